Context: an optimization exercise on an open-source flow, tuned for small area, a short achievable clock period and few clock cycles per item. The choices shown serve that exercise and are no tape-out recipe. Where RTL was checked, it was by simulation tests only, not by an equivalence proof against the original. Runs are listed by start time; runs that overlapped did not see each other's results, and the first one shown may already differ from the original design. Not every run is shown, and edits may drop behaviour that the tests do not exercise. Function not checked in runs 1, 2, 7 to 9, 19, 22, 23, 28, 31 and 32: the RTL went through the layout flow alone.

`design.v`:
```
module vm_fa (input logic a, b, ci, output logic s, co);
    assign s  = a ^ b ^ ci;
    assign co = (a & b) | (a & ci) | (b & ci);
endmodule
module vm_ha (input logic a, b, output logic s, co);
    assign s  = a ^ b;
    assign co = a & b;
endmodule
module vm_ha1 (input logic a, b, output logic s, co);
    assign s  = ~(a ^ b);
    assign co = a | b;
endmodule
module vm_inv (input logic a, output logic y);
    assign y = ~a;
endmodule
module vm_x (input logic a, b, output logic y);
    assign y = a ^ b;
endmodule
module vm_xn (input logic a, b, output logic y);
    assign y = ~(a ^ b);
endmodule
module vm_nand (input logic a, b, output logic y);
    assign y = ~(a & b);
endmodule
module vm_nor (input logic a, b, output logic y);
    assign y = ~(a | b);
endmodule
module vm_sel (input logic onen, twon, xn1, xn0, output logic m);
    assign m = ~((onen | xn1) & (twon | xn0));
endmodule
module vm_sel0 (input logic onen, xn1, output logic m);
    assign m = ~(onen | xn1);
endmodule
module vm_aoi (input logic gh, ph, gl, output logic g);
    assign g = ~(gh | (ph & gl));
endmodule
module vm_oai (input logic gh, ph, gl, output logic g);
    assign g = ~(gh & (ph | gl));
endmodule
module vedic_mult_pipe #(
    parameter int WIDTH = 32
) (
    input  logic              clk,
    input  logic              rst_n,
    input  logic              in_valid,
    output logic              in_ready,
    input  logic [WIDTH-1:0]  in_a,
    input  logic [WIDTH-1:0]  in_b,
    input  logic              in_signed,
    output logic              out_valid,
    input  logic              out_ready,
    output logic [2*WIDTH-1:0] out_p,
    output logic              busy
);
    logic sgn;
    assign sgn = in_signed;
    logic sv, v0, v1, vo, rdy, busy_q;
    logic sv_d, v0_d, v1_d, vo_d;
    logic adv;
    logic [31:0] ska, skb;
    logic        sks;
    logic [31:0] ma, mb;
    logic        ms;
    logic [31:0] a0n;
    logic        xa0n;
    logic [16:0] bonen0;
    logic [15:0] btwon0, bneg0;
    logic [16:0] bone_d, btwo_d, bneg_d;
    logic [34:0] yb;       
    logic [174:0] cs1, cs_d;
    logic [63:0] po, res;
    logic m1;
    logic pp2;
    logic m3;
    logic pp4;
    logic m5;
    logic pp6;
    logic m7;
    logic pp8;
    logic m9;
    logic pp10;
    logic m11;
    logic pp12;
    logic m13;
    logic pp14;
    logic m15;
    logic pp16;
    logic m17;
    logic pp18;
    logic m19;
    logic pp20;
    logic m21;
    logic pp22;
    logic m23;
    logic pp24;
    logic m25;
    logic pp26;
    logic m27;
    logic pp28;
    logic m29;
    logic pp30;
    logic m31;
    logic pp32;
    logic m33;
    logic pp34;
    logic m35;
    logic pp36;
    logic m37;
    logic pp38;
    logic m39;
    logic pp40;
    logic m41;
    logic pp42;
    logic m43;
    logic pp44;
    logic m45;
    logic pp46;
    logic m47;
    logic pp48;
    logic m49;
    logic pp50;
    logic m51;
    logic pp52;
    logic m53;
    logic pp54;
    logic m55;
    logic pp56;
    logic m57;
    logic pp58;
    logic m59;
    logic pp60;
    logic m61;
    logic pp62;
    logic m63;
    logic pp64;
    logic m65;
    logic pp66;
    logic m67;
    logic pp68;
    logic m69;
    logic pp70;
    logic m71;
    logic pp72;
    logic m73;
    logic pp74;
    logic m75;
    logic pp76;
    logic m77;
    logic pp78;
    logic m79;
    logic pp80;
    logic m81;
    logic pp82;
    logic m83;
    logic pp84;
    logic m85;
    logic pp86;
    logic m87;
    logic pp88;
    logic m89;
    logic pp90;
    logic m91;
    logic pp92;
    logic m93;
    logic pp94;
    logic m95;
    logic pp96;
    logic m97;
    logic pp98;
    logic m99;
    logic pp100;
    logic m101;
    logic pp102;
    logic m103;
    logic pp104;
    logic m105;
    logic pp106;
    logic m107;
    logic pp108;
    logic m109;
    logic pp110;
    logic m111;
    logic pp112;
    logic m113;
    logic pp114;
    logic m115;
    logic pp116;
    logic m117;
    logic pp118;
    logic m119;
    logic pp120;
    logic m121;
    logic pp122;
    logic m123;
    logic pp124;
    logic m125;
    logic pp126;
    logic m127;
    logic pp128;
    logic m129;
    logic pp130;
    logic m131;
    logic pp132;
    logic m133;
    logic pp134;
    logic m135;
    logic pp136;
    logic m137;
    logic pp138;
    logic m139;
    logic pp140;
    logic m141;
    logic pp142;
    logic m143;
    logic pp144;
    logic m145;
    logic pp146;
    logic m147;
    logic pp148;
    logic m149;
    logic pp150;
    logic m151;
    logic pp152;
    logic m153;
    logic pp154;
    logic m155;
    logic pp156;
    logic m157;
    logic pp158;
    logic m159;
    logic pp160;
    logic m161;
    logic pp162;
    logic m163;
    logic pp164;
    logic m165;
    logic pp166;
    logic m167;
    logic pp168;
    logic m169;
    logic pp170;
    logic m171;
    logic pp172;
    logic m173;
    logic pp174;
    logic m175;
    logic pp176;
    logic m177;
    logic pp178;
    logic m179;
    logic pp180;
    logic m181;
    logic pp182;
    logic m183;
    logic pp184;
    logic m185;
    logic pp186;
    logic m187;
    logic pp188;
    logic m189;
    logic pp190;
    logic m191;
    logic pp192;
    logic m193;
    logic pp194;
    logic m195;
    logic pp196;
    logic m197;
    logic pp198;
    logic m199;
    logic pp200;
    logic m201;
    logic pp202;
    logic m203;
    logic pp204;
    logic m205;
    logic pp206;
    logic m207;
    logic pp208;
    logic m209;
    logic pp210;
    logic m211;
    logic pp212;
    logic m213;
    logic pp214;
    logic m215;
    logic pp216;
    logic m217;
    logic pp218;
    logic m219;
    logic pp220;
    logic m221;
    logic pp222;
    logic m223;
    logic pp224;
    logic m225;
    logic pp226;
    logic m227;
    logic pp228;
    logic m229;
    logic pp230;
    logic m231;
    logic pp232;
    logic m233;
    logic pp234;
    logic m235;
    logic pp236;
    logic m237;
    logic pp238;
    logic m239;
    logic pp240;
    logic m241;
    logic pp242;
    logic m243;
    logic pp244;
    logic m245;
    logic pp246;
    logic m247;
    logic pp248;
    logic m249;
    logic pp250;
    logic m251;
    logic pp252;
    logic m253;
    logic pp254;
    logic m255;
    logic pp256;
    logic m257;
    logic pp258;
    logic m259;
    logic pp260;
    logic m261;
    logic pp262;
    logic m263;
    logic pp264;
    logic m265;
    logic pp266;
    logic m267;
    logic pp268;
    logic m269;
    logic pp270;
    logic m271;
    logic pp272;
    logic m273;
    logic pp274;
    logic m275;
    logic pp276;
    logic m277;
    logic pp278;
    logic m279;
    logic pp280;
    logic m281;
    logic pp282;
    logic m283;
    logic pp284;
    logic m285;
    logic pp286;
    logic m287;
    logic pp288;
    logic m289;
    logic pp290;
    logic m291;
    logic pp292;
    logic m293;
    logic pp294;
    logic m295;
    logic pp296;
    logic m297;
    logic pp298;
    logic m299;
    logic pp300;
    logic m301;
    logic pp302;
    logic m303;
    logic pp304;
    logic m305;
    logic pp306;
    logic m307;
    logic pp308;
    logic m309;
    logic pp310;
    logic m311;
    logic pp312;
    logic m313;
    logic pp314;
    logic m315;
    logic pp316;
    logic m317;
    logic pp318;
    logic m319;
    logic pp320;
    logic m321;
    logic pp322;
    logic m323;
    logic pp324;
    logic m325;
    logic pp326;
    logic m327;
    logic pp328;
    logic m329;
    logic pp330;
    logic m331;
    logic pp332;
    logic m333;
    logic pp334;
    logic m335;
    logic pp336;
    logic m337;
    logic pp338;
    logic m339;
    logic pp340;
    logic m341;
    logic pp342;
    logic m343;
    logic pp344;
    logic m345;
    logic pp346;
    logic m347;
    logic pp348;
    logic m349;
    logic pp350;
    logic m351;
    logic pp352;
    logic m353;
    logic pp354;
    logic m355;
    logic pp356;
    logic m357;
    logic pp358;
    logic m359;
    logic pp360;
    logic m361;
    logic pp362;
    logic m363;
    logic pp364;
    logic m365;
    logic pp366;
    logic m367;
    logic pp368;
    logic m369;
    logic pp370;
    logic m371;
    logic pp372;
    logic m373;
    logic pp374;
    logic m375;
    logic pp376;
    logic m377;
    logic pp378;
    logic m379;
    logic pp380;
    logic m381;
    logic pp382;
    logic m383;
    logic pp384;
    logic m385;
    logic pp386;
    logic m387;
    logic pp388;
    logic m389;
    logic pp390;
    logic m391;
    logic pp392;
    logic m393;
    logic pp394;
    logic m395;
    logic pp396;
    logic m397;
    logic pp398;
    logic m399;
    logic pp400;
    logic m401;
    logic pp402;
    logic m403;
    logic pp404;
    logic m405;
    logic pp406;
    logic m407;
    logic pp408;
    logic m409;
    logic pp410;
    logic m411;
    logic pp412;
    logic m413;
    logic pp414;
    logic m415;
    logic pp416;
    logic m417;
    logic pp418;
    logic m419;
    logic pp420;
    logic m421;
    logic pp422;
    logic m423;
    logic pp424;
    logic m425;
    logic pp426;
    logic m427;
    logic pp428;
    logic m429;
    logic pp430;
    logic m431;
    logic pp432;
    logic m433;
    logic pp434;
    logic m435;
    logic pp436;
    logic m437;
    logic pp438;
    logic m439;
    logic pp440;
    logic m441;
    logic pp442;
    logic m443;
    logic pp444;
    logic m445;
    logic pp446;
    logic m447;
    logic pp448;
    logic m449;
    logic pp450;
    logic m451;
    logic pp452;
    logic m453;
    logic pp454;
    logic m455;
    logic pp456;
    logic m457;
    logic pp458;
    logic m459;
    logic pp460;
    logic m461;
    logic pp462;
    logic m463;
    logic pp464;
    logic m465;
    logic pp466;
    logic m467;
    logic pp468;
    logic m469;
    logic pp470;
    logic m471;
    logic pp472;
    logic m473;
    logic pp474;
    logic m475;
    logic pp476;
    logic m477;
    logic pp478;
    logic m479;
    logic pp480;
    logic m481;
    logic pp482;
    logic m483;
    logic pp484;
    logic m485;
    logic pp486;
    logic m487;
    logic pp488;
    logic m489;
    logic pp490;
    logic m491;
    logic pp492;
    logic m493;
    logic pp494;
    logic m495;
    logic pp496;
    logic m497;
    logic pp498;
    logic m499;
    logic pp500;
    logic m501;
    logic pp502;
    logic m503;
    logic pp504;
    logic m505;
    logic pp506;
    logic m507;
    logic pp508;
    logic m509;
    logic pp510;
    logic m511;
    logic pp512;
    logic m513;
    logic pp514;
    logic m515;
    logic pp516;
    logic m517;
    logic pp518;
    logic m519;
    logic pp520;
    logic m521;
    logic pp522;
    logic m523;
    logic pp524;
    logic m525;
    logic pp526;
    logic m527;
    logic pp528;
    logic m529;
    logic pp530;
    logic m531;
    logic pp532;
    logic m533;
    logic pp534;
    logic m535;
    logic pp536;
    logic m537;
    logic pp538;
    logic m539;
    logic pp540;
    logic m541;
    logic pp542;
    logic m543;
    logic pp544;
    logic m545;
    logic pp546;
    logic m547;
    logic pp548;
    logic m549;
    logic pp550;
    logic m551;
    logic pp552;
    logic m553;
    logic pp554;
    logic m555;
    logic pp556;
    logic m557;
    logic pp558;
    logic m559;
    logic pp560;
    logic m561;
    logic pp562;
    logic m563;
    logic pp564;
    logic m565;
    logic pp566;
    logic m567;
    logic pp568;
    logic m569;
    logic pp570;
    logic m571;
    logic pp572;
    logic m573;
    logic pp574;
    logic m575;
    logic pp576;
    logic m577;
    logic pp578;
    logic m579;
    logic pp580;
    logic m581;
    logic pp582;
    logic m583;
    logic pp584;
    logic m585;
    logic pp586;
    logic m587;
    logic pp588;
    logic m589;
    logic pp590;
    logic m591;
    logic pp592;
    logic m593;
    logic pp594;
    logic m595;
    logic pp596;
    logic m597;
    logic pp598;
    logic m599;
    logic pp600;
    logic m601;
    logic pp602;
    logic m603;
    logic pp604;
    logic m605;
    logic pp606;
    logic m607;
    logic pp608;
    logic m609;
    logic pp610;
    logic m611;
    logic pp612;
    logic m613;
    logic pp614;
    logic m615;
    logic pp616;
    logic m617;
    logic pp618;
    logic m619;
    logic pp620;
    logic m621;
    logic pp622;
    logic m623;
    logic pp624;
    logic m625;
    logic pp626;
    logic m627;
    logic pp628;
    logic m629;
    logic pp630;
    logic m631;
    logic pp632;
    logic m633;
    logic pp634;
    logic m635;
    logic pp636;
    logic m637;
    logic pp638;
    logic m639;
    logic pp640;
    logic m641;
    logic pp642;
    logic m643;
    logic pp644;
    logic m645;
    logic pp646;
    logic m647;
    logic pp648;
    logic m649;
    logic pp650;
    logic m651;
    logic pp652;
    logic m653;
    logic pp654;
    logic m655;
    logic pp656;
    logic m657;
    logic pp658;
    logic m659;
    logic pp660;
    logic m661;
    logic pp662;
    logic m663;
    logic pp664;
    logic m665;
    logic pp666;
    logic m667;
    logic pp668;
    logic m669;
    logic pp670;
    logic m671;
    logic pp672;
    logic m673;
    logic pp674;
    logic m675;
    logic pp676;
    logic m677;
    logic pp678;
    logic m679;
    logic pp680;
    logic m681;
    logic pp682;
    logic m683;
    logic pp684;
    logic m685;
    logic pp686;
    logic m687;
    logic pp688;
    logic m689;
    logic pp690;
    logic m691;
    logic pp692;
    logic m693;
    logic pp694;
    logic m695;
    logic pp696;
    logic m697;
    logic pp698;
    logic m699;
    logic pp700;
    logic m701;
    logic pp702;
    logic m703;
    logic pp704;
    logic m705;
    logic pp706;
    logic m707;
    logic pp708;
    logic m709;
    logic pp710;
    logic m711;
    logic pp712;
    logic m713;
    logic pp714;
    logic m715;
    logic pp716;
    logic m717;
    logic pp718;
    logic m719;
    logic pp720;
    logic m721;
    logic pp722;
    logic m723;
    logic pp724;
    logic m725;
    logic pp726;
    logic m727;
    logic pp728;
    logic m729;
    logic pp730;
    logic m731;
    logic pp732;
    logic m733;
    logic pp734;
    logic m735;
    logic pp736;
    logic m737;
    logic pp738;
    logic m739;
    logic pp740;
    logic m741;
    logic pp742;
    logic m743;
    logic pp744;
    logic m745;
    logic pp746;
    logic m747;
    logic pp748;
    logic m749;
    logic pp750;
    logic m751;
    logic pp752;
    logic m753;
    logic pp754;
    logic m755;
    logic pp756;
    logic m757;
    logic pp758;
    logic m759;
    logic pp760;
    logic m761;
    logic pp762;
    logic m763;
    logic pp764;
    logic m765;
    logic pp766;
    logic m767;
    logic pp768;
    logic m769;
    logic pp770;
    logic m771;
    logic pp772;
    logic m773;
    logic pp774;
    logic m775;
    logic pp776;
    logic m777;
    logic pp778;
    logic m779;
    logic pp780;
    logic m781;
    logic pp782;
    logic m783;
    logic pp784;
    logic m785;
    logic pp786;
    logic m787;
    logic pp788;
    logic m789;
    logic pp790;
    logic m791;
    logic pp792;
    logic m793;
    logic pp794;
    logic m795;
    logic pp796;
    logic m797;
    logic pp798;
    logic m799;
    logic pp800;
    logic m801;
    logic pp802;
    logic m803;
    logic pp804;
    logic m805;
    logic pp806;
    logic m807;
    logic pp808;
    logic m809;
    logic pp810;
    logic m811;
    logic pp812;
    logic m813;
    logic pp814;
    logic m815;
    logic pp816;
    logic m817;
    logic pp818;
    logic m819;
    logic pp820;
    logic m821;
    logic pp822;
    logic m823;
    logic pp824;
    logic m825;
    logic pp826;
    logic m827;
    logic pp828;
    logic m829;
    logic pp830;
    logic m831;
    logic pp832;
    logic m833;
    logic pp834;
    logic m835;
    logic pp836;
    logic m837;
    logic pp838;
    logic m839;
    logic pp840;
    logic m841;
    logic pp842;
    logic m843;
    logic pp844;
    logic m845;
    logic pp846;
    logic m847;
    logic pp848;
    logic m849;
    logic pp850;
    logic m851;
    logic pp852;
    logic m853;
    logic pp854;
    logic m855;
    logic pp856;
    logic m857;
    logic pp858;
    logic m859;
    logic pp860;
    logic m861;
    logic pp862;
    logic m863;
    logic pp864;
    logic m865;
    logic pp866;
    logic m867;
    logic pp868;
    logic m869;
    logic pp870;
    logic m871;
    logic pp872;
    logic m873;
    logic pp874;
    logic m875;
    logic pp876;
    logic m877;
    logic pp878;
    logic m879;
    logic pp880;
    logic m881;
    logic pp882;
    logic m883;
    logic pp884;
    logic m885;
    logic pp886;
    logic m887;
    logic pp888;
    logic m889;
    logic pp890;
    logic m891;
    logic pp892;
    logic m893;
    logic pp894;
    logic m895;
    logic pp896;
    logic m897;
    logic pp898;
    logic m899;
    logic pp900;
    logic m901;
    logic pp902;
    logic m903;
    logic pp904;
    logic m905;
    logic pp906;
    logic m907;
    logic pp908;
    logic m909;
    logic pp910;
    logic m911;
    logic pp912;
    logic m913;
    logic pp914;
    logic m915;
    logic pp916;
    logic m917;
    logic pp918;
    logic m919;
    logic pp920;
    logic m921;
    logic pp922;
    logic m923;
    logic pp924;
    logic m925;
    logic pp926;
    logic m927;
    logic pp928;
    logic m929;
    logic pp930;
    logic m931;
    logic pp932;
    logic m933;
    logic pp934;
    logic m935;
    logic pp936;
    logic m937;
    logic pp938;
    logic m939;
    logic pp940;
    logic m941;
    logic pp942;
    logic m943;
    logic pp944;
    logic m945;
    logic pp946;
    logic m947;
    logic pp948;
    logic m949;
    logic pp950;
    logic m951;
    logic pp952;
    logic m953;
    logic pp954;
    logic m955;
    logic pp956;
    logic m957;
    logic pp958;
    logic m959;
    logic pp960;
    logic m961;
    logic pp962;
    logic m963;
    logic pp964;
    logic m965;
    logic pp966;
    logic m967;
    logic pp968;
    logic m969;
    logic pp970;
    logic m971;
    logic pp972;
    logic m973;
    logic pp974;
    logic m975;
    logic pp976;
    logic m977;
    logic pp978;
    logic m979;
    logic pp980;
    logic m981;
    logic pp982;
    logic m983;
    logic pp984;
    logic m985;
    logic pp986;
    logic m987;
    logic pp988;
    logic m989;
    logic pp990;
    logic m991;
    logic pp992;
    logic m993;
    logic pp994;
    logic m995;
    logic pp996;
    logic m997;
    logic pp998;
    logic m999;
    logic pp1000;
    logic m1001;
    logic pp1002;
    logic m1003;
    logic pp1004;
    logic m1005;
    logic pp1006;
    logic m1007;
    logic pp1008;
    logic m1009;
    logic pp1010;
    logic m1011;
    logic pp1012;
    logic m1013;
    logic pp1014;
    logic m1015;
    logic pp1016;
    logic m1017;
    logic pp1018;
    logic m1019;
    logic pp1020;
    logic m1021;
    logic pp1022;
    logic m1023;
    logic pp1024;
    logic m1025;
    logic pp1026;
    logic m1027;
    logic pp1028;
    logic m1029;
    logic pp1030;
    logic m1031;
    logic pp1032;
    logic m1033;
    logic pp1034;
    logic m1035;
    logic pp1036;
    logic m1037;
    logic pp1038;
    logic m1039;
    logic pp1040;
    logic m1041;
    logic pp1042;
    logic m1043;
    logic pp1044;
    logic m1045;
    logic pp1046;
    logic m1047;
    logic pp1048;
    logic m1049;
    logic pp1050;
    logic m1051;
    logic pp1052;
    logic m1053;
    logic pp1054;
    logic m1055;
    logic pp1056;
    logic m1057;
    logic pp1058;
    logic m1059;
    logic pp1060;
    logic m1061;
    logic pp1062;
    logic m1063;
    logic pp1064;
    logic m1065;
    logic pp1066;
    logic m1067;
    logic pp1068;
    logic m1069;
    logic pp1070;
    logic m1071;
    logic pp1072;
    logic m1073;
    logic pp1074;
    logic m1075;
    logic pp1076;
    logic m1077;
    logic pp1078;
    logic m1079;
    logic pp1080;
    logic m1081;
    logic pp1082;
    logic m1083;
    logic pp1084;
    logic m1085;
    logic pp1086;
    logic m1087;
    logic pp1088;
    logic pp1089;
    logic pp1090;
    logic pp1091;
    logic pp1092;
    logic pp1093;
    logic pp1094;
    logic pp1095;
    logic pp1096;
    logic pp1097;
    logic pp1098;
    logic pp1099;
    logic pp1100;
    logic pp1101;
    logic pp1102;
    logic pp1103;
    logic pp1104;
    logic pp1105;
    logic pp1106;
    logic pp1107;
    logic pp1108;
    logic pp1109;
    logic pp1110;
    logic pp1111;
    logic pp1112;
    logic pp1113;
    logic pp1114;
    logic pp1115;
    logic pp1116;
    logic pp1117;
    logic pp1118;
    logic pp1119;
    logic pp1120;
    logic s1121;
    logic c1122;
    logic s1123;
    logic c1124;
    logic s1125;
    logic c1126;
    logic s1127;
    logic c1128;
    logic s1129;
    logic c1130;
    logic s1131;
    logic c1132;
    logic s1133;
    logic c1134;
    logic s1135;
    logic c1136;
    logic s1137;
    logic c1138;
    logic s1139;
    logic c1140;
    logic s1141;
    logic c1142;
    logic s1143;
    logic c1144;
    logic s1145;
    logic c1146;
    logic s1147;
    logic c1148;
    logic s1149;
    logic c1150;
    logic s1151;
    logic c1152;
    logic s1153;
    logic c1154;
    logic s1155;
    logic c1156;
    logic s1157;
    logic c1158;
    logic s1159;
    logic c1160;
    logic s1161;
    logic c1162;
    logic s1163;
    logic c1164;
    logic s1165;
    logic c1166;
    logic s1167;
    logic c1168;
    logic s1169;
    logic c1170;
    logic s1171;
    logic c1172;
    logic s1173;
    logic c1174;
    logic s1175;
    logic c1176;
    logic s1177;
    logic c1178;
    logic s1179;
    logic c1180;
    logic s1181;
    logic c1182;
    logic s1183;
    logic c1184;
    logic s1185;
    logic c1186;
    logic s1187;
    logic c1188;
    logic s1189;
    logic c1190;
    logic s1191;
    logic c1192;
    logic s1193;
    logic c1194;
    logic s1195;
    logic c1196;
    logic s1197;
    logic c1198;
    logic s1199;
    logic c1200;
    logic s1201;
    logic c1202;
    logic s1203;
    logic c1204;
    logic s1205;
    logic c1206;
    logic s1207;
    logic c1208;
    logic s1209;
    logic c1210;
    logic s1211;
    logic c1212;
    logic s1213;
    logic c1214;
    logic s1215;
    logic c1216;
    logic s1217;
    logic c1218;
    logic s1219;
    logic c1220;
    logic s1221;
    logic c1222;
    logic s1223;
    logic c1224;
    logic s1225;
    logic c1226;
    logic s1227;
    logic c1228;
    logic s1229;
    logic c1230;
    logic s1231;
    logic c1232;
    logic s1233;
    logic c1234;
    logic s1235;
    logic c1236;
    logic s1237;
    logic c1238;
    logic s1239;
    logic c1240;
    logic s1241;
    logic c1242;
    logic s1243;
    logic c1244;
    logic s1245;
    logic c1246;
    logic s1247;
    logic c1248;
    logic s1249;
    logic c1250;
    logic s1251;
    logic c1252;
    logic s1253;
    logic c1254;
    logic s1255;
    logic c1256;
    logic s1257;
    logic c1258;
    logic s1259;
    logic c1260;
    logic s1261;
    logic c1262;
    logic s1263;
    logic c1264;
    logic s1265;
    logic c1266;
    logic s1267;
    logic c1268;
    logic s1269;
    logic c1270;
    logic s1271;
    logic c1272;
    logic s1273;
    logic c1274;
    logic s1275;
    logic c1276;
    logic s1277;
    logic c1278;
    logic s1279;
    logic c1280;
    logic s1281;
    logic c1282;
    logic s1283;
    logic c1284;
    logic s1285;
    logic c1286;
    logic s1287;
    logic c1288;
    logic s1289;
    logic c1290;
    logic s1291;
    logic c1292;
    logic s1293;
    logic c1294;
    logic s1295;
    logic c1296;
    logic s1297;
    logic c1298;
    logic s1299;
    logic c1300;
    logic s1301;
    logic c1302;
    logic s1303;
    logic c1304;
    logic s1305;
    logic c1306;
    logic s1307;
    logic c1308;
    logic s1309;
    logic c1310;
    logic s1311;
    logic c1312;
    logic s1313;
    logic c1314;
    logic s1315;
    logic c1316;
    logic s1317;
    logic c1318;
    logic s1319;
    logic c1320;
    logic s1321;
    logic c1322;
    logic s1323;
    logic c1324;
    logic s1325;
    logic c1326;
    logic s1327;
    logic c1328;
    logic s1329;
    logic c1330;
    logic s1331;
    logic c1332;
    logic s1333;
    logic c1334;
    logic s1335;
    logic c1336;
    logic s1337;
    logic c1338;
    logic s1339;
    logic c1340;
    logic s1341;
    logic c1342;
    logic s1343;
    logic c1344;
    logic s1345;
    logic c1346;
    logic s1347;
    logic c1348;
    logic s1349;
    logic c1350;
    logic s1351;
    logic c1352;
    logic s1353;
    logic c1354;
    logic s1355;
    logic c1356;
    logic s1357;
    logic c1358;
    logic s1359;
    logic c1360;
    logic s1361;
    logic c1362;
    logic s1363;
    logic c1364;
    logic s1365;
    logic c1366;
    logic s1367;
    logic c1368;
    logic s1369;
    logic c1370;
    logic s1371;
    logic c1372;
    logic s1373;
    logic c1374;
    logic s1375;
    logic c1376;
    logic s1377;
    logic c1378;
    logic s1379;
    logic c1380;
    logic s1381;
    logic c1382;
    logic s1383;
    logic c1384;
    logic s1385;
    logic c1386;
    logic s1387;
    logic c1388;
    logic s1389;
    logic c1390;
    logic s1391;
    logic c1392;
    logic s1393;
    logic c1394;
    logic s1395;
    logic c1396;
    logic s1397;
    logic c1398;
    logic s1399;
    logic c1400;
    logic s1401;
    logic c1402;
    logic s1403;
    logic c1404;
    logic s1405;
    logic c1406;
    logic s1407;
    logic c1408;
    logic s1409;
    logic c1410;
    logic s1411;
    logic c1412;
    logic s1413;
    logic c1414;
    logic s1415;
    logic c1416;
    logic s1417;
    logic c1418;
    logic s1419;
    logic c1420;
    logic s1421;
    logic c1422;
    logic s1423;
    logic c1424;
    logic s1425;
    logic c1426;
    logic s1427;
    logic c1428;
    logic s1429;
    logic c1430;
    logic s1431;
    logic c1432;
    logic s1433;
    logic c1434;
    logic s1435;
    logic c1436;
    logic s1437;
    logic c1438;
    logic s1439;
    logic c1440;
    logic s1441;
    logic c1442;
    logic s1443;
    logic c1444;
    logic s1445;
    logic c1446;
    logic s1447;
    logic c1448;
    logic s1449;
    logic c1450;
    logic s1451;
    logic c1452;
    logic s1453;
    logic c1454;
    logic s1455;
    logic c1456;
    logic s1457;
    logic c1458;
    logic s1459;
    logic c1460;
    logic s1461;
    logic c1462;
    logic s1463;
    logic c1464;
    logic s1465;
    logic c1466;
    logic s1467;
    logic c1468;
    logic s1469;
    logic c1470;
    logic s1471;
    logic c1472;
    logic s1473;
    logic c1474;
    logic s1475;
    logic c1476;
    logic s1477;
    logic c1478;
    logic s1479;
    logic c1480;
    logic s1481;
    logic c1482;
    logic s1483;
    logic c1484;
    logic s1485;
    logic c1486;
    logic s1487;
    logic c1488;
    logic s1489;
    logic c1490;
    logic s1491;
    logic c1492;
    logic s1493;
    logic c1494;
    logic s1495;
    logic c1496;
    logic s1497;
    logic c1498;
    logic s1499;
    logic c1500;
    logic s1501;
    logic c1502;
    logic s1503;
    logic c1504;
    logic s1505;
    logic c1506;
    logic s1507;
    logic c1508;
    logic s1509;
    logic c1510;
    logic s1511;
    logic c1512;
    logic s1513;
    logic c1514;
    logic s1515;
    logic c1516;
    logic s1517;
    logic c1518;
    logic s1519;
    logic c1520;
    logic s1521;
    logic c1522;
    logic s1523;
    logic c1524;
    logic s1525;
    logic c1526;
    logic s1527;
    logic c1528;
    logic s1529;
    logic c1530;
    logic s1531;
    logic c1532;
    logic s1533;
    logic c1534;
    logic s1535;
    logic c1536;
    logic s1537;
    logic c1538;
    logic s1539;
    logic c1540;
    logic s1541;
    logic c1542;
    logic s1543;
    logic c1544;
    logic s1545;
    logic c1546;
    logic s1547;
    logic c1548;
    logic s1549;
    logic c1550;
    logic s1551;
    logic c1552;
    logic s1553;
    logic c1554;
    logic s1555;
    logic c1556;
    logic s1557;
    logic c1558;
    logic s1559;
    logic c1560;
    logic s1561;
    logic c1562;
    logic s1563;
    logic c1564;
    logic s1565;
    logic c1566;
    logic s1567;
    logic c1568;
    logic s1569;
    logic c1570;
    logic s1571;
    logic c1572;
    logic s1573;
    logic c1574;
    logic s1575;
    logic c1576;
    logic s1577;
    logic c1578;
    logic s1579;
    logic c1580;
    logic s1581;
    logic c1582;
    logic s1583;
    logic c1584;
    logic s1585;
    logic c1586;
    logic s1587;
    logic c1588;
    logic s1589;
    logic c1590;
    logic s1591;
    logic c1592;
    logic s1593;
    logic c1594;
    logic s1595;
    logic c1596;
    logic s1597;
    logic c1598;
    logic s1599;
    logic c1600;
    logic s1601;
    logic c1602;
    logic s1603;
    logic c1604;
    logic s1605;
    logic c1606;
    logic s1607;
    logic c1608;
    logic s1609;
    logic c1610;
    logic s1611;
    logic c1612;
    logic s1613;
    logic c1614;
    logic s1615;
    logic c1616;
    logic s1617;
    logic c1618;
    logic s1619;
    logic c1620;
    logic s1621;
    logic c1622;
    logic s1623;
    logic c1624;
    logic s1625;
    logic c1626;
    logic s1627;
    logic c1628;
    logic s1629;
    logic c1630;
    logic s1631;
    logic c1632;
    logic s1633;
    logic c1634;
    logic s1635;
    logic c1636;
    logic s1637;
    logic c1638;
    logic s1639;
    logic c1640;
    logic s1641;
    logic c1642;
    logic s1643;
    logic c1644;
    logic s1645;
    logic c1646;
    logic s1647;
    logic c1648;
    logic s1649;
    logic c1650;
    logic s1651;
    logic c1652;
    logic s1653;
    logic c1654;
    logic s1655;
    logic c1656;
    logic s1657;
    logic c1658;
    logic s1659;
    logic c1660;
    logic s1661;
    logic c1662;
    logic s1663;
    logic c1664;
    logic s1665;
    logic c1666;
    logic s1667;
    logic c1668;
    logic s1669;
    logic c1670;
    logic s1671;
    logic c1672;
    logic s1673;
    logic c1674;
    logic s1675;
    logic c1676;
    logic s1677;
    logic c1678;
    logic s1679;
    logic c1680;
    logic s1681;
    logic c1682;
    logic s1683;
    logic c1684;
    logic s1685;
    logic c1686;
    logic s1687;
    logic c1688;
    logic s1689;
    logic c1690;
    logic s1691;
    logic c1692;
    logic s1693;
    logic c1694;
    logic s1695;
    logic c1696;
    logic s1697;
    logic c1698;
    logic s1699;
    logic c1700;
    logic s1701;
    logic c1702;
    logic s1703;
    logic c1704;
    logic s1705;
    logic c1706;
    logic s1707;
    logic c1708;
    logic s1709;
    logic c1710;
    logic s1711;
    logic c1712;
    logic s1713;
    logic c1714;
    logic s1715;
    logic c1716;
    logic s1717;
    logic c1718;
    logic s1719;
    logic c1720;
    logic s1721;
    logic c1722;
    logic s1723;
    logic c1724;
    logic s1725;
    logic c1726;
    logic s1727;
    logic c1728;
    logic s1729;
    logic c1730;
    logic s1731;
    logic c1732;
    logic s1733;
    logic c1734;
    logic s1735;
    logic c1736;
    logic s1737;
    logic c1738;
    logic s1739;
    logic c1740;
    logic s1741;
    logic c1742;
    logic s1743;
    logic c1744;
    logic s1745;
    logic c1746;
    logic s1747;
    logic c1748;
    logic s1749;
    logic c1750;
    logic s1751;
    logic c1752;
    logic s1753;
    logic c1754;
    logic s1755;
    logic c1756;
    logic s1757;
    logic c1758;
    logic s1759;
    logic c1760;
    logic s1761;
    logic c1762;
    logic s1763;
    logic c1764;
    logic s1765;
    logic c1766;
    logic s1767;
    logic c1768;
    logic s1769;
    logic c1770;
    logic s1771;
    logic c1772;
    logic s1773;
    logic c1774;
    logic s1775;
    logic c1776;
    logic s1777;
    logic c1778;
    logic s1779;
    logic c1780;
    logic s1781;
    logic c1782;
    logic s1783;
    logic c1784;
    logic s1785;
    logic c1786;
    logic s1787;
    logic c1788;
    logic s1789;
    logic c1790;
    logic s1791;
    logic c1792;
    logic s1793;
    logic c1794;
    logic s1795;
    logic c1796;
    logic s1797;
    logic c1798;
    logic s1799;
    logic c1800;
    logic s1801;
    logic c1802;
    logic s1803;
    logic c1804;
    logic s1805;
    logic c1806;
    logic s1807;
    logic c1808;
    logic s1809;
    logic c1810;
    logic s1811;
    logic c1812;
    logic s1813;
    logic c1814;
    logic s1815;
    logic c1816;
    logic s1817;
    logic c1818;
    logic s1819;
    logic c1820;
    logic s1821;
    logic c1822;
    logic s1823;
    logic c1824;
    logic s1825;
    logic c1826;
    logic s1827;
    logic c1828;
    logic s1829;
    logic c1830;
    logic s1831;
    logic c1832;
    logic s1833;
    logic c1834;
    logic s1835;
    logic c1836;
    logic s1837;
    logic c1838;
    logic s1839;
    logic c1840;
    logic s1841;
    logic c1842;
    logic s1843;
    logic c1844;
    logic s1845;
    logic c1846;
    logic s1847;
    logic c1848;
    logic s1849;
    logic c1850;
    logic s1851;
    logic c1852;
    logic s1853;
    logic c1854;
    logic s1855;
    logic c1856;
    logic s1857;
    logic c1858;
    logic s1859;
    logic c1860;
    logic s1861;
    logic c1862;
    logic s1863;
    logic c1864;
    logic s1865;
    logic c1866;
    logic s1867;
    logic c1868;
    logic s1869;
    logic c1870;
    logic s1871;
    logic c1872;
    logic s1873;
    logic c1874;
    logic s1875;
    logic c1876;
    logic s1877;
    logic c1878;
    logic s1879;
    logic c1880;
    logic s1881;
    logic c1882;
    logic s1883;
    logic c1884;
    logic s1885;
    logic c1886;
    logic s1887;
    logic c1888;
    logic s1889;
    logic c1890;
    logic s1891;
    logic c1892;
    logic s1893;
    logic c1894;
    logic s1895;
    logic c1896;
    logic s1897;
    logic c1898;
    logic s1899;
    logic c1900;
    logic s1901;
    logic c1902;
    logic s1903;
    logic c1904;
    logic s1905;
    logic c1906;
    logic s1907;
    logic c1908;
    logic s1909;
    logic c1910;
    logic s1911;
    logic c1912;
    logic s1913;
    logic c1914;
    logic s1915;
    logic c1916;
    logic s1917;
    logic c1918;
    logic s1919;
    logic c1920;
    logic s1921;
    logic c1922;
    logic s1923;
    logic c1924;
    logic s1925;
    logic c1926;
    logic s1927;
    logic c1928;
    logic s1929;
    logic c1930;
    logic s1931;
    logic c1932;
    logic s1933;
    logic c1934;
    logic s1935;
    logic c1936;
    logic s1937;
    logic c1938;
    logic s1939;
    logic c1940;
    logic s1941;
    logic c1942;
    logic s1943;
    logic c1944;
    logic s1945;
    logic c1946;
    logic s1947;
    logic c1948;
    logic s1949;
    logic c1950;
    logic s1951;
    logic c1952;
    logic s1953;
    logic c1954;
    logic s1955;
    logic c1956;
    logic s1957;
    logic c1958;
    logic s1959;
    logic c1960;
    logic s1961;
    logic c1962;
    logic s1963;
    logic c1964;
    logic s1965;
    logic c1966;
    logic s1967;
    logic c1968;
    logic s1969;
    logic c1970;
    logic s1971;
    logic c1972;
    logic s1973;
    logic c1974;
    logic s1975;
    logic c1976;
    logic s1977;
    logic c1978;
    logic s1979;
    logic c1980;
    logic s1981;
    logic c1982;
    logic s1983;
    logic c1984;
    logic s1985;
    logic c1986;
    logic s1987;
    logic c1988;
    logic s1989;
    logic c1990;
    logic s1991;
    logic c1992;
    logic s1993;
    logic c1994;
    logic s1995;
    logic c1996;
    logic s1997;
    logic c1998;
    logic s1999;
    logic c2000;
    logic s2001;
    logic c2002;
    logic s2003;
    logic c2004;
    logic s2005;
    logic c2006;
    logic s2007;
    logic c2008;
    logic s2009;
    logic c2010;
    logic s2011;
    logic c2012;
    logic s2013;
    logic c2014;
    logic s2015;
    logic c2016;
    logic s2017;
    logic c2018;
    logic s2019;
    logic c2020;
    logic s2021;
    logic c2022;
    logic s2023;
    logic c2024;
    logic s2025;
    logic c2026;
    logic s2027;
    logic c2028;
    logic s2029;
    logic c2030;
    logic s2031;
    logic c2032;
    logic s2033;
    logic c2034;
    logic s2035;
    logic c2036;
    logic s2037;
    logic c2038;
    logic s2039;
    logic c2040;
    logic s2041;
    logic c2042;
    logic s2043;
    logic c2044;
    logic s2045;
    logic c2046;
    logic s2047;
    logic c2048;
    logic s2049;
    logic c2050;
    logic s2051;
    logic c2052;
    logic s2053;
    logic c2054;
    logic s2055;
    logic c2056;
    logic s2057;
    logic c2058;
    logic s2059;
    logic c2060;
    logic s2061;
    logic c2062;
    logic s2063;
    logic c2064;
    logic s2065;
    logic c2066;
    logic s2067;
    logic c2068;
    logic s2069;
    logic c2070;
    logic s2071;
    logic c2072;
    logic s2073;
    logic c2074;
    logic s2075;
    logic c2076;
    logic s2077;
    logic c2078;
    logic s2079;
    logic c2080;
    logic s2081;
    logic c2082;
    logic s2083;
    logic c2084;
    logic s2085;
    logic c2086;
    logic s2087;
    logic c2088;
    logic s2089;
    logic c2090;
    logic s2091;
    logic c2092;
    logic s2093;
    logic c2094;
    logic s2095;
    logic c2096;
    logic s2097;
    logic c2098;
    logic s2099;
    logic c2100;
    logic s2101;
    logic c2102;
    logic s2103;
    logic c2104;
    logic s2105;
    logic c2106;
    logic s2107;
    logic c2108;
    logic s2109;
    logic c2110;
    logic s2111;
    logic c2112;
    logic s2113;
    logic c2114;
    logic s2115;
    logic c2116;
    logic s2117;
    logic c2118;
    logic s2119;
    logic c2120;
    logic s2121;
    logic c2122;
    logic s2123;
    logic c2124;
    logic s2125;
    logic c2126;
    logic s2127;
    logic c2128;
    logic s2129;
    logic c2130;
    logic s2131;
    logic c2132;
    logic s2133;
    logic c2134;
    logic s2135;
    logic c2136;
    logic s2137;
    logic c2138;
    logic s2139;
    logic c2140;
    logic s2141;
    logic c2142;
    logic s2143;
    logic c2144;
    logic s2145;
    logic c2146;
    logic s2147;
    logic c2148;
    logic s2149;
    logic c2150;
    logic s2151;
    logic c2152;
    logic s2153;
    logic c2154;
    logic s2155;
    logic c2156;
    logic s2157;
    logic c2158;
    logic s2159;
    logic c2160;
    logic s2161;
    logic c2162;
    logic s2163;
    logic c2164;
    logic s2165;
    logic c2166;
    logic s2167;
    logic c2168;
    logic s2169;
    logic c2170;
    logic s2171;
    logic c2172;
    logic g2173;
    logic p2174;
    logic g2175;
    logic p2176;
    logic g2177;
    logic p2178;
    logic g2179;
    logic p2180;
    logic g2181;
    logic p2182;
    logic g2183;
    logic p2184;
    logic g2185;
    logic p2186;
    logic g2187;
    logic p2188;
    logic g2189;
    logic p2190;
    logic g2191;
    logic p2192;
    logic g2193;
    logic p2194;
    logic g2195;
    logic p2196;
    logic g2197;
    logic p2198;
    logic g2199;
    logic p2200;
    logic g2201;
    logic p2202;
    logic g2203;
    logic p2204;
    logic g2205;
    logic p2206;
    logic g2207;
    logic p2208;
    logic g2209;
    logic p2210;
    logic g2211;
    logic p2212;
    logic g2213;
    logic p2214;
    logic g2215;
    logic p2216;
    logic g2217;
    logic p2218;
    logic g2219;
    logic p2220;
    logic g2221;
    logic p2222;
    logic g2223;
    logic p2224;
    logic g2225;
    logic p2226;
    logic g2227;
    logic p2228;
    logic g2229;
    logic p2230;
    logic g2231;
    logic p2232;
    logic g2233;
    logic p2234;
    logic g2235;
    logic p2236;
    logic g2237;
    logic p2238;
    logic g2239;
    logic p2240;
    logic g2241;
    logic p2242;
    logic g2243;
    logic p2244;
    logic g2245;
    logic p2246;
    logic g2247;
    logic p2248;
    logic g2249;
    logic p2250;
    logic g2251;
    logic p2252;
    logic g2253;
    logic p2254;
    logic g2255;
    logic p2256;
    logic g2257;
    logic p2258;
    logic g2259;
    logic p2260;
    logic g2261;
    logic p2262;
    logic g2263;
    logic p2264;
    logic g2265;
    logic p2266;
    logic g2267;
    logic p2268;
    logic g2269;
    logic p2270;
    logic g2271;
    logic p2272;
    logic g2273;
    logic p2274;
    logic g2275;
    logic p2276;
    logic g2277;
    logic p2278;
    logic g2279;
    logic p2280;
    logic g2281;
    logic p2282;
    logic g2283;
    logic p2284;
    logic g2285;
    logic p2286;
    logic g2287;
    logic p2288;
    logic pg2289;
    logic pg2290;
    logic pp_2291;
    logic pg2292;
    logic pp_2293;
    logic pg2294;
    logic pp_2295;
    logic pg2296;
    logic pp_2297;
    logic pg2298;
    logic pp_2299;
    logic pg2300;
    logic pp_2301;
    logic pg2302;
    logic pp_2303;
    logic pg2304;
    logic pp_2305;
    logic pg2306;
    logic pp_2307;
    logic pg2308;
    logic pp_2309;
    logic pg2310;
    logic pp_2311;
    logic pg2312;
    logic pp_2313;
    logic pg2314;
    logic pp_2315;
    logic pg2316;
    logic pp_2317;
    logic pg2318;
    logic pp_2319;
    logic pg2320;
    logic pp_2321;
    logic pg2322;
    logic pp_2323;
    logic pg2324;
    logic pp_2325;
    logic pg2326;
    logic pp_2327;
    logic pg2328;
    logic pp_2329;
    logic pg2330;
    logic pp_2331;
    logic pg2332;
    logic pp_2333;
    logic pg2334;
    logic pp_2335;
    logic pg2336;
    logic pp_2337;
    logic pg2338;
    logic pp_2339;
    logic pg2340;
    logic pp_2341;
    logic pg2342;
    logic pp_2343;
    logic pg2344;
    logic pp_2345;
    logic pg2346;
    logic pp_2347;
    logic pg2348;
    logic pp_2349;
    logic pg2350;
    logic pg2351;
    logic pp_2352;
    logic pg2353;
    logic pp_2354;
    logic pg2355;
    logic pp_2356;
    logic pg2357;
    logic pp_2358;
    logic pg2359;
    logic pp_2360;
    logic pg2361;
    logic pp_2362;
    logic pg2363;
    logic pp_2364;
    logic pg2365;
    logic pp_2366;
    logic pg2367;
    logic pp_2368;
    logic pg2369;
    logic pp_2370;
    logic pg2371;
    logic pp_2372;
    logic pg2373;
    logic pp_2374;
    logic pg2375;
    logic pp_2376;
    logic pg2377;
    logic pp_2378;
    logic pg2379;
    logic pp_2380;
    logic pg2381;
    logic pp_2382;
    logic pg2383;
    logic pp_2384;
    logic pg2385;
    logic pp_2386;
    logic pg2387;
    logic pp_2388;
    logic pg2389;
    logic pp_2390;
    logic pg2391;
    logic pp_2392;
    logic pg2393;
    logic pp_2394;
    logic pg2395;
    logic pp_2396;
    logic pg2397;
    logic pp_2398;
    logic pg2399;
    logic pp_2400;
    logic pg2401;
    logic pp_2402;
    logic pg2403;
    logic pp_2404;
    logic pg2405;
    logic pp_2406;
    logic pg2407;
    logic pp_2408;
    logic pg2409;
    logic ni2410;
    logic pg2411;
    logic pg2412;
    logic pp_2413;
    logic pg2414;
    logic pp_2415;
    logic pg2416;
    logic pp_2417;
    logic pg2418;
    logic pp_2419;
    logic pg2420;
    logic pp_2421;
    logic pg2422;
    logic pp_2423;
    logic pg2424;
    logic pp_2425;
    logic pg2426;
    logic pp_2427;
    logic pg2428;
    logic pp_2429;
    logic pg2430;
    logic pp_2431;
    logic pg2432;
    logic pp_2433;
    logic pg2434;
    logic pp_2435;
    logic pg2436;
    logic pp_2437;
    logic pg2438;
    logic pp_2439;
    logic pg2440;
    logic pp_2441;
    logic pg2442;
    logic pp_2443;
    logic pg2444;
    logic pp_2445;
    logic pg2446;
    logic pp_2447;
    logic pg2448;
    logic pp_2449;
    logic pg2450;
    logic pp_2451;
    logic pg2452;
    logic pp_2453;
    logic pg2454;
    logic pp_2455;
    logic pg2456;
    logic pp_2457;
    logic pg2458;
    logic pp_2459;
    logic pg2460;
    logic pp_2461;
    logic pg2462;
    logic pp_2463;
    logic pg2464;
    logic pp_2465;
    logic pg2466;
    logic pg2467;
    logic ni2468;
    logic pg2469;
    logic pg2470;
    logic pg2471;
    logic pp_2472;
    logic pg2473;
    logic pp_2474;
    logic pg2475;
    logic pp_2476;
    logic pg2477;
    logic pp_2478;
    logic pg2479;
    logic pp_2480;
    logic pg2481;
    logic pp_2482;
    logic pg2483;
    logic pp_2484;
    logic pg2485;
    logic pp_2486;
    logic pg2487;
    logic pp_2488;
    logic pg2489;
    logic pp_2490;
    logic pg2491;
    logic pp_2492;
    logic pg2493;
    logic pp_2494;
    logic pg2495;
    logic pp_2496;
    logic pg2497;
    logic pp_2498;
    logic pg2499;
    logic pp_2500;
    logic pg2501;
    logic pp_2502;
    logic pg2503;
    logic pp_2504;
    logic pg2505;
    logic pp_2506;
    logic pg2507;
    logic pp_2508;
    logic pg2509;
    logic pp_2510;
    logic pg2511;
    logic pp_2512;
    logic pg2513;
    logic pp_2514;
    logic pg2515;
    logic pp_2516;
    logic pg2517;
    logic pg2518;
    logic pg2519;
    logic ni2520;
    logic pg2521;
    logic ni2522;
    logic pg2523;
    logic pg2524;
    logic pg2525;
    logic pg2526;
    logic pg2527;
    logic pp_2528;
    logic pg2529;
    logic pp_2530;
    logic pg2531;
    logic pp_2532;
    logic pg2533;
    logic pp_2534;
    logic pg2535;
    logic pp_2536;
    logic pg2537;
    logic pp_2538;
    logic pg2539;
    logic pp_2540;
    logic pg2541;
    logic pp_2542;
    logic pg2543;
    logic pp_2544;
    logic pg2545;
    logic pp_2546;
    logic pg2547;
    logic pp_2548;
    logic pg2549;
    logic pp_2550;
    logic pg2551;
    logic pp_2552;
    logic pg2553;
    logic pp_2554;
    logic pg2555;
    logic pp_2556;
    logic pg2557;
    logic pg2558;
    logic pg2559;
    logic pg2560;
    logic pg2561;
    logic ni2562;
    logic pg2563;
    logic ni2564;
    logic pg2565;
    logic ni2566;
    logic pg2567;
    logic ni2568;
    logic pg2569;
    logic pg2570;
    logic pg2571;
    logic pg2572;
    logic pg2573;
    logic pg2574;
    logic pg2575;
    logic pg2576;
    logic pg2577;
    logic pg2578;
    logic pg2579;
    logic pg2580;
    logic pg2581;
    logic pg2582;
    logic pg2583;
    logic pg2584;
    logic ni2585;
    logic pg2586;
    logic ni2587;
    logic pg2588;
    logic ni2589;
    logic pg2590;
    logic ni2591;
    logic pg2592;
    logic ni2593;
    logic pg2594;
    logic ni2595;
    logic pg2596;
    logic ni2597;
    logic pg2598;
    logic ni2599;
    logic pg2600;
    logic pg2601;
    logic pg2602;
    logic pg2603;
    logic pg2604;
    logic pg2605;
    logic pg2606;
    logic pg2607;
    logic pg2608;
    logic pg2609;
    logic pg2610;
    logic pg2611;
    logic pg2612;
    logic pg2613;
    logic pg2614;
    logic sum2615;
    logic sum2616;
    logic sum2617;
    logic sum2618;
    logic sum2619;
    logic sum2620;
    logic sum2621;
    logic sum2622;
    logic sum2623;
    logic sum2624;
    logic sum2625;
    logic sum2626;
    logic sum2627;
    logic sum2628;
    logic sum2629;
    logic sum2630;
    logic sum2631;
    logic sum2632;
    logic sum2633;
    logic sum2634;
    logic sum2635;
    logic sum2636;
    logic sum2637;
    logic sum2638;
    logic sum2639;
    logic sum2640;
    logic sum2641;
    logic sum2642;
    logic sum2643;
    logic sum2644;
    logic sum2645;
    logic sum2646;
    logic sum2647;
    logic sum2648;
    logic sum2649;
    logic sum2650;
    logic sum2651;
    logic sum2652;
    logic sum2653;
    logic sum2654;
    logic sum2655;
    logic sum2656;
    logic sum2657;
    logic sum2658;
    logic sum2659;
    logic sum2660;
    logic sum2661;
    logic sum2662;
    logic sum2663;
    logic sum2664;
    logic sum2665;
    logic sum2666;
    logic sum2667;
    logic sum2668;
    logic sum2669;
    logic sum2670;
    logic sum2671;
    logic sum2672;
    logic sum2673;
    logic sum2674;
    logic sum2675;
    logic sum2676;
    logic sum2677;
    assign ma = sv ? ska : in_a;
    assign mb = sv ? skb : in_b;
    assign ms = sv ? sks : sgn;
    assign yb = {{2{ms & mb[31]}}, mb, 1'b0};
    always_comb begin
        for (int j = 0; j < 17; j++) begin
            bneg_d[j] = yb[2*j+2];
            bone_d[j] = yb[2*j+1] ^ yb[2*j];
            btwo_d[j] = (yb[2*j+2] & ~yb[2*j+1] & ~yb[2*j]) | (~yb[2*j+2] & yb[2*j+1] & yb[2*j]);
        end
    end
    vm_sel0 u_m1 (.onen(bonen0[0]), .xn1(a0n[0]), .m(m1));
    vm_x u_pp2 (.a(m1), .b(bneg0[0]), .y(pp2));
    vm_sel u_m3 (.onen(bonen0[0]), .twon(btwon0[0]), .xn1(a0n[1]), .xn0(a0n[0]), .m(m3));
    vm_x u_pp4 (.a(m3), .b(bneg0[0]), .y(pp4));
    vm_sel u_m5 (.onen(bonen0[0]), .twon(btwon0[0]), .xn1(a0n[2]), .xn0(a0n[1]), .m(m5));
    vm_x u_pp6 (.a(m5), .b(bneg0[0]), .y(pp6));
    vm_sel u_m7 (.onen(bonen0[0]), .twon(btwon0[0]), .xn1(a0n[3]), .xn0(a0n[2]), .m(m7));
    vm_x u_pp8 (.a(m7), .b(bneg0[0]), .y(pp8));
    vm_sel u_m9 (.onen(bonen0[0]), .twon(btwon0[0]), .xn1(a0n[4]), .xn0(a0n[3]), .m(m9));
    vm_x u_pp10 (.a(m9), .b(bneg0[0]), .y(pp10));
    vm_sel u_m11 (.onen(bonen0[0]), .twon(btwon0[0]), .xn1(a0n[5]), .xn0(a0n[4]), .m(m11));
    vm_x u_pp12 (.a(m11), .b(bneg0[0]), .y(pp12));
    vm_sel u_m13 (.onen(bonen0[0]), .twon(btwon0[0]), .xn1(a0n[6]), .xn0(a0n[5]), .m(m13));
    vm_x u_pp14 (.a(m13), .b(bneg0[0]), .y(pp14));
    vm_sel u_m15 (.onen(bonen0[0]), .twon(btwon0[0]), .xn1(a0n[7]), .xn0(a0n[6]), .m(m15));
    vm_x u_pp16 (.a(m15), .b(bneg0[0]), .y(pp16));
    vm_sel u_m17 (.onen(bonen0[0]), .twon(btwon0[0]), .xn1(a0n[8]), .xn0(a0n[7]), .m(m17));
    vm_x u_pp18 (.a(m17), .b(bneg0[0]), .y(pp18));
    vm_sel u_m19 (.onen(bonen0[0]), .twon(btwon0[0]), .xn1(a0n[9]), .xn0(a0n[8]), .m(m19));
    vm_x u_pp20 (.a(m19), .b(bneg0[0]), .y(pp20));
    vm_sel u_m21 (.onen(bonen0[0]), .twon(btwon0[0]), .xn1(a0n[10]), .xn0(a0n[9]), .m(m21));
    vm_x u_pp22 (.a(m21), .b(bneg0[0]), .y(pp22));
    vm_sel u_m23 (.onen(bonen0[0]), .twon(btwon0[0]), .xn1(a0n[11]), .xn0(a0n[10]), .m(m23));
    vm_x u_pp24 (.a(m23), .b(bneg0[0]), .y(pp24));
    vm_sel u_m25 (.onen(bonen0[0]), .twon(btwon0[0]), .xn1(a0n[12]), .xn0(a0n[11]), .m(m25));
    vm_x u_pp26 (.a(m25), .b(bneg0[0]), .y(pp26));
    vm_sel u_m27 (.onen(bonen0[0]), .twon(btwon0[0]), .xn1(a0n[13]), .xn0(a0n[12]), .m(m27));
    vm_x u_pp28 (.a(m27), .b(bneg0[0]), .y(pp28));
    vm_sel u_m29 (.onen(bonen0[0]), .twon(btwon0[0]), .xn1(a0n[14]), .xn0(a0n[13]), .m(m29));
    vm_x u_pp30 (.a(m29), .b(bneg0[0]), .y(pp30));
    vm_sel u_m31 (.onen(bonen0[0]), .twon(btwon0[0]), .xn1(a0n[15]), .xn0(a0n[14]), .m(m31));
    vm_x u_pp32 (.a(m31), .b(bneg0[0]), .y(pp32));
    vm_sel u_m33 (.onen(bonen0[0]), .twon(btwon0[0]), .xn1(a0n[16]), .xn0(a0n[15]), .m(m33));
    vm_x u_pp34 (.a(m33), .b(bneg0[0]), .y(pp34));
    vm_sel u_m35 (.onen(bonen0[0]), .twon(btwon0[0]), .xn1(a0n[17]), .xn0(a0n[16]), .m(m35));
    vm_x u_pp36 (.a(m35), .b(bneg0[0]), .y(pp36));
    vm_sel u_m37 (.onen(bonen0[0]), .twon(btwon0[0]), .xn1(a0n[18]), .xn0(a0n[17]), .m(m37));
    vm_x u_pp38 (.a(m37), .b(bneg0[0]), .y(pp38));
    vm_sel u_m39 (.onen(bonen0[0]), .twon(btwon0[0]), .xn1(a0n[19]), .xn0(a0n[18]), .m(m39));
    vm_x u_pp40 (.a(m39), .b(bneg0[0]), .y(pp40));
    vm_sel u_m41 (.onen(bonen0[0]), .twon(btwon0[0]), .xn1(a0n[20]), .xn0(a0n[19]), .m(m41));
    vm_x u_pp42 (.a(m41), .b(bneg0[0]), .y(pp42));
    vm_sel u_m43 (.onen(bonen0[0]), .twon(btwon0[0]), .xn1(a0n[21]), .xn0(a0n[20]), .m(m43));
    vm_x u_pp44 (.a(m43), .b(bneg0[0]), .y(pp44));
    vm_sel u_m45 (.onen(bonen0[0]), .twon(btwon0[0]), .xn1(a0n[22]), .xn0(a0n[21]), .m(m45));
    vm_x u_pp46 (.a(m45), .b(bneg0[0]), .y(pp46));
    vm_sel u_m47 (.onen(bonen0[0]), .twon(btwon0[0]), .xn1(a0n[23]), .xn0(a0n[22]), .m(m47));
    vm_x u_pp48 (.a(m47), .b(bneg0[0]), .y(pp48));
    vm_sel u_m49 (.onen(bonen0[0]), .twon(btwon0[0]), .xn1(a0n[24]), .xn0(a0n[23]), .m(m49));
    vm_x u_pp50 (.a(m49), .b(bneg0[0]), .y(pp50));
    vm_sel u_m51 (.onen(bonen0[0]), .twon(btwon0[0]), .xn1(a0n[25]), .xn0(a0n[24]), .m(m51));
    vm_x u_pp52 (.a(m51), .b(bneg0[0]), .y(pp52));
    vm_sel u_m53 (.onen(bonen0[0]), .twon(btwon0[0]), .xn1(a0n[26]), .xn0(a0n[25]), .m(m53));
    vm_x u_pp54 (.a(m53), .b(bneg0[0]), .y(pp54));
    vm_sel u_m55 (.onen(bonen0[0]), .twon(btwon0[0]), .xn1(a0n[27]), .xn0(a0n[26]), .m(m55));
    vm_x u_pp56 (.a(m55), .b(bneg0[0]), .y(pp56));
    vm_sel u_m57 (.onen(bonen0[0]), .twon(btwon0[0]), .xn1(a0n[28]), .xn0(a0n[27]), .m(m57));
    vm_x u_pp58 (.a(m57), .b(bneg0[0]), .y(pp58));
    vm_sel u_m59 (.onen(bonen0[0]), .twon(btwon0[0]), .xn1(a0n[29]), .xn0(a0n[28]), .m(m59));
    vm_x u_pp60 (.a(m59), .b(bneg0[0]), .y(pp60));
    vm_sel u_m61 (.onen(bonen0[0]), .twon(btwon0[0]), .xn1(a0n[30]), .xn0(a0n[29]), .m(m61));
    vm_x u_pp62 (.a(m61), .b(bneg0[0]), .y(pp62));
    vm_sel u_m63 (.onen(bonen0[0]), .twon(btwon0[0]), .xn1(a0n[31]), .xn0(a0n[30]), .m(m63));
    vm_x u_pp64 (.a(m63), .b(bneg0[0]), .y(pp64));
    vm_sel u_m65 (.onen(bonen0[0]), .twon(btwon0[0]), .xn1(xa0n), .xn0(a0n[31]), .m(m65));
    vm_x u_pp66 (.a(m65), .b(bneg0[0]), .y(pp66));
    vm_sel u_m67 (.onen(bonen0[0]), .twon(btwon0[0]), .xn1(xa0n), .xn0(xa0n), .m(m67));
    vm_xn u_pp68 (.a(m67), .b(bneg0[0]), .y(pp68));
    vm_sel0 u_m69 (.onen(bonen0[1]), .xn1(a0n[0]), .m(m69));
    vm_x u_pp70 (.a(m69), .b(bneg0[1]), .y(pp70));
    vm_sel u_m71 (.onen(bonen0[1]), .twon(btwon0[1]), .xn1(a0n[1]), .xn0(a0n[0]), .m(m71));
    vm_x u_pp72 (.a(m71), .b(bneg0[1]), .y(pp72));
    vm_sel u_m73 (.onen(bonen0[1]), .twon(btwon0[1]), .xn1(a0n[2]), .xn0(a0n[1]), .m(m73));
    vm_x u_pp74 (.a(m73), .b(bneg0[1]), .y(pp74));
    vm_sel u_m75 (.onen(bonen0[1]), .twon(btwon0[1]), .xn1(a0n[3]), .xn0(a0n[2]), .m(m75));
    vm_x u_pp76 (.a(m75), .b(bneg0[1]), .y(pp76));
    vm_sel u_m77 (.onen(bonen0[1]), .twon(btwon0[1]), .xn1(a0n[4]), .xn0(a0n[3]), .m(m77));
    vm_x u_pp78 (.a(m77), .b(bneg0[1]), .y(pp78));
    vm_sel u_m79 (.onen(bonen0[1]), .twon(btwon0[1]), .xn1(a0n[5]), .xn0(a0n[4]), .m(m79));
    vm_x u_pp80 (.a(m79), .b(bneg0[1]), .y(pp80));
    vm_sel u_m81 (.onen(bonen0[1]), .twon(btwon0[1]), .xn1(a0n[6]), .xn0(a0n[5]), .m(m81));
    vm_x u_pp82 (.a(m81), .b(bneg0[1]), .y(pp82));
    vm_sel u_m83 (.onen(bonen0[1]), .twon(btwon0[1]), .xn1(a0n[7]), .xn0(a0n[6]), .m(m83));
    vm_x u_pp84 (.a(m83), .b(bneg0[1]), .y(pp84));
    vm_sel u_m85 (.onen(bonen0[1]), .twon(btwon0[1]), .xn1(a0n[8]), .xn0(a0n[7]), .m(m85));
    vm_x u_pp86 (.a(m85), .b(bneg0[1]), .y(pp86));
    vm_sel u_m87 (.onen(bonen0[1]), .twon(btwon0[1]), .xn1(a0n[9]), .xn0(a0n[8]), .m(m87));
    vm_x u_pp88 (.a(m87), .b(bneg0[1]), .y(pp88));
    vm_sel u_m89 (.onen(bonen0[1]), .twon(btwon0[1]), .xn1(a0n[10]), .xn0(a0n[9]), .m(m89));
    vm_x u_pp90 (.a(m89), .b(bneg0[1]), .y(pp90));
    vm_sel u_m91 (.onen(bonen0[1]), .twon(btwon0[1]), .xn1(a0n[11]), .xn0(a0n[10]), .m(m91));
    vm_x u_pp92 (.a(m91), .b(bneg0[1]), .y(pp92));
    vm_sel u_m93 (.onen(bonen0[1]), .twon(btwon0[1]), .xn1(a0n[12]), .xn0(a0n[11]), .m(m93));
    vm_x u_pp94 (.a(m93), .b(bneg0[1]), .y(pp94));
    vm_sel u_m95 (.onen(bonen0[1]), .twon(btwon0[1]), .xn1(a0n[13]), .xn0(a0n[12]), .m(m95));
    vm_x u_pp96 (.a(m95), .b(bneg0[1]), .y(pp96));
    vm_sel u_m97 (.onen(bonen0[1]), .twon(btwon0[1]), .xn1(a0n[14]), .xn0(a0n[13]), .m(m97));
    vm_x u_pp98 (.a(m97), .b(bneg0[1]), .y(pp98));
    vm_sel u_m99 (.onen(bonen0[1]), .twon(btwon0[1]), .xn1(a0n[15]), .xn0(a0n[14]), .m(m99));
    vm_x u_pp100 (.a(m99), .b(bneg0[1]), .y(pp100));
    vm_sel u_m101 (.onen(bonen0[1]), .twon(btwon0[1]), .xn1(a0n[16]), .xn0(a0n[15]), .m(m101));
    vm_x u_pp102 (.a(m101), .b(bneg0[1]), .y(pp102));
    vm_sel u_m103 (.onen(bonen0[1]), .twon(btwon0[1]), .xn1(a0n[17]), .xn0(a0n[16]), .m(m103));
    vm_x u_pp104 (.a(m103), .b(bneg0[1]), .y(pp104));
    vm_sel u_m105 (.onen(bonen0[1]), .twon(btwon0[1]), .xn1(a0n[18]), .xn0(a0n[17]), .m(m105));
    vm_x u_pp106 (.a(m105), .b(bneg0[1]), .y(pp106));
    vm_sel u_m107 (.onen(bonen0[1]), .twon(btwon0[1]), .xn1(a0n[19]), .xn0(a0n[18]), .m(m107));
    vm_x u_pp108 (.a(m107), .b(bneg0[1]), .y(pp108));
    vm_sel u_m109 (.onen(bonen0[1]), .twon(btwon0[1]), .xn1(a0n[20]), .xn0(a0n[19]), .m(m109));
    vm_x u_pp110 (.a(m109), .b(bneg0[1]), .y(pp110));
    vm_sel u_m111 (.onen(bonen0[1]), .twon(btwon0[1]), .xn1(a0n[21]), .xn0(a0n[20]), .m(m111));
    vm_x u_pp112 (.a(m111), .b(bneg0[1]), .y(pp112));
    vm_sel u_m113 (.onen(bonen0[1]), .twon(btwon0[1]), .xn1(a0n[22]), .xn0(a0n[21]), .m(m113));
    vm_x u_pp114 (.a(m113), .b(bneg0[1]), .y(pp114));
    vm_sel u_m115 (.onen(bonen0[1]), .twon(btwon0[1]), .xn1(a0n[23]), .xn0(a0n[22]), .m(m115));
    vm_x u_pp116 (.a(m115), .b(bneg0[1]), .y(pp116));
    vm_sel u_m117 (.onen(bonen0[1]), .twon(btwon0[1]), .xn1(a0n[24]), .xn0(a0n[23]), .m(m117));
    vm_x u_pp118 (.a(m117), .b(bneg0[1]), .y(pp118));
    vm_sel u_m119 (.onen(bonen0[1]), .twon(btwon0[1]), .xn1(a0n[25]), .xn0(a0n[24]), .m(m119));
    vm_x u_pp120 (.a(m119), .b(bneg0[1]), .y(pp120));
    vm_sel u_m121 (.onen(bonen0[1]), .twon(btwon0[1]), .xn1(a0n[26]), .xn0(a0n[25]), .m(m121));
    vm_x u_pp122 (.a(m121), .b(bneg0[1]), .y(pp122));
    vm_sel u_m123 (.onen(bonen0[1]), .twon(btwon0[1]), .xn1(a0n[27]), .xn0(a0n[26]), .m(m123));
    vm_x u_pp124 (.a(m123), .b(bneg0[1]), .y(pp124));
    vm_sel u_m125 (.onen(bonen0[1]), .twon(btwon0[1]), .xn1(a0n[28]), .xn0(a0n[27]), .m(m125));
    vm_x u_pp126 (.a(m125), .b(bneg0[1]), .y(pp126));
    vm_sel u_m127 (.onen(bonen0[1]), .twon(btwon0[1]), .xn1(a0n[29]), .xn0(a0n[28]), .m(m127));
    vm_x u_pp128 (.a(m127), .b(bneg0[1]), .y(pp128));
    vm_sel u_m129 (.onen(bonen0[1]), .twon(btwon0[1]), .xn1(a0n[30]), .xn0(a0n[29]), .m(m129));
    vm_x u_pp130 (.a(m129), .b(bneg0[1]), .y(pp130));
    vm_sel u_m131 (.onen(bonen0[1]), .twon(btwon0[1]), .xn1(a0n[31]), .xn0(a0n[30]), .m(m131));
    vm_x u_pp132 (.a(m131), .b(bneg0[1]), .y(pp132));
    vm_sel u_m133 (.onen(bonen0[1]), .twon(btwon0[1]), .xn1(xa0n), .xn0(a0n[31]), .m(m133));
    vm_x u_pp134 (.a(m133), .b(bneg0[1]), .y(pp134));
    vm_sel u_m135 (.onen(bonen0[1]), .twon(btwon0[1]), .xn1(xa0n), .xn0(xa0n), .m(m135));
    vm_xn u_pp136 (.a(m135), .b(bneg0[1]), .y(pp136));
    vm_sel0 u_m137 (.onen(bonen0[2]), .xn1(a0n[0]), .m(m137));
    vm_x u_pp138 (.a(m137), .b(bneg0[2]), .y(pp138));
    vm_sel u_m139 (.onen(bonen0[2]), .twon(btwon0[2]), .xn1(a0n[1]), .xn0(a0n[0]), .m(m139));
    vm_x u_pp140 (.a(m139), .b(bneg0[2]), .y(pp140));
    vm_sel u_m141 (.onen(bonen0[2]), .twon(btwon0[2]), .xn1(a0n[2]), .xn0(a0n[1]), .m(m141));
    vm_x u_pp142 (.a(m141), .b(bneg0[2]), .y(pp142));
    vm_sel u_m143 (.onen(bonen0[2]), .twon(btwon0[2]), .xn1(a0n[3]), .xn0(a0n[2]), .m(m143));
    vm_x u_pp144 (.a(m143), .b(bneg0[2]), .y(pp144));
    vm_sel u_m145 (.onen(bonen0[2]), .twon(btwon0[2]), .xn1(a0n[4]), .xn0(a0n[3]), .m(m145));
    vm_x u_pp146 (.a(m145), .b(bneg0[2]), .y(pp146));
    vm_sel u_m147 (.onen(bonen0[2]), .twon(btwon0[2]), .xn1(a0n[5]), .xn0(a0n[4]), .m(m147));
    vm_x u_pp148 (.a(m147), .b(bneg0[2]), .y(pp148));
    vm_sel u_m149 (.onen(bonen0[2]), .twon(btwon0[2]), .xn1(a0n[6]), .xn0(a0n[5]), .m(m149));
    vm_x u_pp150 (.a(m149), .b(bneg0[2]), .y(pp150));
    vm_sel u_m151 (.onen(bonen0[2]), .twon(btwon0[2]), .xn1(a0n[7]), .xn0(a0n[6]), .m(m151));
    vm_x u_pp152 (.a(m151), .b(bneg0[2]), .y(pp152));
    vm_sel u_m153 (.onen(bonen0[2]), .twon(btwon0[2]), .xn1(a0n[8]), .xn0(a0n[7]), .m(m153));
    vm_x u_pp154 (.a(m153), .b(bneg0[2]), .y(pp154));
    vm_sel u_m155 (.onen(bonen0[2]), .twon(btwon0[2]), .xn1(a0n[9]), .xn0(a0n[8]), .m(m155));
    vm_x u_pp156 (.a(m155), .b(bneg0[2]), .y(pp156));
    vm_sel u_m157 (.onen(bonen0[2]), .twon(btwon0[2]), .xn1(a0n[10]), .xn0(a0n[9]), .m(m157));
    vm_x u_pp158 (.a(m157), .b(bneg0[2]), .y(pp158));
    vm_sel u_m159 (.onen(bonen0[2]), .twon(btwon0[2]), .xn1(a0n[11]), .xn0(a0n[10]), .m(m159));
    vm_x u_pp160 (.a(m159), .b(bneg0[2]), .y(pp160));
    vm_sel u_m161 (.onen(bonen0[2]), .twon(btwon0[2]), .xn1(a0n[12]), .xn0(a0n[11]), .m(m161));
    vm_x u_pp162 (.a(m161), .b(bneg0[2]), .y(pp162));
    vm_sel u_m163 (.onen(bonen0[2]), .twon(btwon0[2]), .xn1(a0n[13]), .xn0(a0n[12]), .m(m163));
    vm_x u_pp164 (.a(m163), .b(bneg0[2]), .y(pp164));
    vm_sel u_m165 (.onen(bonen0[2]), .twon(btwon0[2]), .xn1(a0n[14]), .xn0(a0n[13]), .m(m165));
    vm_x u_pp166 (.a(m165), .b(bneg0[2]), .y(pp166));
    vm_sel u_m167 (.onen(bonen0[2]), .twon(btwon0[2]), .xn1(a0n[15]), .xn0(a0n[14]), .m(m167));
    vm_x u_pp168 (.a(m167), .b(bneg0[2]), .y(pp168));
    vm_sel u_m169 (.onen(bonen0[2]), .twon(btwon0[2]), .xn1(a0n[16]), .xn0(a0n[15]), .m(m169));
    vm_x u_pp170 (.a(m169), .b(bneg0[2]), .y(pp170));
    vm_sel u_m171 (.onen(bonen0[2]), .twon(btwon0[2]), .xn1(a0n[17]), .xn0(a0n[16]), .m(m171));
    vm_x u_pp172 (.a(m171), .b(bneg0[2]), .y(pp172));
    vm_sel u_m173 (.onen(bonen0[2]), .twon(btwon0[2]), .xn1(a0n[18]), .xn0(a0n[17]), .m(m173));
    vm_x u_pp174 (.a(m173), .b(bneg0[2]), .y(pp174));
    vm_sel u_m175 (.onen(bonen0[2]), .twon(btwon0[2]), .xn1(a0n[19]), .xn0(a0n[18]), .m(m175));
    vm_x u_pp176 (.a(m175), .b(bneg0[2]), .y(pp176));
    vm_sel u_m177 (.onen(bonen0[2]), .twon(btwon0[2]), .xn1(a0n[20]), .xn0(a0n[19]), .m(m177));
    vm_x u_pp178 (.a(m177), .b(bneg0[2]), .y(pp178));
    vm_sel u_m179 (.onen(bonen0[2]), .twon(btwon0[2]), .xn1(a0n[21]), .xn0(a0n[20]), .m(m179));
    vm_x u_pp180 (.a(m179), .b(bneg0[2]), .y(pp180));
    vm_sel u_m181 (.onen(bonen0[2]), .twon(btwon0[2]), .xn1(a0n[22]), .xn0(a0n[21]), .m(m181));
    vm_x u_pp182 (.a(m181), .b(bneg0[2]), .y(pp182));
    vm_sel u_m183 (.onen(bonen0[2]), .twon(btwon0[2]), .xn1(a0n[23]), .xn0(a0n[22]), .m(m183));
    vm_x u_pp184 (.a(m183), .b(bneg0[2]), .y(pp184));
    vm_sel u_m185 (.onen(bonen0[2]), .twon(btwon0[2]), .xn1(a0n[24]), .xn0(a0n[23]), .m(m185));
    vm_x u_pp186 (.a(m185), .b(bneg0[2]), .y(pp186));
    vm_sel u_m187 (.onen(bonen0[2]), .twon(btwon0[2]), .xn1(a0n[25]), .xn0(a0n[24]), .m(m187));
    vm_x u_pp188 (.a(m187), .b(bneg0[2]), .y(pp188));
    vm_sel u_m189 (.onen(bonen0[2]), .twon(btwon0[2]), .xn1(a0n[26]), .xn0(a0n[25]), .m(m189));
    vm_x u_pp190 (.a(m189), .b(bneg0[2]), .y(pp190));
    vm_sel u_m191 (.onen(bonen0[2]), .twon(btwon0[2]), .xn1(a0n[27]), .xn0(a0n[26]), .m(m191));
    vm_x u_pp192 (.a(m191), .b(bneg0[2]), .y(pp192));
    vm_sel u_m193 (.onen(bonen0[2]), .twon(btwon0[2]), .xn1(a0n[28]), .xn0(a0n[27]), .m(m193));
    vm_x u_pp194 (.a(m193), .b(bneg0[2]), .y(pp194));
    vm_sel u_m195 (.onen(bonen0[2]), .twon(btwon0[2]), .xn1(a0n[29]), .xn0(a0n[28]), .m(m195));
    vm_x u_pp196 (.a(m195), .b(bneg0[2]), .y(pp196));
    vm_sel u_m197 (.onen(bonen0[2]), .twon(btwon0[2]), .xn1(a0n[30]), .xn0(a0n[29]), .m(m197));
    vm_x u_pp198 (.a(m197), .b(bneg0[2]), .y(pp198));
    vm_sel u_m199 (.onen(bonen0[2]), .twon(btwon0[2]), .xn1(a0n[31]), .xn0(a0n[30]), .m(m199));
    vm_x u_pp200 (.a(m199), .b(bneg0[2]), .y(pp200));
    vm_sel u_m201 (.onen(bonen0[2]), .twon(btwon0[2]), .xn1(xa0n), .xn0(a0n[31]), .m(m201));
    vm_x u_pp202 (.a(m201), .b(bneg0[2]), .y(pp202));
    vm_sel u_m203 (.onen(bonen0[2]), .twon(btwon0[2]), .xn1(xa0n), .xn0(xa0n), .m(m203));
    vm_xn u_pp204 (.a(m203), .b(bneg0[2]), .y(pp204));
    vm_sel0 u_m205 (.onen(bonen0[3]), .xn1(a0n[0]), .m(m205));
    vm_x u_pp206 (.a(m205), .b(bneg0[3]), .y(pp206));
    vm_sel u_m207 (.onen(bonen0[3]), .twon(btwon0[3]), .xn1(a0n[1]), .xn0(a0n[0]), .m(m207));
    vm_x u_pp208 (.a(m207), .b(bneg0[3]), .y(pp208));
    vm_sel u_m209 (.onen(bonen0[3]), .twon(btwon0[3]), .xn1(a0n[2]), .xn0(a0n[1]), .m(m209));
    vm_x u_pp210 (.a(m209), .b(bneg0[3]), .y(pp210));
    vm_sel u_m211 (.onen(bonen0[3]), .twon(btwon0[3]), .xn1(a0n[3]), .xn0(a0n[2]), .m(m211));
    vm_x u_pp212 (.a(m211), .b(bneg0[3]), .y(pp212));
    vm_sel u_m213 (.onen(bonen0[3]), .twon(btwon0[3]), .xn1(a0n[4]), .xn0(a0n[3]), .m(m213));
    vm_x u_pp214 (.a(m213), .b(bneg0[3]), .y(pp214));
    vm_sel u_m215 (.onen(bonen0[3]), .twon(btwon0[3]), .xn1(a0n[5]), .xn0(a0n[4]), .m(m215));
    vm_x u_pp216 (.a(m215), .b(bneg0[3]), .y(pp216));
    vm_sel u_m217 (.onen(bonen0[3]), .twon(btwon0[3]), .xn1(a0n[6]), .xn0(a0n[5]), .m(m217));
    vm_x u_pp218 (.a(m217), .b(bneg0[3]), .y(pp218));
    vm_sel u_m219 (.onen(bonen0[3]), .twon(btwon0[3]), .xn1(a0n[7]), .xn0(a0n[6]), .m(m219));
    vm_x u_pp220 (.a(m219), .b(bneg0[3]), .y(pp220));
    vm_sel u_m221 (.onen(bonen0[3]), .twon(btwon0[3]), .xn1(a0n[8]), .xn0(a0n[7]), .m(m221));
    vm_x u_pp222 (.a(m221), .b(bneg0[3]), .y(pp222));
    vm_sel u_m223 (.onen(bonen0[3]), .twon(btwon0[3]), .xn1(a0n[9]), .xn0(a0n[8]), .m(m223));
    vm_x u_pp224 (.a(m223), .b(bneg0[3]), .y(pp224));
    vm_sel u_m225 (.onen(bonen0[3]), .twon(btwon0[3]), .xn1(a0n[10]), .xn0(a0n[9]), .m(m225));
    vm_x u_pp226 (.a(m225), .b(bneg0[3]), .y(pp226));
    vm_sel u_m227 (.onen(bonen0[3]), .twon(btwon0[3]), .xn1(a0n[11]), .xn0(a0n[10]), .m(m227));
    vm_x u_pp228 (.a(m227), .b(bneg0[3]), .y(pp228));
    vm_sel u_m229 (.onen(bonen0[3]), .twon(btwon0[3]), .xn1(a0n[12]), .xn0(a0n[11]), .m(m229));
    vm_x u_pp230 (.a(m229), .b(bneg0[3]), .y(pp230));
    vm_sel u_m231 (.onen(bonen0[3]), .twon(btwon0[3]), .xn1(a0n[13]), .xn0(a0n[12]), .m(m231));
    vm_x u_pp232 (.a(m231), .b(bneg0[3]), .y(pp232));
    vm_sel u_m233 (.onen(bonen0[3]), .twon(btwon0[3]), .xn1(a0n[14]), .xn0(a0n[13]), .m(m233));
    vm_x u_pp234 (.a(m233), .b(bneg0[3]), .y(pp234));
    vm_sel u_m235 (.onen(bonen0[3]), .twon(btwon0[3]), .xn1(a0n[15]), .xn0(a0n[14]), .m(m235));
    vm_x u_pp236 (.a(m235), .b(bneg0[3]), .y(pp236));
    vm_sel u_m237 (.onen(bonen0[3]), .twon(btwon0[3]), .xn1(a0n[16]), .xn0(a0n[15]), .m(m237));
    vm_x u_pp238 (.a(m237), .b(bneg0[3]), .y(pp238));
    vm_sel u_m239 (.onen(bonen0[3]), .twon(btwon0[3]), .xn1(a0n[17]), .xn0(a0n[16]), .m(m239));
    vm_x u_pp240 (.a(m239), .b(bneg0[3]), .y(pp240));
    vm_sel u_m241 (.onen(bonen0[3]), .twon(btwon0[3]), .xn1(a0n[18]), .xn0(a0n[17]), .m(m241));
    vm_x u_pp242 (.a(m241), .b(bneg0[3]), .y(pp242));
    vm_sel u_m243 (.onen(bonen0[3]), .twon(btwon0[3]), .xn1(a0n[19]), .xn0(a0n[18]), .m(m243));
    vm_x u_pp244 (.a(m243), .b(bneg0[3]), .y(pp244));
    vm_sel u_m245 (.onen(bonen0[3]), .twon(btwon0[3]), .xn1(a0n[20]), .xn0(a0n[19]), .m(m245));
    vm_x u_pp246 (.a(m245), .b(bneg0[3]), .y(pp246));
    vm_sel u_m247 (.onen(bonen0[3]), .twon(btwon0[3]), .xn1(a0n[21]), .xn0(a0n[20]), .m(m247));
    vm_x u_pp248 (.a(m247), .b(bneg0[3]), .y(pp248));
    vm_sel u_m249 (.onen(bonen0[3]), .twon(btwon0[3]), .xn1(a0n[22]), .xn0(a0n[21]), .m(m249));
    vm_x u_pp250 (.a(m249), .b(bneg0[3]), .y(pp250));
    vm_sel u_m251 (.onen(bonen0[3]), .twon(btwon0[3]), .xn1(a0n[23]), .xn0(a0n[22]), .m(m251));
    vm_x u_pp252 (.a(m251), .b(bneg0[3]), .y(pp252));
    vm_sel u_m253 (.onen(bonen0[3]), .twon(btwon0[3]), .xn1(a0n[24]), .xn0(a0n[23]), .m(m253));
    vm_x u_pp254 (.a(m253), .b(bneg0[3]), .y(pp254));
    vm_sel u_m255 (.onen(bonen0[3]), .twon(btwon0[3]), .xn1(a0n[25]), .xn0(a0n[24]), .m(m255));
    vm_x u_pp256 (.a(m255), .b(bneg0[3]), .y(pp256));
    vm_sel u_m257 (.onen(bonen0[3]), .twon(btwon0[3]), .xn1(a0n[26]), .xn0(a0n[25]), .m(m257));
    vm_x u_pp258 (.a(m257), .b(bneg0[3]), .y(pp258));
    vm_sel u_m259 (.onen(bonen0[3]), .twon(btwon0[3]), .xn1(a0n[27]), .xn0(a0n[26]), .m(m259));
    vm_x u_pp260 (.a(m259), .b(bneg0[3]), .y(pp260));
    vm_sel u_m261 (.onen(bonen0[3]), .twon(btwon0[3]), .xn1(a0n[28]), .xn0(a0n[27]), .m(m261));
    vm_x u_pp262 (.a(m261), .b(bneg0[3]), .y(pp262));
    vm_sel u_m263 (.onen(bonen0[3]), .twon(btwon0[3]), .xn1(a0n[29]), .xn0(a0n[28]), .m(m263));
    vm_x u_pp264 (.a(m263), .b(bneg0[3]), .y(pp264));
    vm_sel u_m265 (.onen(bonen0[3]), .twon(btwon0[3]), .xn1(a0n[30]), .xn0(a0n[29]), .m(m265));
    vm_x u_pp266 (.a(m265), .b(bneg0[3]), .y(pp266));
    vm_sel u_m267 (.onen(bonen0[3]), .twon(btwon0[3]), .xn1(a0n[31]), .xn0(a0n[30]), .m(m267));
    vm_x u_pp268 (.a(m267), .b(bneg0[3]), .y(pp268));
    vm_sel u_m269 (.onen(bonen0[3]), .twon(btwon0[3]), .xn1(xa0n), .xn0(a0n[31]), .m(m269));
    vm_x u_pp270 (.a(m269), .b(bneg0[3]), .y(pp270));
    vm_sel u_m271 (.onen(bonen0[3]), .twon(btwon0[3]), .xn1(xa0n), .xn0(xa0n), .m(m271));
    vm_xn u_pp272 (.a(m271), .b(bneg0[3]), .y(pp272));
    vm_sel0 u_m273 (.onen(bonen0[4]), .xn1(a0n[0]), .m(m273));
    vm_x u_pp274 (.a(m273), .b(bneg0[4]), .y(pp274));
    vm_sel u_m275 (.onen(bonen0[4]), .twon(btwon0[4]), .xn1(a0n[1]), .xn0(a0n[0]), .m(m275));
    vm_x u_pp276 (.a(m275), .b(bneg0[4]), .y(pp276));
    vm_sel u_m277 (.onen(bonen0[4]), .twon(btwon0[4]), .xn1(a0n[2]), .xn0(a0n[1]), .m(m277));
    vm_x u_pp278 (.a(m277), .b(bneg0[4]), .y(pp278));
    vm_sel u_m279 (.onen(bonen0[4]), .twon(btwon0[4]), .xn1(a0n[3]), .xn0(a0n[2]), .m(m279));
    vm_x u_pp280 (.a(m279), .b(bneg0[4]), .y(pp280));
    vm_sel u_m281 (.onen(bonen0[4]), .twon(btwon0[4]), .xn1(a0n[4]), .xn0(a0n[3]), .m(m281));
    vm_x u_pp282 (.a(m281), .b(bneg0[4]), .y(pp282));
    vm_sel u_m283 (.onen(bonen0[4]), .twon(btwon0[4]), .xn1(a0n[5]), .xn0(a0n[4]), .m(m283));
    vm_x u_pp284 (.a(m283), .b(bneg0[4]), .y(pp284));
    vm_sel u_m285 (.onen(bonen0[4]), .twon(btwon0[4]), .xn1(a0n[6]), .xn0(a0n[5]), .m(m285));
    vm_x u_pp286 (.a(m285), .b(bneg0[4]), .y(pp286));
    vm_sel u_m287 (.onen(bonen0[4]), .twon(btwon0[4]), .xn1(a0n[7]), .xn0(a0n[6]), .m(m287));
    vm_x u_pp288 (.a(m287), .b(bneg0[4]), .y(pp288));
    vm_sel u_m289 (.onen(bonen0[4]), .twon(btwon0[4]), .xn1(a0n[8]), .xn0(a0n[7]), .m(m289));
    vm_x u_pp290 (.a(m289), .b(bneg0[4]), .y(pp290));
    vm_sel u_m291 (.onen(bonen0[4]), .twon(btwon0[4]), .xn1(a0n[9]), .xn0(a0n[8]), .m(m291));
    vm_x u_pp292 (.a(m291), .b(bneg0[4]), .y(pp292));
    vm_sel u_m293 (.onen(bonen0[4]), .twon(btwon0[4]), .xn1(a0n[10]), .xn0(a0n[9]), .m(m293));
    vm_x u_pp294 (.a(m293), .b(bneg0[4]), .y(pp294));
    vm_sel u_m295 (.onen(bonen0[4]), .twon(btwon0[4]), .xn1(a0n[11]), .xn0(a0n[10]), .m(m295));
    vm_x u_pp296 (.a(m295), .b(bneg0[4]), .y(pp296));
    vm_sel u_m297 (.onen(bonen0[4]), .twon(btwon0[4]), .xn1(a0n[12]), .xn0(a0n[11]), .m(m297));
    vm_x u_pp298 (.a(m297), .b(bneg0[4]), .y(pp298));
    vm_sel u_m299 (.onen(bonen0[4]), .twon(btwon0[4]), .xn1(a0n[13]), .xn0(a0n[12]), .m(m299));
    vm_x u_pp300 (.a(m299), .b(bneg0[4]), .y(pp300));
    vm_sel u_m301 (.onen(bonen0[4]), .twon(btwon0[4]), .xn1(a0n[14]), .xn0(a0n[13]), .m(m301));
    vm_x u_pp302 (.a(m301), .b(bneg0[4]), .y(pp302));
    vm_sel u_m303 (.onen(bonen0[4]), .twon(btwon0[4]), .xn1(a0n[15]), .xn0(a0n[14]), .m(m303));
    vm_x u_pp304 (.a(m303), .b(bneg0[4]), .y(pp304));
    vm_sel u_m305 (.onen(bonen0[4]), .twon(btwon0[4]), .xn1(a0n[16]), .xn0(a0n[15]), .m(m305));
    vm_x u_pp306 (.a(m305), .b(bneg0[4]), .y(pp306));
    vm_sel u_m307 (.onen(bonen0[4]), .twon(btwon0[4]), .xn1(a0n[17]), .xn0(a0n[16]), .m(m307));
    vm_x u_pp308 (.a(m307), .b(bneg0[4]), .y(pp308));
    vm_sel u_m309 (.onen(bonen0[4]), .twon(btwon0[4]), .xn1(a0n[18]), .xn0(a0n[17]), .m(m309));
    vm_x u_pp310 (.a(m309), .b(bneg0[4]), .y(pp310));
    vm_sel u_m311 (.onen(bonen0[4]), .twon(btwon0[4]), .xn1(a0n[19]), .xn0(a0n[18]), .m(m311));
    vm_x u_pp312 (.a(m311), .b(bneg0[4]), .y(pp312));
    vm_sel u_m313 (.onen(bonen0[4]), .twon(btwon0[4]), .xn1(a0n[20]), .xn0(a0n[19]), .m(m313));
    vm_x u_pp314 (.a(m313), .b(bneg0[4]), .y(pp314));
    vm_sel u_m315 (.onen(bonen0[4]), .twon(btwon0[4]), .xn1(a0n[21]), .xn0(a0n[20]), .m(m315));
    vm_x u_pp316 (.a(m315), .b(bneg0[4]), .y(pp316));
    vm_sel u_m317 (.onen(bonen0[4]), .twon(btwon0[4]), .xn1(a0n[22]), .xn0(a0n[21]), .m(m317));
    vm_x u_pp318 (.a(m317), .b(bneg0[4]), .y(pp318));
    vm_sel u_m319 (.onen(bonen0[4]), .twon(btwon0[4]), .xn1(a0n[23]), .xn0(a0n[22]), .m(m319));
    vm_x u_pp320 (.a(m319), .b(bneg0[4]), .y(pp320));
    vm_sel u_m321 (.onen(bonen0[4]), .twon(btwon0[4]), .xn1(a0n[24]), .xn0(a0n[23]), .m(m321));
    vm_x u_pp322 (.a(m321), .b(bneg0[4]), .y(pp322));
    vm_sel u_m323 (.onen(bonen0[4]), .twon(btwon0[4]), .xn1(a0n[25]), .xn0(a0n[24]), .m(m323));
    vm_x u_pp324 (.a(m323), .b(bneg0[4]), .y(pp324));
    vm_sel u_m325 (.onen(bonen0[4]), .twon(btwon0[4]), .xn1(a0n[26]), .xn0(a0n[25]), .m(m325));
    vm_x u_pp326 (.a(m325), .b(bneg0[4]), .y(pp326));
    vm_sel u_m327 (.onen(bonen0[4]), .twon(btwon0[4]), .xn1(a0n[27]), .xn0(a0n[26]), .m(m327));
    vm_x u_pp328 (.a(m327), .b(bneg0[4]), .y(pp328));
    vm_sel u_m329 (.onen(bonen0[4]), .twon(btwon0[4]), .xn1(a0n[28]), .xn0(a0n[27]), .m(m329));
    vm_x u_pp330 (.a(m329), .b(bneg0[4]), .y(pp330));
    vm_sel u_m331 (.onen(bonen0[4]), .twon(btwon0[4]), .xn1(a0n[29]), .xn0(a0n[28]), .m(m331));
    vm_x u_pp332 (.a(m331), .b(bneg0[4]), .y(pp332));
    vm_sel u_m333 (.onen(bonen0[4]), .twon(btwon0[4]), .xn1(a0n[30]), .xn0(a0n[29]), .m(m333));
    vm_x u_pp334 (.a(m333), .b(bneg0[4]), .y(pp334));
    vm_sel u_m335 (.onen(bonen0[4]), .twon(btwon0[4]), .xn1(a0n[31]), .xn0(a0n[30]), .m(m335));
    vm_x u_pp336 (.a(m335), .b(bneg0[4]), .y(pp336));
    vm_sel u_m337 (.onen(bonen0[4]), .twon(btwon0[4]), .xn1(xa0n), .xn0(a0n[31]), .m(m337));
    vm_x u_pp338 (.a(m337), .b(bneg0[4]), .y(pp338));
    vm_sel u_m339 (.onen(bonen0[4]), .twon(btwon0[4]), .xn1(xa0n), .xn0(xa0n), .m(m339));
    vm_xn u_pp340 (.a(m339), .b(bneg0[4]), .y(pp340));
    vm_sel0 u_m341 (.onen(bonen0[5]), .xn1(a0n[0]), .m(m341));
    vm_x u_pp342 (.a(m341), .b(bneg0[5]), .y(pp342));
    vm_sel u_m343 (.onen(bonen0[5]), .twon(btwon0[5]), .xn1(a0n[1]), .xn0(a0n[0]), .m(m343));
    vm_x u_pp344 (.a(m343), .b(bneg0[5]), .y(pp344));
    vm_sel u_m345 (.onen(bonen0[5]), .twon(btwon0[5]), .xn1(a0n[2]), .xn0(a0n[1]), .m(m345));
    vm_x u_pp346 (.a(m345), .b(bneg0[5]), .y(pp346));
    vm_sel u_m347 (.onen(bonen0[5]), .twon(btwon0[5]), .xn1(a0n[3]), .xn0(a0n[2]), .m(m347));
    vm_x u_pp348 (.a(m347), .b(bneg0[5]), .y(pp348));
    vm_sel u_m349 (.onen(bonen0[5]), .twon(btwon0[5]), .xn1(a0n[4]), .xn0(a0n[3]), .m(m349));
    vm_x u_pp350 (.a(m349), .b(bneg0[5]), .y(pp350));
    vm_sel u_m351 (.onen(bonen0[5]), .twon(btwon0[5]), .xn1(a0n[5]), .xn0(a0n[4]), .m(m351));
    vm_x u_pp352 (.a(m351), .b(bneg0[5]), .y(pp352));
    vm_sel u_m353 (.onen(bonen0[5]), .twon(btwon0[5]), .xn1(a0n[6]), .xn0(a0n[5]), .m(m353));
    vm_x u_pp354 (.a(m353), .b(bneg0[5]), .y(pp354));
    vm_sel u_m355 (.onen(bonen0[5]), .twon(btwon0[5]), .xn1(a0n[7]), .xn0(a0n[6]), .m(m355));
    vm_x u_pp356 (.a(m355), .b(bneg0[5]), .y(pp356));
    vm_sel u_m357 (.onen(bonen0[5]), .twon(btwon0[5]), .xn1(a0n[8]), .xn0(a0n[7]), .m(m357));
    vm_x u_pp358 (.a(m357), .b(bneg0[5]), .y(pp358));
    vm_sel u_m359 (.onen(bonen0[5]), .twon(btwon0[5]), .xn1(a0n[9]), .xn0(a0n[8]), .m(m359));
    vm_x u_pp360 (.a(m359), .b(bneg0[5]), .y(pp360));
    vm_sel u_m361 (.onen(bonen0[5]), .twon(btwon0[5]), .xn1(a0n[10]), .xn0(a0n[9]), .m(m361));
    vm_x u_pp362 (.a(m361), .b(bneg0[5]), .y(pp362));
    vm_sel u_m363 (.onen(bonen0[5]), .twon(btwon0[5]), .xn1(a0n[11]), .xn0(a0n[10]), .m(m363));
    vm_x u_pp364 (.a(m363), .b(bneg0[5]), .y(pp364));
    vm_sel u_m365 (.onen(bonen0[5]), .twon(btwon0[5]), .xn1(a0n[12]), .xn0(a0n[11]), .m(m365));
    vm_x u_pp366 (.a(m365), .b(bneg0[5]), .y(pp366));
    vm_sel u_m367 (.onen(bonen0[5]), .twon(btwon0[5]), .xn1(a0n[13]), .xn0(a0n[12]), .m(m367));
    vm_x u_pp368 (.a(m367), .b(bneg0[5]), .y(pp368));
    vm_sel u_m369 (.onen(bonen0[5]), .twon(btwon0[5]), .xn1(a0n[14]), .xn0(a0n[13]), .m(m369));
    vm_x u_pp370 (.a(m369), .b(bneg0[5]), .y(pp370));
    vm_sel u_m371 (.onen(bonen0[5]), .twon(btwon0[5]), .xn1(a0n[15]), .xn0(a0n[14]), .m(m371));
    vm_x u_pp372 (.a(m371), .b(bneg0[5]), .y(pp372));
    vm_sel u_m373 (.onen(bonen0[5]), .twon(btwon0[5]), .xn1(a0n[16]), .xn0(a0n[15]), .m(m373));
    vm_x u_pp374 (.a(m373), .b(bneg0[5]), .y(pp374));
    vm_sel u_m375 (.onen(bonen0[5]), .twon(btwon0[5]), .xn1(a0n[17]), .xn0(a0n[16]), .m(m375));
    vm_x u_pp376 (.a(m375), .b(bneg0[5]), .y(pp376));
    vm_sel u_m377 (.onen(bonen0[5]), .twon(btwon0[5]), .xn1(a0n[18]), .xn0(a0n[17]), .m(m377));
    vm_x u_pp378 (.a(m377), .b(bneg0[5]), .y(pp378));
    vm_sel u_m379 (.onen(bonen0[5]), .twon(btwon0[5]), .xn1(a0n[19]), .xn0(a0n[18]), .m(m379));
    vm_x u_pp380 (.a(m379), .b(bneg0[5]), .y(pp380));
    vm_sel u_m381 (.onen(bonen0[5]), .twon(btwon0[5]), .xn1(a0n[20]), .xn0(a0n[19]), .m(m381));
    vm_x u_pp382 (.a(m381), .b(bneg0[5]), .y(pp382));
    vm_sel u_m383 (.onen(bonen0[5]), .twon(btwon0[5]), .xn1(a0n[21]), .xn0(a0n[20]), .m(m383));
    vm_x u_pp384 (.a(m383), .b(bneg0[5]), .y(pp384));
    vm_sel u_m385 (.onen(bonen0[5]), .twon(btwon0[5]), .xn1(a0n[22]), .xn0(a0n[21]), .m(m385));
    vm_x u_pp386 (.a(m385), .b(bneg0[5]), .y(pp386));
    vm_sel u_m387 (.onen(bonen0[5]), .twon(btwon0[5]), .xn1(a0n[23]), .xn0(a0n[22]), .m(m387));
    vm_x u_pp388 (.a(m387), .b(bneg0[5]), .y(pp388));
    vm_sel u_m389 (.onen(bonen0[5]), .twon(btwon0[5]), .xn1(a0n[24]), .xn0(a0n[23]), .m(m389));
    vm_x u_pp390 (.a(m389), .b(bneg0[5]), .y(pp390));
    vm_sel u_m391 (.onen(bonen0[5]), .twon(btwon0[5]), .xn1(a0n[25]), .xn0(a0n[24]), .m(m391));
    vm_x u_pp392 (.a(m391), .b(bneg0[5]), .y(pp392));
    vm_sel u_m393 (.onen(bonen0[5]), .twon(btwon0[5]), .xn1(a0n[26]), .xn0(a0n[25]), .m(m393));
    vm_x u_pp394 (.a(m393), .b(bneg0[5]), .y(pp394));
    vm_sel u_m395 (.onen(bonen0[5]), .twon(btwon0[5]), .xn1(a0n[27]), .xn0(a0n[26]), .m(m395));
    vm_x u_pp396 (.a(m395), .b(bneg0[5]), .y(pp396));
    vm_sel u_m397 (.onen(bonen0[5]), .twon(btwon0[5]), .xn1(a0n[28]), .xn0(a0n[27]), .m(m397));
    vm_x u_pp398 (.a(m397), .b(bneg0[5]), .y(pp398));
    vm_sel u_m399 (.onen(bonen0[5]), .twon(btwon0[5]), .xn1(a0n[29]), .xn0(a0n[28]), .m(m399));
    vm_x u_pp400 (.a(m399), .b(bneg0[5]), .y(pp400));
    vm_sel u_m401 (.onen(bonen0[5]), .twon(btwon0[5]), .xn1(a0n[30]), .xn0(a0n[29]), .m(m401));
    vm_x u_pp402 (.a(m401), .b(bneg0[5]), .y(pp402));
    vm_sel u_m403 (.onen(bonen0[5]), .twon(btwon0[5]), .xn1(a0n[31]), .xn0(a0n[30]), .m(m403));
    vm_x u_pp404 (.a(m403), .b(bneg0[5]), .y(pp404));
    vm_sel u_m405 (.onen(bonen0[5]), .twon(btwon0[5]), .xn1(xa0n), .xn0(a0n[31]), .m(m405));
    vm_x u_pp406 (.a(m405), .b(bneg0[5]), .y(pp406));
    vm_sel u_m407 (.onen(bonen0[5]), .twon(btwon0[5]), .xn1(xa0n), .xn0(xa0n), .m(m407));
    vm_xn u_pp408 (.a(m407), .b(bneg0[5]), .y(pp408));
    vm_sel0 u_m409 (.onen(bonen0[6]), .xn1(a0n[0]), .m(m409));
    vm_x u_pp410 (.a(m409), .b(bneg0[6]), .y(pp410));
    vm_sel u_m411 (.onen(bonen0[6]), .twon(btwon0[6]), .xn1(a0n[1]), .xn0(a0n[0]), .m(m411));
    vm_x u_pp412 (.a(m411), .b(bneg0[6]), .y(pp412));
    vm_sel u_m413 (.onen(bonen0[6]), .twon(btwon0[6]), .xn1(a0n[2]), .xn0(a0n[1]), .m(m413));
    vm_x u_pp414 (.a(m413), .b(bneg0[6]), .y(pp414));
    vm_sel u_m415 (.onen(bonen0[6]), .twon(btwon0[6]), .xn1(a0n[3]), .xn0(a0n[2]), .m(m415));
    vm_x u_pp416 (.a(m415), .b(bneg0[6]), .y(pp416));
    vm_sel u_m417 (.onen(bonen0[6]), .twon(btwon0[6]), .xn1(a0n[4]), .xn0(a0n[3]), .m(m417));
    vm_x u_pp418 (.a(m417), .b(bneg0[6]), .y(pp418));
    vm_sel u_m419 (.onen(bonen0[6]), .twon(btwon0[6]), .xn1(a0n[5]), .xn0(a0n[4]), .m(m419));
    vm_x u_pp420 (.a(m419), .b(bneg0[6]), .y(pp420));
    vm_sel u_m421 (.onen(bonen0[6]), .twon(btwon0[6]), .xn1(a0n[6]), .xn0(a0n[5]), .m(m421));
    vm_x u_pp422 (.a(m421), .b(bneg0[6]), .y(pp422));
    vm_sel u_m423 (.onen(bonen0[6]), .twon(btwon0[6]), .xn1(a0n[7]), .xn0(a0n[6]), .m(m423));
    vm_x u_pp424 (.a(m423), .b(bneg0[6]), .y(pp424));
    vm_sel u_m425 (.onen(bonen0[6]), .twon(btwon0[6]), .xn1(a0n[8]), .xn0(a0n[7]), .m(m425));
    vm_x u_pp426 (.a(m425), .b(bneg0[6]), .y(pp426));
    vm_sel u_m427 (.onen(bonen0[6]), .twon(btwon0[6]), .xn1(a0n[9]), .xn0(a0n[8]), .m(m427));
    vm_x u_pp428 (.a(m427), .b(bneg0[6]), .y(pp428));
    vm_sel u_m429 (.onen(bonen0[6]), .twon(btwon0[6]), .xn1(a0n[10]), .xn0(a0n[9]), .m(m429));
    vm_x u_pp430 (.a(m429), .b(bneg0[6]), .y(pp430));
    vm_sel u_m431 (.onen(bonen0[6]), .twon(btwon0[6]), .xn1(a0n[11]), .xn0(a0n[10]), .m(m431));
    vm_x u_pp432 (.a(m431), .b(bneg0[6]), .y(pp432));
    vm_sel u_m433 (.onen(bonen0[6]), .twon(btwon0[6]), .xn1(a0n[12]), .xn0(a0n[11]), .m(m433));
    vm_x u_pp434 (.a(m433), .b(bneg0[6]), .y(pp434));
    vm_sel u_m435 (.onen(bonen0[6]), .twon(btwon0[6]), .xn1(a0n[13]), .xn0(a0n[12]), .m(m435));
    vm_x u_pp436 (.a(m435), .b(bneg0[6]), .y(pp436));
    vm_sel u_m437 (.onen(bonen0[6]), .twon(btwon0[6]), .xn1(a0n[14]), .xn0(a0n[13]), .m(m437));
    vm_x u_pp438 (.a(m437), .b(bneg0[6]), .y(pp438));
    vm_sel u_m439 (.onen(bonen0[6]), .twon(btwon0[6]), .xn1(a0n[15]), .xn0(a0n[14]), .m(m439));
    vm_x u_pp440 (.a(m439), .b(bneg0[6]), .y(pp440));
    vm_sel u_m441 (.onen(bonen0[6]), .twon(btwon0[6]), .xn1(a0n[16]), .xn0(a0n[15]), .m(m441));
    vm_x u_pp442 (.a(m441), .b(bneg0[6]), .y(pp442));
    vm_sel u_m443 (.onen(bonen0[6]), .twon(btwon0[6]), .xn1(a0n[17]), .xn0(a0n[16]), .m(m443));
    vm_x u_pp444 (.a(m443), .b(bneg0[6]), .y(pp444));
    vm_sel u_m445 (.onen(bonen0[6]), .twon(btwon0[6]), .xn1(a0n[18]), .xn0(a0n[17]), .m(m445));
    vm_x u_pp446 (.a(m445), .b(bneg0[6]), .y(pp446));
    vm_sel u_m447 (.onen(bonen0[6]), .twon(btwon0[6]), .xn1(a0n[19]), .xn0(a0n[18]), .m(m447));
    vm_x u_pp448 (.a(m447), .b(bneg0[6]), .y(pp448));
    vm_sel u_m449 (.onen(bonen0[6]), .twon(btwon0[6]), .xn1(a0n[20]), .xn0(a0n[19]), .m(m449));
    vm_x u_pp450 (.a(m449), .b(bneg0[6]), .y(pp450));
    vm_sel u_m451 (.onen(bonen0[6]), .twon(btwon0[6]), .xn1(a0n[21]), .xn0(a0n[20]), .m(m451));
    vm_x u_pp452 (.a(m451), .b(bneg0[6]), .y(pp452));
    vm_sel u_m453 (.onen(bonen0[6]), .twon(btwon0[6]), .xn1(a0n[22]), .xn0(a0n[21]), .m(m453));
    vm_x u_pp454 (.a(m453), .b(bneg0[6]), .y(pp454));
    vm_sel u_m455 (.onen(bonen0[6]), .twon(btwon0[6]), .xn1(a0n[23]), .xn0(a0n[22]), .m(m455));
    vm_x u_pp456 (.a(m455), .b(bneg0[6]), .y(pp456));
    vm_sel u_m457 (.onen(bonen0[6]), .twon(btwon0[6]), .xn1(a0n[24]), .xn0(a0n[23]), .m(m457));
    vm_x u_pp458 (.a(m457), .b(bneg0[6]), .y(pp458));
    vm_sel u_m459 (.onen(bonen0[6]), .twon(btwon0[6]), .xn1(a0n[25]), .xn0(a0n[24]), .m(m459));
    vm_x u_pp460 (.a(m459), .b(bneg0[6]), .y(pp460));
    vm_sel u_m461 (.onen(bonen0[6]), .twon(btwon0[6]), .xn1(a0n[26]), .xn0(a0n[25]), .m(m461));
    vm_x u_pp462 (.a(m461), .b(bneg0[6]), .y(pp462));
    vm_sel u_m463 (.onen(bonen0[6]), .twon(btwon0[6]), .xn1(a0n[27]), .xn0(a0n[26]), .m(m463));
    vm_x u_pp464 (.a(m463), .b(bneg0[6]), .y(pp464));
    vm_sel u_m465 (.onen(bonen0[6]), .twon(btwon0[6]), .xn1(a0n[28]), .xn0(a0n[27]), .m(m465));
    vm_x u_pp466 (.a(m465), .b(bneg0[6]), .y(pp466));
    vm_sel u_m467 (.onen(bonen0[6]), .twon(btwon0[6]), .xn1(a0n[29]), .xn0(a0n[28]), .m(m467));
    vm_x u_pp468 (.a(m467), .b(bneg0[6]), .y(pp468));
    vm_sel u_m469 (.onen(bonen0[6]), .twon(btwon0[6]), .xn1(a0n[30]), .xn0(a0n[29]), .m(m469));
    vm_x u_pp470 (.a(m469), .b(bneg0[6]), .y(pp470));
    vm_sel u_m471 (.onen(bonen0[6]), .twon(btwon0[6]), .xn1(a0n[31]), .xn0(a0n[30]), .m(m471));
    vm_x u_pp472 (.a(m471), .b(bneg0[6]), .y(pp472));
    vm_sel u_m473 (.onen(bonen0[6]), .twon(btwon0[6]), .xn1(xa0n), .xn0(a0n[31]), .m(m473));
    vm_x u_pp474 (.a(m473), .b(bneg0[6]), .y(pp474));
    vm_sel u_m475 (.onen(bonen0[6]), .twon(btwon0[6]), .xn1(xa0n), .xn0(xa0n), .m(m475));
    vm_xn u_pp476 (.a(m475), .b(bneg0[6]), .y(pp476));
    vm_sel0 u_m477 (.onen(bonen0[7]), .xn1(a0n[0]), .m(m477));
    vm_x u_pp478 (.a(m477), .b(bneg0[7]), .y(pp478));
    vm_sel u_m479 (.onen(bonen0[7]), .twon(btwon0[7]), .xn1(a0n[1]), .xn0(a0n[0]), .m(m479));
    vm_x u_pp480 (.a(m479), .b(bneg0[7]), .y(pp480));
    vm_sel u_m481 (.onen(bonen0[7]), .twon(btwon0[7]), .xn1(a0n[2]), .xn0(a0n[1]), .m(m481));
    vm_x u_pp482 (.a(m481), .b(bneg0[7]), .y(pp482));
    vm_sel u_m483 (.onen(bonen0[7]), .twon(btwon0[7]), .xn1(a0n[3]), .xn0(a0n[2]), .m(m483));
    vm_x u_pp484 (.a(m483), .b(bneg0[7]), .y(pp484));
    vm_sel u_m485 (.onen(bonen0[7]), .twon(btwon0[7]), .xn1(a0n[4]), .xn0(a0n[3]), .m(m485));
    vm_x u_pp486 (.a(m485), .b(bneg0[7]), .y(pp486));
    vm_sel u_m487 (.onen(bonen0[7]), .twon(btwon0[7]), .xn1(a0n[5]), .xn0(a0n[4]), .m(m487));
    vm_x u_pp488 (.a(m487), .b(bneg0[7]), .y(pp488));
    vm_sel u_m489 (.onen(bonen0[7]), .twon(btwon0[7]), .xn1(a0n[6]), .xn0(a0n[5]), .m(m489));
    vm_x u_pp490 (.a(m489), .b(bneg0[7]), .y(pp490));
    vm_sel u_m491 (.onen(bonen0[7]), .twon(btwon0[7]), .xn1(a0n[7]), .xn0(a0n[6]), .m(m491));
    vm_x u_pp492 (.a(m491), .b(bneg0[7]), .y(pp492));
    vm_sel u_m493 (.onen(bonen0[7]), .twon(btwon0[7]), .xn1(a0n[8]), .xn0(a0n[7]), .m(m493));
    vm_x u_pp494 (.a(m493), .b(bneg0[7]), .y(pp494));
    vm_sel u_m495 (.onen(bonen0[7]), .twon(btwon0[7]), .xn1(a0n[9]), .xn0(a0n[8]), .m(m495));
    vm_x u_pp496 (.a(m495), .b(bneg0[7]), .y(pp496));
    vm_sel u_m497 (.onen(bonen0[7]), .twon(btwon0[7]), .xn1(a0n[10]), .xn0(a0n[9]), .m(m497));
    vm_x u_pp498 (.a(m497), .b(bneg0[7]), .y(pp498));
    vm_sel u_m499 (.onen(bonen0[7]), .twon(btwon0[7]), .xn1(a0n[11]), .xn0(a0n[10]), .m(m499));
    vm_x u_pp500 (.a(m499), .b(bneg0[7]), .y(pp500));
    vm_sel u_m501 (.onen(bonen0[7]), .twon(btwon0[7]), .xn1(a0n[12]), .xn0(a0n[11]), .m(m501));
    vm_x u_pp502 (.a(m501), .b(bneg0[7]), .y(pp502));
    vm_sel u_m503 (.onen(bonen0[7]), .twon(btwon0[7]), .xn1(a0n[13]), .xn0(a0n[12]), .m(m503));
    vm_x u_pp504 (.a(m503), .b(bneg0[7]), .y(pp504));
    vm_sel u_m505 (.onen(bonen0[7]), .twon(btwon0[7]), .xn1(a0n[14]), .xn0(a0n[13]), .m(m505));
    vm_x u_pp506 (.a(m505), .b(bneg0[7]), .y(pp506));
    vm_sel u_m507 (.onen(bonen0[7]), .twon(btwon0[7]), .xn1(a0n[15]), .xn0(a0n[14]), .m(m507));
    vm_x u_pp508 (.a(m507), .b(bneg0[7]), .y(pp508));
    vm_sel u_m509 (.onen(bonen0[7]), .twon(btwon0[7]), .xn1(a0n[16]), .xn0(a0n[15]), .m(m509));
    vm_x u_pp510 (.a(m509), .b(bneg0[7]), .y(pp510));
    vm_sel u_m511 (.onen(bonen0[7]), .twon(btwon0[7]), .xn1(a0n[17]), .xn0(a0n[16]), .m(m511));
    vm_x u_pp512 (.a(m511), .b(bneg0[7]), .y(pp512));
    vm_sel u_m513 (.onen(bonen0[7]), .twon(btwon0[7]), .xn1(a0n[18]), .xn0(a0n[17]), .m(m513));
    vm_x u_pp514 (.a(m513), .b(bneg0[7]), .y(pp514));
    vm_sel u_m515 (.onen(bonen0[7]), .twon(btwon0[7]), .xn1(a0n[19]), .xn0(a0n[18]), .m(m515));
    vm_x u_pp516 (.a(m515), .b(bneg0[7]), .y(pp516));
    vm_sel u_m517 (.onen(bonen0[7]), .twon(btwon0[7]), .xn1(a0n[20]), .xn0(a0n[19]), .m(m517));
    vm_x u_pp518 (.a(m517), .b(bneg0[7]), .y(pp518));
    vm_sel u_m519 (.onen(bonen0[7]), .twon(btwon0[7]), .xn1(a0n[21]), .xn0(a0n[20]), .m(m519));
    vm_x u_pp520 (.a(m519), .b(bneg0[7]), .y(pp520));
    vm_sel u_m521 (.onen(bonen0[7]), .twon(btwon0[7]), .xn1(a0n[22]), .xn0(a0n[21]), .m(m521));
    vm_x u_pp522 (.a(m521), .b(bneg0[7]), .y(pp522));
    vm_sel u_m523 (.onen(bonen0[7]), .twon(btwon0[7]), .xn1(a0n[23]), .xn0(a0n[22]), .m(m523));
    vm_x u_pp524 (.a(m523), .b(bneg0[7]), .y(pp524));
    vm_sel u_m525 (.onen(bonen0[7]), .twon(btwon0[7]), .xn1(a0n[24]), .xn0(a0n[23]), .m(m525));
    vm_x u_pp526 (.a(m525), .b(bneg0[7]), .y(pp526));
    vm_sel u_m527 (.onen(bonen0[7]), .twon(btwon0[7]), .xn1(a0n[25]), .xn0(a0n[24]), .m(m527));
    vm_x u_pp528 (.a(m527), .b(bneg0[7]), .y(pp528));
    vm_sel u_m529 (.onen(bonen0[7]), .twon(btwon0[7]), .xn1(a0n[26]), .xn0(a0n[25]), .m(m529));
    vm_x u_pp530 (.a(m529), .b(bneg0[7]), .y(pp530));
    vm_sel u_m531 (.onen(bonen0[7]), .twon(btwon0[7]), .xn1(a0n[27]), .xn0(a0n[26]), .m(m531));
    vm_x u_pp532 (.a(m531), .b(bneg0[7]), .y(pp532));
    vm_sel u_m533 (.onen(bonen0[7]), .twon(btwon0[7]), .xn1(a0n[28]), .xn0(a0n[27]), .m(m533));
    vm_x u_pp534 (.a(m533), .b(bneg0[7]), .y(pp534));
    vm_sel u_m535 (.onen(bonen0[7]), .twon(btwon0[7]), .xn1(a0n[29]), .xn0(a0n[28]), .m(m535));
    vm_x u_pp536 (.a(m535), .b(bneg0[7]), .y(pp536));
    vm_sel u_m537 (.onen(bonen0[7]), .twon(btwon0[7]), .xn1(a0n[30]), .xn0(a0n[29]), .m(m537));
    vm_x u_pp538 (.a(m537), .b(bneg0[7]), .y(pp538));
    vm_sel u_m539 (.onen(bonen0[7]), .twon(btwon0[7]), .xn1(a0n[31]), .xn0(a0n[30]), .m(m539));
    vm_x u_pp540 (.a(m539), .b(bneg0[7]), .y(pp540));
    vm_sel u_m541 (.onen(bonen0[7]), .twon(btwon0[7]), .xn1(xa0n), .xn0(a0n[31]), .m(m541));
    vm_x u_pp542 (.a(m541), .b(bneg0[7]), .y(pp542));
    vm_sel u_m543 (.onen(bonen0[7]), .twon(btwon0[7]), .xn1(xa0n), .xn0(xa0n), .m(m543));
    vm_xn u_pp544 (.a(m543), .b(bneg0[7]), .y(pp544));
    vm_sel0 u_m545 (.onen(bonen0[8]), .xn1(a0n[0]), .m(m545));
    vm_x u_pp546 (.a(m545), .b(bneg0[8]), .y(pp546));
    vm_sel u_m547 (.onen(bonen0[8]), .twon(btwon0[8]), .xn1(a0n[1]), .xn0(a0n[0]), .m(m547));
    vm_x u_pp548 (.a(m547), .b(bneg0[8]), .y(pp548));
    vm_sel u_m549 (.onen(bonen0[8]), .twon(btwon0[8]), .xn1(a0n[2]), .xn0(a0n[1]), .m(m549));
    vm_x u_pp550 (.a(m549), .b(bneg0[8]), .y(pp550));
    vm_sel u_m551 (.onen(bonen0[8]), .twon(btwon0[8]), .xn1(a0n[3]), .xn0(a0n[2]), .m(m551));
    vm_x u_pp552 (.a(m551), .b(bneg0[8]), .y(pp552));
    vm_sel u_m553 (.onen(bonen0[8]), .twon(btwon0[8]), .xn1(a0n[4]), .xn0(a0n[3]), .m(m553));
    vm_x u_pp554 (.a(m553), .b(bneg0[8]), .y(pp554));
    vm_sel u_m555 (.onen(bonen0[8]), .twon(btwon0[8]), .xn1(a0n[5]), .xn0(a0n[4]), .m(m555));
    vm_x u_pp556 (.a(m555), .b(bneg0[8]), .y(pp556));
    vm_sel u_m557 (.onen(bonen0[8]), .twon(btwon0[8]), .xn1(a0n[6]), .xn0(a0n[5]), .m(m557));
    vm_x u_pp558 (.a(m557), .b(bneg0[8]), .y(pp558));
    vm_sel u_m559 (.onen(bonen0[8]), .twon(btwon0[8]), .xn1(a0n[7]), .xn0(a0n[6]), .m(m559));
    vm_x u_pp560 (.a(m559), .b(bneg0[8]), .y(pp560));
    vm_sel u_m561 (.onen(bonen0[8]), .twon(btwon0[8]), .xn1(a0n[8]), .xn0(a0n[7]), .m(m561));
    vm_x u_pp562 (.a(m561), .b(bneg0[8]), .y(pp562));
    vm_sel u_m563 (.onen(bonen0[8]), .twon(btwon0[8]), .xn1(a0n[9]), .xn0(a0n[8]), .m(m563));
    vm_x u_pp564 (.a(m563), .b(bneg0[8]), .y(pp564));
    vm_sel u_m565 (.onen(bonen0[8]), .twon(btwon0[8]), .xn1(a0n[10]), .xn0(a0n[9]), .m(m565));
    vm_x u_pp566 (.a(m565), .b(bneg0[8]), .y(pp566));
    vm_sel u_m567 (.onen(bonen0[8]), .twon(btwon0[8]), .xn1(a0n[11]), .xn0(a0n[10]), .m(m567));
    vm_x u_pp568 (.a(m567), .b(bneg0[8]), .y(pp568));
    vm_sel u_m569 (.onen(bonen0[8]), .twon(btwon0[8]), .xn1(a0n[12]), .xn0(a0n[11]), .m(m569));
    vm_x u_pp570 (.a(m569), .b(bneg0[8]), .y(pp570));
    vm_sel u_m571 (.onen(bonen0[8]), .twon(btwon0[8]), .xn1(a0n[13]), .xn0(a0n[12]), .m(m571));
    vm_x u_pp572 (.a(m571), .b(bneg0[8]), .y(pp572));
    vm_sel u_m573 (.onen(bonen0[8]), .twon(btwon0[8]), .xn1(a0n[14]), .xn0(a0n[13]), .m(m573));
    vm_x u_pp574 (.a(m573), .b(bneg0[8]), .y(pp574));
    vm_sel u_m575 (.onen(bonen0[8]), .twon(btwon0[8]), .xn1(a0n[15]), .xn0(a0n[14]), .m(m575));
    vm_x u_pp576 (.a(m575), .b(bneg0[8]), .y(pp576));
    vm_sel u_m577 (.onen(bonen0[8]), .twon(btwon0[8]), .xn1(a0n[16]), .xn0(a0n[15]), .m(m577));
    vm_x u_pp578 (.a(m577), .b(bneg0[8]), .y(pp578));
    vm_sel u_m579 (.onen(bonen0[8]), .twon(btwon0[8]), .xn1(a0n[17]), .xn0(a0n[16]), .m(m579));
    vm_x u_pp580 (.a(m579), .b(bneg0[8]), .y(pp580));
    vm_sel u_m581 (.onen(bonen0[8]), .twon(btwon0[8]), .xn1(a0n[18]), .xn0(a0n[17]), .m(m581));
    vm_x u_pp582 (.a(m581), .b(bneg0[8]), .y(pp582));
    vm_sel u_m583 (.onen(bonen0[8]), .twon(btwon0[8]), .xn1(a0n[19]), .xn0(a0n[18]), .m(m583));
    vm_x u_pp584 (.a(m583), .b(bneg0[8]), .y(pp584));
    vm_sel u_m585 (.onen(bonen0[8]), .twon(btwon0[8]), .xn1(a0n[20]), .xn0(a0n[19]), .m(m585));
    vm_x u_pp586 (.a(m585), .b(bneg0[8]), .y(pp586));
    vm_sel u_m587 (.onen(bonen0[8]), .twon(btwon0[8]), .xn1(a0n[21]), .xn0(a0n[20]), .m(m587));
    vm_x u_pp588 (.a(m587), .b(bneg0[8]), .y(pp588));
    vm_sel u_m589 (.onen(bonen0[8]), .twon(btwon0[8]), .xn1(a0n[22]), .xn0(a0n[21]), .m(m589));
    vm_x u_pp590 (.a(m589), .b(bneg0[8]), .y(pp590));
    vm_sel u_m591 (.onen(bonen0[8]), .twon(btwon0[8]), .xn1(a0n[23]), .xn0(a0n[22]), .m(m591));
    vm_x u_pp592 (.a(m591), .b(bneg0[8]), .y(pp592));
    vm_sel u_m593 (.onen(bonen0[8]), .twon(btwon0[8]), .xn1(a0n[24]), .xn0(a0n[23]), .m(m593));
    vm_x u_pp594 (.a(m593), .b(bneg0[8]), .y(pp594));
    vm_sel u_m595 (.onen(bonen0[8]), .twon(btwon0[8]), .xn1(a0n[25]), .xn0(a0n[24]), .m(m595));
    vm_x u_pp596 (.a(m595), .b(bneg0[8]), .y(pp596));
    vm_sel u_m597 (.onen(bonen0[8]), .twon(btwon0[8]), .xn1(a0n[26]), .xn0(a0n[25]), .m(m597));
    vm_x u_pp598 (.a(m597), .b(bneg0[8]), .y(pp598));
    vm_sel u_m599 (.onen(bonen0[8]), .twon(btwon0[8]), .xn1(a0n[27]), .xn0(a0n[26]), .m(m599));
    vm_x u_pp600 (.a(m599), .b(bneg0[8]), .y(pp600));
    vm_sel u_m601 (.onen(bonen0[8]), .twon(btwon0[8]), .xn1(a0n[28]), .xn0(a0n[27]), .m(m601));
    vm_x u_pp602 (.a(m601), .b(bneg0[8]), .y(pp602));
    vm_sel u_m603 (.onen(bonen0[8]), .twon(btwon0[8]), .xn1(a0n[29]), .xn0(a0n[28]), .m(m603));
    vm_x u_pp604 (.a(m603), .b(bneg0[8]), .y(pp604));
    vm_sel u_m605 (.onen(bonen0[8]), .twon(btwon0[8]), .xn1(a0n[30]), .xn0(a0n[29]), .m(m605));
    vm_x u_pp606 (.a(m605), .b(bneg0[8]), .y(pp606));
    vm_sel u_m607 (.onen(bonen0[8]), .twon(btwon0[8]), .xn1(a0n[31]), .xn0(a0n[30]), .m(m607));
    vm_x u_pp608 (.a(m607), .b(bneg0[8]), .y(pp608));
    vm_sel u_m609 (.onen(bonen0[8]), .twon(btwon0[8]), .xn1(xa0n), .xn0(a0n[31]), .m(m609));
    vm_x u_pp610 (.a(m609), .b(bneg0[8]), .y(pp610));
    vm_sel u_m611 (.onen(bonen0[8]), .twon(btwon0[8]), .xn1(xa0n), .xn0(xa0n), .m(m611));
    vm_xn u_pp612 (.a(m611), .b(bneg0[8]), .y(pp612));
    vm_sel0 u_m613 (.onen(bonen0[9]), .xn1(a0n[0]), .m(m613));
    vm_x u_pp614 (.a(m613), .b(bneg0[9]), .y(pp614));
    vm_sel u_m615 (.onen(bonen0[9]), .twon(btwon0[9]), .xn1(a0n[1]), .xn0(a0n[0]), .m(m615));
    vm_x u_pp616 (.a(m615), .b(bneg0[9]), .y(pp616));
    vm_sel u_m617 (.onen(bonen0[9]), .twon(btwon0[9]), .xn1(a0n[2]), .xn0(a0n[1]), .m(m617));
    vm_x u_pp618 (.a(m617), .b(bneg0[9]), .y(pp618));
    vm_sel u_m619 (.onen(bonen0[9]), .twon(btwon0[9]), .xn1(a0n[3]), .xn0(a0n[2]), .m(m619));
    vm_x u_pp620 (.a(m619), .b(bneg0[9]), .y(pp620));
    vm_sel u_m621 (.onen(bonen0[9]), .twon(btwon0[9]), .xn1(a0n[4]), .xn0(a0n[3]), .m(m621));
    vm_x u_pp622 (.a(m621), .b(bneg0[9]), .y(pp622));
    vm_sel u_m623 (.onen(bonen0[9]), .twon(btwon0[9]), .xn1(a0n[5]), .xn0(a0n[4]), .m(m623));
    vm_x u_pp624 (.a(m623), .b(bneg0[9]), .y(pp624));
    vm_sel u_m625 (.onen(bonen0[9]), .twon(btwon0[9]), .xn1(a0n[6]), .xn0(a0n[5]), .m(m625));
    vm_x u_pp626 (.a(m625), .b(bneg0[9]), .y(pp626));
    vm_sel u_m627 (.onen(bonen0[9]), .twon(btwon0[9]), .xn1(a0n[7]), .xn0(a0n[6]), .m(m627));
    vm_x u_pp628 (.a(m627), .b(bneg0[9]), .y(pp628));
    vm_sel u_m629 (.onen(bonen0[9]), .twon(btwon0[9]), .xn1(a0n[8]), .xn0(a0n[7]), .m(m629));
    vm_x u_pp630 (.a(m629), .b(bneg0[9]), .y(pp630));
    vm_sel u_m631 (.onen(bonen0[9]), .twon(btwon0[9]), .xn1(a0n[9]), .xn0(a0n[8]), .m(m631));
    vm_x u_pp632 (.a(m631), .b(bneg0[9]), .y(pp632));
    vm_sel u_m633 (.onen(bonen0[9]), .twon(btwon0[9]), .xn1(a0n[10]), .xn0(a0n[9]), .m(m633));
    vm_x u_pp634 (.a(m633), .b(bneg0[9]), .y(pp634));
    vm_sel u_m635 (.onen(bonen0[9]), .twon(btwon0[9]), .xn1(a0n[11]), .xn0(a0n[10]), .m(m635));
    vm_x u_pp636 (.a(m635), .b(bneg0[9]), .y(pp636));
    vm_sel u_m637 (.onen(bonen0[9]), .twon(btwon0[9]), .xn1(a0n[12]), .xn0(a0n[11]), .m(m637));
    vm_x u_pp638 (.a(m637), .b(bneg0[9]), .y(pp638));
    vm_sel u_m639 (.onen(bonen0[9]), .twon(btwon0[9]), .xn1(a0n[13]), .xn0(a0n[12]), .m(m639));
    vm_x u_pp640 (.a(m639), .b(bneg0[9]), .y(pp640));
    vm_sel u_m641 (.onen(bonen0[9]), .twon(btwon0[9]), .xn1(a0n[14]), .xn0(a0n[13]), .m(m641));
    vm_x u_pp642 (.a(m641), .b(bneg0[9]), .y(pp642));
    vm_sel u_m643 (.onen(bonen0[9]), .twon(btwon0[9]), .xn1(a0n[15]), .xn0(a0n[14]), .m(m643));
    vm_x u_pp644 (.a(m643), .b(bneg0[9]), .y(pp644));
    vm_sel u_m645 (.onen(bonen0[9]), .twon(btwon0[9]), .xn1(a0n[16]), .xn0(a0n[15]), .m(m645));
    vm_x u_pp646 (.a(m645), .b(bneg0[9]), .y(pp646));
    vm_sel u_m647 (.onen(bonen0[9]), .twon(btwon0[9]), .xn1(a0n[17]), .xn0(a0n[16]), .m(m647));
    vm_x u_pp648 (.a(m647), .b(bneg0[9]), .y(pp648));
    vm_sel u_m649 (.onen(bonen0[9]), .twon(btwon0[9]), .xn1(a0n[18]), .xn0(a0n[17]), .m(m649));
    vm_x u_pp650 (.a(m649), .b(bneg0[9]), .y(pp650));
    vm_sel u_m651 (.onen(bonen0[9]), .twon(btwon0[9]), .xn1(a0n[19]), .xn0(a0n[18]), .m(m651));
    vm_x u_pp652 (.a(m651), .b(bneg0[9]), .y(pp652));
    vm_sel u_m653 (.onen(bonen0[9]), .twon(btwon0[9]), .xn1(a0n[20]), .xn0(a0n[19]), .m(m653));
    vm_x u_pp654 (.a(m653), .b(bneg0[9]), .y(pp654));
    vm_sel u_m655 (.onen(bonen0[9]), .twon(btwon0[9]), .xn1(a0n[21]), .xn0(a0n[20]), .m(m655));
    vm_x u_pp656 (.a(m655), .b(bneg0[9]), .y(pp656));
    vm_sel u_m657 (.onen(bonen0[9]), .twon(btwon0[9]), .xn1(a0n[22]), .xn0(a0n[21]), .m(m657));
    vm_x u_pp658 (.a(m657), .b(bneg0[9]), .y(pp658));
    vm_sel u_m659 (.onen(bonen0[9]), .twon(btwon0[9]), .xn1(a0n[23]), .xn0(a0n[22]), .m(m659));
    vm_x u_pp660 (.a(m659), .b(bneg0[9]), .y(pp660));
    vm_sel u_m661 (.onen(bonen0[9]), .twon(btwon0[9]), .xn1(a0n[24]), .xn0(a0n[23]), .m(m661));
    vm_x u_pp662 (.a(m661), .b(bneg0[9]), .y(pp662));
    vm_sel u_m663 (.onen(bonen0[9]), .twon(btwon0[9]), .xn1(a0n[25]), .xn0(a0n[24]), .m(m663));
    vm_x u_pp664 (.a(m663), .b(bneg0[9]), .y(pp664));
    vm_sel u_m665 (.onen(bonen0[9]), .twon(btwon0[9]), .xn1(a0n[26]), .xn0(a0n[25]), .m(m665));
    vm_x u_pp666 (.a(m665), .b(bneg0[9]), .y(pp666));
    vm_sel u_m667 (.onen(bonen0[9]), .twon(btwon0[9]), .xn1(a0n[27]), .xn0(a0n[26]), .m(m667));
    vm_x u_pp668 (.a(m667), .b(bneg0[9]), .y(pp668));
    vm_sel u_m669 (.onen(bonen0[9]), .twon(btwon0[9]), .xn1(a0n[28]), .xn0(a0n[27]), .m(m669));
    vm_x u_pp670 (.a(m669), .b(bneg0[9]), .y(pp670));
    vm_sel u_m671 (.onen(bonen0[9]), .twon(btwon0[9]), .xn1(a0n[29]), .xn0(a0n[28]), .m(m671));
    vm_x u_pp672 (.a(m671), .b(bneg0[9]), .y(pp672));
    vm_sel u_m673 (.onen(bonen0[9]), .twon(btwon0[9]), .xn1(a0n[30]), .xn0(a0n[29]), .m(m673));
    vm_x u_pp674 (.a(m673), .b(bneg0[9]), .y(pp674));
    vm_sel u_m675 (.onen(bonen0[9]), .twon(btwon0[9]), .xn1(a0n[31]), .xn0(a0n[30]), .m(m675));
    vm_x u_pp676 (.a(m675), .b(bneg0[9]), .y(pp676));
    vm_sel u_m677 (.onen(bonen0[9]), .twon(btwon0[9]), .xn1(xa0n), .xn0(a0n[31]), .m(m677));
    vm_x u_pp678 (.a(m677), .b(bneg0[9]), .y(pp678));
    vm_sel u_m679 (.onen(bonen0[9]), .twon(btwon0[9]), .xn1(xa0n), .xn0(xa0n), .m(m679));
    vm_xn u_pp680 (.a(m679), .b(bneg0[9]), .y(pp680));
    vm_sel0 u_m681 (.onen(bonen0[10]), .xn1(a0n[0]), .m(m681));
    vm_x u_pp682 (.a(m681), .b(bneg0[10]), .y(pp682));
    vm_sel u_m683 (.onen(bonen0[10]), .twon(btwon0[10]), .xn1(a0n[1]), .xn0(a0n[0]), .m(m683));
    vm_x u_pp684 (.a(m683), .b(bneg0[10]), .y(pp684));
    vm_sel u_m685 (.onen(bonen0[10]), .twon(btwon0[10]), .xn1(a0n[2]), .xn0(a0n[1]), .m(m685));
    vm_x u_pp686 (.a(m685), .b(bneg0[10]), .y(pp686));
    vm_sel u_m687 (.onen(bonen0[10]), .twon(btwon0[10]), .xn1(a0n[3]), .xn0(a0n[2]), .m(m687));
    vm_x u_pp688 (.a(m687), .b(bneg0[10]), .y(pp688));
    vm_sel u_m689 (.onen(bonen0[10]), .twon(btwon0[10]), .xn1(a0n[4]), .xn0(a0n[3]), .m(m689));
    vm_x u_pp690 (.a(m689), .b(bneg0[10]), .y(pp690));
    vm_sel u_m691 (.onen(bonen0[10]), .twon(btwon0[10]), .xn1(a0n[5]), .xn0(a0n[4]), .m(m691));
    vm_x u_pp692 (.a(m691), .b(bneg0[10]), .y(pp692));
    vm_sel u_m693 (.onen(bonen0[10]), .twon(btwon0[10]), .xn1(a0n[6]), .xn0(a0n[5]), .m(m693));
    vm_x u_pp694 (.a(m693), .b(bneg0[10]), .y(pp694));
    vm_sel u_m695 (.onen(bonen0[10]), .twon(btwon0[10]), .xn1(a0n[7]), .xn0(a0n[6]), .m(m695));
    vm_x u_pp696 (.a(m695), .b(bneg0[10]), .y(pp696));
    vm_sel u_m697 (.onen(bonen0[10]), .twon(btwon0[10]), .xn1(a0n[8]), .xn0(a0n[7]), .m(m697));
    vm_x u_pp698 (.a(m697), .b(bneg0[10]), .y(pp698));
    vm_sel u_m699 (.onen(bonen0[10]), .twon(btwon0[10]), .xn1(a0n[9]), .xn0(a0n[8]), .m(m699));
    vm_x u_pp700 (.a(m699), .b(bneg0[10]), .y(pp700));
    vm_sel u_m701 (.onen(bonen0[10]), .twon(btwon0[10]), .xn1(a0n[10]), .xn0(a0n[9]), .m(m701));
    vm_x u_pp702 (.a(m701), .b(bneg0[10]), .y(pp702));
    vm_sel u_m703 (.onen(bonen0[10]), .twon(btwon0[10]), .xn1(a0n[11]), .xn0(a0n[10]), .m(m703));
    vm_x u_pp704 (.a(m703), .b(bneg0[10]), .y(pp704));
    vm_sel u_m705 (.onen(bonen0[10]), .twon(btwon0[10]), .xn1(a0n[12]), .xn0(a0n[11]), .m(m705));
    vm_x u_pp706 (.a(m705), .b(bneg0[10]), .y(pp706));
    vm_sel u_m707 (.onen(bonen0[10]), .twon(btwon0[10]), .xn1(a0n[13]), .xn0(a0n[12]), .m(m707));
    vm_x u_pp708 (.a(m707), .b(bneg0[10]), .y(pp708));
    vm_sel u_m709 (.onen(bonen0[10]), .twon(btwon0[10]), .xn1(a0n[14]), .xn0(a0n[13]), .m(m709));
    vm_x u_pp710 (.a(m709), .b(bneg0[10]), .y(pp710));
    vm_sel u_m711 (.onen(bonen0[10]), .twon(btwon0[10]), .xn1(a0n[15]), .xn0(a0n[14]), .m(m711));
    vm_x u_pp712 (.a(m711), .b(bneg0[10]), .y(pp712));
    vm_sel u_m713 (.onen(bonen0[10]), .twon(btwon0[10]), .xn1(a0n[16]), .xn0(a0n[15]), .m(m713));
    vm_x u_pp714 (.a(m713), .b(bneg0[10]), .y(pp714));
    vm_sel u_m715 (.onen(bonen0[10]), .twon(btwon0[10]), .xn1(a0n[17]), .xn0(a0n[16]), .m(m715));
    vm_x u_pp716 (.a(m715), .b(bneg0[10]), .y(pp716));
    vm_sel u_m717 (.onen(bonen0[10]), .twon(btwon0[10]), .xn1(a0n[18]), .xn0(a0n[17]), .m(m717));
    vm_x u_pp718 (.a(m717), .b(bneg0[10]), .y(pp718));
    vm_sel u_m719 (.onen(bonen0[10]), .twon(btwon0[10]), .xn1(a0n[19]), .xn0(a0n[18]), .m(m719));
    vm_x u_pp720 (.a(m719), .b(bneg0[10]), .y(pp720));
    vm_sel u_m721 (.onen(bonen0[10]), .twon(btwon0[10]), .xn1(a0n[20]), .xn0(a0n[19]), .m(m721));
    vm_x u_pp722 (.a(m721), .b(bneg0[10]), .y(pp722));
    vm_sel u_m723 (.onen(bonen0[10]), .twon(btwon0[10]), .xn1(a0n[21]), .xn0(a0n[20]), .m(m723));
    vm_x u_pp724 (.a(m723), .b(bneg0[10]), .y(pp724));
    vm_sel u_m725 (.onen(bonen0[10]), .twon(btwon0[10]), .xn1(a0n[22]), .xn0(a0n[21]), .m(m725));
    vm_x u_pp726 (.a(m725), .b(bneg0[10]), .y(pp726));
    vm_sel u_m727 (.onen(bonen0[10]), .twon(btwon0[10]), .xn1(a0n[23]), .xn0(a0n[22]), .m(m727));
    vm_x u_pp728 (.a(m727), .b(bneg0[10]), .y(pp728));
    vm_sel u_m729 (.onen(bonen0[10]), .twon(btwon0[10]), .xn1(a0n[24]), .xn0(a0n[23]), .m(m729));
    vm_x u_pp730 (.a(m729), .b(bneg0[10]), .y(pp730));
    vm_sel u_m731 (.onen(bonen0[10]), .twon(btwon0[10]), .xn1(a0n[25]), .xn0(a0n[24]), .m(m731));
    vm_x u_pp732 (.a(m731), .b(bneg0[10]), .y(pp732));
    vm_sel u_m733 (.onen(bonen0[10]), .twon(btwon0[10]), .xn1(a0n[26]), .xn0(a0n[25]), .m(m733));
    vm_x u_pp734 (.a(m733), .b(bneg0[10]), .y(pp734));
    vm_sel u_m735 (.onen(bonen0[10]), .twon(btwon0[10]), .xn1(a0n[27]), .xn0(a0n[26]), .m(m735));
    vm_x u_pp736 (.a(m735), .b(bneg0[10]), .y(pp736));
    vm_sel u_m737 (.onen(bonen0[10]), .twon(btwon0[10]), .xn1(a0n[28]), .xn0(a0n[27]), .m(m737));
    vm_x u_pp738 (.a(m737), .b(bneg0[10]), .y(pp738));
    vm_sel u_m739 (.onen(bonen0[10]), .twon(btwon0[10]), .xn1(a0n[29]), .xn0(a0n[28]), .m(m739));
    vm_x u_pp740 (.a(m739), .b(bneg0[10]), .y(pp740));
    vm_sel u_m741 (.onen(bonen0[10]), .twon(btwon0[10]), .xn1(a0n[30]), .xn0(a0n[29]), .m(m741));
    vm_x u_pp742 (.a(m741), .b(bneg0[10]), .y(pp742));
    vm_sel u_m743 (.onen(bonen0[10]), .twon(btwon0[10]), .xn1(a0n[31]), .xn0(a0n[30]), .m(m743));
    vm_x u_pp744 (.a(m743), .b(bneg0[10]), .y(pp744));
    vm_sel u_m745 (.onen(bonen0[10]), .twon(btwon0[10]), .xn1(xa0n), .xn0(a0n[31]), .m(m745));
    vm_x u_pp746 (.a(m745), .b(bneg0[10]), .y(pp746));
    vm_sel u_m747 (.onen(bonen0[10]), .twon(btwon0[10]), .xn1(xa0n), .xn0(xa0n), .m(m747));
    vm_xn u_pp748 (.a(m747), .b(bneg0[10]), .y(pp748));
    vm_sel0 u_m749 (.onen(bonen0[11]), .xn1(a0n[0]), .m(m749));
    vm_x u_pp750 (.a(m749), .b(bneg0[11]), .y(pp750));
    vm_sel u_m751 (.onen(bonen0[11]), .twon(btwon0[11]), .xn1(a0n[1]), .xn0(a0n[0]), .m(m751));
    vm_x u_pp752 (.a(m751), .b(bneg0[11]), .y(pp752));
    vm_sel u_m753 (.onen(bonen0[11]), .twon(btwon0[11]), .xn1(a0n[2]), .xn0(a0n[1]), .m(m753));
    vm_x u_pp754 (.a(m753), .b(bneg0[11]), .y(pp754));
    vm_sel u_m755 (.onen(bonen0[11]), .twon(btwon0[11]), .xn1(a0n[3]), .xn0(a0n[2]), .m(m755));
    vm_x u_pp756 (.a(m755), .b(bneg0[11]), .y(pp756));
    vm_sel u_m757 (.onen(bonen0[11]), .twon(btwon0[11]), .xn1(a0n[4]), .xn0(a0n[3]), .m(m757));
    vm_x u_pp758 (.a(m757), .b(bneg0[11]), .y(pp758));
    vm_sel u_m759 (.onen(bonen0[11]), .twon(btwon0[11]), .xn1(a0n[5]), .xn0(a0n[4]), .m(m759));
    vm_x u_pp760 (.a(m759), .b(bneg0[11]), .y(pp760));
    vm_sel u_m761 (.onen(bonen0[11]), .twon(btwon0[11]), .xn1(a0n[6]), .xn0(a0n[5]), .m(m761));
    vm_x u_pp762 (.a(m761), .b(bneg0[11]), .y(pp762));
    vm_sel u_m763 (.onen(bonen0[11]), .twon(btwon0[11]), .xn1(a0n[7]), .xn0(a0n[6]), .m(m763));
    vm_x u_pp764 (.a(m763), .b(bneg0[11]), .y(pp764));
    vm_sel u_m765 (.onen(bonen0[11]), .twon(btwon0[11]), .xn1(a0n[8]), .xn0(a0n[7]), .m(m765));
    vm_x u_pp766 (.a(m765), .b(bneg0[11]), .y(pp766));
    vm_sel u_m767 (.onen(bonen0[11]), .twon(btwon0[11]), .xn1(a0n[9]), .xn0(a0n[8]), .m(m767));
    vm_x u_pp768 (.a(m767), .b(bneg0[11]), .y(pp768));
    vm_sel u_m769 (.onen(bonen0[11]), .twon(btwon0[11]), .xn1(a0n[10]), .xn0(a0n[9]), .m(m769));
    vm_x u_pp770 (.a(m769), .b(bneg0[11]), .y(pp770));
    vm_sel u_m771 (.onen(bonen0[11]), .twon(btwon0[11]), .xn1(a0n[11]), .xn0(a0n[10]), .m(m771));
    vm_x u_pp772 (.a(m771), .b(bneg0[11]), .y(pp772));
    vm_sel u_m773 (.onen(bonen0[11]), .twon(btwon0[11]), .xn1(a0n[12]), .xn0(a0n[11]), .m(m773));
    vm_x u_pp774 (.a(m773), .b(bneg0[11]), .y(pp774));
    vm_sel u_m775 (.onen(bonen0[11]), .twon(btwon0[11]), .xn1(a0n[13]), .xn0(a0n[12]), .m(m775));
    vm_x u_pp776 (.a(m775), .b(bneg0[11]), .y(pp776));
    vm_sel u_m777 (.onen(bonen0[11]), .twon(btwon0[11]), .xn1(a0n[14]), .xn0(a0n[13]), .m(m777));
    vm_x u_pp778 (.a(m777), .b(bneg0[11]), .y(pp778));
    vm_sel u_m779 (.onen(bonen0[11]), .twon(btwon0[11]), .xn1(a0n[15]), .xn0(a0n[14]), .m(m779));
    vm_x u_pp780 (.a(m779), .b(bneg0[11]), .y(pp780));
    vm_sel u_m781 (.onen(bonen0[11]), .twon(btwon0[11]), .xn1(a0n[16]), .xn0(a0n[15]), .m(m781));
    vm_x u_pp782 (.a(m781), .b(bneg0[11]), .y(pp782));
    vm_sel u_m783 (.onen(bonen0[11]), .twon(btwon0[11]), .xn1(a0n[17]), .xn0(a0n[16]), .m(m783));
    vm_x u_pp784 (.a(m783), .b(bneg0[11]), .y(pp784));
    vm_sel u_m785 (.onen(bonen0[11]), .twon(btwon0[11]), .xn1(a0n[18]), .xn0(a0n[17]), .m(m785));
    vm_x u_pp786 (.a(m785), .b(bneg0[11]), .y(pp786));
    vm_sel u_m787 (.onen(bonen0[11]), .twon(btwon0[11]), .xn1(a0n[19]), .xn0(a0n[18]), .m(m787));
    vm_x u_pp788 (.a(m787), .b(bneg0[11]), .y(pp788));
    vm_sel u_m789 (.onen(bonen0[11]), .twon(btwon0[11]), .xn1(a0n[20]), .xn0(a0n[19]), .m(m789));
    vm_x u_pp790 (.a(m789), .b(bneg0[11]), .y(pp790));
    vm_sel u_m791 (.onen(bonen0[11]), .twon(btwon0[11]), .xn1(a0n[21]), .xn0(a0n[20]), .m(m791));
    vm_x u_pp792 (.a(m791), .b(bneg0[11]), .y(pp792));
    vm_sel u_m793 (.onen(bonen0[11]), .twon(btwon0[11]), .xn1(a0n[22]), .xn0(a0n[21]), .m(m793));
    vm_x u_pp794 (.a(m793), .b(bneg0[11]), .y(pp794));
    vm_sel u_m795 (.onen(bonen0[11]), .twon(btwon0[11]), .xn1(a0n[23]), .xn0(a0n[22]), .m(m795));
    vm_x u_pp796 (.a(m795), .b(bneg0[11]), .y(pp796));
    vm_sel u_m797 (.onen(bonen0[11]), .twon(btwon0[11]), .xn1(a0n[24]), .xn0(a0n[23]), .m(m797));
    vm_x u_pp798 (.a(m797), .b(bneg0[11]), .y(pp798));
    vm_sel u_m799 (.onen(bonen0[11]), .twon(btwon0[11]), .xn1(a0n[25]), .xn0(a0n[24]), .m(m799));
    vm_x u_pp800 (.a(m799), .b(bneg0[11]), .y(pp800));
    vm_sel u_m801 (.onen(bonen0[11]), .twon(btwon0[11]), .xn1(a0n[26]), .xn0(a0n[25]), .m(m801));
    vm_x u_pp802 (.a(m801), .b(bneg0[11]), .y(pp802));
    vm_sel u_m803 (.onen(bonen0[11]), .twon(btwon0[11]), .xn1(a0n[27]), .xn0(a0n[26]), .m(m803));
    vm_x u_pp804 (.a(m803), .b(bneg0[11]), .y(pp804));
    vm_sel u_m805 (.onen(bonen0[11]), .twon(btwon0[11]), .xn1(a0n[28]), .xn0(a0n[27]), .m(m805));
    vm_x u_pp806 (.a(m805), .b(bneg0[11]), .y(pp806));
    vm_sel u_m807 (.onen(bonen0[11]), .twon(btwon0[11]), .xn1(a0n[29]), .xn0(a0n[28]), .m(m807));
    vm_x u_pp808 (.a(m807), .b(bneg0[11]), .y(pp808));
    vm_sel u_m809 (.onen(bonen0[11]), .twon(btwon0[11]), .xn1(a0n[30]), .xn0(a0n[29]), .m(m809));
    vm_x u_pp810 (.a(m809), .b(bneg0[11]), .y(pp810));
    vm_sel u_m811 (.onen(bonen0[11]), .twon(btwon0[11]), .xn1(a0n[31]), .xn0(a0n[30]), .m(m811));
    vm_x u_pp812 (.a(m811), .b(bneg0[11]), .y(pp812));
    vm_sel u_m813 (.onen(bonen0[11]), .twon(btwon0[11]), .xn1(xa0n), .xn0(a0n[31]), .m(m813));
    vm_x u_pp814 (.a(m813), .b(bneg0[11]), .y(pp814));
    vm_sel u_m815 (.onen(bonen0[11]), .twon(btwon0[11]), .xn1(xa0n), .xn0(xa0n), .m(m815));
    vm_xn u_pp816 (.a(m815), .b(bneg0[11]), .y(pp816));
    vm_sel0 u_m817 (.onen(bonen0[12]), .xn1(a0n[0]), .m(m817));
    vm_x u_pp818 (.a(m817), .b(bneg0[12]), .y(pp818));
    vm_sel u_m819 (.onen(bonen0[12]), .twon(btwon0[12]), .xn1(a0n[1]), .xn0(a0n[0]), .m(m819));
    vm_x u_pp820 (.a(m819), .b(bneg0[12]), .y(pp820));
    vm_sel u_m821 (.onen(bonen0[12]), .twon(btwon0[12]), .xn1(a0n[2]), .xn0(a0n[1]), .m(m821));
    vm_x u_pp822 (.a(m821), .b(bneg0[12]), .y(pp822));
    vm_sel u_m823 (.onen(bonen0[12]), .twon(btwon0[12]), .xn1(a0n[3]), .xn0(a0n[2]), .m(m823));
    vm_x u_pp824 (.a(m823), .b(bneg0[12]), .y(pp824));
    vm_sel u_m825 (.onen(bonen0[12]), .twon(btwon0[12]), .xn1(a0n[4]), .xn0(a0n[3]), .m(m825));
    vm_x u_pp826 (.a(m825), .b(bneg0[12]), .y(pp826));
    vm_sel u_m827 (.onen(bonen0[12]), .twon(btwon0[12]), .xn1(a0n[5]), .xn0(a0n[4]), .m(m827));
    vm_x u_pp828 (.a(m827), .b(bneg0[12]), .y(pp828));
    vm_sel u_m829 (.onen(bonen0[12]), .twon(btwon0[12]), .xn1(a0n[6]), .xn0(a0n[5]), .m(m829));
    vm_x u_pp830 (.a(m829), .b(bneg0[12]), .y(pp830));
    vm_sel u_m831 (.onen(bonen0[12]), .twon(btwon0[12]), .xn1(a0n[7]), .xn0(a0n[6]), .m(m831));
    vm_x u_pp832 (.a(m831), .b(bneg0[12]), .y(pp832));
    vm_sel u_m833 (.onen(bonen0[12]), .twon(btwon0[12]), .xn1(a0n[8]), .xn0(a0n[7]), .m(m833));
    vm_x u_pp834 (.a(m833), .b(bneg0[12]), .y(pp834));
    vm_sel u_m835 (.onen(bonen0[12]), .twon(btwon0[12]), .xn1(a0n[9]), .xn0(a0n[8]), .m(m835));
    vm_x u_pp836 (.a(m835), .b(bneg0[12]), .y(pp836));
    vm_sel u_m837 (.onen(bonen0[12]), .twon(btwon0[12]), .xn1(a0n[10]), .xn0(a0n[9]), .m(m837));
    vm_x u_pp838 (.a(m837), .b(bneg0[12]), .y(pp838));
    vm_sel u_m839 (.onen(bonen0[12]), .twon(btwon0[12]), .xn1(a0n[11]), .xn0(a0n[10]), .m(m839));
    vm_x u_pp840 (.a(m839), .b(bneg0[12]), .y(pp840));
    vm_sel u_m841 (.onen(bonen0[12]), .twon(btwon0[12]), .xn1(a0n[12]), .xn0(a0n[11]), .m(m841));
    vm_x u_pp842 (.a(m841), .b(bneg0[12]), .y(pp842));
    vm_sel u_m843 (.onen(bonen0[12]), .twon(btwon0[12]), .xn1(a0n[13]), .xn0(a0n[12]), .m(m843));
    vm_x u_pp844 (.a(m843), .b(bneg0[12]), .y(pp844));
    vm_sel u_m845 (.onen(bonen0[12]), .twon(btwon0[12]), .xn1(a0n[14]), .xn0(a0n[13]), .m(m845));
    vm_x u_pp846 (.a(m845), .b(bneg0[12]), .y(pp846));
    vm_sel u_m847 (.onen(bonen0[12]), .twon(btwon0[12]), .xn1(a0n[15]), .xn0(a0n[14]), .m(m847));
    vm_x u_pp848 (.a(m847), .b(bneg0[12]), .y(pp848));
    vm_sel u_m849 (.onen(bonen0[12]), .twon(btwon0[12]), .xn1(a0n[16]), .xn0(a0n[15]), .m(m849));
    vm_x u_pp850 (.a(m849), .b(bneg0[12]), .y(pp850));
    vm_sel u_m851 (.onen(bonen0[12]), .twon(btwon0[12]), .xn1(a0n[17]), .xn0(a0n[16]), .m(m851));
    vm_x u_pp852 (.a(m851), .b(bneg0[12]), .y(pp852));
    vm_sel u_m853 (.onen(bonen0[12]), .twon(btwon0[12]), .xn1(a0n[18]), .xn0(a0n[17]), .m(m853));
    vm_x u_pp854 (.a(m853), .b(bneg0[12]), .y(pp854));
    vm_sel u_m855 (.onen(bonen0[12]), .twon(btwon0[12]), .xn1(a0n[19]), .xn0(a0n[18]), .m(m855));
    vm_x u_pp856 (.a(m855), .b(bneg0[12]), .y(pp856));
    vm_sel u_m857 (.onen(bonen0[12]), .twon(btwon0[12]), .xn1(a0n[20]), .xn0(a0n[19]), .m(m857));
    vm_x u_pp858 (.a(m857), .b(bneg0[12]), .y(pp858));
    vm_sel u_m859 (.onen(bonen0[12]), .twon(btwon0[12]), .xn1(a0n[21]), .xn0(a0n[20]), .m(m859));
    vm_x u_pp860 (.a(m859), .b(bneg0[12]), .y(pp860));
    vm_sel u_m861 (.onen(bonen0[12]), .twon(btwon0[12]), .xn1(a0n[22]), .xn0(a0n[21]), .m(m861));
    vm_x u_pp862 (.a(m861), .b(bneg0[12]), .y(pp862));
    vm_sel u_m863 (.onen(bonen0[12]), .twon(btwon0[12]), .xn1(a0n[23]), .xn0(a0n[22]), .m(m863));
    vm_x u_pp864 (.a(m863), .b(bneg0[12]), .y(pp864));
    vm_sel u_m865 (.onen(bonen0[12]), .twon(btwon0[12]), .xn1(a0n[24]), .xn0(a0n[23]), .m(m865));
    vm_x u_pp866 (.a(m865), .b(bneg0[12]), .y(pp866));
    vm_sel u_m867 (.onen(bonen0[12]), .twon(btwon0[12]), .xn1(a0n[25]), .xn0(a0n[24]), .m(m867));
    vm_x u_pp868 (.a(m867), .b(bneg0[12]), .y(pp868));
    vm_sel u_m869 (.onen(bonen0[12]), .twon(btwon0[12]), .xn1(a0n[26]), .xn0(a0n[25]), .m(m869));
    vm_x u_pp870 (.a(m869), .b(bneg0[12]), .y(pp870));
    vm_sel u_m871 (.onen(bonen0[12]), .twon(btwon0[12]), .xn1(a0n[27]), .xn0(a0n[26]), .m(m871));
    vm_x u_pp872 (.a(m871), .b(bneg0[12]), .y(pp872));
    vm_sel u_m873 (.onen(bonen0[12]), .twon(btwon0[12]), .xn1(a0n[28]), .xn0(a0n[27]), .m(m873));
    vm_x u_pp874 (.a(m873), .b(bneg0[12]), .y(pp874));
    vm_sel u_m875 (.onen(bonen0[12]), .twon(btwon0[12]), .xn1(a0n[29]), .xn0(a0n[28]), .m(m875));
    vm_x u_pp876 (.a(m875), .b(bneg0[12]), .y(pp876));
    vm_sel u_m877 (.onen(bonen0[12]), .twon(btwon0[12]), .xn1(a0n[30]), .xn0(a0n[29]), .m(m877));
    vm_x u_pp878 (.a(m877), .b(bneg0[12]), .y(pp878));
    vm_sel u_m879 (.onen(bonen0[12]), .twon(btwon0[12]), .xn1(a0n[31]), .xn0(a0n[30]), .m(m879));
    vm_x u_pp880 (.a(m879), .b(bneg0[12]), .y(pp880));
    vm_sel u_m881 (.onen(bonen0[12]), .twon(btwon0[12]), .xn1(xa0n), .xn0(a0n[31]), .m(m881));
    vm_x u_pp882 (.a(m881), .b(bneg0[12]), .y(pp882));
    vm_sel u_m883 (.onen(bonen0[12]), .twon(btwon0[12]), .xn1(xa0n), .xn0(xa0n), .m(m883));
    vm_xn u_pp884 (.a(m883), .b(bneg0[12]), .y(pp884));
    vm_sel0 u_m885 (.onen(bonen0[13]), .xn1(a0n[0]), .m(m885));
    vm_x u_pp886 (.a(m885), .b(bneg0[13]), .y(pp886));
    vm_sel u_m887 (.onen(bonen0[13]), .twon(btwon0[13]), .xn1(a0n[1]), .xn0(a0n[0]), .m(m887));
    vm_x u_pp888 (.a(m887), .b(bneg0[13]), .y(pp888));
    vm_sel u_m889 (.onen(bonen0[13]), .twon(btwon0[13]), .xn1(a0n[2]), .xn0(a0n[1]), .m(m889));
    vm_x u_pp890 (.a(m889), .b(bneg0[13]), .y(pp890));
    vm_sel u_m891 (.onen(bonen0[13]), .twon(btwon0[13]), .xn1(a0n[3]), .xn0(a0n[2]), .m(m891));
    vm_x u_pp892 (.a(m891), .b(bneg0[13]), .y(pp892));
    vm_sel u_m893 (.onen(bonen0[13]), .twon(btwon0[13]), .xn1(a0n[4]), .xn0(a0n[3]), .m(m893));
    vm_x u_pp894 (.a(m893), .b(bneg0[13]), .y(pp894));
    vm_sel u_m895 (.onen(bonen0[13]), .twon(btwon0[13]), .xn1(a0n[5]), .xn0(a0n[4]), .m(m895));
    vm_x u_pp896 (.a(m895), .b(bneg0[13]), .y(pp896));
    vm_sel u_m897 (.onen(bonen0[13]), .twon(btwon0[13]), .xn1(a0n[6]), .xn0(a0n[5]), .m(m897));
    vm_x u_pp898 (.a(m897), .b(bneg0[13]), .y(pp898));
    vm_sel u_m899 (.onen(bonen0[13]), .twon(btwon0[13]), .xn1(a0n[7]), .xn0(a0n[6]), .m(m899));
    vm_x u_pp900 (.a(m899), .b(bneg0[13]), .y(pp900));
    vm_sel u_m901 (.onen(bonen0[13]), .twon(btwon0[13]), .xn1(a0n[8]), .xn0(a0n[7]), .m(m901));
    vm_x u_pp902 (.a(m901), .b(bneg0[13]), .y(pp902));
    vm_sel u_m903 (.onen(bonen0[13]), .twon(btwon0[13]), .xn1(a0n[9]), .xn0(a0n[8]), .m(m903));
    vm_x u_pp904 (.a(m903), .b(bneg0[13]), .y(pp904));
    vm_sel u_m905 (.onen(bonen0[13]), .twon(btwon0[13]), .xn1(a0n[10]), .xn0(a0n[9]), .m(m905));
    vm_x u_pp906 (.a(m905), .b(bneg0[13]), .y(pp906));
    vm_sel u_m907 (.onen(bonen0[13]), .twon(btwon0[13]), .xn1(a0n[11]), .xn0(a0n[10]), .m(m907));
    vm_x u_pp908 (.a(m907), .b(bneg0[13]), .y(pp908));
    vm_sel u_m909 (.onen(bonen0[13]), .twon(btwon0[13]), .xn1(a0n[12]), .xn0(a0n[11]), .m(m909));
    vm_x u_pp910 (.a(m909), .b(bneg0[13]), .y(pp910));
    vm_sel u_m911 (.onen(bonen0[13]), .twon(btwon0[13]), .xn1(a0n[13]), .xn0(a0n[12]), .m(m911));
    vm_x u_pp912 (.a(m911), .b(bneg0[13]), .y(pp912));
    vm_sel u_m913 (.onen(bonen0[13]), .twon(btwon0[13]), .xn1(a0n[14]), .xn0(a0n[13]), .m(m913));
    vm_x u_pp914 (.a(m913), .b(bneg0[13]), .y(pp914));
    vm_sel u_m915 (.onen(bonen0[13]), .twon(btwon0[13]), .xn1(a0n[15]), .xn0(a0n[14]), .m(m915));
    vm_x u_pp916 (.a(m915), .b(bneg0[13]), .y(pp916));
    vm_sel u_m917 (.onen(bonen0[13]), .twon(btwon0[13]), .xn1(a0n[16]), .xn0(a0n[15]), .m(m917));
    vm_x u_pp918 (.a(m917), .b(bneg0[13]), .y(pp918));
    vm_sel u_m919 (.onen(bonen0[13]), .twon(btwon0[13]), .xn1(a0n[17]), .xn0(a0n[16]), .m(m919));
    vm_x u_pp920 (.a(m919), .b(bneg0[13]), .y(pp920));
    vm_sel u_m921 (.onen(bonen0[13]), .twon(btwon0[13]), .xn1(a0n[18]), .xn0(a0n[17]), .m(m921));
    vm_x u_pp922 (.a(m921), .b(bneg0[13]), .y(pp922));
    vm_sel u_m923 (.onen(bonen0[13]), .twon(btwon0[13]), .xn1(a0n[19]), .xn0(a0n[18]), .m(m923));
    vm_x u_pp924 (.a(m923), .b(bneg0[13]), .y(pp924));
    vm_sel u_m925 (.onen(bonen0[13]), .twon(btwon0[13]), .xn1(a0n[20]), .xn0(a0n[19]), .m(m925));
    vm_x u_pp926 (.a(m925), .b(bneg0[13]), .y(pp926));
    vm_sel u_m927 (.onen(bonen0[13]), .twon(btwon0[13]), .xn1(a0n[21]), .xn0(a0n[20]), .m(m927));
    vm_x u_pp928 (.a(m927), .b(bneg0[13]), .y(pp928));
    vm_sel u_m929 (.onen(bonen0[13]), .twon(btwon0[13]), .xn1(a0n[22]), .xn0(a0n[21]), .m(m929));
    vm_x u_pp930 (.a(m929), .b(bneg0[13]), .y(pp930));
    vm_sel u_m931 (.onen(bonen0[13]), .twon(btwon0[13]), .xn1(a0n[23]), .xn0(a0n[22]), .m(m931));
    vm_x u_pp932 (.a(m931), .b(bneg0[13]), .y(pp932));
    vm_sel u_m933 (.onen(bonen0[13]), .twon(btwon0[13]), .xn1(a0n[24]), .xn0(a0n[23]), .m(m933));
    vm_x u_pp934 (.a(m933), .b(bneg0[13]), .y(pp934));
    vm_sel u_m935 (.onen(bonen0[13]), .twon(btwon0[13]), .xn1(a0n[25]), .xn0(a0n[24]), .m(m935));
    vm_x u_pp936 (.a(m935), .b(bneg0[13]), .y(pp936));
    vm_sel u_m937 (.onen(bonen0[13]), .twon(btwon0[13]), .xn1(a0n[26]), .xn0(a0n[25]), .m(m937));
    vm_x u_pp938 (.a(m937), .b(bneg0[13]), .y(pp938));
    vm_sel u_m939 (.onen(bonen0[13]), .twon(btwon0[13]), .xn1(a0n[27]), .xn0(a0n[26]), .m(m939));
    vm_x u_pp940 (.a(m939), .b(bneg0[13]), .y(pp940));
    vm_sel u_m941 (.onen(bonen0[13]), .twon(btwon0[13]), .xn1(a0n[28]), .xn0(a0n[27]), .m(m941));
    vm_x u_pp942 (.a(m941), .b(bneg0[13]), .y(pp942));
    vm_sel u_m943 (.onen(bonen0[13]), .twon(btwon0[13]), .xn1(a0n[29]), .xn0(a0n[28]), .m(m943));
    vm_x u_pp944 (.a(m943), .b(bneg0[13]), .y(pp944));
    vm_sel u_m945 (.onen(bonen0[13]), .twon(btwon0[13]), .xn1(a0n[30]), .xn0(a0n[29]), .m(m945));
    vm_x u_pp946 (.a(m945), .b(bneg0[13]), .y(pp946));
    vm_sel u_m947 (.onen(bonen0[13]), .twon(btwon0[13]), .xn1(a0n[31]), .xn0(a0n[30]), .m(m947));
    vm_x u_pp948 (.a(m947), .b(bneg0[13]), .y(pp948));
    vm_sel u_m949 (.onen(bonen0[13]), .twon(btwon0[13]), .xn1(xa0n), .xn0(a0n[31]), .m(m949));
    vm_x u_pp950 (.a(m949), .b(bneg0[13]), .y(pp950));
    vm_sel u_m951 (.onen(bonen0[13]), .twon(btwon0[13]), .xn1(xa0n), .xn0(xa0n), .m(m951));
    vm_xn u_pp952 (.a(m951), .b(bneg0[13]), .y(pp952));
    vm_sel0 u_m953 (.onen(bonen0[14]), .xn1(a0n[0]), .m(m953));
    vm_x u_pp954 (.a(m953), .b(bneg0[14]), .y(pp954));
    vm_sel u_m955 (.onen(bonen0[14]), .twon(btwon0[14]), .xn1(a0n[1]), .xn0(a0n[0]), .m(m955));
    vm_x u_pp956 (.a(m955), .b(bneg0[14]), .y(pp956));
    vm_sel u_m957 (.onen(bonen0[14]), .twon(btwon0[14]), .xn1(a0n[2]), .xn0(a0n[1]), .m(m957));
    vm_x u_pp958 (.a(m957), .b(bneg0[14]), .y(pp958));
    vm_sel u_m959 (.onen(bonen0[14]), .twon(btwon0[14]), .xn1(a0n[3]), .xn0(a0n[2]), .m(m959));
    vm_x u_pp960 (.a(m959), .b(bneg0[14]), .y(pp960));
    vm_sel u_m961 (.onen(bonen0[14]), .twon(btwon0[14]), .xn1(a0n[4]), .xn0(a0n[3]), .m(m961));
    vm_x u_pp962 (.a(m961), .b(bneg0[14]), .y(pp962));
    vm_sel u_m963 (.onen(bonen0[14]), .twon(btwon0[14]), .xn1(a0n[5]), .xn0(a0n[4]), .m(m963));
    vm_x u_pp964 (.a(m963), .b(bneg0[14]), .y(pp964));
    vm_sel u_m965 (.onen(bonen0[14]), .twon(btwon0[14]), .xn1(a0n[6]), .xn0(a0n[5]), .m(m965));
    vm_x u_pp966 (.a(m965), .b(bneg0[14]), .y(pp966));
    vm_sel u_m967 (.onen(bonen0[14]), .twon(btwon0[14]), .xn1(a0n[7]), .xn0(a0n[6]), .m(m967));
    vm_x u_pp968 (.a(m967), .b(bneg0[14]), .y(pp968));
    vm_sel u_m969 (.onen(bonen0[14]), .twon(btwon0[14]), .xn1(a0n[8]), .xn0(a0n[7]), .m(m969));
    vm_x u_pp970 (.a(m969), .b(bneg0[14]), .y(pp970));
    vm_sel u_m971 (.onen(bonen0[14]), .twon(btwon0[14]), .xn1(a0n[9]), .xn0(a0n[8]), .m(m971));
    vm_x u_pp972 (.a(m971), .b(bneg0[14]), .y(pp972));
    vm_sel u_m973 (.onen(bonen0[14]), .twon(btwon0[14]), .xn1(a0n[10]), .xn0(a0n[9]), .m(m973));
    vm_x u_pp974 (.a(m973), .b(bneg0[14]), .y(pp974));
    vm_sel u_m975 (.onen(bonen0[14]), .twon(btwon0[14]), .xn1(a0n[11]), .xn0(a0n[10]), .m(m975));
    vm_x u_pp976 (.a(m975), .b(bneg0[14]), .y(pp976));
    vm_sel u_m977 (.onen(bonen0[14]), .twon(btwon0[14]), .xn1(a0n[12]), .xn0(a0n[11]), .m(m977));
    vm_x u_pp978 (.a(m977), .b(bneg0[14]), .y(pp978));
    vm_sel u_m979 (.onen(bonen0[14]), .twon(btwon0[14]), .xn1(a0n[13]), .xn0(a0n[12]), .m(m979));
    vm_x u_pp980 (.a(m979), .b(bneg0[14]), .y(pp980));
    vm_sel u_m981 (.onen(bonen0[14]), .twon(btwon0[14]), .xn1(a0n[14]), .xn0(a0n[13]), .m(m981));
    vm_x u_pp982 (.a(m981), .b(bneg0[14]), .y(pp982));
    vm_sel u_m983 (.onen(bonen0[14]), .twon(btwon0[14]), .xn1(a0n[15]), .xn0(a0n[14]), .m(m983));
    vm_x u_pp984 (.a(m983), .b(bneg0[14]), .y(pp984));
    vm_sel u_m985 (.onen(bonen0[14]), .twon(btwon0[14]), .xn1(a0n[16]), .xn0(a0n[15]), .m(m985));
    vm_x u_pp986 (.a(m985), .b(bneg0[14]), .y(pp986));
    vm_sel u_m987 (.onen(bonen0[14]), .twon(btwon0[14]), .xn1(a0n[17]), .xn0(a0n[16]), .m(m987));
    vm_x u_pp988 (.a(m987), .b(bneg0[14]), .y(pp988));
    vm_sel u_m989 (.onen(bonen0[14]), .twon(btwon0[14]), .xn1(a0n[18]), .xn0(a0n[17]), .m(m989));
    vm_x u_pp990 (.a(m989), .b(bneg0[14]), .y(pp990));
    vm_sel u_m991 (.onen(bonen0[14]), .twon(btwon0[14]), .xn1(a0n[19]), .xn0(a0n[18]), .m(m991));
    vm_x u_pp992 (.a(m991), .b(bneg0[14]), .y(pp992));
    vm_sel u_m993 (.onen(bonen0[14]), .twon(btwon0[14]), .xn1(a0n[20]), .xn0(a0n[19]), .m(m993));
    vm_x u_pp994 (.a(m993), .b(bneg0[14]), .y(pp994));
    vm_sel u_m995 (.onen(bonen0[14]), .twon(btwon0[14]), .xn1(a0n[21]), .xn0(a0n[20]), .m(m995));
    vm_x u_pp996 (.a(m995), .b(bneg0[14]), .y(pp996));
    vm_sel u_m997 (.onen(bonen0[14]), .twon(btwon0[14]), .xn1(a0n[22]), .xn0(a0n[21]), .m(m997));
    vm_x u_pp998 (.a(m997), .b(bneg0[14]), .y(pp998));
    vm_sel u_m999 (.onen(bonen0[14]), .twon(btwon0[14]), .xn1(a0n[23]), .xn0(a0n[22]), .m(m999));
    vm_x u_pp1000 (.a(m999), .b(bneg0[14]), .y(pp1000));
    vm_sel u_m1001 (.onen(bonen0[14]), .twon(btwon0[14]), .xn1(a0n[24]), .xn0(a0n[23]), .m(m1001));
    vm_x u_pp1002 (.a(m1001), .b(bneg0[14]), .y(pp1002));
    vm_sel u_m1003 (.onen(bonen0[14]), .twon(btwon0[14]), .xn1(a0n[25]), .xn0(a0n[24]), .m(m1003));
    vm_x u_pp1004 (.a(m1003), .b(bneg0[14]), .y(pp1004));
    vm_sel u_m1005 (.onen(bonen0[14]), .twon(btwon0[14]), .xn1(a0n[26]), .xn0(a0n[25]), .m(m1005));
    vm_x u_pp1006 (.a(m1005), .b(bneg0[14]), .y(pp1006));
    vm_sel u_m1007 (.onen(bonen0[14]), .twon(btwon0[14]), .xn1(a0n[27]), .xn0(a0n[26]), .m(m1007));
    vm_x u_pp1008 (.a(m1007), .b(bneg0[14]), .y(pp1008));
    vm_sel u_m1009 (.onen(bonen0[14]), .twon(btwon0[14]), .xn1(a0n[28]), .xn0(a0n[27]), .m(m1009));
    vm_x u_pp1010 (.a(m1009), .b(bneg0[14]), .y(pp1010));
    vm_sel u_m1011 (.onen(bonen0[14]), .twon(btwon0[14]), .xn1(a0n[29]), .xn0(a0n[28]), .m(m1011));
    vm_x u_pp1012 (.a(m1011), .b(bneg0[14]), .y(pp1012));
    vm_sel u_m1013 (.onen(bonen0[14]), .twon(btwon0[14]), .xn1(a0n[30]), .xn0(a0n[29]), .m(m1013));
    vm_x u_pp1014 (.a(m1013), .b(bneg0[14]), .y(pp1014));
    vm_sel u_m1015 (.onen(bonen0[14]), .twon(btwon0[14]), .xn1(a0n[31]), .xn0(a0n[30]), .m(m1015));
    vm_x u_pp1016 (.a(m1015), .b(bneg0[14]), .y(pp1016));
    vm_sel u_m1017 (.onen(bonen0[14]), .twon(btwon0[14]), .xn1(xa0n), .xn0(a0n[31]), .m(m1017));
    vm_x u_pp1018 (.a(m1017), .b(bneg0[14]), .y(pp1018));
    vm_sel u_m1019 (.onen(bonen0[14]), .twon(btwon0[14]), .xn1(xa0n), .xn0(xa0n), .m(m1019));
    vm_xn u_pp1020 (.a(m1019), .b(bneg0[14]), .y(pp1020));
    vm_sel0 u_m1021 (.onen(bonen0[15]), .xn1(a0n[0]), .m(m1021));
    vm_x u_pp1022 (.a(m1021), .b(bneg0[15]), .y(pp1022));
    vm_sel u_m1023 (.onen(bonen0[15]), .twon(btwon0[15]), .xn1(a0n[1]), .xn0(a0n[0]), .m(m1023));
    vm_x u_pp1024 (.a(m1023), .b(bneg0[15]), .y(pp1024));
    vm_sel u_m1025 (.onen(bonen0[15]), .twon(btwon0[15]), .xn1(a0n[2]), .xn0(a0n[1]), .m(m1025));
    vm_x u_pp1026 (.a(m1025), .b(bneg0[15]), .y(pp1026));
    vm_sel u_m1027 (.onen(bonen0[15]), .twon(btwon0[15]), .xn1(a0n[3]), .xn0(a0n[2]), .m(m1027));
    vm_x u_pp1028 (.a(m1027), .b(bneg0[15]), .y(pp1028));
    vm_sel u_m1029 (.onen(bonen0[15]), .twon(btwon0[15]), .xn1(a0n[4]), .xn0(a0n[3]), .m(m1029));
    vm_x u_pp1030 (.a(m1029), .b(bneg0[15]), .y(pp1030));
    vm_sel u_m1031 (.onen(bonen0[15]), .twon(btwon0[15]), .xn1(a0n[5]), .xn0(a0n[4]), .m(m1031));
    vm_x u_pp1032 (.a(m1031), .b(bneg0[15]), .y(pp1032));
    vm_sel u_m1033 (.onen(bonen0[15]), .twon(btwon0[15]), .xn1(a0n[6]), .xn0(a0n[5]), .m(m1033));
    vm_x u_pp1034 (.a(m1033), .b(bneg0[15]), .y(pp1034));
    vm_sel u_m1035 (.onen(bonen0[15]), .twon(btwon0[15]), .xn1(a0n[7]), .xn0(a0n[6]), .m(m1035));
    vm_x u_pp1036 (.a(m1035), .b(bneg0[15]), .y(pp1036));
    vm_sel u_m1037 (.onen(bonen0[15]), .twon(btwon0[15]), .xn1(a0n[8]), .xn0(a0n[7]), .m(m1037));
    vm_x u_pp1038 (.a(m1037), .b(bneg0[15]), .y(pp1038));
    vm_sel u_m1039 (.onen(bonen0[15]), .twon(btwon0[15]), .xn1(a0n[9]), .xn0(a0n[8]), .m(m1039));
    vm_x u_pp1040 (.a(m1039), .b(bneg0[15]), .y(pp1040));
    vm_sel u_m1041 (.onen(bonen0[15]), .twon(btwon0[15]), .xn1(a0n[10]), .xn0(a0n[9]), .m(m1041));
    vm_x u_pp1042 (.a(m1041), .b(bneg0[15]), .y(pp1042));
    vm_sel u_m1043 (.onen(bonen0[15]), .twon(btwon0[15]), .xn1(a0n[11]), .xn0(a0n[10]), .m(m1043));
    vm_x u_pp1044 (.a(m1043), .b(bneg0[15]), .y(pp1044));
    vm_sel u_m1045 (.onen(bonen0[15]), .twon(btwon0[15]), .xn1(a0n[12]), .xn0(a0n[11]), .m(m1045));
    vm_x u_pp1046 (.a(m1045), .b(bneg0[15]), .y(pp1046));
    vm_sel u_m1047 (.onen(bonen0[15]), .twon(btwon0[15]), .xn1(a0n[13]), .xn0(a0n[12]), .m(m1047));
    vm_x u_pp1048 (.a(m1047), .b(bneg0[15]), .y(pp1048));
    vm_sel u_m1049 (.onen(bonen0[15]), .twon(btwon0[15]), .xn1(a0n[14]), .xn0(a0n[13]), .m(m1049));
    vm_x u_pp1050 (.a(m1049), .b(bneg0[15]), .y(pp1050));
    vm_sel u_m1051 (.onen(bonen0[15]), .twon(btwon0[15]), .xn1(a0n[15]), .xn0(a0n[14]), .m(m1051));
    vm_x u_pp1052 (.a(m1051), .b(bneg0[15]), .y(pp1052));
    vm_sel u_m1053 (.onen(bonen0[15]), .twon(btwon0[15]), .xn1(a0n[16]), .xn0(a0n[15]), .m(m1053));
    vm_x u_pp1054 (.a(m1053), .b(bneg0[15]), .y(pp1054));
    vm_sel u_m1055 (.onen(bonen0[15]), .twon(btwon0[15]), .xn1(a0n[17]), .xn0(a0n[16]), .m(m1055));
    vm_x u_pp1056 (.a(m1055), .b(bneg0[15]), .y(pp1056));
    vm_sel u_m1057 (.onen(bonen0[15]), .twon(btwon0[15]), .xn1(a0n[18]), .xn0(a0n[17]), .m(m1057));
    vm_x u_pp1058 (.a(m1057), .b(bneg0[15]), .y(pp1058));
    vm_sel u_m1059 (.onen(bonen0[15]), .twon(btwon0[15]), .xn1(a0n[19]), .xn0(a0n[18]), .m(m1059));
    vm_x u_pp1060 (.a(m1059), .b(bneg0[15]), .y(pp1060));
    vm_sel u_m1061 (.onen(bonen0[15]), .twon(btwon0[15]), .xn1(a0n[20]), .xn0(a0n[19]), .m(m1061));
    vm_x u_pp1062 (.a(m1061), .b(bneg0[15]), .y(pp1062));
    vm_sel u_m1063 (.onen(bonen0[15]), .twon(btwon0[15]), .xn1(a0n[21]), .xn0(a0n[20]), .m(m1063));
    vm_x u_pp1064 (.a(m1063), .b(bneg0[15]), .y(pp1064));
    vm_sel u_m1065 (.onen(bonen0[15]), .twon(btwon0[15]), .xn1(a0n[22]), .xn0(a0n[21]), .m(m1065));
    vm_x u_pp1066 (.a(m1065), .b(bneg0[15]), .y(pp1066));
    vm_sel u_m1067 (.onen(bonen0[15]), .twon(btwon0[15]), .xn1(a0n[23]), .xn0(a0n[22]), .m(m1067));
    vm_x u_pp1068 (.a(m1067), .b(bneg0[15]), .y(pp1068));
    vm_sel u_m1069 (.onen(bonen0[15]), .twon(btwon0[15]), .xn1(a0n[24]), .xn0(a0n[23]), .m(m1069));
    vm_x u_pp1070 (.a(m1069), .b(bneg0[15]), .y(pp1070));
    vm_sel u_m1071 (.onen(bonen0[15]), .twon(btwon0[15]), .xn1(a0n[25]), .xn0(a0n[24]), .m(m1071));
    vm_x u_pp1072 (.a(m1071), .b(bneg0[15]), .y(pp1072));
    vm_sel u_m1073 (.onen(bonen0[15]), .twon(btwon0[15]), .xn1(a0n[26]), .xn0(a0n[25]), .m(m1073));
    vm_x u_pp1074 (.a(m1073), .b(bneg0[15]), .y(pp1074));
    vm_sel u_m1075 (.onen(bonen0[15]), .twon(btwon0[15]), .xn1(a0n[27]), .xn0(a0n[26]), .m(m1075));
    vm_x u_pp1076 (.a(m1075), .b(bneg0[15]), .y(pp1076));
    vm_sel u_m1077 (.onen(bonen0[15]), .twon(btwon0[15]), .xn1(a0n[28]), .xn0(a0n[27]), .m(m1077));
    vm_x u_pp1078 (.a(m1077), .b(bneg0[15]), .y(pp1078));
    vm_sel u_m1079 (.onen(bonen0[15]), .twon(btwon0[15]), .xn1(a0n[29]), .xn0(a0n[28]), .m(m1079));
    vm_x u_pp1080 (.a(m1079), .b(bneg0[15]), .y(pp1080));
    vm_sel u_m1081 (.onen(bonen0[15]), .twon(btwon0[15]), .xn1(a0n[30]), .xn0(a0n[29]), .m(m1081));
    vm_x u_pp1082 (.a(m1081), .b(bneg0[15]), .y(pp1082));
    vm_sel u_m1083 (.onen(bonen0[15]), .twon(btwon0[15]), .xn1(a0n[31]), .xn0(a0n[30]), .m(m1083));
    vm_x u_pp1084 (.a(m1083), .b(bneg0[15]), .y(pp1084));
    vm_sel u_m1085 (.onen(bonen0[15]), .twon(btwon0[15]), .xn1(xa0n), .xn0(a0n[31]), .m(m1085));
    vm_x u_pp1086 (.a(m1085), .b(bneg0[15]), .y(pp1086));
    vm_sel u_m1087 (.onen(bonen0[15]), .twon(btwon0[15]), .xn1(xa0n), .xn0(xa0n), .m(m1087));
    vm_xn u_pp1088 (.a(m1087), .b(bneg0[15]), .y(pp1088));
    vm_sel0 u_pp1089 (.onen(bonen0[16]), .xn1(a0n[0]), .m(pp1089));
    vm_sel0 u_pp1090 (.onen(bonen0[16]), .xn1(a0n[1]), .m(pp1090));
    vm_sel0 u_pp1091 (.onen(bonen0[16]), .xn1(a0n[2]), .m(pp1091));
    vm_sel0 u_pp1092 (.onen(bonen0[16]), .xn1(a0n[3]), .m(pp1092));
    vm_sel0 u_pp1093 (.onen(bonen0[16]), .xn1(a0n[4]), .m(pp1093));
    vm_sel0 u_pp1094 (.onen(bonen0[16]), .xn1(a0n[5]), .m(pp1094));
    vm_sel0 u_pp1095 (.onen(bonen0[16]), .xn1(a0n[6]), .m(pp1095));
    vm_sel0 u_pp1096 (.onen(bonen0[16]), .xn1(a0n[7]), .m(pp1096));
    vm_sel0 u_pp1097 (.onen(bonen0[16]), .xn1(a0n[8]), .m(pp1097));
    vm_sel0 u_pp1098 (.onen(bonen0[16]), .xn1(a0n[9]), .m(pp1098));
    vm_sel0 u_pp1099 (.onen(bonen0[16]), .xn1(a0n[10]), .m(pp1099));
    vm_sel0 u_pp1100 (.onen(bonen0[16]), .xn1(a0n[11]), .m(pp1100));
    vm_sel0 u_pp1101 (.onen(bonen0[16]), .xn1(a0n[12]), .m(pp1101));
    vm_sel0 u_pp1102 (.onen(bonen0[16]), .xn1(a0n[13]), .m(pp1102));
    vm_sel0 u_pp1103 (.onen(bonen0[16]), .xn1(a0n[14]), .m(pp1103));
    vm_sel0 u_pp1104 (.onen(bonen0[16]), .xn1(a0n[15]), .m(pp1104));
    vm_sel0 u_pp1105 (.onen(bonen0[16]), .xn1(a0n[16]), .m(pp1105));
    vm_sel0 u_pp1106 (.onen(bonen0[16]), .xn1(a0n[17]), .m(pp1106));
    vm_sel0 u_pp1107 (.onen(bonen0[16]), .xn1(a0n[18]), .m(pp1107));
    vm_sel0 u_pp1108 (.onen(bonen0[16]), .xn1(a0n[19]), .m(pp1108));
    vm_sel0 u_pp1109 (.onen(bonen0[16]), .xn1(a0n[20]), .m(pp1109));
    vm_sel0 u_pp1110 (.onen(bonen0[16]), .xn1(a0n[21]), .m(pp1110));
    vm_sel0 u_pp1111 (.onen(bonen0[16]), .xn1(a0n[22]), .m(pp1111));
    vm_sel0 u_pp1112 (.onen(bonen0[16]), .xn1(a0n[23]), .m(pp1112));
    vm_sel0 u_pp1113 (.onen(bonen0[16]), .xn1(a0n[24]), .m(pp1113));
    vm_sel0 u_pp1114 (.onen(bonen0[16]), .xn1(a0n[25]), .m(pp1114));
    vm_sel0 u_pp1115 (.onen(bonen0[16]), .xn1(a0n[26]), .m(pp1115));
    vm_sel0 u_pp1116 (.onen(bonen0[16]), .xn1(a0n[27]), .m(pp1116));
    vm_sel0 u_pp1117 (.onen(bonen0[16]), .xn1(a0n[28]), .m(pp1117));
    vm_sel0 u_pp1118 (.onen(bonen0[16]), .xn1(a0n[29]), .m(pp1118));
    vm_sel0 u_pp1119 (.onen(bonen0[16]), .xn1(a0n[30]), .m(pp1119));
    vm_sel0 u_pp1120 (.onen(bonen0[16]), .xn1(a0n[31]), .m(pp1120));
    vm_fa u_s1121 (.a(bneg0[1]), .b(pp6), .ci(pp70), .s(s1121), .co(c1122));
    vm_fa u_s1123 (.a(pp8), .b(pp72), .ci(c1122), .s(s1123), .co(c1124));
    vm_fa u_s1125 (.a(bneg0[2]), .b(pp10), .ci(pp74), .s(s1125), .co(c1126));
    vm_fa u_s1127 (.a(pp138), .b(s1125), .ci(c1124), .s(s1127), .co(c1128));
    vm_fa u_s1129 (.a(pp12), .b(pp76), .ci(pp140), .s(s1129), .co(c1130));
    vm_fa u_s1131 (.a(c1126), .b(s1129), .ci(c1128), .s(s1131), .co(c1132));
    vm_fa u_s1133 (.a(bneg0[3]), .b(pp14), .ci(pp78), .s(s1133), .co(c1134));
    vm_fa u_s1135 (.a(pp142), .b(pp206), .ci(c1130), .s(s1135), .co(c1136));
    vm_fa u_s1137 (.a(pp16), .b(pp80), .ci(pp144), .s(s1137), .co(c1138));
    vm_fa u_s1139 (.a(pp208), .b(c1134), .ci(s1137), .s(s1139), .co(c1140));
    vm_fa u_s1141 (.a(bneg0[4]), .b(pp18), .ci(pp82), .s(s1141), .co(c1142));
    vm_fa u_s1143 (.a(pp146), .b(pp210), .ci(pp274), .s(s1143), .co(c1144));
    vm_fa u_s1145 (.a(c1138), .b(s1141), .ci(s1143), .s(s1145), .co(c1146));
    vm_fa u_s1147 (.a(pp20), .b(pp84), .ci(pp148), .s(s1147), .co(c1148));
    vm_fa u_s1149 (.a(pp212), .b(pp276), .ci(c1142), .s(s1149), .co(c1150));
    vm_fa u_s1151 (.a(c1144), .b(s1147), .ci(c1146), .s(s1151), .co(c1152));
    vm_fa u_s1153 (.a(bneg0[5]), .b(pp22), .ci(pp86), .s(s1153), .co(c1154));
    vm_fa u_s1155 (.a(pp150), .b(pp214), .ci(pp278), .s(s1155), .co(c1156));
    vm_fa u_s1157 (.a(pp342), .b(c1148), .ci(s1153), .s(s1157), .co(c1158));
    vm_fa u_s1159 (.a(s1155), .b(c1150), .ci(s1157), .s(s1159), .co(c1160));
    vm_fa u_s1161 (.a(pp24), .b(pp88), .ci(pp152), .s(s1161), .co(c1162));
    vm_fa u_s1163 (.a(pp216), .b(pp280), .ci(pp344), .s(s1163), .co(c1164));
    vm_fa u_s1165 (.a(c1154), .b(c1156), .ci(s1161), .s(s1165), .co(c1166));
    vm_fa u_s1167 (.a(s1163), .b(c1158), .ci(s1165), .s(s1167), .co(c1168));
    vm_fa u_s1169 (.a(bneg0[6]), .b(pp26), .ci(pp90), .s(s1169), .co(c1170));
    vm_fa u_s1171 (.a(pp154), .b(pp218), .ci(pp282), .s(s1171), .co(c1172));
    vm_fa u_s1173 (.a(pp346), .b(pp410), .ci(c1162), .s(s1173), .co(c1174));
    vm_fa u_s1175 (.a(c1164), .b(s1169), .ci(s1171), .s(s1175), .co(c1176));
    vm_fa u_s1177 (.a(c1166), .b(s1173), .ci(s1175), .s(s1177), .co(c1178));
    vm_fa u_s1179 (.a(pp28), .b(pp92), .ci(pp156), .s(s1179), .co(c1180));
    vm_fa u_s1181 (.a(pp220), .b(pp284), .ci(pp348), .s(s1181), .co(c1182));
    vm_fa u_s1183 (.a(pp412), .b(c1170), .ci(c1172), .s(s1183), .co(c1184));
    vm_fa u_s1185 (.a(s1179), .b(s1181), .ci(c1174), .s(s1185), .co(c1186));
    vm_fa u_s1187 (.a(c1176), .b(s1183), .ci(s1185), .s(s1187), .co(c1188));
    vm_fa u_s1189 (.a(bneg0[7]), .b(pp30), .ci(pp94), .s(s1189), .co(c1190));
    vm_fa u_s1191 (.a(pp158), .b(pp222), .ci(pp286), .s(s1191), .co(c1192));
    vm_fa u_s1193 (.a(pp350), .b(pp414), .ci(pp478), .s(s1193), .co(c1194));
    vm_fa u_s1195 (.a(c1180), .b(c1182), .ci(s1189), .s(s1195), .co(c1196));
    vm_fa u_s1197 (.a(s1191), .b(s1193), .ci(c1184), .s(s1197), .co(c1198));
    vm_fa u_s1199 (.a(s1195), .b(c1186), .ci(s1197), .s(s1199), .co(c1200));
    vm_fa u_s1201 (.a(pp32), .b(pp96), .ci(pp160), .s(s1201), .co(c1202));
    vm_fa u_s1203 (.a(pp224), .b(pp288), .ci(pp352), .s(s1203), .co(c1204));
    vm_fa u_s1205 (.a(pp416), .b(pp480), .ci(c1190), .s(s1205), .co(c1206));
    vm_fa u_s1207 (.a(c1192), .b(c1194), .ci(s1201), .s(s1207), .co(c1208));
    vm_fa u_s1209 (.a(s1203), .b(c1196), .ci(s1205), .s(s1209), .co(c1210));
    vm_fa u_s1211 (.a(s1207), .b(c1198), .ci(s1209), .s(s1211), .co(c1212));
    vm_fa u_s1213 (.a(bneg0[8]), .b(pp34), .ci(pp98), .s(s1213), .co(c1214));
    vm_fa u_s1215 (.a(pp162), .b(pp226), .ci(pp290), .s(s1215), .co(c1216));
    vm_fa u_s1217 (.a(pp354), .b(pp418), .ci(pp482), .s(s1217), .co(c1218));
    vm_fa u_s1219 (.a(pp546), .b(c1202), .ci(c1204), .s(s1219), .co(c1220));
    vm_fa u_s1221 (.a(s1213), .b(s1215), .ci(s1217), .s(s1221), .co(c1222));
    vm_fa u_s1223 (.a(c1206), .b(c1208), .ci(s1219), .s(s1223), .co(c1224));
    vm_fa u_s1225 (.a(s1221), .b(c1210), .ci(s1223), .s(s1225), .co(c1226));
    vm_fa u_s1227 (.a(pp36), .b(pp100), .ci(pp164), .s(s1227), .co(c1228));
    vm_fa u_s1229 (.a(pp228), .b(pp292), .ci(pp356), .s(s1229), .co(c1230));
    vm_fa u_s1231 (.a(pp420), .b(pp484), .ci(pp548), .s(s1231), .co(c1232));
    vm_fa u_s1233 (.a(c1214), .b(c1216), .ci(c1218), .s(s1233), .co(c1234));
    vm_fa u_s1235 (.a(s1227), .b(s1229), .ci(s1231), .s(s1235), .co(c1236));
    vm_fa u_s1237 (.a(c1220), .b(c1222), .ci(s1233), .s(s1237), .co(c1238));
    vm_fa u_s1239 (.a(s1235), .b(c1224), .ci(s1237), .s(s1239), .co(c1240));
    vm_fa u_s1241 (.a(bneg0[9]), .b(pp38), .ci(pp102), .s(s1241), .co(c1242));
    vm_fa u_s1243 (.a(pp166), .b(pp230), .ci(pp294), .s(s1243), .co(c1244));
    vm_fa u_s1245 (.a(pp358), .b(pp422), .ci(pp486), .s(s1245), .co(c1246));
    vm_fa u_s1247 (.a(pp550), .b(pp614), .ci(c1228), .s(s1247), .co(c1248));
    vm_fa u_s1249 (.a(c1230), .b(c1232), .ci(s1241), .s(s1249), .co(c1250));
    vm_fa u_s1251 (.a(s1243), .b(s1245), .ci(c1234), .s(s1251), .co(c1252));
    vm_fa u_s1253 (.a(c1236), .b(s1247), .ci(s1249), .s(s1253), .co(c1254));
    vm_fa u_s1255 (.a(c1238), .b(s1251), .ci(s1253), .s(s1255), .co(c1256));
    vm_fa u_s1257 (.a(pp40), .b(pp104), .ci(pp168), .s(s1257), .co(c1258));
    vm_fa u_s1259 (.a(pp232), .b(pp296), .ci(pp360), .s(s1259), .co(c1260));
    vm_fa u_s1261 (.a(pp424), .b(pp488), .ci(pp552), .s(s1261), .co(c1262));
    vm_fa u_s1263 (.a(pp616), .b(c1242), .ci(c1244), .s(s1263), .co(c1264));
    vm_fa u_s1265 (.a(c1246), .b(s1257), .ci(s1259), .s(s1265), .co(c1266));
    vm_fa u_s1267 (.a(s1261), .b(c1248), .ci(c1250), .s(s1267), .co(c1268));
    vm_fa u_s1269 (.a(s1263), .b(s1265), .ci(c1252), .s(s1269), .co(c1270));
    vm_fa u_s1271 (.a(bneg0[10]), .b(pp42), .ci(pp106), .s(s1271), .co(c1272));
    vm_fa u_s1273 (.a(pp170), .b(pp234), .ci(pp298), .s(s1273), .co(c1274));
    vm_fa u_s1275 (.a(pp362), .b(pp426), .ci(pp490), .s(s1275), .co(c1276));
    vm_fa u_s1277 (.a(pp554), .b(pp618), .ci(pp682), .s(s1277), .co(c1278));
    vm_fa u_s1279 (.a(c1258), .b(c1260), .ci(c1262), .s(s1279), .co(c1280));
    vm_fa u_s1281 (.a(s1271), .b(s1273), .ci(s1275), .s(s1281), .co(c1282));
    vm_fa u_s1283 (.a(s1277), .b(c1264), .ci(c1266), .s(s1283), .co(c1284));
    vm_fa u_s1285 (.a(s1279), .b(s1281), .ci(c1268), .s(s1285), .co(c1286));
    vm_fa u_s1287 (.a(pp44), .b(pp108), .ci(pp172), .s(s1287), .co(c1288));
    vm_fa u_s1289 (.a(pp236), .b(pp300), .ci(pp364), .s(s1289), .co(c1290));
    vm_fa u_s1291 (.a(pp428), .b(pp492), .ci(pp556), .s(s1291), .co(c1292));
    vm_fa u_s1293 (.a(pp620), .b(pp684), .ci(c1272), .s(s1293), .co(c1294));
    vm_fa u_s1295 (.a(c1274), .b(c1276), .ci(c1278), .s(s1295), .co(c1296));
    vm_fa u_s1297 (.a(s1287), .b(s1289), .ci(s1291), .s(s1297), .co(c1298));
    vm_fa u_s1299 (.a(c1280), .b(c1282), .ci(s1293), .s(s1299), .co(c1300));
    vm_fa u_s1301 (.a(s1295), .b(s1297), .ci(c1284), .s(s1301), .co(c1302));
    vm_fa u_s1303 (.a(bneg0[11]), .b(pp46), .ci(pp110), .s(s1303), .co(c1304));
    vm_fa u_s1305 (.a(pp174), .b(pp238), .ci(pp302), .s(s1305), .co(c1306));
    vm_fa u_s1307 (.a(pp366), .b(pp430), .ci(pp494), .s(s1307), .co(c1308));
    vm_fa u_s1309 (.a(pp558), .b(pp622), .ci(pp686), .s(s1309), .co(c1310));
    vm_fa u_s1311 (.a(pp750), .b(c1288), .ci(c1290), .s(s1311), .co(c1312));
    vm_fa u_s1313 (.a(c1292), .b(s1303), .ci(s1305), .s(s1313), .co(c1314));
    vm_fa u_s1315 (.a(s1307), .b(s1309), .ci(c1294), .s(s1315), .co(c1316));
    vm_fa u_s1317 (.a(c1296), .b(c1298), .ci(s1311), .s(s1317), .co(c1318));
    vm_fa u_s1319 (.a(s1313), .b(c1300), .ci(s1315), .s(s1319), .co(c1320));
    vm_fa u_s1321 (.a(pp48), .b(pp112), .ci(pp176), .s(s1321), .co(c1322));
    vm_fa u_s1323 (.a(pp240), .b(pp304), .ci(pp368), .s(s1323), .co(c1324));
    vm_fa u_s1325 (.a(pp432), .b(pp496), .ci(pp560), .s(s1325), .co(c1326));
    vm_fa u_s1327 (.a(pp624), .b(pp688), .ci(pp752), .s(s1327), .co(c1328));
    vm_fa u_s1329 (.a(c1304), .b(c1306), .ci(c1308), .s(s1329), .co(c1330));
    vm_fa u_s1331 (.a(c1310), .b(s1321), .ci(s1323), .s(s1331), .co(c1332));
    vm_fa u_s1333 (.a(s1325), .b(s1327), .ci(c1312), .s(s1333), .co(c1334));
    vm_fa u_s1335 (.a(c1314), .b(s1329), .ci(s1331), .s(s1335), .co(c1336));
    vm_fa u_s1337 (.a(c1316), .b(c1318), .ci(s1333), .s(s1337), .co(c1338));
    vm_fa u_s1339 (.a(bneg0[12]), .b(pp50), .ci(pp114), .s(s1339), .co(c1340));
    vm_fa u_s1341 (.a(pp178), .b(pp242), .ci(pp306), .s(s1341), .co(c1342));
    vm_fa u_s1343 (.a(pp370), .b(pp434), .ci(pp498), .s(s1343), .co(c1344));
    vm_fa u_s1345 (.a(pp562), .b(pp626), .ci(pp690), .s(s1345), .co(c1346));
    vm_fa u_s1347 (.a(pp754), .b(pp818), .ci(c1322), .s(s1347), .co(c1348));
    vm_fa u_s1349 (.a(c1324), .b(c1326), .ci(c1328), .s(s1349), .co(c1350));
    vm_fa u_s1351 (.a(s1339), .b(s1341), .ci(s1343), .s(s1351), .co(c1352));
    vm_fa u_s1353 (.a(s1345), .b(c1330), .ci(c1332), .s(s1353), .co(c1354));
    vm_fa u_s1355 (.a(s1347), .b(s1349), .ci(s1351), .s(s1355), .co(c1356));
    vm_fa u_s1357 (.a(c1334), .b(c1336), .ci(s1353), .s(s1357), .co(c1358));
    vm_fa u_s1359 (.a(pp52), .b(pp116), .ci(pp180), .s(s1359), .co(c1360));
    vm_fa u_s1361 (.a(pp244), .b(pp308), .ci(pp372), .s(s1361), .co(c1362));
    vm_fa u_s1363 (.a(pp436), .b(pp500), .ci(pp564), .s(s1363), .co(c1364));
    vm_fa u_s1365 (.a(pp628), .b(pp692), .ci(pp756), .s(s1365), .co(c1366));
    vm_fa u_s1367 (.a(pp820), .b(c1340), .ci(c1342), .s(s1367), .co(c1368));
    vm_fa u_s1369 (.a(c1344), .b(c1346), .ci(s1359), .s(s1369), .co(c1370));
    vm_fa u_s1371 (.a(s1361), .b(s1363), .ci(s1365), .s(s1371), .co(c1372));
    vm_fa u_s1373 (.a(c1348), .b(c1350), .ci(c1352), .s(s1373), .co(c1374));
    vm_fa u_s1375 (.a(s1367), .b(s1369), .ci(s1371), .s(s1375), .co(c1376));
    vm_fa u_s1377 (.a(c1354), .b(c1356), .ci(s1373), .s(s1377), .co(c1378));
    vm_fa u_s1379 (.a(bneg0[13]), .b(pp54), .ci(pp118), .s(s1379), .co(c1380));
    vm_fa u_s1381 (.a(pp182), .b(pp246), .ci(pp310), .s(s1381), .co(c1382));
    vm_fa u_s1383 (.a(pp374), .b(pp438), .ci(pp502), .s(s1383), .co(c1384));
    vm_fa u_s1385 (.a(pp566), .b(pp630), .ci(pp694), .s(s1385), .co(c1386));
    vm_fa u_s1387 (.a(pp758), .b(pp822), .ci(pp886), .s(s1387), .co(c1388));
    vm_fa u_s1389 (.a(c1360), .b(c1362), .ci(c1364), .s(s1389), .co(c1390));
    vm_fa u_s1391 (.a(c1366), .b(s1379), .ci(s1381), .s(s1391), .co(c1392));
    vm_fa u_s1393 (.a(s1383), .b(s1385), .ci(s1387), .s(s1393), .co(c1394));
    vm_fa u_s1395 (.a(c1368), .b(c1370), .ci(c1372), .s(s1395), .co(c1396));
    vm_fa u_s1397 (.a(s1389), .b(s1391), .ci(s1393), .s(s1397), .co(c1398));
    vm_fa u_s1399 (.a(c1374), .b(c1376), .ci(s1395), .s(s1399), .co(c1400));
    vm_fa u_s1401 (.a(pp56), .b(pp120), .ci(pp184), .s(s1401), .co(c1402));
    vm_fa u_s1403 (.a(pp248), .b(pp312), .ci(pp376), .s(s1403), .co(c1404));
    vm_fa u_s1405 (.a(pp440), .b(pp504), .ci(pp568), .s(s1405), .co(c1406));
    vm_fa u_s1407 (.a(pp632), .b(pp696), .ci(pp760), .s(s1407), .co(c1408));
    vm_fa u_s1409 (.a(pp824), .b(pp888), .ci(c1380), .s(s1409), .co(c1410));
    vm_fa u_s1411 (.a(c1382), .b(c1384), .ci(c1386), .s(s1411), .co(c1412));
    vm_fa u_s1413 (.a(c1388), .b(s1401), .ci(s1403), .s(s1413), .co(c1414));
    vm_fa u_s1415 (.a(s1405), .b(s1407), .ci(c1390), .s(s1415), .co(c1416));
    vm_fa u_s1417 (.a(c1392), .b(c1394), .ci(s1409), .s(s1417), .co(c1418));
    vm_fa u_s1419 (.a(s1411), .b(s1413), .ci(c1396), .s(s1419), .co(c1420));
    vm_fa u_s1421 (.a(s1415), .b(c1398), .ci(s1417), .s(s1421), .co(c1422));
    vm_fa u_s1423 (.a(bneg0[14]), .b(pp58), .ci(pp122), .s(s1423), .co(c1424));
    vm_fa u_s1425 (.a(pp186), .b(pp250), .ci(pp314), .s(s1425), .co(c1426));
    vm_fa u_s1427 (.a(pp378), .b(pp442), .ci(pp506), .s(s1427), .co(c1428));
    vm_fa u_s1429 (.a(pp570), .b(pp634), .ci(pp698), .s(s1429), .co(c1430));
    vm_fa u_s1431 (.a(pp762), .b(pp826), .ci(pp890), .s(s1431), .co(c1432));
    vm_fa u_s1433 (.a(pp954), .b(c1402), .ci(c1404), .s(s1433), .co(c1434));
    vm_fa u_s1435 (.a(c1406), .b(c1408), .ci(s1423), .s(s1435), .co(c1436));
    vm_fa u_s1437 (.a(s1425), .b(s1427), .ci(s1429), .s(s1437), .co(c1438));
    vm_fa u_s1439 (.a(s1431), .b(c1410), .ci(c1412), .s(s1439), .co(c1440));
    vm_fa u_s1441 (.a(c1414), .b(s1433), .ci(s1435), .s(s1441), .co(c1442));
    vm_fa u_s1443 (.a(s1437), .b(c1416), .ci(c1418), .s(s1443), .co(c1444));
    vm_fa u_s1445 (.a(pp60), .b(pp124), .ci(pp188), .s(s1445), .co(c1446));
    vm_fa u_s1447 (.a(pp252), .b(pp316), .ci(pp380), .s(s1447), .co(c1448));
    vm_fa u_s1449 (.a(pp444), .b(pp508), .ci(pp572), .s(s1449), .co(c1450));
    vm_fa u_s1451 (.a(pp636), .b(pp700), .ci(pp764), .s(s1451), .co(c1452));
    vm_fa u_s1453 (.a(pp828), .b(pp892), .ci(pp956), .s(s1453), .co(c1454));
    vm_fa u_s1455 (.a(c1424), .b(c1426), .ci(c1428), .s(s1455), .co(c1456));
    vm_fa u_s1457 (.a(c1430), .b(c1432), .ci(s1445), .s(s1457), .co(c1458));
    vm_fa u_s1459 (.a(s1447), .b(s1449), .ci(s1451), .s(s1459), .co(c1460));
    vm_fa u_s1461 (.a(s1453), .b(c1434), .ci(c1436), .s(s1461), .co(c1462));
    vm_fa u_s1463 (.a(c1438), .b(s1455), .ci(s1457), .s(s1463), .co(c1464));
    vm_fa u_s1465 (.a(s1459), .b(c1440), .ci(c1442), .s(s1465), .co(c1466));
    vm_fa u_s1467 (.a(bneg0[15]), .b(pp62), .ci(pp126), .s(s1467), .co(c1468));
    vm_fa u_s1469 (.a(pp190), .b(pp254), .ci(pp318), .s(s1469), .co(c1470));
    vm_fa u_s1471 (.a(pp382), .b(pp446), .ci(pp510), .s(s1471), .co(c1472));
    vm_fa u_s1473 (.a(pp574), .b(pp638), .ci(pp702), .s(s1473), .co(c1474));
    vm_fa u_s1475 (.a(pp766), .b(pp830), .ci(pp894), .s(s1475), .co(c1476));
    vm_fa u_s1477 (.a(pp958), .b(pp1022), .ci(c1446), .s(s1477), .co(c1478));
    vm_fa u_s1479 (.a(c1448), .b(c1450), .ci(c1452), .s(s1479), .co(c1480));
    vm_fa u_s1481 (.a(c1454), .b(s1467), .ci(s1469), .s(s1481), .co(c1482));
    vm_fa u_s1483 (.a(s1471), .b(s1473), .ci(s1475), .s(s1483), .co(c1484));
    vm_fa u_s1485 (.a(c1456), .b(c1458), .ci(c1460), .s(s1485), .co(c1486));
    vm_fa u_s1487 (.a(s1477), .b(s1479), .ci(s1481), .s(s1487), .co(c1488));
    vm_fa u_s1489 (.a(s1483), .b(c1462), .ci(c1464), .s(s1489), .co(c1490));
    vm_fa u_s1491 (.a(pp64), .b(pp128), .ci(pp192), .s(s1491), .co(c1492));
    vm_fa u_s1493 (.a(pp256), .b(pp320), .ci(pp384), .s(s1493), .co(c1494));
    vm_fa u_s1495 (.a(pp448), .b(pp512), .ci(pp576), .s(s1495), .co(c1496));
    vm_fa u_s1497 (.a(pp640), .b(pp704), .ci(pp768), .s(s1497), .co(c1498));
    vm_fa u_s1499 (.a(pp832), .b(pp896), .ci(pp960), .s(s1499), .co(c1500));
    vm_fa u_s1501 (.a(pp1024), .b(c1468), .ci(c1470), .s(s1501), .co(c1502));
    vm_fa u_s1503 (.a(c1472), .b(c1474), .ci(c1476), .s(s1503), .co(c1504));
    vm_fa u_s1505 (.a(s1491), .b(s1493), .ci(s1495), .s(s1505), .co(c1506));
    vm_fa u_s1507 (.a(s1497), .b(s1499), .ci(c1478), .s(s1507), .co(c1508));
    vm_fa u_s1509 (.a(c1480), .b(c1482), .ci(c1484), .s(s1509), .co(c1510));
    vm_fa u_s1511 (.a(s1501), .b(s1503), .ci(s1505), .s(s1511), .co(c1512));
    vm_fa u_s1513 (.a(c1486), .b(s1507), .ci(c1488), .s(s1513), .co(c1514));
    vm_fa u_s1515 (.a(pp1089), .b(pp66), .ci(pp130), .s(s1515), .co(c1516));
    vm_fa u_s1517 (.a(pp194), .b(pp258), .ci(pp322), .s(s1517), .co(c1518));
    vm_fa u_s1519 (.a(pp386), .b(pp450), .ci(pp514), .s(s1519), .co(c1520));
    vm_fa u_s1521 (.a(pp578), .b(pp642), .ci(pp706), .s(s1521), .co(c1522));
    vm_fa u_s1523 (.a(pp770), .b(pp834), .ci(pp898), .s(s1523), .co(c1524));
    vm_fa u_s1525 (.a(pp962), .b(pp1026), .ci(c1492), .s(s1525), .co(c1526));
    vm_fa u_s1527 (.a(c1494), .b(c1496), .ci(c1498), .s(s1527), .co(c1528));
    vm_fa u_s1529 (.a(c1500), .b(s1515), .ci(s1517), .s(s1529), .co(c1530));
    vm_fa u_s1531 (.a(s1519), .b(s1521), .ci(s1523), .s(s1531), .co(c1532));
    vm_fa u_s1533 (.a(c1502), .b(c1504), .ci(c1506), .s(s1533), .co(c1534));
    vm_fa u_s1535 (.a(s1525), .b(s1527), .ci(s1529), .s(s1535), .co(c1536));
    vm_fa u_s1537 (.a(s1531), .b(c1508), .ci(c1510), .s(s1537), .co(c1538));
    vm_fa u_s1539 (.a(c1512), .b(s1533), .ci(s1535), .s(s1539), .co(c1540));
    vm_ha1 u_s1541 (.a(pp1090), .b(pp68), .s(s1541), .co(c1542));
    vm_fa u_s1543 (.a(pp132), .b(pp196), .ci(pp260), .s(s1543), .co(c1544));
    vm_fa u_s1545 (.a(pp324), .b(pp388), .ci(pp452), .s(s1545), .co(c1546));
    vm_fa u_s1547 (.a(pp516), .b(pp580), .ci(pp644), .s(s1547), .co(c1548));
    vm_fa u_s1549 (.a(pp708), .b(pp772), .ci(pp836), .s(s1549), .co(c1550));
    vm_fa u_s1551 (.a(pp900), .b(pp964), .ci(pp1028), .s(s1551), .co(c1552));
    vm_fa u_s1553 (.a(s1541), .b(c1516), .ci(c1518), .s(s1553), .co(c1554));
    vm_fa u_s1555 (.a(c1520), .b(c1522), .ci(c1524), .s(s1555), .co(c1556));
    vm_fa u_s1557 (.a(s1543), .b(s1545), .ci(s1547), .s(s1557), .co(c1558));
    vm_fa u_s1559 (.a(s1549), .b(s1551), .ci(c1526), .s(s1559), .co(c1560));
    vm_fa u_s1561 (.a(c1528), .b(c1530), .ci(c1532), .s(s1561), .co(c1562));
    vm_fa u_s1563 (.a(s1553), .b(s1555), .ci(s1557), .s(s1563), .co(c1564));
    vm_fa u_s1565 (.a(c1534), .b(s1559), .ci(c1536), .s(s1565), .co(c1566));
    vm_ha1 u_s1567 (.a(pp1091), .b(pp134), .s(s1567), .co(c1568));
    vm_fa u_s1569 (.a(pp198), .b(pp262), .ci(pp326), .s(s1569), .co(c1570));
    vm_fa u_s1571 (.a(pp390), .b(pp454), .ci(pp518), .s(s1571), .co(c1572));
    vm_fa u_s1573 (.a(pp582), .b(pp646), .ci(pp710), .s(s1573), .co(c1574));
    vm_fa u_s1575 (.a(pp774), .b(pp838), .ci(pp902), .s(s1575), .co(c1576));
    vm_fa u_s1577 (.a(pp966), .b(pp1030), .ci(c1542), .s(s1577), .co(c1578));
    vm_fa u_s1579 (.a(s1567), .b(c1544), .ci(c1546), .s(s1579), .co(c1580));
    vm_fa u_s1581 (.a(c1548), .b(c1550), .ci(c1552), .s(s1581), .co(c1582));
    vm_fa u_s1583 (.a(s1569), .b(s1571), .ci(s1573), .s(s1583), .co(c1584));
    vm_fa u_s1585 (.a(s1575), .b(s1577), .ci(c1554), .s(s1585), .co(c1586));
    vm_fa u_s1587 (.a(c1556), .b(c1558), .ci(s1579), .s(s1587), .co(c1588));
    vm_fa u_s1589 (.a(s1581), .b(s1583), .ci(c1560), .s(s1589), .co(c1590));
    vm_fa u_s1591 (.a(c1562), .b(s1585), .ci(c1564), .s(s1591), .co(c1592));
    vm_fa u_s1593 (.a(pp1092), .b(pp136), .ci(pp200), .s(s1593), .co(c1594));
    vm_fa u_s1595 (.a(pp264), .b(pp328), .ci(pp392), .s(s1595), .co(c1596));
    vm_fa u_s1597 (.a(pp456), .b(pp520), .ci(pp584), .s(s1597), .co(c1598));
    vm_fa u_s1599 (.a(pp648), .b(pp712), .ci(pp776), .s(s1599), .co(c1600));
    vm_fa u_s1601 (.a(pp840), .b(pp904), .ci(pp968), .s(s1601), .co(c1602));
    vm_fa u_s1603 (.a(pp1032), .b(c1568), .ci(c1570), .s(s1603), .co(c1604));
    vm_fa u_s1605 (.a(c1572), .b(c1574), .ci(c1576), .s(s1605), .co(c1606));
    vm_fa u_s1607 (.a(s1593), .b(s1595), .ci(s1597), .s(s1607), .co(c1608));
    vm_fa u_s1609 (.a(s1599), .b(s1601), .ci(c1578), .s(s1609), .co(c1610));
    vm_fa u_s1611 (.a(c1580), .b(c1582), .ci(c1584), .s(s1611), .co(c1612));
    vm_fa u_s1613 (.a(s1603), .b(s1605), .ci(s1607), .s(s1613), .co(c1614));
    vm_fa u_s1615 (.a(s1609), .b(c1586), .ci(c1588), .s(s1615), .co(c1616));
    vm_ha1 u_s1617 (.a(pp1093), .b(pp202), .s(s1617), .co(c1618));
    vm_fa u_s1619 (.a(pp266), .b(pp330), .ci(pp394), .s(s1619), .co(c1620));
    vm_fa u_s1621 (.a(pp458), .b(pp522), .ci(pp586), .s(s1621), .co(c1622));
    vm_fa u_s1623 (.a(pp650), .b(pp714), .ci(pp778), .s(s1623), .co(c1624));
    vm_fa u_s1625 (.a(pp842), .b(pp906), .ci(pp970), .s(s1625), .co(c1626));
    vm_fa u_s1627 (.a(pp1034), .b(s1617), .ci(c1594), .s(s1627), .co(c1628));
    vm_fa u_s1629 (.a(c1596), .b(c1598), .ci(c1600), .s(s1629), .co(c1630));
    vm_fa u_s1631 (.a(c1602), .b(s1619), .ci(s1621), .s(s1631), .co(c1632));
    vm_fa u_s1633 (.a(s1623), .b(s1625), .ci(c1604), .s(s1633), .co(c1634));
    vm_fa u_s1635 (.a(c1606), .b(c1608), .ci(s1627), .s(s1635), .co(c1636));
    vm_fa u_s1637 (.a(s1629), .b(s1631), .ci(c1610), .s(s1637), .co(c1638));
    vm_fa u_s1639 (.a(c1612), .b(s1633), .ci(c1614), .s(s1639), .co(c1640));
    vm_fa u_s1641 (.a(pp1094), .b(pp204), .ci(pp268), .s(s1641), .co(c1642));
    vm_fa u_s1643 (.a(pp332), .b(pp396), .ci(pp460), .s(s1643), .co(c1644));
    vm_fa u_s1645 (.a(pp524), .b(pp588), .ci(pp652), .s(s1645), .co(c1646));
    vm_fa u_s1647 (.a(pp716), .b(pp780), .ci(pp844), .s(s1647), .co(c1648));
    vm_fa u_s1649 (.a(pp908), .b(pp972), .ci(pp1036), .s(s1649), .co(c1650));
    vm_fa u_s1651 (.a(c1618), .b(c1620), .ci(c1622), .s(s1651), .co(c1652));
    vm_fa u_s1653 (.a(c1624), .b(c1626), .ci(s1641), .s(s1653), .co(c1654));
    vm_fa u_s1655 (.a(s1643), .b(s1645), .ci(s1647), .s(s1655), .co(c1656));
    vm_fa u_s1657 (.a(s1649), .b(c1628), .ci(c1630), .s(s1657), .co(c1658));
    vm_fa u_s1659 (.a(c1632), .b(s1651), .ci(s1653), .s(s1659), .co(c1660));
    vm_fa u_s1661 (.a(s1655), .b(c1634), .ci(c1636), .s(s1661), .co(c1662));
    vm_ha1 u_s1663 (.a(pp1095), .b(pp270), .s(s1663), .co(c1664));
    vm_fa u_s1665 (.a(pp334), .b(pp398), .ci(pp462), .s(s1665), .co(c1666));
    vm_fa u_s1667 (.a(pp526), .b(pp590), .ci(pp654), .s(s1667), .co(c1668));
    vm_fa u_s1669 (.a(pp718), .b(pp782), .ci(pp846), .s(s1669), .co(c1670));
    vm_fa u_s1671 (.a(pp910), .b(pp974), .ci(pp1038), .s(s1671), .co(c1672));
    vm_fa u_s1673 (.a(s1663), .b(c1642), .ci(c1644), .s(s1673), .co(c1674));
    vm_fa u_s1675 (.a(c1646), .b(c1648), .ci(c1650), .s(s1675), .co(c1676));
    vm_fa u_s1677 (.a(s1665), .b(s1667), .ci(s1669), .s(s1677), .co(c1678));
    vm_fa u_s1679 (.a(s1671), .b(c1652), .ci(c1654), .s(s1679), .co(c1680));
    vm_fa u_s1681 (.a(c1656), .b(s1673), .ci(s1675), .s(s1681), .co(c1682));
    vm_fa u_s1683 (.a(s1677), .b(c1658), .ci(c1660), .s(s1683), .co(c1684));
    vm_fa u_s1685 (.a(pp1096), .b(pp272), .ci(pp336), .s(s1685), .co(c1686));
    vm_fa u_s1687 (.a(pp400), .b(pp464), .ci(pp528), .s(s1687), .co(c1688));
    vm_fa u_s1689 (.a(pp592), .b(pp656), .ci(pp720), .s(s1689), .co(c1690));
    vm_fa u_s1691 (.a(pp784), .b(pp848), .ci(pp912), .s(s1691), .co(c1692));
    vm_fa u_s1693 (.a(pp976), .b(pp1040), .ci(c1664), .s(s1693), .co(c1694));
    vm_fa u_s1695 (.a(c1666), .b(c1668), .ci(c1670), .s(s1695), .co(c1696));
    vm_fa u_s1697 (.a(c1672), .b(s1685), .ci(s1687), .s(s1697), .co(c1698));
    vm_fa u_s1699 (.a(s1689), .b(s1691), .ci(s1693), .s(s1699), .co(c1700));
    vm_fa u_s1701 (.a(c1674), .b(c1676), .ci(c1678), .s(s1701), .co(c1702));
    vm_fa u_s1703 (.a(s1695), .b(s1697), .ci(s1699), .s(s1703), .co(c1704));
    vm_fa u_s1705 (.a(c1680), .b(c1682), .ci(s1701), .s(s1705), .co(c1706));
    vm_ha1 u_s1707 (.a(pp1097), .b(pp338), .s(s1707), .co(c1708));
    vm_fa u_s1709 (.a(pp402), .b(pp466), .ci(pp530), .s(s1709), .co(c1710));
    vm_fa u_s1711 (.a(pp594), .b(pp658), .ci(pp722), .s(s1711), .co(c1712));
    vm_fa u_s1713 (.a(pp786), .b(pp850), .ci(pp914), .s(s1713), .co(c1714));
    vm_fa u_s1715 (.a(pp978), .b(pp1042), .ci(s1707), .s(s1715), .co(c1716));
    vm_fa u_s1717 (.a(c1686), .b(c1688), .ci(c1690), .s(s1717), .co(c1718));
    vm_fa u_s1719 (.a(c1692), .b(s1709), .ci(s1711), .s(s1719), .co(c1720));
    vm_fa u_s1721 (.a(s1713), .b(c1694), .ci(s1715), .s(s1721), .co(c1722));
    vm_fa u_s1723 (.a(c1696), .b(c1698), .ci(s1717), .s(s1723), .co(c1724));
    vm_fa u_s1725 (.a(s1719), .b(c1700), .ci(s1721), .s(s1725), .co(c1726));
    vm_fa u_s1727 (.a(pp1098), .b(pp340), .ci(pp404), .s(s1727), .co(c1728));
    vm_fa u_s1729 (.a(pp468), .b(pp532), .ci(pp596), .s(s1729), .co(c1730));
    vm_fa u_s1731 (.a(pp660), .b(pp724), .ci(pp788), .s(s1731), .co(c1732));
    vm_fa u_s1733 (.a(pp852), .b(pp916), .ci(pp980), .s(s1733), .co(c1734));
    vm_fa u_s1735 (.a(pp1044), .b(c1708), .ci(c1710), .s(s1735), .co(c1736));
    vm_fa u_s1737 (.a(c1712), .b(c1714), .ci(s1727), .s(s1737), .co(c1738));
    vm_fa u_s1739 (.a(s1729), .b(s1731), .ci(s1733), .s(s1739), .co(c1740));
    vm_fa u_s1741 (.a(c1716), .b(c1718), .ci(c1720), .s(s1741), .co(c1742));
    vm_fa u_s1743 (.a(s1735), .b(s1737), .ci(s1739), .s(s1743), .co(c1744));
    vm_fa u_s1745 (.a(c1722), .b(c1724), .ci(s1741), .s(s1745), .co(c1746));
    vm_ha1 u_s1747 (.a(pp1099), .b(pp406), .s(s1747), .co(c1748));
    vm_fa u_s1749 (.a(pp470), .b(pp534), .ci(pp598), .s(s1749), .co(c1750));
    vm_fa u_s1751 (.a(pp662), .b(pp726), .ci(pp790), .s(s1751), .co(c1752));
    vm_fa u_s1753 (.a(pp854), .b(pp918), .ci(pp982), .s(s1753), .co(c1754));
    vm_fa u_s1755 (.a(pp1046), .b(s1747), .ci(c1728), .s(s1755), .co(c1756));
    vm_fa u_s1757 (.a(c1730), .b(c1732), .ci(c1734), .s(s1757), .co(c1758));
    vm_fa u_s1759 (.a(s1749), .b(s1751), .ci(s1753), .s(s1759), .co(c1760));
    vm_fa u_s1761 (.a(c1736), .b(c1738), .ci(c1740), .s(s1761), .co(c1762));
    vm_fa u_s1763 (.a(s1755), .b(s1757), .ci(s1759), .s(s1763), .co(c1764));
    vm_fa u_s1765 (.a(c1742), .b(c1744), .ci(s1761), .s(s1765), .co(c1766));
    vm_fa u_s1767 (.a(pp1100), .b(pp408), .ci(pp472), .s(s1767), .co(c1768));
    vm_fa u_s1769 (.a(pp536), .b(pp600), .ci(pp664), .s(s1769), .co(c1770));
    vm_fa u_s1771 (.a(pp728), .b(pp792), .ci(pp856), .s(s1771), .co(c1772));
    vm_fa u_s1773 (.a(pp920), .b(pp984), .ci(pp1048), .s(s1773), .co(c1774));
    vm_fa u_s1775 (.a(c1748), .b(c1750), .ci(c1752), .s(s1775), .co(c1776));
    vm_fa u_s1777 (.a(c1754), .b(s1767), .ci(s1769), .s(s1777), .co(c1778));
    vm_fa u_s1779 (.a(s1771), .b(s1773), .ci(c1756), .s(s1779), .co(c1780));
    vm_fa u_s1781 (.a(c1758), .b(c1760), .ci(s1775), .s(s1781), .co(c1782));
    vm_fa u_s1783 (.a(s1777), .b(c1762), .ci(s1779), .s(s1783), .co(c1784));
    vm_ha1 u_s1785 (.a(pp1101), .b(pp474), .s(s1785), .co(c1786));
    vm_fa u_s1787 (.a(pp538), .b(pp602), .ci(pp666), .s(s1787), .co(c1788));
    vm_fa u_s1789 (.a(pp730), .b(pp794), .ci(pp858), .s(s1789), .co(c1790));
    vm_fa u_s1791 (.a(pp922), .b(pp986), .ci(pp1050), .s(s1791), .co(c1792));
    vm_fa u_s1793 (.a(s1785), .b(c1768), .ci(c1770), .s(s1793), .co(c1794));
    vm_fa u_s1795 (.a(c1772), .b(c1774), .ci(s1787), .s(s1795), .co(c1796));
    vm_fa u_s1797 (.a(s1789), .b(s1791), .ci(c1776), .s(s1797), .co(c1798));
    vm_fa u_s1799 (.a(c1778), .b(s1793), .ci(s1795), .s(s1799), .co(c1800));
    vm_fa u_s1801 (.a(c1780), .b(c1782), .ci(s1797), .s(s1801), .co(c1802));
    vm_fa u_s1803 (.a(pp1102), .b(pp476), .ci(pp540), .s(s1803), .co(c1804));
    vm_fa u_s1805 (.a(pp604), .b(pp668), .ci(pp732), .s(s1805), .co(c1806));
    vm_fa u_s1807 (.a(pp796), .b(pp860), .ci(pp924), .s(s1807), .co(c1808));
    vm_fa u_s1809 (.a(pp988), .b(pp1052), .ci(c1786), .s(s1809), .co(c1810));
    vm_fa u_s1811 (.a(c1788), .b(c1790), .ci(c1792), .s(s1811), .co(c1812));
    vm_fa u_s1813 (.a(s1803), .b(s1805), .ci(s1807), .s(s1813), .co(c1814));
    vm_fa u_s1815 (.a(s1809), .b(c1794), .ci(c1796), .s(s1815), .co(c1816));
    vm_fa u_s1817 (.a(s1811), .b(s1813), .ci(c1798), .s(s1817), .co(c1818));
    vm_ha1 u_s1819 (.a(pp1103), .b(pp542), .s(s1819), .co(c1820));
    vm_fa u_s1821 (.a(pp606), .b(pp670), .ci(pp734), .s(s1821), .co(c1822));
    vm_fa u_s1823 (.a(pp798), .b(pp862), .ci(pp926), .s(s1823), .co(c1824));
    vm_fa u_s1825 (.a(pp990), .b(pp1054), .ci(s1819), .s(s1825), .co(c1826));
    vm_fa u_s1827 (.a(c1804), .b(c1806), .ci(c1808), .s(s1827), .co(c1828));
    vm_fa u_s1829 (.a(s1821), .b(s1823), .ci(c1810), .s(s1829), .co(c1830));
    vm_fa u_s1831 (.a(s1825), .b(c1812), .ci(c1814), .s(s1831), .co(c1832));
    vm_fa u_s1833 (.a(s1827), .b(s1829), .ci(c1816), .s(s1833), .co(c1834));
    vm_fa u_s1835 (.a(pp1104), .b(pp544), .ci(pp608), .s(s1835), .co(c1836));
    vm_fa u_s1837 (.a(pp672), .b(pp736), .ci(pp800), .s(s1837), .co(c1838));
    vm_fa u_s1839 (.a(pp864), .b(pp928), .ci(pp992), .s(s1839), .co(c1840));
    vm_fa u_s1841 (.a(pp1056), .b(c1820), .ci(c1822), .s(s1841), .co(c1842));
    vm_fa u_s1843 (.a(c1824), .b(s1835), .ci(s1837), .s(s1843), .co(c1844));
    vm_fa u_s1845 (.a(s1839), .b(c1826), .ci(c1828), .s(s1845), .co(c1846));
    vm_fa u_s1847 (.a(s1841), .b(s1843), .ci(c1830), .s(s1847), .co(c1848));
    vm_ha1 u_s1849 (.a(pp1105), .b(pp610), .s(s1849), .co(c1850));
    vm_fa u_s1851 (.a(pp674), .b(pp738), .ci(pp802), .s(s1851), .co(c1852));
    vm_fa u_s1853 (.a(pp866), .b(pp930), .ci(pp994), .s(s1853), .co(c1854));
    vm_fa u_s1855 (.a(pp1058), .b(s1849), .ci(c1836), .s(s1855), .co(c1856));
    vm_fa u_s1857 (.a(c1838), .b(c1840), .ci(s1851), .s(s1857), .co(c1858));
    vm_fa u_s1859 (.a(s1853), .b(c1842), .ci(c1844), .s(s1859), .co(c1860));
    vm_fa u_s1861 (.a(s1855), .b(s1857), .ci(c1846), .s(s1861), .co(c1862));
    vm_fa u_s1863 (.a(pp1106), .b(pp612), .ci(pp676), .s(s1863), .co(c1864));
    vm_fa u_s1865 (.a(pp740), .b(pp804), .ci(pp868), .s(s1865), .co(c1866));
    vm_fa u_s1867 (.a(pp932), .b(pp996), .ci(pp1060), .s(s1867), .co(c1868));
    vm_fa u_s1869 (.a(c1850), .b(c1852), .ci(c1854), .s(s1869), .co(c1870));
    vm_fa u_s1871 (.a(s1863), .b(s1865), .ci(s1867), .s(s1871), .co(c1872));
    vm_fa u_s1873 (.a(c1856), .b(c1858), .ci(s1869), .s(s1873), .co(c1874));
    vm_fa u_s1875 (.a(s1871), .b(c1860), .ci(s1873), .s(s1875), .co(c1876));
    vm_ha1 u_s1877 (.a(pp1107), .b(pp678), .s(s1877), .co(c1878));
    vm_fa u_s1879 (.a(pp742), .b(pp806), .ci(pp870), .s(s1879), .co(c1880));
    vm_fa u_s1881 (.a(pp934), .b(pp998), .ci(pp1062), .s(s1881), .co(c1882));
    vm_fa u_s1883 (.a(s1877), .b(c1864), .ci(c1866), .s(s1883), .co(c1884));
    vm_fa u_s1885 (.a(c1868), .b(s1879), .ci(s1881), .s(s1885), .co(c1886));
    vm_fa u_s1887 (.a(c1870), .b(c1872), .ci(s1883), .s(s1887), .co(c1888));
    vm_fa u_s1889 (.a(s1885), .b(c1874), .ci(s1887), .s(s1889), .co(c1890));
    vm_fa u_s1891 (.a(pp1108), .b(pp680), .ci(pp744), .s(s1891), .co(c1892));
    vm_fa u_s1893 (.a(pp808), .b(pp872), .ci(pp936), .s(s1893), .co(c1894));
    vm_fa u_s1895 (.a(pp1000), .b(pp1064), .ci(c1878), .s(s1895), .co(c1896));
    vm_fa u_s1897 (.a(c1880), .b(c1882), .ci(s1891), .s(s1897), .co(c1898));
    vm_fa u_s1899 (.a(s1893), .b(s1895), .ci(c1884), .s(s1899), .co(c1900));
    vm_fa u_s1901 (.a(c1886), .b(s1897), .ci(c1888), .s(s1901), .co(c1902));
    vm_ha1 u_s1903 (.a(pp1109), .b(pp746), .s(s1903), .co(c1904));
    vm_fa u_s1905 (.a(pp810), .b(pp874), .ci(pp938), .s(s1905), .co(c1906));
    vm_fa u_s1907 (.a(pp1002), .b(pp1066), .ci(s1903), .s(s1907), .co(c1908));
    vm_fa u_s1909 (.a(c1892), .b(c1894), .ci(s1905), .s(s1909), .co(c1910));
    vm_fa u_s1911 (.a(c1896), .b(s1907), .ci(c1898), .s(s1911), .co(c1912));
    vm_fa u_s1913 (.a(s1909), .b(c1900), .ci(s1911), .s(s1913), .co(c1914));
    vm_fa u_s1915 (.a(pp1110), .b(pp748), .ci(pp812), .s(s1915), .co(c1916));
    vm_fa u_s1917 (.a(pp876), .b(pp940), .ci(pp1004), .s(s1917), .co(c1918));
    vm_fa u_s1919 (.a(pp1068), .b(c1904), .ci(c1906), .s(s1919), .co(c1920));
    vm_fa u_s1921 (.a(s1915), .b(s1917), .ci(c1908), .s(s1921), .co(c1922));
    vm_fa u_s1923 (.a(c1910), .b(s1919), .ci(s1921), .s(s1923), .co(c1924));
    vm_ha1 u_s1925 (.a(pp1111), .b(pp814), .s(s1925), .co(c1926));
    vm_fa u_s1927 (.a(pp878), .b(pp942), .ci(pp1006), .s(s1927), .co(c1928));
    vm_fa u_s1929 (.a(pp1070), .b(s1925), .ci(c1916), .s(s1929), .co(c1930));
    vm_fa u_s1931 (.a(c1918), .b(s1927), .ci(c1920), .s(s1931), .co(c1932));
    vm_fa u_s1933 (.a(s1929), .b(c1922), .ci(s1931), .s(s1933), .co(c1934));
    vm_fa u_s1935 (.a(pp1112), .b(pp816), .ci(pp880), .s(s1935), .co(c1936));
    vm_fa u_s1937 (.a(pp944), .b(pp1008), .ci(pp1072), .s(s1937), .co(c1938));
    vm_fa u_s1939 (.a(c1926), .b(c1928), .ci(s1935), .s(s1939), .co(c1940));
    vm_fa u_s1941 (.a(s1937), .b(c1930), .ci(s1939), .s(s1941), .co(c1942));
    vm_ha1 u_s1943 (.a(pp1113), .b(pp882), .s(s1943), .co(c1944));
    vm_fa u_s1945 (.a(pp946), .b(pp1010), .ci(pp1074), .s(s1945), .co(c1946));
    vm_fa u_s1947 (.a(s1943), .b(c1936), .ci(c1938), .s(s1947), .co(c1948));
    vm_fa u_s1949 (.a(s1945), .b(c1940), .ci(s1947), .s(s1949), .co(c1950));
    vm_fa u_s1951 (.a(pp1114), .b(pp884), .ci(pp948), .s(s1951), .co(c1952));
    vm_fa u_s1953 (.a(pp1012), .b(pp1076), .ci(c1944), .s(s1953), .co(c1954));
    vm_fa u_s1955 (.a(c1946), .b(s1951), .ci(s1953), .s(s1955), .co(c1956));
    vm_fa u_s1957 (.a(c1948), .b(s1955), .ci(c1950), .s(s1957), .co(c1958));
    vm_ha1 u_s1959 (.a(pp1115), .b(pp950), .s(s1959), .co(c1960));
    vm_fa u_s1961 (.a(pp1014), .b(pp1078), .ci(s1959), .s(s1961), .co(c1962));
    vm_fa u_s1963 (.a(c1952), .b(c1954), .ci(s1961), .s(s1963), .co(c1964));
    vm_fa u_s1965 (.a(pp1116), .b(pp952), .ci(pp1016), .s(s1965), .co(c1966));
    vm_fa u_s1967 (.a(pp1080), .b(c1960), .ci(s1965), .s(s1967), .co(c1968));
    vm_fa u_s1969 (.a(c1962), .b(s1967), .ci(c1964), .s(s1969), .co(c1970));
    vm_ha1 u_s1971 (.a(pp1117), .b(pp1018), .s(s1971), .co(c1972));
    vm_fa u_s1973 (.a(pp1082), .b(s1971), .ci(c1966), .s(s1973), .co(c1974));
    vm_fa u_s1975 (.a(pp1118), .b(pp1020), .ci(pp1084), .s(s1975), .co(c1976));
    vm_fa u_s1977 (.a(c1972), .b(s1975), .ci(c1974), .s(s1977), .co(c1978));
    vm_ha1 u_s1979 (.a(pp1119), .b(pp1086), .s(s1979), .co(c1980));
    vm_fa u_s1981 (.a(s1979), .b(c1976), .ci(c1978), .s(s1981), .co(c1982));
    vm_fa u_s1983 (.a(pp1120), .b(pp1088), .ci(c1980), .s(s1983), .co(c1984));
    assign cs_d = {s1983, c1982, s1981, s1977, c1970, s1973, c1968, s1969, c1958, s1963, c1956, s1957, s1949, c1942, c1934, s1941, c1932, s1933, c1924, c1914, s1923, c1912, s1913, c1902, s1901, c1890, s1899, s1889, c1876, s1875, c1862, s1861, c1848, s1859, c1834, s1847, s1845, c1832, s1833, c1818, s1831, s1817, c1802, s1815, c1800, s1801, c1784, s1799, s1783, c1766, s1781, c1764, s1765, c1746, s1763, s1745, c1726, s1743, c1706, s1725, c1704, s1723, c1702, s1705, c1684, s1703, s1683, c1662, s1681, s1679, s1661, c1640, c1638, s1659, s1657, s1639, c1616, s1637, s1635, s1615, c1592, c1590, s1613, s1611, s1591, c1566, s1589, s1587, s1565, c1540, c1538, s1563, s1561, s1539, s1537, c1514, s1513, c1490, s1511, s1509, s1489, c1466, s1487, s1485, s1465, c1444, s1463, s1461, s1443, c1422, c1420, s1441, s1439, s1421, s1419, c1400, s1399, c1378, s1397, s1377, c1358, s1375, s1357, c1338, s1355, s1337, c1320, s1335, s1319, c1302, s1317, s1301, c1286, s1299, s1285, c1270, s1283, c1256, s1269, s1267, c1254, s1255, c1240, s1239, c1226, s1225, c1212, s1211, c1200, s1199, c1188, s1187, c1178, s1177, c1168, s1167, c1160, s1159, c1152, s1151, s1149, s1145, c1140, s1139, c1136, c1132, s1135, s1133, s1131, s1127, s1123, s1121, pp4, bneg0[0], pp2};
    vm_ha u_s1985 (.a(cs1[62]), .b(cs1[63]), .s(s1985), .co(c1986));
    vm_ha u_s1987 (.a(cs1[67]), .b(cs1[68]), .s(s1987), .co(c1988));
    vm_ha u_s1989 (.a(cs1[71]), .b(cs1[72]), .s(s1989), .co(c1990));
    vm_ha u_s1991 (.a(cs1[75]), .b(cs1[76]), .s(s1991), .co(c1992));
    vm_ha u_s1993 (.a(cs1[82]), .b(cs1[83]), .s(s1993), .co(c1994));
    vm_ha u_s1995 (.a(cs1[87]), .b(cs1[88]), .s(s1995), .co(c1996));
    vm_fa u_s1997 (.a(cs1[91]), .b(cs1[92]), .ci(cs1[93]), .s(s1997), .co(c1998));
    vm_ha u_s1999 (.a(cs1[96]), .b(cs1[97]), .s(s1999), .co(c2000));
    vm_fa u_s2001 (.a(cs1[100]), .b(cs1[101]), .ci(cs1[102]), .s(s2001), .co(c2002));
    vm_ha u_s2003 (.a(cs1[105]), .b(cs1[106]), .s(s2003), .co(c2004));
    vm_ha u_s2005 (.a(cs1[112]), .b(cs1[113]), .s(s2005), .co(c2006));
    vm_ha u_s2007 (.a(cs1[34]), .b(cs1[35]), .s(s2007), .co(c2008));
    vm_ha u_s2009 (.a(cs1[38]), .b(cs1[39]), .s(s2009), .co(c2010));
    vm_ha u_s2011 (.a(cs1[41]), .b(cs1[42]), .s(s2011), .co(c2012));
    vm_ha u_s2013 (.a(cs1[44]), .b(cs1[45]), .s(s2013), .co(c2014));
    vm_ha u_s2015 (.a(cs1[47]), .b(cs1[48]), .s(s2015), .co(c2016));
    vm_ha u_s2017 (.a(cs1[50]), .b(cs1[51]), .s(s2017), .co(c2018));
    vm_ha u_s2019 (.a(cs1[53]), .b(cs1[54]), .s(s2019), .co(c2020));
    vm_ha u_s2021 (.a(cs1[56]), .b(cs1[57]), .s(s2021), .co(c2022));
    vm_ha u_s2023 (.a(cs1[59]), .b(cs1[60]), .s(s2023), .co(c2024));
    vm_fa u_s2025 (.a(cs1[64]), .b(cs1[65]), .ci(cs1[66]), .s(s2025), .co(c2026));
    vm_fa u_s2027 (.a(cs1[69]), .b(cs1[70]), .ci(c1986), .s(s2027), .co(c2028));
    vm_fa u_s2029 (.a(cs1[73]), .b(cs1[74]), .ci(c1988), .s(s2029), .co(c2030));
    vm_fa u_s2031 (.a(cs1[77]), .b(cs1[78]), .ci(c1990), .s(s2031), .co(c2032));
    vm_fa u_s2033 (.a(cs1[79]), .b(cs1[80]), .ci(cs1[81]), .s(s2033), .co(c2034));
    vm_fa u_s2035 (.a(cs1[84]), .b(cs1[85]), .ci(cs1[86]), .s(s2035), .co(c2036));
    vm_fa u_s2037 (.a(cs1[89]), .b(cs1[90]), .ci(c1994), .s(s2037), .co(c2038));
    vm_fa u_s2039 (.a(cs1[94]), .b(cs1[95]), .ci(c1996), .s(s2039), .co(c2040));
    vm_fa u_s2041 (.a(cs1[98]), .b(cs1[99]), .ci(s1999), .s(s2041), .co(c2042));
    vm_fa u_s2043 (.a(cs1[103]), .b(cs1[104]), .ci(c2000), .s(s2043), .co(c2044));
    vm_fa u_s2045 (.a(cs1[107]), .b(cs1[108]), .ci(s2003), .s(s2045), .co(c2046));
    vm_fa u_s2047 (.a(cs1[109]), .b(cs1[110]), .ci(cs1[111]), .s(s2047), .co(c2048));
    vm_fa u_s2049 (.a(cs1[114]), .b(cs1[115]), .ci(cs1[116]), .s(s2049), .co(c2050));
    vm_fa u_s2051 (.a(cs1[117]), .b(cs1[118]), .ci(cs1[119]), .s(s2051), .co(c2052));
    vm_ha u_s2053 (.a(cs1[120]), .b(cs1[121]), .s(s2053), .co(c2054));
    vm_fa u_s2055 (.a(cs1[123]), .b(cs1[124]), .ci(cs1[125]), .s(s2055), .co(c2056));
    vm_ha u_s2057 (.a(cs1[127]), .b(cs1[128]), .s(s2057), .co(c2058));
    vm_fa u_s2059 (.a(cs1[130]), .b(cs1[131]), .ci(cs1[132]), .s(s2059), .co(c2060));
    vm_ha u_s2061 (.a(cs1[134]), .b(cs1[135]), .s(s2061), .co(c2062));
    vm_fa u_s2063 (.a(cs1[137]), .b(cs1[138]), .ci(cs1[139]), .s(s2063), .co(c2064));
    vm_ha u_s2065 (.a(cs1[141]), .b(cs1[142]), .s(s2065), .co(c2066));
    vm_ha u_s2067 (.a(cs1[7]), .b(cs1[8]), .s(s2067), .co(c2068));
    vm_ha u_s2069 (.a(cs1[10]), .b(cs1[11]), .s(s2069), .co(c2070));
    vm_ha u_s2071 (.a(cs1[12]), .b(cs1[13]), .s(s2071), .co(c2072));
    vm_ha u_s2073 (.a(cs1[14]), .b(cs1[15]), .s(s2073), .co(c2074));
    vm_ha u_s2075 (.a(cs1[16]), .b(cs1[17]), .s(s2075), .co(c2076));
    vm_ha u_s2077 (.a(cs1[18]), .b(cs1[19]), .s(s2077), .co(c2078));
    vm_ha u_s2079 (.a(cs1[20]), .b(cs1[21]), .s(s2079), .co(c2080));
    vm_ha u_s2081 (.a(cs1[22]), .b(cs1[23]), .s(s2081), .co(c2082));
    vm_ha u_s2083 (.a(cs1[24]), .b(cs1[25]), .s(s2083), .co(c2084));
    vm_ha u_s2085 (.a(cs1[26]), .b(cs1[27]), .s(s2085), .co(c2086));
    vm_ha u_s2087 (.a(cs1[28]), .b(cs1[29]), .s(s2087), .co(c2088));
    vm_ha u_s2089 (.a(cs1[30]), .b(cs1[31]), .s(s2089), .co(c2090));
    vm_ha u_s2091 (.a(cs1[32]), .b(cs1[33]), .s(s2091), .co(c2092));
    vm_fa u_s2093 (.a(cs1[36]), .b(cs1[37]), .ci(s2007), .s(s2093), .co(c2094));
    vm_fa u_s2095 (.a(cs1[40]), .b(c2008), .ci(s2009), .s(s2095), .co(c2096));
    vm_fa u_s2097 (.a(cs1[43]), .b(c2010), .ci(s2011), .s(s2097), .co(c2098));
    vm_fa u_s2099 (.a(cs1[46]), .b(c2012), .ci(s2013), .s(s2099), .co(c2100));
    vm_fa u_s2101 (.a(cs1[49]), .b(c2014), .ci(s2015), .s(s2101), .co(c2102));
    vm_fa u_s2103 (.a(cs1[52]), .b(c2016), .ci(s2017), .s(s2103), .co(c2104));
    vm_fa u_s2105 (.a(cs1[55]), .b(c2018), .ci(s2019), .s(s2105), .co(c2106));
    vm_fa u_s2107 (.a(cs1[58]), .b(c2020), .ci(s2021), .s(s2107), .co(c2108));
    vm_fa u_s2109 (.a(cs1[61]), .b(c2022), .ci(s2023), .s(s2109), .co(c2110));
    vm_fa u_s2111 (.a(c2024), .b(s1985), .ci(s2025), .s(s2111), .co(c2112));
    vm_fa u_s2113 (.a(s1987), .b(c2026), .ci(s2027), .s(s2113), .co(c2114));
    vm_fa u_s2115 (.a(s1989), .b(c2028), .ci(s2029), .s(s2115), .co(c2116));
    vm_fa u_s2117 (.a(s1991), .b(c2030), .ci(s2031), .s(s2117), .co(c2118));
    vm_fa u_s2119 (.a(c1992), .b(s2033), .ci(c2032), .s(s2119), .co(c2120));
    vm_fa u_s2121 (.a(s1993), .b(c2034), .ci(s2035), .s(s2121), .co(c2122));
    vm_fa u_s2123 (.a(s1995), .b(c2036), .ci(s2037), .s(s2123), .co(c2124));
    vm_fa u_s2125 (.a(s1997), .b(c2038), .ci(s2039), .s(s2125), .co(c2126));
    vm_fa u_s2127 (.a(c1998), .b(c2040), .ci(s2041), .s(s2127), .co(c2128));
    vm_fa u_s2129 (.a(s2001), .b(c2042), .ci(s2043), .s(s2129), .co(c2130));
    vm_fa u_s2131 (.a(c2002), .b(c2044), .ci(s2045), .s(s2131), .co(c2132));
    vm_fa u_s2133 (.a(c2004), .b(s2047), .ci(c2046), .s(s2133), .co(c2134));
    vm_fa u_s2135 (.a(s2005), .b(c2048), .ci(s2049), .s(s2135), .co(c2136));
    vm_fa u_s2137 (.a(c2006), .b(c2050), .ci(s2051), .s(s2137), .co(c2138));
    vm_fa u_s2139 (.a(cs1[122]), .b(s2053), .ci(c2052), .s(s2139), .co(c2140));
    vm_fa u_s2141 (.a(cs1[126]), .b(c2054), .ci(s2055), .s(s2141), .co(c2142));
    vm_fa u_s2143 (.a(cs1[129]), .b(s2057), .ci(c2056), .s(s2143), .co(c2144));
    vm_fa u_s2145 (.a(cs1[133]), .b(c2058), .ci(s2059), .s(s2145), .co(c2146));
    vm_fa u_s2147 (.a(cs1[136]), .b(s2061), .ci(c2060), .s(s2147), .co(c2148));
    vm_fa u_s2149 (.a(cs1[140]), .b(c2062), .ci(s2063), .s(s2149), .co(c2150));
    vm_fa u_s2151 (.a(cs1[143]), .b(s2065), .ci(c2064), .s(s2151), .co(c2152));
    vm_fa u_s2153 (.a(cs1[144]), .b(cs1[145]), .ci(c2066), .s(s2153), .co(c2154));
    vm_ha u_s2155 (.a(cs1[146]), .b(cs1[147]), .s(s2155), .co(c2156));
    vm_fa u_s2157 (.a(cs1[148]), .b(cs1[149]), .ci(cs1[150]), .s(s2157), .co(c2158));
    vm_ha u_s2159 (.a(cs1[151]), .b(cs1[152]), .s(s2159), .co(c2160));
    vm_fa u_s2161 (.a(cs1[153]), .b(cs1[154]), .ci(cs1[155]), .s(s2161), .co(c2162));
    vm_ha u_s2163 (.a(cs1[156]), .b(cs1[157]), .s(s2163), .co(c2164));
    vm_fa u_s2165 (.a(cs1[158]), .b(cs1[159]), .ci(cs1[160]), .s(s2165), .co(c2166));
    vm_ha u_s2167 (.a(cs1[161]), .b(cs1[162]), .s(s2167), .co(c2168));
    vm_ha u_s2169 (.a(cs1[164]), .b(cs1[165]), .s(s2169), .co(c2170));
    vm_ha u_s2171 (.a(cs1[168]), .b(cs1[169]), .s(s2171), .co(c2172));
    vm_ha u_g2173 (.a(cs1[0]), .b(cs1[1]), .s(p2174), .co(g2173));
    vm_ha u_g2175 (.a(s2067), .b(cs1[9]), .s(p2176), .co(g2175));
    vm_ha u_g2177 (.a(c2068), .b(s2069), .s(p2178), .co(g2177));
    vm_ha u_g2179 (.a(c2070), .b(s2071), .s(p2180), .co(g2179));
    vm_ha u_g2181 (.a(c2072), .b(s2073), .s(p2182), .co(g2181));
    vm_ha u_g2183 (.a(c2074), .b(s2075), .s(p2184), .co(g2183));
    vm_ha u_g2185 (.a(c2076), .b(s2077), .s(p2186), .co(g2185));
    vm_ha u_g2187 (.a(c2078), .b(s2079), .s(p2188), .co(g2187));
    vm_ha u_g2189 (.a(c2080), .b(s2081), .s(p2190), .co(g2189));
    vm_ha u_g2191 (.a(c2082), .b(s2083), .s(p2192), .co(g2191));
    vm_ha u_g2193 (.a(c2084), .b(s2085), .s(p2194), .co(g2193));
    vm_ha u_g2195 (.a(c2086), .b(s2087), .s(p2196), .co(g2195));
    vm_ha u_g2197 (.a(c2088), .b(s2089), .s(p2198), .co(g2197));
    vm_ha u_g2199 (.a(c2090), .b(s2091), .s(p2200), .co(g2199));
    vm_ha u_g2201 (.a(c2092), .b(s2093), .s(p2202), .co(g2201));
    vm_ha u_g2203 (.a(c2094), .b(s2095), .s(p2204), .co(g2203));
    vm_ha u_g2205 (.a(c2096), .b(s2097), .s(p2206), .co(g2205));
    vm_ha u_g2207 (.a(c2098), .b(s2099), .s(p2208), .co(g2207));
    vm_ha u_g2209 (.a(c2100), .b(s2101), .s(p2210), .co(g2209));
    vm_ha u_g2211 (.a(c2102), .b(s2103), .s(p2212), .co(g2211));
    vm_ha u_g2213 (.a(c2104), .b(s2105), .s(p2214), .co(g2213));
    vm_ha u_g2215 (.a(c2106), .b(s2107), .s(p2216), .co(g2215));
    vm_ha u_g2217 (.a(c2108), .b(s2109), .s(p2218), .co(g2217));
    vm_ha u_g2219 (.a(c2110), .b(s2111), .s(p2220), .co(g2219));
    vm_ha u_g2221 (.a(c2112), .b(s2113), .s(p2222), .co(g2221));
    vm_ha u_g2223 (.a(c2114), .b(s2115), .s(p2224), .co(g2223));
    vm_ha u_g2225 (.a(c2116), .b(s2117), .s(p2226), .co(g2225));
    vm_ha u_g2227 (.a(c2118), .b(s2119), .s(p2228), .co(g2227));
    vm_ha u_g2229 (.a(c2120), .b(s2121), .s(p2230), .co(g2229));
    vm_ha u_g2231 (.a(c2122), .b(s2123), .s(p2232), .co(g2231));
    vm_ha u_g2233 (.a(c2124), .b(s2125), .s(p2234), .co(g2233));
    vm_ha u_g2235 (.a(c2126), .b(s2127), .s(p2236), .co(g2235));
    vm_ha u_g2237 (.a(c2128), .b(s2129), .s(p2238), .co(g2237));
    vm_ha u_g2239 (.a(c2130), .b(s2131), .s(p2240), .co(g2239));
    vm_ha u_g2241 (.a(c2132), .b(s2133), .s(p2242), .co(g2241));
    vm_ha u_g2243 (.a(c2134), .b(s2135), .s(p2244), .co(g2243));
    vm_ha u_g2245 (.a(c2136), .b(s2137), .s(p2246), .co(g2245));
    vm_ha u_g2247 (.a(c2138), .b(s2139), .s(p2248), .co(g2247));
    vm_ha u_g2249 (.a(c2140), .b(s2141), .s(p2250), .co(g2249));
    vm_ha u_g2251 (.a(c2142), .b(s2143), .s(p2252), .co(g2251));
    vm_ha u_g2253 (.a(c2144), .b(s2145), .s(p2254), .co(g2253));
    vm_ha u_g2255 (.a(c2146), .b(s2147), .s(p2256), .co(g2255));
    vm_ha u_g2257 (.a(c2148), .b(s2149), .s(p2258), .co(g2257));
    vm_ha u_g2259 (.a(c2150), .b(s2151), .s(p2260), .co(g2259));
    vm_ha u_g2261 (.a(c2152), .b(s2153), .s(p2262), .co(g2261));
    vm_ha u_g2263 (.a(c2154), .b(s2155), .s(p2264), .co(g2263));
    vm_ha u_g2265 (.a(c2156), .b(s2157), .s(p2266), .co(g2265));
    vm_ha u_g2267 (.a(c2158), .b(s2159), .s(p2268), .co(g2267));
    vm_ha u_g2269 (.a(c2160), .b(s2161), .s(p2270), .co(g2269));
    vm_ha u_g2271 (.a(c2162), .b(s2163), .s(p2272), .co(g2271));
    vm_ha u_g2273 (.a(c2164), .b(s2165), .s(p2274), .co(g2273));
    vm_ha u_g2275 (.a(c2166), .b(s2167), .s(p2276), .co(g2275));
    vm_ha u_g2277 (.a(c2168), .b(cs1[163]), .s(p2278), .co(g2277));
    vm_ha u_g2279 (.a(s2169), .b(cs1[166]), .s(p2280), .co(g2279));
    vm_ha u_g2281 (.a(c2170), .b(cs1[167]), .s(p2282), .co(g2281));
    vm_ha u_g2283 (.a(s2171), .b(cs1[170]), .s(p2284), .co(g2283));
    vm_ha u_g2285 (.a(c2172), .b(cs1[171]), .s(p2286), .co(g2285));
    vm_ha u_g2287 (.a(cs1[173]), .b(cs1[174]), .s(p2288), .co(g2287));
    vm_aoi u_pg2289 (.gh(1'b0), .ph(cs1[2]), .gl(g2173), .g(pg2289));
    vm_aoi u_pg2290 (.gh(1'b0), .ph(cs1[4]), .gl(1'b0), .g(pg2290));
    vm_nand u_pp_2291 (.a(cs1[4]), .b(cs1[3]), .y(pp_2291));
    vm_aoi u_pg2292 (.gh(1'b0), .ph(cs1[6]), .gl(1'b0), .g(pg2292));
    vm_nand u_pp_2293 (.a(cs1[6]), .b(cs1[5]), .y(pp_2293));
    vm_aoi u_pg2294 (.gh(g2177), .ph(p2178), .gl(g2175), .g(pg2294));
    vm_nand u_pp_2295 (.a(p2178), .b(p2176), .y(pp_2295));
    vm_aoi u_pg2296 (.gh(g2181), .ph(p2182), .gl(g2179), .g(pg2296));
    vm_nand u_pp_2297 (.a(p2182), .b(p2180), .y(pp_2297));
    vm_aoi u_pg2298 (.gh(g2185), .ph(p2186), .gl(g2183), .g(pg2298));
    vm_nand u_pp_2299 (.a(p2186), .b(p2184), .y(pp_2299));
    vm_aoi u_pg2300 (.gh(g2189), .ph(p2190), .gl(g2187), .g(pg2300));
    vm_nand u_pp_2301 (.a(p2190), .b(p2188), .y(pp_2301));
    vm_aoi u_pg2302 (.gh(g2193), .ph(p2194), .gl(g2191), .g(pg2302));
    vm_nand u_pp_2303 (.a(p2194), .b(p2192), .y(pp_2303));
    vm_aoi u_pg2304 (.gh(g2197), .ph(p2198), .gl(g2195), .g(pg2304));
    vm_nand u_pp_2305 (.a(p2198), .b(p2196), .y(pp_2305));
    vm_aoi u_pg2306 (.gh(g2201), .ph(p2202), .gl(g2199), .g(pg2306));
    vm_nand u_pp_2307 (.a(p2202), .b(p2200), .y(pp_2307));
    vm_aoi u_pg2308 (.gh(g2205), .ph(p2206), .gl(g2203), .g(pg2308));
    vm_nand u_pp_2309 (.a(p2206), .b(p2204), .y(pp_2309));
    vm_aoi u_pg2310 (.gh(g2209), .ph(p2210), .gl(g2207), .g(pg2310));
    vm_nand u_pp_2311 (.a(p2210), .b(p2208), .y(pp_2311));
    vm_aoi u_pg2312 (.gh(g2213), .ph(p2214), .gl(g2211), .g(pg2312));
    vm_nand u_pp_2313 (.a(p2214), .b(p2212), .y(pp_2313));
    vm_aoi u_pg2314 (.gh(g2217), .ph(p2218), .gl(g2215), .g(pg2314));
    vm_nand u_pp_2315 (.a(p2218), .b(p2216), .y(pp_2315));
    vm_aoi u_pg2316 (.gh(g2221), .ph(p2222), .gl(g2219), .g(pg2316));
    vm_nand u_pp_2317 (.a(p2222), .b(p2220), .y(pp_2317));
    vm_aoi u_pg2318 (.gh(g2225), .ph(p2226), .gl(g2223), .g(pg2318));
    vm_nand u_pp_2319 (.a(p2226), .b(p2224), .y(pp_2319));
    vm_aoi u_pg2320 (.gh(g2229), .ph(p2230), .gl(g2227), .g(pg2320));
    vm_nand u_pp_2321 (.a(p2230), .b(p2228), .y(pp_2321));
    vm_aoi u_pg2322 (.gh(g2233), .ph(p2234), .gl(g2231), .g(pg2322));
    vm_nand u_pp_2323 (.a(p2234), .b(p2232), .y(pp_2323));
    vm_aoi u_pg2324 (.gh(g2237), .ph(p2238), .gl(g2235), .g(pg2324));
    vm_nand u_pp_2325 (.a(p2238), .b(p2236), .y(pp_2325));
    vm_aoi u_pg2326 (.gh(g2241), .ph(p2242), .gl(g2239), .g(pg2326));
    vm_nand u_pp_2327 (.a(p2242), .b(p2240), .y(pp_2327));
    vm_aoi u_pg2328 (.gh(g2245), .ph(p2246), .gl(g2243), .g(pg2328));
    vm_nand u_pp_2329 (.a(p2246), .b(p2244), .y(pp_2329));
    vm_aoi u_pg2330 (.gh(g2249), .ph(p2250), .gl(g2247), .g(pg2330));
    vm_nand u_pp_2331 (.a(p2250), .b(p2248), .y(pp_2331));
    vm_aoi u_pg2332 (.gh(g2253), .ph(p2254), .gl(g2251), .g(pg2332));
    vm_nand u_pp_2333 (.a(p2254), .b(p2252), .y(pp_2333));
    vm_aoi u_pg2334 (.gh(g2257), .ph(p2258), .gl(g2255), .g(pg2334));
    vm_nand u_pp_2335 (.a(p2258), .b(p2256), .y(pp_2335));
    vm_aoi u_pg2336 (.gh(g2261), .ph(p2262), .gl(g2259), .g(pg2336));
    vm_nand u_pp_2337 (.a(p2262), .b(p2260), .y(pp_2337));
    vm_aoi u_pg2338 (.gh(g2265), .ph(p2266), .gl(g2263), .g(pg2338));
    vm_nand u_pp_2339 (.a(p2266), .b(p2264), .y(pp_2339));
    vm_aoi u_pg2340 (.gh(g2269), .ph(p2270), .gl(g2267), .g(pg2340));
    vm_nand u_pp_2341 (.a(p2270), .b(p2268), .y(pp_2341));
    vm_aoi u_pg2342 (.gh(g2273), .ph(p2274), .gl(g2271), .g(pg2342));
    vm_nand u_pp_2343 (.a(p2274), .b(p2272), .y(pp_2343));
    vm_aoi u_pg2344 (.gh(g2277), .ph(p2278), .gl(g2275), .g(pg2344));
    vm_nand u_pp_2345 (.a(p2278), .b(p2276), .y(pp_2345));
    vm_aoi u_pg2346 (.gh(g2281), .ph(p2282), .gl(g2279), .g(pg2346));
    vm_nand u_pp_2347 (.a(p2282), .b(p2280), .y(pp_2347));
    vm_aoi u_pg2348 (.gh(g2285), .ph(p2286), .gl(g2283), .g(pg2348));
    vm_nand u_pp_2349 (.a(p2286), .b(p2284), .y(pp_2349));
    vm_oai u_pg2350 (.gh(pg2290), .ph(pp_2291), .gl(pg2289), .g(pg2350));
    vm_oai u_pg2351 (.gh(pg2292), .ph(pp_2293), .gl(pg2290), .g(pg2351));
    vm_nor u_pp_2352 (.a(pp_2293), .b(pp_2291), .y(pp_2352));
    vm_oai u_pg2353 (.gh(pg2294), .ph(pp_2295), .gl(pg2292), .g(pg2353));
    vm_nor u_pp_2354 (.a(pp_2295), .b(pp_2293), .y(pp_2354));
    vm_oai u_pg2355 (.gh(pg2296), .ph(pp_2297), .gl(pg2294), .g(pg2355));
    vm_nor u_pp_2356 (.a(pp_2297), .b(pp_2295), .y(pp_2356));
    vm_oai u_pg2357 (.gh(pg2298), .ph(pp_2299), .gl(pg2296), .g(pg2357));
    vm_nor u_pp_2358 (.a(pp_2299), .b(pp_2297), .y(pp_2358));
    vm_oai u_pg2359 (.gh(pg2300), .ph(pp_2301), .gl(pg2298), .g(pg2359));
    vm_nor u_pp_2360 (.a(pp_2301), .b(pp_2299), .y(pp_2360));
    vm_oai u_pg2361 (.gh(pg2302), .ph(pp_2303), .gl(pg2300), .g(pg2361));
    vm_nor u_pp_2362 (.a(pp_2303), .b(pp_2301), .y(pp_2362));
    vm_oai u_pg2363 (.gh(pg2304), .ph(pp_2305), .gl(pg2302), .g(pg2363));
    vm_nor u_pp_2364 (.a(pp_2305), .b(pp_2303), .y(pp_2364));
    vm_oai u_pg2365 (.gh(pg2306), .ph(pp_2307), .gl(pg2304), .g(pg2365));
    vm_nor u_pp_2366 (.a(pp_2307), .b(pp_2305), .y(pp_2366));
    vm_oai u_pg2367 (.gh(pg2308), .ph(pp_2309), .gl(pg2306), .g(pg2367));
    vm_nor u_pp_2368 (.a(pp_2309), .b(pp_2307), .y(pp_2368));
    vm_oai u_pg2369 (.gh(pg2310), .ph(pp_2311), .gl(pg2308), .g(pg2369));
    vm_nor u_pp_2370 (.a(pp_2311), .b(pp_2309), .y(pp_2370));
    vm_oai u_pg2371 (.gh(pg2312), .ph(pp_2313), .gl(pg2310), .g(pg2371));
    vm_nor u_pp_2372 (.a(pp_2313), .b(pp_2311), .y(pp_2372));
    vm_oai u_pg2373 (.gh(pg2314), .ph(pp_2315), .gl(pg2312), .g(pg2373));
    vm_nor u_pp_2374 (.a(pp_2315), .b(pp_2313), .y(pp_2374));
    vm_oai u_pg2375 (.gh(pg2316), .ph(pp_2317), .gl(pg2314), .g(pg2375));
    vm_nor u_pp_2376 (.a(pp_2317), .b(pp_2315), .y(pp_2376));
    vm_oai u_pg2377 (.gh(pg2318), .ph(pp_2319), .gl(pg2316), .g(pg2377));
    vm_nor u_pp_2378 (.a(pp_2319), .b(pp_2317), .y(pp_2378));
    vm_oai u_pg2379 (.gh(pg2320), .ph(pp_2321), .gl(pg2318), .g(pg2379));
    vm_nor u_pp_2380 (.a(pp_2321), .b(pp_2319), .y(pp_2380));
    vm_oai u_pg2381 (.gh(pg2322), .ph(pp_2323), .gl(pg2320), .g(pg2381));
    vm_nor u_pp_2382 (.a(pp_2323), .b(pp_2321), .y(pp_2382));
    vm_oai u_pg2383 (.gh(pg2324), .ph(pp_2325), .gl(pg2322), .g(pg2383));
    vm_nor u_pp_2384 (.a(pp_2325), .b(pp_2323), .y(pp_2384));
    vm_oai u_pg2385 (.gh(pg2326), .ph(pp_2327), .gl(pg2324), .g(pg2385));
    vm_nor u_pp_2386 (.a(pp_2327), .b(pp_2325), .y(pp_2386));
    vm_oai u_pg2387 (.gh(pg2328), .ph(pp_2329), .gl(pg2326), .g(pg2387));
    vm_nor u_pp_2388 (.a(pp_2329), .b(pp_2327), .y(pp_2388));
    vm_oai u_pg2389 (.gh(pg2330), .ph(pp_2331), .gl(pg2328), .g(pg2389));
    vm_nor u_pp_2390 (.a(pp_2331), .b(pp_2329), .y(pp_2390));
    vm_oai u_pg2391 (.gh(pg2332), .ph(pp_2333), .gl(pg2330), .g(pg2391));
    vm_nor u_pp_2392 (.a(pp_2333), .b(pp_2331), .y(pp_2392));
    vm_oai u_pg2393 (.gh(pg2334), .ph(pp_2335), .gl(pg2332), .g(pg2393));
    vm_nor u_pp_2394 (.a(pp_2335), .b(pp_2333), .y(pp_2394));
    vm_oai u_pg2395 (.gh(pg2336), .ph(pp_2337), .gl(pg2334), .g(pg2395));
    vm_nor u_pp_2396 (.a(pp_2337), .b(pp_2335), .y(pp_2396));
    vm_oai u_pg2397 (.gh(pg2338), .ph(pp_2339), .gl(pg2336), .g(pg2397));
    vm_nor u_pp_2398 (.a(pp_2339), .b(pp_2337), .y(pp_2398));
    vm_oai u_pg2399 (.gh(pg2340), .ph(pp_2341), .gl(pg2338), .g(pg2399));
    vm_nor u_pp_2400 (.a(pp_2341), .b(pp_2339), .y(pp_2400));
    vm_oai u_pg2401 (.gh(pg2342), .ph(pp_2343), .gl(pg2340), .g(pg2401));
    vm_nor u_pp_2402 (.a(pp_2343), .b(pp_2341), .y(pp_2402));
    vm_oai u_pg2403 (.gh(pg2344), .ph(pp_2345), .gl(pg2342), .g(pg2403));
    vm_nor u_pp_2404 (.a(pp_2345), .b(pp_2343), .y(pp_2404));
    vm_oai u_pg2405 (.gh(pg2346), .ph(pp_2347), .gl(pg2344), .g(pg2405));
    vm_nor u_pp_2406 (.a(pp_2347), .b(pp_2345), .y(pp_2406));
    vm_oai u_pg2407 (.gh(pg2348), .ph(pp_2349), .gl(pg2346), .g(pg2407));
    vm_nor u_pp_2408 (.a(pp_2349), .b(pp_2347), .y(pp_2408));
    vm_inv u_ni2410 (.a(pg2289), .y(ni2410));
    vm_aoi u_pg2409 (.gh(pg2351), .ph(pp_2352), .gl(ni2410), .g(pg2409));
    vm_aoi u_pg2411 (.gh(pg2353), .ph(pp_2354), .gl(pg2350), .g(pg2411));
    vm_aoi u_pg2412 (.gh(pg2355), .ph(pp_2356), .gl(pg2351), .g(pg2412));
    vm_nand u_pp_2413 (.a(pp_2356), .b(pp_2352), .y(pp_2413));
    vm_aoi u_pg2414 (.gh(pg2357), .ph(pp_2358), .gl(pg2353), .g(pg2414));
    vm_nand u_pp_2415 (.a(pp_2358), .b(pp_2354), .y(pp_2415));
    vm_aoi u_pg2416 (.gh(pg2359), .ph(pp_2360), .gl(pg2355), .g(pg2416));
    vm_nand u_pp_2417 (.a(pp_2360), .b(pp_2356), .y(pp_2417));
    vm_aoi u_pg2418 (.gh(pg2361), .ph(pp_2362), .gl(pg2357), .g(pg2418));
    vm_nand u_pp_2419 (.a(pp_2362), .b(pp_2358), .y(pp_2419));
    vm_aoi u_pg2420 (.gh(pg2363), .ph(pp_2364), .gl(pg2359), .g(pg2420));
    vm_nand u_pp_2421 (.a(pp_2364), .b(pp_2360), .y(pp_2421));
    vm_aoi u_pg2422 (.gh(pg2365), .ph(pp_2366), .gl(pg2361), .g(pg2422));
    vm_nand u_pp_2423 (.a(pp_2366), .b(pp_2362), .y(pp_2423));
    vm_aoi u_pg2424 (.gh(pg2367), .ph(pp_2368), .gl(pg2363), .g(pg2424));
    vm_nand u_pp_2425 (.a(pp_2368), .b(pp_2364), .y(pp_2425));
    vm_aoi u_pg2426 (.gh(pg2369), .ph(pp_2370), .gl(pg2365), .g(pg2426));
    vm_nand u_pp_2427 (.a(pp_2370), .b(pp_2366), .y(pp_2427));
    vm_aoi u_pg2428 (.gh(pg2371), .ph(pp_2372), .gl(pg2367), .g(pg2428));
    vm_nand u_pp_2429 (.a(pp_2372), .b(pp_2368), .y(pp_2429));
    vm_aoi u_pg2430 (.gh(pg2373), .ph(pp_2374), .gl(pg2369), .g(pg2430));
    vm_nand u_pp_2431 (.a(pp_2374), .b(pp_2370), .y(pp_2431));
    vm_aoi u_pg2432 (.gh(pg2375), .ph(pp_2376), .gl(pg2371), .g(pg2432));
    vm_nand u_pp_2433 (.a(pp_2376), .b(pp_2372), .y(pp_2433));
    vm_aoi u_pg2434 (.gh(pg2377), .ph(pp_2378), .gl(pg2373), .g(pg2434));
    vm_nand u_pp_2435 (.a(pp_2378), .b(pp_2374), .y(pp_2435));
    vm_aoi u_pg2436 (.gh(pg2379), .ph(pp_2380), .gl(pg2375), .g(pg2436));
    vm_nand u_pp_2437 (.a(pp_2380), .b(pp_2376), .y(pp_2437));
    vm_aoi u_pg2438 (.gh(pg2381), .ph(pp_2382), .gl(pg2377), .g(pg2438));
    vm_nand u_pp_2439 (.a(pp_2382), .b(pp_2378), .y(pp_2439));
    vm_aoi u_pg2440 (.gh(pg2383), .ph(pp_2384), .gl(pg2379), .g(pg2440));
    vm_nand u_pp_2441 (.a(pp_2384), .b(pp_2380), .y(pp_2441));
    vm_aoi u_pg2442 (.gh(pg2385), .ph(pp_2386), .gl(pg2381), .g(pg2442));
    vm_nand u_pp_2443 (.a(pp_2386), .b(pp_2382), .y(pp_2443));
    vm_aoi u_pg2444 (.gh(pg2387), .ph(pp_2388), .gl(pg2383), .g(pg2444));
    vm_nand u_pp_2445 (.a(pp_2388), .b(pp_2384), .y(pp_2445));
    vm_aoi u_pg2446 (.gh(pg2389), .ph(pp_2390), .gl(pg2385), .g(pg2446));
    vm_nand u_pp_2447 (.a(pp_2390), .b(pp_2386), .y(pp_2447));
    vm_aoi u_pg2448 (.gh(pg2391), .ph(pp_2392), .gl(pg2387), .g(pg2448));
    vm_nand u_pp_2449 (.a(pp_2392), .b(pp_2388), .y(pp_2449));
    vm_aoi u_pg2450 (.gh(pg2393), .ph(pp_2394), .gl(pg2389), .g(pg2450));
    vm_nand u_pp_2451 (.a(pp_2394), .b(pp_2390), .y(pp_2451));
    vm_aoi u_pg2452 (.gh(pg2395), .ph(pp_2396), .gl(pg2391), .g(pg2452));
    vm_nand u_pp_2453 (.a(pp_2396), .b(pp_2392), .y(pp_2453));
    vm_aoi u_pg2454 (.gh(pg2397), .ph(pp_2398), .gl(pg2393), .g(pg2454));
    vm_nand u_pp_2455 (.a(pp_2398), .b(pp_2394), .y(pp_2455));
    vm_aoi u_pg2456 (.gh(pg2399), .ph(pp_2400), .gl(pg2395), .g(pg2456));
    vm_nand u_pp_2457 (.a(pp_2400), .b(pp_2396), .y(pp_2457));
    vm_aoi u_pg2458 (.gh(pg2401), .ph(pp_2402), .gl(pg2397), .g(pg2458));
    vm_nand u_pp_2459 (.a(pp_2402), .b(pp_2398), .y(pp_2459));
    vm_aoi u_pg2460 (.gh(pg2403), .ph(pp_2404), .gl(pg2399), .g(pg2460));
    vm_nand u_pp_2461 (.a(pp_2404), .b(pp_2400), .y(pp_2461));
    vm_aoi u_pg2462 (.gh(pg2405), .ph(pp_2406), .gl(pg2401), .g(pg2462));
    vm_nand u_pp_2463 (.a(pp_2406), .b(pp_2402), .y(pp_2463));
    vm_aoi u_pg2464 (.gh(pg2407), .ph(pp_2408), .gl(pg2403), .g(pg2464));
    vm_nand u_pp_2465 (.a(pp_2408), .b(pp_2404), .y(pp_2465));
    vm_oai u_pg2466 (.gh(pg2412), .ph(pp_2413), .gl(pg2289), .g(pg2466));
    vm_inv u_ni2468 (.a(pg2350), .y(ni2468));
    vm_oai u_pg2467 (.gh(pg2414), .ph(pp_2415), .gl(ni2468), .g(pg2467));
    vm_oai u_pg2469 (.gh(pg2416), .ph(pp_2417), .gl(pg2409), .g(pg2469));
    vm_oai u_pg2470 (.gh(pg2418), .ph(pp_2419), .gl(pg2411), .g(pg2470));
    vm_oai u_pg2471 (.gh(pg2420), .ph(pp_2421), .gl(pg2412), .g(pg2471));
    vm_nor u_pp_2472 (.a(pp_2421), .b(pp_2413), .y(pp_2472));
    vm_oai u_pg2473 (.gh(pg2422), .ph(pp_2423), .gl(pg2414), .g(pg2473));
    vm_nor u_pp_2474 (.a(pp_2423), .b(pp_2415), .y(pp_2474));
    vm_oai u_pg2475 (.gh(pg2424), .ph(pp_2425), .gl(pg2416), .g(pg2475));
    vm_nor u_pp_2476 (.a(pp_2425), .b(pp_2417), .y(pp_2476));
    vm_oai u_pg2477 (.gh(pg2426), .ph(pp_2427), .gl(pg2418), .g(pg2477));
    vm_nor u_pp_2478 (.a(pp_2427), .b(pp_2419), .y(pp_2478));
    vm_oai u_pg2479 (.gh(pg2428), .ph(pp_2429), .gl(pg2420), .g(pg2479));
    vm_nor u_pp_2480 (.a(pp_2429), .b(pp_2421), .y(pp_2480));
    vm_oai u_pg2481 (.gh(pg2430), .ph(pp_2431), .gl(pg2422), .g(pg2481));
    vm_nor u_pp_2482 (.a(pp_2431), .b(pp_2423), .y(pp_2482));
    vm_oai u_pg2483 (.gh(pg2432), .ph(pp_2433), .gl(pg2424), .g(pg2483));
    vm_nor u_pp_2484 (.a(pp_2433), .b(pp_2425), .y(pp_2484));
    vm_oai u_pg2485 (.gh(pg2434), .ph(pp_2435), .gl(pg2426), .g(pg2485));
    vm_nor u_pp_2486 (.a(pp_2435), .b(pp_2427), .y(pp_2486));
    vm_oai u_pg2487 (.gh(pg2436), .ph(pp_2437), .gl(pg2428), .g(pg2487));
    vm_nor u_pp_2488 (.a(pp_2437), .b(pp_2429), .y(pp_2488));
    vm_oai u_pg2489 (.gh(pg2438), .ph(pp_2439), .gl(pg2430), .g(pg2489));
    vm_nor u_pp_2490 (.a(pp_2439), .b(pp_2431), .y(pp_2490));
    vm_oai u_pg2491 (.gh(pg2440), .ph(pp_2441), .gl(pg2432), .g(pg2491));
    vm_nor u_pp_2492 (.a(pp_2441), .b(pp_2433), .y(pp_2492));
    vm_oai u_pg2493 (.gh(pg2442), .ph(pp_2443), .gl(pg2434), .g(pg2493));
    vm_nor u_pp_2494 (.a(pp_2443), .b(pp_2435), .y(pp_2494));
    vm_oai u_pg2495 (.gh(pg2444), .ph(pp_2445), .gl(pg2436), .g(pg2495));
    vm_nor u_pp_2496 (.a(pp_2445), .b(pp_2437), .y(pp_2496));
    vm_oai u_pg2497 (.gh(pg2446), .ph(pp_2447), .gl(pg2438), .g(pg2497));
    vm_nor u_pp_2498 (.a(pp_2447), .b(pp_2439), .y(pp_2498));
    vm_oai u_pg2499 (.gh(pg2448), .ph(pp_2449), .gl(pg2440), .g(pg2499));
    vm_nor u_pp_2500 (.a(pp_2449), .b(pp_2441), .y(pp_2500));
    vm_oai u_pg2501 (.gh(pg2450), .ph(pp_2451), .gl(pg2442), .g(pg2501));
    vm_nor u_pp_2502 (.a(pp_2451), .b(pp_2443), .y(pp_2502));
    vm_oai u_pg2503 (.gh(pg2452), .ph(pp_2453), .gl(pg2444), .g(pg2503));
    vm_nor u_pp_2504 (.a(pp_2453), .b(pp_2445), .y(pp_2504));
    vm_oai u_pg2505 (.gh(pg2454), .ph(pp_2455), .gl(pg2446), .g(pg2505));
    vm_nor u_pp_2506 (.a(pp_2455), .b(pp_2447), .y(pp_2506));
    vm_oai u_pg2507 (.gh(pg2456), .ph(pp_2457), .gl(pg2448), .g(pg2507));
    vm_nor u_pp_2508 (.a(pp_2457), .b(pp_2449), .y(pp_2508));
    vm_oai u_pg2509 (.gh(pg2458), .ph(pp_2459), .gl(pg2450), .g(pg2509));
    vm_nor u_pp_2510 (.a(pp_2459), .b(pp_2451), .y(pp_2510));
    vm_oai u_pg2511 (.gh(pg2460), .ph(pp_2461), .gl(pg2452), .g(pg2511));
    vm_nor u_pp_2512 (.a(pp_2461), .b(pp_2453), .y(pp_2512));
    vm_oai u_pg2513 (.gh(pg2462), .ph(pp_2463), .gl(pg2454), .g(pg2513));
    vm_nor u_pp_2514 (.a(pp_2463), .b(pp_2455), .y(pp_2514));
    vm_oai u_pg2515 (.gh(pg2464), .ph(pp_2465), .gl(pg2456), .g(pg2515));
    vm_nor u_pp_2516 (.a(pp_2465), .b(pp_2457), .y(pp_2516));
    vm_aoi u_pg2517 (.gh(pg2471), .ph(pp_2472), .gl(ni2410), .g(pg2517));
    vm_aoi u_pg2518 (.gh(pg2473), .ph(pp_2474), .gl(pg2350), .g(pg2518));
    vm_inv u_ni2520 (.a(pg2409), .y(ni2520));
    vm_aoi u_pg2519 (.gh(pg2475), .ph(pp_2476), .gl(ni2520), .g(pg2519));
    vm_inv u_ni2522 (.a(pg2411), .y(ni2522));
    vm_aoi u_pg2521 (.gh(pg2477), .ph(pp_2478), .gl(ni2522), .g(pg2521));
    vm_aoi u_pg2523 (.gh(pg2479), .ph(pp_2480), .gl(pg2466), .g(pg2523));
    vm_aoi u_pg2524 (.gh(pg2481), .ph(pp_2482), .gl(pg2467), .g(pg2524));
    vm_aoi u_pg2525 (.gh(pg2483), .ph(pp_2484), .gl(pg2469), .g(pg2525));
    vm_aoi u_pg2526 (.gh(pg2485), .ph(pp_2486), .gl(pg2470), .g(pg2526));
    vm_aoi u_pg2527 (.gh(pg2487), .ph(pp_2488), .gl(pg2471), .g(pg2527));
    vm_nand u_pp_2528 (.a(pp_2488), .b(pp_2472), .y(pp_2528));
    vm_aoi u_pg2529 (.gh(pg2489), .ph(pp_2490), .gl(pg2473), .g(pg2529));
    vm_nand u_pp_2530 (.a(pp_2490), .b(pp_2474), .y(pp_2530));
    vm_aoi u_pg2531 (.gh(pg2491), .ph(pp_2492), .gl(pg2475), .g(pg2531));
    vm_nand u_pp_2532 (.a(pp_2492), .b(pp_2476), .y(pp_2532));
    vm_aoi u_pg2533 (.gh(pg2493), .ph(pp_2494), .gl(pg2477), .g(pg2533));
    vm_nand u_pp_2534 (.a(pp_2494), .b(pp_2478), .y(pp_2534));
    vm_aoi u_pg2535 (.gh(pg2495), .ph(pp_2496), .gl(pg2479), .g(pg2535));
    vm_nand u_pp_2536 (.a(pp_2496), .b(pp_2480), .y(pp_2536));
    vm_aoi u_pg2537 (.gh(pg2497), .ph(pp_2498), .gl(pg2481), .g(pg2537));
    vm_nand u_pp_2538 (.a(pp_2498), .b(pp_2482), .y(pp_2538));
    vm_aoi u_pg2539 (.gh(pg2499), .ph(pp_2500), .gl(pg2483), .g(pg2539));
    vm_nand u_pp_2540 (.a(pp_2500), .b(pp_2484), .y(pp_2540));
    vm_aoi u_pg2541 (.gh(pg2501), .ph(pp_2502), .gl(pg2485), .g(pg2541));
    vm_nand u_pp_2542 (.a(pp_2502), .b(pp_2486), .y(pp_2542));
    vm_aoi u_pg2543 (.gh(pg2503), .ph(pp_2504), .gl(pg2487), .g(pg2543));
    vm_nand u_pp_2544 (.a(pp_2504), .b(pp_2488), .y(pp_2544));
    vm_aoi u_pg2545 (.gh(pg2505), .ph(pp_2506), .gl(pg2489), .g(pg2545));
    vm_nand u_pp_2546 (.a(pp_2506), .b(pp_2490), .y(pp_2546));
    vm_aoi u_pg2547 (.gh(pg2507), .ph(pp_2508), .gl(pg2491), .g(pg2547));
    vm_nand u_pp_2548 (.a(pp_2508), .b(pp_2492), .y(pp_2548));
    vm_aoi u_pg2549 (.gh(pg2509), .ph(pp_2510), .gl(pg2493), .g(pg2549));
    vm_nand u_pp_2550 (.a(pp_2510), .b(pp_2494), .y(pp_2550));
    vm_aoi u_pg2551 (.gh(pg2511), .ph(pp_2512), .gl(pg2495), .g(pg2551));
    vm_nand u_pp_2552 (.a(pp_2512), .b(pp_2496), .y(pp_2552));
    vm_aoi u_pg2553 (.gh(pg2513), .ph(pp_2514), .gl(pg2497), .g(pg2553));
    vm_nand u_pp_2554 (.a(pp_2514), .b(pp_2498), .y(pp_2554));
    vm_aoi u_pg2555 (.gh(pg2515), .ph(pp_2516), .gl(pg2499), .g(pg2555));
    vm_nand u_pp_2556 (.a(pp_2516), .b(pp_2500), .y(pp_2556));
    vm_oai u_pg2557 (.gh(pg2527), .ph(pp_2528), .gl(pg2289), .g(pg2557));
    vm_oai u_pg2558 (.gh(pg2529), .ph(pp_2530), .gl(ni2468), .g(pg2558));
    vm_oai u_pg2559 (.gh(pg2531), .ph(pp_2532), .gl(pg2409), .g(pg2559));
    vm_oai u_pg2560 (.gh(pg2533), .ph(pp_2534), .gl(pg2411), .g(pg2560));
    vm_inv u_ni2562 (.a(pg2466), .y(ni2562));
    vm_oai u_pg2561 (.gh(pg2535), .ph(pp_2536), .gl(ni2562), .g(pg2561));
    vm_inv u_ni2564 (.a(pg2467), .y(ni2564));
    vm_oai u_pg2563 (.gh(pg2537), .ph(pp_2538), .gl(ni2564), .g(pg2563));
    vm_inv u_ni2566 (.a(pg2469), .y(ni2566));
    vm_oai u_pg2565 (.gh(pg2539), .ph(pp_2540), .gl(ni2566), .g(pg2565));
    vm_inv u_ni2568 (.a(pg2470), .y(ni2568));
    vm_oai u_pg2567 (.gh(pg2541), .ph(pp_2542), .gl(ni2568), .g(pg2567));
    vm_oai u_pg2569 (.gh(pg2543), .ph(pp_2544), .gl(pg2517), .g(pg2569));
    vm_oai u_pg2570 (.gh(pg2545), .ph(pp_2546), .gl(pg2518), .g(pg2570));
    vm_oai u_pg2571 (.gh(pg2547), .ph(pp_2548), .gl(pg2519), .g(pg2571));
    vm_oai u_pg2572 (.gh(pg2549), .ph(pp_2550), .gl(pg2521), .g(pg2572));
    vm_oai u_pg2573 (.gh(pg2551), .ph(pp_2552), .gl(pg2523), .g(pg2573));
    vm_oai u_pg2574 (.gh(pg2553), .ph(pp_2554), .gl(pg2524), .g(pg2574));
    vm_oai u_pg2575 (.gh(pg2555), .ph(pp_2556), .gl(pg2525), .g(pg2575));
    vm_aoi u_pg2576 (.gh(1'b0), .ph(cs1[3]), .gl(ni2410), .g(pg2576));
    vm_aoi u_pg2577 (.gh(1'b0), .ph(cs1[5]), .gl(pg2350), .g(pg2577));
    vm_aoi u_pg2578 (.gh(g2175), .ph(p2176), .gl(ni2520), .g(pg2578));
    vm_aoi u_pg2579 (.gh(g2179), .ph(p2180), .gl(ni2522), .g(pg2579));
    vm_aoi u_pg2580 (.gh(g2183), .ph(p2184), .gl(pg2466), .g(pg2580));
    vm_aoi u_pg2581 (.gh(g2187), .ph(p2188), .gl(pg2467), .g(pg2581));
    vm_aoi u_pg2582 (.gh(g2191), .ph(p2192), .gl(pg2469), .g(pg2582));
    vm_aoi u_pg2583 (.gh(g2195), .ph(p2196), .gl(pg2470), .g(pg2583));
    vm_inv u_ni2585 (.a(pg2517), .y(ni2585));
    vm_aoi u_pg2584 (.gh(g2199), .ph(p2200), .gl(ni2585), .g(pg2584));
    vm_inv u_ni2587 (.a(pg2518), .y(ni2587));
    vm_aoi u_pg2586 (.gh(g2203), .ph(p2204), .gl(ni2587), .g(pg2586));
    vm_inv u_ni2589 (.a(pg2519), .y(ni2589));
    vm_aoi u_pg2588 (.gh(g2207), .ph(p2208), .gl(ni2589), .g(pg2588));
    vm_inv u_ni2591 (.a(pg2521), .y(ni2591));
    vm_aoi u_pg2590 (.gh(g2211), .ph(p2212), .gl(ni2591), .g(pg2590));
    vm_inv u_ni2593 (.a(pg2523), .y(ni2593));
    vm_aoi u_pg2592 (.gh(g2215), .ph(p2216), .gl(ni2593), .g(pg2592));
    vm_inv u_ni2595 (.a(pg2524), .y(ni2595));
    vm_aoi u_pg2594 (.gh(g2219), .ph(p2220), .gl(ni2595), .g(pg2594));
    vm_inv u_ni2597 (.a(pg2525), .y(ni2597));
    vm_aoi u_pg2596 (.gh(g2223), .ph(p2224), .gl(ni2597), .g(pg2596));
    vm_inv u_ni2599 (.a(pg2526), .y(ni2599));
    vm_aoi u_pg2598 (.gh(g2227), .ph(p2228), .gl(ni2599), .g(pg2598));
    vm_aoi u_pg2600 (.gh(g2231), .ph(p2232), .gl(pg2557), .g(pg2600));
    vm_aoi u_pg2601 (.gh(g2235), .ph(p2236), .gl(pg2558), .g(pg2601));
    vm_aoi u_pg2602 (.gh(g2239), .ph(p2240), .gl(pg2559), .g(pg2602));
    vm_aoi u_pg2603 (.gh(g2243), .ph(p2244), .gl(pg2560), .g(pg2603));
    vm_aoi u_pg2604 (.gh(g2247), .ph(p2248), .gl(pg2561), .g(pg2604));
    vm_aoi u_pg2605 (.gh(g2251), .ph(p2252), .gl(pg2563), .g(pg2605));
    vm_aoi u_pg2606 (.gh(g2255), .ph(p2256), .gl(pg2565), .g(pg2606));
    vm_aoi u_pg2607 (.gh(g2259), .ph(p2260), .gl(pg2567), .g(pg2607));
    vm_aoi u_pg2608 (.gh(g2263), .ph(p2264), .gl(pg2569), .g(pg2608));
    vm_aoi u_pg2609 (.gh(g2267), .ph(p2268), .gl(pg2570), .g(pg2609));
    vm_aoi u_pg2610 (.gh(g2271), .ph(p2272), .gl(pg2571), .g(pg2610));
    vm_aoi u_pg2611 (.gh(g2275), .ph(p2276), .gl(pg2572), .g(pg2611));
    vm_aoi u_pg2612 (.gh(g2279), .ph(p2280), .gl(pg2573), .g(pg2612));
    vm_aoi u_pg2613 (.gh(g2283), .ph(p2284), .gl(pg2574), .g(pg2613));
    vm_aoi u_pg2614 (.gh(1'b0), .ph(cs1[172]), .gl(pg2575), .g(pg2614));
    vm_x u_sum2615 (.a(cs1[2]), .b(g2173), .y(sum2615));
    vm_xn u_sum2616 (.a(cs1[3]), .b(pg2289), .y(sum2616));
    vm_xn u_sum2617 (.a(cs1[4]), .b(pg2576), .y(sum2617));
    vm_x u_sum2618 (.a(cs1[5]), .b(pg2350), .y(sum2618));
    vm_xn u_sum2619 (.a(cs1[6]), .b(pg2577), .y(sum2619));
    vm_xn u_sum2620 (.a(p2176), .b(pg2409), .y(sum2620));
    vm_xn u_sum2621 (.a(p2178), .b(pg2578), .y(sum2621));
    vm_xn u_sum2622 (.a(p2180), .b(pg2411), .y(sum2622));
    vm_xn u_sum2623 (.a(p2182), .b(pg2579), .y(sum2623));
    vm_x u_sum2624 (.a(p2184), .b(pg2466), .y(sum2624));
    vm_xn u_sum2625 (.a(p2186), .b(pg2580), .y(sum2625));
    vm_x u_sum2626 (.a(p2188), .b(pg2467), .y(sum2626));
    vm_xn u_sum2627 (.a(p2190), .b(pg2581), .y(sum2627));
    vm_x u_sum2628 (.a(p2192), .b(pg2469), .y(sum2628));
    vm_xn u_sum2629 (.a(p2194), .b(pg2582), .y(sum2629));
    vm_x u_sum2630 (.a(p2196), .b(pg2470), .y(sum2630));
    vm_xn u_sum2631 (.a(p2198), .b(pg2583), .y(sum2631));
    vm_xn u_sum2632 (.a(p2200), .b(pg2517), .y(sum2632));
    vm_xn u_sum2633 (.a(p2202), .b(pg2584), .y(sum2633));
    vm_xn u_sum2634 (.a(p2204), .b(pg2518), .y(sum2634));
    vm_xn u_sum2635 (.a(p2206), .b(pg2586), .y(sum2635));
    vm_xn u_sum2636 (.a(p2208), .b(pg2519), .y(sum2636));
    vm_xn u_sum2637 (.a(p2210), .b(pg2588), .y(sum2637));
    vm_xn u_sum2638 (.a(p2212), .b(pg2521), .y(sum2638));
    vm_xn u_sum2639 (.a(p2214), .b(pg2590), .y(sum2639));
    vm_xn u_sum2640 (.a(p2216), .b(pg2523), .y(sum2640));
    vm_xn u_sum2641 (.a(p2218), .b(pg2592), .y(sum2641));
    vm_xn u_sum2642 (.a(p2220), .b(pg2524), .y(sum2642));
    vm_xn u_sum2643 (.a(p2222), .b(pg2594), .y(sum2643));
    vm_xn u_sum2644 (.a(p2224), .b(pg2525), .y(sum2644));
    vm_xn u_sum2645 (.a(p2226), .b(pg2596), .y(sum2645));
    vm_xn u_sum2646 (.a(p2228), .b(pg2526), .y(sum2646));
    vm_xn u_sum2647 (.a(p2230), .b(pg2598), .y(sum2647));
    vm_x u_sum2648 (.a(p2232), .b(pg2557), .y(sum2648));
    vm_xn u_sum2649 (.a(p2234), .b(pg2600), .y(sum2649));
    vm_x u_sum2650 (.a(p2236), .b(pg2558), .y(sum2650));
    vm_xn u_sum2651 (.a(p2238), .b(pg2601), .y(sum2651));
    vm_x u_sum2652 (.a(p2240), .b(pg2559), .y(sum2652));
    vm_xn u_sum2653 (.a(p2242), .b(pg2602), .y(sum2653));
    vm_x u_sum2654 (.a(p2244), .b(pg2560), .y(sum2654));
    vm_xn u_sum2655 (.a(p2246), .b(pg2603), .y(sum2655));
    vm_x u_sum2656 (.a(p2248), .b(pg2561), .y(sum2656));
    vm_xn u_sum2657 (.a(p2250), .b(pg2604), .y(sum2657));
    vm_x u_sum2658 (.a(p2252), .b(pg2563), .y(sum2658));
    vm_xn u_sum2659 (.a(p2254), .b(pg2605), .y(sum2659));
    vm_x u_sum2660 (.a(p2256), .b(pg2565), .y(sum2660));
    vm_xn u_sum2661 (.a(p2258), .b(pg2606), .y(sum2661));
    vm_x u_sum2662 (.a(p2260), .b(pg2567), .y(sum2662));
    vm_xn u_sum2663 (.a(p2262), .b(pg2607), .y(sum2663));
    vm_x u_sum2664 (.a(p2264), .b(pg2569), .y(sum2664));
    vm_xn u_sum2665 (.a(p2266), .b(pg2608), .y(sum2665));
    vm_x u_sum2666 (.a(p2268), .b(pg2570), .y(sum2666));
    vm_xn u_sum2667 (.a(p2270), .b(pg2609), .y(sum2667));
    vm_x u_sum2668 (.a(p2272), .b(pg2571), .y(sum2668));
    vm_xn u_sum2669 (.a(p2274), .b(pg2610), .y(sum2669));
    vm_x u_sum2670 (.a(p2276), .b(pg2572), .y(sum2670));
    vm_xn u_sum2671 (.a(p2278), .b(pg2611), .y(sum2671));
    vm_x u_sum2672 (.a(p2280), .b(pg2573), .y(sum2672));
    vm_xn u_sum2673 (.a(p2282), .b(pg2612), .y(sum2673));
    vm_x u_sum2674 (.a(p2284), .b(pg2574), .y(sum2674));
    vm_xn u_sum2675 (.a(p2286), .b(pg2613), .y(sum2675));
    vm_x u_sum2676 (.a(cs1[172]), .b(pg2575), .y(sum2676));
    vm_xn u_sum2677 (.a(p2288), .b(pg2614), .y(sum2677));
    assign res = {sum2677, sum2676, sum2675, sum2674, sum2673, sum2672, sum2671, sum2670, sum2669, sum2668, sum2667, sum2666, sum2665, sum2664, sum2663, sum2662, sum2661, sum2660, sum2659, sum2658, sum2657, sum2656, sum2655, sum2654, sum2653, sum2652, sum2651, sum2650, sum2649, sum2648, sum2647, sum2646, sum2645, sum2644, sum2643, sum2642, sum2641, sum2640, sum2639, sum2638, sum2637, sum2636, sum2635, sum2634, sum2633, sum2632, sum2631, sum2630, sum2629, sum2628, sum2627, sum2626, sum2625, sum2624, sum2623, sum2622, sum2621, sum2620, sum2619, sum2618, sum2617, sum2616, sum2615, p2174};
    assign adv       = !vo || out_ready;
    assign in_ready  = rdy;           
    assign out_valid = vo;
    assign out_p     = po;
    assign busy      = busy_q;        
    always_comb begin
        sv_d = !adv & (sv | in_valid);
        v0_d = adv ? (sv | in_valid) : v0;
        v1_d = adv ? v0 : v1;
        vo_d = adv ? v1 : vo;
    end
    always_ff @(posedge clk or negedge rst_n) begin
        if (!rst_n) begin
            sv     <= 1'b0;
            v0     <= 1'b0;
            v1     <= 1'b0;
            vo     <= 1'b0;
            rdy    <= 1'b1;
            busy_q <= 1'b0;
        end else begin
            sv     <= sv_d;
            v0     <= v0_d;
            v1     <= v1_d;
            vo     <= vo_d;
            rdy    <= !sv_d;
            busy_q <= sv_d | v0_d | v1_d | vo_d;
        end
    end
    always_ff @(posedge clk) begin
        if (!sv) begin
            ska <= in_a;
            skb <= in_b;
            sks <= sgn;
        end
        if (adv) begin
            a0n    <= ~ma;
            xa0n   <= ~(ms & ma[31]);
            bonen0 <= ~bone_d;
            btwon0 <= ~btwo_d[15:0];
            bneg0  <= bneg_d[15:0];
            cs1    <= cs_d;
            po     <= res;
        end
    end
endmodule
```
`run.sh`:
```
#!/bin/bash
# synth_recipe.tcl (not shown) runs the flow's synth.tcl, then flattens the netlist and writes it again
# the make line also repeats each setting of config.mk as NAME=value (left out here)
make -C /OpenROAD-flow-scripts/flow DESIGN_CONFIG=/design/flow/config.mk WORK_HOME=/design/flow/orfs CLKGATE_MAP_FILE= SYNTH_SCRIPT=/design/flow/synth_recipe.tcl finish
```
`config.mk`:
```
export PLATFORM = sky130hd
export DESIGN_NAME = vedic_mult_pipe
export DESIGN_NICKNAME = vedic_mult_pipe
export VERILOG_FILES = /design/flow/design.v
export SDC_FILE = /design/flow/constraint.sdc
export NUM_CORES = 4
export LEC_CHECK = 0
export CAP_MARGIN = 20
export CORE_MARGIN = 2
export CORE_UTILIZATION = 45
export PLACE_DENSITY = 0.6
export SLEW_MARGIN = 20
export SYNTH_HIERARCHICAL = 1
```
`constraint.sdc`:
```
create_clock -name core_clock -period 11.0 [get_ports {clk}]
set_input_delay 2.2000 -clock core_clock [delete_from_list [all_inputs] [get_ports {clk}]]
set_output_delay 2.2000 -clock core_clock [all_outputs]
set_load 0.01 [all_outputs]
```
==> summary.txt, run 1 <==
Status: no timing/DRC/antenna violations
DRT Pass-1 Iters: 8
Postcts setup bufs: 0
Wire per inst: 29.5 um
CP max stage delay: 0.79 ns
Die footprint: 78800 um2
Most frequent cells in the layout: xor2_1, o22ai_1, fa_1
Slew headroom: 0.328
Number of flops mapped to enable cells by yosys: 321
Port bufs: 135
Period utilization: 0.433
Startpoint types: input pin
Post-synthesis sequential area ratio: 0.322
Final HPWL DP: 71400 um
Peak Freq: 0.210 GHz
Max Root-Sink Buffers: 3
Worst Tran Pin Value: 1.01 ns
Initial antenna violation count: 1
CTS resizes: 0
DRC Markers: 0
Die X: 281 um
Fin. max-slew vios: 0
FP Rows: 101
Aggregate global-route resource usage: 0.305
Final hold vios: 0
GR Overflow Total: 0
Worst EP required: 11.26 ns
Crit-path slowest cell: buf_4
H-tree lvl count: 2
Share of cells above drive strength 1: 0.0982
Clock Latency Late Sink: 0.64 ns
IO Count: 136
Root Buffer: clkbuf_16
Routability cong.: 0.924
Via count: 26600
Setup crit end kind: register
Synth Register Bits: 392
Synth area leader: edfxtp_1
Top-area cell type share of the netlist area: 0.280
Fin Clk Skew: 0.0518 ns
Core Region: 75800 um2
Final setup vio count: 0
N_diodes: 0
Commonest non-fill, non-tap cell in the layout: xor2_1
Main synth FF type: edfxtp_1
Hold-fix buffers, CTS: 0
Tmin final: 4.76 ns
Clk sinks: 392
CTS clk-pin slew, worst paths: 0.06 ns
Setup Crit Path Kind: in2reg
Synth unique cells: 32
Critical Path AT: 5.02 ns
DR iter-0 viols: 3352
First-pass GRT wire length: 178000 um
Share of synthesized registers carrying an async set or reset: 0.0153
CP dominant cell by count: buf_4
Worst path cell trace: clkdlybuf4s50_1 -> nand2b_4 -> buf_4 -> buf_4
Hold WC Path Type: reg2reg
RSZ-0062 raised after global routing: false
MaxCap Viol Count: 0
Setup TNS: 0 ns
TritonCTS clock tree: built
Initial core utilization: 0.455
Mapped Area: 34500 um2
Post-route ant nets: 0
Nets: 3681
Yosys Warn Count: 7
Die Span Y: 281 um
Critical-path maximum fanout: 69
Largest net degree at the start of global routing: 75
Area growth syn-to-layout: 13.8%
Worst hold slack: 0.455 ns
Vias in the first global route: 28500
Synth Instances: 2759
CTS Buf Count: 46
Top cells by area, synth: edfxtp_1, fa_1, xor2_1, o22ai_1, ha_1
Synthesized area per cell: 12.5 um2
Via density: 6.58
Post-Route WL: 119000 um
[critical path, delay by kind of cell]
kind / cells / cell delay [ns]
buffers and inverters: 3 / 2.02
and+or+nand+nor: 1 / 0.71
[through the flow]
| step | instance area (um2) | std cells | setup slack, ns | util |
|---|---|---|---|---|
| finish | 39200 | 4044 | 6.24 | 0.517 |
| global route | 39200 | 4044 | 6.02 | 0.517 |
| CTS | 39200 | 4044 | 6.21 | 0.517 |
| detailed placement | 37600 | 3958 | 5.54 | 0.496 |
| global placement | 37600 | 3958 | 5.63 | 0.496 |
| floorplan | 34500 | 2766 | 3.88 | - |
[layer usage]
metal / track usage / share of wire / vias to the layer above
met5: 0.000625 / 0.00011 / -
met4: 0.158 / 0.059 / 2
met3: 0.106 / 0.14 / 612
met2: 0.462 / 0.44 / 2297
met1: 0.385 / 0.36 / 13100
li1: - / - / 10600
[per-module statistics from Yosys (local to each module, per instance)]
module / flip-flops and latches / times used
vm_ha: 0 / 99
vm_fa: 0 / 469
vm_nor: 0 / 52
vm_x: 0 / 549
vedic_mult_pipe: 392 / 1
vm_inv: 0 / 16
vm_nand: 0 / 72
vm_sel0: 0 / 48
vm_aoi: 0 / 114
vm_oai: 0 / 72
vm_ha1: 0 / 16
vm_xn: 0 / 58
vm_sel: 0 / 528
[Yosys cell counts, types with 5 or more instances]
library cell and n:
o22ai_1 528, xor2_1 549, dfrtp_1 5, ha_1 115, edfxtp_1 321, fa_1 469, nor2_1 129, inv_1 143
mux2i_4 15, nand2_1 74, xnor2_1 73, dfxtp_1 65, a21oi_2 114, a22oi_1 12, mux2i_1 46, o21ai_1 72
[logic make-up after synthesis]
group	Yosys count	synth area share
other	1	0.000109
multiplexers	66	0.0250
buffers and inverters	153	0.0186
AO/OA/AOI/OAI	730	0.138
XOR/XNOR	622	0.158
flip-flops	392	0.322
adder cells (fa/ha/maj)	584	0.314
AND/OR/NAND/NOR	211	0.0238
[worst paths after layout]
check                          start      end  slack [ns]  cells after the start
min in group asynchronous      rst_n   busy_q        1.80                      1
min reg2reg                  ska[24]  ska[24]        0.46                      2
min                          ska[24]  ska[24]        0.46                      2
max reg2reg                 cs1[105]   po[47]        6.89                     12
max in group asynchronous      rst_n      rdy        8.93                      1
max                        out_ready   po[22]        6.24                      4
[flip-flops by register name, indices dropped and copies added (netlist names), 16 cells and up]
signal,cells
ska,32
skb,32
cs1,175
po,64
bonen0,17
bneg0,16
btwon0,16
a0n,32
[area by class of cell]
cell class	instances	area [um2]
Clock buffer	60	1230
Clock inverter	26	348
Fill cell	6575	36600
Inverter	145	544
Multi-Input combinational cell	2221	22800
Sequential cell	392	11100
Tap cell	978	1220
Timing Repair Buffer	222	2000
Power of run 1 is left out: the tool's default activity adds up to more than one toggle a clock period on the data nets, which glitch-free logic cannot reach.
--- run 2: outline of the changes from run 1 ---
design.v: 4899 -> 4890 lines; modules unchanged: 12
  vedic_mult_pipe: edited, 4860 -> 4851 lines, shown in part
==> module vedic_mult_pipe, changes in run 2, first 90 of 1785 lines <==
@@ -30,3 +30,3 @@
     logic [34:0] yb;       
-    logic [174:0] cs1, cs_d;
+    logic [138:0] cs1, cs_d;
     logic [63:0] po, res;
@@ -2314,9 +2314,9 @@
     logic p2282;
-    logic g2283;
-    logic p2284;
-    logic g2285;
-    logic p2286;
-    logic g2287;
-    logic p2288;
-    logic pg2289;
+    logic pg2283;
+    logic pg2284;
+    logic pp_2285;
+    logic pg2286;
+    logic pp_2287;
+    logic pg2288;
+    logic pp_2289;
     logic pg2290;
@@ -2376,8 +2376,8 @@
     logic pg2344;
-    logic pp_2345;
-    logic pg2346;
-    logic pp_2347;
-    logic pg2348;
-    logic pp_2349;
-    logic pg2350;
+    logic pg2345;
+    logic pp_2346;
+    logic pg2347;
+    logic pp_2348;
+    logic pg2349;
+    logic pp_2350;
     logic pg2351;
@@ -2435,10 +2435,10 @@
     logic pg2403;
-    logic pp_2404;
+    logic ni2404;
     logic pg2405;
-    logic pp_2406;
-    logic pg2407;
-    logic pp_2408;
-    logic pg2409;
-    logic ni2410;
-    logic pg2411;
+    logic pg2406;
+    logic pp_2407;
+    logic pg2408;
+    logic pp_2409;
+    logic pg2410;
+    logic pp_2411;
     logic pg2412;
@@ -2492,12 +2492,12 @@
     logic pg2460;
-    logic pp_2461;
-    logic pg2462;
-    logic pp_2463;
+    logic pg2461;
+    logic ni2462;
+    logic pg2463;
     logic pg2464;
-    logic pp_2465;
-    logic pg2466;
+    logic pg2465;
+    logic pp_2466;
     logic pg2467;
-    logic ni2468;
+    logic pp_2468;
     logic pg2469;
-    logic pg2470;
+    logic pp_2470;
     logic pg2471;
@@ -2543,7 +2543,7 @@
     logic pg2511;
-    logic pp_2512;
+    logic pg2512;
     logic pg2513;
-    logic pp_2514;
+    logic ni2514;
     logic pg2515;
-    logic pp_2516;
+    logic ni2516;
     logic pg2517;
@@ -2551,9 +2551,9 @@
     logic pg2519;
-    logic ni2520;
+    logic pg2520;
==> run 2 against run 1 <==
Register-to-register slack better by 0.04 ns. Synthesized area is 3.2% lower. Critical endpoint is now po[23]. Still clean on timing, DRC and antenna. Global-route usage is 0.45 points lower. Clock-buffer cell count is 14 lower.
==> summary.txt, run 2 <==
Post-synth top cells: xor2_1, o22ai_1, fa_1
Peak Freq: 0.225 GHz
Die Span Y: 276 um
Die footprint: 76400 um2
Via count: 25800
N_diodes: 0
Synth unique cells: 32
Die X: 276 um
Main synth FF type: edfxtp_1
Routability cong.: 0.952
Initial antenna violation count: 3
Share of synthesized registers carrying an async set or reset: 0.0169
Setup TNS: 0 ns
CP max stage delay: 0.73 ns
Largest net degree at the start of global routing: 71
Fin. max-slew vios: 0
Final setup vio count: 0
Clk sinks: 356
Fin Clk Skew: 0.0333 ns
RSZ-0062 raised after global routing: false
FP Rows: 99
Via density: 6.48
Port bufs: 135
Reg-to-reg slack, setup: 6.93 ns
Commonest non-fill, non-tap cell in the layout: xor2_1
Buf/Inv on CP: 3
FF-to-FF Start: a0n[24]
MaxCap Viol Count: 0
Hold-fix buffers, CTS: 0
Tmin final: 4.45 ns
Synth area leader: fa_1
CTS clk-pin slew, worst paths: 0.05 ns
Critical-path maximum fanout: 64
Final HPWL DP: 69500 um
DRT Pass-1 Iters: 8
Number of flops mapped to enable cells by yosys: 285
Setup crit end kind: register
DR iter-0 viols: 3429
Hold WC Path Type: reg2reg
Wire per inst: 29.0 um
DRC Markers: 0
H-tree lvl count: 2
Worst path cell trace: clkdlybuf4s50_1 -> nand2b_4 -> buf_4 -> buf_4
IO Count: 136
Synth Instances: 2720
Initial core utilization: 0.456
Biggest registers after layout: cs1: 139 flops, po: 64 flops
Mapped Area: 33400 um2
GR Overflow Total: 0
Top Family by Delay on Critical Path: buffers and inverters
Critical Path AT: 4.65 ns
Crit path from: out_ready
Postcts setup bufs: 0
Hold_sp: ska[18]
First-pass GRT wire length: 173000 um
Aggregate global-route resource usage: 0.300
Most frequent cells in the layout: xor2_1, o22ai_1, fa_1
Fillers: 6320
Worst Tran Pin Value: 0.977 ns
Max Root-Sink Buffers: 3
Worst EP required: 11.20 ns
Setup Crit Path Kind: in2reg
Final hold vios: 0
Yosys Warn Count: 7
Post-route ant nets: 0
Nets: 3642
Period utilization: 0.405
Synthesized area per cell: 12.3 um2
Clock Latency Late Sink: 0.60 ns
Share of cells above drive strength 1: 0.0998
CP dominant cell by count: buf_4
Post-Route WL: 116000 um
Synth Register Bits: 356
Most common cell in the netlist: xor2_1
Vias in the first global route: 28000
TritonCTS clock tree: built
Core Region: 73200 um2
Root Buffer: clkbuf_16
CTS Buf Count: 43
Top-area cell type share of the netlist area: 0.283
Status: no timing/DRC/antenna violations
Startpoint types: input pin
Crit-path slowest cell: buf_4
Top reg by flops: cs1
Post-synthesis sequential area ratio: 0.300
Top cells by area, synth: fa_1, edfxtp_1, xor2_1, o22ai_1, ha_1
Max FFs per register: 139
Area growth syn-to-layout: 14.0%
CTS resizes: 0
Slew headroom: 0.348
## run 2: metrics by stage
| stage | area [um2] | cells | setup WS (ns) | utilization | hold slack (ns) |
|---|---|---|---|---|---|
| 2_1_floorplan | 33400 | 2733 | 0.769 | - | 0.424 |
| 3_3_place_gp | 36500 | 3906 | 6.02 | 0.499 | 0.439 |
| 3_5_place_dp | 36500 | 3906 | 5.95 | 0.499 | 0.446 |
| 4_1_cts | 38000 | 3986 | 6.56 | 0.520 | 0.461 |
| 5_1_grt | 38000 | 3986 | 6.35 | 0.520 | 0.479 |
| 6_report | 38000 | 3986 | 6.55 | 0.520 | 0.455 |
## run 2: kinds of logic after synthesis
| logic type | synth area share |
|---|---|
| muxes | 0.0259 |
| DFF | 0.300 |
| xor gates and xnor gates | 0.163 |
| and+or+nand+nor | 0.0246 |
| other | 0.000112 |
| AOI/OAI and AO/OA | 0.143 |
| adders and majority gates | 0.324 |
| buffers and inverters | 0.0192 |
## run 2: area by class of cell
class                      instances  area (um2)  share of cell area
clock buffer                      46        1110              0.0291
inverter                         145         544              0.0143
tap                              959        1200              0.0315
sequential                       356       10000               0.263
timing repair buffer             222        2000              0.0527
clock inverter                    34         387              0.0102
multi-input combinational       2224       22800               0.599
## run 2: routing by layer
layer,global-route usage,vias to the layer above,part of all wire
met2,0.454,2106,0.44
met3,0.112,604,0.13
li1,-,10400,-
met4,0.157,4,0.059
met1,0.375,12700,0.37
met5,0,-,0.00028
## run 2: worst paths after layout
path,endpoint,cells past startpoint
setup / recovery,po[23],4
hold / removal,ska[18],2
setup reg to reg,cs1[65],8
hold reg to reg,ska[18],2
max in group asynchronous,rdy,1
min in group asynchronous,busy_q,1
Power of run 2 is left out for the same reason.
==> run 3, diff against run 2 <==
--- a/design.v
+++ b/design.v
@@ -1 +1,7 @@
+module vm_sm (input logic p, c, k, s, output logic y);
+    assign y = s ? k : (p ^ c);
+endmodule
+module vm_smn (input logic p, c, k, s, output logic y);
+    assign y = s ? k : ~(p ^ c);
+endmodule
 module vm_fa (input logic a, b, ci, output logic s, co);
@@ -56,9 +62,5 @@
     assign sgn = in_signed;
-    logic sv, v0, v1, vo, rdy, busy_q;
-    logic sv_d, v0_d, v1_d, vo_d;
-    logic adv;
-    logic [31:0] ska, skb;
-    logic        sks;
-    logic [31:0] ma, mb;
-    logic        ms;
+    logic v0, v1, vo, vk, rdy, busy_q;
+    logic v0_d, v1_d, vo_d, vk_d;
+    logic adv, ofree, take;
     logic [31:0] a0n;
@@ -70,3 +72,3 @@
     logic [138:0] cs1, cs_d;
-    logic [63:0] po, res;
+    logic [63:0] po, pk, po_d;
     logic m1;
@@ -2679,69 +2681,67 @@
     logic pg2608;
-    logic sum2609;
-    logic sum2610;
-    logic sum2611;
-    logic sum2612;
-    logic sum2613;
-    logic sum2614;
-    logic sum2615;
-    logic sum2616;
-    logic sum2617;
-    logic sum2618;
-    logic sum2619;
-    logic sum2620;
-    logic sum2621;
-    logic sum2622;
-    logic sum2623;
-    logic sum2624;
-    logic sum2625;
-    logic sum2626;
-    logic sum2627;
-    logic sum2628;
-    logic sum2629;
-    logic sum2630;
-    logic sum2631;
-    logic sum2632;
-    logic sum2633;
-    logic sum2634;
-    logic sum2635;
-    logic sum2636;
-    logic sum2637;
-    logic sum2638;
-    logic sum2639;
-    logic sum2640;
-    logic sum2641;
-    logic sum2642;
-    logic sum2643;
-    logic sum2644;
-    logic sum2645;
-    logic sum2646;
-    logic sum2647;
-    logic sum2648;
-    logic sum2649;
-    logic sum2650;
-    logic sum2651;
-    logic sum2652;
-    logic sum2653;
-    logic sum2654;
-    logic sum2655;
-    logic sum2656;
-    logic sum2657;
-    logic sum2658;
-    logic sum2659;
-    logic sum2660;
-    logic sum2661;
-    logic sum2662;
-    logic sum2663;
-    logic sum2664;
-    logic sum2665;
-    logic sum2666;
-    logic sum2667;
-    logic sum2668;
-    logic sum2669;
-    logic sum2670;
-    logic sum2671;
-    assign ma = sv ? ska : in_a;
-    assign mb = sv ? skb : in_b;
-    assign ms = sv ? sks : sgn;
-    assign yb = {{2{ms & mb[31]}}, mb, 1'b0};
+    logic po_d2609;
+    logic po_d2610;
+    logic po_d2611;
+    logic po_d2612;
+    logic po_d2613;
+    logic po_d2614;
+    logic po_d2615;
+    logic po_d2616;
+    logic po_d2617;
+    logic po_d2618;
+    logic po_d2619;
+    logic po_d2620;
+    logic po_d2621;
+    logic po_d2622;
+    logic po_d2623;
+    logic po_d2624;
+    logic po_d2625;
+    logic po_d2626;
+    logic po_d2627;
+    logic po_d2628;
+    logic po_d2629;
+    logic po_d2630;
+    logic po_d2631;
+    logic po_d2632;
+    logic po_d2633;
+    logic po_d2634;
+    logic po_d2635;
+    logic po_d2636;
+    logic po_d2637;
+    logic po_d2638;
+    logic po_d2639;
+    logic po_d2640;
+    logic po_d2641;
+    logic po_d2642;
+    logic po_d2643;
+    logic po_d2644;
+    logic po_d2645;
+    logic po_d2646;
+    logic po_d2647;
+    logic po_d2648;
+    logic po_d2649;
+    logic po_d2650;
+    logic po_d2651;
+    logic po_d2652;
+    logic po_d2653;
+    logic po_d2654;
+    logic po_d2655;
+    logic po_d2656;
+    logic po_d2657;
+    logic po_d2658;
+    logic po_d2659;
+    logic po_d2660;
+    logic po_d2661;
+    logic po_d2662;
+    logic po_d2663;
+    logic po_d2664;
+    logic po_d2665;
+    logic po_d2666;
+    logic po_d2667;
+    logic po_d2668;
+    logic po_d2669;
+    logic po_d2670;
+    logic po_d2671;
+    logic po_d2672;
+    assign yb = {{2{sgn & in_b[31]}}, in_b, 1'b0};
     always_comb begin
@@ -4781,67 +4781,70 @@
     vm_aoi u_pg2608 (.gh(1'b0), .ph(cs1[136]), .gl(pg2569), .g(pg2608));
-    vm_x u_sum2609 (.a(cs1[2]), .b(g2173), .y(sum2609));
-    vm_xn u_sum2610 (.a(cs1[3]), .b(pg2283), .y(sum2610));
-    vm_xn u_sum2611 (.a(cs1[4]), .b(pg2570), .y(sum2611));
-    vm_x u_sum2612 (.a(cs1[5]), .b(pg2344), .y(sum2612));
-    vm_xn u_sum2613 (.a(cs1[6]), .b(pg2571), .y(sum2613));
-    vm_xn u_sum2614 (.a(cs1[7]), .b(pg2403), .y(sum2614));
-    vm_xn u_sum2615 (.a(p2176), .b(pg2572), .y(sum2615));
-    vm_xn u_sum2616 (.a(p2178), .b(pg2405), .y(sum2616));
-    vm_xn u_sum2617 (.a(p2180), .b(pg2573), .y(sum2617));
-    vm_x u_sum2618 (.a(p2182), .b(pg2460), .y(sum2618));
-    vm_xn u_sum2619 (.a(p2184), .b(pg2574), .y(sum2619));
-    vm_x u_sum2620 (.a(p2186), .b(pg2461), .y(sum2620));
-    vm_xn u_sum2621 (.a(p2188), .b(pg2575), .y(sum2621));
-    vm_x u_sum2622 (.a(p2190), .b(pg2463), .y(sum2622));
-    vm_xn u_sum2623 (.a(p2192), .b(pg2576), .y(sum2623));
-    vm_x u_sum2624 (.a(p2194), .b(pg2464), .y(sum2624));
-    vm_xn u_sum2625 (.a(p2196), .b(pg2577), .y(sum2625));
-    vm_xn u_sum2626 (.a(p2198), .b(pg2511), .y(sum2626));
-    vm_xn u_sum2627 (.a(p2200), .b(pg2578), .y(sum2627));
-    vm_xn u_sum2628 (.a(p2202), .b(pg2512), .y(sum2628));
-    vm_xn u_sum2629 (.a(p2204), .b(pg2580), .y(sum2629));
-    vm_xn u_sum2630 (.a(p2206), .b(pg2513), .y(sum2630));
-    vm_xn u_sum2631 (.a(p2208), .b(pg2582), .y(sum2631));
-    vm_xn u_sum2632 (.a(p2210), .b(pg2515), .y(sum2632));
-    vm_xn u_sum2633 (.a(p2212), .b(pg2584), .y(sum2633));
-    vm_xn u_sum2634 (.a(p2214), .b(pg2517), .y(sum2634));
-    vm_xn u_sum2635 (.a(p2216), .b(pg2586), .y(sum2635));
-    vm_xn u_sum2636 (.a(p2218), .b(pg2518), .y(sum2636));
-    vm_xn u_sum2637 (.a(p2220), .b(pg2588), .y(sum2637));
-    vm_xn u_sum2638 (.a(p2222), .b(pg2519), .y(sum2638));
-    vm_xn u_sum2639 (.a(p2224), .b(pg2590), .y(sum2639));
-    vm_xn u_sum2640 (.a(p2226), .b(pg2520), .y(sum2640));
-    vm_xn u_sum2641 (.a(p2228), .b(pg2592), .y(sum2641));
-    vm_x u_sum2642 (.a(p2230), .b(pg2551), .y(sum2642));
-    vm_xn u_sum2643 (.a(p2232), .b(pg2594), .y(sum2643));
-    vm_x u_sum2644 (.a(p2234), .b(pg2552), .y(sum2644));
-    vm_xn u_sum2645 (.a(p2236), .b(pg2595), .y(sum2645));
-    vm_x u_sum2646 (.a(p2238), .b(pg2553), .y(sum2646));
-    vm_xn u_sum2647 (.a(p2240), .b(pg2596), .y(sum2647));
-    vm_x u_sum2648 (.a(p2242), .b(pg2554), .y(sum2648));
-    vm_xn u_sum2649 (.a(p2244), .b(pg2597), .y(sum2649));
-    vm_x u_sum2650 (.a(p2246), .b(pg2555), .y(sum2650));
-    vm_xn u_sum2651 (.a(p2248), .b(pg2598), .y(sum2651));
-    vm_x u_sum2652 (.a(p2250), .b(pg2557), .y(sum2652));
-    vm_xn u_sum2653 (.a(p2252), .b(pg2599), .y(sum2653));
-    vm_x u_sum2654 (.a(p2254), .b(pg2559), .y(sum2654));
-    vm_xn u_sum2655 (.a(p2256), .b(pg2600), .y(sum2655));
-    vm_x u_sum2656 (.a(p2258), .b(pg2561), .y(sum2656));
-    vm_xn u_sum2657 (.a(p2260), .b(pg2601), .y(sum2657));
-    vm_x u_sum2658 (.a(p2262), .b(pg2563), .y(sum2658));
-    vm_xn u_sum2659 (.a(p2264), .b(pg2602), .y(sum2659));
-    vm_x u_sum2660 (.a(p2266), .b(pg2564), .y(sum2660));
-    vm_xn u_sum2661 (.a(p2268), .b(pg2603), .y(sum2661));
-    vm_x u_sum2662 (.a(p2270), .b(pg2565), .y(sum2662));
-    vm_xn u_sum2663 (.a(p2272), .b(pg2604), .y(sum2663));
-    vm_x u_sum2664 (.a(p2274), .b(pg2566), .y(sum2664));
-    vm_xn u_sum2665 (.a(p2276), .b(pg2605), .y(sum2665));
-    vm_x u_sum2666 (.a(cs1[130]), .b(pg2567), .y(sum2666));
-    vm_xn u_sum2667 (.a(p2278), .b(pg2606), .y(sum2667));
-    vm_x u_sum2668 (.a(cs1[133]), .b(pg2568), .y(sum2668));
-    vm_xn u_sum2669 (.a(p2280), .b(pg2607), .y(sum2669));
-    vm_x u_sum2670 (.a(cs1[136]), .b(pg2569), .y(sum2670));
-    vm_xn u_sum2671 (.a(p2282), .b(pg2608), .y(sum2671));
-    assign res = {sum2671, sum2670, sum2669, sum2668, sum2667, sum2666, sum2665, sum2664, sum2663, sum2662, sum2661, sum2660, sum2659, sum2658, sum2657, sum2656, sum2655, sum2654, sum2653, sum2652, sum2651, sum2650, sum2649, sum2648, sum2647, sum2646, sum2645, sum2644, sum2643, sum2642, sum2641, sum2640, sum2639, sum2638, sum2637, sum2636, sum2635, sum2634, sum2633, sum2632, sum2631, sum2630, sum2629, sum2628, sum2627, sum2626, sum2625, sum2624, sum2623, sum2622, sum2621, sum2620, sum2619, sum2618, sum2617, sum2616, sum2615, sum2614, sum2613, sum2612, sum2611, sum2610, sum2609, p2174};
-    assign adv       = !vo || out_ready;
+    assign po_d2609 = vk ? pk[0] : p2174;
+    vm_sm u_po_d2610 (.p(cs1[2]), .c(g2173), .k(pk[1]), .s(vk), .y(po_d2610));
+    vm_smn u_po_d2611 (.p(cs1[3]), .c(pg2283), .k(pk[2]), .s(vk), .y(po_d2611));
+    vm_smn u_po_d2612 (.p(cs1[4]), .c(pg2570), .k(pk[3]), .s(vk), .y(po_d2612));
+    vm_sm u_po_d2613 (.p(cs1[5]), .c(pg2344), .k(pk[4]), .s(vk), .y(po_d2613));
+    vm_smn u_po_d2614 (.p(cs1[6]), .c(pg2571), .k(pk[5]), .s(vk), .y(po_d2614));
+    vm_smn u_po_d2615 (.p(cs1[7]), .c(pg2403), .k(pk[6]), .s(vk), .y(po_d2615));
+    vm_smn u_po_d2616 (.p(p2176), .c(pg2572), .k(pk[7]), .s(vk), .y(po_d2616));
+    vm_smn u_po_d2617 (.p(p2178), .c(pg2405), .k(pk[8]), .s(vk), .y(po_d2617));
+    vm_smn u_po_d2618 (.p(p2180), .c(pg2573), .k(pk[9]), .s(vk), .y(po_d2618));
+    vm_sm u_po_d2619 (.p(p2182), .c(pg2460), .k(pk[10]), .s(vk), .y(po_d2619));
+    vm_smn u_po_d2620 (.p(p2184), .c(pg2574), .k(pk[11]), .s(vk), .y(po_d2620));
+    vm_sm u_po_d2621 (.p(p2186), .c(pg2461), .k(pk[12]), .s(vk), .y(po_d2621));
+    vm_smn u_po_d2622 (.p(p2188), .c(pg2575), .k(pk[13]), .s(vk), .y(po_d2622));
+    vm_sm u_po_d2623 (.p(p2190), .c(pg2463), .k(pk[14]), .s(vk), .y(po_d2623));
+    vm_smn u_po_d2624 (.p(p2192), .c(pg2576), .k(pk[15]), .s(vk), .y(po_d2624));
+    vm_sm u_po_d2625 (.p(p2194), .c(pg2464), .k(pk[16]), .s(vk), .y(po_d2625));
+    vm_smn u_po_d2626 (.p(p2196), .c(pg2577), .k(pk[17]), .s(vk), .y(po_d2626));
+    vm_smn u_po_d2627 (.p(p2198), .c(pg2511), .k(pk[18]), .s(vk), .y(po_d2627));
+    vm_smn u_po_d2628 (.p(p2200), .c(pg2578), .k(pk[19]), .s(vk), .y(po_d2628));
+    vm_smn u_po_d2629 (.p(p2202), .c(pg2512), .k(pk[20]), .s(vk), .y(po_d2629));
+    vm_smn u_po_d2630 (.p(p2204), .c(pg2580), .k(pk[21]), .s(vk), .y(po_d2630));
+    vm_smn u_po_d2631 (.p(p2206), .c(pg2513), .k(pk[22]), .s(vk), .y(po_d2631));
+    vm_smn u_po_d2632 (.p(p2208), .c(pg2582), .k(pk[23]), .s(vk), .y(po_d2632));
+    vm_smn u_po_d2633 (.p(p2210), .c(pg2515), .k(pk[24]), .s(vk), .y(po_d2633));
+    vm_smn u_po_d2634 (.p(p2212), .c(pg2584), .k(pk[25]), .s(vk), .y(po_d2634));
+    vm_smn u_po_d2635 (.p(p2214), .c(pg2517), .k(pk[26]), .s(vk), .y(po_d2635));
+    vm_smn u_po_d2636 (.p(p2216), .c(pg2586), .k(pk[27]), .s(vk), .y(po_d2636));
+    vm_smn u_po_d2637 (.p(p2218), .c(pg2518), .k(pk[28]), .s(vk), .y(po_d2637));
+    vm_smn u_po_d2638 (.p(p2220), .c(pg2588), .k(pk[29]), .s(vk), .y(po_d2638));
+    vm_smn u_po_d2639 (.p(p2222), .c(pg2519), .k(pk[30]), .s(vk), .y(po_d2639));
+    vm_smn u_po_d2640 (.p(p2224), .c(pg2590), .k(pk[31]), .s(vk), .y(po_d2640));
+    vm_smn u_po_d2641 (.p(p2226), .c(pg2520), .k(pk[32]), .s(vk), .y(po_d2641));
+    vm_smn u_po_d2642 (.p(p2228), .c(pg2592), .k(pk[33]), .s(vk), .y(po_d2642));
+    vm_sm u_po_d2643 (.p(p2230), .c(pg2551), .k(pk[34]), .s(vk), .y(po_d2643));
+    vm_smn u_po_d2644 (.p(p2232), .c(pg2594), .k(pk[35]), .s(vk), .y(po_d2644));
+    vm_sm u_po_d2645 (.p(p2234), .c(pg2552), .k(pk[36]), .s(vk), .y(po_d2645));
+    vm_smn u_po_d2646 (.p(p2236), .c(pg2595), .k(pk[37]), .s(vk), .y(po_d2646));
+    vm_sm u_po_d2647 (.p(p2238), .c(pg2553), .k(pk[38]), .s(vk), .y(po_d2647));
+    vm_smn u_po_d2648 (.p(p2240), .c(pg2596), .k(pk[39]), .s(vk), .y(po_d2648));
+    vm_sm u_po_d2649 (.p(p2242), .c(pg2554), .k(pk[40]), .s(vk), .y(po_d2649));
+    vm_smn u_po_d2650 (.p(p2244), .c(pg2597), .k(pk[41]), .s(vk), .y(po_d2650));
+    vm_sm u_po_d2651 (.p(p2246), .c(pg2555), .k(pk[42]), .s(vk), .y(po_d2651));
+    vm_smn u_po_d2652 (.p(p2248), .c(pg2598), .k(pk[43]), .s(vk), .y(po_d2652));
+    vm_sm u_po_d2653 (.p(p2250), .c(pg2557), .k(pk[44]), .s(vk), .y(po_d2653));
+    vm_smn u_po_d2654 (.p(p2252), .c(pg2599), .k(pk[45]), .s(vk), .y(po_d2654));
+    vm_sm u_po_d2655 (.p(p2254), .c(pg2559), .k(pk[46]), .s(vk), .y(po_d2655));
+    vm_smn u_po_d2656 (.p(p2256), .c(pg2600), .k(pk[47]), .s(vk), .y(po_d2656));
+    vm_sm u_po_d2657 (.p(p2258), .c(pg2561), .k(pk[48]), .s(vk), .y(po_d2657));
+    vm_smn u_po_d2658 (.p(p2260), .c(pg2601), .k(pk[49]), .s(vk), .y(po_d2658));
+    vm_sm u_po_d2659 (.p(p2262), .c(pg2563), .k(pk[50]), .s(vk), .y(po_d2659));
+    vm_smn u_po_d2660 (.p(p2264), .c(pg2602), .k(pk[51]), .s(vk), .y(po_d2660));
+    vm_sm u_po_d2661 (.p(p2266), .c(pg2564), .k(pk[52]), .s(vk), .y(po_d2661));
+    vm_smn u_po_d2662 (.p(p2268), .c(pg2603), .k(pk[53]), .s(vk), .y(po_d2662));
+    vm_sm u_po_d2663 (.p(p2270), .c(pg2565), .k(pk[54]), .s(vk), .y(po_d2663));
+    vm_smn u_po_d2664 (.p(p2272), .c(pg2604), .k(pk[55]), .s(vk), .y(po_d2664));
+    vm_sm u_po_d2665 (.p(p2274), .c(pg2566), .k(pk[56]), .s(vk), .y(po_d2665));
+    vm_smn u_po_d2666 (.p(p2276), .c(pg2605), .k(pk[57]), .s(vk), .y(po_d2666));
+    vm_sm u_po_d2667 (.p(cs1[130]), .c(pg2567), .k(pk[58]), .s(vk), .y(po_d2667));
+    vm_smn u_po_d2668 (.p(p2278), .c(pg2606), .k(pk[59]), .s(vk), .y(po_d2668));
+    vm_sm u_po_d2669 (.p(cs1[133]), .c(pg2568), .k(pk[60]), .s(vk), .y(po_d2669));
+    vm_smn u_po_d2670 (.p(p2280), .c(pg2607), .k(pk[61]), .s(vk), .y(po_d2670));
+    vm_sm u_po_d2671 (.p(cs1[136]), .c(pg2569), .k(pk[62]), .s(vk), .y(po_d2671));
+    vm_smn u_po_d2672 (.p(p2282), .c(pg2608), .k(pk[63]), .s(vk), .y(po_d2672));
+    assign po_d = {po_d2672, po_d2671, po_d2670, po_d2669, po_d2668, po_d2667, po_d2666, po_d2665, po_d2664, po_d2663, po_d2662, po_d2661, po_d2660, po_d2659, po_d2658, po_d2657, po_d2656, po_d2655, po_d2654, po_d2653, po_d2652, po_d2651, po_d2650, po_d2649, po_d2648, po_d2647, po_d2646, po_d2645, po_d2644, po_d2643, po_d2642, po_d2641, po_d2640, po_d2639, po_d2638, po_d2637, po_d2636, po_d2635, po_d2634, po_d2633, po_d2632, po_d2631, po_d2630, po_d2629, po_d2628, po_d2627, po_d2626, po_d2625, po_d2624, po_d2623, po_d2622, po_d2621, po_d2620, po_d2619, po_d2618, po_d2617, po_d2616, po_d2615, po_d2614, po_d2613, po_d2612, po_d2611, po_d2610, po_d2609};
+    assign adv       = !vk;           
+    assign ofree     = !vo || out_ready;
+    assign take      = in_valid && rdy;
     assign in_ready  = rdy;           
@@ -4851,6 +4854,6 @@
     always_comb begin
-        sv_d = !adv & (sv | in_valid);
-        v0_d = adv ? (sv | in_valid) : v0;
+        v0_d = adv ? take : v0;
         v1_d = adv ? v0 : v1;
-        vo_d = adv ? v1 : vo;
+        vo_d = ofree ? (vk | (v1 & adv)) : vo;
+        vk_d = !ofree & (vk | (v1 & adv));
     end
@@ -4858,3 +4861,2 @@
         if (!rst_n) begin
-            sv     <= 1'b0;
             v0     <= 1'b0;
@@ -4862,6 +4864,6 @@
             vo     <= 1'b0;
-            rdy    <= 1'b1;
+            vk     <= 1'b0;
+            rdy    <= 1'b0;
             busy_q <= 1'b0;
         end else begin
-            sv     <= sv_d;
             v0     <= v0_d;
@@ -4869,4 +4871,5 @@
             vo     <= vo_d;
-            rdy    <= !sv_d;
-            busy_q <= sv_d | v0_d | v1_d | vo_d;
+            vk     <= vk_d;
+            rdy    <= !vk_d;
+            busy_q <= v0_d | v1_d | vo_d | vk_d;
         end
@@ -4874,10 +4877,5 @@
     always_ff @(posedge clk) begin
-        if (!sv) begin
-            ska <= in_a;
-            skb <= in_b;
-            sks <= sgn;
-        end
         if (adv) begin
-            a0n    <= ~ma;
-            xa0n   <= ~(ms & ma[31]);
+            a0n    <= ~in_a;
+            xa0n   <= ~(sgn & in_a[31]);
             bonen0 <= ~bone_d;
@@ -4886,4 +4884,5 @@
             cs1    <= cs_d;
-            po     <= res;
+            pk     <= po_d;
         end
+        if (ofree) po <= po_d;
     end
--- a/config.mk
+++ b/config.mk
@@ -9,4 +9,5 @@
 export CORE_MARGIN = 2
-export CORE_UTILIZATION = 45
-export PLACE_DENSITY = 0.6
+export CORE_UTILIZATION = 65
+export CTS_BUF_LIST = sky130_fd_sc_hd__clkbuf_8
+export PLACE_DENSITY = 0.85
 export SLEW_MARGIN = 20
==> run 3 against run 2 <==
Still clean on timing, DRC and antenna. Flip-flop and latch count fell by 1. Via count increased by 5.5%. Die area shrank 30%. Maximum frequency grew 6.8%. Synthesized area up 0.48%. Cell count is 5.3% lower. Clock-buffer cell count increased by 20. Routed wire length shrank 2.3%. Hold slack improved by 0.056 ns. Critical path type is now reg2reg. Critical endpoint is now cs1[48].
==> summary.txt, run 3 <==
DR iter-0 viols: 4245
Synth Register Bits: 355
Crit-path slowest cell: fa_1
Synth unique cells: 23
Routing usage on met3: 0.180
GR Overflow Total: 0
Final setup vio count: 0
Hold-fix buffers, CTS: 0
IO Count: 136
Via density: 7.22
Setup crit end kind: register
Reg-to-reg slack, setup: 6.83 ns
Synth area leader: edfxtp_1
Final core occ: 0.738
Startpoint types: register
CP max stage delay: 0.57 ns
CTS Buf Count: 66
Hold WC Path Type: reg2reg
Post-Route WL: 113000 um
Top Family by Delay on Critical Path: adder cells
Clock Latency Late Sink: 0.68 ns
Final hold vios: 0
Main synth FF type: edfxtp_1
Postcts setup bufs: 0
Nets: 3697
RSZ-0062 raised after global routing: false
Routability cong.: 0.982
CTS resizes: 0
Uppermost layer routed: met5
Metal-1 WL: 38200 um
Die footprint: 53400 um2
Commonest non-fill, non-tap cell in the layout: xor2_1
FP Rows: 83
Worst hold slack: 0.511 ns
Final HPWL DP: 69300 um
Fin Clk Skew: 0.0342 ns
Number of flops mapped to enable cells by yosys: 349
Share of synthesized registers carrying an async set or reset: 0.0169
Initial antenna violation count: 4
Peak Freq: 0.240 GHz
Share of cells above drive strength 1: 0.0951
Aggregate global-route resource usage: 0.430
WHS Path Cells: 2
Root Buffer: clkbuf_8
Yosys Warn Count: 7
Synth Instances: 2744
Synthesized area per cell: 12.2 um2
DRC Markers: 0
Grt met2 use: 0.638
DRT Pass-1 Iters: 10
CTS clk-pin slew, worst paths: 0.06 ns
Critical Path AT: 4.53 ns
Most common cell in the netlist: xor2_1
Mapped Area: 33500 um2
Most frequent cells in the layout: xor2_1, o22ai_1, fa_1
Wire per inst: 30.0 um
Largest net degree at the start of global routing: 86
Pre-CTS WS: 7.04 ns
Top cells by area, synth: edfxtp_1, fa_1, xor2_1, o22ai_1, ha_1
Slew headroom: 0.341
CP dominant cell by count: fa_1
Max FFs per register: 139
Via count: 27300
Worst Tran Pin Value: 0.989 ns
Inst Count DP: 3659
Placed cell area: 36400 um2
Worst EP required: 11.36 ns
Status: no timing/DRC/antenna violations
H-tree lvl count: 3
Reg2Reg Depth: 8
FF-to-FF Start: a0n[14]
## run 3: cell types whose count changed after synthesis, moves of 21 or more
cell	change
inv_1	-29
mux2i_1	-46
xnor2_1	-21
dfxtp_1	-65
nand2_1	+66
edfxtp_1	+64
o21ai_1	+63
xor2_1	+21
## run 3: how the worst max path moves through the flow
stage               startpoint  endpoint  slack, ns  cells past startpoint
finish                 a0n[14]   cs1[48]       6.83                      8
global route         bonen0[4]   cs1[48]       6.83                      8
CTS                    a0n[23]   cs1[48]       6.99                      8
detailed placement     a0n[23]   cs1[44]       7.04                      8
global placement       a0n[24]   cs1[48]       7.05                      8
floorplan                   vk    a0n[0]       1.92                      1
## run 3: worst min-delay path, stage by stage, from the launching register on
cell	delay [ns]
dfrtp_1	0.36
nor2_2	0.06
nand2_1	0.06
## run 3: final cells by class
class                   count  area (um2)
multi-input cells        2288       22500
diodes                      3        7.51
clock buffers              66         908
well taps                 680         851
clock inverters            48         423
fillers                  3423       13400
flip-flops and latches    355       10600
inverters                 114         435
repair buffers            222        2000
## run 3: cells by family after synthesis
logic type | after synthesis | share of synthesized area
fa+ha+maj | 581 | 0.322
buf+inv | 114 | 0.0128
compound gates | 793 | 0.151
flops | 355 | 0.317
mux | 2 | 0.000672
other cells | 1 | 0.000112
simple gates | 276 | 0.0337
xor+xnor | 622 | 0.162
## run 3: per-module statistics from Yosys, one instance, submodules excluded, excerpt
module           cells inside  cell area, um2
vm_ha                       1            12.5
vm_ha1                      5            27.5
vm_oai                      1            5.00
vm_inv                      1            3.75
vm_sm                       3            17.5
vm_aoi                      1            8.76
vedic_mult_pipe           464           11200
vm_xn                       1            8.76
vm_nor                      1            3.75
vm_fa                       1            20.0
vm_nand                     1            3.75
Testbench counts for the RTL of run 3, summed over its fixed seeds: cycles 16,024, items 16,000.
Power of run 3 is left out for the same reason.
==> run 4, diff against run 3 <==
==> flow/run.sh (new file) <==
#!/bin/bash
export BUFFER_PORTS_ARGS="-buffer_cell sky130_fd_sc_hd__buf_2"
bash standard.sh > standard.log 2>&1
==> standard.sh (new file) <==
#!/bin/bash
# synth_recipe.tcl (not shown) runs the flow's synth.tcl, then flattens the netlist and writes it again
# the make line also repeats each setting of config.mk as NAME=value (left out here)
make -C /OpenROAD-flow-scripts/flow DESIGN_CONFIG=/design/flow/config.mk WORK_HOME=/design/flow/orfs CLKGATE_MAP_FILE= SYNTH_SCRIPT=/design/flow/synth_recipe.tcl "${@:-finish}"
--- a/config.mk
+++ b/config.mk
@@ -9,5 +9,4 @@
 export CORE_MARGIN = 2
-export CORE_UTILIZATION = 65
-export CTS_BUF_LIST = sky130_fd_sc_hd__clkbuf_8
-export PLACE_DENSITY = 0.85
+export CORE_UTILIZATION = 45
+export PLACE_DENSITY = 0.6
 export SLEW_MARGIN = 20
removed: run.sh
==> run 4 against run 3 <==
Sequential share of layout area is 0.16 points higher. Critical endpoint is now cs1[44]. Global-route usage is 14 points lower. Synthesized area stayed put. Hold slack hardly changed. First-iteration DRC count is 25% lower. Via count is 6.1% lower. Critical path depth stayed put. Non-clock buffer count is 3 lower. Clock-buffer cell count is 16 lower.
==> summary.txt, run 4 <==
Synth Register Bits: 355
Buf/Inv on CP: 1
Commonest non-fill, non-tap cell in the layout: xor2_1
Mapped Area: 33500 um2
Max Root-Sink Buffers: 3
CTS resizes: 0
FF-to-FF Start: a0n[16]
Final setup margin: 6.82 ns
Vias in the first global route: 27200
DR iter-0 viols: 3168
Worst EP required: 11.27 ns
Top-area cell type share of the netlist area: 0.313
Worst path depth: 8
Peak Freq: 0.239 GHz
Port bufs: 135
Nets: 3670
Most common cell in the netlist: xor2_1
Synthesized area per cell: 12.2 um2
Share of synthesized registers carrying an async set or reset: 0.0169
Critical Path End: cs1[44]
Fin Clk Skew: 0.0317 ns
Uppermost layer routed: met5
Top cells by area, synth: edfxtp_1, fa_1, xor2_1, o22ai_1, ha_1
CP dominant cell by count: fa_1
Reg-to-reg slack, setup: 6.82 ns
Synth unique cells: 23
Setup Crit Path Kind: reg2reg
Worst Tran Pin Value: 1.04 ns
Core Region: 74100 um2
DRC Markers: 0
Startpoint types: register
Placed cell area: 36100 um2
Crit path from: a0n[16]
Clock Latency Late Sink: 0.61 ns
Yosys Warn Count: 7
Root Buffer: clkbuf_16
IO Count: 136
FP Rows: 100
Initial core utilization: 0.453
Top reg by flops: cs1
Status: no timing/DRC/antenna violations
Setup TNS: 0 ns
Post-Route WL: 113000 um
CTS Buf Count: 42
Worst flop-to-flop path endpoint: cs1[44]
Period utilization: 0.380
Met2 wire length: 50200 um
Clk sinks: 355
Inst Count DP: 3945
Via count: 25600
Post-route ant nets: 0
Die footprint: 76700 um2
Die X: 277 um
Pre-CTS WS: 6.96 ns
Via density: 6.36
Largest net degree at the start of global routing: 162
Share of cells above drive strength 1: 0.133
Wire per inst: 28.1 um
Final core occ: 0.507
Worst path cell trace: buf_4 -> o22ai_1 -> xor2_1 -> fa_1 -> fa_1 -> fa_1 -> fa_1 -> fa_1
CP max stage delay: 0.66 ns
Fin. max-slew vios: 0
Hold WC Path Type: reg2reg
Biggest registers after layout: cs1: 139 flops, pk: 64 flops, po: 64 flops
Slew headroom: 0.307
Metal-1 WL: 43600 um
Fin cells: 4024
Top Family by Delay on Critical Path: adder cells
H-tree lvl count: 2
GRT met1 Usage: 0.388
Setup crit end kind: register
RSZ-0062 raised after global routing: false
Post-synth top cells: xor2_1, o22ai_1, fa_1
Aggregate global-route resource usage: 0.294
Final hold vios: 0
Final Instance Area: 37600 um2
Routability cong.: 0.946
Fillers: 6558
CTS clk-pin slew, worst paths: 0.06 ns
Grt met2 use: 0.451
Crit-path slowest cell: fa_1
TritonCTS clock tree: built
Post-synthesis sequential area ratio: 0.317
Gr busiest metal: met2
Routing usage on met3: 0.0885
Most frequent cells in the layout: xor2_1, o22ai_1, fa_1
Final HPWL DP: 71500 um
Critical Path AT: 4.46 ns
Reg2Reg Depth: 8
Hold-fix buffers, CTS: 0
Synth area leader: edfxtp_1
Postcts setup bufs: 0
Initial antenna violation count: 6
Area growth syn-to-layout: 12.0%
Critical-path maximum fanout: 33
First-pass GRT wire length: 170000 um
Number of flops mapped to enable cells by yosys: 349
Main synth FF type: edfxtp_1
Tmin final: 4.18 ns
GR Overflow Total: 0
Synth Instances: 2744
Max FFs per register: 139
run 4: cell count changes in the layout (fill, tap and decap cells not counted), sizes merged:
cell,before,now
buf,87,219
clkdlybuf4s50,135,0
clkinv,23,14
clkinvlp,4,5
inv,129,116
clkbuf,66,50
diode,3,2
run 4: area by class of cell:
| type | instances | area (um2) | area share |
|---|---|---|---|
| Multi-Input combinational cell | 2288 | 22500 | 0.600 |
| Sequential cell | 355 | 10600 | 0.283 |
| Timing Repair Buffer | 219 | 1320 | 0.0351 |
| Tap cell | 969 | 1210 | 0.0323 |
| Clock buffer | 50 | 1100 | 0.0293 |
| Inverter | 114 | 435 | 0.0116 |
| Clock inverter | 27 | 334 | 0.00889 |
| Antenna cell | 2 | 5.00 | 0.000133 |
run 4: worst min-delay path, stage by stage, from the launching register on:
cell,delay (ns)
dfrtp_1,0.36
nor2_2,0.06
nand2_1,0.06
run 4: worst min-delay path by stage:
stage / start / end / slack, ns / depth (start not counted)
6_report: v1 / vo / 0.51 / 2
5_1_grt: v1 / vo / 0.54 / 2
4_1_cts: v1 / vo / 0.51 / 2
3_5_place_dp: v1 / vo / 0.49 / 2
3_3_place_gp: v0 / busy_q / 0.47 / 1
2_1_floorplan: v0 / busy_q / 0.46 / 1
run 4: kinds of logic after synthesis:
family	count (synthesis)	share of synthesized area
xor+xnor	622	0.162
other cells	1	0.000112
simple gates	276	0.0337
buf+inv	114	0.0128
compound gates	793	0.151
flops	355	0.317
fa+ha+maj	581	0.322
mux	2	0.000672
Power of run 4 is left out for the same reason.
==> run 5, diff against run 4 <==
==> flow/run.sh (replaced) <==
#!/bin/bash
# The standard layout (standard.sh), with two changes to how it is made:
# ports are buffered with buf_2, and ORFS's repair_timing aims for setup slack
# well above zero (it repairs against the 11 ns clock the SDC gives).
export BUFFER_PORTS_ARGS="-buffer_cell sky130_fd_sc_hd__buf_2"
export SETUP_SLACK_MARGIN=7.4
bash standard.sh > standard.log 2>&1
==> run 5 against run 4 <==
Utilization grew 4.2 points. Design area grew 8.3%. Critical path depth is the same. Hold slack lost 0.0071 ns. Global-route usage grew 0.90 points. Routed wire length grew 5.8%. Synthesized cell count is the same. Flip-flop and latch count is the same. Largest cell class unchanged.
==> summary.txt, run 5 <==
Worst EP required: 11.34 ns
Final HPWL DP: 71900 um
Commonest non-fill, non-tap cell in the layout: xor2_1
Synth Instances: 2744
Largest net degree at the start of global routing: 88
Worst flop-to-flop path endpoint: cs1[65]
Via density: 6.40
Root Buffer: clkbuf_16
Hold-fix buffers, CTS: 0
Final setup vio count: 0
IO Count: 136
Tmin final: 3.80 ns
Fin. max-slew vios: 0
Hold_sp: v0
Fillers: 6257
Die Span Y: 277 um
Largest family of logic cells by synthesized area: adder cells
Post-synthesis sequential area ratio: 0.317
Core Region: 74100 um2
Share of cells above drive strength 1: 0.268
Area growth syn-to-layout: 21.3%
FP Rows: 100
Initial antenna violation count: 5
DRC Markers: 0
Setup crit end kind: register
GR Overflow Total: 0
Final Instance Area: 40700 um2
Pre-CTS WS: 7.04 ns
Fin cells: 4075
Reg2Reg Depth: 8
Compound-Gate Fraction of Synth Area: 0.151
FF-to-FF Start: bonen0[2]
Port bufs: 135
Synthesized area per cell: 12.2 um2
Max Root-Sink Buffers: 3
Placed cell area: 36700 um2
MaxCap Viol Count: 0
Adder-cell area share of the yosys netlist: 0.322
Biggest registers after layout: cs1: 139 flops, pk: 64 flops, po: 64 flops
Hold Path Sink: busy_q
Synth Register Bits: 355
Share of synthesized registers carrying an async set or reset: 0.0169
Main synth FF type: edfxtp_1
Nets: 3722
Post-synth top cells: xor2_1, o22ai_1, fa_1
Wire per inst: 29.4 um
Top cells by area, synth: edfxtp_1, fa_1, xor2_1, o22ai_1, ha_1
Yosys Warn Count: 7
DR iter-0 viols: 3077
Top reg by flops: cs1
Critical Path AT: 4.14 ns
Status: no timing/DRC/antenna violations
Synth unique cells: 23
Initial core utilization: 0.453
Post-route ant nets: 0
WHS Path Cells: 1
Vias in the first global route: 27300
Inst Count DP: 3949
Clock Latency Late Sink: 0.61 ns
Peak Freq: 0.263 GHz
Clk sinks: 355
Xor/xnor share of the synthesized area: 0.162
Most frequent cells in the layout: xor2_1, o22ai_1, edfxtp_1
CTS clk-pin slew, worst paths: 0.06 ns
Final core occ: 0.549
Worst Tran Pin Value: 0.936 ns
Most common cell in the netlist: xor2_1
Die X: 277 um
Number of flops mapped to enable cells by yosys: 349
Post-synthesis mux area share: 0.000672
Slew headroom: 0.376
Max FFs per register: 139
Period utilization: 0.346
Fin Clk Skew: 0.0286 ns
Mapped Area: 33500 um2
Hold WC Path Type: reg2reg
Synth area leader: edfxtp_1
Worst hold slack: 0.504 ns
Die footprint: 76700 um2
First-pass GRT wire length: 174000 um
RSZ-0062 raised after global routing: true
Routability cong.: 0.939
Final setup margin: 7.20 ns
Post-Route WL: 120000 um
Critical-path maximum fanout: 34
CTS Buf Count: 43
H-tree lvl count: 2
DRT Pass-1 Iters: 6
Top-area cell type share of the netlist area: 0.313
Via count: 26100
Setup Crit Path Kind: reg2reg
Simple-Gate Fraction of Synth Area: 0.0337
Aggregate global-route resource usage: 0.303
Final hold vios: 0
Setup TNS: 0 ns
Startpoint types: register
Reg-to-reg slack, setup: 7.20 ns
TritonCTS clock tree: built
==> run 5: cell count changes in the layout (fill, tap and decap cells not counted), sizes merged <==
cell / before / now
clkinvlp: 5 / 6
inv: 116 / 118
clkbuf: 50 / 57
bufbuf: 0 / 4
buf: 219 / 256
diode: 2 / 1
bufinv: 6 / 7
==> run 5: critical path: stages (launching register included) <==
cell      delay, ns
edfxtp_1       0.42
buf_12         0.20
o22ai_1        0.20
xor2_1         0.23
fa_1           0.49
fa_2           0.55
fa_2           0.44
fa_2           0.55
fa_2           0.42
==> run 5: what timing repair did <==
action | CTS | global route
setup endpoints to repair | 79 | 154
pin swaps | 33 | 62
gates resized for setup | 224 | 182
setup buffers | 21 | 8
cloned | 8 | 10
==> run 5: metal layers <==
layer	share of wire	global-route usage	routed length, um	vias to the layer above
li1	-	-	-	10700
met1	0.38	0.395	45300	12900
met2	0.44	0.468	53000	1960
met3	0.13	0.0975	15200	496
met4	0.051	0.129	6150	6
met5	0.00028	0	34	-
==> run 5: worst max path at each step <==
stage / start / endpoint / slack, ns / depth (start not counted)
3_5_place_dp: xa0n / cs1[65] / 7.04 / 8
2_1_floorplan: vk / a0n[0] / 4.98 / 1
4_1_cts: a0n[17] / cs1[48] / 7.26 / 8
3_3_place_gp: xa0n / cs1[65] / 6.99 / 8
5_1_grt: bonen0[4] / cs1[46] / 7.17 / 9
6_report: bonen0[2] / cs1[65] / 7.20 / 8
==> run 5: cell type report <==
type                       instances  area (um2)  share of cell area
sequential                       355       10600               0.261
tap                              969        1210              0.0298
multi-input combinational       2288       24100               0.591
antenna                            1        2.50           0.0000615
inverter                         114         432              0.0106
clock inverter                    31         423              0.0104
clock buffer                      47        1090              0.0268
timing repair buffer             270        2840              0.0698
Power of run 5 is left out for the same reason.
==> run 6, diff against run 5 <==
==> run.sh (new file) <==
#!/bin/bash
# synth_recipe.tcl (not shown) runs the flow's synth.tcl, then flattens the netlist and writes it again
# the make line also repeats each setting of config.mk as NAME=value (left out here)
make -C /OpenROAD-flow-scripts/flow DESIGN_CONFIG=/design/flow/config.mk WORK_HOME=/design/flow/orfs CLKGATE_MAP_FILE= SYNTH_SCRIPT=/design/flow/synth_recipe.tcl finish
removed: flow/run.sh
removed: standard.sh
==> run 6 against run 5 <==
Synthesized cell count is the same. Design area shrank 6.1%. Clock-buffer cell count grew 6. Routed wire length shrank 5.0%. Via count shrank 2.0%. Synthesized area is the same. Register-to-register slack lost 0.40 ns. Die area is the same. Non-clock buffer count shrank 51. Largest cell class unchanged.
==> summary.txt, run 6 <==
Port bufs: 135
Pre-CTS WS: 6.93 ns
Largest net degree at the start of global routing: 146
CTS Buf Count: 43
Max FFs per register: 139
Clock Latency Late Sink: 0.61 ns
Clk sinks: 355
Share of synthesized registers carrying an async set or reset: 0.0169
RSZ-0062 raised after global routing: false
FF-to-FF Start: a0n[16]
Most common cell in the netlist: xor2_1
Synth area leader: edfxtp_1
Post-route ant nets: 0
Vias in the first global route: 27200
CTS resizes: 0
Via count: 25600
Worst Tran Pin Value: 1.04 ns
Peak Freq: 0.238 GHz
Main synth FF type: edfxtp_1
Post-synth top cells: xor2_1, o22ai_1, fa_1
Setup crit end kind: register
Via density: 6.36
Status: no timing/DRC/antenna violations
Die Span Y: 277 um
Postcts setup bufs: 0
Yosys Warn Count: 7
TritonCTS clock tree: built
Routing usage on met3: 0.0899
Hold WC Path Type: reg2reg
Final setup margin: 6.80 ns
Max Root-Sink Buffers: 3
Die X: 277 um
Slew headroom: 0.304
Synth Instances: 2744
Most frequent cells in the layout: xor2_1, o22ai_1, fa_1
Final hold vios: 0
Inst Count DP: 3945
First-pass GRT wire length: 171000 um
DR iter-0 viols: 3212
Grt met2 use: 0.451
Synth unique cells: 23
Wire per inst: 28.3 um
GRT met1 Usage: 0.387
Hold_sp: v0
WHS Path Cells: 1
DRT Pass-1 Iters: 7
Routability cong.: 0.902
Gr busiest metal: met2
Final HPWL DP: 71900 um
Area of the multi-input gates: 22500 um2
Final setup vio count: 0
Biggest registers after layout: cs1: 139 flops, pk: 64 flops, po: 64 flops
Setup TNS: 0 ns
Number of flops mapped to enable cells by yosys: 349
FP Rows: 100
Reg2Reg Depth: 8
Reg-to-reg slack, setup: 6.80 ns
Placed cell area: 36800 um2
Sequential cell area: 10600 um2
MaxCap Viol Count: 0
Fin. max-slew vios: 0
Share of cells above drive strength 1: 0.0888
Worst flop-to-flop path endpoint: cs1[46]
Initial antenna violation count: 4
Fillers: 6462
Fin cells: 4020
Worst EP required: 11.28 ns
GR Overflow Total: 0
Top reg by flops: cs1
IO Count: 136
Tmin final: 4.20 ns
Core Region: 74100 um2
Commonest non-fill, non-tap cell in the layout: xor2_1
DRC Markers: 0
Die footprint: 76700 um2
Period utilization: 0.382
CTS clk-pin slew, worst paths: 0.06 ns
H-tree lvl count: 2
Root Buffer: clkbuf_16
Synthesized area per cell: 12.2 um2
Top cells by area, synth: edfxtp_1, fa_1, xor2_1, o22ai_1, ha_1
Mapped Area: 33500 um2
Setup Crit Path Kind: reg2reg
Post-synthesis sequential area ratio: 0.317
Fin Clk Skew: 0.0436 ns
Initial core utilization: 0.453
Final core occ: 0.516
Top-area cell type share of the netlist area: 0.313
Area growth syn-to-layout: 13.9%
Synth Register Bits: 355
Post-Route WL: 114000 um
Startpoint types: register
Final Instance Area: 38200 um2
N_diodes: 0
Critical-path maximum fanout: 33
Nets: 3671
Hold-fix buffers, CTS: 0
Worst hold slack: 0.499 ns
Critical Path AT: 4.48 ns
Hold Path Sink: busy_q
Aggregate global-route resource usage: 0.296
## run 6: area by class of cell
type,instances,share of cell area
Clock buffer,53,0.0305
Sequential cell,355,0.278
Inverter,114,0.0114
Multi-Input combinational cell,2288,0.590
Timing Repair Buffer,219,0.0522
Tap cell,969,0.0317
Clock inverter,22,0.00570
## run 6: layer usage
| layer | up-vias | wire length (um) |
|---|---|---|
| li1 | 10600 | - |
| met1 | 12600 | 43400 |
| met2 | 1897 | 50500 |
| met3 | 498 | 14000 |
| met4 | 6 | 5820 |
| met5 | - | 37 |
## run 6: logic make-up (layout without fill, tap and decap cells)
logic type                 after synthesis  after routing  share of synthesized area
AOI/OAI and AO/OA                      793            793                      0.151
xor gates and xnor gates               622            622                      0.162
adders and majority gates              581            581                      0.322
DFF                                    355            355                      0.317
and+or+nand+nor                        276            276                     0.0337
buffers and inverters                  114            408                     0.0128
muxes                                    2              2                   0.000672
other                                    1             14                   0.000112
## run 6: worst max-delay path, cell delays in order (launching register included)
cell,delay [ns]
edfxtp_1,0.32
buf_4,0.49
o22ai_1,0.20
xor2_1,0.20
fa_1,0.68
fa_1,0.46
fa_1,0.40
fa_1,0.48
fa_1,0.59
## run 6: worst max-delay path by stage
stage	start	end	slack [ns]	cells past startpoint
after detailed placement	a0n[16]	cs1[46]	6.93	8
after global routing	a0n[16]	cs1[46]	6.77	8
after global placement	a0n[16]	cs1[46]	6.96	8
after floorplan	vk	a0n[0]	1.92	1
after CTS	a0n[17]	cs1[46]	6.90	8
final	a0n[16]	cs1[46]	6.80	8
Power of run 6 is left out for the same reason.
--- run 7: outline of the changes from run 6 ---
design.v: 4889 -> 5106 lines; modules unchanged: 14
  vedic_mult_pipe: edited, 4844 -> 5061 lines, shown in part
==> module vedic_mult_pipe, changes in run 7, first 97 of 3012 lines <==
@@ -2200,169 +2200,169 @@
     logic c2172;
-    logic g2173;
-    logic p2174;
-    logic g2175;
-    logic p2176;
-    logic g2177;
+    logic gn2173;
+    logic tn2174;
+    logic p2175;
+    logic gn2176;
+    logic tn2177;
     logic p2178;
-    logic g2179;
-    logic p2180;
-    logic g2181;
-    logic p2182;
-    logic g2183;
+    logic gn2179;
+    logic tn2180;
+    logic p2181;
+    logic gn2182;
+    logic tn2183;
     logic p2184;
-    logic g2185;
-    logic p2186;
-    logic g2187;
-    logic p2188;
-    logic g2189;
+    logic gn2185;
+    logic tn2186;
+    logic p2187;
+    logic gn2188;
+    logic tn2189;
     logic p2190;
-    logic g2191;
-    logic p2192;
-    logic g2193;
-    logic p2194;
-    logic g2195;
+    logic gn2191;
+    logic tn2192;
+    logic p2193;
+    logic gn2194;
+    logic tn2195;
     logic p2196;
-    logic g2197;
-    logic p2198;
-    logic g2199;
-    logic p2200;
-    logic g2201;
+    logic gn2197;
+    logic tn2198;
+    logic p2199;
+    logic gn2200;
+    logic tn2201;
     logic p2202;
-    logic g2203;
-    logic p2204;
-    logic g2205;
-    logic p2206;
-    logic g2207;
+    logic gn2203;
+    logic tn2204;
+    logic p2205;
+    logic gn2206;
+    logic tn2207;
     logic p2208;
-    logic g2209;
-    logic p2210;
-    logic g2211;
-    logic p2212;
-    logic g2213;
+    logic gn2209;
+    logic tn2210;
+    logic p2211;
+    logic gn2212;
+    logic tn2213;
     logic p2214;
-    logic g2215;
-    logic p2216;
-    logic g2217;
-    logic p2218;
-    logic g2219;
+    logic gn2215;
+    logic tn2216;
+    logic p2217;
+    logic gn2218;
+    logic tn2219;
     logic p2220;
-    logic g2221;
-    logic p2222;
-    logic g2223;
-    logic p2224;
-    logic g2225;
+    logic gn2221;
+    logic tn2222;
==> run 7 against run 6 <==
First-iteration DRC count down 6.5%. Synthesized area grew 0.53%. Hold slack improved by 0.014 ns. Synthesized cell count is 4.8% higher. Maximum frequency rose by 0.99%.
==> summary.txt, run 7 <==
Status: no timing/DRC/antenna violations
CTS resizes: 0
N_diodes: 0
Most frequent cells in the layout: xor2_1, o22ai_1, fa_1
Biggest registers after layout: cs1: 139 flops, pk: 64 flops, po: 64 flops
Port bufs: 135
Pre-CTS WS: 6.95 ns
DR iter-0 viols: 3003
H-tree lvl count: 2
CTS clk-pin slew, worst paths: 0.06 ns
RSZ-0062 raised after global routing: false
Fin cells: 4160
Vias in the first global route: 27600
Fin Clk Skew: 0.0324 ns
Synth area leader: edfxtp_1
Routing usage on met3: 0.0825
Top-area cell type share of the netlist area: 0.311
Routability cong.: 0.947
Largest net degree at the start of global routing: 117
Peak Freq: 0.241 GHz
Slew headroom: 0.363
First-pass GRT wire length: 172000 um
Fin. max-slew vios: 0
Die footprint: 77100 um2
Setup TNS: 0 ns
Postcts setup bufs: 0
DRC Markers: 0
GR Overflow Total: 0
Die Span Y: 278 um
Final core occ: 0.517
Post-route ant nets: 0
GRT met1 Usage: 0.395
Root Buffer: clkbuf_16
Final hold vios: 0
Share of cells above drive strength 1: 0.0758
Aggregate global-route resource usage: 0.297
Hold WC Path Type: reg2reg
Worst hold slack: 0.513 ns
Final setup margin: 6.84 ns
Core Region: 74300 um2
Tmin final: 4.16 ns
Max Root-Sink Buffers: 3
Setup crit end kind: register
Top cells by area, synth: edfxtp_1, fa_1, xor2_1, o22ai_1, o21ai_1
Post-synthesis sequential area ratio: 0.315
Critical-path maximum fanout: 33
MaxCap Viol Count: 0
Commonest non-fill, non-tap cell in the layout: xor2_1
Area growth syn-to-layout: 14.1%
Via density: 6.31
Critical Path AT: 4.44 ns
TritonCTS clock tree: built
Post-synth top cells: xor2_1, o22ai_1, fa_1
Top reg by flops: cs1
Worst EP required: 11.29 ns
DRT Pass-1 Iters: 6
Main synth FF type: edfxtp_1
Nets: 3751
Clock Latency Late Sink: 0.60 ns
Synthesized area per cell: 11.7 um2
Number of flops mapped to enable cells by yosys: 349
Inst Count DP: 4080
Final Instance Area: 38500 um2
Mapped Area: 33700 um2
CTS Buf Count: 43
Max FFs per register: 139
FP Rows: 100
Clk sinks: 355
Placed cell area: 37000 um2
Synth unique cells: 23
Final HPWL DP: 72600 um
Yosys Warn Count: 7
Worst Tran Pin Value: 0.956 ns
Final setup vio count: 0
Most common cell in the netlist: xor2_1
Wire per inst: 27.7 um
Initial core utilization: 0.454
Share of synthesized registers carrying an async set or reset: 0.0169
Die X: 278 um
Period utilization: 0.378
Grt met2 use: 0.456
Synth Register Bits: 355
Synth Instances: 2877
Setup Crit Path Kind: reg2reg
IO Count: 136
Initial antenna violation count: 4
Post-Route WL: 115000 um
Startpoint types: register
Via count: 26200
Hold-fix buffers, CTS: 0
Gr busiest metal: met2
## run 7: cell count changes in the layout (fill, tap and decap cells not counted), moves of 26 or more
cell     previous run  this run
ha_1              109        54
inv_1             113       139
a21oi_2           114        83
nor2_1            114       182
nand2_1           140       179
xor2_1            570       610
o21ai_1           135       166
## run 7: path summary, 6_finish.rpt
check | start | slack (ns) | endpoint | cells after the start
worst max-delay path | a0n[10] | 6.84 | cs1[54] | 8
worst min-delay path | v0 | 0.51 | busy_q | 1
worst max register to register | a0n[10] | 6.84 | cs1[54] | 8
worst min register to register | v0 | 0.51 | busy_q | 1
max in group asynchronous | rst_n | 8.90 | vk | 1
min in group asynchronous | rst_n | 1.86 | busy_q | 1
## run 7: final cells by class
class,count,area [um2]
Tap cell,969,1210
Inverter,140,533
Clock buffer,56,1180
Clock inverter,24,299
Fill cell,6533,35900
Timing Repair Buffer,221,2000
Multi-Input combinational cell,2395,22600
Sequential cell,355,10600
## run 7: cells by family after synthesis
family	share of synthesized area
buffers and inverters	0.0156
AND/OR/NAND/NOR	0.0454
adder cells (fa/ha/maj)	0.300
AO/OA/AOI/OAI	0.147
multiplexers	0.000668
other	0.000111
flip-flops	0.315
XOR/XNOR	0.176
## run 7: per-layer routing
layer / vias up / share of wire
met3: 427 / 0.12
li1: 10900 / -
met1: 13000 / 0.39
met5: - / 0.00018
met4: 4 / 0.046
met2: 1865 / 0.44
## run 7: worst max-delay path, stage by stage (launching register included)
cell      delay (ns)
edfxtp_1        0.33
buf_4           0.50
o22ai_1         0.20
xor2_1          0.20
fa_1            0.56
fa_1            0.46
fa_1            0.51
fa_1            0.52
fa_1            0.54
Power of run 7 is left out for the same reason.
==> run 8, diff against run 7 <==
==> flow/run.sh (new file) <==
#!/bin/bash
# The standard layout (standard.sh), with two changes to how it is made:
# ports are buffered with buf_2, and ORFS's repair_timing aims for setup slack
# well above zero (it repairs against the 11 ns clock the SDC gives).
export BUFFER_PORTS_ARGS="-buffer_cell sky130_fd_sc_hd__buf_2"
export SETUP_SLACK_MARGIN=7.4
bash standard.sh > standard.log 2>&1
==> standard.sh (new file) <==
#!/bin/bash
# synth_recipe.tcl (not shown) runs the flow's synth.tcl, then flattens the netlist and writes it again
# the make line also repeats each setting of config.mk as NAME=value (left out here)
make -C /OpenROAD-flow-scripts/flow DESIGN_CONFIG=/design/flow/config.mk WORK_HOME=/design/flow/orfs CLKGATE_MAP_FILE= SYNTH_SCRIPT=/design/flow/synth_recipe.tcl "${@:-finish}"
--- a/config.mk
+++ b/config.mk
@@ -13 +13,2 @@
 export SYNTH_HIERARCHICAL = 1
+export TNS_END_PERCENT = 0
removed: run.sh
==> run 8 against run 7 <==
Clock-buffer cell count is 9 lower. Via count increased by 2.4%. Routed wire length is 6.3% higher. Clock skew increased by 0.0081 ns. Highest routed layer unchanged. Cell count increased by 1.3%. Synthesized area unchanged. Global-route usage increased by 1.7 points. Maximum frequency increased by 7.7%.
==> summary.txt, run 8 <==
Critical-path maximum fanout: 33
Startpoint types: register
Setup Crit Path Kind: reg2reg
Main synth FF type: edfxtp_1
Most frequent cells in the layout: xor2_1, o22ai_1, fa_1
Gr busiest metal: met2
Reg-to-reg slack, setup: 7.14 ns
Slew headroom: 0.342
Synthesized area per cell: 11.7 um2
Fin. max-slew vios: 0
Final core occ: 0.541
Setup crit end kind: register
Critical Path AT: 4.17 ns
Clock Latency Late Sink: 0.62 ns
Initial antenna violation count: 7
Crit path from: a0n[31]
Die Span Y: 278 um
Wire per inst: 29.0 um
Vias in the first global route: 28200
Peak Freq: 0.259 GHz
Commonest non-fill, non-tap cell in the layout: xor2_1
Worst path cell trace: buf_8 -> o22ai_2 -> xor2_1 -> fa_1 -> fa_1 -> fa_2 -> fa_1 -> fa_1
Final setup vio count: 0
Die footprint: 77100 um2
Max FFs per register: 139
Worst path depth: 8
Routed wl met3: 16200 um
Status: no timing/DRC/antenna violations
Biggest registers after layout: cs1: 139 flops, pk: 64 flops, po: 64 flops
H-tree lvl count: 2
Port bufs: 135
Most common cell in the netlist: xor2_1
Top cells by area, synth: edfxtp_1, fa_1, xor2_1, o22ai_1, o21ai_1
CP max stage delay: 0.61 ns
Root Buffer: clkbuf_16
Largest net degree at the start of global routing: 92
Area growth syn-to-layout: 19.2%
GRT met1 Usage: 0.397
Critical Path End: cs1[117]
First-pass GRT wire length: 180000 um
DRC Markers: 0
Aggregate global-route resource usage: 0.314
TritonCTS clock tree: built
Post-Route WL: 122000 um
Fin Clk Skew: 0.0405 ns
Via count: 26900
Routability cong.: 0.960
Crit-path slowest cell: fa_1
Fillers: 6331
Setup TNS: 0 ns
Synth area leader: edfxtp_1
FP Rows: 100
Area of the multi-input gates: 23300 um2
Hold WC Path Type: reg2reg
Routing usage on met3: 0.114
Sequential cell area: 10600 um2
Fin cells: 4214
Final setup margin: 7.14 ns
Share of synthesized registers carrying an async set or reset: 0.0169
CP dominant cell by count: fa_1
Nets: 3805
RSZ-0062 raised after global routing: true
Buf/Inv on CP: 1
Final HPWL DP: 71800 um
Share of cells above drive strength 1: 0.186
Initial core utilization: 0.454
Post-synthesis sequential area ratio: 0.315
Max Root-Sink Buffers: 3
Post-synth top cells: xor2_1, o22ai_1, fa_1
CTS Buf Count: 43
Inst Count DP: 4081
Reg2Reg Depth: 8
IO Count: 136
Uppermost layer routed: met5
Yosys Warn Count: 7
Number of flops mapped to enable cells by yosys: 349
Synth Register Bits: 355
Synth Instances: 2877
Post-route ant nets: 0
Top reg by flops: cs1
Clk sinks: 355
Via density: 6.37
Mapped Area: 33700 um2
Tmin final: 3.86 ns
Pre-CTS WS: 6.95 ns
Met2 wire length: 54300 um
Metal-1 WL: 45000 um
MaxCap Viol Count: 0
FF-to-FF Start: a0n[31]
Worst hold slack: 0.503 ns
Top-area cell type share of the netlist area: 0.311
Worst flop-to-flop path endpoint: cs1[117]
Grt met2 use: 0.475
Core Region: 74300 um2
Worst Tran Pin Value: 0.988 ns
CTS clk-pin slew, worst paths: 0.06 ns
GR Overflow Total: 0
Placed cell area: 36300 um2
Top Family by Delay on Critical Path: adder cells
Worst EP required: 11.31 ns
Synth unique cells: 23
Final Instance Area: 40200 um2
run 8: cell types whose count changed in the layout (fill, tap and decap cells not counted), sizes merged:
cell	change
buf	+165
clkdlybuf4s50	-135
bufbuf	+18
clkinv	+11
clkbuf	-3
inv	-3
bufinv	-1
clkinvlp	+1
diode	+1
run 8: worst reg2reg max path, delay by kind of cell, from the launching register on:
kind	cells	cell delay, ns
buffers and inverters	1	0.20
flip-flops	1	0.40
adder cells (fa/ha/maj)	5	2.44
XOR/XNOR	1	0.24
AO/OA/AOI/OAI	1	0.29
run 8: what timing repair did:
action | in CTS | in global routing
setup buffers | 27 | 3
cloned | 19 | 3
resized for setup | 286 | 86
hold buffers | 0 | 0
setup endpoints to repair | 71 | 117
pin swaps | 66 | 29
run 8: worst min-delay path by stage:
stage | startpoint | end | slack, ns | depth (start not counted)
floorplan | v0 | busy_q | 0.46 | 1
global placement | v0 | busy_q | 0.47 | 1
detailed placement | v0 | busy_q | 0.50 | 1
CTS | v1 | vo | 0.52 | 2
global route | v0 | busy_q | 0.54 | 1
finish | v1 | vo | 0.50 | 2
run 8: final cells by class:
type / count / share of cell area
clock inverter: 32 / 0.00822
antenna: 1 / 0.0000623
multi-input combinational: 2395 / 0.581
inverter: 140 / 0.0132
tap: 969 / 0.0302
sequential: 355 / 0.265
timing repair buffer: 275 / 0.0759
clock buffer: 47 / 0.0272
run 8: kinds of logic after synthesis:
logic type      Yosys count  synth area share
compound gates          793             0.147
xor+xnor                677             0.176
fa+ha+maj               526             0.300
buf+inv                 140            0.0156
flops                   355             0.315
mux                       2          0.000668
other cells               1          0.000111
simple gates            383            0.0454
Power of run 8 is left out for the same reason.
## Run 9: large edit since run 8, in outline
design.v: 5106 -> 5092 lines; modules unchanged: 14
  vedic_mult_pipe: edited, 5061 -> 5047 lines, shown in part
==> module vedic_mult_pipe, changes in run 9, first 86 of 2615 lines <==
@@ -26,3 +26,3 @@
     logic [34:0] yb;       
-    logic [138:0] cs1, cs_d;
+    logic [170:0] cs1, cs_d;
     logic [63:0] po, pk, po_d;
@@ -2365,11 +2365,11 @@
     logic p2337;
-    logic pg2338;
-    logic ni2339;
-    logic pg2340;
-    logic pp_2341;
-    logic pg2342;
-    logic pp_2343;
+    logic gn2338;
+    logic tn2339;
+    logic p2340;
+    logic gn2341;
+    logic tn2342;
+    logic p2343;
     logic pg2344;
     logic ni2345;
-    logic ni2346;
+    logic pg2346;
     logic pp_2347;
@@ -2426,12 +2426,12 @@
     logic pg2398;
-    logic ni2399;
-    logic ni2400;
+    logic pp_2399;
+    logic pg2400;
     logic pp_2401;
     logic pg2402;
-    logic ni2403;
-    logic ni2404;
-    logic pp_2405;
-    logic pg2406;
-    logic pg2407;
-    logic pp_2408;
+    logic pp_2403;
+    logic pg2404;
+    logic ni2405;
+    logic ni2406;
+    logic pp_2407;
+    logic pg2408;
     logic pg2409;
@@ -2491,70 +2491,70 @@
     logic pg2463;
-    logic ni2464;
-    logic ni2465;
+    logic pp_2464;
+    logic pg2465;
     logic pp_2466;
     logic pg2467;
-    logic pp_2468;
-    logic pg2469;
-    logic ni2470;
+    logic ni2468;
+    logic ni2469;
+    logic pp_2470;
     logic pg2471;
-    logic pg2472;
-    logic ni2473;
+    logic ni2472;
+    logic pg2473;
     logic ni2474;
-    logic pp_2475;
-    logic pg2476;
+    logic pg2475;
+    logic ni2476;
     logic ni2477;
-    logic ni2478;
-    logic pp_2479;
-    logic pg2480;
-    logic pp_2481;
-    logic pg2482;
-    logic pp_2483;
-    logic pg2484;
-    logic pp_2485;
-    logic pg2486;
-    logic pp_2487;
-    logic pg2488;
-    logic pp_2489;
-    logic pg2490;
-    logic pp_2491;
-    logic pg2492;
-    logic pp_2493;
removed: flow/run.sh
removed: standard.sh
==> run.sh (new file) <==
#!/bin/bash
# synth_recipe.tcl (not shown) runs the flow's synth.tcl, then flattens the netlist and writes it again
# the make line also repeats each setting of config.mk as NAME=value (left out here)
make -C /OpenROAD-flow-scripts/flow DESIGN_CONFIG=/design/flow/config.mk WORK_HOME=/design/flow/orfs CLKGATE_MAP_FILE= SYNTH_SCRIPT=/design/flow/synth_recipe.tcl finish
--- a/config.mk
+++ b/config.mk
@@ -13,2 +13 @@
 export SYNTH_HIERARCHICAL = 1
-export TNS_END_PERCENT = 0
==> run 9 against run 8 <==
Flip-flop and latch count rose by 32. Critical endpoint is now out_valid. Design area down 1.5%. Die area is 2.7% higher. Cell count up 0.88%. Clock-buffer cell count rose by 2. Sequential share of layout area up 2.8 points. Utilization fell by 2.1 points.
==> summary.txt, run 9 <==
DRC Markers: 0
Aggregate global-route resource usage: 0.305
Largest family of logic cells by synthesized area: adder cells
First-pass GRT wire length: 179000 um
Synth Instances: 2902
Hold-fix buffers, CTS: 0
Clock Latency Late Sink: 0.60 ns
Root Buffer: clkbuf_16
Via count: 27000
Compound-Gate Fraction of Synth Area: 0.142
Peak Freq: 0.268 GHz
Most frequent cells in the layout: xor2_1, o22ai_1, fa_1
Biggest registers after layout: cs1: 171 flops, pk: 64 flops, po: 64 flops
Clk sinks: 387
Fin cells: 4251
Vias in the first global route: 28500
Critical Path AT: 1.53 ns
Share of synthesized registers carrying an async set or reset: 0.0155
Post-synth top cells: xor2_1, o22ai_1, fa_1
Pre-CTS WS: 7.14 ns
Die Span Y: 281 um
Yosys Warn Count: 7
Post-Route WL: 121000 um
Initial antenna violation count: 7
Setup crit end kind: output port
Startpoint types: register
DR iter-0 viols: 3265
Synth area leader: edfxtp_1
Most common cell in the netlist: xor2_1
Top reg by flops: cs1
CP max stage delay: 0.55 ns
Die footprint: 79200 um2
CTS clk-pin slew, worst paths: 0.06 ns
Port bufs: 135
Final setup vio count: 0
Final hold vios: 0
Fin Clk Skew: 0.0236 ns
FP Rows: 101
Core Region: 76100 um2
CTS resizes: 0
Die X: 281 um
Nets: 3775
TritonCTS clock tree: built
Setup Crit Path Kind: reg2out
Top-area cell type share of the netlist area: 0.330
Hold WC Path Type: reg2reg
Buf/Inv on CP: 1
Synth Register Bits: 387
IO Count: 136
RSZ-0062 raised after global routing: false
Worst EP required: 8.80 ns
H-tree lvl count: 2
DRT Pass-1 Iters: 9
Post-route ant nets: 0
Worst hold slack: 0.514 ns
Share of cells above drive strength 1: 0.0765
GR Overflow Total: 0
Critical-path maximum fanout: 2
Worst path cell trace: clkdlybuf4s50_1
Final HPWL DP: 74000 um
Main synth FF type: edfxtp_1
Postcts setup bufs: 0
Final setup margin: 7.27 ns
Worst Tran Pin Value: 1.07 ns
Period utilization: 0.339
Status: no timing/DRC/antenna violations
Post-synthesis sequential area ratio: 0.335
Synth unique cells: 23
Adder-cell area share of the yosys netlist: 0.292
Top Family by Delay on Critical Path: buffers and inverters
Crit-path slowest cell: clkdlybuf4s50_1
Slew headroom: 0.285
Wire per inst: 28.5 um
Tmin final: 3.73 ns
Number of flops mapped to enable cells by yosys: 381
Via density: 6.36
Largest net degree at the start of global routing: 113
Max Root-Sink Buffers: 3
Setup TNS: 0 ns
Post-synthesis mux area share: 0.000651
Inst Count DP: 4162
CTS Buf Count: 46
Routability cong.: 0.915
Synthesized area per cell: 11.9 um2
Fin. max-slew vios: 0
Fillers: 6638
Area growth syn-to-layout: 14.2%
Top cells by area, synth: edfxtp_1, fa_1, xor2_1, o22ai_1, o21ai_1
Mapped Area: 34600 um2
Simple-Gate Fraction of Synth Area: 0.0446
Xor/xnor share of the synthesized area: 0.172
Commonest non-fill, non-tap cell in the layout: xor2_1
Initial core utilization: 0.455
MaxCap Viol Count: 0
Max FFs per register: 171
## run 9: layer usage
metal / up-vias / wire length (um) / track usage
met5: - / 13 / 0.00122
met4: 2 / 6230 / 0.142
met3: 557 / 16300 / 0.106
met2: 2144 / 53100 / 0.462
met1: 13300 / 45400 / 0.393
li1: 11000 / - / -
## run 9: worst paths after layout
check | cells past startpoint | start | end | slack (ns)
setup / recovery | 1 | vo | out_valid | 7.27
hold / removal | 1 | v0 | busy_q | 0.51
setup reg to reg | 7 | a0n[21] | cs1[124] | 7.27
hold reg to reg | 1 | v0 | busy_q | 0.51
max in group asynchronous | 1 | rst_n | vk | 8.91
min in group asynchronous | 1 | rst_n | v1 | 1.84
## run 9: per-module statistics from Yosys (local to each module, per instance), a selection
module | flip-flops and latches | cell area (um2)
vm_smn | 0 | 17.5
vm_sel0 | 0 | 3.75
vm_sel | 0 | 6.26
vm_sm | 0 | 17.5
vm_inv | 0 | 3.75
vm_ha1 | 0 | 27.5
vm_fa | 0 | 20.0
vm_x | 0 | 8.76
vm_aoi | 0 | 8.76
vm_nand | 0 | 3.75
vm_oai | 0 | 5.00
vm_nor | 0 | 3.75
vm_ha | 0 | 12.5
## run 9: area by class of cell
class	count	area, um2	area share
sequential	387	11600	0.293
antenna	4	10.0	0.000253
multi-input combinational	2397	22600	0.571
clock inverter	36	423	0.0107
inverter	127	484	0.0122
timing repair buffer	221	2000	0.0505
tap	1030	1290	0.0326
clock buffer	49	1160	0.0294
## run 9: through the flow
| step | cell area [um2] | util |
|---|---|---|
| after floorplan | 34700 | - |
| after global placement | 38000 | 0.499 |
| after detailed placement | 38000 | 0.499 |
| after CTS | 39500 | 0.520 |
| after global routing | 39500 | 0.520 |
| final | 39600 | 0.520 |
Power of run 9 is left out for the same reason.
--- run 10: outline of the changes from run 9 ---
design.v: 5092 -> 5110 lines; modules unchanged: 13
  vm_or: new, 3 lines
  vedic_mult_pipe: edited, 5047 -> 5066 lines, shown in part
  removed: vm_ha1
==> module vm_or as of run 10 <==
module vm_or (input logic a, b, output logic y);
    assign y = a | b;
endmodule
==> module vedic_mult_pipe, changes in run 10, first 93 of 2059 lines <==
@@ -26,3 +26,3 @@
     logic [34:0] yb;       
-    logic [170:0] cs1, cs_d;
+    logic [167:0] cs1, cs_d;
     logic [63:0] po, pk, po_d;
@@ -2200,177 +2200,177 @@
     logic c2172;
-    logic gn2173;
-    logic tn2174;
-    logic p2175;
-    logic gn2176;
-    logic tn2177;
-    logic p2178;
-    logic gn2179;
-    logic tn2180;
-    logic p2181;
-    logic gn2182;
-    logic tn2183;
-    logic p2184;
-    logic gn2185;
-    logic tn2186;
-    logic p2187;
-    logic gn2188;
-    logic tn2189;
-    logic p2190;
-    logic gn2191;
-    logic tn2192;
-    logic p2193;
-    logic gn2194;
-    logic tn2195;
-    logic p2196;
-    logic gn2197;
-    logic tn2198;
-    logic p2199;
-    logic gn2200;
-    logic tn2201;
-    logic p2202;
-    logic gn2203;
-    logic tn2204;
-    logic p2205;
-    logic gn2206;
-    logic tn2207;
-    logic p2208;
-    logic gn2209;
-    logic tn2210;
-    logic p2211;
-    logic gn2212;
-    logic tn2213;
-    logic p2214;
-    logic gn2215;
-    logic tn2216;
-    logic p2217;
-    logic gn2218;
-    logic tn2219;
-    logic p2220;
-    logic gn2221;
-    logic tn2222;
-    logic p2223;
-    logic gn2224;
-    logic tn2225;
-    logic p2226;
-    logic gn2227;
-    logic tn2228;
-    logic p2229;
-    logic gn2230;
-    logic tn2231;
-    logic p2232;
-    logic gn2233;
-    logic tn2234;
-    logic p2235;
-    logic gn2236;
-    logic tn2237;
-    logic p2238;
-    logic gn2239;
-    logic tn2240;
-    logic p2241;
-    logic gn2242;
-    logic tn2243;
-    logic p2244;
-    logic gn2245;
-    logic tn2246;
-    logic p2247;
-    logic gn2248;
-    logic tn2249;
-    logic p2250;
-    logic gn2251;
-    logic tn2252;
-    logic p2253;
-    logic gn2254;
-    logic tn2255;
-    logic p2256;
-    logic gn2257;
-    logic tn2258;
==> run 10 against run 9 <==
Maximum frequency shrank 3.3%. Utilization shrank 0.17 points. Synthesized cell count decreased by 1.7%. Non-clock buffer count up 1. Clock skew decreased by 0.012 ns. Hold slack lost 0.0080 ns. First-iteration DRC count rose by 0.77%. Synthesized area fell by 0.80%. Design area shrank 0.82%. Sequential share of layout area barely moved. Critical path type is now reg2reg.
==> summary.txt, run 10 <==
Gr busiest metal: met2
Met2 wire length: 53400 um
Post-synthesis sequential area ratio: 0.335
Hold WC Path Type: reg2reg
Routed wl met3: 15800 um
Critical Path AT: 4.18 ns
RSZ-0062 raised after global routing: false
Final setup vio count: 0
Top-area cell type share of the netlist area: 0.331
Worst EP required: 11.32 ns
Top Family by Delay on Critical Path: adder cells
WHS Path Cells: 2
Synth area leader: edfxtp_1
Initial antenna violation count: 3
Routing usage on met3: 0.0978
Max Root-Sink Buffers: 3
Mapped Area: 34300 um2
Via count: 27000
Commonest non-fill, non-tap cell in the layout: xor2_1
Root Buffer: clkbuf_16
DR iter-0 viols: 3290
Clock Latency Late Sink: 0.60 ns
Worst Tran Pin Value: 0.946 ns
Number of flops mapped to enable cells by yosys: 378
Fin. max-slew vios: 0
Pre-CTS WS: 7.07 ns
GRT met1 Usage: 0.403
Routability cong.: 0.944
CTS Buf Count: 45
Fillers: 6533
Via density: 6.52
Die X: 280 um
Worst path depth: 12
Final core occ: 0.518
TritonCTS clock tree: built
MaxCap Viol Count: 0
Tmin final: 3.86 ns
Setup Crit Path Kind: reg2reg
Max FFs per register: 168
CP dominant cell by count: o21ai_1
Critical-path maximum fanout: 3
Area of the multi-input gates: 22600 um2
Reg2Reg Depth: 12
Wire per inst: 29.4 um
Final setup margin: 7.14 ns
Post-route ant nets: 0
CTS resizes: 0
Worst hold slack: 0.506 ns
Buf/Inv on CP: 0
IO Count: 136
Aggregate global-route resource usage: 0.309
Period utilization: 0.351
DRC Markers: 0
Final HPWL DP: 74400 um
Synthesized area per cell: 12.0 um2
Crit-path slowest cell: fa_1
Yosys Warn Count: 7
Status: no timing/DRC/antenna violations
Synth unique cells: 23
Synth Register Bits: 384
CTS clk-pin slew, worst paths: 0.06 ns
Share of cells above drive strength 1: 0.0771
Uppermost layer routed: met5
Final Instance Area: 39200 um2
Grt met2 use: 0.466
Die Span Y: 280 um
Port bufs: 135
Most common cell in the netlist: xor2_1
Placed cell area: 37600 um2
Setup crit end kind: register
Biggest registers after layout: cs1: 168 flops, pk: 64 flops, po: 64 flops
## run 10: cell count changes in the layout (fill, tap and decap cells not counted), sizes merged, moves of 15 or more
cell / previous run / this run
inv: 132 / 64
xnor2: 69 / 85
ha: 56 / 41
or2: 1 / 17
## run 10: cell type report
class                           instances  share of cell area
Antenna cell                            1           0.0000638
Clock buffer                           48              0.0290
Clock inverter                         34              0.0119
Inverter                               63             0.00622
Multi-Input combinational cell       2414               0.577
Sequential cell                       384               0.293
Tap cell                              978              0.0312
Timing Repair Buffer                  222              0.0511
## run 10: worst paths after layout
path                               start      to  slack (ns)
max in group asynchronous          rst_n      vk        8.92
worst min-delay path                  v1      vo        0.51
worst max register to register  cs1[119]  po[47]        7.14
worst min register to register        v1      vo        0.51
worst max-delay path            cs1[119]  po[47]        7.14
min in group asynchronous          rst_n      vo        1.84
## run 10: Yosys stat by module, one instance, submodules excluded, excerpt
| module | copies in the design | cells | cell area [um2] |
|---|---|---|---|
| vedic_mult_pipe | 1 | 493 | 12100 |
| vm_aoi | 79 | 1 | 8.76 |
| vm_nand | 111 | 1 | 3.75 |
| vm_nor | 124 | 1 | 3.75 |
| vm_or | 16 | 1 | 6.26 |
| vm_sm | 38 | 3 | 17.5 |
| vm_x | 585 | 1 | 8.76 |
| vm_xn | 32 | 1 | 8.76 |
## run 10: cell families after synthesis
kind of cell               count (synthesis)  synth area share
adders and majority gates                511             0.289
xor gates and xnor gates                 695             0.177
AOI/OAI and AO/OA                        793             0.143
buffers and inverters                     63           0.00689
other                                      1          0.000109
muxes                                      2          0.000656
and+or+nand+nor                          403            0.0479
DFF                                      384             0.335
Testbench counts for the RTL of run 10, summed over its fixed seeds: cycles 16,024, items 16,000.
Power of run 10 is left out for the same reason.
==> run 11, diff against run 10 <==
==> flow/run.sh (new file) <==
#!/bin/bash
# The standard layout (standard.sh); the only change is that ports are
# buffered with buf_1 instead of the buffer buffer_ports picks by default.
export BUFFER_PORTS_ARGS="-buffer_cell sky130_fd_sc_hd__buf_1"
bash standard.sh > standard.log 2>&1
==> standard.sh (new file) <==
#!/bin/bash
# synth_recipe.tcl (not shown) runs the flow's synth.tcl, then flattens the netlist and writes it again
# the make line also repeats each setting of config.mk as NAME=value (left out here)
make -C /OpenROAD-flow-scripts/flow DESIGN_CONFIG=/design/flow/config.mk WORK_HOME=/design/flow/orfs CLKGATE_MAP_FILE= SYNTH_SCRIPT=/design/flow/synth_recipe.tcl "${@:-finish}"
--- a/config.mk
+++ b/config.mk
@@ -10,2 +10,3 @@
 export CORE_UTILIZATION = 45
+export CTS_BUF_LIST = sky130_fd_sc_hd__clkbuf_8
 export PLACE_DENSITY = 0.6
removed: run.sh
==> run 11 against run 10 <==
Register-to-register slack got worse by 0.09 ns. Sequential share of layout area rose by 0.83 points. Design area fell by 2.7%. Flip-flop and latch count did not move. Critical path type unchanged. Utilization fell by 1.4 points. Critical path depth fell by 4. Still clean on timing, DRC and antenna. Via count rose by 0.11%. Clock skew rose by 0.050 ns. Non-clock buffer count did not move. Clock-buffer cell count rose by 29. Setup slack got worse by 0.085 ns.
==> summary.txt, run 11 <==
Status: no timing/DRC/antenna violations
Hold WC Path Type: reg2reg
Worst hold slack: 0.508 ns
Setup TNS: 0 ns
Area growth syn-to-layout: 11.1%
Max Root-Sink Buffers: 3
Biggest registers after layout: cs1: 168 flops, pk: 64 flops, po: 64 flops
Fin cells: 4193
Most frequent cells in the layout: xor2_1, o22ai_1, fa_1
Vias in the first global route: 28500
DRT Pass-1 Iters: 6
Final core occ: 0.504
Final setup margin: 7.06 ns
Commonest non-fill, non-tap cell in the layout: xor2_1
Tmin final: 3.94 ns
Core Region: 75700 um2
Max FFs per register: 168
TritonCTS clock tree: built
Fillers: 6805
MaxCap Viol Count: 0
FF-to-FF Start: xa0n
IO Count: 136
Synth unique cells: 23
FP Rows: 101
CTS resizes: 0
Postcts setup bufs: 0
DR iter-0 viols: 3531
Critical-path maximum fanout: 48
CP dominant cell by count: fa_1
Die footprint: 78500 um2
WHS Path Cells: 2
Slew headroom: 0.345
Hold Path Sink: vo
Via density: 6.45
Worst path cell trace: buf_4 -> o22ai_1 -> xor2_1 -> or2_1 -> fa_1 -> fa_1 -> fa_1 -> fa_1
Final setup vio count: 0
Yosys Warn Count: 7
Setup Crit Path Kind: reg2reg
Port bufs: 135
Worst flop-to-flop path endpoint: cs1[110]
Fin Clk Skew: 0.0612 ns
Initial core utilization: 0.454
DRC Markers: 0
Synth Register Bits: 384
Top cells by area, synth: edfxtp_1, fa_1, xor2_1, o22ai_1, o21ai_1
Crit-path slowest cell: fa_1
Reg-to-reg slack, setup: 7.06 ns
Largest net degree at the start of global routing: 134
Hold-fix buffers, CTS: 0
Reg2Reg Depth: 8
Via count: 27000
Setup crit end kind: register
Root Buffer: clkbuf_8
Post-route ant nets: 0
Inst Count DP: 4061
CTS Buf Count: 73
Critical Path AT: 4.32 ns
Synth area leader: edfxtp_1
Peak Freq: 0.253 GHz
Initial antenna violation count: 4
Final HPWL DP: 76700 um
CTS clk-pin slew, worst paths: 0.06 ns
Period utilization: 0.359
Share of synthesized registers carrying an async set or reset: 0.0156
CP max stage delay: 0.59 ns
Crit path from: xa0n
Share of cells above drive strength 1: 0.0834
Most common cell in the netlist: xor2_1
Post-Route WL: 126000 um
Number of flops mapped to enable cells by yosys: 378
Startpoint types: register
-- run 11: critical path: cells and delay by family (launching register included) --
family | cells | cell delay, ns
fa+ha+maj | 4 | 2.07
buf+inv | 1 | 0.51
flops | 1 | 0.32
simple gates | 1 | 0.30
compound gates | 1 | 0.21
xor+xnor | 1 | 0.20
-- run 11: worst max path at each step --
stage	endpoint	cells after the start
global placement	cs1[110]	8
global route	cs1[110]	8
CTS	cs1[110]	8
finish	cs1[110]	8
detailed placement	cs1[110]	8
floorplan	a0n[0]	1
-- run 11: layout make-up --
type                            count  area [um2]  area share
Antenna cell                        1        2.50   0.0000656
Sequential cell                   384       11500       0.302
Inverter                           63         244     0.00639
Tap cell                          978        1220      0.0321
Timing Repair Buffer              222        1160      0.0304
Clock inverter                     54         312     0.00817
Multi-Input combinational cell   2414       22600       0.594
Clock buffer                       77        1060      0.0278
-- run 11: logic make-up (layout without fill, tap and decap cells) --
group	count (synthesis)	count (layout)	synth area share
compound gates	793	793	0.143
xor+xnor	695	695	0.177
fa+ha+maj	511	511	0.289
simple gates	403	403	0.0479
flops	384	384	0.335
buf+inv	63	416	0.00689
mux	2	2	0.000656
other cells	1	11	0.000109
-- run 11: per-module statistics from Yosys (local to each module, per instance), excerpt --
module	times used	cells	area, um2
vm_sel0	48	1	3.75
vm_nand	111	1	3.75
vm_xn	32	1	8.76
vm_smn	25	3	17.5
vm_oai	107	1	5.00
vm_ha	41	1	12.5
vm_sel	528	1	6.26
vm_nor	124	1	3.75
-- run 11: routing by layer --
metal  up-vias  GRT usage  routed length [um]
met3       570      0.106               16300
met1     13400      0.418               48100
li1      11000          -                   -
met4         4      0.164                6390
met5         -          0                  32
met2      2093      0.475               54700
Power of run 11 is left out for the same reason.
==> run 12, diff against run 11 <==
==> run.sh (new file) <==
#!/bin/bash
# synth_recipe.tcl (not shown) runs the flow's synth.tcl, then flattens the netlist and writes it again
# the make line also repeats each setting of config.mk as NAME=value (left out here)
make -C /OpenROAD-flow-scripts/flow DESIGN_CONFIG=/design/flow/config.mk WORK_HOME=/design/flow/orfs CLKGATE_MAP_FILE= SYNTH_SCRIPT=/design/flow/synth_recipe.tcl finish
--- a/config.mk
+++ b/config.mk
@@ -9,5 +9,5 @@
 export CORE_MARGIN = 2
-export CORE_UTILIZATION = 45
+export CORE_UTILIZATION = 60
 export CTS_BUF_LIST = sky130_fd_sc_hd__clkbuf_8
-export PLACE_DENSITY = 0.6
+export PLACE_DENSITY = 0.75
 export SLEW_MARGIN = 20
removed: flow/run.sh
removed: standard.sh
==> run 12 against run 11 <==
Hold slack worse by 0.016 ns. Maximum frequency up 0.95%. Non-clock buffer count unchanged. Still clean. Clock-buffer cell count down 6. Synthesized area unchanged.
==> summary.txt, run 12 <==
Area growth syn-to-layout: 12.8%
Status: no timing/DRC/antenna violations
FP Rows: 87
Routability cong.: 0.969
CTS resizes: 0
Worst path cell trace: buf_4 -> o22ai_1 -> xor2_1 -> fa_1 -> fa_1 -> fa_1 -> ha_1 -> fa_1
Hold-fix buffers, CTS: 0
Worst Tran Pin Value: 1.01 ns
Biggest registers after layout: cs1: 168 flops, pk: 64 flops, po: 64 flops
Max Root-Sink Buffers: 3
Top Family by Delay on Critical Path: adder cells
WHS Path Cells: 1
Die Span Y: 243 um
DRT Pass-1 Iters: 7
Reg2Reg Depth: 8
Top reg by flops: cs1
H-tree lvl count: 3
Crit path from: a0n[27]
Hold WC Path Type: reg2reg
Most frequent cells in the layout: xor2_1, o22ai_1, fa_1
Port bufs: 135
Synth Instances: 2852
Critical Path AT: 4.28 ns
CP dominant cell by count: fa_1
Top-area cell type share of the netlist area: 0.331
Die footprint: 59200 um2
Wire per inst: 30.1 um
Peak Freq: 0.256 GHz
Setup Crit Path Kind: reg2reg
Via density: 7.04
Share of cells above drive strength 1: 0.0822
CTS Buf Count: 70
TritonCTS clock tree: built
Reg-to-reg slack, setup: 7.09 ns
Initial antenna violation count: 3
Most common cell in the netlist: xor2_1
Tmin final: 3.91 ns
Critical-path maximum fanout: 33
Fin. max-slew vios: 0
Post-Route WL: 119000 um
Synthesized area per cell: 12.0 um2
First-pass GRT wire length: 177000 um
DRC Markers: 0
Via count: 28000
Root Buffer: clkbuf_8
Synth Register Bits: 384
GR Overflow Total: 0
Yosys Warn Count: 7
Aggregate global-route resource usage: 0.403
Crit-path slowest cell: fa_1
Buf/Inv on CP: 1
Main synth FF type: edfxtp_1
IO Count: 136
Hold_sp: v0
Initial core utilization: 0.608
Fillers: 4074
Post-synth top cells: xor2_1, o22ai_1, fa_1
Pre-CTS WS: 7.12 ns
Fin Clk Skew: 0.0683 ns
Nets: 3735
Top cells by area, synth: edfxtp_1, fa_1, xor2_1, o22ai_1, o21ai_1
Final setup vio count: 0
Placed cell area: 37300 um2
Max FFs per register: 168
Startpoint types: register
DR iter-0 viols: 4267
Postcts setup bufs: 0
Final HPWL DP: 72300 um
Die X: 243 um
Clk sinks: 384
FF-to-FF Start: a0n[27]
Worst EP required: 11.37 ns
Core Region: 56500 um2
Setup crit end kind: register
Worst path depth: 8
Largest net degree at the start of global routing: 100
CTS clk-pin slew, worst paths: 0.06 ns
Share of synthesized registers carrying an async set or reset: 0.0156
Vias in the first global route: 29100
Number of flops mapped to enable cells by yosys: 378
RSZ-0062 raised after global routing: false
Synth unique cells: 23
MaxCap Viol Count: 0
Final setup margin: 7.09 ns
Final hold vios: 0
Worst flop-to-flop path endpoint: cs1[68]
Post-synthesis sequential area ratio: 0.335
Slew headroom: 0.326
Period utilization: 0.355
Final Instance Area: 38700 um2
Clock Latency Late Sink: 0.69 ns
Setup TNS: 0 ns
Post-route ant nets: 0
Hold Path Sink: busy_q
Synth area leader: edfxtp_1
Commonest non-fill, non-tap cell in the layout: xor2_1
CP max stage delay: 0.66 ns
Mapped Area: 34300 um2
Critical Path End: cs1[68]
## run 12: per-module statistics from Yosys, one instance, submodules excluded, a selection
module  flops+latches  area (um2)  copies in the design  cells
vm_fa               0        20.0                   470      1
vm_smn              0        17.5                    25      3
vm_sel              0        6.26                   528      1
vm_or               0        6.26                    16      1
vm_sm               0        17.5                    38      3
vm_ha               0        12.5                    41      1
## run 12: metrics by stage
| stage | hold slack (ns) | utilization | instances |
|---|---|---|---|
| after global routing | 0.516 | 0.686 | 3966 |
| after floorplan | 0.462 | - | 2861 |
| final | 0.493 | 0.686 | 3969 |
| after global placement | 0.478 | 0.661 | 3839 |
| after detailed placement | 0.480 | 0.661 | 3839 |
| after CTS | 0.494 | 0.686 | 3966 |
## run 12: cells by family after synthesis
logic type | synth area share
AOI/OAI and AO/OA | 0.143
adders and majority gates | 0.289
xor gates and xnor gates | 0.177
muxes | 0.000656
other | 0.000109
and+or+nand+nor | 0.0479
buffers and inverters | 0.00689
DFF | 0.335
## run 12: cell type report
| class | instances | area [um2] | share of cell area |
|---|---|---|---|
| Antenna cell | 3 | 7.51 | 0.000194 |
| Clock buffer | 71 | 977 | 0.0252 |
| Clock inverter | 56 | 413 | 0.0107 |
| Inverter | 63 | 244 | 0.00630 |
| Multi-Input combinational cell | 2414 | 22600 | 0.584 |
| Sequential cell | 384 | 11500 | 0.297 |
| Tap cell | 756 | 946 | 0.0244 |
| Timing Repair Buffer | 222 | 2000 | 0.0517 |
## run 12: metal layers
layer  wire (um)  share of wire  global-route usage
met5          59        0.00049             0.00408
met4        7070          0.059               0.190
met3       19300           0.16               0.171
met2       50700           0.42               0.589
met1       42300           0.35               0.521
Power of run 12 is left out for the same reason.
==> run 13, diff against run 12 <==
==> flow/run.sh (new file) <==
#!/bin/bash
# The standard layout (standard.sh); the only change is that ports are
# buffered with buf_1 instead of the buffer buffer_ports picks by default.
export BUFFER_PORTS_ARGS="-buffer_cell sky130_fd_sc_hd__buf_1"
bash standard.sh > standard.log 2>&1
==> standard.sh (new file) <==
#!/bin/bash
# synth_recipe.tcl (not shown) runs the flow's synth.tcl, then flattens the netlist and writes it again
# the make line also repeats each setting of config.mk as NAME=value (left out here)
make -C /OpenROAD-flow-scripts/flow DESIGN_CONFIG=/design/flow/config.mk WORK_HOME=/design/flow/orfs CLKGATE_MAP_FILE= SYNTH_SCRIPT=/design/flow/synth_recipe.tcl "${@:-finish}"
--- a/config.mk
+++ b/config.mk
@@ -11,2 +11,3 @@
 export CTS_BUF_LIST = sky130_fd_sc_hd__clkbuf_8
+export GPL_TIMING_DRIVEN = 1
 export PLACE_DENSITY = 0.75
removed: run.sh
==> run 13 against run 12 <==
First-iteration DRC count shrank 4.8%. Non-clock buffer count unchanged. Register-to-register slack improved by 0.096 ns. Sequential share of layout area increased by 0.67 points. Via count down 0.89%. Highest routed layer unchanged.
==> summary.txt, run 13 <==
Final core occ: 0.670
DRT Pass-1 Iters: 8
Number of flops mapped to enable cells by yosys: 378
Final setup margin: 7.19 ns
Post-synth top cells: xor2_1, o22ai_1, fa_1
Aggregate global-route resource usage: 0.399
Share of synthesized registers carrying an async set or reset: 0.0156
Setup TNS: 0 ns
Tmin final: 3.81 ns
Post-route ant nets: 0
Max FFs per register: 168
MaxCap Viol Count: 0
Peak Freq: 0.262 GHz
Synth Instances: 2852
Die X: 243 um
Hold-fix buffers, CTS: 0
WHS Path Cells: 2
Top reg by flops: cs1
GR Overflow Total: 0
Core Region: 56500 um2
Slew headroom: 0.295
Critical Path AT: 4.19 ns
CTS clk-pin slew, worst paths: 0.06 ns
H-tree lvl count: 3
Synth Register Bits: 384
Post-synthesis mux area share: 0.000656
Final hold vios: 0
Yosys Warn Count: 7
Initial core utilization: 0.608
Post-Route WL: 118000 um
Commonest non-fill, non-tap cell in the layout: xor2_1
Fin Clk Skew: 0.0464 ns
Final HPWL DP: 71200 um
Via density: 6.98
DR iter-0 viols: 4062
Worst flop-to-flop path endpoint: cs1[68]
CTS resizes: 0
FF-to-FF Start: a0n[25]
Compound-Gate Fraction of Synth Area: 0.143
Area growth syn-to-layout: 10.3%
Status: no timing/DRC/antenna violations
Hold WC Path Type: reg2reg
FP Rows: 87
Pre-CTS WS: 7.28 ns
Reg-to-reg slack, setup: 7.19 ns
Worst Tran Pin Value: 1.06 ns
Most common cell in the netlist: xor2_1
Synth unique cells: 23
Port bufs: 135
Placed cell area: 36500 um2
Critical-path maximum fanout: 33
Root Buffer: clkbuf_8
Largest family of logic cells by synthesized area: adder cells
Largest net degree at the start of global routing: 103
Final setup vio count: 0
Die Span Y: 243 um
Mapped Area: 34300 um2
Postcts setup bufs: 0
Period utilization: 0.347
Startpoint types: register
Hold Path Sink: vo
Fin cells: 3968
Fillers: 4211
Via count: 27700
Synthesized area per cell: 12.0 um2
Biggest registers after layout: cs1: 168 flops, pk: 64 flops, po: 64 flops
Top-area cell type share of the netlist area: 0.331
TritonCTS clock tree: built
Initial antenna violation count: 4
Final Instance Area: 37900 um2
Die footprint: 59200 um2
Clk sinks: 384
Worst EP required: 11.38 ns
Vias in the first global route: 29400
CTS Buf Count: 70
Reg2Reg Depth: 8
Inst Count DP: 3839
Setup Crit Path Kind: reg2reg
Hold_sp: v1
Routability cong.: 0.967
Post-synthesis sequential area ratio: 0.335
First-pass GRT wire length: 176000 um
Share of cells above drive strength 1: 0.0847
Synth area leader: edfxtp_1
DRC Markers: 0
Main synth FF type: edfxtp_1
IO Count: 136
Nets: 3735
Fin. max-slew vios: 0
Setup crit end kind: register
Wire per inst: 29.7 um
Top cells by area, synth: edfxtp_1, fa_1, xor2_1, o22ai_1, o21ai_1
Worst hold slack: 0.515 ns
Simple-Gate Fraction of Synth Area: 0.0479
Adder-cell area share of the yosys netlist: 0.289
RSZ-0062 raised after global routing: false
Max Root-Sink Buffers: 3
Clock Latency Late Sink: 0.71 ns
Xor/xnor share of the synthesized area: 0.177
Most frequent cells in the layout: xor2_1, o22ai_1, fa_1
## run 13: cell counts after synthesis
Identical to the previous run, type by type.
## run 13: critical path: stages (launching register included)
cell      delay [ns]
edfxtp_1        0.32
buf_4           0.51
o22ai_1         0.22
xor2_1          0.20
fa_1            0.54
fa_1            0.56
fa_1            0.43
ha_1            0.21
fa_1            0.50
## run 13: worst max path at each step
stage             start  endpoint  slack [ns]
3_3_place_gp    cs1[70]    po[43]        7.31
3_5_place_dp   cs1[105]    pk[43]        7.28
2_1_floorplan        vk    a0n[0]        1.33
4_1_cts        cs1[105]    po[43]        7.25
5_1_grt        cs1[105]    po[43]        7.09
6_report        a0n[25]   cs1[68]        7.19
## run 13: final cells by class
type                            instances  area [um2]  area share
Multi-Input combinational cell       2414       22600       0.598
Sequential cell                       384       11500       0.304
Timing Repair Buffer                  222        1160      0.0306
Clock buffer                           72         991      0.0262
Tap cell                              756         946      0.0250
Clock inverter                         55         385      0.0102
Inverter                               63         244     0.00644
Antenna cell                            2        5.00    0.000132
## run 13: per-module statistics from Yosys (local to each module, per instance), excerpt
module           cells  times used  area (um2)  flip-flops and latches
vedic_mult_pipe    493           1       12100                     384
vm_fa                1         470        20.0                       0
vm_sm                3          38        17.5                       0
vm_smn               3          25        17.5                       0
vm_xn                1          32        8.76                       0
vm_x                 1         585        8.76                       0
vm_or                1          16        6.26                       0
vm_oai               1         107        5.00                       0
vm_nor               1         124        3.75                       0
vm_inv               1          29        3.75                       0
vm_nand              1         111        3.75                       0
vm_sel0              1          48        3.75                       0
## run 13: routing by layer
layer	vias up	wire length (um)	global-route usage
li1	11000	-	-
met1	13400	42100	0.508
met2	2589	49700	0.576
met3	766	18900	0.180
met4	4	7130	0.204
met5	-	23	0
Power of run 13 is left out for the same reason.
==> run 14, diff against run 13 <==
--- a/config.mk
+++ b/config.mk
@@ -10,4 +10,5 @@
 export CORE_UTILIZATION = 60
-export CTS_BUF_LIST = sky130_fd_sc_hd__clkbuf_8
-export GPL_TIMING_DRIVEN = 1
+export CTS_BUF_LIST = sky130_fd_sc_hd__clkbuf_16
+export CTS_CLUSTER_DIAMETER = 80
+export CTS_CLUSTER_SIZE = 40
 export PLACE_DENSITY = 0.75
==> run 14 against run 13 <==
Critical path depth unchanged. Maximum frequency decreased by 0.23%. Via count decreased by 0.79%. Sequential share of layout area increased by 0.31 points. Design area decreased by 1.0%. Non-clock buffer count unchanged. Synthesized area unchanged. Register-to-register slack about the same. Setup slack got worse by 0.0089 ns. Clock skew decreased by 0.015 ns. Flip-flop and latch count unchanged. Critical path type unchanged. Critical endpoint unchanged. Highest routed layer unchanged.
==> summary.txt, run 14 <==
GR Overflow Total: 0
Post-route ant nets: 0
Reg2Reg Depth: 8
First-pass GRT wire length: 175000 um
Critical Path AT: 4.16 ns
Aggregate global-route resource usage: 0.395
Gr busiest metal: met2
Synth unique cells: 23
Port bufs: 135
Startpoint types: register
TritonCTS clock tree: built
Placed cell area: 36500 um2
Die X: 243 um
Uppermost layer routed: met5
FF-to-FF Start: a0n[6]
Yosys Warn Count: 7
CP max stage delay: 0.59 ns
CP dominant cell by count: fa_1
Mapped Area: 34300 um2
Initial antenna violation count: 2
Setup Crit Path Kind: reg2reg
Hold-fix buffers, CTS: 0
Grt met2 use: 0.582
Share of synthesized registers carrying an async set or reset: 0.0156
Most frequent cells in the layout: xor2_1, o22ai_1, fa_1
Final Instance Area: 37500 um2
Via count: 27500
Routed wl met3: 18300 um
CTS clk-pin slew, worst paths: 0.11 ns
Nets: 3689
Hold WC Path Type: reg2reg
Area growth syn-to-layout: 9.18%
Routability cong.: 0.967
Biggest registers after layout: cs1: 168 flops, pk: 64 flops, po: 64 flops
Fin. max-slew vios: 0
Vias in the first global route: 29000
Most common cell in the netlist: xor2_1
Clock Latency Late Sink: 0.62 ns
Wire per inst: 30.2 um
Largest net degree at the start of global routing: 103
Max Root-Sink Buffers: 3
IO Count: 136
Via density: 7.08
Setup crit end kind: register
DRT Pass-1 Iters: 10
Status: no timing/DRC/antenna violations
WHS Path Cells: 1
Post-Route WL: 117000 um
Hold Path Sink: busy_q
Period utilization: 0.347
Top reg by flops: cs1
Top-area cell type share of the netlist area: 0.331
Fillers: 4216
Main synth FF type: edfxtp_1
Worst Tran Pin Value: 1.05 ns
GRT met1 Usage: 0.514
Pre-CTS WS: 7.28 ns
Tmin final: 3.82 ns
Synth area leader: edfxtp_1
Postcts setup bufs: 0
RSZ-0062 raised after global routing: false
Max FFs per register: 168
Fin Clk Skew: 0.0315 ns
Final setup margin: 7.18 ns
Metal-1 WL: 42000 um
MaxCap Viol Count: 0
Die Span Y: 243 um
Post-synth top cells: xor2_1, o22ai_1, fa_1
Post-synthesis sequential area ratio: 0.335
Worst flop-to-flop path endpoint: cs1[68]
Die footprint: 59200 um2
==> run 14: cell counts after synthesis <==
Identical to the previous run, type by type.
==> run 14: worst max path at each step <==
stage,start,endpoint
global route,cs1[85],po[43]
global placement,cs1[70],po[43]
CTS,cs1[81],po[43]
finish,a0n[6],cs1[68]
detailed placement,cs1[105],pk[43]
floorplan,vk,a0n[0]
==> run 14: logic make-up after synthesis <==
kind of cell,after synthesis,synth area share
AOI/OAI and AO/OA,793,0.143
xor gates and xnor gates,695,0.177
adders and majority gates,511,0.289
buffers and inverters,63,0.00689
DFF,384,0.335
muxes,2,0.000656
other,1,0.000109
and+or+nand+nor,403,0.0479
==> run 14: cell type report <==
type / instances / area (um2) / share of cell area
Clock buffer: 24 / 601 / 0.0160
Multi-Input combinational cell: 2414 / 22600 / 0.604
Tap cell: 756 / 946 / 0.0252
Antenna cell: 1 / 2.50 / 0.0000667
Inverter: 63 / 244 / 0.00651
Clock inverter: 20 / 395 / 0.0105
Timing Repair Buffer: 222 / 1160 / 0.0309
Sequential cell: 384 / 11500 / 0.307
==> run 14: Yosys stat by module (local to each module, per instance), excerpt <==
module   cell area [um2]  cells  flip-flops and latches
vm_aoi              8.76      1                       0
vm_fa               20.0      1                       0
vm_ha               12.5      1                       0
vm_inv              3.75      1                       0
vm_nand             3.75      1                       0
vm_nor              3.75      1                       0
vm_oai              5.00      1                       0
vm_or               6.26      1                       0
vm_sel              6.26      1                       0
vm_sel0             3.75      1                       0
vm_sm               17.5      3                       0
vm_x                8.76      1                       0
==> run 14: critical path, delay by kind of cell (launching register included) <==
kind            cells  cell delay (ns)
compound gates      1             0.22
xor+xnor            1             0.21
fa+ha+maj           5             2.25
buf+inv             1             0.52
flops               1             0.33
Power of run 14 is left out for the same reason.
==> run 15, diff against run 14 <==
--- a/config.mk
+++ b/config.mk
@@ -10,5 +10,3 @@
 export CORE_UTILIZATION = 60
-export CTS_BUF_LIST = sky130_fd_sc_hd__clkbuf_16
-export CTS_CLUSTER_DIAMETER = 80
-export CTS_CLUSTER_SIZE = 40
+export CTS_BUF_LIST = sky130_fd_sc_hd__clkbuf_8
 export PLACE_DENSITY = 0.75
==> run 15 against run 14 <==
Sequential share of layout area shrank 0.31 points. Synthesized cell count is the same. Largest cell class unchanged. Register-to-register slack is essentially flat.
==> summary.txt, run 15 <==
Status: no timing/DRC/antenna violations
Top reg by flops: cs1
Hold_sp: v1
Share of cells above drive strength 1: 0.0847
Yosys Warn Count: 7
Initial core utilization: 0.608
CTS resizes: 0
Commonest non-fill, non-tap cell in the layout: xor2_1
Biggest registers after layout: cs1: 168 flops, pk: 64 flops, po: 64 flops
Die X: 243 um
Setup crit end kind: register
Initial antenna violation count: 4
Postcts setup bufs: 0
DRC Markers: 0
Worst flop-to-flop path endpoint: cs1[68]
Final setup vio count: 0
Die Span Y: 243 um
Synth area leader: edfxtp_1
Hold WC Path Type: reg2reg
Root Buffer: clkbuf_8
CTS clk-pin slew, worst paths: 0.06 ns
Mapped Area: 34300 um2
Main synth FF type: edfxtp_1
Core Region: 56500 um2
WHS Path Cells: 2
Final Instance Area: 37900 um2
Peak Freq: 0.262 GHz
DR iter-0 viols: 4062
Area growth syn-to-layout: 10.3%
TritonCTS clock tree: built
Final HPWL DP: 71200 um
FF-to-FF Start: a0n[25]
Synth Register Bits: 384
Inst Count DP: 3839
Most common cell in the netlist: xor2_1
Synth Instances: 2852
Setup TNS: 0 ns
Worst Tran Pin Value: 1.06 ns
Clock Latency Late Sink: 0.71 ns
Hold Path Sink: vo
First-pass GRT wire length: 176000 um
Max FFs per register: 168
Routability cong.: 0.967
Post-Route WL: 118000 um
Worst path cell trace: buf_4 -> o22ai_1 -> xor2_1 -> fa_1 -> fa_1 -> fa_1 -> ha_1 -> fa_1
Largest net degree at the start of global routing: 103
RSZ-0062 raised after global routing: false
Slew headroom: 0.295
IO Count: 136
Via density: 6.98
Final setup margin: 7.19 ns
Worst path depth: 8
Reg-to-reg slack, setup: 7.19 ns
Tmin final: 3.81 ns
DRT Pass-1 Iters: 8
Top-area cell type share of the netlist area: 0.331
Wire per inst: 29.7 um
MaxCap Viol Count: 0
Top cells by area, synth: edfxtp_1, fa_1, xor2_1, o22ai_1, o21ai_1
Post-route ant nets: 0
CP dominant cell by count: fa_1
H-tree lvl count: 3
Top Family by Delay on Critical Path: adder cells
CP max stage delay: 0.56 ns
Aggregate global-route resource usage: 0.399
FP Rows: 87
Reg2Reg Depth: 8
Fin. max-slew vios: 0
Placed cell area: 36500 um2
Pre-CTS WS: 7.28 ns
Hold-fix buffers, CTS: 0
Fin Clk Skew: 0.0464 ns
GR Overflow Total: 0
Post-synth top cells: xor2_1, o22ai_1, fa_1
Period utilization: 0.347
Fillers: 4211
Final hold vios: 0
Nets: 3735
Startpoint types: register
Buf/Inv on CP: 1
Fin cells: 3968
Die footprint: 59200 um2
Via count: 27700
Synthesized area per cell: 12.0 um2
Critical-path maximum fanout: 33
Post-synthesis sequential area ratio: 0.335
Vias in the first global route: 29400
Number of flops mapped to enable cells by yosys: 378
Max Root-Sink Buffers: 3
Synth unique cells: 23
Clk sinks: 384
Share of synthesized registers carrying an async set or reset: 0.0156
Crit-path slowest cell: fa_1
Setup Crit Path Kind: reg2reg
Worst EP required: 11.38 ns
Critical Path AT: 4.19 ns
Port bufs: 135
Most frequent cells in the layout: xor2_1, o22ai_1, fa_1
CTS Buf Count: 70
## run 15: changes by cell type in the layout (fill, tap and decap cells not counted), sizes merged
cell,change
clkinv,+20
clkbuf,+48
diode,+1
clkinvlp,+2
bufinv,+4
inv,+9
## run 15: cells by family after synthesis
group / count (synthesis) / share of synthesized area
compound gates: 793 / 0.143
xor+xnor: 695 / 0.177
other cells: 1 / 0.000109
flops: 384 / 0.335
buf+inv: 63 / 0.00689
mux: 2 / 0.000656
simple gates: 403 / 0.0479
fa+ha+maj: 511 / 0.289
## run 15: final cells by class
class                   instances  area [um2]  share of cell area
well taps                     756         946              0.0250
diodes                          2        5.00            0.000132
inverters                      63         244             0.00644
clock inverters                55         385              0.0102
flip-flops and latches        384       11500               0.304
multi-input cells            2414       22600               0.598
repair buffers                222        1160              0.0306
clock buffers                  72         991              0.0262
## run 15: routing by layer
metal	GRT usage	up-vias	share of wire
li1	-	11000	-
met1	0.508	13400	0.36
met2	0.576	2589	0.42
met3	0.180	766	0.16
met4	0.204	4	0.061
met5	0	-	0.00020
## run 15: how the worst max path moves through the flow
stage | from | end | slack (ns)
detailed placement | cs1[105] | pk[43] | 7.28
global placement | cs1[70] | po[43] | 7.31
finish | a0n[25] | cs1[68] | 7.19
floorplan | vk | a0n[0] | 1.33
global route | cs1[105] | po[43] | 7.09
CTS | cs1[105] | po[43] | 7.25
## run 15: stage by stage
| step | util | hold slack, ns |
|---|---|---|
| floorplan | - | 0.462 |
| global placement | 0.646 | 0.478 |
| detailed placement | 0.646 | 0.507 |
| CTS | 0.670 | 0.520 |
| global route | 0.670 | 0.529 |
| finish | 0.670 | 0.515 |
Power of run 15 is left out for the same reason.
==> run 16, diff against run 15 <==
==> flow/run.sh (replaced) <==
#!/bin/bash
# The standard layout (standard.sh), with two changes to how it is made:
# ports are buffered with buf_1, and ORFS's repair_timing aims for setup slack
# above zero (it repairs against the 11 ns clock the SDC gives).
export BUFFER_PORTS_ARGS="-buffer_cell sky130_fd_sc_hd__buf_1"
export SETUP_SLACK_MARGIN=7.35
bash standard.sh > standard.log 2>&1
--- a/config.mk
+++ b/config.mk
@@ -14 +14,2 @@
 export SYNTH_HIERARCHICAL = 1
+export TNS_END_PERCENT = 0
==> run 16 against run 15 <==
Still clean on timing, DRC and antenna. Maximum frequency rose by 3.4%. Critical path type unchanged. First-iteration DRC count fell by 3.6%. Register-to-register slack improved by 0.13 ns. Cell count fell by 0.15%. Sequential share of layout area fell by 0.072 points. Synthesized area did not move. Global-route usage fell by 0.53 points. Synthesized cell count did not move. Critical path depth did not move. Hold slack got worse by 0.0028 ns. Non-clock buffer count rose by 3.
==> summary.txt, run 16 <==
Final hold vios: 0
GRT met1 Usage: 0.510
FP Rows: 87
Compound-Gate Fraction of Synth Area: 0.143
Fin. max-slew vios: 0
Clock Latency Late Sink: 0.70 ns
Area growth syn-to-layout: 10.6%
Adder-cell area share of the yosys netlist: 0.289
Nets: 3736
Mapped Area: 34300 um2
Largest family of logic cells by synthesized area: adder cells
Die footprint: 59200 um2
Status: no timing/DRC/antenna violations
CP max stage delay: 0.51 ns
TritonCTS clock tree: built
GR Overflow Total: 0
Worst EP required: 11.39 ns
Vias in the first global route: 28700
Fin cells: 3962
Pre-CTS WS: 7.31 ns
Synthesized area per cell: 12.0 um2
Slew headroom: 0.301
Post-route ant nets: 0
Critical Path AT: 4.07 ns
CTS Buf Count: 68
Hold-fix buffers, CTS: 0
Largest net degree at the start of global routing: 187
Grt met2 use: 0.577
IO Count: 136
Post-synthesis mux area share: 0.000656
Synth area leader: edfxtp_1
Clk sinks: 384
Aggregate global-route resource usage: 0.394
Number of flops mapped to enable cells by yosys: 378
Final Instance Area: 38000 um2
Critical-path maximum fanout: 33
Top Family by Delay on Critical Path: adder cells
Yosys Warn Count: 7
Initial antenna violation count: 5
Main synth FF type: edfxtp_1
Post-synthesis sequential area ratio: 0.335
Synth unique cells: 23
DR iter-0 viols: 3917
Worst hold slack: 0.512 ns
Top-area cell type share of the netlist area: 0.331
Core Region: 56500 um2
Setup Crit Path Kind: reg2reg
Most frequent cells in the layout: xor2_1, o22ai_1, fa_1
Routing usage on met3: 0.164
Via count: 27100
Peak Freq: 0.271 GHz
Tmin final: 3.69 ns
Max Root-Sink Buffers: 3
MaxCap Viol Count: 0
Worst path cell trace: buf_4 -> o22ai_1 -> xor2_1 -> fa_1 -> fa_1 -> fa_1 -> ha_1 -> fa_1
Startpoint types: register
DRT Pass-1 Iters: 9
Hold WC Path Type: reg2reg
Commonest non-fill, non-tap cell in the layout: xor2_1
Top cells by area, synth: edfxtp_1, fa_1, xor2_1, o22ai_1, o21ai_1
Post-synth top cells: xor2_1, o22ai_1, fa_1
Fin Clk Skew: 0.0435 ns
Synth Register Bits: 384
Wire per inst: 29.1 um
Final core occ: 0.672
Initial core utilization: 0.608
RSZ-0062 raised after global routing: true
Share of synthesized registers carrying an async set or reset: 0.0156
CTS clk-pin slew, worst paths: 0.05 ns
Most common cell in the netlist: xor2_1
Die X: 243 um
run 16: metal layers:
layer,vias up,part of all wire
met4,4,0.055
met1,13200,0.36
li1,11000,-
met5,-,0.00063
met2,2320,0.43
met3,614,0.15
run 16: final timing paths:
kind | startpoint | endpoint | slack [ns] | cells past startpoint
hold / removal | v1 | vo | 0.51 | 2
max in group asynchronous | rst_n | vk | 9.34 | 1
setup / recovery | a0n[19] | cs1[95] | 7.31 | 8
setup reg to reg | a0n[19] | cs1[95] | 7.31 | 8
hold reg to reg | v1 | vo | 0.51 | 2
min in group asynchronous | rst_n | v0 | 1.39 | 1
run 16: tightest hold or removal path: stages (launching register included):
cell     delay [ns]
dfrtp_1        0.36
nor2_2         0.06
nand2_1        0.06
run 16: timing repair:
item                                    CTS  global route
pin swaps                                 0             2
endpoints found under the setup margin    4            79
gates cloned                              0             0
gates resized for setup                   3            46
setup buffers                             0             3
run 16: Yosys stat by module (local to each module, per instance), excerpt:
module   cells  flip-flops and latches  area [um2]  copies in the design
vm_aoi       1                       0        8.76                    79
vm_fa        1                       0        20.0                   470
vm_ha        1                       0        12.5                    41
vm_inv       1                       0        3.75                    29
vm_nand      1                       0        3.75                   111
vm_nor       1                       0        3.75                   124
vm_oai       1                       0        5.00                   107
vm_or        1                       0        6.26                    16
vm_sel       1                       0        6.26                   528
vm_sel0      1                       0        3.75                    48
vm_sm        3                       0        17.5                    38
vm_smn       3                       0        17.5                    25
run 16: area by class of cell:
class | instances | area, um2
multi-input cells | 2414 | 22700
fillers | 4290 | 18500
flip-flops and latches | 384 | 11500
repair buffers | 225 | 1310
well taps | 756 | 946
clock buffers | 68 | 936
clock inverters | 50 | 330
inverters | 63 | 240
diodes | 2 | 5.00
Power of run 16 is left out for the same reason.
==> run 17, diff against run 16 <==
--- a/flow/run.sh
+++ b/flow/run.sh
@@ -5,3 +5,3 @@
 export BUFFER_PORTS_ARGS="-buffer_cell sky130_fd_sc_hd__buf_1"
-export SETUP_SLACK_MARGIN=7.35
+export SETUP_SLACK_MARGIN=7.6
 bash standard.sh > standard.log 2>&1
--- a/config.mk
+++ b/config.mk
@@ -11,2 +11,3 @@
 export CTS_BUF_LIST = sky130_fd_sc_hd__clkbuf_8
+export CTS_CLUSTER_SIZE = 20
 export PLACE_DENSITY = 0.75
==> run 17 against run 16 <==
Synthesized area did not move. Cell count rose by 1.4%. Maximum frequency rose by 4.5%. Synthesized cell count did not move. Hold slack improved by 0.00081 ns. Utilization rose by 3.5 points. Flip-flop and latch count did not move. Die area did not move. Design area rose by 5.2%. First-iteration DRC count rose by 17%. Clock-buffer cell count rose by 1. Non-clock buffer count rose by 46. Largest cell class unchanged.
==> summary.txt, run 17 <==
Synth Instances: 2852
Status: no timing/DRC/antenna violations
Synth Register Bits: 384
Fin. max-slew vios: 0
Fin Clk Skew: 0.0488 ns
Mapped Area: 34300 um2
CTS Buf Count: 69
Critical-path maximum fanout: 18
Biggest registers after layout: cs1: 168 flops, pk: 64 flops, po: 64 flops
Wire per inst: 30.4 um
Die X: 243 um
Final setup vio count: 0
Metal-1 WL: 42800 um
Peak Freq: 0.283 GHz
Max FFs per register: 168
GRT met1 Usage: 0.512
Final hold vios: 0
GR Overflow Total: 0
Startpoint types: register
H-tree lvl count: 3
Worst Tran Pin Value: 1.05 ns
Setup Crit Path Kind: reg2reg
TritonCTS clock tree: built
Number of flops mapped to enable cells by yosys: 378
Die footprint: 59200 um2
Via density: 6.99
Aggregate global-route resource usage: 0.396
Area growth syn-to-layout: 16.3%
Fillers: 4110
Synth area leader: edfxtp_1
Final setup margin: 7.47 ns
Top-area cell type share of the netlist area: 0.331
Synthesized area per cell: 12.0 um2
DRT Pass-1 Iters: 11
Final core occ: 0.707
Top cells by area, synth: edfxtp_1, fa_1, xor2_1, o22ai_1, o21ai_1
Uppermost layer routed: met5
Postcts setup bufs: 5
Post-synthesis sequential area ratio: 0.335
Routing usage on met3: 0.166
Share of synthesized registers carrying an async set or reset: 0.0156
Pre-CTS WS: 7.31 ns
Vias in the first global route: 28900
Core Region: 56500 um2
CTS resizes: 104
Via count: 28100
Hold-fix buffers, CTS: 0
Critical Path AT: 3.93 ns
Top reg by flops: cs1
Setup TNS: 0 ns
Routability cong.: 0.999
Routed wl met3: 19300 um
DR iter-0 viols: 4567
Final HPWL DP: 70700 um
FP Rows: 87
Tmin final: 3.53 ns
Period utilization: 0.321
MaxCap Viol Count: 0
Worst EP required: 11.40 ns
Final Instance Area: 39900 um2
Most common cell in the netlist: xor2_1
Worst hold slack: 0.513 ns
Die Span Y: 243 um
Met2 wire length: 51200 um
CTS clk-pin slew, worst paths: 0.06 ns
Yosys Warn Count: 7
Main synth FF type: edfxtp_1
Post-synth top cells: xor2_1, o22ai_1, fa_1
DRC Markers: 0
Slew headroom: 0.303
Setup crit end kind: register
Post-Route WL: 122000 um
Largest net degree at the start of global routing: 187
IO Count: 136
Hold WC Path Type: reg2reg
RSZ-0062 raised after global routing: true
Placed cell area: 36500 um2
Grt met2 use: 0.577
Clock Latency Late Sink: 0.70 ns
Max Root-Sink Buffers: 3
Gr busiest metal: met2
First-pass GRT wire length: 174000 um
Root Buffer: clkbuf_8
Most frequent cells in the layout: xor2_1, o22ai_1, fa_1
Fin cells: 4016
Inst Count DP: 3839
Port bufs: 135
Initial core utilization: 0.608
Nets: 3783
Clk sinks: 384
Initial antenna violation count: 5
Synth unique cells: 23
Share of cells above drive strength 1: 0.141
Post-route ant nets: 0
Commonest non-fill, non-tap cell in the layout: xor2_1
-- run 17: changes by cell type in the layout (fill, tap and decap cells not counted), moves of 21 or more --
cell | previous run | this run
buf_12 | 1 | 36
fa_1 | 465 | 433
fa_2 | 5 | 37
nor2_1 | 176 | 144
o22ai_1 | 528 | 500
o22ai_2 | 0 | 27
buf_8 | 0 | 23
buf_4 | 59 | 37
o21ai_1 | 167 | 146
-- run 17: path summary, 6_finish.rpt --
check,to,slack (ns),cells past startpoint,start
min in group asynchronous,v0,1.38,1,rst_n
worst max-delay path,cs1[95],7.47,8,bonen0[6]
max in group asynchronous,vk,9.35,1,rst_n
worst min-delay path,vo,0.51,2,v1
worst max register to register,cs1[95],7.47,8,bonen0[6]
worst min register to register,vo,0.51,2,v1
-- run 17: worst max-delay path, stage by stage, from the launching register on --
cell       delay, ns
edfxtp_1        0.44
buf_4           0.20
clkbuf_16       0.22
o22ai_2         0.22
xor2_2          0.20
fa_1            0.46
fa_1            0.55
fa_1            0.47
fa_1            0.49
-- run 17: final cells by class --
type,instances,area (um2),area share
multi-input cells,2414,23400,0.586
repair buffers,271,2550,0.0638
inverters,63,240,0.00601
clock inverters,51,342,0.00855
flip-flops and latches,384,11500,0.288
well taps,756,946,0.0237
diodes,8,20.0,0.000501
clock buffers,69,950,0.0238
-- run 17: logic make-up after synthesis --
| kind of cell | Yosys count | synth area share |
|---|---|---|
| buffers and inverters | 63 | 0.00689 |
| AND/OR/NAND/NOR | 403 | 0.0479 |
| AO/OA/AOI/OAI | 793 | 0.143 |
| multiplexers | 2 | 0.000656 |
| XOR/XNOR | 695 | 0.177 |
| adder cells (fa/ha/maj) | 511 | 0.289 |
| flip-flops | 384 | 0.335 |
| other | 1 | 0.000109 |
Power of run 17 is left out for the same reason.
==> run 18, diff against run 17 <==
--- a/flow/run.sh
+++ b/flow/run.sh
@@ -5,3 +5,3 @@
 export BUFFER_PORTS_ARGS="-buffer_cell sky130_fd_sc_hd__buf_1"
-export SETUP_SLACK_MARGIN=7.6
+export SETUP_SLACK_MARGIN=7.9
 bash standard.sh > standard.log 2>&1
==> run 18 against run 17 <==
Still clean. First-iteration DRC count unchanged. Routed wire length stayed put. Clock-buffer cell count unchanged. Critical path depth unchanged. Setup slack is the same. Synthesized cell count unchanged. Global-route usage stayed put. Largest cell class unchanged.
==> summary.txt, run 18 <==
IO Count: 136
Post-synthesis sequential area ratio: 0.335
Reg-to-reg slack, setup: 7.47 ns
Post-Route WL: 122000 um
Crit-path slowest cell: fa_1
Post-route ant nets: 0
Max Root-Sink Buffers: 3
Most frequent cells in the layout: xor2_1, o22ai_1, fa_1
GRT met1 Usage: 0.512
Synth Register Bits: 384
H-tree lvl count: 3
Hold-fix buffers, CTS: 0
Setup TNS: 0 ns
RSZ-0062 raised after global routing: true
GR Overflow Total: 0
Share of synthesized registers carrying an async set or reset: 0.0156
Yosys Warn Count: 7
Initial antenna violation count: 5
Largest net degree at the start of global routing: 187
Die X: 243 um
CTS Buf Count: 69
Final HPWL DP: 70700 um
Synth Instances: 2852
Final core occ: 0.707
Hold Path Sink: vo
Setup crit end kind: register
Mapped Area: 34300 um2
Routed wl met3: 19300 um
Biggest registers after layout: cs1: 168 flops, pk: 64 flops, po: 64 flops
Core Region: 56500 um2
Die footprint: 59200 um2
Fin Clk Skew: 0.0488 ns
Fin. max-slew vios: 0
Setup Crit Path Kind: reg2reg
Top reg by flops: cs1
Pre-CTS WS: 7.31 ns
Post-synth top cells: xor2_1, o22ai_1, fa_1
Metal-1 WL: 42800 um
Met2 wire length: 51200 um
FP Rows: 87
Number of flops mapped to enable cells by yosys: 378
MaxCap Viol Count: 0
DR iter-0 viols: 4567
Most common cell in the netlist: xor2_1
Routing usage on met3: 0.166
Final hold vios: 0
Port bufs: 135
Fin cells: 4016
CP max stage delay: 0.55 ns
Reg2Reg Depth: 8
Initial core utilization: 0.608
DRT Pass-1 Iters: 11
Period utilization: 0.321
Share of cells above drive strength 1: 0.141
Hold WC Path Type: reg2reg
Top-area cell type share of the netlist area: 0.331
Gr busiest metal: met2
Status: no timing/DRC/antenna violations
Tmin final: 3.53 ns
Area growth syn-to-layout: 16.3%
Root Buffer: clkbuf_8
Wire per inst: 30.4 um
Die Span Y: 243 um
Worst flop-to-flop path endpoint: cs1[95]
Nets: 3783
Worst EP required: 11.40 ns
Clk sinks: 384
Slew headroom: 0.303
Final setup vio count: 0
Via density: 6.99
Routability cong.: 0.999
Vias in the first global route: 28900
Max FFs per register: 168
Main synth FF type: edfxtp_1
DRC Markers: 0
Synth area leader: edfxtp_1
Worst path cell trace: buf_4 -> clkbuf_16 -> o22ai_2 -> xor2_2 -> fa_1 -> fa_1 -> fa_1 -> fa_1
FF-to-FF Start: bonen0[6]
Aggregate global-route resource usage: 0.396
Peak Freq: 0.283 GHz
Top cells by area, synth: edfxtp_1, fa_1, xor2_1, o22ai_1, o21ai_1
Worst Tran Pin Value: 1.05 ns
Commonest non-fill, non-tap cell in the layout: xor2_1
Final setup margin: 7.47 ns
CP dominant cell by count: fa_1
Startpoint types: register
Inst Count DP: 3839
Clock Latency Late Sink: 0.70 ns
Via count: 28100
Final Instance Area: 39900 um2
Synthesized area per cell: 12.0 um2
Placed cell area: 36500 um2
Uppermost layer routed: met5
Synth unique cells: 23
Hold_sp: v1
Critical Path AT: 3.93 ns
First-pass GRT wire length: 174000 um
WHS Path Cells: 2
CTS clk-pin slew, worst paths: 0.06 ns
TritonCTS clock tree: built
Worst hold slack: 0.513 ns
Grt met2 use: 0.577
## run 18: cell counts in the layout (fill, tap and decap cells not counted)
No cell type changed its count.
## run 18: worst max path at each step
| stage | slack (ns) | cells after the start | startpoint | end |
|---|---|---|---|---|
| after CTS | 7.49 | 1 | po[23] | out_p[23] |
| after detailed placement | 7.31 | 12 | cs1[119] | po[47] |
| after global routing | 7.45 | 8 | bonen0[6] | cs1[95] |
| after floorplan | 4.54 | 1 | vk | a0n[0] |
| final | 7.47 | 8 | bonen0[6] | cs1[95] |
| after global placement | 7.37 | 12 | cs1[70] | po[35] |
## run 18: repair_timing
| action | in CTS | in global routing |
|---|---|---|
| gates resized for setup | 104 | 307 |
| endpoints found under the setup margin | 272 | 355 |
| cloned | 2 | 14 |
| hold endpoints to repair | 0 | 0 |
| setup buffers | 5 | 28 |
| pin swaps | 7 | 63 |
## run 18: logic make-up after synthesis
kind of cell,count (synthesis),synth area share
buffers and inverters,63,0.00689
adders and majority gates,511,0.289
DFF,384,0.335
xor gates and xnor gates,695,0.177
AOI/OAI and AO/OA,793,0.143
other,1,0.000109
muxes,2,0.000656
and+or+nand+nor,403,0.0479
## run 18: worst max-delay path: cells and delay by family, from the launching register on
kind                     cells  cell delay, ns
AO/OA/AOI/OAI                1            0.22
XOR/XNOR                     1            0.20
adder cells (fa/ha/maj)      4            1.97
buffers and inverters        2            0.42
flip-flops                   1            0.44
## run 18: layout make-up
cell class | count | area [um2]
Timing Repair Buffer | 271 | 2550
Antenna cell | 8 | 20.0
Multi-Input combinational cell | 2414 | 23400
Fill cell | 4110 | 16600
Sequential cell | 384 | 11500
Clock buffer | 69 | 950
Inverter | 63 | 240
Tap cell | 756 | 946
Clock inverter | 51 | 342
Power of run 18 is left out for the same reason.
==> run 19: too many edits to list; what changed since run 18 <==
design.v: 5110 -> 5121 lines; modules unchanged: 14
  vedic_mult_pipe: edited, 5066 -> 5077 lines, shown in part
==> module vedic_mult_pipe as of run 19, first 85 of 5077 lines <==
module vedic_mult_pipe #(
    parameter int WIDTH = 32
) (
    input  logic              clk,
    input  logic              rst_n,
    input  logic              in_valid,
    output logic              in_ready,
    input  logic [WIDTH-1:0]  in_a,
    input  logic [WIDTH-1:0]  in_b,
    input  logic              in_signed,
    output logic              out_valid,
    input  logic              out_ready,
    output logic [2*WIDTH-1:0] out_p,
    output logic              busy
);
    logic sgn;
    assign sgn = in_signed;
    logic v0, v1, vo, vk, rdy, busy_q;
    logic v0_d, v1_d, vo_d, vk_d;
    logic adv, ofree, take;
    logic [31:0] a0n;
    logic        xa0n;
    logic [16:0] bonen0;
    logic [15:0] btwon0, bneg0;
    logic [16:0] bone_d, btwo_d, bneg_d;
    logic [34:0] yb;       
    logic [146:0] cs1, cs_d;
    logic [63:0] po, pk, po_d;
    logic m1;
    logic pp2;
    logic m3;
    logic pp4;
    logic m5;
    logic pp6;
    logic m7;
    logic pp8;
    logic m9;
    logic pp10;
    logic m11;
    logic pp12;
    logic m13;
    logic pp14;
    logic m15;
    logic pp16;
    logic m17;
    logic pp18;
    logic m19;
    logic pp20;
    logic m21;
    logic pp22;
    logic m23;
    logic pp24;
    logic m25;
    logic pp26;
    logic m27;
    logic pp28;
    logic m29;
    logic pp30;
    logic m31;
    logic pp32;
    logic m33;
    logic pp34;
    logic m35;
    logic pp36;
    logic m37;
    logic pp38;
    logic m39;
    logic pp40;
    logic m41;
    logic pp42;
    logic m43;
    logic pp44;
    logic m45;
    logic pp46;
    logic m47;
    logic pp48;
    logic m49;
    logic pp50;
    logic m51;
    logic pp52;
    logic m53;
    logic pp54;
    logic m55;
    logic pp56;
    logic m57;
--- a/flow/run.sh
+++ b/flow/run.sh
@@ -5,3 +5,3 @@
 export BUFFER_PORTS_ARGS="-buffer_cell sky130_fd_sc_hd__buf_1"
-export SETUP_SLACK_MARGIN=7.9
+export SETUP_SLACK_MARGIN=7.5
 bash standard.sh > standard.log 2>&1
--- a/config.mk
+++ b/config.mk
@@ -11,3 +11,2 @@
 export CTS_BUF_LIST = sky130_fd_sc_hd__clkbuf_8
-export CTS_CLUSTER_SIZE = 20
 export PLACE_DENSITY = 0.75
==> run 19 against run 18 <==
Via count down 3.3%. Register-to-register slack got worse by 0.21 ns. Design area decreased by 2.0%. Critical path depth down 1. Non-clock buffer count is 13 lower. First-iteration DRC count decreased by 19%.
==> summary.txt, run 19 <==
Critical Path AT: 4.18 ns
Number of flops mapped to enable cells by yosys: 357
Via density: 6.83
Sequential cell area: 10900 um2
Setup TNS: 0 ns
Top cell category: multi-input gates
RSZ-0062 raised after global routing: true
Signal buffers share of area: 0.0622
Critical-path maximum fanout: 35
Final Instance Area: 39100 um2
Vias in the first global route: 27800
Setup Crit Path Kind: reg2reg
Non-Clock Buffer Count: 258
Final hold vios: 0
Commonest non-fill, non-tap cell in the layout: xor2_1
Clk sinks: 363
Tmin final: 3.74 ns
Most common cell in the netlist: xor2_1
DR iter-0 viols: 3706
Max Root-Sink Buffers: 3
Die X: 241 um
Worst hold slack: 0.495 ns
Synth Instances: 2837
Clk tree area frac: 0.0350
Placed cell area: 35900 um2
Worst Tran Pin Value: 0.914 ns
Critical Path End: cs1[107]
First-pass GRT wire length: 170000 um
Setup crit end kind: register
Biggest registers after layout: cs1: 147 flops, pk: 64 flops, po: 64 flops
Hold Path Sink: vo
Fraction of area in multi-input gates: 0.594
Routability cong.: 0.960
Worst flop-to-flop path endpoint: cs1[107]
CTS clk-pin slew, worst paths: 0.08 ns
Reg2Reg Depth: 7
Main synth FF type: edfxtp_1
Top reg by flops: cs1
Most frequent cells in the layout: xor2_1, o22ai_1, fa_1
Number of sequential cells: 363
Final setup margin: 7.26 ns
Clock Latency Late Sink: 0.73 ns
Fin Clk Skew: 0.0585 ns
Share of synthesized registers carrying an async set or reset: 0.0165
Seq area share: 0.278
DRT Pass-1 Iters: 9
Final setup vio count: 0
IO Count: 136
Core Region: 55300 um2
Post-Route WL: 115000 um
Synth Register Bits: 363
MaxCap Viol Count: 0
Initial antenna violation count: 6
Share of cells above drive strength 1: 0.142
Synthesized area per cell: 11.9 um2
Top cells by area, synth: edfxtp_1, fa_1, xor2_1, o22ai_1, o21ai_1
Peak Freq: 0.267 GHz
Final HPWL DP: 71200 um
WHS Path Cells: 2
Status: no timing/DRC/antenna violations
Multi-input gates: 2411
Slew headroom: 0.389
FP Rows: 86
Area growth syn-to-layout: 16.0%
Startpoint types: register
Crit path from: bneg0[4]
Post-synthesis sequential area ratio: 0.322
DRC Markers: 0
GR Overflow Total: 0
Mapped Area: 33700 um2
FF-to-FF Start: bneg0[4]
Via count: 27100
Root Buffer: clkbuf_8
Fin. max-slew vios: 0
CTS Buf Count: 59
Period utilization: 0.340
Initial core utilization: 0.610
N_diodes: 4
Area of the multi-input gates: 23200 um2
Hold-fix buffers, CTS: 0
CLK BUF: 63
Yosys Warn Count: 7
Hold_sp: v1
Fillers: 3943
Max FFs per register: 147
Synth area leader: edfxtp_1
Largest net degree at the start of global routing: 90
Die footprint: 58200 um2
Post-route ant nets: 0
Synth unique cells: 23
Pre-CTS WS: 7.08 ns
H-tree lvl count: 2
Tap Count: 748
Nets: 3748
Post-synth top cells: xor2_1, o22ai_1, fa_1
TritonCTS clock tree: built
Worst EP required: 11.44 ns
Wire per inst: 28.9 um
Hold WC Path Type: reg2reg
Aggregate global-route resource usage: 0.398
Top-area cell type share of the netlist area: 0.318
Port bufs: 135
Reg-to-reg slack, setup: 7.26 ns
Inverters: 76
Die Span Y: 241 um
==> run 19: cell types whose count changed in the layout (fill, tap and decap cells not counted), moves of 12 or more <==
cell / before / now
nor2_2: 24 / 5
buf_6: 19 / 36
edfxtp_1: 378 / 357
fa_1: 433 / 376
nor2_1: 144 / 178
fa_2: 37 / 96
nor2_4: 19 / 0
buf_4: 37 / 21
clkbuf_16: 14 / 2
o21ai_1: 146 / 164
o21ai_2: 19 / 2
==> run 19: logic make-up (layout without fill, tap and decap cells) <==
family	count (synthesis)	in the layout	share of synthesized area
buf+inv	76	444	0.00845
flops	363	363	0.322
simple gates	399	399	0.0483
xor+xnor	693	693	0.180
mux	2	2	0.000667
other cells	1	18	0.000111
compound gates	793	793	0.146
fa+ha+maj	510	510	0.294
==> run 19: routing by layer <==
layer,vias up,global-route usage,share of wire
met5,-,0,0.00024
met4,4,0.209,0.063
met3,662,0.172,0.15
met2,2334,0.590,0.43
met1,13100,0.496,0.35
li1,11000,-,-
==> run 19: per-stage QoR <==
stage                     std cells   util
after global routing           3967  0.708
after CTS                      3962  0.705
final                          3970  0.708
after detailed placement       3821  0.649
after floorplan                2850      -
after global placement         3821  0.649
==> run 19: worst max-delay path, stage by stage (launching register included) <==
cell	delay [ns]
edfxtp_1	0.35
buf_6	0.41
xnor2_1	0.20
fa_2	0.70
fa_2	0.48
fa_2	0.41
fa_2	0.40
fa_1	0.45
==> run 19: what timing repair did <==
action | in CTS | in global routing
gates cloned | 13 | 2
gates resized for setup | 311 | 15
pin swaps | 68 | 7
setup buffers | 18 | 2
setup endpoints to repair | 180 | 225
Power of run 19 is left out for the same reason.
==> run 20, diff against run 19 <==
==> design.v: back to that of run 10 <==
==> run 20 against run 19 <==
Highest routed layer unchanged. Critical path type unchanged. Hold slack gained 0.017 ns. Largest cell class unchanged. Maximum frequency increased by 5.7%. Register-to-register slack gained 0.20 ns. Setup slack better by 0.20 ns. Synthesized cell count up 0.53%. Flip-flop and latch count is 21 higher. Still clean on timing, DRC and antenna. Critical path depth did not move. Cell count hardly changed.
==> summary.txt, run 20 <==
Reg2Reg Depth: 7
Synthesized area per cell: 12.0 um2
FF-to-FF Start: btwon0[3]
Wire per inst: 29.5 um
Hold_sp: v1
CP dominant cell by count: fa_1
Fillers: 4195
Met2 wire length: 50300 um
Hold Path Sink: vo
Fin. max-slew vios: 0
Final hold vios: 0
Simple-Gate Fraction of Synth Area: 0.0479
Top cell category: multi-input gates
Critical-path maximum fanout: 33
RSZ-0062 raised after global routing: true
Area growth syn-to-layout: 13.2%
GR Overflow Total: 0
WHS Path Cells: 2
Compound-Gate Fraction of Synth Area: 0.143
Synth unique cells: 23
Signal buffers share of area: 0.0479
Worst Tran Pin Value: 1.04 ns
MaxCap Viol Count: 0
Routed wl met3: 18200 um
Crit path from: btwon0[3]
H-tree lvl count: 3
Setup TNS: 0 ns
N_diodes: 3
Via count: 27600
Final HPWL DP: 70700 um
TritonCTS clock tree: built
IO Count: 136
Most frequent cells in the layout: xor2_1, o22ai_1, fa_1
Synth Register Bits: 384
Die Span Y: 243 um
First-pass GRT wire length: 173000 um
Initial core utilization: 0.608
Worst path cell trace: clkbuf_8 -> o22ai_1 -> xor2_1 -> fa_1 -> fa_1 -> fa_1 -> fa_1
CLK BUF: 68
Status: no timing/DRC/antenna violations
Largest net degree at the start of global routing: 187
Routability cong.: 0.999
CP max stage delay: 0.56 ns
Final setup vio count: 0
Share of synthesized registers carrying an async set or reset: 0.0156
Inst Count DP: 3839
Final core occ: 0.688
Clk tree area frac: 0.0326
Mapped Area: 34300 um2
FP Rows: 87
CTS clk-pin slew, worst paths: 0.06 ns
Pre-CTS WS: 7.31 ns
Initial antenna violation count: 4
Post-synth top cells: xor2_1, o22ai_1, fa_1
Tap Count: 756
Share of cells above drive strength 1: 0.112
Critical Path AT: 3.93 ns
Max FFs per register: 168
Clock Latency Late Sink: 0.70 ns
Gr busiest metal: met2
Vias in the first global route: 28700
Aggregate global-route resource usage: 0.394
Root Buffer: clkbuf_8
Core Region: 56500 um2
Via density: 6.95
Number of sequential cells: 384
Tmin final: 3.54 ns
Post-synthesis mux area share: 0.000656
Worst path depth: 7
DR iter-0 viols: 4036
Routing usage on met3: 0.164
[run 20: cell count changes in the layout (fill, tap and decap cells not counted), sizes merged, moves of 2 or more]
| cell | before | now |
|---|---|---|
| buf | 248 | 223 |
| edfxtp | 357 | 378 |
| clkbuf | 65 | 78 |
| inv | 88 | 79 |
| bufbuf | 8 | 0 |
| bufinv | 10 | 3 |
| clkinv | 20 | 26 |
| a21oi | 98 | 94 |
| conb | 14 | 10 |
| nor2 | 183 | 187 |
| o21ai | 167 | 171 |
| ha | 38 | 41 |
| fa | 472 | 470 |
| xnor2 | 83 | 85 |
[run 20: kinds of logic (layout without fill, tap and decap cells)]
kind of cell / after synthesis / count (layout)
AO/OA/AOI/OAI: 793 / 793
XOR/XNOR: 695 / 695
adder cells (fa/ha/maj): 511 / 511
buffers and inverters: 63 / 414
flip-flops: 384 / 384
multiplexers: 2 / 2
other: 1 / 13
AND/OR/NAND/NOR: 403 / 403
[run 20: per-module statistics from Yosys (local to each module, per instance), excerpt]
| module | area (um2) | copies in the design | cells inside |
|---|---|---|---|
| vm_x | 8.76 | 585 | 1 |
| vm_smn | 17.5 | 25 | 3 |
| vm_or | 6.26 | 16 | 1 |
| vm_aoi | 8.76 | 79 | 1 |
| vm_inv | 3.75 | 29 | 1 |
| vm_sm | 17.5 | 38 | 3 |
| vm_sel | 6.26 | 528 | 1 |
| vm_xn | 8.76 | 32 | 1 |
| vm_fa | 20.0 | 470 | 1 |
| vm_sel0 | 3.75 | 48 | 1 |
[run 20: repair_timing]
item,in CTS,in global routing
setup buffers,2,6
endpoints found under the hold margin,0,0
pin swaps,2,28
resized for setup,63,221
gates cloned,0,3
setup endpoints to repair,59,123
Testbench counts for the RTL of run 20, summed over its fixed seeds: cycles 16,024, items 16,000.
Power of run 20 is left out for the same reason.
==> run 21, diff against run 20 <==
--- a/design.v
+++ b/design.v
@@ -5105,5 +5105,5 @@
             cs1    <= cs_d;
-            pk     <= po_d;
         end
         if (ofree) po <= po_d;
+        pk <= po_d;
     end
--- a/config.mk
+++ b/config.mk
@@ -9,5 +9,5 @@
 export CORE_MARGIN = 2
-export CORE_UTILIZATION = 60
+export CORE_UTILIZATION = 65
 export CTS_BUF_LIST = sky130_fd_sc_hd__clkbuf_8
-export PLACE_DENSITY = 0.75
+export PLACE_DENSITY = 0.85
 export SLEW_MARGIN = 20
==> run 21 against run 20 <==
Still clean on timing, DRC and antenna. Highest routed layer unchanged. Utilization up 3.8 points. Maximum frequency down 5.3%. Critical path type unchanged. Critical path depth did not move.
==> summary.txt, run 21 <==
Initial core utilization: 0.657
Synth Instances: 2852
Top-area cell type share of the netlist area: 0.280
Fin Clk Skew: 0.0381 ns
Die footprint: 53700 um2
DRT Pass-1 Iters: 8
Area growth syn-to-layout: 10.6%
DR iter-0 viols: 4354
Buf/Inv on CP: 1
Synth Register Bits: 384
Worst hold slack: 0.447 ns
Synth area leader: edfxtp_1
Wire per inst: 29.6 um
Crit-path slowest cell: fa_1
Final setup vio count: 0
H-tree lvl count: 3
Largest net degree at the start of global routing: 94
Setup crit end kind: register
CTS clk-pin slew, worst paths: 0.06 ns
Hold WC Path Type: reg2reg
Max Root-Sink Buffers: 3
Reg-to-reg slack, setup: 7.27 ns
Post-route ant nets: 0
Critical Path AT: 4.10 ns
Post-Route WL: 115000 um
Crit path from: a0n[18]
Aggregate global-route resource usage: 0.438
Post-synthesis sequential area ratio: 0.322
Nets: 3735
Final setup margin: 7.27 ns
Pre-CTS WS: 7.31 ns
Top Family by Delay on Critical Path: adder cells
CP max stage delay: 0.63 ns
Commonest non-fill, non-tap cell in the layout: xor2_1
RSZ-0062 raised after global routing: true
TritonCTS clock tree: built
Mapped Area: 33700 um2
Number of flops mapped to enable cells by yosys: 314
Share of cells above drive strength 1: 0.0867
Root Buffer: clkbuf_8
Top cells by area, synth: edfxtp_1, fa_1, xor2_1, o22ai_1, dfxtp_1
Worst flop-to-flop path endpoint: cs1[55]
WHS Path Cells: 2
Die X: 232 um
Biggest registers after layout: cs1: 168 flops, pk: 64 flops, po: 64 flops
DRC Markers: 0
FP Rows: 83
CTS Buf Count: 67
Startpoint types: register
Routability cong.: 1.02
Via density: 7.12
Clk sinks: 384
Top reg by flops: cs1
CTS resizes: 30
Port bufs: 135
IO Count: 136
Hold Path Sink: pk[10]
Clock Latency Late Sink: 0.68 ns
Worst path cell trace: buf_4 -> o22ai_1 -> xor2_1 -> fa_1 -> fa_1 -> fa_1 -> fa_1
Worst Tran Pin Value: 1.04 ns
Worst EP required: 11.36 ns
Final hold vios: 0
Synthesized area per cell: 11.8 um2
Hold_sp: pk[10]
Share of synthesized registers carrying an async set or reset: 0.0156
MaxCap Viol Count: 0
Most frequent cells in the layout: xor2_1, o22ai_1, fa_1
Post-synth top cells: xor2_1, o22ai_1, fa_1
Yosys Warn Count: 7
Final HPWL DP: 72200 um
Fin. max-slew vios: 0
Peak Freq: 0.268 GHz
Postcts setup bufs: 2
Synth unique cells: 24
GR Overflow Total: 0
Most common cell in the netlist: xor2_1
Status: no timing/DRC/antenna violations
Critical-path maximum fanout: 33
Initial antenna violation count: 2
Main synth FF type: edfxtp_1
Hold-fix buffers, CTS: 0
Max FFs per register: 168
First-pass GRT wire length: 173000 um
Reg2Reg Depth: 7
Setup Crit Path Kind: reg2reg
Core Region: 51300 um2
Slew headroom: 0.310
Period utilization: 0.339
Setup TNS: 0 ns
Die Span Y: 232 um
Via count: 27700
CP dominant cell by count: fa_1
Vias in the first global route: 28600
Tmin final: 3.73 ns
FF-to-FF Start: a0n[18]
[run 21: changes by cell type in the layout (fill, tap and decap cells not counted), sizes merged, moves of 2 or more]
cell    previous run  this run
edfxtp           378       314
dfxtp              0        64
clkbuf            78        73
diode              3         7
clkinv            26        22
buf              223       225
inv               79        84
[run 21: area by class of cell]
class,count,area (um2)
Fill cell,3481,14000
Clock inverter,49,309
Tap cell,680,851
Timing Repair Buffer,225,1290
Antenna cell,7,17.5
Inverter,63,240
Sequential cell,384,10900
Clock buffer,73,1000
Multi-Input combinational cell,2414,22700
[run 21: how the worst max path moves through the flow]
stage	end	slack [ns]	cells past startpoint
2_1_floorplan	a0n[0]	5.50	1
3_3_place_gp	po[35]	7.29	12
3_5_place_dp	po[35]	7.31	12
4_1_cts	cs1[68]	7.40	7
5_1_grt	cs1[75]	7.24	8
6_report	cs1[55]	7.27	7
[run 21: metrics by stage]
step	std cells	utilization	cell area, um2
6_report	3895	0.726	37300
5_1_grt	3889	0.726	37200
4_1_cts	3887	0.725	37200
3_5_place_dp	3763	0.697	35800
3_3_place_gp	3763	0.697	35800
2_1_floorplan	2861	-	33700
[run 21: metal layers]
metal	global-route usage	wire length, um	up-vias
met3	0.198	19400	815
met5	0.0147	108	-
met4	0.233	7920	2
met1	0.554	39400	13200
met2	0.631	48600	2822
li1	-	-	10900
[run 21: tightest hold or removal path: stages (launching register included)]
cell and delay [ns]:
dfxtp_1 0.30, nand2_1 0.04, o21ai_1 0.06
[run 21: cell families after synthesis]
kind of cell | share of synthesized area
simple gates | 0.0488
xor+xnor | 0.181
flops | 0.322
buf+inv | 0.00702
other cells | 0.000111
compound gates | 0.146
fa+ha+maj | 0.294
mux | 0.000668
Testbench counts for the RTL of run 21, summed over its fixed seeds: cycles 16,024, items 16,000.
Power of run 21 is left out for the same reason.
--- run 22: outline of the changes from run 21 ---
design.v: 5110 -> 5122 lines; modules unchanged: 14
  vedic_mult_pipe: edited, 5066 -> 5078 lines, shown in part
==> module vedic_mult_pipe, changes in run 22, first 93 of 2029 lines <==
@@ -26,3 +26,3 @@
     logic [34:0] yb;       
-    logic [167:0] cs1, cs_d;
+    logic [170:0] cs1, cs_d;
     logic [63:0] po, pk, po_d;
@@ -2202,183 +2202,183 @@
     logic c2174;
-    logic gn2175;
-    logic tn2176;
-    logic p2177;
-    logic gn2178;
-    logic tn2179;
-    logic p2180;
-    logic gn2181;
-    logic tn2182;
-    logic p2183;
-    logic gn2184;
-    logic tn2185;
-    logic p2186;
-    logic gn2187;
-    logic tn2188;
-    logic p2189;
-    logic gn2190;
-    logic tn2191;
-    logic p2192;
-    logic gn2193;
-    logic tn2194;
-    logic p2195;
-    logic gn2196;
-    logic tn2197;
-    logic p2198;
-    logic gn2199;
-    logic tn2200;
-    logic p2201;
-    logic gn2202;
-    logic tn2203;
-    logic p2204;
-    logic gn2205;
-    logic tn2206;
-    logic p2207;
-    logic gn2208;
-    logic tn2209;
-    logic p2210;
-    logic gn2211;
-    logic tn2212;
-    logic p2213;
-    logic gn2214;
-    logic tn2215;
-    logic p2216;
-    logic gn2217;
-    logic tn2218;
-    logic p2219;
-    logic gn2220;
-    logic tn2221;
-    logic p2222;
-    logic gn2223;
-    logic tn2224;
-    logic p2225;
-    logic gn2226;
-    logic tn2227;
-    logic p2228;
-    logic gn2229;
-    logic tn2230;
-    logic p2231;
-    logic gn2232;
-    logic tn2233;
-    logic p2234;
-    logic gn2235;
-    logic tn2236;
-    logic p2237;
-    logic gn2238;
-    logic tn2239;
-    logic p2240;
-    logic gn2241;
-    logic tn2242;
-    logic p2243;
-    logic gn2244;
-    logic tn2245;
-    logic p2246;
-    logic gn2247;
-    logic tn2248;
-    logic p2249;
-    logic gn2250;
-    logic tn2251;
-    logic p2252;
-    logic gn2253;
-    logic tn2254;
-    logic p2255;
-    logic gn2256;
-    logic tn2257;
-    logic p2258;
-    logic gn2259;
-    logic tn2260;
==> run 22 against run 21 <==
Still clean on timing, DRC and antenna. Routed wire length grew 0.79%. Via count increased by 1.8%. Hold slack improved by 0.0032 ns. Clock-buffer cell count fell by 1. Flip-flop and latch count up 3. Global-route usage fell by 0.23 points. Design area rose by 2.0%. Critical path type unchanged.
==> summary.txt, run 22 <==
DRC Markers: 0
Die X: 232 um
First-pass GRT wire length: 173000 um
Hold-fix buffers, CTS: 0
Post-Route WL: 116000 um
Commonest non-fill, non-tap cell in the layout: xor2_1
Xor/xnor share of the synthesized area: 0.180
FF-to-FF Start: a0n[13]
Die footprint: 53900 um2
Final hold vios: 0
Clock Latency Late Sink: 0.68 ns
Startpoint types: register
Area of the multi-input gates: 22900 um2
Hold Path Sink: pk[56]
Root Buffer: clkbuf_8
Most common cell in the netlist: xor2_1
Area growth syn-to-layout: 12.3%
Port bufs: 135
MaxCap Viol Count: 0
Sequential cell area: 11000 um2
Worst EP required: 11.40 ns
Share of synthesized registers carrying an async set or reset: 0.0155
CTS resizes: 61
Share of cells above drive strength 1: 0.102
Final core occ: 0.739
Status: no timing/DRC/antenna violations
Slew headroom: 0.284
FP Rows: 83
Number of flops mapped to enable cells by yosys: 317
Routability cong.: 0.971
Yosys Warn Count: 7
RSZ-0062 raised after global routing: true
Synth area leader: edfxtp_1
Final setup vio count: 0
Core Region: 51400 um2
Compound-Gate Fraction of Synth Area: 0.146
Clk sinks: 387
Peak Freq: 0.278 GHz
Synth unique cells: 24
Biggest registers after layout: cs1: 171 flops, pk: 64 flops, po: 64 flops
Placed cell area: 35900 um2
Most frequent cells in the layout: xor2_1, o22ai_1, fa_1
Fin. max-slew vios: 0
Nets: 3750
Final Instance Area: 38000 um2
Via density: 7.23
Fin cells: 3906
Worst hold slack: 0.450 ns
Top-area cell type share of the netlist area: 0.281
Pre-CTS WS: 7.31 ns
Fillers: 3449
Setup TNS: 0 ns
Tmin final: 3.60 ns
Setup Crit Path Kind: reg2reg
Postcts setup bufs: 1
Via count: 28200
DR iter-0 viols: 4598
Reg2Reg Depth: 8
Initial antenna violation count: 5
Crit path from: a0n[13]
Die Span Y: 232 um
Inst Count DP: 3769
H-tree lvl count: 3
Largest family of logic cells by synthesized area: adder cells
Post-route ant nets: 0
Post-synthesis mux area share: 0.000665
Worst flop-to-flop path endpoint: cs1[97]
DRT Pass-1 Iters: 12
Post-synthesis sequential area ratio: 0.324
Hold_sp: pk[56]
Critical Path AT: 4.00 ns
==> run 22: cell types whose count changed after synthesis <==
cell      delta
edfxtp_1     +3
ha_1         +4
==> run 22: critical path, cell delays in order, from the launching register on <==
cell      delay (ns)
edfxtp_1        0.36
buf_8           0.31
o22ai_1         0.18
xor2_1          0.20
fa_1            0.49
fa_1            0.55
fa_1            0.45
fa_1            0.43
ha_1            0.31
==> run 22: routing by layer <==
layer | up-vias | track usage | share of wire
li1 | 11000 | - | -
met1 | 13500 | 0.547 | 0.34
met2 | 2905 | 0.631 | 0.43
met3 | 822 | 0.195 | 0.17
met4 | 8 | 0.237 | 0.066
met5 | - | 0.00827 | 0.0010
==> run 22: cell type report <==
| cell class | instances | area share |
|---|---|---|
| Clock buffer | 72 | 0.0261 |
| Timing Repair Buffer | 229 | 0.0441 |
| Clock inverter | 48 | 0.00929 |
| Inverter | 63 | 0.00632 |
| Antenna cell | 9 | 0.000593 |
| Tap cell | 680 | 0.0224 |
| Multi-Input combinational cell | 2418 | 0.603 |
| Sequential cell | 387 | 0.288 |
==> run 22: modules after synthesis, one instance, submodules excluded, a selection <==
module / copies in the design / cells / cell area (um2) / flops+latches
vm_ha: 45 / 1 / 12.5 / 0
vm_sel0: 48 / 1 / 3.75 / 0
vm_nand: 111 / 1 / 3.75 / 0
vm_aoi: 79 / 1 / 8.76 / 0
vedic_mult_pipe: 1 / 496 / 11600 / 387
vm_inv: 29 / 1 / 3.75 / 0
vm_x: 585 / 1 / 8.76 / 0
vm_smn: 25 / 3 / 17.5 / 0
vm_sel: 528 / 1 / 6.26 / 0
vm_fa: 470 / 1 / 20.0 / 0
vm_or: 16 / 1 / 6.26 / 0
vm_sm: 38 / 3 / 17.5 / 0
Power of run 22 is left out for the same reason.
==> run 23, diff against run 22 <==
--- a/flow/run.sh
+++ b/flow/run.sh
@@ -5,3 +5,3 @@
 export BUFFER_PORTS_ARGS="-buffer_cell sky130_fd_sc_hd__buf_1"
-export SETUP_SLACK_MARGIN=7.5
+export SETUP_SLACK_MARGIN=7.65
 bash standard.sh > standard.log 2>&1
==> run 23 against run 22 <==
Utilization is 3.0 points higher. Sequential share of layout area fell by 1.1 points. Setup slack worse by 0.026 ns. Global-route usage rose by 0.68 points. Design area grew 4.1%. Flip-flop and latch count is the same. Non-clock buffer count up 41. First-iteration DRC count is 9.3% higher. Hold slack about the same. Synthesized area stayed put. Die area stayed put. Critical path type unchanged.
==> summary.txt, run 23 <==
Status: no timing/DRC/antenna violations
Fillers: 3226
IO Count: 136
Via density: 7.31
Setup TNS: 0 ns
Tmin final: 3.63 ns
CTS clk-pin slew, worst paths: 0.07 ns
Max Root-Sink Buffers: 3
DRT Pass-1 Iters: 14
Wire per inst: 31.5 um
Compound-Gate Fraction of Synth Area: 0.146
Final core occ: 0.769
CTS Buf Count: 67
Die Span Y: 232 um
Period utilization: 0.330
Met2 wire length: 52000 um
Final Instance Area: 39600 um2
Final setup vio count: 0
Hold WC Path Type: reg2reg
Most frequent cells in the layout: xor2_1, o22ai_1, fa_1
Routability cong.: 0.971
GR Overflow Total: 0
FP Rows: 83
Core Region: 51400 um2
Critical Path AT: 4.02 ns
Fin. max-slew vios: 0
Synth Register Bits: 387
Final hold vios: 0
CP max stage delay: 0.50 ns
Slew headroom: 0.295
Synth unique cells: 24
Initial core utilization: 0.658
Initial antenna violation count: 4
Main synth FF type: edfxtp_1
Clk sinks: 387
Uppermost layer routed: met5
Number of flops mapped to enable cells by yosys: 317
Synth area leader: edfxtp_1
Most common cell in the netlist: xor2_1
Final HPWL DP: 70900 um
Routed wl met3: 22300 um
Synthesized area per cell: 11.8 um2
Post-synth top cells: xor2_1, o22ai_1, fa_1
Clock Latency Late Sink: 0.69 ns
Critical-path maximum fanout: 17
TritonCTS clock tree: built
Peak Freq: 0.276 GHz
Setup Crit Path Kind: reg2reg
Area growth syn-to-layout: 16.9%
Post-synthesis sequential area ratio: 0.324
Top cells by area, synth: edfxtp_1, fa_1, xor2_1, o22ai_1, dfxtp_1
Metal-1 WL: 40200 um
Fin Clk Skew: 0.0481 ns
Port bufs: 135
Simple-Gate Fraction of Synth Area: 0.0486
Synth Instances: 2859
Worst EP required: 11.39 ns
Adder-cell area share of the yosys netlist: 0.295
Reg2Reg Depth: 8
Largest net degree at the start of global routing: 174
Post-Route WL: 124000 um
Root Buffer: clkbuf_8
First-pass GRT wire length: 175000 um
Share of cells above drive strength 1: 0.152
RSZ-0062 raised after global routing: true
Worst Tran Pin Value: 1.06 ns
Top-area cell type share of the netlist area: 0.281
Vias in the first global route: 29600
Mapped Area: 33800 um2
Worst path cell trace: buf_4 -> bufbuf_16 -> o22ai_1 -> xor2_1 -> fa_1 -> fa_2 -> fa_1 -> fa_2
Placed cell area: 35900 um2
Startpoint types: register
Crit-path slowest cell: fa_1
DRC Markers: 0
H-tree lvl count: 3
Setup crit end kind: register
DR iter-0 viols: 5027
Max FFs per register: 171
Via count: 28800
MaxCap Viol Count: 0
Share of synthesized registers carrying an async set or reset: 0.0155
WHS Path Cells: 2
Commonest non-fill, non-tap cell in the layout: xor2_1
Yosys Warn Count: 7
Largest family of logic cells by synthesized area: adder cells
Xor/xnor share of the synthesized area: 0.180
Post-route ant nets: 0
Top reg by flops: cs1
Nets: 3791
Die X: 232 um
Biggest registers after layout: cs1: 171 flops, pk: 64 flops, po: 64 flops
Aggregate global-route resource usage: 0.442
Post-synthesis mux area share: 0.000665
Die footprint: 53900 um2
-- run 23: final timing paths --
| kind | start | to | slack, ns |
|---|---|---|---|
| min in group asynchronous | rst_n | vo | 1.41 |
| hold / removal | pk[56] | pk[56] | 0.45 |
| hold reg to reg | pk[56] | pk[56] | 0.45 |
| setup / recovery | bonen0[4] | cs1[43] | 7.37 |
| setup reg to reg | bonen0[4] | cs1[43] | 7.37 |
| max in group asynchronous | rst_n | vk | 9.33 |
-- run 23: final cells by class --
cell class,instances,area [um2],share of cell area
multi-input cells,2418,23500,0.595
repair buffers,270,2600,0.0658
clock inverters,48,353,0.00892
well taps,680,851,0.0215
diodes,6,15.0,0.000380
flip-flops and latches,387,11000,0.277
inverters,63,240,0.00607
clock buffers,72,991,0.0251
-- run 23: through the flow --
step | hold slack, ns | cells | setup slack, ns
2_1_floorplan | 0.426 | 2868 | 5.46
3_3_place_gp | 0.435 | 3769 | 7.38
3_5_place_dp | 0.445 | 3769 | 7.31
4_1_cts | 0.453 | 3901 | 7.52
5_1_grt | 0.465 | 3939 | 7.40
6_report | 0.451 | 3944 | 7.37
-- run 23: worst max-delay path: cells and delay by family (launching register included) --
family                   cells  cell delay, ns
AO/OA/AOI/OAI                1            0.29
XOR/XNOR                     1            0.29
adder cells (fa/ha/maj)      4            1.81
buffers and inverters        2            0.51
flip-flops                   1            0.44
-- run 23: metal layers --
metal,track usage,vias up
met3,0.212,980
met5,0,-
li1,-,11100
met1,0.549,13700
met4,0.248,12
met2,0.635,3031
-- run 23: timing repair --
item,in CTS,in global routing
pin swaps,14,67
setup buffers,9,22
resized for setup,161,266
hold buffers,0,0
endpoints found under the setup margin,200,239
gates cloned,3,15
Power of run 23 is left out for the same reason.
==> run 24, diff against run 23 <==
==> design.v: back to that of run 21 <==
--- a/flow/run.sh
+++ b/flow/run.sh
@@ -5,3 +5,3 @@
 export BUFFER_PORTS_ARGS="-buffer_cell sky130_fd_sc_hd__buf_1"
-export SETUP_SLACK_MARGIN=7.65
+export SETUP_SLACK_MARGIN=7.5
 bash standard.sh > standard.log 2>&1
--- a/config.mk
+++ b/config.mk
@@ -9,5 +9,6 @@
 export CORE_MARGIN = 2
-export CORE_UTILIZATION = 65
+export CORE_UTILIZATION = 60
 export CTS_BUF_LIST = sky130_fd_sc_hd__clkbuf_8
-export PLACE_DENSITY = 0.85
+export GPL_TIMING_DRIVEN = 1
+export PLACE_DENSITY = 0.75
 export SLEW_MARGIN = 20
==> run 24 against run 23 <==
Still clean. Clock skew down 0.0050 ns. Sequential share of layout area up 1.0 points. Clock-buffer cell count unchanged. Register-to-register slack about the same. Critical path depth unchanged. Via count down 4.6%. Utilization down 8.5 points. Routed wire length down 5.1%. Hold slack about the same. Synthesized cell count down 0.24%. Maximum frequency about the same. Critical endpoint is now cs1[68]. Largest cell class unchanged.
==> summary.txt, run 24 <==
Top Family by Delay on Critical Path: adder cells
Buf/Inv on CP: 1
Fin. max-slew vios: 0
Top reg by flops: cs1
Post-synthesis sequential area ratio: 0.322
CP max stage delay: 0.56 ns
Wire per inst: 29.7 um
MaxCap Viol Count: 0
Routed wl met3: 18600 um
CTS Buf Count: 68
Main synth FF type: edfxtp_1
CTS resizes: 36
Vias in the first global route: 28700
Final Instance Area: 37800 um2
Final setup margin: 7.37 ns
Tmin final: 3.63 ns
GRT met1 Usage: 0.514
Area of the multi-input gates: 22800 um2
Root Buffer: clkbuf_8
Met2 wire length: 50400 um
Reg-to-reg slack, setup: 7.37 ns
Nets: 3739
First-pass GRT wire length: 174000 um
Die footprint: 58100 um2
Postcts setup bufs: 0
Status: no timing/DRC/antenna violations
Clk sinks: 384
TritonCTS clock tree: built
Post-route ant nets: 0
RSZ-0062 raised after global routing: true
Most frequent cells in the layout: xor2_1, o22ai_1, fa_1
Port bufs: 135
Startpoint types: register
Share of cells above drive strength 1: 0.0981
Hold-fix buffers, CTS: 0
Top cells by area, synth: edfxtp_1, fa_1, xor2_1, o22ai_1, dfxtp_1
Worst hold slack: 0.450 ns
Placed cell area: 35800 um2
Crit-path slowest cell: fa_1
Fin Clk Skew: 0.0431 ns
Grt met2 use: 0.600
Uppermost layer routed: met5
Aggregate global-route resource usage: 0.410
Final core occ: 0.684
Hold_sp: pk[34]
Synthesized area per cell: 11.8 um2
Final HPWL DP: 72600 um
CTS clk-pin slew, worst paths: 0.06 ns
Reg2Reg Depth: 8
Via count: 27500
Pre-CTS WS: 7.26 ns
Fin cells: 3967
Post-Route WL: 118000 um
FP Rows: 86
Critical-path maximum fanout: 17
DRT Pass-1 Iters: 9
Hold Path Sink: pk[34]
Biggest registers after layout: cs1: 168 flops, pk: 64 flops, po: 64 flops
Setup Crit Path Kind: reg2reg
Initial core utilization: 0.609
Largest net degree at the start of global routing: 83
Initial antenna violation count: 5
WHS Path Cells: 2
Mapped Area: 33700 um2
Yosys Warn Count: 7
Synth unique cells: 24
Core Region: 55300 um2
Max FFs per register: 168
Synth Instances: 2852
Worst flop-to-flop path endpoint: cs1[68]
Via density: 6.93
CP dominant cell by count: fa_1
Die Span Y: 241 um
Synth area leader: edfxtp_1
Sequential cell area: 10900 um2
Metal-1 WL: 41800 um
Routability cong.: 0.977
Max Root-Sink Buffers: 3
Inst Count DP: 3831
Fillers: 4107
Routing usage on met3: 0.190
Post-synth top cells: xor2_1, o22ai_1, fa_1
Die X: 241 um
Most common cell in the netlist: xor2_1
IO Count: 136
Gr busiest metal: met2
Hold WC Path Type: reg2reg
Peak Freq: 0.275 GHz
Worst Tran Pin Value: 0.942 ns
DR iter-0 viols: 4051
Setup TNS: 0 ns
Critical Path AT: 4.00 ns
Slew headroom: 0.372
Period utilization: 0.330
DRC Markers: 0
Worst path cell trace: buf_12 -> o22ai_2 -> xor2_1 -> fa_1 -> fa_1 -> fa_1 -> ha_1 -> fa_1
Final hold vios: 0
Setup crit end kind: register
Area growth syn-to-layout: 12.3%
Worst EP required: 11.37 ns
H-tree lvl count: 3
Synth Register Bits: 384
run 24: worst reg2reg max path: stages, from the launching register on:
cell	delay, ns
edfxtp_1	0.43
buf_12	0.20
o22ai_2	0.20
xor2_1	0.26
fa_1	0.52
fa_1	0.56
fa_1	0.43
ha_1	0.21
fa_1	0.51
run 24: logic make-up (layout without fill, tap and decap cells):
| family | count (synthesis) | in the layout | synth area share |
|---|---|---|---|
| compound gates | 793 | 793 | 0.146 |
| xor+xnor | 695 | 695 | 0.181 |
| fa+ha+maj | 511 | 511 | 0.294 |
| buf+inv | 63 | 414 | 0.00702 |
| flops | 384 | 384 | 0.322 |
| mux | 2 | 2 | 0.000668 |
| other cells | 1 | 17 | 0.000111 |
| simple gates | 403 | 403 | 0.0488 |
run 24: area by class of cell:
class                           instances  share of cell area
Antenna cell                            7            0.000463
Tap cell                              748              0.0247
Timing Repair Buffer                  228              0.0435
Sequential cell                       384               0.287
Multi-Input combinational cell       2414               0.603
Clock inverter                         51             0.00873
Inverter                               63             0.00635
Clock buffer                           72              0.0262
run 24: how the worst max path moves through the flow:
stage | from | end | cells after the start
2_1_floorplan | vk | a0n[0] | 1
3_3_place_gp | cs1[101] | po[45] | 12
3_5_place_dp | a0n[28] | cs1[68] | 8
4_1_cts | bneg0[1] | cs1[68] | 7
5_1_grt | cs1[105] | po[45] | 12
6_report | a0n[26] | cs1[68] | 8
run 24: modules after synthesis (local to each module, per instance), a selection:
module	flops+latches	area [um2]
vm_oai	0	5.00
vm_nand	0	3.75
vm_xn	0	8.76
vm_aoi	0	8.76
vm_smn	0	17.5
vm_fa	0	20.0
Testbench counts for the RTL of run 24, summed over its fixed seeds: cycles 16,024, items 16,000.
Power of run 24 is left out for the same reason.
==> run 25, diff against run 24 <==
--- a/config.mk
+++ b/config.mk
@@ -10,4 +10,3 @@
 export CORE_UTILIZATION = 60
-export CTS_BUF_LIST = sky130_fd_sc_hd__clkbuf_8
-export GPL_TIMING_DRIVEN = 1
+export CTS_BUF_LIST = sky130_fd_sc_hd__clkbuf_4
 export PLACE_DENSITY = 0.75
==> run 25 against run 24 <==
Global-route usage about the same. Hold slack improved by 0.0013 ns. Largest cell class unchanged. Sequential share of layout area rose by 0.30 points. Cell count up 1.2%. Non-clock buffer count down 5. Routed wire length grew 0.11%. Via count is 0.75% higher. Flip-flop and latch count unchanged. Still clean.
==> summary.txt, run 25 <==
Post-synth top cells: xor2_1, o22ai_1, fa_1
Status: no timing/DRC/antenna violations
Synthesized area per cell: 11.8 um2
Die X: 241 um
Biggest registers after layout: cs1: 168 flops, pk: 64 flops, po: 64 flops
CTS clk-pin slew, worst paths: 0.06 ns
MaxCap Viol Count: 0
Number of flops mapped to enable cells by yosys: 314
Gr busiest metal: met2
Die Span Y: 241 um
Synth unique cells: 24
Inst Count DP: 3831
Synth area leader: edfxtp_1
Fin. max-slew vios: 0
Post-Route WL: 118000 um
Initial antenna violation count: 4
Commonest non-fill, non-tap cell in the layout: xor2_1
Yosys Warn Count: 7
Routability cong.: 0.977
Max Root-Sink Buffers: 3
Clock Latency Late Sink: 0.88 ns
Uppermost layer routed: met5
Final Instance Area: 37400 um2
Synth Register Bits: 384
Synth Instances: 2852
WHS Path Cells: 2
Area of the multi-input gates: 22700 um2
Port bufs: 135
Critical Path AT: 4.36 ns
Nets: 3765
FP Rows: 86
Aggregate global-route resource usage: 0.410
Fillers: 4195
Mapped Area: 33700 um2
Die footprint: 58100 um2
RSZ-0062 raised after global routing: true
Vias in the first global route: 29100
Pre-CTS WS: 7.26 ns
Share of cells above drive strength 1: 0.105
Most common cell in the netlist: xor2_1
CP dominant cell by count: fa_1
Setup crit end kind: register
Post-route ant nets: 0
Grt met2 use: 0.600
IO Count: 136
Critical-path maximum fanout: 33
Period utilization: 0.343
Most frequent cells in the layout: xor2_1, o22ai_1, fa_1
TritonCTS clock tree: built
Worst hold slack: 0.452 ns
Crit path from: a0n[19]
CP max stage delay: 0.53 ns
Final setup margin: 7.23 ns
DRC Markers: 0
Core Region: 55300 um2
Routed wl met3: 18600 um
Setup Crit Path Kind: reg2reg
Sequential cell area: 10900 um2
CTS resizes: 4
Hold Path Sink: pk[34]
Reg-to-reg slack, setup: 7.23 ns
GR Overflow Total: 0
Via density: 6.90
Area growth syn-to-layout: 11.1%
Final hold vios: 0
Main synth FF type: edfxtp_1
Met2 wire length: 50700 um
Final setup vio count: 0
Top-area cell type share of the netlist area: 0.280
DR iter-0 viols: 4074
Tmin final: 3.77 ns
Max FFs per register: 168
Metal-1 WL: 42000 um
Clk sinks: 384
Post-synthesis sequential area ratio: 0.322
First-pass GRT wire length: 175000 um
Placed cell area: 35800 um2
Hold_sp: pk[34]
DRT Pass-1 Iters: 7
Worst Tran Pin Value: 0.935 ns
GRT met1 Usage: 0.517
CTS Buf Count: 99
Fin cells: 4013
Initial core utilization: 0.609
Wire per inst: 29.4 um
Hold-fix buffers, CTS: 0
Top cells by area, synth: edfxtp_1, fa_1, xor2_1, o22ai_1, dfxtp_1
Routing usage on met3: 0.181
Top reg by flops: cs1
Reg2Reg Depth: 8
Final HPWL DP: 72600 um
Via count: 27700
Startpoint types: register
Worst path cell trace: buf_4 -> o22ai_1 -> xor2_1 -> fa_1 -> fa_1 -> fa_1 -> ha_1 -> fa_1
Final core occ: 0.677
Hold WC Path Type: reg2reg
Postcts setup bufs: 0
Setup TNS: 0 ns
Slew headroom: 0.377
Peak Freq: 0.265 GHz
Share of synthesized registers carrying an async set or reset: 0.0156
Crit-path slowest cell: buf_4
-- run 25: cell counts after synthesis --
No cell type changed its count.
-- run 25: cell type report --
class | instances | share of cell area
Sequential cell | 384 | 0.290
Timing Repair Buffer | 223 | 0.0370
Inverter | 63 | 0.00642
Clock buffer | 137 | 0.0275
Antenna cell | 3 | 0.000200
Multi-Input combinational cell | 2414 | 0.606
Tap cell | 748 | 0.0250
Clock inverter | 41 | 0.00745
-- run 25: kinds of logic (layout without fill, tap and decap cells) --
| family | Yosys count | count (layout) | share of synthesized area |
|---|---|---|---|
| mux | 2 | 2 | 0.000668 |
| xor+xnor | 695 | 695 | 0.181 |
| simple gates | 403 | 403 | 0.0488 |
| other cells | 1 | 13 | 0.000111 |
| compound gates | 793 | 793 | 0.146 |
| flops | 384 | 384 | 0.322 |
| buf+inv | 63 | 464 | 0.00702 |
| fa+ha+maj | 511 | 511 | 0.294 |
-- run 25: per-module statistics from Yosys (local to each module, per instance), a selection --
| module | flip-flops and latches | cell area, um2 | cells |
|---|---|---|---|
| vedic_mult_pipe | 384 | 11500 | 493 |
| vm_fa | 0 | 20.0 | 1 |
| vm_sm | 0 | 17.5 | 3 |
| vm_ha | 0 | 12.5 | 1 |
| vm_x | 0 | 8.76 | 1 |
| vm_aoi | 0 | 8.76 | 1 |
| vm_oai | 0 | 5.00 | 1 |
| vm_nor | 0 | 3.75 | 1 |
| vm_nand | 0 | 3.75 | 1 |
-- run 25: critical path: cells and delay by family (launching register included) --
kind	cells	cell delay, ns
AOI/OAI and AO/OA	1	0.21
xor gates and xnor gates	1	0.19
adders and majority gates	5	2.24
buffers and inverters	1	0.53
DFF	1	0.32
Power of run 25 is left out for the same reason.
==> run 26, diff against run 25 <==
--- a/config.mk
+++ b/config.mk
@@ -10,3 +10,3 @@
 export CORE_UTILIZATION = 60
-export CTS_BUF_LIST = sky130_fd_sc_hd__clkbuf_4
+export CTS_BUF_LIST = sky130_fd_sc_hd__clkbuf_4 sky130_fd_sc_hd__clkbuf_8
 export PLACE_DENSITY = 0.75
==> run 26 against run 25 <==
Still clean on timing, DRC and antenna. Non-clock buffer count grew 3. Clock skew shrank 0.017 ns. Sequential share of layout area shrank 0.32 points. Via count shrank 0.32%. Clock-buffer cell count shrank 45. Synthesized area is the same. Cell count shrank 1.2%. Hold slack lost 0.0011 ns. Setup slack gained 0.14 ns. Critical path type unchanged.
==> summary.txt, run 26 <==
Via density: 6.96
Worst hold slack: 0.451 ns
Metal-1 WL: 41900 um
Final core occ: 0.685
Mapped Area: 33700 um2
Inst Count DP: 3831
Max FFs per register: 168
Most common cell in the netlist: xor2_1
Gr busiest metal: met2
H-tree lvl count: 3
GR Overflow Total: 0
CTS resizes: 30
Initial core utilization: 0.609
Final setup margin: 7.37 ns
CTS Buf Count: 68
Biggest registers after layout: cs1: 168 flops, pk: 64 flops, po: 64 flops
Routing usage on met3: 0.192
Fin cells: 3964
Met2 wire length: 50100 um
Synth Register Bits: 384
Critical Path AT: 4.00 ns
Aggregate global-route resource usage: 0.410
Clk sinks: 384
Post-Route WL: 118000 um
Critical-path maximum fanout: 33
Max Root-Sink Buffers: 3
Initial antenna violation count: 4
Port bufs: 135
CP max stage delay: 0.57 ns
Routed wl met3: 19000 um
Reg2Reg Depth: 8
Buf/Inv on CP: 1
WHS Path Cells: 2
Pre-CTS WS: 7.26 ns
Final Instance Area: 37900 um2
Commonest non-fill, non-tap cell in the layout: xor2_1
Die X: 241 um
Top reg by flops: cs1
Grt met2 use: 0.594
Yosys Warn Count: 7
Synth Instances: 2852
Fin Clk Skew: 0.0408 ns
Crit-path slowest cell: fa_1
Routability cong.: 0.977
DR iter-0 viols: 4105
Final setup vio count: 0
Share of cells above drive strength 1: 0.104
DRC Markers: 0
IO Count: 136
Status: no timing/DRC/antenna violations
Postcts setup bufs: 0
Top-area cell type share of the netlist area: 0.280
Setup Crit Path Kind: reg2reg
MaxCap Viol Count: 0
Tmin final: 3.63 ns
Vias in the first global route: 28600
Die footprint: 58100 um2
Post-synth top cells: xor2_1, o22ai_1, fa_1
Uppermost layer routed: met5
Worst Tran Pin Value: 0.939 ns
GRT met1 Usage: 0.519
Synth area leader: edfxtp_1
Via count: 27600
DRT Pass-1 Iters: 9
Startpoint types: register
First-pass GRT wire length: 175000 um
Worst path cell trace: clkbuf_8 -> o22ai_1 -> xor2_1 -> or2_1 -> fa_1 -> fa_1 -> fa_1 -> fa_1
Area growth syn-to-layout: 12.3%
Post-synthesis sequential area ratio: 0.322
Main synth FF type: edfxtp_1
Synthesized area per cell: 11.8 um2
-- run 26: kinds of logic (layout without fill, tap and decap cells) --
family / after synthesis / count (layout) / share of synthesized area
compound gates: 793 / 793 / 0.146
xor+xnor: 695 / 695 / 0.181
fa+ha+maj: 511 / 511 / 0.294
buf+inv: 63 / 412 / 0.00702
flops: 384 / 384 / 0.322
mux: 2 / 2 / 0.000668
other cells: 1 / 16 / 0.000111
simple gates: 403 / 403 / 0.0488
-- run 26: area by class of cell --
cell class	instances	area, um2
well taps	748	936
flip-flops and latches	384	10900
inverters	63	240
clock buffers	92	1140
repair buffers	226	1600
diodes	6	15.0
fillers	4090	17400
multi-input cells	2414	22800
clock inverters	31	255
-- run 26: Yosys stat by module (local to each module, per instance), a selection --
| module | flops+latches | copies in the design | cells |
|---|---|---|---|
| vm_nor | 0 | 124 | 1 |
| vm_smn | 0 | 25 | 3 |
| vm_oai | 0 | 107 | 1 |
| vm_ha | 0 | 41 | 1 |
| vm_sel | 0 | 528 | 1 |
| vedic_mult_pipe | 384 | 1 | 493 |
| vm_xn | 0 | 32 | 1 |
| vm_aoi | 0 | 79 | 1 |
| vm_sm | 0 | 38 | 3 |
| vm_inv | 0 | 29 | 1 |
| vm_nand | 0 | 111 | 1 |
| vm_x | 0 | 585 | 1 |
| vm_sel0 | 0 | 48 | 1 |
| vm_or | 0 | 16 | 1 |
-- run 26: path summary, 6_finish.rpt --
check	startpoint	to	slack (ns)
min reg2reg	pk[6]	pk[6]	0.45
max in group asynchronous	rst_n	vk	9.36
max reg2reg	a0n[31]	cs1[110]	7.37
min	pk[6]	pk[6]	0.45
max	a0n[31]	cs1[110]	7.37
min in group asynchronous	rst_n	vo	1.39
Power of run 26 is left out for the same reason.
==> run 27, diff against run 26 <==
--- a/config.mk
+++ b/config.mk
@@ -10,3 +10,3 @@
 export CORE_UTILIZATION = 60
-export CTS_BUF_LIST = sky130_fd_sc_hd__clkbuf_4 sky130_fd_sc_hd__clkbuf_8
+export CTS_BUF_LIST = sky130_fd_sc_hd__clkbuf_8
 export PLACE_DENSITY = 0.75
==> run 27 against run 26 <==
Utilization decreased by 0.052 points. Hold slack hardly changed. First-iteration DRC count shrank 1.3%. Register-to-register slack barely moved. Cell count hardly changed. Clock skew grew 0.0023 ns. Non-clock buffer count is 2 higher. Die area did not move. Design area is essentially flat. Maximum frequency barely moved. Largest cell class unchanged.
==> summary.txt, run 27 <==
Status: no timing/DRC/antenna violations
Crit path from: a0n[26]
WHS Path Cells: 2
Max FFs per register: 168
Synth Instances: 2852
Hold WC Path Type: reg2reg
Routability cong.: 0.977
Top cells by area, synth: edfxtp_1, fa_1, xor2_1, o22ai_1, dfxtp_1
Port bufs: 135
Aggregate global-route resource usage: 0.410
Via count: 27500
Final Instance Area: 37800 um2
Synthesized area per cell: 11.8 um2
Max Root-Sink Buffers: 3
Tmin final: 3.63 ns
Slew headroom: 0.372
CTS Buf Count: 68
Final setup margin: 7.37 ns
GR Overflow Total: 0
Critical Path AT: 4.00 ns
Clk sinks: 384
Share of cells above drive strength 1: 0.0981
Buf/Inv on CP: 1
Number of flops mapped to enable cells by yosys: 314
FF-to-FF Start: a0n[26]
Top-area cell type share of the netlist area: 0.280
Most frequent cells in the layout: xor2_1, o22ai_1, fa_1
Post-route ant nets: 0
Die Span Y: 241 um
Share of synthesized registers carrying an async set or reset: 0.0156
Largest net degree at the start of global routing: 83
TritonCTS clock tree: built
Critical-path maximum fanout: 17
Via density: 6.93
Vias in the first global route: 28700
Worst EP required: 11.37 ns
Worst path cell trace: buf_12 -> o22ai_2 -> xor2_1 -> fa_1 -> fa_1 -> fa_1 -> ha_1 -> fa_1
Reg-to-reg slack, setup: 7.37 ns
DRC Markers: 0
Core Region: 55300 um2
Hold_sp: pk[34]
Commonest non-fill, non-tap cell in the layout: xor2_1
Most common cell in the netlist: xor2_1
Area growth syn-to-layout: 12.3%
Synth area leader: edfxtp_1
Crit-path slowest cell: fa_1
RSZ-0062 raised after global routing: true
Initial core utilization: 0.609
Reg2Reg Depth: 8
Synth unique cells: 24
Top Family by Delay on Critical Path: adder cells
FP Rows: 86
Mapped Area: 33700 um2
Worst Tran Pin Value: 0.942 ns
Period utilization: 0.330
Wire per inst: 29.7 um
Die footprint: 58100 um2
DR iter-0 viols: 4051
Post-Route WL: 118000 um
Worst path depth: 8
Peak Freq: 0.275 GHz
Placed cell area: 35800 um2
Top reg by flops: cs1
Initial antenna violation count: 5
Final hold vios: 0
Setup crit end kind: register
MaxCap Viol Count: 0
Worst flop-to-flop path endpoint: cs1[68]
Post-synthesis sequential area ratio: 0.322
Nets: 3739
Yosys Warn Count: 7
Main synth FF type: edfxtp_1
Clock Latency Late Sink: 0.68 ns
Fin. max-slew vios: 0
DRT Pass-1 Iters: 9
IO Count: 136
Hold Path Sink: pk[34]
Final core occ: 0.684
Root Buffer: clkbuf_8
Final HPWL DP: 72600 um
Post-synth top cells: xor2_1, o22ai_1, fa_1
Synth Register Bits: 384
H-tree lvl count: 3
CTS clk-pin slew, worst paths: 0.06 ns
Pre-CTS WS: 7.26 ns
Hold-fix buffers, CTS: 0
Startpoint types: register
Fin Clk Skew: 0.0431 ns
Critical Path End: cs1[68]
CP dominant cell by count: fa_1
CP max stage delay: 0.56 ns
First-pass GRT wire length: 174000 um
Final setup vio count: 0
Setup Crit Path Kind: reg2reg
Setup TNS: 0 ns
Die X: 241 um
Biggest registers after layout: cs1: 168 flops, pk: 64 flops, po: 64 flops
==> run 27: modules after synthesis, one instance, submodules excluded, excerpt <==
module	cells	area (um2)
vm_smn	3	17.5
vm_sel	1	6.26
vm_sel0	1	3.75
vm_inv	1	3.75
vm_nand	1	3.75
vm_ha	1	12.5
==> run 27: cells by family (layout without fill, tap and decap cells) <==
kind of cell / Yosys count / count (layout) / share of synthesized area
AO/OA/AOI/OAI: 793 / 793 / 0.146
XOR/XNOR: 695 / 695 / 0.181
adder cells (fa/ha/maj): 511 / 511 / 0.294
AND/OR/NAND/NOR: 403 / 403 / 0.0488
flip-flops: 384 / 384 / 0.322
buffers and inverters: 63 / 414 / 0.00702
multiplexers: 2 / 2 / 0.000668
other: 1 / 17 / 0.000111
==> run 27: what timing repair did <==
action | 4_1_cts | 5_1_grt
endpoints found under the hold margin | 0 | 0
setup buffers | 0 | 5
gates resized for setup | 36 | 145
setup endpoints to repair | 121 | 207
cloned | 0 | 1
pin swaps | 0 | 12
==> run 27: stage by stage <==
step	hold slack (ns)	cells
2_1_floorplan	0.426	2861
3_3_place_gp	0.434	3831
3_5_place_dp	0.444	3831
4_1_cts	0.453	3954
5_1_grt	0.473	3961
6_report	0.450	3967
==> run 27: metal layers <==
layer | up-vias | routed length [um] | track usage
met3 | 746 | 18600 | 0.190
met2 | 2480 | 50400 | 0.600
li1 | 10900 | - | -
met1 | 13300 | 41800 | 0.514
met5 | - | 257 | 0
met4 | 8 | 6880 | 0.206
==> run 27: layout make-up <==
cell class                 count  area [um2]
clock inverter                51         330
antenna                        7        17.5
inverter                      63         240
sequential                   384       10900
fill                        4107       17500
clock buffer                  72         991
tap                          748         936
multi-input combinational   2414       22800
timing repair buffer         228        1650
Power of run 27 is left out for the same reason.
## Run 28: large edit since run 27, in outline
design.v: 5110 -> 5660 lines; modules unchanged: 14
  vedic_mult_pipe: edited, 5066 -> 5616 lines, shown in part
==> module vedic_mult_pipe, changes in run 28, first 92 of 1906 lines <==
@@ -2384,4 +2384,4 @@
     logic pg2356;
-    logic pp_2357;
-    logic pg2358;
+    logic ni2357;
+    logic ni2358;
     logic pp_2359;
@@ -2434,137 +2434,137 @@
     logic pg2406;
-    logic ni2407;
-    logic ni2408;
+    logic pp_2407;
+    logic pg2408;
     logic pp_2409;
     logic pg2410;
-    logic pg2411;
-    logic pp_2412;
-    logic pg2413;
-    logic ni2414;
+    logic pp_2411;
+    logic pg2412;
+    logic pp_2413;
+    logic pg2414;
     logic pp_2415;
-    logic ni2416;
-    logic pg2417;
-    logic pp_2418;
-    logic pg2419;
-    logic pp_2420;
-    logic pg2421;
-    logic pp_2422;
-    logic pg2423;
-    logic pp_2424;
-    logic pg2425;
-    logic pp_2426;
-    logic pg2427;
-    logic pp_2428;
-    logic pg2429;
-    logic pp_2430;
-    logic pg2431;
-    logic pp_2432;
-    logic pg2433;
-    logic pp_2434;
-    logic pg2435;
-    logic pp_2436;
-    logic pg2437;
-    logic pp_2438;
-    logic pg2439;
-    logic pp_2440;
-    logic pg2441;
-    logic pp_2442;
-    logic pg2443;
-    logic pp_2444;
-    logic pg2445;
-    logic pp_2446;
-    logic pg2447;
-    logic pp_2448;
-    logic pg2449;
-    logic pp_2450;
-    logic pg2451;
-    logic pp_2452;
-    logic pg2453;
-    logic pp_2454;
-    logic pg2455;
-    logic pp_2456;
-    logic pg2457;
-    logic pp_2458;
-    logic pg2459;
-    logic pp_2460;
-    logic pg2461;
-    logic pp_2462;
-    logic pg2463;
-    logic pp_2464;
-    logic pg2465;
-    logic pp_2466;
-    logic pg2467;
+    logic pg2416;
+    logic pp_2417;
+    logic pg2418;
+    logic pp_2419;
+    logic pg2420;
+    logic pp_2421;
+    logic pg2422;
+    logic pp_2423;
+    logic pg2424;
+    logic pp_2425;
+    logic pg2426;
+    logic pp_2427;
+    logic pg2428;
+    logic pp_2429;
+    logic pg2430;
+    logic pp_2431;
==> run 28 against run 27 <==
Largest cell class unchanged. Routed wire length grew 3.9%. Critical endpoint is now cs1[78]. Setup slack gained 0.057 ns. Clock skew shrank 0.0014 ns. Maximum frequency grew 1.6%. Synthesized area grew 4.4%. Non-clock buffer count grew 11. Clock-buffer cell count grew 2. Utilization shrank 0.11 points.
==> summary.txt, run 28 <==
Status: no timing/DRC/antenna violations
CLK BUF: 74
Max Root-Sink Buffers: 3
Clock Latency Late Sink: 0.68 ns
Synth area leader: edfxtp_1
Largest net degree at the start of global routing: 166
IO Count: 136
Biggest registers after layout: cs1: 168 flops, pk: 64 flops, po: 64 flops
FF-to-FF Start: a0n[16]
Tmin final: 3.57 ns
Signal buffers share of area: 0.0459
Share of cells above drive strength 1: 0.111
Wire per inst: 28.7 um
Worst EP required: 11.41 ns
First-pass GRT wire length: 178000 um
Startpoint types: register
MaxCap Viol Count: 0
Clk tree area frac: 0.0335
Synthesized area per cell: 11.2 um2
Setup crit end kind: register
Via count: 29000
Via density: 6.79
TritonCTS clock tree: built
DRC Markers: 0
Synth Instances: 3127
Initial core utilization: 0.609
Routing usage on met3: 0.164
Setup TNS: 0 ns
RSZ-0062 raised after global routing: true
Most common cell in the netlist: xor2_1
Vias in the first global route: 29400
Post-synthesis sequential area ratio: 0.309
Fillers: 4439
Top cells by area, synth: edfxtp_1, fa_1, xor2_1, o22ai_1, a21oi_2
CTS clk-pin slew, worst paths: 0.06 ns
Reg-to-reg slack, setup: 7.43 ns
CP dominant cell by count: fa_1
Top cell category: multi-input gates
Critical-path maximum fanout: 33
Commonest non-fill, non-tap cell in the layout: xor2_1
Routability cong.: 1.07
GR Overflow Total: 0
Fraction of area in multi-input gates: 0.613
Die footprint: 60600 um2
Area of the multi-input gates: 24200 um2
Die Span Y: 246 um
Multi-input gates: 2675
Max FFs per register: 168
DR iter-0 viols: 3749
Worst Tran Pin Value: 1.02 ns
CP max stage delay: 0.63 ns
Core Region: 57800 um2
Post-route ant nets: 0
Peak Freq: 0.280 GHz
Fin Clk Skew: 0.0416 ns
Hold Path Sink: pk[11]
Nets: 4026
Setup Crit Path Kind: reg2reg
Seq area share: 0.275
Post-Route WL: 122000 um
Hold_sp: pk[11]
Gr busiest metal: met2
Buf/Inv on CP: 1
Root Buffer: clkbuf_8
Hold WC Path Type: reg2reg
Aggregate global-route resource usage: 0.400
Port bufs: 135
Synth unique cells: 24
Worst flop-to-flop path endpoint: cs1[78]
Inverters: 80
Most frequent cells in the layout: xor2_1, o22ai_1, fa_1
==> run 28: changes by cell type after synthesis, sizes merged <==
cell   change
xnor2     -16
nand2     +59
inv       +17
a21oi     +75
nor2      +70
xor2      +16
o21ai     +54
==> run 28: worst max path at each step <==
stage            start       to  slack [ns]  cells after the start
6_report       a0n[16]  cs1[78]        7.43                      7
5_1_grt        a0n[16]  cs1[95]        7.39                      8
4_1_cts        a0n[25]  cs1[75]        7.45                      8
3_5_place_dp   a0n[28]  cs1[75]        7.35                      8
3_3_place_gp      xa0n  cs1[95]        7.41                      8
2_1_floorplan       vk   a0n[0]        5.50                      1
==> run 28: per-layer routing <==
metal,vias up,share of wire
met5,-,0.0020
met4,18,0.057
met3,630,0.15
met2,2333,0.44
met1,14100,0.36
li1,11900,-
==> run 28: through the flow <==
stage,setup slack (ns),std cells,hold slack (ns),util,instance area [um2]
3_5_place_dp,7.35,4125,0.443,0.646,37400
3_3_place_gp,7.41,4125,0.435,0.646,37400
5_1_grt,7.39,4264,0.473,0.683,39500
4_1_cts,7.45,4244,0.453,0.671,38800
6_report,7.43,4270,0.451,0.683,39500
2_1_floorplan,5.50,3139,0.426,-,35200
==> run 28: logic make-up after synthesis <==
kind of cell / count (synthesis) / share of synthesized area
AOI/OAI and AO/OA: 922 / 0.166
xor gates and xnor gates: 695 / 0.173
adders and majority gates: 511 / 0.282
buffers and inverters: 80 / 0.00854
DFF: 384 / 0.309
muxes: 2 / 0.000640
other: 1 / 0.000107
and+or+nand+nor: 532 / 0.0605
==> run 28: timing repair <==
item,4_1_cts,5_1_grt
setup buffers,0,13
resized for setup,25,130
endpoints found under the setup margin,30,124
pin swaps,1,5
cloned,0,5
Power of run 28 is left out for the same reason.
==> run 29, diff against run 28 <==
==> design.v: back to that of run 21 <==
--- a/config.mk
+++ b/config.mk
@@ -14,2 +14,2 @@
 export SYNTH_HIERARCHICAL = 1
-export TNS_END_PERCENT = 0
+export TNS_END_PERCENT = 10
==> run 29 against run 28 <==
Routed wire length fell by 2.5%. Hold slack worse by 0.0026 ns. Largest cell class unchanged. Maximum frequency fell by 0.65%. Design area shrank 3.0%. Critical endpoint is now cs1[68]. Setup slack got worse by 0.023 ns. Cell count decreased by 6.9%. Die area is 4.1% lower.
==> summary.txt, run 29 <==
WHS Path Cells: 2
Final hold vios: 0
Clock Latency Late Sink: 0.68 ns
Worst EP required: 11.38 ns
DR iter-0 viols: 4108
Hold-fix buffers, CTS: 0
Status: no timing/DRC/antenna violations
Worst flop-to-flop path endpoint: cs1[68]
Nets: 3752
Top cells by area, synth: edfxtp_1, fa_1, xor2_1, o22ai_1, dfxtp_1
Synth unique cells: 24
Synth area leader: edfxtp_1
Placed cell area: 35800 um2
Worst path cell trace: buf_8 -> o22ai_1 -> xor2_1 -> fa_1 -> fa_1 -> fa_1 -> ha_1 -> fa_1
CTS Buf Count: 68
Buf/Inv on CP: 1
Die Span Y: 241 um
Port bufs: 135
Final setup margin: 7.40 ns
Final core occ: 0.692
Aggregate global-route resource usage: 0.414
DRC Markers: 0
Slew headroom: 0.370
Metal-1 WL: 42300 um
DRT Pass-1 Iters: 8
Final HPWL DP: 72600 um
Crit path from: a0n[23]
MaxCap Viol Count: 0
Reg-to-reg slack, setup: 7.40 ns
Die footprint: 58100 um2
Clk sinks: 384
CP max stage delay: 0.55 ns
Hold_sp: pk[34]
Top Family by Delay on Critical Path: adder cells
Fin cells: 3976
CTS clk-pin slew, worst paths: 0.06 ns
Via count: 27700
Share of cells above drive strength 1: 0.115
Adder-cell area share of the yosys netlist: 0.294
Peak Freq: 0.278 GHz
Core Region: 55300 um2
H-tree lvl count: 3
Share of synthesized registers carrying an async set or reset: 0.0156
FF-to-FF Start: a0n[23]
Vias in the first global route: 28800
Via density: 6.97
First-pass GRT wire length: 176000 um
IO Count: 136
Mapped Area: 33700 um2
Setup TNS: 0 ns
RSZ-0062 raised after global routing: true
CP dominant cell by count: fa_1
Area growth syn-to-layout: 13.6%
Max Root-Sink Buffers: 3
Most frequent cells in the layout: xor2_1, o22ai_1, fa_1
Wire per inst: 30.0 um
Commonest non-fill, non-tap cell in the layout: xor2_1
Compound-Gate Fraction of Synth Area: 0.146
Top reg by flops: cs1
Largest family of logic cells by synthesized area: adder cells
Top-area cell type share of the netlist area: 0.280
Startpoint types: register
Fillers: 4049
Post-synthesis sequential area ratio: 0.322
Synth Register Bits: 384
Fin. max-slew vios: 0
Critical Path AT: 3.97 ns
Post-route ant nets: 0
Initial antenna violation count: 4
Simple-Gate Fraction of Synth Area: 0.0488
Yosys Warn Count: 7
## run 29: cell count changes in the layout (fill, tap and decap cells not counted), sizes merged, moves of 4 or more
cell | previous run | this run
a21oi | 169 | 94
nor2 | 258 | 188
nand2 | 238 | 179
o21ai | 225 | 171
inv | 103 | 85
xnor2 | 69 | 85
xor2 | 626 | 610
clkbuf | 80 | 74
diode | 8 | 3
clkinv | 17 | 21
clkinvlp | 2 | 6
## run 29: cell type report
cell class / count / area, um2 / area share
Tap cell: 748 / 936 / 0.0244
Multi-Input combinational cell: 2414 / 23000 / 0.601
Inverter: 63 / 240 / 0.00627
Clock inverter: 51 / 330 / 0.00863
Timing Repair Buffer: 241 / 1920 / 0.0502
Antenna cell: 3 / 7.51 / 0.000196
Clock buffer: 72 / 991 / 0.0259
Sequential cell: 384 / 10900 / 0.284
## run 29: Yosys stat by module, one instance, submodules excluded, excerpt
module	times used	cell area, um2	cells
vedic_mult_pipe	1	11500	493
vm_sel0	48	3.75	1
vm_nand	111	3.75	1
vm_inv	29	3.75	1
vm_aoi	79	8.76	1
vm_nor	124	3.75	1
vm_sm	38	17.5	3
vm_fa	470	20.0	1
vm_ha	41	12.5	1
vm_x	585	8.76	1
vm_or	16	6.26	1
vm_xn	32	8.76	1
vm_sel	528	6.26	1
## run 29: what timing repair did
item                       CTS  global route
gates cloned                 3             1
hold endpoints to repair     0             0
setup buffers                9             6
pin swaps                    4            21
setup endpoints to repair  121           175
gates resized for setup    138           100
## run 29: routing by layer
| layer | track usage | up-vias |
|---|---|---|
| li1 | - | 11000 |
| met1 | 0.520 | 13400 |
| met2 | 0.602 | 2563 |
| met3 | 0.196 | 761 |
| met4 | 0.203 | 4 |
| met5 | 0.0152 | - |
Testbench counts for the RTL of run 29, summed over its fixed seeds: cycles 16,024, items 16,000.
Power of run 29 is left out for the same reason.
==> run 30, diff against run 29 <==
--- a/flow/run.sh
+++ b/flow/run.sh
@@ -5,3 +5,3 @@
 export BUFFER_PORTS_ARGS="-buffer_cell sky130_fd_sc_hd__buf_1"
-export SETUP_SLACK_MARGIN=7.5
+export SETUP_SLACK_MARGIN=7.42
 bash standard.sh > standard.log 2>&1
--- a/config.mk
+++ b/config.mk
@@ -14,2 +14,2 @@
 export SYNTH_HIERARCHICAL = 1
-export TNS_END_PERCENT = 10
+export TNS_END_PERCENT = 0
==> run 30 against run 29 <==
Utilization down 0.82 points. Design area down 1.2%. Non-clock buffer count down 13.
==> summary.txt, run 30 <==
Status: no timing/DRC/antenna violations
Final core occ: 0.684
Top reg by flops: cs1
Clock Latency Late Sink: 0.68 ns
IO Count: 136
Setup Crit Path Kind: reg2reg
Sequential cell area: 10900 um2
Top cells by area, synth: edfxtp_1, fa_1, xor2_1, o22ai_1, dfxtp_1
Worst hold slack: 0.450 ns
Worst flop-to-flop path endpoint: cs1[68]
Wire per inst: 29.7 um
Setup TNS: 0 ns
Post-route ant nets: 0
First-pass GRT wire length: 174000 um
Fin cells: 3967
Peak Freq: 0.275 GHz
CTS clk-pin slew, worst paths: 0.06 ns
Via density: 6.93
GR Overflow Total: 0
Core Region: 55300 um2
Hold-fix buffers, CTS: 0
Initial core utilization: 0.609
Reg-to-reg slack, setup: 7.37 ns
Post-synth top cells: xor2_1, o22ai_1, fa_1
Largest net degree at the start of global routing: 83
Vias in the first global route: 28700
DR iter-0 viols: 4051
Critical Path AT: 4.00 ns
Hold Path Sink: pk[34]
Worst Tran Pin Value: 0.942 ns
Number of flops mapped to enable cells by yosys: 314
Top-area cell type share of the netlist area: 0.280
MaxCap Viol Count: 0
CTS Buf Count: 68
Synthesized area per cell: 11.8 um2
Reg2Reg Depth: 8
H-tree lvl count: 3
Startpoint types: register
Top Family by Delay on Critical Path: adder cells
Area growth syn-to-layout: 12.3%
Final setup margin: 7.37 ns
RSZ-0062 raised after global routing: true
Synth area leader: edfxtp_1
Slew headroom: 0.372
Main synth FF type: edfxtp_1
Commonest non-fill, non-tap cell in the layout: xor2_1
Most common cell in the netlist: xor2_1
Die footprint: 58100 um2
Period utilization: 0.330
Hold_sp: pk[34]
Fin Clk Skew: 0.0431 ns
Aggregate global-route resource usage: 0.410
Final HPWL DP: 72600 um
Root Buffer: clkbuf_8
Mapped Area: 33700 um2
Tmin final: 3.63 ns
Placed cell area: 35800 um2
Buf/Inv on CP: 1
Postcts setup bufs: 0
CTS resizes: 36
CP dominant cell by count: fa_1
TritonCTS clock tree: built
Yosys Warn Count: 7
Hold WC Path Type: reg2reg
DRT Pass-1 Iters: 9
Final setup vio count: 0
Worst EP required: 11.37 ns
CP max stage delay: 0.56 ns
Post-Route WL: 118000 um
Die X: 241 um
Critical-path maximum fanout: 17
Via count: 27500
FF-to-FF Start: a0n[26]
Fin. max-slew vios: 0
Share of cells above drive strength 1: 0.0981
FP Rows: 86
Clk sinks: 384
Pre-CTS WS: 7.26 ns
Share of synthesized registers carrying an async set or reset: 0.0156
Port bufs: 135
Synth Register Bits: 384
Synth unique cells: 24
Final hold vios: 0
Initial antenna violation count: 5
Most frequent cells in the layout: xor2_1, o22ai_1, fa_1
Area of the multi-input gates: 22800 um2
Routability cong.: 0.977
Post-synthesis sequential area ratio: 0.322
Setup crit end kind: register
Crit-path slowest cell: fa_1
DRC Markers: 0
Max FFs per register: 168
Nets: 3739
Synth Instances: 2852
Biggest registers after layout: cs1: 168 flops, pk: 64 flops, po: 64 flops
Max Root-Sink Buffers: 3
Worst path cell trace: buf_12 -> o22ai_2 -> xor2_1 -> fa_1 -> fa_1 -> fa_1 -> ha_1 -> fa_1
Fillers: 4107
WHS Path Cells: 2
Final Instance Area: 37800 um2
Die Span Y: 241 um
Inst Count DP: 3831
[run 30: cell counts after synthesis]
No cell type changed its count.
[run 30: cells by family (layout without fill, tap and decap cells)]
family / Yosys count / in the layout / synth area share
AO/OA/AOI/OAI: 793 / 793 / 0.146
XOR/XNOR: 695 / 695 / 0.181
adder cells (fa/ha/maj): 511 / 511 / 0.294
buffers and inverters: 63 / 414 / 0.00702
flip-flops: 384 / 384 / 0.322
multiplexers: 2 / 2 / 0.000668
other: 1 / 17 / 0.000111
AND/OR/NAND/NOR: 403 / 403 / 0.0488
[run 30: worst max path at each step]
| stage | cells after the start | slack [ns] | startpoint | end |
|---|---|---|---|---|
| detailed placement | 8 | 7.26 | a0n[28] | cs1[68] |
| CTS | 7 | 7.35 | bneg0[1] | cs1[68] |
| floorplan | 1 | 5.50 | vk | a0n[0] |
| finish | 8 | 7.37 | a0n[26] | cs1[68] |
| global placement | 12 | 7.25 | cs1[101] | po[45] |
| global route | 12 | 7.34 | cs1[105] | po[45] |
[run 30: per-layer routing]
layer / vias to the layer above / share of wire / GRT usage
met5: - / 0.0022 / 0
met4: 8 / 0.058 / 0.206
met3: 746 / 0.16 / 0.190
met2: 2480 / 0.43 / 0.600
met1: 13300 / 0.35 / 0.514
li1: 10900 / - / -
[run 30: layout make-up]
cell class | instances | share of cell area
Clock inverter | 51 | 0.00873
Timing Repair Buffer | 228 | 0.0435
Sequential cell | 384 | 0.287
Tap cell | 748 | 0.0247
Inverter | 63 | 0.00635
Clock buffer | 72 | 0.0262
Antenna cell | 7 | 0.000463
Multi-Input combinational cell | 2414 | 0.603
Power of run 30 is left out for the same reason.
--- run 31: outline of the changes from run 30 ---
design.v: 5110 -> 5121 lines; modules unchanged: 14
  vedic_mult_pipe: edited, 5066 -> 5077 lines, shown in part
==> module vedic_mult_pipe as of run 31, first 89 of 5077 lines <==
module vedic_mult_pipe #(
    parameter int WIDTH = 32
) (
    input  logic              clk,
    input  logic              rst_n,
    input  logic              in_valid,
    output logic              in_ready,
    input  logic [WIDTH-1:0]  in_a,
    input  logic [WIDTH-1:0]  in_b,
    input  logic              in_signed,
    output logic              out_valid,
    input  logic              out_ready,
    output logic [2*WIDTH-1:0] out_p,
    output logic              busy
);
    logic sgn;
    assign sgn = in_signed;
    logic v0, v1, vo, vk, rdy, busy_q;
    logic v0_d, v1_d, vo_d, vk_d;
    logic adv, ofree, take;
    logic [31:0] a0n;
    logic        xa0n;
    logic [16:0] bonen0;
    logic [15:0] btwon0, bneg0;
    logic [16:0] bone_d, btwo_d, bneg_d;
    logic [34:0] yb;       
    logic [157:0] cs1, cs_d;
    logic [63:0] po, pk, po_d;
    logic m1;
    logic pp2;
    logic m3;
    logic pp4;
    logic m5;
    logic pp6;
    logic m7;
    logic pp8;
    logic m9;
    logic pp10;
    logic m11;
    logic pp12;
    logic m13;
    logic pp14;
    logic m15;
    logic pp16;
    logic m17;
    logic pp18;
    logic m19;
    logic pp20;
    logic m21;
    logic pp22;
    logic m23;
    logic pp24;
    logic m25;
    logic pp26;
    logic m27;
    logic pp28;
    logic m29;
    logic pp30;
    logic m31;
    logic pp32;
    logic m33;
    logic pp34;
    logic m35;
    logic pp36;
    logic m37;
    logic pp38;
    logic m39;
    logic pp40;
    logic m41;
    logic pp42;
    logic m43;
    logic pp44;
    logic m45;
    logic pp46;
    logic m47;
    logic pp48;
    logic m49;
    logic pp50;
    logic m51;
    logic pp52;
    logic m53;
    logic pp54;
    logic m55;
    logic pp56;
    logic m57;
    logic pp58;
    logic m59;
    logic pp60;
    logic m61;
--- a/flow/run.sh
+++ b/flow/run.sh
@@ -5,3 +5,3 @@
 export BUFFER_PORTS_ARGS="-buffer_cell sky130_fd_sc_hd__buf_1"
-export SETUP_SLACK_MARGIN=7.42
+export SETUP_SLACK_MARGIN=7.5
 bash standard.sh > standard.log 2>&1
==> run 31 against run 30 <==
Non-clock buffer count rose by 36. Critical path depth did not move. Design area increased by 3.0%. Clock-buffer cell count fell by 3. Utilization up 2.3 points. Clock skew is 0.0021 ns higher. Critical endpoint is now cs1[133]. Largest cell class unchanged.
==> summary.txt, run 31 <==
MaxCap Viol Count: 0
Grt met2 use: 0.560
Tmin final: 3.66 ns
Reg-to-reg slack, setup: 7.34 ns
Period utilization: 0.333
Synth unique cells: 24
Fin Clk Skew: 0.0452 ns
Die X: 240 um
Met2 wire length: 49300 um
IO Count: 136
Via density: 6.83
Gr busiest metal: met2
Yosys Warn Count: 7
Slew headroom: 0.343
DRC Markers: 0
Postcts setup bufs: 0
Initial core utilization: 0.607
Clk sinks: 374
Hold_sp: pk[39]
Max FFs per register: 158
Root Buffer: clkbuf_8
Post-synthesis sequential area ratio: 0.316
FF-to-FF Start: a0n[26]
Uppermost layer routed: met5
Mapped Area: 33400 um2
GR Overflow Total: 0
Critical Path AT: 4.04 ns
Worst path cell trace: buf_4 -> clkbuf_16 -> o22ai_1 -> xor2_1 -> fa_1 -> fa_1 -> fa_1 -> fa_2
Critical-path maximum fanout: 16
Wire per inst: 28.9 um
Share of cells above drive strength 1: 0.142
Worst flop-to-flop path endpoint: cs1[133]
Final hold vios: 0
Most frequent cells in the layout: xor2_1, o22ai_1, fa_1
Top cells by area, synth: fa_1, edfxtp_1, xor2_1, o22ai_1, dfxtp_1
RSZ-0062 raised after global routing: true
Synthesized area per cell: 11.7 um2
Fin. max-slew vios: 0
Setup Crit Path Kind: reg2reg
Status: no timing/DRC/antenna violations
Commonest non-fill, non-tap cell in the layout: xor2_1
Worst EP required: 11.38 ns
Crit-path slowest cell: fa_2
H-tree lvl count: 3
GRT met1 Usage: 0.498
Routed wl met3: 18200 um
Die Span Y: 240 um
Peak Freq: 0.273 GHz
CP max stage delay: 0.53 ns
First-pass GRT wire length: 162000 um
Routing usage on met3: 0.150
Top reg by flops: cs1
Setup crit end kind: register
Top-area cell type share of the netlist area: 0.283
Number of flops mapped to enable cells by yosys: 304
Startpoint types: register
CTS Buf Count: 66
Synth Instances: 2848
Aggregate global-route resource usage: 0.380
DRT Pass-1 Iters: 10
Reg2Reg Depth: 8
Largest net degree at the start of global routing: 89
Core Region: 55100 um2
Initial antenna violation count: 6
Most common cell in the netlist: xor2_1
Hold Path Sink: pk[39]
Routability cong.: 0.949
Die footprint: 57600 um2
FP Rows: 86
Final setup vio count: 0
Post-synth top cells: xor2_1, o22ai_1, fa_1
Worst Tran Pin Value: 0.985 ns
DR iter-0 viols: 4415
Hold-fix buffers, CTS: 0
Share of synthesized registers carrying an async set or reset: 0.0160
Nets: 3772
CTS resizes: 110
Biggest registers after layout: cs1: 158 flops, pk: 64 flops, po: 64 flops
Post-route ant nets: 0
Post-Route WL: 115000 um
Synth Register Bits: 374
Setup TNS: 0 ns
Max Root-Sink Buffers: 3
Port bufs: 135
Hold WC Path Type: reg2reg
TritonCTS clock tree: built
Metal-1 WL: 40300 um
Vias in the first global route: 26900
WHS Path Cells: 2
Final HPWL DP: 71100 um
CP dominant cell by count: fa_1
Main synth FF type: edfxtp_1
Clock Latency Late Sink: 0.66 ns
CTS clk-pin slew, worst paths: 0.06 ns
Synth area leader: fa_1
Via count: 27300
Area growth syn-to-layout: 16.6%
## run 31: critical path: cells and delay by family, from the launching register on
kind                     cells  cell delay, ns
buffers and inverters        2            0.40
flip-flops                   1            0.43
adder cells (fa/ha/maj)      4            2.01
AO/OA/AOI/OAI                1            0.26
XOR/XNOR                     1            0.28
## run 31: cell type report
| cell class | instances | area, um2 |
|---|---|---|
| multi-input combinational | 2411 | 23400 |
| fill | 4008 | 16100 |
| clock inverter | 52 | 384 |
| timing repair buffer | 264 | 2480 |
| tap | 748 | 936 |
| antenna | 4 | 10.0 |
| sequential | 374 | 10600 |
| clock buffer | 69 | 950 |
| inverter | 76 | 289 |
## run 31: cell families after synthesis
group | synth area share
flip-flops | 0.316
AO/OA/AOI/OAI | 0.148
buffers and inverters | 0.00853
adder cells (fa/ha/maj) | 0.297
AND/OR/NAND/NOR | 0.0487
multiplexers | 0.000674
XOR/XNOR | 0.182
other | 0.000112
## run 31: per-stage QoR
stage	instances	hold WS (ns)	cell area (um2)	setup slack (ns)	util
finish	3998	0.451	39000	7.34	0.708
global route	3995	0.475	39000	7.32	0.707
CTS	3952	0.451	37300	7.33	0.678
detailed placement	3831	0.444	35600	7.19	0.646
global placement	3831	0.436	35600	7.22	0.646
floorplan	2861	0.426	33500	5.65	-
## run 31: worst max-delay path by stage
stage / start / end / slack, ns / cells after the start
2_1_floorplan: vk / a0n[0] / 5.65 / 1
3_3_place_gp: a0n[25] / cs1[97] / 7.22 / 8
3_5_place_dp: a0n[11] / cs1[62] / 7.19 / 8
4_1_cts: bneg0[15] / cs1[149] / 7.33 / 7
5_1_grt: a0n[26] / cs1[133] / 7.32 / 8
6_report: a0n[26] / cs1[133] / 7.34 / 8
Power of run 31 is left out for the same reason.
==> run 32: too many edits to list; what changed since run 31 <==
design.v: 5121 -> 5107 lines; modules unchanged: 14
  vedic_mult_pipe: edited, 5077 -> 5063 lines, shown in part
==> module vedic_mult_pipe, changes in run 32, first 90 of 2650 lines <==
@@ -26,3 +26,3 @@
     logic [34:0] yb;       
-    logic [157:0] cs1, cs_d;
+    logic [170:0] cs1, cs_d;
     logic [63:0] po, pk, po_d;
@@ -2365,11 +2365,11 @@
     logic p2337;
-    logic pg2338;
-    logic ni2339;
-    logic pg2340;
-    logic pp_2341;
-    logic pg2342;
-    logic pp_2343;
+    logic gn2338;
+    logic tn2339;
+    logic p2340;
+    logic gn2341;
+    logic tn2342;
+    logic p2343;
     logic pg2344;
     logic ni2345;
-    logic ni2346;
+    logic pg2346;
     logic pp_2347;
@@ -2426,12 +2426,12 @@
     logic pg2398;
-    logic ni2399;
-    logic ni2400;
+    logic pp_2399;
+    logic pg2400;
     logic pp_2401;
     logic pg2402;
-    logic ni2403;
-    logic ni2404;
-    logic pp_2405;
-    logic pg2406;
-    logic pg2407;
-    logic pp_2408;
+    logic pp_2403;
+    logic pg2404;
+    logic ni2405;
+    logic ni2406;
+    logic pp_2407;
+    logic pg2408;
     logic pg2409;
@@ -2491,70 +2491,70 @@
     logic pg2463;
-    logic ni2464;
-    logic ni2465;
+    logic pp_2464;
+    logic pg2465;
     logic pp_2466;
     logic pg2467;
-    logic pp_2468;
-    logic pg2469;
-    logic ni2470;
+    logic ni2468;
+    logic ni2469;
+    logic pp_2470;
     logic pg2471;
-    logic pg2472;
-    logic ni2473;
+    logic ni2472;
+    logic pg2473;
     logic ni2474;
-    logic pp_2475;
-    logic pg2476;
+    logic pg2475;
+    logic ni2476;
     logic ni2477;
-    logic ni2478;
-    logic pp_2479;
-    logic pg2480;
-    logic pp_2481;
-    logic pg2482;
-    logic pp_2483;
-    logic pg2484;
-    logic pp_2485;
-    logic pg2486;
-    logic pp_2487;
-    logic pg2488;
-    logic pp_2489;
-    logic pg2490;
-    logic pp_2491;
-    logic pg2492;
-    logic pp_2493;
-    logic pg2494;
-    logic pp_2495;
-    logic pg2496;
-    logic pp_2497;
==> run 32 against run 31 <==
Synthesized area grew 1.0%. Die area grew 1.0%. First-iteration DRC count shrank 3.0%. Cell count shrank 0.90%. Still clean. Maximum frequency shrank 1.7%. Largest cell class unchanged. Global-route usage grew 1.1 points. Utilization shrank 2.5 points. Via count grew 1.2%.
==> summary.txt, run 32 <==
Area of the multi-input gates: 22800 um2
Initial core utilization: 0.610
Area growth syn-to-layout: 11.9%
Port bufs: 135
Post-synth top cells: xor2_1, o22ai_1, fa_1
Critical Path End: cs1[120]
Nets: 3739
Largest net degree at the start of global routing: 87
Synth unique cells: 24
Fin Clk Skew: 0.0301 ns
Share of cells above drive strength 1: 0.102
FF-to-FF Start: a0n[17]
Fin. max-slew vios: 0
Largest family of logic cells by synthesized area: adder cells
Clk sinks: 387
Period utilization: 0.338
Vias in the first global route: 28500
Peak Freq: 0.269 GHz
Top reg by flops: cs1
Top-area cell type share of the netlist area: 0.282
Routability cong.: 0.939
Max FFs per register: 171
Status: no timing/DRC/antenna violations
Post-synthesis sequential area ratio: 0.324
GR Overflow Total: 0
FP Rows: 86
Synth Register Bits: 387
Crit path from: a0n[17]
MaxCap Viol Count: 0
Reg2Reg Depth: 7
CTS clk-pin slew, worst paths: 0.06 ns
Fillers: 4121
Die footprint: 58200 um2
Post-Route WL: 113000 um
Mapped Area: 33800 um2
Startpoint types: register
Via count: 27600
Via density: 6.97
Synthesized area per cell: 11.8 um2
IO Count: 136
Main synth FF type: edfxtp_1
Post-synthesis mux area share: 0.000667
Core Region: 55400 um2
DRC Markers: 0
Synth area leader: edfxtp_1
Adder-cell area share of the yosys netlist: 0.293
Critical Path AT: 4.10 ns
Post-route ant nets: 0
Yosys Warn Count: 7
Final core occ: 0.682
Hold Path Sink: pk[55]
Setup TNS: 0 ns
Clock Latency Late Sink: 0.68 ns
Sequential cell area: 11000 um2
Top cells by area, synth: edfxtp_1, fa_1, xor2_1, o22ai_1, dfxtp_1
Critical-path maximum fanout: 33
Fin cells: 3962
Commonest non-fill, non-tap cell in the layout: xor2_1
WHS Path Cells: 2
Simple-Gate Fraction of Synth Area: 0.0487
Max Root-Sink Buffers: 3
Root Buffer: clkbuf_8
RSZ-0062 raised after global routing: true
TritonCTS clock tree: built
First-pass GRT wire length: 168000 um
Tmin final: 3.72 ns
Inst Count DP: 3833
Hold-fix buffers, CTS: 0
Aggregate global-route resource usage: 0.392
Setup Crit Path Kind: reg2reg
Synth Instances: 2854
Biggest registers after layout: cs1: 171 flops, pk: 64 flops, po: 64 flops
Wire per inst: 28.6 um
Slew headroom: 0.320
Most frequent cells in the layout: xor2_1, o22ai_1, fa_1
DRT Pass-1 Iters: 12
Reg-to-reg slack, setup: 7.28 ns
Xor/xnor share of the synthesized area: 0.180
Worst Tran Pin Value: 1.02 ns
H-tree lvl count: 3
CTS Buf Count: 70
Hold_sp: pk[55]
DR iter-0 viols: 4282
Hold WC Path Type: reg2reg
Initial antenna violation count: 3
Die Span Y: 241 um
Number of flops mapped to enable cells by yosys: 317
Compound-Gate Fraction of Synth Area: 0.146
Worst flop-to-flop path endpoint: cs1[120]
Most common cell in the netlist: xor2_1
Worst EP required: 11.37 ns
Final setup vio count: 0
Die X: 241 um
Share of synthesized registers carrying an async set or reset: 0.0155
Final HPWL DP: 69100 um
Final hold vios: 0
Setup crit end kind: register
-- run 32: changes by cell type after synthesis --
cell / before / now
a21oi_2: 83 / 79
o21ai_1: 166 / 170
fa_1: 472 / 470
inv_1: 76 / 63
edfxtp_1: 304 / 317
nor2_1: 183 / 187
ha_1: 38 / 40
xnor2_1: 83 / 85
-- run 32: cell type report --
| type | count | area share |
|---|---|---|
| antenna | 2 | 0.000132 |
| timing repair buffer | 225 | 0.0340 |
| clock buffer | 78 | 0.0284 |
| multi-input combinational | 2413 | 0.603 |
| tap | 748 | 0.0248 |
| clock inverter | 46 | 0.0131 |
| sequential | 387 | 0.290 |
| inverter | 63 | 0.00636 |
-- run 32: stage by stage --
step / instance area [um2] / hold slack (ns) / worst slack, ns
after floorplan: 33800 / 0.426 / 5.46
after global placement: 35900 / 0.435 / 7.34
after detailed placement: 35900 / 0.444 / 7.33
after CTS: 37500 / 0.452 / 7.43
after global routing: 37800 / 0.469 / 7.32
final: 37800 / 0.450 / 7.28
-- run 32: repair_timing --
action                     in CTS  in global routing
resized for setup              12                 68
setup endpoints to repair      44                206
pin swaps                       0                  1
setup buffers                   1                  2
-- run 32: layer usage --
metal / vias to the layer above / global-route usage / part of all wire
li1: 11000 / - / -
met4: 8 / 0.197 / 0.065
met5: - / 0.0126 / 0.0012
met2: 2721 / 0.563 / 0.41
met3: 823 / 0.187 / 0.17
met1: 13100 / 0.494 / 0.35
-- run 32: worst max-delay path, stage by stage (launching register included) --
cell,delay [ns]
edfxtp_1,0.32
buf_4,0.52
o22ai_1,0.21
xor2_1,0.25
fa_1,0.49
fa_1,0.55
fa_1,0.46
fa_1,0.60
Power of run 32 is left out for the same reason.
==> run 33, diff against run 32 <==
==> design.v: back to that of run 21 <==
==> flow/run.sh (replaced) <==
#!/bin/bash
# The standard layout (standard.sh), with three changes to how it is made:
# ports are buffered with buf_1, ORFS's repair_timing aims for setup slack
# above zero (it repairs against the 11 ns clock the SDC gives), and its
# resizing may change a cell's footprint (the platform default restricts it).
export BUFFER_PORTS_ARGS="-buffer_cell sky130_fd_sc_hd__buf_1"
export SETUP_SLACK_MARGIN=7.5
bash standard.sh MATCH_CELL_FOOTPRINT=0 finish > standard.log 2>&1
==> run 33 against run 32 <==
Clock-buffer cell count decreased by 6. Routed wire length rose by 4.1%. Clock skew up 0.013 ns. Design area is essentially flat. Critical path depth up 1. Sequential share of layout area shrank 0.26 points. Global-route usage up 1.9 points. Flip-flop and latch count down 3. Synthesized cell count about the same. Register-to-register slack improved by 0.09 ns. Die area is 0.22% lower. Maximum frequency is 2.6% higher.
==> summary.txt, run 33 <==
Crit-path slowest cell: fa_1
Hold WC Path Type: reg2reg
Initial core utilization: 0.609
DR iter-0 viols: 4051
Mapped Area: 33700 um2
Critical Path AT: 4.00 ns
Fin Clk Skew: 0.0431 ns
RSZ-0062 raised after global routing: true
Met2 wire length: 50400 um
Gr busiest metal: met2
Final setup margin: 7.37 ns
Grt met2 use: 0.600
Reg2Reg Depth: 8
Synth Register Bits: 384
Status: no timing/DRC/antenna violations
Xor/xnor share of the synthesized area: 0.181
Reg-to-reg slack, setup: 7.37 ns
FF-to-FF Start: a0n[26]
Worst hold slack: 0.450 ns
Final setup vio count: 0
Metal-1 WL: 41800 um
Top-area cell type share of the netlist area: 0.280
Yosys Warn Count: 7
Via count: 27500
Number of flops mapped to enable cells by yosys: 314
Area growth syn-to-layout: 12.3%
CP max stage delay: 0.56 ns
Buf/Inv on CP: 1
TritonCTS clock tree: built
Port bufs: 135
Vias in the first global route: 28700
Tmin final: 3.63 ns
Via density: 6.93
MaxCap Viol Count: 0
DRT Pass-1 Iters: 9
Synth area leader: edfxtp_1
Root Buffer: clkbuf_8
Clk sinks: 384
Top reg by flops: cs1
Post-synth top cells: xor2_1, o22ai_1, fa_1
Routability cong.: 0.977
Post-synthesis mux area share: 0.000668
Routing usage on met3: 0.190
Worst flop-to-flop path endpoint: cs1[68]
Commonest non-fill, non-tap cell in the layout: xor2_1
Critical-path maximum fanout: 17
Hold-fix buffers, CTS: 0
Hold_sp: pk[34]
Setup Crit Path Kind: reg2reg
Final core occ: 0.684
Die X: 241 um
Post-route ant nets: 0
Synthesized area per cell: 11.8 um2
Slew headroom: 0.372
Main synth FF type: edfxtp_1
Most frequent cells in the layout: xor2_1, o22ai_1, fa_1
Synth Instances: 2852
Inst Count DP: 3831
Period utilization: 0.330
H-tree lvl count: 3
Worst Tran Pin Value: 0.942 ns
Aggregate global-route resource usage: 0.410
Worst path cell trace: buf_12 -> o22ai_2 -> xor2_1 -> fa_1 -> fa_1 -> fa_1 -> ha_1 -> fa_1
Worst EP required: 11.37 ns
Share of synthesized registers carrying an async set or reset: 0.0156
Peak Freq: 0.275 GHz
Biggest registers after layout: cs1: 168 flops, pk: 64 flops, po: 64 flops
Placed cell area: 35800 um2
Startpoint types: register
Max FFs per register: 168
Fin. max-slew vios: 0
## run 33: cell count changes after synthesis
cell	delta
edfxtp_1	-3
ha_1	+1
## run 33: how the worst max path moves through the flow
stage | end | from | cells past startpoint
after floorplan | a0n[0] | vk | 1
after global placement | po[45] | cs1[101] | 12
after detailed placement | cs1[68] | a0n[28] | 8
after CTS | cs1[68] | bneg0[1] | 7
after global routing | po[45] | cs1[105] | 12
final | cs1[68] | a0n[26] | 8
## run 33: what timing repair did
action                                  4_1_cts  5_1_grt
endpoints found under the setup margin      121      207
hold endpoints to repair                      0        0
gates cloned                                  0        1
setup buffers                                 0        5
pin swaps                                     0       12
resized for setup                            36      145
## run 33: final cells by class
| type | count | area [um2] | share of cell area |
|---|---|---|---|
| flip-flops and latches | 384 | 10900 | 0.287 |
| well taps | 748 | 936 | 0.0247 |
| multi-input cells | 2414 | 22800 | 0.603 |
| inverters | 63 | 240 | 0.00635 |
| clock buffers | 72 | 991 | 0.0262 |
| diodes | 7 | 17.5 | 0.000463 |
| clock inverters | 51 | 330 | 0.00873 |
| repair buffers | 228 | 1650 | 0.0435 |
## run 33: worst register-to-register path, stage by stage, from the launching register on
cell,delay [ns]
edfxtp_1,0.43
buf_12,0.20
o22ai_2,0.20
xor2_1,0.26
fa_1,0.52
fa_1,0.56
fa_1,0.43
ha_1,0.21
fa_1,0.51
## run 33: Yosys stat by module, one instance, submodules excluded, excerpt
module / copies in the design / cells inside
vm_nor: 124 / 1
vedic_mult_pipe: 1 / 493
vm_sel0: 48 / 1
vm_smn: 25 / 3
vm_fa: 470 / 1
vm_aoi: 79 / 1
Testbench counts for the RTL of run 33, summed over its fixed seeds: cycles 16,024, items 16,000.
Power of run 33 is left out for the same reason.
==> run 34, diff against run 33 <==
--- a/flow/run.sh
+++ b/flow/run.sh
@@ -6,3 +6,3 @@
 export BUFFER_PORTS_ARGS="-buffer_cell sky130_fd_sc_hd__buf_1"
-export SETUP_SLACK_MARGIN=7.5
+export SETUP_SLACK_MARGIN=7.7
 bash standard.sh MATCH_CELL_FOOTPRINT=0 finish > standard.log 2>&1
==> run 34 against run 33 <==
Clock skew shrank 0.0040 ns. Clock-buffer cell count stayed put. Flip-flop and latch count unchanged. Register-to-register slack gained 0.04 ns. Cell count grew 0.66%. Design area rose by 2.8%. Critical endpoint is now cs1[141]. Largest cell class unchanged. Via count increased by 1.6%. Still clean on timing, DRC and antenna. Non-clock buffer count is 26 higher. Critical path depth stayed put. Synthesized area is the same.
==> summary.txt, run 34 <==
Port bufs: 135
Share of cells above drive strength 1: 0.130
Tmin final: 3.59 ns
Met2 wire length: 51400 um
Synth area leader: edfxtp_1
DRC Markers: 0
Peak Freq: 0.278 GHz
Period utilization: 0.327
Status: no timing/DRC/antenna violations
Routed wl met3: 20100 um
Crit path from: a0n[26]
Final core occ: 0.703
Synth Register Bits: 384
Fin cells: 3993
FF-to-FF Start: a0n[26]
Startpoint types: register
Top reg by flops: cs1
Critical-path maximum fanout: 6
Root Buffer: clkbuf_8
MaxCap Viol Count: 0
Post-route ant nets: 0
Most common cell in the netlist: xor2_1
FP Rows: 86
Pre-CTS WS: 7.26 ns
CTS Buf Count: 68
Setup crit end kind: register
Most frequent cells in the layout: xor2_1, o22ai_1, fa_1
CTS clk-pin slew, worst paths: 0.06 ns
Worst path cell trace: buf_6 -> clkbuf_16 -> o22ai_1 -> xor2_1 -> fa_1 -> fa_1 -> fa_1 -> fa_1
Post-synthesis sequential area ratio: 0.322
Top cells by area, synth: edfxtp_1, fa_1, xor2_1, o22ai_1, dfxtp_1
Inst Count DP: 3831
Setup TNS: 0 ns
Initial antenna violation count: 8
Slew headroom: 0.384
Routability cong.: 0.977
First-pass GRT wire length: 177000 um
Top-area cell type share of the netlist area: 0.280
Fin. max-slew vios: 0
Synthesized area per cell: 11.8 um2
Commonest non-fill, non-tap cell in the layout: xor2_1
Clk sinks: 384
Synth Instances: 2852
Final hold vios: 0
DR iter-0 viols: 4267
Initial core utilization: 0.609
Yosys Warn Count: 7
Aggregate global-route resource usage: 0.416
Nets: 3765
Fin Clk Skew: 0.0391 ns
Final setup vio count: 0
Max FFs per register: 168
RSZ-0062 raised after global routing: true
Vias in the first global route: 28900
Worst Tran Pin Value: 0.922 ns
Mapped Area: 33700 um2
Die X: 241 um
DRT Pass-1 Iters: 9
CP max stage delay: 0.58 ns
Share of synthesized registers carrying an async set or reset: 0.0156
Die Span Y: 241 um
Post-Route WL: 121000 um
Hold-fix buffers, CTS: 0
IO Count: 136
Critical Path AT: 3.97 ns
Clock Latency Late Sink: 0.68 ns
Via density: 7.00
Placed cell area: 35800 um2
CP dominant cell by count: fa_1
Core Region: 55300 um2
Worst EP required: 11.37 ns
Hold WC Path Type: reg2reg
Number of flops mapped to enable cells by yosys: 314
Area growth syn-to-layout: 15.4%
H-tree lvl count: 3
Die footprint: 58100 um2
Crit-path slowest cell: fa_1
Hold_sp: pk[34]
TritonCTS clock tree: built
Worst hold slack: 0.447 ns
Main synth FF type: edfxtp_1
Wire per inst: 30.4 um
Max Root-Sink Buffers: 3
Largest net degree at the start of global routing: 83
Post-synth top cells: xor2_1, o22ai_1, fa_1
Fillers: 3948
Synth unique cells: 24
Biggest registers after layout: cs1: 168 flops, pk: 64 flops, po: 64 flops
Uppermost layer routed: met5
Final setup margin: 7.41 ns
GR Overflow Total: 0
Final HPWL DP: 72600 um
Via count: 27900
Setup Crit Path Kind: reg2reg
Final Instance Area: 38900 um2
Metal-1 WL: 42200 um
[run 34: cell count changes in the layout (fill, tap and decap cells not counted), sizes merged]
cell	delta
buf	+17
clkbuf	+9
[run 34: logic make-up (layout without fill, tap and decap cells)]
family	Yosys count	after routing	share of synthesized area
AO/OA/AOI/OAI	793	793	0.146
XOR/XNOR	695	695	0.181
adder cells (fa/ha/maj)	511	511	0.294
AND/OR/NAND/NOR	403	403	0.0488
flip-flops	384	384	0.322
buffers and inverters	63	440	0.00702
multiplexers	2	2	0.000668
other	1	17	0.000111
[run 34: timing repair]
item	CTS	global route
cloned	4	6
resized for setup	185	185
setup buffers	13	9
pin swaps	4	45
setup endpoints to repair	295	318
[run 34: final timing paths]
check / endpoint / slack, ns / cells past startpoint
max: cs1[141] / 7.41 / 8
min: pk[34] / 0.45 / 2
max reg2reg: cs1[141] / 7.41 / 8
min reg2reg: pk[34] / 0.45 / 2
max in group asynchronous: vk / 9.36 / 1
min in group asynchronous: vo / 1.39 / 1
[run 34: metal layers]
layer / GRT usage / up-vias
met1: 0.518 / 13500
met3: 0.201 / 781
met2: 0.601 / 2657
li1: - / 11000
met4: 0.218 / 10
met5: 0.00589 / -
[run 34: cell type report]
cell class,instances,area [um2],area share
clock inverters,51,330,0.00850
repair buffers,254,2290,0.0590
diodes,7,17.5,0.000451
clock buffers,72,991,0.0255
multi-input cells,2414,23200,0.597
inverters,63,240,0.00618
flip-flops and latches,384,10900,0.279
well taps,748,936,0.0241
[run 34: critical path: cells and delay by family (launching register included)]
family,cells,cell delay (ns)
adders and majority gates,4,2.07
DFF,1,0.40
buffers and inverters,2,0.35
xor gates and xnor gates,1,0.25
AOI/OAI and AO/OA,1,0.21
Power of run 34 is left out for the same reason.

port drivers added, routing unchanged:
The flow's constraints put no driver on any port. The routed layouts listed below were extracted and timed again, unchanged, in two steps. Step 1 (the two cells are an assumption about what drives the block):
set clk [get_ports {clk}]
set_driving_cell -lib_cell sky130_fd_sc_hd__clkbuf_16 $clk
set_driving_cell -lib_cell sky130_fd_sc_hd__buf_2 [delete_from_list [all_inputs] $clk]
Step 2 moves the port delays by t, midway between the first and last clock arrival at a register: inputs arrive t later, outputs are due t later. That takes back most of the time a late clock gives input paths. a / b / c = ideal ports / drivers / drivers and shift; a / b = the first two.
run | t (ns) | setup slack, ns | latest minus earliest clock arrival (ns) | slew at the worst register clock pin (ns) | pins driven straight from the clock port
run 1 | 0.676 | 6.240 / 6.272 / 5.596 | 0.055 / 0.055 | 0.07 / 0.07 | 1
run 2 | 0.643 | 6.547 / 6.575 / 5.932 | 0.033 / 0.033 | 0.07 / 0.07 | 1
run 3 | 0.715 | 6.829 / 6.829 / 6.829 | 0.037 / 0.038 | 0.07 / 0.07 | 1
run 4 | 0.649 | 6.816 / 6.816 / 6.816 | 0.032 / 0.032 | 0.08 / 0.08 | 1
run 5 | 0.655 | 7.198 / 7.198 / 7.198 | 0.029 / 0.029 | 0.06 / 0.06 | 1
run 6 | 0.657 | 6.802 / 6.802 / 6.802 | 0.044 / 0.044 | 0.07 / 0.07 | 1
run 7 | 0.647 | 6.843 / 6.843 / 6.843 | 0.033 / 0.034 | 0.07 / 0.07 | 1
run 8 | 0.661 | 7.141 / 7.141 / 7.141 | 0.043 / 0.043 | 0.07 / 0.07 | 1
run 9 | 0.652 | 7.266 / 7.206 / 7.134 | 0.025 / 0.024 | 0.07 / 0.07 | 1
run 10 | 0.663 | 7.140 / 7.140 / 7.062 | 0.013 / 0.013 | 0.07 / 0.07 | 1
run 11 | 0.748 | 7.055 / 7.055 / 7.055 | 0.062 / 0.061 | 0.07 / 0.07 | 1
run 12 | 0.711 | 7.092 / 7.092 / 7.092 | 0.069 / 0.069 | 0.08 / 0.08 | 1
run 13 | 0.740 | 7.188 / 7.188 / 7.188 | 0.057 / 0.057 | 0.07 / 0.07 | 1
run 14 | 0.667 | 7.179 / 7.179 / 7.179 | 0.032 / 0.032 | 0.12 / 0.12 | 1
run 15 | 0.740 | 7.188 / 7.188 / 7.188 | 0.057 / 0.057 | 0.07 / 0.07 | 1
run 16 | 0.728 | 7.315 / 7.315 / 7.315 | 0.048 / 0.049 | 0.07 / 0.07 | 1
run 17 | 0.742 | 7.472 / 7.472 / 7.472 | 0.049 / 0.049 | 0.07 / 0.07 | 1
run 18 | 0.742 | 7.472 / 7.472 / 7.472 | 0.049 / 0.049 | 0.07 / 0.07 | 1
run 19 | 0.750 | 7.262 / 7.261 / 7.261 | 0.059 / 0.059 | 0.08 / 0.08 | 1
run 20 | 0.729 | 7.462 / 7.462 / 7.462 | 0.050 / 0.050 | 0.08 / 0.08 | 1
run 21 | 0.714 | 7.266 / 7.266 / 7.266 | 0.039 / 0.040 | 0.07 / 0.07 | 1
run 22 | 0.723 | 7.398 / 7.398 / 7.398 | 0.044 / 0.044 | 0.07 / 0.07 | 1
run 23 | 0.730 | 7.372 / 7.372 / 7.372 | 0.049 / 0.049 | 0.07 / 0.07 | 1
run 24 | 0.726 | 7.370 / 7.370 / 7.370 | 0.046 / 0.046 | 0.07 / 0.07 | 1
run 25 | 0.916 | 7.231 / 7.231 / 7.231 | 0.062 / 0.062 | 0.08 / 0.08 | 1
run 26 | 0.712 | 7.371 / 7.371 / 7.371 | 0.045 / 0.045 | 0.07 / 0.07 | 1
run 27 | 0.726 | 7.370 / 7.370 / 7.370 | 0.046 / 0.046 | 0.07 / 0.07 | 1
run 28 | 0.716 | 7.427 / 7.427 / 7.427 | 0.051 / 0.051 | 0.07 / 0.07 | 1
run 29 | 0.715 | 7.403 / 7.403 / 7.403 | 0.043 / 0.044 | 0.07 / 0.07 | 1
run 30 | 0.726 | 7.370 / 7.370 / 7.370 | 0.046 / 0.046 | 0.07 / 0.07 | 1
run 31 | 0.707 | 7.340 / 7.340 / 7.340 | 0.047 / 0.047 | 0.07 / 0.07 | 1
run 32 | 0.732 | 7.277 / 7.277 / 7.277 | 0.030 / 0.030 | 0.09 / 0.09 | 1
run 33 | 0.726 | 7.370 / 7.370 / 7.370 | 0.046 / 0.046 | 0.07 / 0.07 | 1
run 34 | 0.724 | 7.405 / 7.405 / 7.405 | 0.046 / 0.046 | 0.07 / 0.07 | 1
After both steps setup and hold are still met in every run listed. For run 1, which loses most, drivers alone change the setup slack by +0.032 ns; drivers and shift together by -0.644 ns.
